This design comes from an exercise in tuning for small area, a short achievable clock period and few clock cycles per item on the open sky130 flow, not from production work. Where RTL was checked, it was by simulation tests only, not by an equivalence proof against the original. Order is by start time. A run may have started before the one above it ended, and the first run may already hold edits. The series may have gaps, and a smaller design here may also do less where the tests do not look. For runs 2 to 10, 12, 14, 15 and 26, only the layout was checked, not whether the RTL still works. Power and IR drop assume default switching activity.

[config.mk]
export PLATFORM = sky130hd
export DESIGN_NAME = gated_pulse_count_accumulator
export DESIGN_NICKNAME = gated_pulse_count_accumulator
export VERILOG_FILES = /design/flow/design.v
export SDC_FILE = /design/flow/constraint.sdc
export NUM_CORES = 4
export LEC_CHECK = 0
export CAP_MARGIN = 20
export CORE_MARGIN = 2
export CORE_UTILIZATION = 40
export PLACE_DENSITY = 0.6
export SLEW_MARGIN = 20
[constraint.sdc]
create_clock -name core_clock -period 11.0 [get_ports {clk}]
set_input_delay 2.2000 -clock core_clock [delete_from_list [all_inputs] [get_ports {clk}]]
set_output_delay 2.2000 -clock core_clock [all_outputs]
set_load 0.01 [all_outputs]
[design.v]
`timescale 1ns / 1ps
package gpca_pkg;
	localparam int HW_COUNT_WIDTH = 16;
	localparam int TOTAL_W        = 32;
	localparam int FOLD_W         = 15;
	localparam int WINDOW_W       = 15;
	localparam int DEBOUNCE_W     = 24;
	localparam int CFG_DATA_W     = 24;
	localparam int CFG_IDX_W      = 2;
	localparam logic [CFG_IDX_W-1:0] CFG_ACTIVE_HIGH    = 2'd0;
	localparam logic [CFG_IDX_W-1:0] CFG_DEBOUNCE_US    = 2'd1;
	localparam logic [CFG_IDX_W-1:0] CFG_FOLD_THRESHOLD = 2'd2;
	localparam logic                RST_ACTIVE_HIGH    = 1'b1;
	localparam logic [FOLD_W-1:0]   RST_FOLD_THRESHOLD = 15'd16384;
	localparam int                  ROUND_W     = DEBOUNCE_W + 1;
	localparam logic [ROUND_W-1:0]  ROUND_UP    = 25'd999;
	localparam int                  RECIP_W     = 26;
	localparam logic [RECIP_W-1:0]  RECIP_1000  = 26'd34359739;
	localparam int                  RECIP_SHIFT = 35;
	typedef struct packed {
		logic [31:0]                       now_ms;
		logic signed [HW_COUNT_WIDTH-1:0]  hw_count;
		logic                              pin_level;
	} sample_t;
	typedef struct packed {
		logic               logical_on;
		logic [TOTAL_W-1:0] accepted_pulses;
		logic [TOTAL_W-1:0] raw_pulses;
		logic [TOTAL_W-1:0] ignored_pulses;
		logic [TOTAL_W-1:0] samples_taken;
		logic [TOTAL_W-1:0] folds_done;
		logic [TOTAL_W-1:0] last_accept_ms;
		logic               clear_request;
	} result_t;
	typedef struct packed {
		logic                active_high;
		logic [WINDOW_W-1:0] window_ms;
		logic [FOLD_W-1:0]   fold_threshold;
	} cfg_t;
endpackage
`timescale 1ns / 1ps
module gpca_cfg (
	input  logic                                 clk,
	input  logic                                 arst_n,
	input  logic                                 cfg_we,
	input  logic [gpca_pkg::CFG_IDX_W-1:0]       cfg_index,
	input  logic [gpca_pkg::CFG_DATA_W-1:0]      cfg_wdata,
	output logic                                 active_high,
	output logic [gpca_pkg::WINDOW_W-1:0]        win_q,
	output logic                                 win_rnz,
	output logic [gpca_pkg::FOLD_W-1:0]          fold_threshold,
	output logic                                 busy
);
	logic [9:0]  rem_q;      
	logic [3:0]  cnt_q;      
	logic [14:0] quo_q;      
	logic [10:0] trial;
	logic        qbit;
	assign trial = {rem_q, quo_q[14]};
	assign qbit  = (trial >= 11'd1000);
	assign busy  = (cnt_q != 4'd0);
	always_ff @(posedge clk or negedge arst_n) begin
		if (!arst_n) begin
			active_high    <= gpca_pkg::RST_ACTIVE_HIGH;
			fold_threshold <= gpca_pkg::RST_FOLD_THRESHOLD;
			rem_q          <= '0;
			quo_q          <= '0;
			cnt_q          <= '0;
		end else begin
			if (cfg_we && cfg_index == gpca_pkg::CFG_ACTIVE_HIGH) begin
				active_high <= cfg_wdata[0];
			end
			if (cfg_we && cfg_index == gpca_pkg::CFG_FOLD_THRESHOLD) begin
				fold_threshold <= cfg_wdata[gpca_pkg::FOLD_W-1:0];
			end
			if (cfg_we && cfg_index == gpca_pkg::CFG_DEBOUNCE_US) begin
				rem_q <= {1'b0, cfg_wdata[23:15]};
				quo_q <= cfg_wdata[14:0];
				cnt_q <= 4'd15;
			end else if (busy) begin
				rem_q <= qbit ? 10'(trial - 11'd1000) : trial[9:0];
				quo_q <= {quo_q[13:0], qbit};
				cnt_q <= cnt_q - 4'd1;
			end
		end
	end
	assign win_q   = quo_q;
	assign win_rnz = (rem_q != '0);
endmodule
`timescale 1ns / 1ps
module gpca_core (
	input  logic                            clk,
	input  logic                            arst_n,
	input  logic                            en,
	input  logic [48:0]                     sample,
	input  logic                            active_high,
	input  logic [gpca_pkg::WINDOW_W-1:0]   win_q,
	input  logic                            win_rnz,
	input  logic [gpca_pkg::FOLD_W-1:0]     thr,
	output logic [193:0]                    result
);
	localparam int TW = gpca_pkg::TOTAL_W;
	logic [15:0]   prev_q;
	logic [TW-1:0] idle_q;
	logic          armed_q;
	logic [TW-1:0] acc_q;
	logic [TW-1:0] raw_q;
	logic [TW-1:0] ign_q;
	logic [TW-1:0] smp_q;
	logic [TW-1:0] fold_q;
	logic [TW-1:0] acct_q;
	logic          on_q;
	logic          clr_q;
	logic [TW-1:0] now;
	logic [15:0]   hw;
	logic          on;
	logic          fold;
	logic          pos;
	logic          wz;
	logic [TW-1:0] hw_x;
	logic [TW-1:0] prev_n;
	logic [TW-1:0] diff;
	logic          late;
	logic          armed_t;
	logic          take;
	assign now = sample[48:17];
	assign hw  = sample[16:1];
	assign on  = active_high ? sample[0] : ~sample[0];
	always_comb begin
		if (hw[15]) fold = ({1'b0, thr} + {1'b0, hw[14:0]}) <= 16'h8000;
		else        fold = (hw[14:0] >= thr);
	end
	assign pos  = $signed(hw) > $signed(prev_q);
	assign wz   = (win_q == '0) && !win_rnz;
	assign hw_x = {{(TW-16){hw[15]}}, hw};
	assign prev_n = ~{{(TW-16){prev_q[15]}}, prev_q};    
	assign diff = now - idle_q;
	assign late = ({1'b0, diff} + {1'b0, ~{{(TW-gpca_pkg::WINDOW_W){1'b0}}, win_q}} + {32'd0, !win_rnz}) >> TW;
	assign armed_t = armed_q || (!on && (wz || ((idle_q != '0) && late)));
	assign take = pos && !wz && armed_t;
	always_ff @(posedge clk or negedge arst_n) begin
		if (!arst_n) begin
			prev_q  <= '0;
			idle_q  <= '0;
			armed_q <= 1'b0;
			acc_q   <= '0;
			raw_q   <= '0;
			ign_q   <= '0;
			smp_q   <= '0;
			fold_q  <= '0;
			acct_q  <= '0;
		end else if (en) begin
			prev_q  <= fold ? '0 : hw;
			if (on || take) begin
				idle_q <= '0;
			end else if (idle_q == '0) begin
				idle_q <= now;
			end
			armed_q <= armed_t && !take;
			if (pos) begin
				raw_q <= raw_q + hw_x + prev_n + TW'(1);
			end
			if (pos && wz) begin
				acc_q <= acc_q + hw_x + prev_n + TW'(1);
			end else if (take) begin
				acc_q <= acc_q + TW'(1);
			end
			if (pos && !wz) begin
				ign_q <= ign_q + hw_x + prev_n + TW'(!armed_t);
			end
			if (pos && (wz || armed_t)) begin
				acct_q <= now;
			end
			smp_q   <= smp_q + TW'(1);
			fold_q  <= fold_q + TW'(fold);
		end
	end
	always_ff @(posedge clk) begin
		if (en) begin
			on_q  <= on;
			clr_q <= fold;
		end
	end
	assign result = {on_q, acc_q, raw_q, ign_q, smp_q, fold_q, acct_q, clr_q};
endmodule
`timescale 1ns / 1ps
module gated_pulse_count_accumulator (
	input  logic                             clk,
	input  logic                             arst_n,
	input  logic                             sample_valid,
	output logic                             sample_ready,
	input  logic [48:0]                      sample,
	output logic                             result_valid,
	input  logic                             result_ready,
	output logic [193:0]                     result,
	input  logic                             cfg_we,
	input  logic [gpca_pkg::CFG_IDX_W-1:0]   cfg_index,
	input  logic [gpca_pkg::CFG_DATA_W-1:0]  cfg_wdata
);
	logic                          active_high;
	logic [gpca_pkg::WINDOW_W-1:0] win_q;
	logic                          win_rnz;
	logic [gpca_pkg::FOLD_W-1:0]   thr;
	logic                          busy;
	logic                          valid_q;
	logic                          take;
	assign sample_ready = !busy && (!valid_q || result_ready);
	assign take         = sample_valid && sample_ready;
	always_ff @(posedge clk or negedge arst_n) begin
		if (!arst_n) begin
			valid_q <= 1'b0;
		end else if (!valid_q || result_ready) begin
			valid_q <= take;
		end
	end
	gpca_cfg u_cfg (
		.clk            (clk),
		.arst_n         (arst_n),
		.cfg_we         (cfg_we),
		.cfg_index      (cfg_index),
		.cfg_wdata      (cfg_wdata),
		.active_high    (active_high),
		.win_q          (win_q),
		.win_rnz        (win_rnz),
		.fold_threshold (thr),
		.busy           (busy)
	);
	gpca_core u_core (
		.clk         (clk),
		.arst_n      (arst_n),
		.en          (take),
		.sample      (sample),
		.active_high (active_high),
		.win_q       (win_q),
		.win_rnz     (win_rnz),
		.thr         (thr),
		.result      (result)
	);
	assign result_valid = valid_q;
endmodule
[run.sh]
#!/bin/bash
# synth_recipe.tcl (not shown) runs the flow's synth.tcl, then flattens the netlist and writes it again
# the make line also repeats each setting of config.mk as NAME=value (left out here)
make -C /OpenROAD-flow-scripts/flow DESIGN_CONFIG=/design/flow/config.mk WORK_HOME=/design/flow/orfs CLKGATE_MAP_FILE= SYNTH_SCRIPT=/design/flow/synth_recipe.tcl finish
==> results of run 1 <==
## where the power goes
part / total (mW) / internal (mW) / switching, mW
sequential: 1.60 / 1.32 / 0.274
combinational: 4.96 / 2.20 / 2.76
clock: 1.22 / 0.727 / 0.496
## layout make-up
type,instances,area (sq um)
Inverter,426,1600
Sequential cell,289,7246
Timing Repair Buffer,295,2912
Clock inverter,8,100.1
Multi-Input combinational cell,1936,14620
Clock buffer,56,1087
Fill cell,5697,30260
Tap cell,773,967.2
Antenna cell,4,10.01
## metal layers
metal / part of all wire, % / global-route usage (%)
met3: 5.8 / 4.682
met4: 3.0 / 7.538
met1: 43 / 28.72
met2: 48 / 36.84
met5: 0.043 / 0
## synthesized netlist by cell type (all sizes together), types with 13 or more instances
| master | n |
|---|---|
| a31oi | 16 |
| o21a | 25 |
| clkbuf | 66 |
| ha | 195 |
| o21ai | 188 |
| xnor2 | 108 |
| inv | 426 |
| nand3 | 66 |
| nor2 | 148 |
| and2 | 13 |
| or2 | 13 |
| o21bai | 25 |
| a2bb2oi | 17 |
| xor2 | 62 |
| fa | 96 |
| dfrtp | 285 |
| and3 | 30 |
| a211oi | 16 |
| a22o | 32 |
| nor4 | 25 |
| or3 | 13 |
| o311ai | 31 |
| nor2b | 13 |
| o211ai | 15 |
| nand4 | 26 |
| nand2 | 245 |
| a21o | 50 |
| o31ai | 26 |
| nand2b | 30 |
| a21oi | 178 |
| mux2 | 51 |
| nor3 | 43 |
## worst max-delay path by stage
stage                    start          endpoint  slack (ns)  depth (start not counted)
finish              sample[24]  u_core.ign_q[31]        0.59                         34
global route        sample[24]  u_core.ign_q[31]        0.13                         34
CTS                 sample[24]  u_core.ign_q[31]        0.48                         34
detailed placement  sample[24]  u_core.ign_q[31]       -0.07                         34
global placement    sample[24]  u_core.ign_q[31]        0.06                         34
floorplan           sample[23]  u_core.ign_q[31]        1.12                         34
## logic make-up (layout without fill, tap and decap cells)
family,Yosys count,in the layout,synth area share (%)
mux,63,63,2.926
compound gates,710,710,19.60
buf+inv,504,785,8.141
flops,289,289,30.53
simple gates,702,702,14.15
xor+xnor,170,170,6.274
other cells,0,4,0
fa+ha+maj,291,291,18.38
## sequential cells by signal, summed over array words and instances (netlist names)
register / cells
u_cfg.fold_threshold: 15
u_core.idle_q: 32
u_core.armed_q: 1
valid_q: 1
u_cfg.cnt_q: 4
u_cfg.rem_q: 10
u_core.acc_q: 32
u_core.raw_q: 32
u_core.prev_q: 16
u_core.fold_q: 32
u_core.ign_q: 32
u_core.smp_q: 32
u_cfg.active_high: 1
u_cfg.quo_q: 15
u_core.acct_q: 32
u_core.clr_q: 1
u_core.on_q: 1
## stage by stage
step	cells	hold slack (ns)	util (%)	area, sq um
finish	3787	0.4731	48.54	28540
floorplan	2729	0.4747	-	23730
global placement	3719	0.4614	46.45	27310
global route	3786	0.4954	48.53	28530
CTS	3783	0.4797	48.47	28500
detailed placement	3719	0.4683	46.45	27310
## critical path: cells and delay by family
kind,cells,cell delay (ns)
compound gates,18,4.01
simple gates,8,2.50
fa+ha+maj,4,1.27
buf+inv,2,0.57
xor+xnor,2,0.31
==> flow_summary.json, run 1 <==
{
  "detailedRoute.firstPassIterationCount": 5,
  "yosys_most_used_dff": "dfrtp_1",
  "cts_hold_buf": 0,
  "timing.rr.end": "u_core.ign_q[31]",
  "worst_setup_slack_before_clock_tree_synthesis_ns": -0.06507,
  "synth_top_area_share_pct": 30.05,
  "cellLeakagePower_nw": 13.08,
  "worstHoldEndpoint": "u_core.fold_q[31]",
  "worst_ep_required_time_ns": 11.47,
  "syn_inst": 2729,
  "outcome": "no timing/DRC/antenna violations",
  "synth_warnings": 3,
  "post_drt_wl_per_cell_um": 17.88,
  "min_period_ns": 10.41,
  "avgViaCountPerCell": 5.367,
  "setup_viol": 0,
  "largest_net_degree_at_the_start_of_global_routing": 96,
  "drt_iter0_markers": 1156,
  "drt_drc_violations_left": 0,
  "grt_antenna_before_repair": 7,
  "power.density_nw_per_um2": 272.5,
  "timing.critical_path.slowest_cell_delay_ns": 0.60,
  "maximum_fanout_count_along_the_critical_path": 6,
  "total_track_usage_pct": 22.20,
  "place_hpwl_um": 51720,
  "drt-total-wl_um": 67700,
  "globalplace.congestion": 0.9073,
  "rsz0062_at_grt": "no",
  "std_cell_core_area_sq_um": 58800,
  "htree_num_levels": 2,
  "critPathArrivalTime_ns": 10.88,
  "post-synth-top-area-cell": "dfrtp_1",
  "gr-total-overflow": 0,
  "height_of_the_chip_um": 247.6,
  "syn_area_per_cell_sq_um": 8.696,
  "tritoncts": "built",
  "syn_area_sq_um": 23730,
  "critical_path.reg2reg.startpoint": "u_core.idle_q[7]",
  "cts_root_buffer": "clkbuf_16",
  "fp.dieArea_sq_um": 61290,
  "synthTopCellsByArea": "dfrtp_1, ha_1, fa_1",
  "timing_worst_setup_path_type": "in2reg",
  "finalHoldViolations": 0,
  "crit_slowest_cell": "or4_1",
  "numClockSinks": 289,
  "cts_setup_buffers": 0,
  "ant_nets": 0,
  "min_period_over_period_pct": 94.66,
  "syn2layout_area_growth_pct": 20.26,
  "critical_path.startpoint_type": "input pin",
  "yosysUniqueCellTypes": 84,
  "synth.ff_latch_count": 289,
  "postCtsResizedCells": 0,
  "final_layout_size_suffix_gt1_share_pct": 4.551,
  "regToRegSetupSlack_ns": 2.32,
  "max_slew_headroom_pct": 37.38,
  "worst_setup_path_end_kind": "register",
  "initial_standard_cell_utilization_of_the_core_pct": 40.36,
  "worstRegToRegCells": 34,
  "final_common_cell": "inv_1",
  "die_x_um": 247.6,
  "pin_slew_with_the_least_headroom_to_its_limit_ns": 0.9393,
  "achievable-frequency_mhz": 96.04,
  "total_clock_buffers_created_by_cts": 37,
  "hold_path_startpoint": "u_core.fold_q[31]",
  "cts_max_path_buffers": 3,
  "clock_insertion_delay_worst_skew_ns": 0.56,
  "ys_seq_area_share_pct": 30.53,
  "placement.io_buffers": 275,
  "synth_edf_count": 2,
  "cts.clk_slew.worst_paths_ns": 0.06,
  "cap_viol_max_count": 0,
  "postSynthNetCount": 3100,
  "drv_slew": 0,
  "worst_skew_ns": 0.02304,
  "grt_first_pass_wirelength_um": 108600,
  "number_of_global_route_vias_before_repair": 20460,
  "num-nets-final": 3356,
  "placement_rows": 89,
  "most-common-layout-cells": "inv_1, dfrtp_1, clkdlybuf4s50_1",
  "hold_depth": 1,
  "vias": 20320,
  "vdd_ir_drop_max_uv": 133.8,
  "holdCritPathClass": "reg2reg",
  "ioPinCount": 276,
  "fin_tns_setup_ns": 0,
  "setup_ws_ns": 0.5872,
  "async_sr_flop_fraction_pct": 99.31,
  "post-layout-total-power_mw": 7.777
}
Testbench counts, summed over its fixed seeds: cycles 24,120, items 24,000.
==> run 2, diff against run 1 <==
--- a/design.v
+++ b/design.v
@@ -91,7 +91,8 @@
 module gpca_core (
 	input  logic                            clk,
 	input  logic                            arst_n,
-	input  logic                            en,
+	input  logic                            take_in,    
+	input  logic                            en,         
 	input  logic [48:0]                     sample,
 	input  logic                            active_high,
 	input  logic [gpca_pkg::WINDOW_W-1:0]   win_q,
@@ -100,7 +101,37 @@
 	output logic [193:0]                    result
 );
 	localparam int TW = gpca_pkg::TOTAL_W;
-	logic [15:0]   prev_q;
+	logic [15:0]   prev_q;       
+	logic [TW-1:0] s_now;
+	logic [15:0]   s_dm1;        
+	logic          s_pos;
+	logic          s_on;
+	logic          s_fold;
+	logic [15:0]   hw;
+	logic          fold_in;
+	logic [16:0]   dm1_in;
+	assign hw = sample[16:1];
+	always_comb begin
+		if (hw[15]) fold_in = ({1'b0, thr} + {1'b0, hw[14:0]}) <= 16'h8000;
+		else        fold_in = (hw[14:0] >= thr);
+	end
+	assign dm1_in = {hw[15], hw} + ~{prev_q[15], prev_q};
+	always_ff @(posedge clk or negedge arst_n) begin
+		if (!arst_n) begin
+			prev_q <= '0;
+		end else if (take_in) begin
+			prev_q <= fold_in ? '0 : hw;
+		end
+	end
+	always_ff @(posedge clk) begin
+		if (take_in) begin
+			s_now  <= sample[48:17];
+			s_dm1  <= dm1_in[15:0];
+			s_pos  <= !dm1_in[16];
+			s_on   <= active_high ? sample[0] : ~sample[0];
+			s_fold <= fold_in;
+		end
+	end
 	logic [TW-1:0] idle_q;
 	logic          armed_q;
 	logic [TW-1:0] acc_q;
@@ -111,36 +142,30 @@
 	logic [TW-1:0] acct_q;
 	logic          on_q;
 	logic          clr_q;
-	logic [TW-1:0] now;
-	logic [15:0]   hw;
-	logic          on;
-	logic          fold;
-	logic          pos;
 	logic          wz;
-	logic [TW-1:0] hw_x;
-	logic [TW-1:0] prev_n;
+	logic          idle_nz;
 	logic [TW-1:0] diff;
-	logic          late;
+	logic [TW:0]   late_sum;
 	logic          armed_t;
 	logic          take;
-	assign now = sample[48:17];
-	assign hw  = sample[16:1];
-	assign on  = active_high ? sample[0] : ~sample[0];
-	always_comb begin
-		if (hw[15]) fold = ({1'b0, thr} + {1'b0, hw[14:0]}) <= 16'h8000;
-		else        fold = (hw[14:0] >= thr);
-	end
-	assign pos  = $signed(hw) > $signed(prev_q);
-	assign wz   = (win_q == '0) && !win_rnz;
-	assign hw_x = {{(TW-16){hw[15]}}, hw};
-	assign prev_n = ~{{(TW-16){prev_q[15]}}, prev_q};    
-	assign diff = now - idle_q;
-	assign late = ({1'b0, diff} + {1'b0, ~{{(TW-gpca_pkg::WINDOW_W){1'b0}}, win_q}} + {32'd0, !win_rnz}) >> TW;
-	assign armed_t = armed_q || (!on && (wz || ((idle_q != '0) && late)));
-	assign take = pos && !wz && armed_t;
-	always_ff @(posedge clk or negedge arst_n) begin
-		if (!arst_n) begin
-			prev_q  <= '0;
+	logic          hit;
+	logic [TW-1:0] d_x;
+	logic [TW:0]   raw_s;
+	logic [TW:0]   acc_s;
+	logic [TW:0]   ign_s;
+	assign wz      = (win_q == '0) && !win_rnz;
+	assign idle_nz = (idle_q != '0);
+	assign diff     = s_now - idle_q;
+	assign late_sum = {1'b0, diff} + {1'b0, ~{{(TW-gpca_pkg::WINDOW_W){1'b0}}, win_q}} + {32'd0, !win_rnz};
+	assign armed_t  = armed_q || (!s_on && (wz || (idle_nz && late_sum[TW])));
+	assign take     = s_pos && !wz && armed_t;     
+	assign hit      = s_pos && (wz || armed_t);    
+	assign d_x   = {{(TW-16){1'b0}}, s_dm1};
+	assign raw_s = {raw_q, 1'b1} + {d_x, 1'b1};                                
+	assign acc_s = {acc_q, 1'b1} + {(wz ? d_x : {TW{1'b0}}), 1'b1};           
+	assign ign_s = {ign_q, 1'b1} + {d_x, !armed_t};                            
+	always_ff @(posedge clk or negedge arst_n) begin
+		if (!arst_n) begin
 			idle_q  <= '0;
 			armed_q <= 1'b0;
 			acc_q   <= '0;
@@ -150,35 +175,30 @@
 			fold_q  <= '0;
 			acct_q  <= '0;
 		end else if (en) begin
-			prev_q  <= fold ? '0 : hw;
-			if (on || take) begin
+			if (s_on || take) begin
 				idle_q <= '0;
-			end else if (idle_q == '0) begin
-				idle_q <= now;
+			end else if (!idle_nz) begin
+				idle_q <= s_now;
 			end
 			armed_q <= armed_t && !take;
-			if (pos) begin
-				raw_q <= raw_q + hw_x + prev_n + TW'(1);
-			end
-			if (pos && wz) begin
-				acc_q <= acc_q + hw_x + prev_n + TW'(1);
-			end else if (take) begin
-				acc_q <= acc_q + TW'(1);
-			end
-			if (pos && !wz) begin
-				ign_q <= ign_q + hw_x + prev_n + TW'(!armed_t);
-			end
-			if (pos && (wz || armed_t)) begin
-				acct_q <= now;
-			end
-			smp_q   <= smp_q + TW'(1);
-			fold_q  <= fold_q + TW'(fold);
+			if (s_pos) begin
+				raw_q <= raw_s[TW:1];
+			end
+			if (hit) begin
+				acc_q  <= acc_s[TW:1];
+				acct_q <= s_now;
+			end
+			if (s_pos && !wz) begin
+				ign_q <= ign_s[TW:1];
+			end
+			smp_q  <= smp_q + TW'(1);
+			fold_q <= fold_q + TW'(s_fold);
 		end
 	end
 	always_ff @(posedge clk) begin
 		if (en) begin
-			on_q  <= on;
-			clr_q <= fold;
+			on_q  <= s_on;
+			clr_q <= s_fold;
 		end
 	end
 	assign result = {on_q, acc_q, raw_q, ign_q, smp_q, fold_q, acct_q, clr_q};
@@ -202,15 +222,24 @@
 	logic                          win_rnz;
 	logic [gpca_pkg::FOLD_W-1:0]   thr;
 	logic                          busy;
-	logic                          valid_q;
-	logic                          take;
-	assign sample_ready = !busy && (!valid_q || result_ready);
-	assign take         = sample_valid && sample_ready;
-	always_ff @(posedge clk or negedge arst_n) begin
-		if (!arst_n) begin
-			valid_q <= 1'b0;
-		end else if (!valid_q || result_ready) begin
-			valid_q <= take;
+	logic                          valid_s1;
+	logic                          valid_s2;
+	logic                          adv;
+	logic                          take_in;
+	assign adv          = valid_s1 && (!valid_s2 || result_ready);
+	assign sample_ready = !busy && (!valid_s1 || adv);
+	assign take_in      = sample_valid && sample_ready;
+	always_ff @(posedge clk or negedge arst_n) begin
+		if (!arst_n) begin
+			valid_s1 <= 1'b0;
+			valid_s2 <= 1'b0;
+		end else begin
+			if (!valid_s1 || adv) begin
+				valid_s1 <= take_in;
+			end
+			if (!valid_s2 || result_ready) begin
+				valid_s2 <= valid_s1;
+			end
 		end
 	end
 	gpca_cfg u_cfg (
@@ -228,7 +257,8 @@
 	gpca_core u_core (
 		.clk         (clk),
 		.arst_n      (arst_n),
-		.en          (take),
+		.take_in     (take_in),
+		.en          (adv),
 		.sample      (sample),
 		.active_high (active_high),
 		.win_q       (win_q),
@@ -236,5 +266,5 @@
 		.thr         (thr),
 		.result      (result)
 	);
-	assign result_valid = valid_q;
+	assign result_valid = valid_s2;
 endmodule
==> run 2 against run 1 <==
  * Synthesized area is 16% lower
  * Final area fell by 14%
  * Via count decreased by 21%
  * Sequential share of layout area is 10 points higher
  * First-iteration DRC count shrank 18%
  * Hold slack worse by 0.012 ns
  * Count of clock-buffer cells in the layout unchanged
  * Wire length is 21% lower
==> flow_summary.json, run 2 <==
{
  "globalplace.congestion": 0.8516,
  "most-common-layout-cells": "dfrtp_1, clkdlybuf4s50_1, nand2_1",
  "gr-total-overflow": 0,
  "synth_comb_area_leader": "simple AND/OR/NAND/NOR gates",
  "die_x_um": 226.8,
  "syn_area_sq_um": 19860,
  "drt_iter0_markers": 952,
  "synth_adder_area_share_pct": 9.868,
  "largest_net_degree_at_the_start_of_global_routing": 100,
  "critical_path.startpoint_type": "register",
  "fin_tns_setup_ns": 0,
  "outcome": "no timing/DRC/antenna violations",
  "placement_rows": 81,
  "clock_insertion_delay_worst_skew_ns": 0.57,
  "final_layout_size_suffix_gt1_share_pct": 5.474,
  "hold_path_startpoint": "u_core.smp_q[31]",
  "crit_buf_inv": 1,
  "syn_area_per_cell_sq_um": 9.569,
  "post-synth-top-count-cell": "dfrtp_1",
  "drt_drc_violations_left": 0,
  "tritoncts": "built",
  "holdCritPathClass": "reg2reg",
  "vdd_ir_drop_max_uv": 134.1,
  "post_route_cell_area_sq_um": 24650,
  "post_synth_xor_area_fraction_pct": 8.028,
  "antenna_cells": 0,
  "power.switching_fraction_pct": 36.90,
  "avgViaCountPerCell": 5.315,
  "hold_depth": 1,
  "cap_viol_max_count": 0,
  "number_of_global_route_vias_before_repair": 15870,
  "worst_setup_slack_before_clock_tree_synthesis_ns": 3.389,
  "place_hpwl_um": 40660,
  "cts.clk_slew.worst_paths_ns": 0.06,
  "std_cell_core_area_sq_um": 48950,
  "timing.rr.end": "u_core.ign_q[29]",
  "ant_nets": 0,
  "worst_ep_required_time_ns": 11.44,
  "fin_worst_hold_slack_ns": 0.4611,
  "yosysUniqueCellTypes": 75,
  "synth_edf_count": 53,
  "synthSimpleGateAreaFrac_pct": 16.64,
  "worstRegToRegCells": 31,
  "netlist_top_cells_count": "dfrtp_1, nand2_1, inv_1",
  "post_drt_wl_per_cell_um": 17.66,
  "cts_hold_buf": 0,
  "crit_family": "compound AO/OA/AOI/OAI gates",
  "yosys_most_used_dff": "dfrtp_1",
  "htree_num_levels": 2,
  "syn2layout_area_growth_pct": 24.14,
  "drv_slew": 0,
  "initial_standard_cell_utilization_of_the_core_pct": 40.56,
  "p_seq_share_pct": 33.3,
  "postCtsResizedCells": 0,
  "rsz0062_at_grt": "no",
  "synth_top_area_share_pct": 36.05,
  "synth.ff_latch_count": 341,
  "total_clock_buffers_created_by_cts": 40,
  "min_period_ns": 7.704,
  "crit_slowest_cell": "or4_1",
  "cellLeakagePower_nw": 10.93,
  "clock_power_share_pct": 25.4,
  "timing.critical_path.slowest_cell_delay_ns": 0.52,
  "syn_inst": 2075,
  "final_common_cell": "dfrtp_1",
  "switchingPower_mw": 1.986,
  "setup_ws_ns": 3.296,
  "synth_warnings": 3,
  "maximum_fanout_count_along_the_critical_path": 5,
  "cts_root_buffer": "clkbuf_16",
  "critical_path.reg2reg.startpoint": "u_core.idle_q[0]",
  "timing_worst_setup_path_type": "reg2reg",
  "power.combinational.fraction_pct": 41.3,
  "grt_first_pass_wirelength_um": 85590,
  "height_of_the_chip_um": 226.8,
  "num-nets-final": 2578,
  "achievable-frequency_mhz": 129.8,
  "ys_seq_area_share_pct": 44.33,
  "postSynthNetCount": 2308,
  "synth.area.mux_share_pct": 1.235,
  "max_slew_headroom_pct": 35.34,
  "cp_common_cell": "a21oi_1",
  "power_report.internal_total_mw": 3.396,
  "final_core_utilization_pct": 50.35,
  "worst_skew_ns": 0.02612,
  "finalHoldViolations": 0,
  "placement.io_buffers": 275,
  "critPathArrivalTime_ns": 8.15,
  "numClockSinks": 341,
  "drt-total-wl_um": 53660,
  "detailedRoute.firstPassIterationCount": 5,
  "setup_viol": 0,
  "worst_setup_path_end_kind": "register",
  "regToRegSetupSlack_ns": 3.30,
  "async_sr_flop_fraction_pct": 84.46,
  "dpl-instance-area_sq_um": 23300,
  "ioPinCount": 276,
  "total_track_usage_pct": 20.88,
  "fp.dieArea_sq_um": 51440,
  "cts_max_path_buffers": 3,
  "grt_antenna_before_repair": 1,
  "cts_setup_buffers": 0,
  "worstHoldEndpoint": "u_core.smp_q[31]",
  "power.density_nw_per_um2": 218.3,
  "vias": 16150,
  "min_period_over_period_pct": 70.03,
  "synth_compound_area_share_pct": 15.73,
  "pin_slew_with_the_least_headroom_to_its_limit_ns": 0.9700,
  "synthTopCellsByArea": "dfrtp_1, ha_1, edfxtp_1",
  "post-synth-top-area-cell": "dfrtp_1"
}
run 2: cell types whose count changed in the layout (fill, tap and decap cells not counted), moves of 17 or more:
cell       delta
ha_1         -48
nand2_1      +26
o311ai_0     -28
nor2_1       -31
a211oi_1     +22
edfxtp_1     +51
a2bb2oi_1    -17
o21ai_0      -60
a21oi_1      -64
inv_1       -278
a21o_1       -23
mux2_1       -29
fa_1         -90
run 2: layout make-up:
cell class	count	area, sq um
fillers	4587	24300
multi-input cells	1524	10250
flip-flops and latches	341	8801
repair buffers	289	2863
clock buffers	56	1144
well taps	664	830.8
inverters	149	559.3
clock inverters	16	203.9
run 2: kinds of logic after synthesis:
group,Yosys count
compound gates,477
simple gates,690
xor+xnor,182
mux,22
flops,341
fa+ha+maj,153
buf+inv,210
run 2: how the worst max path moves through the flow:
stage,from,endpoint,depth (start not counted)
finish,u_core.idle_q[0],u_core.ign_q[29],31
global route,u_core.idle_q[0],u_core.ign_q[29],31
CTS,u_core.idle_q[0],u_core.ign_q[29],31
detailed placement,u_core.idle_q[0],u_core.ign_q[29],31
global placement,u_core.idle_q[0],u_core.ign_q[31],31
floorplan,u_core.idle_q[0],u_core.ign_q[25],30
run 2: per-stage QoR:
step / cells / power [mW]
after floorplan: 2075 / 3.283
after global placement: 2967 / 3.984
after detailed placement: 2967 / 4.028
after CTS: 3039 / 5.431
after global routing: 3039 / 5.791
final: 3039 / 5.381
run 2: power groups by stage:
stage	clock, mW	sequential (mW)	combinational, mW
after floorplan	0	1.79	1.49
after global placement	0	1.81	2.18
after detailed placement	0	1.81	2.21
after CTS	1.41	1.79	2.23
after global routing	1.46	1.83	2.50
final	1.37	1.79	2.22
run 2: layer usage:
| layer | global-route usage, % | part of all wire, % |
|---|---|---|
| met2 | 33.83 | 47 |
| met4 | 5.772 | 2.4 |
| met3 | 3.888 | 5.6 |
| met1 | 28.55 | 45 |
| met5 | 0 | 0.022 |
==> run 3, diff against run 2 <==
--- a/config.mk
+++ b/config.mk
@@ -9,4 +9,5 @@
 export CORE_MARGIN = 2
 export CORE_UTILIZATION = 40
 export PLACE_DENSITY = 0.6
+export SETUP_SLACK_MARGIN = 5
 export SLEW_MARGIN = 20
==> run 3 against run 2 <==
  * Critical endpoint is now u_core.ign_q[5]
  * Global-route usage barely moved
  * Synthesized cell count is the same
  * Wire length up 0.55%
  * Sequential share of layout area shrank 0.95 points
  * Fmax rose by 19%
  * Count of clock-buffer cells in the layout is 6 higher
  * Highest routed layer is now met4
  * Flip-flop and latch count unchanged
  * Final area is 2.7% higher
  * Combinational power rose by 9%
  * Via count rose by 0.77%
==> flow_summary.json, run 3 <==
{
  "vdd_ir_drop_max_uv": 102.6,
  "placement.io_buffers": 275,
  "finalHoldViolations": 0,
  "holdCritPathClass": "reg2reg",
  "cellLeakagePower_nw": 11.21,
  "synth_compound_area_share_pct": 15.73,
  "synth_comb_area_leader": "simple AND/OR/NAND/NOR gates",
  "synth_edf_count": 53,
  "number_of_global_route_vias_before_repair": 15960,
  "post_drt_wl_per_cell_um": 17.52,
  "power.density_nw_per_um2": 220.3,
  "placement_rows": 81,
  "multiInputGateArea_sq_um": 10530,
  "synth_adder_area_share_pct": 9.868,
  "total_clock_buffers_created_by_cts": 42,
  "height_of_the_chip_um": 226.8,
  "worstHoldEndpoint": "u_core.raw_q[31]",
  "place_hpwl_um": 40070,
  "hold_depth": 1,
  "synthSimpleGateAreaFrac_pct": 16.64,
  "worst_ep_required_time_ns": 11.43,
  "crit_family": "compound AO/OA/AOI/OAI gates",
  "syn_inst": 2075,
  "num-nets-final": 2615,
  "worst_setup_path_end_kind": "register",
  "ant_nets": 0,
  "min_period_ns": 6.448,
  "drt-total-wl_um": 53950,
  "setup_viol": 0,
  "syn_area_sq_um": 19860,
  "hold_path_startpoint": "u_core.raw_q[31]",
  "drt_iter0_markers": 911,
  "final_layout_size_suffix_gt1_share_pct": 8.692,
  "achievable-frequency_mhz": 155.1,
  "die_x_um": 226.8,
  "post-synth-top-area-cell": "dfrtp_1",
  "yosysUniqueCellTypes": 75,
  "worst_skew_ns": 0.01820,
  "critical_path.reg2reg.startpoint": "u_core.s_now[1]",
  "pin_slew_with_the_least_headroom_to_its_limit_ns": 0.9327,
  "regToRegSetupSlack_ns": 4.55,
  "vias": 16280,
  "outcome": "no timing/DRC/antenna violations",
  "globalplace.congestion": 0.8888,
  "antenna_cells": 0,
  "cts_max_path_buffers": 3,
  "largest_net_degree_at_the_start_of_global_routing": 171,
  "grt_first_pass_wirelength_um": 85740,
  "synth.area.mux_share_pct": 1.235,
  "post-synth-top-count-cell": "dfrtp_1",
  "gr-total-overflow": 0,
  "worstRegToRegCells": 37,
  "most-common-layout-cells": "dfrtp_1, clkdlybuf4s50_1, nand2_1",
  "ys_seq_area_share_pct": 44.33,
  "cts_hold_buf": 0,
  "post_synth_xor_area_fraction_pct": 8.028,
  "total_track_usage_pct": 20.89,
  "avgViaCountPerCell": 5.285,
  "detailedRoute.firstPassIterationCount": 5,
  "fin_tns_setup_ns": 0,
  "clock_insertion_delay_worst_skew_ns": 0.57,
  "drv_slew": 0,
  "std_cell_core_area_sq_um": 48950,
  "numClockSinks": 341,
  "syn2layout_area_growth_pct": 27.54,
  "min_period_over_period_pct": 58.62,
  "crit_slowest_cell": "edfxtp_1",
  "tritoncts": "built",
  "htree_num_levels": 2,
  "area.sequential_sq_um": 8801,
  "netlist_top_cells_count": "dfrtp_1, nand2_1, inv_1",
  "fp.dieArea_sq_um": 51440,
  "cp_common_cell": "buf_6",
  "syn_area_per_cell_sq_um": 9.569,
  "synth_warnings": 3,
  "synthTopCellsByArea": "dfrtp_1, ha_1, edfxtp_1",
  "fin_worst_hold_slack_ns": 0.4697,
  "ioPinCount": 276,
  "grt_antenna_before_repair": 0,
  "rsz0062_at_grt": "yes",
  "cts.clk_slew.worst_paths_ns": 0.06,
  "n_fill_cell": 4472,
  "synth.ff_latch_count": 341,
  "initial_standard_cell_utilization_of_the_core_pct": 40.56,
  "timing.critical_path.slowest_cell_delay_ns": 0.45,
  "postSynthNetCount": 2308,
  "cts_root_buffer": "clkbuf_16",
  "cap_viol_max_count": 0,
  "crit_buf_inv": 15,
  "drt_drc_violations_left": 0,
  "async_sr_flop_fraction_pct": 84.46,
  "timing_worst_setup_path_type": "reg2reg",
  "timing.rr.end": "u_core.ign_q[5]",
  "max_slew_headroom_pct": 37.82,
  "maximum_fanout_count_along_the_critical_path": 3,
  "critPathArrivalTime_ns": 6.88,
  "critical_path.startpoint_type": "register",
  "yosys_most_used_dff": "dfrtp_1",
  "final_common_cell": "dfrtp_1",
  "synth_top_area_share_pct": 36.05
}
==> run 3: cell counts after synthesis <==
No cell type changed its count.
==> run 3: cells by family (layout without fill, tap and decap cells) <==
group / count (synthesis) / count (layout)
and+or+nand+nor: 690 / 690
AOI/OAI and AO/OA: 477 / 477
DFF: 341 / 341
buffers and inverters: 210 / 551
xor gates and xnor gates: 182 / 182
adders and majority gates: 153 / 153
muxes: 22 / 22
==> run 3: where the power goes <==
group	switching (mW)	total, mW	internal, mW
combinational	1.29	2.42	1.13
clock	0.563	1.37	0.811
sequential	0.219	1.79	1.57
==> run 3: routing by layer <==
| metal | global-route usage (%) | wire [um] | share of wire (%) | vias up |
|---|---|---|---|---|
| li1 | - | - | - | 7954 |
| met1 | 28.39 | 24370 | 45 | 7889 |
| met2 | 34.15 | 25290 | 47 | 349 |
| met3 | 3.071 | 2824 | 5.2 | 86 |
| met4 | 6.834 | 1468 | 2.7 | 0 |
| met5 | 0 | 0 | 0 | - |
==> run 3: worst max-delay path by stage <==
stage                startpoint                to  cells past startpoint
6_report        u_core.s_now[1]   u_core.ign_q[5]                     37
5_1_grt         u_core.s_now[1]  u_core.ign_q[19]                     30
4_1_cts         u_core.s_now[5]  u_core.ign_q[25]                     29
3_5_place_dp   u_core.idle_q[0]  u_core.ign_q[31]                     31
3_3_place_gp   u_core.idle_q[0]  u_core.ign_q[31]                     31
2_1_floorplan  u_core.idle_q[1]  u_core.ign_q[25]                     29
==> run 3: worst register-to-register path, delay by kind of cell, from the launching register on <==
family / cells / cell delay (ns)
AOI/OAI and AO/OA: 12 / 2.26
and+or+nand+nor: 6 / 1.38
buffers and inverters: 15 / 1.26
adders and majority gates: 3 / 0.88
DFF: 1 / 0.45
xor gates and xnor gates: 1 / 0.10
==> run 3: layout make-up <==
type	count	share of cell area, %
timing repair buffer	324	12.69
clock inverter	16	0.4249
clock buffer	62	5.054
multi-input combinational	1524	41.59
inverter	149	2.208
sequential	341	34.75
tap	664	3.281
==> run 3: stage by stage <==
step,power [mW],utilization (%),std cells,cell area [sq um],setup WS (ns)
floorplan,3.321,-,2075,19950,4.964
global placement,4.017,47.79,2966,23390,4.082
detailed placement,4.062,47.79,2966,23390,4.157
CTS,5.566,51.32,3074,25120,4.557
global route,6.007,51.73,3080,25320,4.247
finish,5.580,51.73,3080,25320,4.552
==> run 3: repair_timing <==
item,in CTS,in global routing
setup buffers,30,5
setup endpoints to repair,14,26
pin swaps,33,21
gates resized for setup,24,33
==> run 4, diff against run 3 <==
--- a/design.v
+++ b/design.v
@@ -49,7 +49,8 @@
 	output logic [gpca_pkg::WINDOW_W-1:0]        win_q,
 	output logic                                 win_rnz,
 	output logic [gpca_pkg::FOLD_W-1:0]          fold_threshold,
-	output logic                                 busy
+	output logic                                 busy,
+	output logic                                 busy_next    
 );
 	logic [9:0]  rem_q;      
 	logic [3:0]  cnt_q;      
@@ -59,6 +60,7 @@
 	assign trial = {rem_q, quo_q[14]};
 	assign qbit  = (trial >= 11'd1000);
 	assign busy  = (cnt_q != 4'd0);
+	assign busy_next = (cfg_we && cfg_index == gpca_pkg::CFG_DEBOUNCE_US) || (cnt_q > 4'd1);
 	always_ff @(posedge clk or negedge arst_n) begin
 		if (!arst_n) begin
 			active_high    <= gpca_pkg::RST_ACTIVE_HIGH;
@@ -91,8 +93,7 @@
 module gpca_core (
 	input  logic                            clk,
 	input  logic                            arst_n,
-	input  logic                            take_in,    
-	input  logic                            en,         
+	input  logic                            en,
 	input  logic [48:0]                     sample,
 	input  logic                            active_high,
 	input  logic [gpca_pkg::WINDOW_W-1:0]   win_q,
@@ -101,37 +102,7 @@
 	output logic [193:0]                    result
 );
 	localparam int TW = gpca_pkg::TOTAL_W;
-	logic [15:0]   prev_q;       
-	logic [TW-1:0] s_now;
-	logic [15:0]   s_dm1;        
-	logic          s_pos;
-	logic          s_on;
-	logic          s_fold;
-	logic [15:0]   hw;
-	logic          fold_in;
-	logic [16:0]   dm1_in;
-	assign hw = sample[16:1];
-	always_comb begin
-		if (hw[15]) fold_in = ({1'b0, thr} + {1'b0, hw[14:0]}) <= 16'h8000;
-		else        fold_in = (hw[14:0] >= thr);
-	end
-	assign dm1_in = {hw[15], hw} + ~{prev_q[15], prev_q};
-	always_ff @(posedge clk or negedge arst_n) begin
-		if (!arst_n) begin
-			prev_q <= '0;
-		end else if (take_in) begin
-			prev_q <= fold_in ? '0 : hw;
-		end
-	end
-	always_ff @(posedge clk) begin
-		if (take_in) begin
-			s_now  <= sample[48:17];
-			s_dm1  <= dm1_in[15:0];
-			s_pos  <= !dm1_in[16];
-			s_on   <= active_high ? sample[0] : ~sample[0];
-			s_fold <= fold_in;
-		end
-	end
+	logic [15:0]   prev_q;
 	logic [TW-1:0] idle_q;
 	logic          armed_q;
 	logic [TW-1:0] acc_q;
@@ -142,6 +113,12 @@
 	logic [TW-1:0] acct_q;
 	logic          on_q;
 	logic          clr_q;
+	logic [TW-1:0] now;
+	logic [15:0]   hw;
+	logic          on;
+	logic          fold;
+	logic [16:0]   dm1;
+	logic          pos;
 	logic          wz;
 	logic          idle_nz;
 	logic [TW-1:0] diff;
@@ -153,19 +130,29 @@
 	logic [TW:0]   raw_s;
 	logic [TW:0]   acc_s;
 	logic [TW:0]   ign_s;
+	assign now = sample[48:17];
+	assign hw  = sample[16:1];
+	assign on  = active_high ? sample[0] : ~sample[0];
+	always_comb begin
+		if (hw[15]) fold = ({1'b0, thr} + {1'b0, hw[14:0]}) <= 16'h8000;
+		else        fold = (hw[14:0] >= thr);
+	end
+	assign dm1 = {hw[15], hw} + ~{prev_q[15], prev_q};
+	assign pos = !dm1[16];
 	assign wz      = (win_q == '0) && !win_rnz;
 	assign idle_nz = (idle_q != '0);
-	assign diff     = s_now - idle_q;
+	assign diff     = now - idle_q;
 	assign late_sum = {1'b0, diff} + {1'b0, ~{{(TW-gpca_pkg::WINDOW_W){1'b0}}, win_q}} + {32'd0, !win_rnz};
-	assign armed_t  = armed_q || (!s_on && (wz || (idle_nz && late_sum[TW])));
-	assign take     = s_pos && !wz && armed_t;     
-	assign hit      = s_pos && (wz || armed_t);    
-	assign d_x   = {{(TW-16){1'b0}}, s_dm1};
+	assign armed_t  = armed_q || (!on && (wz || (idle_nz && late_sum[TW])));
+	assign take     = pos && !wz && armed_t;     
+	assign hit      = pos && (wz || armed_t);    
+	assign d_x   = {{(TW-16){1'b0}}, dm1[15:0]};
 	assign raw_s = {raw_q, 1'b1} + {d_x, 1'b1};                                
 	assign acc_s = {acc_q, 1'b1} + {(wz ? d_x : {TW{1'b0}}), 1'b1};           
 	assign ign_s = {ign_q, 1'b1} + {d_x, !armed_t};                            
 	always_ff @(posedge clk or negedge arst_n) begin
 		if (!arst_n) begin
+			prev_q  <= '0;
 			idle_q  <= '0;
 			armed_q <= 1'b0;
 			acc_q   <= '0;
@@ -175,30 +162,31 @@
 			fold_q  <= '0;
 			acct_q  <= '0;
 		end else if (en) begin
-			if (s_on || take) begin
+			prev_q <= fold ? '0 : hw;
+			if (on || take) begin
 				idle_q <= '0;
 			end else if (!idle_nz) begin
-				idle_q <= s_now;
+				idle_q <= now;
 			end
 			armed_q <= armed_t && !take;
-			if (s_pos) begin
+			if (pos) begin
 				raw_q <= raw_s[TW:1];
 			end
 			if (hit) begin
 				acc_q  <= acc_s[TW:1];
-				acct_q <= s_now;
-			end
-			if (s_pos && !wz) begin
+				acct_q <= now;
+			end
+			if (pos && !wz) begin
 				ign_q <= ign_s[TW:1];
 			end
 			smp_q  <= smp_q + TW'(1);
-			fold_q <= fold_q + TW'(s_fold);
+			fold_q <= fold_q + TW'(fold);
 		end
 	end
 	always_ff @(posedge clk) begin
 		if (en) begin
-			on_q  <= s_on;
-			clr_q <= s_fold;
+			on_q  <= on;
+			clr_q <= fold;
 		end
 	end
 	assign result = {on_q, acc_q, raw_q, ign_q, smp_q, fold_q, acct_q, clr_q};
@@ -222,24 +210,47 @@
 	logic                          win_rnz;
 	logic [gpca_pkg::FOLD_W-1:0]   thr;
 	logic                          busy;
+	logic                          busy_next;
+	logic                          ready_q;
+	logic                          valid_k;
 	logic                          valid_s1;
 	logic                          valid_s2;
 	logic                          adv;
+	logic                          load_s1;
 	logic                          take_in;
+	logic                          valid_k_n;
+	logic [48:0]                   skid_q;
+	logic [48:0]                   s1_q;
+	assign sample_ready = ready_q;
+	assign take_in      = sample_valid && ready_q;
 	assign adv          = valid_s1 && (!valid_s2 || result_ready);
-	assign sample_ready = !busy && (!valid_s1 || adv);
-	assign take_in      = sample_valid && sample_ready;
+	assign load_s1      = !valid_s1 || adv;
+	assign valid_k_n    = (valid_k || take_in) && !load_s1;
 	always_ff @(posedge clk or negedge arst_n) begin
 		if (!arst_n) begin
+			ready_q  <= 1'b1;
+			valid_k  <= 1'b0;
 			valid_s1 <= 1'b0;
 			valid_s2 <= 1'b0;
 		end else begin
-			if (!valid_s1 || adv) begin
-				valid_s1 <= take_in;
+			ready_q <= !valid_k_n && !busy_next;
+			valid_k <= valid_k_n;
+			if (load_s1) begin
+				valid_s1 <= valid_k || take_in;
 			end
 			if (!valid_s2 || result_ready) begin
 				valid_s2 <= valid_s1;
 			end
+		end
+	end
+	always_ff @(posedge clk) begin
+		if (!valid_k) begin
+			skid_q <= sample;
+		end
+	end
+	always_ff @(posedge clk) begin
+		if (load_s1) begin
+			s1_q <= valid_k ? skid_q : sample;
 		end
 	end
 	gpca_cfg u_cfg (
@@ -252,14 +263,14 @@
 		.win_q          (win_q),
 		.win_rnz        (win_rnz),
 		.fold_threshold (thr),
-		.busy           (busy)
+		.busy           (busy),
+		.busy_next      (busy_next)
 	);
 	gpca_core u_core (
 		.clk         (clk),
 		.arst_n      (arst_n),
-		.take_in     (take_in),
 		.en          (adv),
-		.sample      (sample),
+		.sample      (s1_q),
 		.active_high (active_high),
 		.win_q       (win_q),
 		.win_rnz     (win_rnz),
--- a/config.mk
+++ b/config.mk
@@ -9,5 +9,4 @@
 export CORE_MARGIN = 2
 export CORE_UTILIZATION = 40
 export PLACE_DENSITY = 0.6
-export SETUP_SLACK_MARGIN = 5
 export SLEW_MARGIN = 20
==> run 4 against run 3 <==
  * Still clean on timing, DRC and antenna
  * Setup slack got worse by 0.67 ns
  * Utilization fell by 1.3 points
  * Via count increased by 1.5%
  * Non-clock buffer count shrank 35
  * Register-to-register slack worse by 0.67 ns
  * Critical path depth decreased by 8
  * Power up 12%
  * First-iteration DRC count fell by 21%
  * Clock skew increased by 0.0077 ns
  * Wire length grew 2.5%
  * Global-route usage fell by 1.2 points
  * Critical endpoint is now u_core.ign_q[31]
  * Largest power group unchanged
  * Highest routed layer unchanged
==> flow_summary.json, run 4 <==
{
  "outcome": "no timing/DRC/antenna violations",
  "hold_path_startpoint": "skid_q[12]",
  "timing.rr.end": "u_core.ign_q[31]",
  "ant_nets": 0,
  "power.density_nw_per_um2": 234.6,
  "cts.clk_slew.worst_paths_ns": 0.06,
  "fp.dieArea_sq_um": 55650,
  "total_track_usage_pct": 19.72,
  "postCtsResizedCells": 0,
  "min_period_ns": 7.118,
  "worst_setup_path_end_kind": "register",
  "avgViaCountPerCell": 5.290,
  "pin_slew_with_the_least_headroom_to_its_limit_ns": 0.9646,
  "regToRegSetupSlack_ns": 3.88,
  "worst_setup_slack_before_clock_tree_synthesis_ns": 3.974,
  "final_common_cell": "dfrtp_1",
  "clock_insertion_delay_worst_skew_ns": 0.58,
  "syn2layout_area_growth_pct": 23.91,
  "placedCellCount": 3037,
  "htree_num_levels": 2,
  "post-synth-top-count-cell": "dfrtp_1",
  "placement.io_buffers": 275,
  "most-common-layout-cells": "dfrtp_1, clkdlybuf4s50_1, nand2_1",
  "height_of_the_chip_um": 235.9,
  "std_cell_core_area_sq_um": 52870,
  "cellLeakagePower_nw": 11.62,
  "final_layout_size_suffix_gt1_share_pct": 9.244,
  "syn_area_per_cell_sq_um": 10.15,
  "cts_root_buffer": "clkbuf_16",
  "maximum_fanout_count_along_the_critical_path": 7,
  "switchingPower_mw": 2.340,
  "largest_net_degree_at_the_start_of_global_routing": 89,
  "timing_worst_setup_path_type": "reg2reg",
  "min_period_over_period_pct": 64.71,
  "ys_seq_area_share_pct": 45.43,
  "synth_warnings": 3,
  "final_cell_count_no_fill": 3122,
  "finalHoldViolations": 0,
  "n_fill_cell": 4831,
  "critical_path.startpoint_type": "register",
  "worstRegToRegCells": 29,
  "power.switching_fraction_pct": 37.42,
  "cts_hold_buf": 0,
  "critPathArrivalTime_ns": 7.62,
  "max_slew_headroom_pct": 35.69,
  "synth.ff_latch_count": 390,
  "p_seq_share_pct": 31.2,
  "power.combinational.fraction_pct": 42.8,
  "num-nets-final": 2631,
  "post_route_cell_area_sq_um": 26660,
  "holdCritPathClass": "reg2reg",
  "die_x_um": 235.9,
  "drt_iter0_markers": 716,
  "hold_depth": 1,
  "achievable-frequency_mhz": 140.5,
  "power_report.internal_total_mw": 3.914,
  "placement_rows": 84,
  "yosysUniqueCellTypes": 79,
  "clock_power_share_pct": 26.0,
  "globalplace.congestion": 0.9223,
  "antenna_cells": 0,
  "cap_viol_max_count": 0,
  "number_of_global_route_vias_before_repair": 16290,
  "vias": 16520,
  "worstHoldEndpoint": "skid_q[12]",
  "largestRegisters": "s1_q (49), skid_q (49)",
  "rsz0062_at_grt": "no",
  "crit_slowest_cell": "fa_1",
  "drv_slew": 0,
  "grt_first_pass_wirelength_um": 88630,
  "tritoncts": "built",
  "cts_max_path_buffers": 3,
  "post_drt_wl_per_cell_um": 17.71,
  "worst_ep_required_time_ns": 11.50,
  "yosys_most_used_dff": "dfrtp_1",
  "drt-total-wl_um": 55300,
  "numClockSinks": 390,
  "gr-total-overflow": 0,
  "detailedRoute.firstPassIterationCount": 5,
  "timing.critical_path.slowest_cell_delay_ns": 0.47,
  "post-synth-top-area-cell": "dfrtp_1",
  "async_sr_flop_fraction_pct": 74.36,
  "vdd_ir_drop_max_uv": 145.7,
  "total_clock_buffers_created_by_cts": 46,
  "syn_area_sq_um": 21510,
  "place_hpwl_um": 41560,
  "initial_standard_cell_utilization_of_the_core_pct": 40.69,
  "critical_path.reg2reg.startpoint": "s1_q[17]",
  "drt_drc_violations_left": 0,
  "setup_ws_ns": 3.882,
  "fin_worst_hold_slack_ns": 0.4701,
  "netlist_top_cells_count": "dfrtp_1, nand2_1, ha_1",
  "fin_tns_setup_ns": 0,
  "syn_inst": 2119,
  "ioPinCount": 276,
  "grt_antenna_before_repair": 0,
  "setup_viol": 0,
  "dpl-instance-area_sq_um": 25020,
  "postSynthNetCount": 2353,
  "cp_common_cell": "a21oi_1",
  "synth_top_area_share_pct": 33.39,
  "synth_edf_count": 51,
  "cts_setup_buffers": 0,
  "synthTopCellsByArea": "dfrtp_1, ha_1, edfxtp_1",
  "worst_skew_ns": 0.02591
}
run 4: power by group through the flow:
| stage | registers [mW] | clock network [mW] | logic, mW |
|---|---|---|---|
| finish | 1.95 | 1.63 | 2.68 |
| floorplan | 1.96 | 0 | 1.82 |
| global placement | 1.97 | 0 | 2.63 |
| CTS | 1.95 | 1.67 | 2.70 |
| global route | 1.99 | 1.73 | 2.99 |
| detailed placement | 1.98 | 0 | 2.68 |
run 4: logic make-up (layout without fill, tap and decap cells):
group	Yosys count	after routing	share of synthesized area (%)
buffers and inverters	206	521	3.740
adder cells (fa/ha/maj)	154	154	9.167
flip-flops	390	390	45.43
XOR/XNOR	193	193	7.858
AO/OA/AOI/OAI	487	487	15.11
AND/OR/NAND/NOR	583	583	13.19
multiplexers	106	106	5.514
run 4: how the worst max path moves through the flow:
stage | slack (ns) | endpoint | from
floorplan | 5.09 | u_core.ign_q[31] | s1_q[17]
global placement | 4.19 | u_core.ign_q[31] | s1_q[17]
global route | 3.31 | u_core.ign_q[31] | s1_q[17]
CTS | 3.93 | u_core.ign_q[31] | s1_q[17]
finish | 3.88 | u_core.ign_q[31] | s1_q[17]
detailed placement | 3.97 | u_core.ign_q[31] | s1_q[17]
run 4: layout make-up:
cell class / count / area, sq um / area share [%]
repair buffers: 289 / 2867 / 10.75
inverters: 147 / 551.8 / 2.070
clock inverters: 22 / 285.3 / 1.070
flip-flops and latches: 390 / 9774 / 36.67
clock buffers: 63 / 1346 / 5.051
multi-input cells: 1523 / 10970 / 41.16
well taps: 688 / 860.8 / 3.229
run 4: metal layers:
metal  vias up  track usage (%)  wire length, um
li1       8128                -                -
met1      7993            25.59            24660
met2       323            33.99            26950
met3        72            2.996             2388
met4         0            5.829             1308
met5         -                0                0
run 4: per-stage QoR:
step	utilization, %	power (mW)
4_1_cts	50.41	6.327
5_1_grt	50.42	6.708
6_report	50.42	6.255
3_5_place_dp	47.33	4.657
3_3_place_gp	47.31	4.601
2_1_floorplan	-	3.780
run 4: worst max-delay path, delay by kind of cell (launching register included):
family	cells	cell delay [ns]
buffers and inverters	1	0.06
AND/OR/NAND/NOR	7	1.39
adder cells (fa/ha/maj)	4	1.39
flip-flops	1	0.35
AO/OA/AOI/OAI	15	3.45
XOR/XNOR	2	0.37
==> run 5, diff against run 4 <==
--- a/design.v
+++ b/design.v
@@ -90,6 +90,40 @@
 	assign win_rnz = (rem_q != '0);
 endmodule
 `timescale 1ns / 1ps
+module gpca_add #(
+	parameter int W = 32
+) (
+	input  logic [W-1:0] a,
+	input  logic [W-1:0] b,
+	input  logic         cin,
+	output logic [W-1:0] s,
+	output logic         cout
+);
+	localparam int L = $clog2(W);
+	logic [W-1:0] g [0:L];
+	logic [W-1:0] p [0:L];
+	logic [W:0]   c;
+	assign g[0] = a & b;
+	assign p[0] = a ^ b;
+	for (genvar l = 0; l < L; l++) begin : g_lvl
+		for (genvar i = 0; i < W; i++) begin : g_bit
+			if (((i >> l) & 1) == 1) begin : g_node
+				localparam int J = ((i >> l) << l) - 1;
+				assign g[l+1][i] = g[l][i] | (p[l][i] & g[l][J]);
+				assign p[l+1][i] = p[l][i] & p[l][J];
+			end else begin : g_pass
+				assign g[l+1][i] = g[l][i];
+				assign p[l+1][i] = p[l][i];
+			end
+		end
+	end
+	assign c[0] = cin;
+	for (genvar i = 0; i < W; i++) begin : g_carry
+		assign c[i+1] = g[L][i] | (p[L][i] & cin);
+	end
+	assign s    = p[0] ^ c[W-1:0];
+	assign cout = c[W];
+endmodule
 module gpca_core (
 	input  logic                            clk,
 	input  logic                            arst_n,
@@ -116,40 +150,83 @@
 	logic [TW-1:0] now;
 	logic [15:0]   hw;
 	logic          on;
-	logic          fold;
-	logic [16:0]   dm1;
-	logic          pos;
-	logic          wz;
-	logic          idle_nz;
-	logic [TW-1:0] diff;
-	logic [TW:0]   late_sum;
-	logic          armed_t;
-	logic          take;
-	logic          hit;
-	logic [TW-1:0] d_x;
-	logic [TW:0]   raw_s;
-	logic [TW:0]   acc_s;
-	logic [TW:0]   ign_s;
 	assign now = sample[48:17];
 	assign hw  = sample[16:1];
 	assign on  = active_high ? sample[0] : ~sample[0];
-	always_comb begin
-		if (hw[15]) fold = ({1'b0, thr} + {1'b0, hw[14:0]}) <= 16'h8000;
-		else        fold = (hw[14:0] >= thr);
+	logic [14:0] fp_s;
+	logic        fp_c;
+	logic [14:0] fn_s;
+	logic        fn_c;
+	logic [14:0] fn_z;
+	logic        fold;
+	gpca_add #(.W(15)) u_fold_pos (.a(hw[14:0]), .b(~thr), .cin(1'b1), .s(fp_s), .cout(fp_c));
+	gpca_add #(.W(15)) u_fold_neg (.a(hw[14:0]), .b(thr), .cin(1'b0), .s(fn_s), .cout(fn_c));
+	assign fn_z[0] = hw[0] ^ thr[0];
+	for (genvar i = 1; i < 15; i++) begin : g_fz
+		assign fn_z[i] = (hw[i] ^ thr[i]) ^ (hw[i-1] | thr[i-1]);
 	end
-	assign dm1 = {hw[15], hw} + ~{prev_q[15], prev_q};
-	assign pos = !dm1[16];
+	assign fold = hw[15] ? (!fn_c || (fn_z == '0)) : fp_c;
+	logic [15:0] dm1;
+	logic        dm1_c;
+	logic        pos;
+	gpca_add #(.W(16)) u_dm1 (.a(hw), .b(~prev_q), .cin(1'b0), .s(dm1), .cout(dm1_c));
+	assign pos = !(hw[15] ^ !prev_q[15] ^ dm1_c);
+	logic        wz;
+	logic        idle_nz;
+	logic [14:0] la_s;
+	logic        la_c;
+	logic [14:0] csa_x;
+	logic [14:0] csa_y;
+	logic [15:0] lb_s;
+	logic        lb_c;
+	logic        lo_ge;
+	logic [16:0] hx;
+	logic [16:0] hy;
+	logic [16:0] hz;
+	logic        hi_eq0;
+	logic        hi_eq1;
+	logic        hi_zero;
+	logic        late;
 	assign wz      = (win_q == '0) && !win_rnz;
 	assign idle_nz = (idle_q != '0);
-	assign diff     = now - idle_q;
-	assign late_sum = {1'b0, diff} + {1'b0, ~{{(TW-gpca_pkg::WINDOW_W){1'b0}}, win_q}} + {32'd0, !win_rnz};
-	assign armed_t  = armed_q || (!on && (wz || (idle_nz && late_sum[TW])));
-	assign take     = pos && !wz && armed_t;     
-	assign hit      = pos && (wz || armed_t);    
-	assign d_x   = {{(TW-16){1'b0}}, dm1[15:0]};
-	assign raw_s = {raw_q, 1'b1} + {d_x, 1'b1};                                
-	assign acc_s = {acc_q, 1'b1} + {(wz ? d_x : {TW{1'b0}}), 1'b1};           
-	assign ign_s = {ign_q, 1'b1} + {d_x, !armed_t};                            
+	gpca_add #(.W(15)) u_lo_a (.a(now[14:0]), .b(~idle_q[14:0]), .cin(1'b1), .s(la_s), .cout(la_c));
+	assign csa_x = now[14:0] ^ ~idle_q[14:0] ^ ~win_q;
+	assign csa_y = (now[14:0] & ~idle_q[14:0]) | (now[14:0] & ~win_q) | (~idle_q[14:0] & ~win_q);
+	gpca_add #(.W(16)) u_lo_b (.a({1'b0, csa_x}), .b({csa_y, !win_rnz}), .cin(1'b1), .s(lb_s), .cout(lb_c));
+	assign lo_ge = la_c ? lb_c : (lb_c || lb_s[15]);
+	assign hx = now[31:15];
+	assign hy = ~idle_q[31:15];
+	assign hz[0] = hx[0] ^ hy[0];
+	for (genvar i = 1; i < 17; i++) begin : g_hz
+		assign hz[i] = (hx[i] ^ hy[i]) ^ (hx[i-1] | hy[i-1]);
+	end
+	assign hi_eq0  = (now[31:15] == idle_q[31:15]);
+	assign hi_eq1  = (hz == '0);
+	assign hi_zero = la_c ? hi_eq0 : hi_eq1;
+	assign late    = !hi_zero || lo_ge;
+	logic armed_t;
+	logic take;
+	logic hit;
+	assign armed_t = armed_q || (!on && (wz || (idle_nz && late)));
+	assign take    = pos && !wz && armed_t;     
+	assign hit     = pos && (wz || armed_t);    
+	logic [TW-1:0] d_x;
+	logic [TW-1:0] raw_s;
+	logic [TW-1:0] acc_s;
+	logic [TW-1:0] ign_s;
+	logic [TW-1:0] smp_s;
+	logic [TW-1:0] fold_s;
+	logic          raw_c;
+	logic          acc_c;
+	logic          ign_c;
+	logic          smp_c;
+	logic          fold_c;
+	assign d_x = {{(TW-16){1'b0}}, dm1};
+	gpca_add #(.W(TW)) u_raw  (.a(raw_q),  .b(d_x),                     .cin(1'b1),     .s(raw_s),  .cout(raw_c));
+	gpca_add #(.W(TW)) u_acc  (.a(acc_q),  .b(wz ? d_x : {TW{1'b0}}),   .cin(1'b1),     .s(acc_s),  .cout(acc_c));
+	gpca_add #(.W(TW)) u_ign  (.a(ign_q),  .b(d_x),                     .cin(!armed_t), .s(ign_s),  .cout(ign_c));
+	gpca_add #(.W(TW)) u_smp  (.a(smp_q),  .b({TW{1'b0}}),              .cin(1'b1),     .s(smp_s),  .cout(smp_c));
+	gpca_add #(.W(TW)) u_fold (.a(fold_q), .b({TW{1'b0}}),              .cin(fold),     .s(fold_s), .cout(fold_c));
 	always_ff @(posedge clk or negedge arst_n) begin
 		if (!arst_n) begin
 			prev_q  <= '0;
@@ -170,17 +247,17 @@
 			end
 			armed_q <= armed_t && !take;
 			if (pos) begin
-				raw_q <= raw_s[TW:1];
+				raw_q <= raw_s;
 			end
 			if (hit) begin
-				acc_q  <= acc_s[TW:1];
+				acc_q  <= acc_s;
 				acct_q <= now;
 			end
 			if (pos && !wz) begin
-				ign_q <= ign_s[TW:1];
+				ign_q <= ign_s;
 			end
-			smp_q  <= smp_q + TW'(1);
-			fold_q <= fold_q + TW'(fold);
+			smp_q  <= smp_s;
+			fold_q <= fold_s;
 		end
 	end
 	always_ff @(posedge clk) begin
==> run 5 against run 4 <==
  * First-iteration DRC count up 27%
  * Synthesized cell count down 14%
  * Wire length down 12%
  * Clock power down 12%
  * Sequential power up 2%
  * Fmax up 27%
  * Die area down 7.0%
  * Final cell count down 10%
  * Synthesized area down 7.1%
  * Final area down 6.7%
  * Setup slack better by 1.5 ns
  * Critical path type unchanged
==> flow_summary.json, run 5 <==
{
  "outcome": "no timing/DRC/antenna violations",
  "fp.dieArea_sq_um": 51770,
  "initial_standard_cell_utilization_of_the_core_pct": 40.66,
  "grt_first_pass_wirelength_um": 77650,
  "async_sr_flop_fraction_pct": 74.36,
  "yosysUniqueCellTypes": 73,
  "globalplace.congestion": 0.8689,
  "syn_area_per_cell_sq_um": 10.93,
  "post_drt_wl_per_cell_um": 17.40,
  "timing_worst_setup_path_type": "reg2reg",
  "dpl-instance-area_sq_um": 23460,
  "finalHoldViolations": 0,
  "cts_max_path_buffers": 3,
  "cts.clk_slew.worst_paths_ns": 0.06,
  "tritoncts": "built",
  "post-layout-total-power_mw": 5.935,
  "max_slew_headroom_pct": 29.24,
  "ioPinCount": 276,
  "crit_path_cell_trace": "or4_1, nor4_1, nand4_2, inv_1, nand2_1, ha_1, o21a_1, o21a_1, nor2_1, o21ai_0, a2111oi_0, o31ai_1, o31ai_1, a211oi_2, and4_1, nand3_1, xnor2_1",
  "number_of_global_route_vias_before_repair": 14400,
  "htree_num_levels": 2,
  "worstSetupStartpoint": "u_cfg.quo_q[12]",
  "place_hpwl_um": 36440,
  "cts_hold_buf": 0,
  "synth_edf_count": 51,
  "pin_slew_with_the_least_headroom_to_its_limit_ns": 1.061,
  "syn2layout_area_growth_pct": 24.43,
  "grt_antenna_before_repair": 1,
  "vdd_ir_drop_max_uv": 106.5,
  "cts_setup_buffers": 0,
  "cap_viol_max_count": 0,
  "avgViaCountPerCell": 5.059,
  "rsz0062_at_grt": "no",
  "total_clock_buffers_created_by_cts": 44,
  "placement_rows": 81,
  "min_period_over_period_pct": 50.92,
  "netlist_top_cells_count": "dfrtp_1, nand2_1, ha_1",
  "syn_area_sq_um": 19980,
  "maximum_fanout_count_along_the_critical_path": 12,
  "antenna_cells": 0,
  "power.density_nw_per_um2": 238.7,
  "largest_net_degree_at_the_start_of_global_routing": 104,
  "post-synth-top-area-cell": "dfrtp_1",
  "min_period_ns": 5.601,
  "total_track_usage_pct": 19.10,
  "post-synth-top-count-cell": "dfrtp_1",
  "critical_path.reg2reg.startpoint": "u_cfg.quo_q[12]",
  "postCtsResizedCells": 0,
  "cts_root_buffer": "clkbuf_16",
  "detailedRoute.firstPassIterationCount": 5,
  "cellLeakagePower_nw": 11.17,
  "critPathArrivalTime_ns": 6.06,
  "worstRegToRegCells": 17,
  "gr-total-overflow": 0,
  "postSynthNetCount": 2095,
  "final_layout_size_suffix_gt1_share_pct": 9.053,
  "height_of_the_chip_um": 227.5,
  "synthTopCellsByArea": "dfrtp_1, ha_1, edfxtp_1",
  "worst_skew_ns": 0.02874,
  "ys_seq_area_share_pct": 48.90,
  "vias": 14200,
  "drt_iter0_markers": 912,
  "worst_ep_required_time_ns": 11.46,
  "drt_drc_violations_left": 0,
  "synth_top_area_share_pct": 35.94,
  "timing.critical_path.slowest_cell_delay_ns": 0.66,
  "holdCritPathClass": "reg2reg",
  "placedCellCount": 2728,
  "largestRegisters": "s1_q (49), skid_q (49)",
  "post_route_cell_area_sq_um": 24870,
  "final_cell_count_no_fill": 2807,
  "numClockSinks": 390,
  "setup_viol": 0,
  "synth.ff_latch_count": 390,
  "hold_path_startpoint": "skid_q[46]",
  "placement.io_buffers": 275,
  "critical_path.startpoint_type": "register",
  "most-common-layout-cells": "dfrtp_1, clkdlybuf4s50_1, nand2_1",
  "achievable-frequency_mhz": 178.5,
  "yosys_most_used_dff": "dfrtp_1",
  "num-nets-final": 2376,
  "crit_slowest_cell": "a211oi_2",
  "syn_inst": 1829,
  "worst_setup_path_end_kind": "register",
  "final_common_cell": "dfrtp_1",
  "drv_slew": 0,
  "synth_warnings": 12,
  "std_cell_core_area_sq_um": 49150,
  "clock_insertion_delay_worst_skew_ns": 0.59,
  "ant_nets": 0,
  "drt-total-wl_um": 48830,
  "fin_tns_setup_ns": 0,
  "die_x_um": 227.5,
  "hold_depth": 1
}
==> run 5: changes by cell type after synthesis, moves of 13 or more <==
cell	delta
a21oi_1	-55
o21ai_0	-40
nor2_1	-36
ha_1	+18
o211ai_1	-18
a22o_1	-15
mux2_2	-15
nand2_1	-15
fa_1	+14
o22ai_1	+13
==> run 5: kinds of logic (layout without fill, tap and decap cells) <==
logic type      after synthesis  in the layout  share of synthesized area (%)
fa+ha+maj                   186            186                          12.40
mux                          92             92                          5.172
xor+xnor                    195            195                          8.546
flops                       390            390                          48.90
compound gates              300            300                          9.855
simple gates                475            475                          11.33
buf+inv                     191            505                          3.800
==> run 5: area by class of cell <==
class	count	area, sq um
Fill cell	4381	24290
Clock buffer	55	1202
Inverter	136	510.5
Sequential cell	390	9774
Multi-Input combinational cell	1248	9472
Tap cell	664	830.8
Timing Repair Buffer	290	2870
Clock inverter	24	206.4
==> run 5: path summary, 6_finish.rpt <==
| check | endpoint | slack, ns |
|---|---|---|
| max | u_core.acc_q[31] | 5.40 |
| min | skid_q[46] | 0.47 |
| max reg2reg | u_core.acc_q[31] | 5.40 |
| min reg2reg | skid_q[46] | 0.47 |
| max in group asynchronous | valid_k | 7.19 |
| min in group asynchronous | u_core.acc_q[29] | 1.62 |
==> run 5: power breakdown <==
part | switching [mW] | internal [mW]
sequential | 0.249 | 1.74
clock | 0.615 | 0.827
combinational | 1.30 | 1.20
total | 2.17 | 3.77
==> run 5: critical path: cells and delay by family (launching register included) <==
| family | cells | cell delay, ns |
|---|---|---|
| adders and majority gates | 1 | 0.31 |
| buffers and inverters | 1 | 0.42 |
| AOI/OAI and AO/OA | 7 | 2.39 |
| and+or+nand+nor | 7 | 1.81 |
| xor gates and xnor gates | 1 | 0.13 |
| DFF | 1 | 0.39 |
==> run 5: routing by layer <==
| layer | up-vias | global-route usage [%] | wire length [um] | part of all wire, % |
|---|---|---|---|---|
| met5 | - | 0 | 0 | 0 |
| met4 | 0 | 6.325 | 1318 | 2.7 |
| met3 | 81 | 2.736 | 2133 | 4.4 |
| met2 | 306 | 30.69 | 22520 | 46 |
| met1 | 6928 | 26.56 | 22850 | 47 |
| li1 | 6886 | - | - | - |
==> run 5: metrics by stage <==
stage               hold slack [ns]  utilization, %  worst slack [ns]
finish                       0.4693           50.59             5.399
global route                 0.4855           50.59             5.007
CTS                          0.4725           50.59             5.430
detailed placement           0.4583           47.72             5.491
global placement             0.4516           47.71             5.235
floorplan                    0.4461               -             6.581
==> run 6, diff against run 5 <==
--- a/config.mk
+++ b/config.mk
@@ -9,4 +9,5 @@
 export CORE_MARGIN = 2
 export CORE_UTILIZATION = 40
 export PLACE_DENSITY = 0.6
+export SETUP_SLACK_MARGIN = 5
 export SLEW_MARGIN = 20
==> run 6 against run 5 <==
  * Clock power about the same
  * Hold slack unchanged
  * Non-clock buffer count unchanged
  * Via count unchanged
  * Flip-flop and latch count unchanged
  * Largest power group unchanged
  * Highest routed layer unchanged
==> flow_summary.json, run 6 <==
{
  "grt_first_pass_wirelength_um": 77650,
  "numClockSinks": 390,
  "crit_slowest_cell": "a211oi_2",
  "crit_family": "compound AO/OA/AOI/OAI gates",
  "pin_slew_with_the_least_headroom_to_its_limit_ns": 1.061,
  "final_common_cell": "dfrtp_1",
  "min_period_over_period_pct": 50.92,
  "yosys_most_used_dff": "dfrtp_1",
  "placement_rows": 81,
  "drt_iter0_markers": 912,
  "globalplace.congestion": 0.8689,
  "hold_depth": 1,
  "fp.dieArea_sq_um": 51770,
  "syn2layout_area_growth_pct": 24.43,
  "timing.critical_path.slowest_cell_delay_ns": 0.66,
  "cellLeakagePower_nw": 11.17,
  "worst_setup_path_end_kind": "register",
  "setup_viol": 0,
  "worst_skew_ns": 0.02874,
  "critPathArrivalTime_ns": 6.06,
  "worstRegToRegCells": 17,
  "regToRegSetupSlack_ns": 5.40,
  "power_report.internal_total_mw": 3.769,
  "grt_antenna_before_repair": 1,
  "cts_hold_buf": 0,
  "total_track_usage_pct": 19.10,
  "cts_setup_buffers": 0,
  "cp.depth": 17,
  "synthTopCellsByArea": "dfrtp_1, ha_1, edfxtp_1",
  "power.density_nw_per_um2": 238.7,
  "worst_setup_slack_before_clock_tree_synthesis_ns": 5.491,
  "min_period_ns": 5.601,
  "ant_nets": 0,
  "post-synth-top-count-cell": "dfrtp_1",
  "tritoncts": "built",
  "synth.ff_latch_count": 390,
  "post-layout-total-power_mw": 5.935,
  "clock_insertion_delay_worst_skew_ns": 0.59,
  "timing.rr.end": "u_core.acc_q[31]",
  "clock_power_share_pct": 24.3,
  "std_cell_core_area_sq_um": 49150,
  "cts.clk_slew.worst_paths_ns": 0.06,
  "drv_slew": 0,
  "critical_path.startpoint_type": "register",
  "timing_worst_setup_path_type": "reg2reg",
  "power.switching_fraction_pct": 36.50,
  "p_seq_share_pct": 33.6,
  "die_x_um": 227.5,
  "synth_top_area_share_pct": 35.94,
  "max_slew_headroom_pct": 29.24,
  "crit_buf_inv": 1,
  "place_hpwl_um": 36440,
  "height_of_the_chip_um": 227.5,
  "dpl-instance-area_sq_um": 23460,
  "gr-total-overflow": 0,
  "worst_ep_required_time_ns": 11.46,
  "rsz0062_at_grt": "no",
  "fin_tns_setup_ns": 0,
  "cts_root_buffer": "clkbuf_16",
  "drt_drc_violations_left": 0,
  "crit_path_cell_trace": "or4_1, nor4_1, nand4_2, inv_1, nand2_1, ha_1, o21a_1, o21a_1, nor2_1, o21ai_0, a2111oi_0, o31ai_1, o31ai_1, a211oi_2, and4_1, nand3_1, xnor2_1",
  "fin_worst_hold_slack_ns": 0.4693,
  "worstHoldEndpoint": "skid_q[46]",
  "yosysUniqueCellTypes": 73,
  "largest_net_degree_at_the_start_of_global_routing": 104,
  "syn_area_per_cell_sq_um": 10.93,
  "finalHoldViolations": 0,
  "syn_inst": 1829,
  "achievable-frequency_mhz": 178.5,
  "cts_max_path_buffers": 3,
  "total_clock_buffers_created_by_cts": 44,
  "vdd_ir_drop_max_uv": 106.5,
  "synth_warnings": 12,
  "largestRegisters": "s1_q (49), skid_q (49)",
  "ys_seq_area_share_pct": 48.90,
  "most-common-layout-cells": "dfrtp_1, clkdlybuf4s50_1, nand2_1",
  "postCtsResizedCells": 0,
  "detailedRoute.firstPassIterationCount": 5,
  "switchingPower_mw": 2.166,
  "post-synth-top-area-cell": "dfrtp_1",
  "ioPinCount": 276,
  "placement.io_buffers": 275,
  "num-nets-final": 2376,
  "hold_path_startpoint": "skid_q[46]",
  "post_route_cell_area_sq_um": 24870,
  "critical_path.reg2reg.startpoint": "u_cfg.quo_q[12]",
  "final_cell_count_no_fill": 2807,
  "postSynthNetCount": 2095,
  "async_sr_flop_fraction_pct": 74.36,
  "drt-total-wl_um": 48830,
  "final_core_utilization_pct": 50.59,
  "initial_standard_cell_utilization_of_the_core_pct": 40.66,
  "netlist_top_cells_count": "dfrtp_1, nand2_1, ha_1",
  "setup_ws_ns": 5.399,
  "synth_edf_count": 51,
  "final_layout_size_suffix_gt1_share_pct": 9.053,
  "vias": 14200,
  "number_of_global_route_vias_before_repair": 14400,
  "avgViaCountPerCell": 5.059,
  "power.combinational.fraction_pct": 42.1,
  "htree_num_levels": 2,
  "holdCritPathClass": "reg2reg",
  "maximum_fanout_count_along_the_critical_path": 12,
  "outcome": "no timing/DRC/antenna violations",
  "antenna_cells": 0,
  "syn_area_sq_um": 19980,
  "post_drt_wl_per_cell_um": 17.40,
  "placedCellCount": 2728,
  "cap_viol_max_count": 0
}
run 6: power by group through the flow:
stage               Combinational (mW)  Sequential, mW  Clock (mW)
global route                      2.80            2.03        1.54
finish                            2.50            1.99        1.44
detailed placement                2.50            2.02           0
floorplan                         1.67            2.00           0
global placement                  2.43            2.00           0
CTS                               2.51            1.99        1.49
run 6: layout make-up:
class,count,area (sq um)
repair buffers,290,2870
well taps,664,830.8
fillers,4381,24290
inverters,136,510.5
multi-input cells,1248,9472
clock buffers,55,1202
clock inverters,24,206.4
flip-flops and latches,390,9774
run 6: worst max path at each step:
stage	from	end
2_1_floorplan	s1_q[1]	u_core.acc_q[31]
3_3_place_gp	u_cfg.quo_q[12]	u_core.acc_q[31]
3_5_place_dp	u_cfg.quo_q[12]	u_core.acc_q[31]
4_1_cts	u_cfg.quo_q[12]	u_core.acc_q[31]
5_1_grt	u_cfg.quo_q[12]	u_core.acc_q[31]
6_report	u_cfg.quo_q[12]	u_core.acc_q[31]
run 6: cell families after synthesis:
logic type / synth area share [%]
adder cells (fa/ha/maj): 12.40
multiplexers: 5.172
AO/OA/AOI/OAI: 9.855
buffers and inverters: 3.800
AND/OR/NAND/NOR: 11.33
XOR/XNOR: 8.546
flip-flops: 48.90
run 6: routing by layer:
layer  part of all wire, %  wire length [um]  up-vias  global-route usage, %
met1                    47             22850     6928                  26.56
met4                   2.7              1318        0                  6.325
li1                      -                 -     6886                      -
met3                   4.4              2133       81                  2.736
met2                    46             22520      306                  30.69
met5                     0                 0        -                      0
==> run 7, diff against run 6 <==
--- a/design.v
+++ b/design.v
@@ -48,6 +48,7 @@
 	output logic                                 active_high,
 	output logic [gpca_pkg::WINDOW_W-1:0]        win_q,
 	output logic                                 win_rnz,
+	output logic                                 win_zero,    
 	output logic [gpca_pkg::FOLD_W-1:0]          fold_threshold,
 	output logic                                 busy,
 	output logic                                 busy_next    
@@ -56,11 +57,26 @@
 	logic [3:0]  cnt_q;      
 	logic [14:0] quo_q;      
 	logic [10:0] trial;
+	logic [9:0]  rem_n;
+	logic [14:0] quo_n;
+	logic        rnz_q;
+	logic        wz_q;
 	logic        qbit;
 	assign trial = {rem_q, quo_q[14]};
 	assign qbit  = (trial >= 11'd1000);
 	assign busy  = (cnt_q != 4'd0);
 	assign busy_next = (cfg_we && cfg_index == gpca_pkg::CFG_DEBOUNCE_US) || (cnt_q > 4'd1);
+	always_comb begin
+		rem_n = rem_q;
+		quo_n = quo_q;
+		if (cfg_we && cfg_index == gpca_pkg::CFG_DEBOUNCE_US) begin
+			rem_n = {1'b0, cfg_wdata[23:15]};
+			quo_n = cfg_wdata[14:0];
+		end else if (busy) begin
+			rem_n = qbit ? 10'(trial - 11'd1000) : trial[9:0];
+			quo_n = {quo_q[13:0], qbit};
+		end
+	end
 	always_ff @(posedge clk or negedge arst_n) begin
 		if (!arst_n) begin
 			active_high    <= gpca_pkg::RST_ACTIVE_HIGH;
@@ -68,6 +84,8 @@
 			rem_q          <= '0;
 			quo_q          <= '0;
 			cnt_q          <= '0;
+			rnz_q          <= 1'b0;
+			wz_q           <= 1'b1;
 		end else begin
 			if (cfg_we && cfg_index == gpca_pkg::CFG_ACTIVE_HIGH) begin
 				active_high <= cfg_wdata[0];
@@ -76,18 +94,19 @@
 				fold_threshold <= cfg_wdata[gpca_pkg::FOLD_W-1:0];
 			end
 			if (cfg_we && cfg_index == gpca_pkg::CFG_DEBOUNCE_US) begin
-				rem_q <= {1'b0, cfg_wdata[23:15]};
-				quo_q <= cfg_wdata[14:0];
 				cnt_q <= 4'd15;
 			end else if (busy) begin
-				rem_q <= qbit ? 10'(trial - 11'd1000) : trial[9:0];
-				quo_q <= {quo_q[13:0], qbit};
 				cnt_q <= cnt_q - 4'd1;
 			end
+			rem_q <= rem_n;
+			quo_q <= quo_n;
+			rnz_q <= (rem_n != '0);
+			wz_q  <= (rem_n == '0) && (quo_n == '0);
 		end
 	end
-	assign win_q   = quo_q;
-	assign win_rnz = (rem_q != '0);
+	assign win_q    = quo_q;
+	assign win_rnz  = rnz_q;
+	assign win_zero = wz_q;
 endmodule
 `timescale 1ns / 1ps
 module gpca_add #(
@@ -132,6 +151,7 @@
 	input  logic                            active_high,
 	input  logic [gpca_pkg::WINDOW_W-1:0]   win_q,
 	input  logic                            win_rnz,
+	input  logic                            win_zero,
 	input  logic [gpca_pkg::FOLD_W-1:0]     thr,
 	output logic [193:0]                    result
 );
@@ -187,7 +207,7 @@
 	logic        hi_eq1;
 	logic        hi_zero;
 	logic        late;
-	assign wz      = (win_q == '0) && !win_rnz;
+	assign wz      = win_zero;
 	assign idle_nz = (idle_q != '0);
 	gpca_add #(.W(15)) u_lo_a (.a(now[14:0]), .b(~idle_q[14:0]), .cin(1'b1), .s(la_s), .cout(la_c));
 	assign csa_x = now[14:0] ^ ~idle_q[14:0] ^ ~win_q;
@@ -285,6 +305,7 @@
 	logic                          active_high;
 	logic [gpca_pkg::WINDOW_W-1:0] win_q;
 	logic                          win_rnz;
+	logic                          win_zero;
 	logic [gpca_pkg::FOLD_W-1:0]   thr;
 	logic                          busy;
 	logic                          busy_next;
@@ -339,6 +360,7 @@
 		.active_high    (active_high),
 		.win_q          (win_q),
 		.win_rnz        (win_rnz),
+		.win_zero       (win_zero),
 		.fold_threshold (thr),
 		.busy           (busy),
 		.busy_next      (busy_next)
@@ -351,6 +373,7 @@
 		.active_high (active_high),
 		.win_q       (win_q),
 		.win_rnz     (win_rnz),
+		.win_zero    (win_zero),
 		.thr         (thr),
 		.result      (result)
 	);
==> flow/run.sh (new file) <==
#!/bin/bash
# Own layout flow: the standard layout (standard.sh, unchanged synthesis,
# floorplan, power grid, placement, CTS and routing) with two changes:
#  - ports are buffered with sky130_fd_sc_hd__buf_2 instead of the default
#    delay buffer;
#  - timing repair aims for extra setup slack (SETUP_SLACK_MARGIN).
# Each tool's full output stays in orfs/logs; make's output goes to standard.log.
set -euo pipefail
export BUFFER_PORTS_ARGS="-buffer_cell sky130_fd_sc_hd__buf_2"
export SETUP_SLACK_MARGIN=6
bash standard.sh > standard.log 2>&1
==> standard.sh (new file) <==
#!/bin/bash
# synth_recipe.tcl (not shown) runs the flow's synth.tcl, then flattens the netlist and writes it again
# the make line also repeats each setting of config.mk as NAME=value (left out here)
make -C /OpenROAD-flow-scripts/flow DESIGN_CONFIG=/design/flow/config.mk WORK_HOME=/design/flow/orfs CLKGATE_MAP_FILE= SYNTH_SCRIPT=/design/flow/synth_recipe.tcl "${@:-finish}"
--- a/config.mk
+++ b/config.mk
@@ -9,5 +9,4 @@
 export CORE_MARGIN = 2
 export CORE_UTILIZATION = 40
 export PLACE_DENSITY = 0.6
-export SETUP_SLACK_MARGIN = 5
 export SLEW_MARGIN = 20
removed: run.sh
==> run 7 against run 6 <==
  * Still clean
  * Critical path depth rose by 4
  * Final cell count increased by 2.4%
  * Register-to-register slack improved by 0.92 ns
  * Utilization shrank 2.6 points
  * Via count grew 3.1%
  * Critical endpoint is now u_core.acc_q[24]
  * Largest cell class unchanged
==> flow_summary.json, run 7 <==
{
  "critPathArrivalTime_ns": 5.11,
  "max_slew_headroom_pct": 35.87,
  "antenna_cells": 0,
  "clock_insertion_delay_worst_skew_ns": 0.58,
  "yosysUniqueCellTypes": 73,
  "fin_tns_setup_ns": 0,
  "synth_comb_area_leader": "simple AND/OR/NAND/NOR gates",
  "drt-total-wl_um": 50400,
  "yosys_most_used_dff": "dfrtp_1",
  "maximum_fanout_count_along_the_critical_path": 8,
  "fin_worst_hold_slack_ns": 0.4596,
  "tritoncts": "built",
  "number_of_global_route_vias_before_repair": 14760,
  "synth_compound_area_share_pct": 9.882,
  "post-synth-top-count-cell": "dfrtp_1",
  "final_common_cell": "dfrtp_1",
  "ioPinCount": 276,
  "vdd_ir_drop_max_uv": 111.4,
  "cap_viol_max_count": 0,
  "avgViaCountPerCell": 5.096,
  "power.density_nw_per_um2": 261.1,
  "drt_iter0_markers": 793,
  "cts_max_path_buffers": 3,
  "syn_area_per_cell_sq_um": 10.75,
  "syn_inst": 1885,
  "ys_seq_area_share_pct": 48.47,
  "netlist_top_cells_count": "dfrtp_1, nand2_1, ha_1",
  "drv_slew": 0,
  "post-synth-top-area-cell": "dfrtp_1",
  "cts_root_buffer": "clkbuf_16",
  "largest_net_degree_at_the_start_of_global_routing": 97,
  "vias": 14640,
  "synthSimpleGateAreaFrac_pct": 12.75,
  "gr-total-overflow": 0,
  "largestRegisters": "s1_q (49), skid_q (49)",
  "timing_worst_setup_path_type": "reg2reg",
  "synth_top_area_share_pct": 35.55,
  "globalplace.congestion": 0.8654,
  "total_track_usage_pct": 19.14,
  "most-common-layout-cells": "dfrtp_1, buf_2, nand2_1",
  "initial_standard_cell_utilization_of_the_core_pct": 40.49,
  "synth.area.mux_share_pct": 4.592,
  "placement.io_buffers": 275,
  "place_hpwl_um": 36850,
  "finalHoldViolations": 0,
  "grt_antenna_before_repair": 0,
  "setup_viol": 0,
  "num-nets-final": 2430,
  "grt_first_pass_wirelength_um": 80320,
  "std_cell_core_area_sq_um": 50070,
  "htree_num_levels": 2,
  "drt_drc_violations_left": 0,
  "die_x_um": 229.1,
  "timing.rr.end": "u_core.acc_q[24]",
  "syn2layout_area_growth_pct": 18.43,
  "achievable-frequency_mhz": 213.6,
  "height_of_the_chip_um": 229.1,
  "worst_setup_path_end_kind": "register",
  "outcome": "no timing/DRC/antenna violations",
  "total_clock_buffers_created_by_cts": 45,
  "holdCritPathClass": "reg2reg",
  "worstRegToRegCells": 21,
  "synth_warnings": 12,
  "synth_edf_count": 51,
  "rsz0062_at_grt": "yes",
  "hold_depth": 1,
  "syn_area_sq_um": 20270,
  "pin_slew_with_the_least_headroom_to_its_limit_ns": 0.9619,
  "worstHoldEndpoint": "u_core.ign_q[31]",
  "ant_nets": 0,
  "synth_adder_area_share_pct": 12.10,
  "numClockSinks": 392,
  "worst_ep_required_time_ns": 11.43,
  "critical_path.startpoint_type": "register",
  "post_drt_wl_per_cell_um": 17.54,
  "cts.clk_slew.worst_paths_ns": 0.06,
  "cellLeakagePower_nw": 11.68,
  "hold_path_startpoint": "u_core.ign_q[31]",
  "final_layout_size_suffix_gt1_share_pct": 22.26,
  "synthTopCellsByArea": "dfrtp_1, ha_1, edfxtp_1",
  "min_period_over_period_pct": 42.56,
  "placement_rows": 82,
  "critical_path.reg2reg.startpoint": "s1_q[1]",
  "min_period_ns": 4.682,
  "postSynthNetCount": 2149,
  "async_sr_flop_fraction_pct": 74.49,
  "regToRegSetupSlack_ns": 6.32,
  "synth.ff_latch_count": 392,
  "post_synth_xor_area_fraction_pct": 8.259,
  "worst_skew_ns": 0.03522,
  "fp.dieArea_sq_um": 52490,
  "detailedRoute.firstPassIterationCount": 5
}
## run 7: worst max-delay path, cell delays in order, from the launching register on
cell and delay (ns):
edfxtp_1 0.46, ha_1 0.26, fa_2 0.41, a211oi_2 0.24, o21ai_1 0.15, and3_1 0.21
nor2_1 0.18, o21bai_1 0.09, a21oi_1 0.18, xnor2_1 0.18, and2_1 0.21, ha_1 0.28
inv_1 0.07, o21bai_1 0.15, a21o_1 0.14, a21o_1 0.15, a221oi_2 0.10, o21ai_1 0.27
nand2_1 0.17, nor2_2 0.32, nand4_1 0.16, xnor2_1 0.15
## run 7: worst max path at each step
stage               startpoint               end  slack (ns)  depth (start not counted)
global placement       s1_q[1]  u_core.acc_q[27]        6.05                         21
finish                 s1_q[1]  u_core.acc_q[24]        6.32                         21
CTS                    s1_q[1]  u_core.acc_q[24]        6.05                         21
floorplan              s1_q[1]  u_core.raw_q[25]        6.66                         19
detailed placement     s1_q[1]  u_core.acc_q[24]        5.87                         21
global route           s1_q[1]  u_core.acc_q[24]        5.97                         21
## run 7: stage by stage
step	utilization (%)	setup WS, ns	instance area [sq um]	cells	total power, mW
6_report	47.95	6.318	24010	2873	6.269
5_1_grt	47.95	5.968	24010	2873	6.753
4_1_cts	47.85	6.050	23960	2872	6.324
3_5_place_dp	44.69	5.871	22380	2790	4.723
3_3_place_gp	44.69	6.047	22380	2790	4.640
2_1_floorplan	-	6.656	20270	1885	3.942
## run 7: power breakdown
part / switching [mW] / internal, mW / total, mW
Sequential: 0.273 / 1.78 / 2.05
Combinational: 1.51 / 1.16 / 2.67
Clock: 0.617 / 0.931 / 1.55
## run 7: layout make-up
type / instances / area (sq um)
Fill cell: 4693 / 26060
Sequential cell: 392 / 9826
Multi-Input combinational cell: 1289 / 9727
Timing Repair Buffer: 291 / 1514
Clock buffer: 63 / 1315
Tap cell: 672 / 840.8
Inverter: 147 / 551.8
Clock inverter: 19 / 232.7
## run 7: timing repair
action | in CTS | in global routing
cloned | 0 | 0
setup buffers | 0 | 0
gates resized for setup | 7 | 8
setup endpoints to repair | 23 | 50
hold buffers | 0 | 0
## run 7: logic make-up (layout without fill, tap and decap cells)
logic type | after synthesis | count (layout)
XOR/XNOR | 189 | 189
flip-flops | 392 | 392
AND/OR/NAND/NOR | 525 | 525
multiplexers | 83 | 83
adder cells (fa/ha/maj) | 184 | 184
AO/OA/AOI/OAI | 308 | 308
buffers and inverters | 204 | 520
## run 7: metal layers
| metal | share of wire, % | wire (um) | track usage (%) |
|---|---|---|---|
| met5 | 0 | 0 | 0 |
| met4 | 2.0 | 1020 | 4.911 |
| met3 | 4.9 | 2461 | 3.573 |
| met2 | 47 | 23540 | 31.35 |
| met1 | 46 | 23370 | 26.12 |
==> run 8, diff against run 7 <==
==> run.sh (new file) <==
#!/bin/bash
# synth_recipe.tcl (not shown) runs the flow's synth.tcl, then flattens the netlist and writes it again
# the make line also repeats each setting of config.mk as NAME=value (left out here)
make -C /OpenROAD-flow-scripts/flow DESIGN_CONFIG=/design/flow/config.mk WORK_HOME=/design/flow/orfs CLKGATE_MAP_FILE= SYNTH_SCRIPT=/design/flow/synth_recipe.tcl finish
removed: flow/run.sh
removed: standard.sh
==> run 8 against run 7 <==
  * Count of clock-buffer cells in the layout rose by 7
  * Fmax decreased by 6.5%
  * Critical endpoint is now u_core.acc_q[27]
  * Highest routed layer unchanged
  * Combinational power is 5% higher
  * Utilization increased by 2.6 points
  * Still clean
==> flow_summary.json, run 8 <==
{
  "height_of_the_chip_um": 229.1,
  "total_track_usage_pct": 19.22,
  "maximum_fanout_count_along_the_critical_path": 8,
  "clock_power_share_pct": 24.2,
  "syn_area_per_cell_sq_um": 10.75,
  "placement.io_buffers": 275,
  "outcome": "no timing/DRC/antenna violations",
  "power.combinational.fraction_pct": 43.7,
  "final_cell_count_no_fill": 2877,
  "place_hpwl_um": 37080,
  "synth_adder_area_share_pct": 12.10,
  "drt-total-wl_um": 50340,
  "drv_slew": 0,
  "critical_path.startpoint_type": "register",
  "numClockSinks": 392,
  "syn2layout_area_growth_pct": 24.78,
  "post-synth-top-area-cell": "dfrtp_1",
  "synth_comb_area_leader": "simple AND/OR/NAND/NOR gates",
  "placement_rows": 82,
  "final_common_cell": "dfrtp_1",
  "synth_warnings": 12,
  "finalHoldViolations": 0,
  "vias": 14630,
  "post-synth-top-count-cell": "dfrtp_1",
  "cts_setup_buffers": 0,
  "drt_drc_violations_left": 0,
  "fin_tns_setup_ns": 0,
  "yosysUniqueCellTypes": 73,
  "critPathArrivalTime_ns": 5.46,
  "htree_num_levels": 2,
  "crit_slowest_cell": "fa_1",
  "ioPinCount": 276,
  "fp.dieArea_sq_um": 52490,
  "post_synth_xor_area_fraction_pct": 8.259,
  "vdd_ir_drop_max_uv": 130.2,
  "synth_edf_count": 51,
  "synthSimpleGateAreaFrac_pct": 12.75,
  "initial_standard_cell_utilization_of_the_core_pct": 40.49,
  "cellLeakagePower_nw": 11.31,
  "async_sr_flop_fraction_pct": 74.49,
  "power_report.internal_total_mw": 4.015,
  "placedCellCount": 2790,
  "worst_setup_slack_before_clock_tree_synthesis_ns": 5.682,
  "timing_worst_setup_path_type": "reg2reg",
  "die_x_um": 229.1,
  "cts_root_buffer": "clkbuf_16",
  "worst_skew_ns": 0.01572,
  "std_cell_core_area_sq_um": 50070,
  "yosys_most_used_dff": "dfrtp_1",
  "n_fill_cell": 4566,
  "synth_top_area_share_pct": 35.55,
  "number_of_global_route_vias_before_repair": 14760,
  "syn_area_sq_um": 20270,
  "avgViaCountPerCell": 5.086,
  "switchingPower_mw": 2.389,
  "holdCritPathClass": "reg2reg",
  "total_clock_buffers_created_by_cts": 46,
  "cts.clk_slew.worst_paths_ns": 0.06,
  "setup_viol": 0,
  "postSynthNetCount": 2149,
  "final_layout_size_suffix_gt1_share_pct": 8.711,
  "clock_insertion_delay_worst_skew_ns": 0.58,
  "drt_iter0_markers": 937,
  "crit_path_cell_trace": "ha_1, fa_1, a211oi_1, o21ai_1, and3_1, nor2_1, o21bai_1, a21oi_1, xnor2_1, and2_1, ha_1, inv_1, o21bai_1, a21o_1, a21o_1, a221oi_1, o21ai_0, nand2_1, nor2_1, nand4_1, xnor2_1",
  "min_period_over_period_pct": 45.54,
  "achievable-frequency_mhz": 199.6,
  "tritoncts": "built",
  "grt_first_pass_wirelength_um": 80650,
  "timing.critical_path.slowest_cell_delay_ns": 0.47,
  "synth.ff_latch_count": 392,
  "synth_compound_area_share_pct": 9.882,
  "pin_slew_with_the_least_headroom_to_its_limit_ns": 0.9790,
  "synth.area.mux_share_pct": 4.592,
  "postCtsResizedCells": 0,
  "ys_seq_area_share_pct": 48.47,
  "cap_viol_max_count": 0,
  "ant_nets": 0,
  "syn_inst": 1885,
  "power.switching_fraction_pct": 37.31,
  "min_period_ns": 5.010,
  "worst_ep_required_time_ns": 11.45,
  "detailedRoute.firstPassIterationCount": 5,
  "p_seq_share_pct": 32.1,
  "cts_hold_buf": 0,
  "grt_antenna_before_repair": 1,
  "largestRegisters": "s1_q (49), skid_q (49)",
  "most-common-layout-cells": "dfrtp_1, clkdlybuf4s50_1, nand2_1",
  "gr-total-overflow": 0,
  "num-nets-final": 2430,
  "largest_net_degree_at_the_start_of_global_routing": 91,
  "setup_ws_ns": 5.990,
  "worst_setup_path_end_kind": "register",
  "netlist_top_cells_count": "dfrtp_1, nand2_1, ha_1",
  "rsz0062_at_grt": "no",
  "post_drt_wl_per_cell_um": 17.50,
  "cts_max_path_buffers": 3,
  "max_slew_headroom_pct": 34.73,
  "globalplace.congestion": 0.8662,
  "power.density_nw_per_um2": 253.2,
  "synthTopCellsByArea": "dfrtp_1, ha_1, edfxtp_1"
}
-- run 8: cell families (layout without fill, tap and decap cells) --
family,count (synthesis),in the layout
adder cells (fa/ha/maj),184,184
other,0,1
XOR/XNOR,189,189
AND/OR/NAND/NOR,525,525
flip-flops,392,392
buffers and inverters,204,523
multiplexers,83,83
AO/OA/AOI/OAI,308,308
-- run 8: area by class of cell --
cell class,instances,area [sq um],share of cell area [%]
Antenna cell,1,2.502,0.009893
Inverter,147,551.8,2.181
Clock inverter,16,178.9,0.7074
Clock buffer,70,1365,5.397
Sequential cell,392,9826,38.85
Tap cell,672,840.8,3.324
Multi-Input combinational cell,1289,9659,38.19
Timing Repair Buffer,290,2870,11.35
-- run 8: power groups by stage --
stage                     sequential (mW)  combinational [mW]  clock [mW]
final                                2.06                2.80        1.55
after global routing                 2.10                3.14        1.66
after CTS                            2.06                2.82        1.59
after detailed placement             2.08                2.81           0
after global placement               2.08                2.73           0
after floorplan                      2.05                1.89           0
-- run 8: through the flow --
step	hold slack, ns	utilization, %	power (mW)	instance area [sq um]
after CTS	0.4730	50.51	6.475	25290
after floorplan	0.4461	-	3.942	20270
after global routing	0.4820	50.52	6.898	25290
after global placement	0.4536	47.43	4.804	23750
after detailed placement	0.4591	47.43	4.890	23750
final	0.4674	50.52	6.404	25290
-- run 8: critical path, delay by kind of cell, from the launching register on --
kind	cells	cell delay, ns
and+or+nand+nor	6	1.38
xor gates and xnor gates	2	0.35
DFF	1	0.46
buffers and inverters	1	0.07
adders and majority gates	3	1.01
AOI/OAI and AO/OA	9	1.60
-- run 8: final timing paths --
check,startpoint,to,slack [ns],cells past startpoint
max,s1_q[1],u_core.acc_q[27],5.99,21
max in group asynchronous,arst_n,u_core.acc_q[31],7.10,3
min in group asynchronous,arst_n,u_core.fold_q[12],1.59,1
max reg2reg,s1_q[1],u_core.acc_q[27],5.99,21
min,u_core.smp_q[31],u_core.smp_q[31],0.47,1
min reg2reg,u_core.smp_q[31],u_core.smp_q[31],0.47,1
-- run 8: routing by layer --
layer | part of all wire [%] | routed length [um] | track usage (%)
met1 | 46 | 23060 | 26.17
met2 | 47 | 23870 | 31.50
met3 | 4.5 | 2275 | 2.913
met4 | 2.3 | 1143 | 6.189
met5 | 0 | 0 | 0
==> run 9, diff against run 8 <==
--- a/design.v
+++ b/design.v
@@ -308,33 +308,21 @@
 	logic                          win_zero;
 	logic [gpca_pkg::FOLD_W-1:0]   thr;
 	logic                          busy;
-	logic                          busy_next;
-	logic                          ready_q;
-	logic                          valid_k;
 	logic                          valid_s1;
 	logic                          valid_s2;
 	logic                          adv;
-	logic                          load_s1;
 	logic                          take_in;
-	logic                          valid_k_n;
-	logic [48:0]                   skid_q;
 	logic [48:0]                   s1_q;
-	assign sample_ready = ready_q;
-	assign take_in      = sample_valid && ready_q;
 	assign adv          = valid_s1 && (!valid_s2 || result_ready);
-	assign load_s1      = !valid_s1 || adv;
-	assign valid_k_n    = (valid_k || take_in) && !load_s1;
+	assign sample_ready = !busy && (!valid_s1 || adv);
+	assign take_in      = sample_valid && sample_ready;
 	always_ff @(posedge clk or negedge arst_n) begin
 		if (!arst_n) begin
-			ready_q  <= 1'b1;
-			valid_k  <= 1'b0;
 			valid_s1 <= 1'b0;
 			valid_s2 <= 1'b0;
 		end else begin
-			ready_q <= !valid_k_n && !busy_next;
-			valid_k <= valid_k_n;
-			if (load_s1) begin
-				valid_s1 <= valid_k || take_in;
+			if (!valid_s1 || adv) begin
+				valid_s1 <= take_in;
 			end
 			if (!valid_s2 || result_ready) begin
 				valid_s2 <= valid_s1;
@@ -342,13 +330,8 @@
 		end
 	end
 	always_ff @(posedge clk) begin
-		if (!valid_k) begin
-			skid_q <= sample;
-		end
-	end
-	always_ff @(posedge clk) begin
-		if (load_s1) begin
-			s1_q <= valid_k ? skid_q : sample;
+		if (take_in) begin
+			s1_q <= sample;
 		end
 	end
 	gpca_cfg u_cfg (
@@ -363,7 +346,7 @@
 		.win_zero       (win_zero),
 		.fold_threshold (thr),
 		.busy           (busy),
-		.busy_next      (busy_next)
+		.busy_next      ()
 	);
 	gpca_core u_core (
 		.clk         (clk),
==> flow/run.sh (new file) <==
#!/bin/bash
# Own layout flow: the standard layout (standard.sh, unchanged synthesis,
# floorplan, power grid, placement, CTS and routing) with two changes:
#  - ports are buffered with sky130_fd_sc_hd__buf_2 instead of the default
#    delay buffer;
#  - timing repair aims for extra setup slack (SETUP_SLACK_MARGIN).
# Each tool's full output stays in orfs/logs; make's output goes to standard.log.
set -euo pipefail
export BUFFER_PORTS_ARGS="-buffer_cell sky130_fd_sc_hd__buf_2"
export SETUP_SLACK_MARGIN=6.5
bash standard.sh > standard.log 2>&1
==> standard.sh (new file) <==
#!/bin/bash
# synth_recipe.tcl (not shown) runs the flow's synth.tcl, then flattens the netlist and writes it again
# the make line also repeats each setting of config.mk as NAME=value (left out here)
make -C /OpenROAD-flow-scripts/flow DESIGN_CONFIG=/design/flow/config.mk WORK_HOME=/design/flow/orfs CLKGATE_MAP_FILE= SYNTH_SCRIPT=/design/flow/synth_recipe.tcl "${@:-finish}"
removed: run.sh
==> run 9 against run 8 <==
  * Synthesized cell count fell by 3.2%
  * Still clean on timing, DRC and antenna
  * Final cell count decreased by 3.8%
  * Via count shrank 2.5%
  * Largest power group unchanged
  * Largest cell class is now multi-input gates
==> flow_summary.json, run 9 <==
{
  "syn_area_per_cell_sq_um": 10.25,
  "placement_rows": 79,
  "syn_area_sq_um": 18690,
  "avgViaCountPerCell": 5.151,
  "regMostFlops": "s1_q",
  "placement.io_buffers": 275,
  "synth.ff_latch_count": 341,
  "vdd_ir_drop_max_uv": 140.5,
  "gr-total-overflow": 0,
  "power_report.internal_total_mw": 3.617,
  "crit_slowest_cell": "buf_2",
  "final_layout_size_suffix_gt1_share_pct": 23.97,
  "synth_top_area_share_pct": 38.43,
  "syn_inst": 1824,
  "synth_warnings": 12,
  "tritoncts": "built",
  "drt-total-wl_um": 48030,
  "min_period_ns": 4.850,
  "drt_drc_violations_left": 0,
  "drt_iter0_markers": 798,
  "maximum_fanout_count_along_the_critical_path": 2,
  "post-layout-total-power_mw": 5.922,
  "hold_path_startpoint": "u_core.acc_q[31]",
  "grt_antenna_before_repair": 3,
  "pin_slew_with_the_least_headroom_to_its_limit_ns": 0.9370,
  "power.combinational.fraction_pct": 47.0,
  "crit_path_cell_trace": "buf_8, nor2b_4, a21oi_2, buf_2",
  "netlist_top_cells_count": "dfrtp_1, nand2_1, ha_1",
  "power.density_nw_per_um2": 256.7,
  "numClockSinks": 341,
  "cts_root_buffer": "clkbuf_16",
  "cellLeakagePower_nw": 11.44,
  "vias": 14260,
  "outcome": "no timing/DRC/antenna violations",
  "globalplace.congestion": 0.8629,
  "die_x_um": 220.2,
  "postSynthNetCount": 2087,
  "drv_slew": 0,
  "post-synth-top-count-cell": "dfrtp_1",
  "fp.dieArea_sq_um": 48470,
  "most-common-layout-cells": "dfrtp_1, buf_2, nand2_1",
  "yosysUniqueCellTypes": 69,
  "clock_insertion_delay_worst_skew_ns": 0.57,
  "final_common_cell": "dfrtp_1",
  "crit_buf_inv": 2,
  "final_cell_count_no_fill": 2769,
  "achievable-frequency_mhz": 206.2,
  "timing.critical_path.slowest_cell_delay_ns": 0.18,
  "ys_seq_area_share_pct": 47.04,
  "max_slew_headroom_pct": 37.53,
  "htree_num_levels": 2,
  "placedCellCount": 2663,
  "num-nets-final": 2393,
  "synth_edf_count": 51,
  "yosys_most_used_dff": "dfrtp_1",
  "height_of_the_chip_um": 220.2,
  "total_track_usage_pct": 19.70,
  "p_seq_share_pct": 29.8,
  "detailedRoute.firstPassIterationCount": 5,
  "ioPinCount": 276,
  "worst_setup_path_end_kind": "output pin",
  "largest_register_ffs": 49,
  "critPathArrivalTime_ns": 2.65,
  "regToRegSetupSlack_ns": 6.50,
  "clock_power_share_pct": 23.2,
  "timing_worst_setup_path_type": "in2out",
  "finalHoldViolations": 0,
  "place_hpwl_um": 34180,
  "crit_family": "buffers and inverters",
  "grt_first_pass_wirelength_um": 75260,
  "setup_viol": 0,
  "min_period_over_period_pct": 44.09,
  "cap_viol_max_count": 0,
  "switchingPower_mw": 2.304,
  "fin_worst_hold_slack_ns": 0.4652,
  "cts.clk_slew.worst_paths_ns": 0.06,
  "fin_tns_setup_ns": 0,
  "worst_skew_ns": 0.01992,
  "worstSetupStartpoint": "result_ready",
  "worst_ep_required_time_ns": 8.80,
  "power.switching_fraction_pct": 38.91,
  "holdCritPathClass": "reg2reg",
  "largest_net_degree_at_the_start_of_global_routing": 97,
  "worst_setup_slack_before_clock_tree_synthesis_ns": 5.472,
  "async_sr_flop_fraction_pct": 85.04,
  "synthTopCellsByArea": "dfrtp_1, ha_1, edfxtp_1",
  "syn2layout_area_growth_pct": 23.45,
  "rsz0062_at_grt": "yes",
  "post_drt_wl_per_cell_um": 17.34,
  "post-synth-top-area-cell": "dfrtp_1",
  "std_cell_core_area_sq_um": 46360,
  "ant_nets": 0,
  "initial_standard_cell_utilization_of_the_core_pct": 40.31,
  "critical_path.reg2reg.startpoint": "s1_q[1]",
  "number_of_global_route_vias_before_repair": 13970,
  "total_clock_buffers_created_by_cts": 40,
  "setup_ws_ns": 6.150,
  "critical_path.startpoint_type": "input pin",
  "cts_max_path_buffers": 3
}
run 9: changes by cell type in the layout (fill, tap and decap cells not counted), moves of 21 or more:
cell,previous run,this run
o21ai_0,81,128
clkdlybuf4s50_1,274,0
nand2_1,209,259
a22o_1,32,0
mux2_2,80,32
dfxtp_1,49,0
buf_2,0,273
xnor2_1,123,102
run 9: kinds of logic after synthesis:
family                     after synthesis  share of synthesized area, %
xor gates and xnor gates               195                         9.138
buffers and inverters                  187                         3.850
muxes                                   33                         1.982
DFF                                    341                         47.04
AOI/OAI and AO/OA                      324                         10.44
adders and majority gates              183                         13.05
and+or+nand+nor                        561                         14.49
run 9: path summary, 6_finish.rpt:
kind,to,cells past startpoint
setup reg to reg,u_core.ign_q[28],19
max in group asynchronous,u_cfg.cnt_q[1],3
setup / recovery,sample_ready,4
min in group asynchronous,u_core.ign_q[30],1
hold / removal,u_core.acc_q[31],1
hold reg to reg,u_core.acc_q[31],1
run 9: power groups by stage:
stage / combinational, mW / sequential [mW] / clock, mW
after global placement: 2.24 / 1.77 / 0
after floorplan: 1.62 / 1.77 / 0
after detailed placement: 2.30 / 1.78 / 0
after CTS: 2.55 / 1.76 / 1.41
after global routing: 3.10 / 1.80 / 1.46
final: 2.78 / 1.77 / 1.37
run 9: area by class of cell:
type,instances,area [sq um]
clock inverters,15,190.2
inverters,131,491.7
well taps,607,759.5
fillers,4247,23290
multi-input cells,1297,9854
diodes,1,2.502
flip-flops and latches,341,8792
clock buffers,58,1160
repair buffers,319,1822
run 9: worst reg2reg max path: cells and delay by family (launching register included):
family	cells	cell delay, ns
flops	1	0.39
xor+xnor	2	0.41
buf+inv	4	0.55
simple gates	7	1.49
compound gates	2	0.33
fa+ha+maj	4	1.25
run 9: per-layer routing:
layer	track usage, %	vias up	wire [um]
li1	-	6897	-
met1	26.77	6982	21720
met2	31.74	304	22620
met3	3.134	75	2219
met4	7.539	4	1441
met5	0	-	28
run 9: per-stage QoR:
| step | utilization (%) | cell area (sq um) |
|---|---|---|
| 5_1_grt | 49.77 | 23070 |
| 6_report | 49.77 | 23070 |
| 4_1_cts | 48.73 | 22590 |
| 3_3_place_gp | 44.74 | 20740 |
| 2_1_floorplan | - | 18720 |
| 3_5_place_dp | 44.74 | 20740 |
run 9: what timing repair did:
action,4_1_cts,5_1_grt
hold endpoints to repair,0,0
cloned,2,1
pin swaps,32,46
setup buffers,16,13
hold buffers,0,0
resized for setup,54,63
endpoints found under the setup margin,53,90
==> run 10, diff against run 9 <==
--- a/design.v
+++ b/design.v
@@ -308,21 +308,33 @@
 	logic                          win_zero;
 	logic [gpca_pkg::FOLD_W-1:0]   thr;
 	logic                          busy;
+	logic                          busy_next;
+	logic                          ready_q;
+	logic                          valid_k;
 	logic                          valid_s1;
 	logic                          valid_s2;
 	logic                          adv;
+	logic                          load_s1;
 	logic                          take_in;
+	logic                          valid_k_n;
+	logic [48:0]                   skid_q;
 	logic [48:0]                   s1_q;
+	assign sample_ready = ready_q;
+	assign take_in      = sample_valid && ready_q;
 	assign adv          = valid_s1 && (!valid_s2 || result_ready);
-	assign sample_ready = !busy && (!valid_s1 || adv);
-	assign take_in      = sample_valid && sample_ready;
+	assign load_s1      = !valid_s1 || adv;
+	assign valid_k_n    = (valid_k || take_in) && !load_s1;
 	always_ff @(posedge clk or negedge arst_n) begin
 		if (!arst_n) begin
+			ready_q  <= 1'b1;
+			valid_k  <= 1'b0;
 			valid_s1 <= 1'b0;
 			valid_s2 <= 1'b0;
 		end else begin
-			if (!valid_s1 || adv) begin
-				valid_s1 <= take_in;
+			ready_q <= !valid_k_n && !busy_next;
+			valid_k <= valid_k_n;
+			if (load_s1) begin
+				valid_s1 <= valid_k || take_in;
 			end
 			if (!valid_s2 || result_ready) begin
 				valid_s2 <= valid_s1;
@@ -330,8 +342,13 @@
 		end
 	end
 	always_ff @(posedge clk) begin
-		if (take_in) begin
-			s1_q <= sample;
+		if (!valid_k) begin
+			skid_q <= sample;
+		end
+	end
+	always_ff @(posedge clk) begin
+		if (load_s1) begin
+			s1_q <= valid_k ? skid_q : sample;
 		end
 	end
 	gpca_cfg u_cfg (
@@ -346,7 +363,7 @@
 		.win_zero       (win_zero),
 		.fold_threshold (thr),
 		.busy           (busy),
-		.busy_next      ()
+		.busy_next      (busy_next)
 	);
 	gpca_core u_core (
 		.clk         (clk),
--- a/flow/run.sh
+++ b/flow/run.sh
@@ -7,5 +7,5 @@
 # Each tool's full output stays in orfs/logs; make's output goes to standard.log.
 set -euo pipefail
 export BUFFER_PORTS_ARGS="-buffer_cell sky130_fd_sc_hd__buf_2"
-export SETUP_SLACK_MARGIN=6.5
+export SETUP_SLACK_MARGIN=7.5
 bash standard.sh > standard.log 2>&1
==> run 10 against run 9 <==
  * Combinational power increased by 43%
  * Non-clock buffer count is 148 higher
  * Clock power grew 14%
  * Register-to-register slack better by 0.02 ns
  * Count of clock-buffer cells in the layout is 1 lower
  * Final cell count up 10%
  * Synthesized cell count is 3.3% higher
  * Sequential power grew 17%
  * Final area rose by 20%
  * Highest routed layer is now met4
==> flow_summary.json, run 10 <==
{
  "vias": 15950,
  "outcome": "no timing/DRC/antenna violations",
  "detailedRoute.firstPassIterationCount": 5,
  "min_period_ns": 4.480,
  "postSynthNetCount": 2149,
  "ioPinCount": 276,
  "drv_slew": 0,
  "cts_max_path_buffers": 3,
  "htree_num_levels": 2,
  "yosys_most_used_dff": "dfrtp_1",
  "total_track_usage_pct": 21.85,
  "worstRegToRegCells": 21,
  "fin_tns_setup_ns": 0,
  "ant_nets": 0,
  "post-synth-top-area-cell": "dfrtp_1",
  "hold_path_startpoint": "u_core.ign_q[31]",
  "initial_standard_cell_utilization_of_the_core_pct": 40.49,
  "syn_area_per_cell_sq_um": 10.75,
  "crit_slowest_cell": "fa_2",
  "dpl-instance-area_sq_um": 22740,
  "ys_seq_area_share_pct": 48.47,
  "syn_area_sq_um": 20270,
  "tritoncts": "built",
  "clock_insertion_delay_worst_skew_ns": 0.60,
  "top_usage_layer": "met2",
  "post-synth-top-count-cell": "dfrtp_1",
  "placement.io_buffers": 275,
  "synthTopCellsByArea": "dfrtp_1, ha_1, edfxtp_1",
  "maximum_fanout_count_along_the_critical_path": 4,
  "worstHoldEndpoint": "u_core.ign_q[31]",
  "yosysUniqueCellTypes": 73,
  "crit_path_cell_trace": "ha_2, fa_2, buf_4, buf_6, a21o_1, a21o_1, fa_2, buf_6, and2_4, ha_4, a21o_1, a21oi_4, a31oi_4, buf_6, buf_6, a21o_1, a21oi_2, o21bai_1, a21oi_1, xor2_1, o21ai_1",
  "rsz0062_at_grt": "yes",
  "synth_warnings": 12,
  "numClockSinks": 392,
  "avgViaCountPerCell": 5.219,
  "synth.ff_latch_count": 392,
  "grt_antenna_before_repair": 2,
  "placement_rows": 82,
  "holdCritPathClass": "reg2reg",
  "cap_viol_max_count": 0,
  "power.density_nw_per_um2": 274.1,
  "worst_skew_ns": 0.02923,
  "total_clock_buffers_created_by_cts": 46,
  "final_layout_size_suffix_gt1_share_pct": 37.31,
  "critical_path.reg2reg.startpoint": "s1_q[1]",
  "number_of_global_route_vias_before_repair": 16200,
  "regToRegSetupSlack_ns": 6.52,
  "cts.clk_slew.worst_paths_ns": 0.06,
  "setup_ws_ns": 6.520,
  "max_slew_headroom_pct": 39.58,
  "largestRegisters": "s1_q (49), skid_q (49)",
  "std_cell_core_area_sq_um": 50070,
  "gr-total-overflow": 0,
  "syn_inst": 1885,
  "fp.dieArea_sq_um": 52490,
  "grt_first_pass_wirelength_um": 90060,
  "setup_viol": 0,
  "globalRouteMet3Util_pct": 4.021,
  "met1_usage_pct": 29.06,
  "num-nets-final": 2609,
  "largest_net_degree_at_the_start_of_global_routing": 102,
  "pin_slew_with_the_least_headroom_to_its_limit_ns": 0.9063,
  "vdd_ir_drop_max_uv": 173.2,
  "synth_edf_count": 51,
  "post_route_cell_area_sq_um": 27780,
  "final_common_cell": "dfrtp_1",
  "syn2layout_area_growth_pct": 37.02,
  "finalHoldViolations": 0,
  "drt-total-wl_um": 58770,
  "most-common-layout-cells": "dfrtp_1, buf_2, nand2_1",
  "min_period_over_period_pct": 40.73,
  "drt_drc_violations_left": 0,
  "timing.rr.end": "u_core.acc_q[12]",
  "timing.critical_path.slowest_cell_delay_ns": 0.61,
  "critPathArrivalTime_ns": 4.95,
  "post_drt_wl_per_cell_um": 19.23,
  "timing_worst_setup_path_type": "reg2reg",
  "cts_root_buffer": "clkbuf_16",
  "globalplace.congestion": 0.8831,
  "netlist_top_cells_count": "dfrtp_1, nand2_1, ha_1",
  "async_sr_flop_fraction_pct": 74.49,
  "worst_setup_path_end_kind": "register",
  "height_of_the_chip_um": 229.1,
  "worst_setup_slack_before_clock_tree_synthesis_ns": 6.050,
  "achievable-frequency_mhz": 223.2,
  "cellLeakagePower_nw": 13.30,
  "critical_path.startpoint_type": "register",
  "place_hpwl_um": 37680,
  "worst_ep_required_time_ns": 11.46,
  "fin_worst_hold_slack_ns": 0.4578,
  "use_met2_pct": 35.81,
  "drt_iter0_markers": 803,
  "synth_top_area_share_pct": 35.55,
  "die_x_um": 229.1,
  "hold_depth": 1
}
## run 10: layout make-up
cell class / instances / area (sq um)
antenna: 1 / 2.502
multi-input combinational: 1289 / 11320
clock buffer: 57 / 1265
tap: 672 / 840.8
inverter: 147 / 575.6
timing repair buffer: 467 / 3637
timing repair inverter: 2 / 17.52
sequential: 392 / 9828
fill: 4326 / 22290
clock inverter: 29 / 286.5
## run 10: worst max path at each step
| stage | slack (ns) | end | startpoint |
|---|---|---|---|
| finish | 6.52 | u_core.acc_q[12] | s1_q[1] |
| global route | 6.34 | u_core.raw_q[25] | s1_q[1] |
| CTS | 6.50 | u_core.raw_q[25] | s1_q[1] |
| detailed placement | 6.05 | u_core.acct_q[9] | s1_q[24] |
| global placement | 6.09 | u_core.acct_q[9] | s1_q[24] |
| floorplan | 6.87 | u_core.raw_q[25] | s1_q[1] |
## run 10: timing repair
item                       4_1_cts  5_1_grt
setup buffers                  108       53
setup endpoints to repair      186      187
pin swaps                       92      116
cloned                          19        1
gates resized for setup        194      143
hold buffers                     0        0
## run 10: cell families (layout without fill, tap and decap cells)
group                      Yosys count  after routing  synth area share, %
AOI/OAI and AO/OA                  308            308                9.882
xor gates and xnor gates           189            189                8.259
adders and majority gates          184            184                12.10
buffers and inverters              204            702                3.950
DFF                                392            392                48.47
muxes                               83             83                4.592
other                                0              1                    0
and+or+nand+nor                    525            525                12.75
## run 10: report_power, final
part	internal, mW	switching [mW]	total (mW)
clock network	0.918	0.647	1.56
logic	1.92	2.06	3.98
registers	1.78	0.293	2.07
## run 10: per-layer routing
metal	wire [um]	part of all wire [%]	vias to the layer above
li1	-	-	7482
met1	25820	44	7915
met2	27950	48	444
met3	3098	5.3	108
met4	1895	3.2	0
met5	0	0	-
## run 10: stage by stage
stage / utilization, % / power, mW / std cells
3_5_place_dp: 45.43 / 4.806 / 2788
6_report: 55.48 / 7.612 / 3056
5_1_grt: 55.48 / 8.079 / 3056
2_1_floorplan: - / 4.017 / 1885
4_1_cts: 53.32 / 7.133 / 3001
3_3_place_gp: 45.43 / 4.733 / 2788
## run 10: worst max-delay path: cells and delay by family, from the launching register on
family	cells	cell delay, ns
AO/OA/AOI/OAI	10	1.59
buffers and inverters	5	0.63
adder cells (fa/ha/maj)	4	1.42
XOR/XNOR	1	0.15
AND/OR/NAND/NOR	1	0.14
flip-flops	1	0.42
==> run 11, diff against run 10 <==
--- a/design.v
+++ b/design.v
@@ -118,7 +118,7 @@
 	output logic [W-1:0] s,
 	output logic         cout
 );
-	localparam int L = $clog2(W);
+	localparam int L = (W <= 2) ? 1 : (W <= 4) ? 2 : (W <= 8) ? 3 : (W <= 16) ? 4 : (W <= 32) ? 5 : 6;
 	logic [W-1:0] g [0:L];
 	logic [W-1:0] p [0:L];
 	logic [W:0]   c;
@@ -308,33 +308,21 @@
 	logic                          win_zero;
 	logic [gpca_pkg::FOLD_W-1:0]   thr;
 	logic                          busy;
-	logic                          busy_next;
-	logic                          ready_q;
-	logic                          valid_k;
 	logic                          valid_s1;
 	logic                          valid_s2;
 	logic                          adv;
-	logic                          load_s1;
 	logic                          take_in;
-	logic                          valid_k_n;
-	logic [48:0]                   skid_q;
 	logic [48:0]                   s1_q;
-	assign sample_ready = ready_q;
-	assign take_in      = sample_valid && ready_q;
 	assign adv          = valid_s1 && (!valid_s2 || result_ready);
-	assign load_s1      = !valid_s1 || adv;
-	assign valid_k_n    = (valid_k || take_in) && !load_s1;
+	assign sample_ready = !busy && (!valid_s1 || adv);
+	assign take_in      = sample_valid && sample_ready;
 	always_ff @(posedge clk or negedge arst_n) begin
 		if (!arst_n) begin
-			ready_q  <= 1'b1;
-			valid_k  <= 1'b0;
 			valid_s1 <= 1'b0;
 			valid_s2 <= 1'b0;
 		end else begin
-			ready_q <= !valid_k_n && !busy_next;
-			valid_k <= valid_k_n;
-			if (load_s1) begin
-				valid_s1 <= valid_k || take_in;
+			if (!valid_s1 || adv) begin
+				valid_s1 <= take_in;
 			end
 			if (!valid_s2 || result_ready) begin
 				valid_s2 <= valid_s1;
@@ -342,13 +330,8 @@
 		end
 	end
 	always_ff @(posedge clk) begin
-		if (!valid_k) begin
-			skid_q <= sample;
-		end
-	end
-	always_ff @(posedge clk) begin
-		if (load_s1) begin
-			s1_q <= valid_k ? skid_q : sample;
+		if (take_in) begin
+			s1_q <= sample;
 		end
 	end
 	gpca_cfg u_cfg (
@@ -363,7 +346,7 @@
 		.win_zero       (win_zero),
 		.fold_threshold (thr),
 		.busy           (busy),
-		.busy_next      (busy_next)
+		.busy_next      ()
 	);
 	gpca_core u_core (
 		.clk         (clk),
--- a/flow/run.sh
+++ b/flow/run.sh
@@ -7,5 +7,5 @@
 # Each tool's full output stays in orfs/logs; make's output goes to standard.log.
 set -euo pipefail
 export BUFFER_PORTS_ARGS="-buffer_cell sky130_fd_sc_hd__buf_2"
-export SETUP_SLACK_MARGIN=7.5
+export SETUP_SLACK_MARGIN=6.5
 bash standard.sh > standard.log 2>&1
==> run 11 against run 10 <==
  * Fmax decreased by 7.6%
  * Sequential share of layout area grew 2.7 points
  * Clock skew fell by 0.0093 ns
  * Via count down 11%
  * Synthesized cell count down 3.2%
  * Global-route usage shrank 2.1 points
  * First-iteration DRC count down 0.62%
  * Final area shrank 17%
  * Count of clock-buffer cells in the layout up 1
  * Largest cell class unchanged
  * Highest routed layer is now met5
==> flow_summary.json, run 11 <==
{
  "largest_net_degree_at_the_start_of_global_routing": 97,
  "cts.clk_slew.worst_paths_ns": 0.06,
  "htree_num_levels": 2,
  "critPathArrivalTime_ns": 2.65,
  "maximum_fanout_count_along_the_critical_path": 2,
  "cp.depth": 4,
  "synth_top_area_share_pct": 38.43,
  "post-synth-top-count-cell": "dfrtp_1",
  "synthTopCellsByArea": "dfrtp_1, ha_1, edfxtp_1",
  "pin_slew_with_the_least_headroom_to_its_limit_ns": 0.9370,
  "ys_seq_area_share_pct": 47.04,
  "achievable-frequency_mhz": 206.2,
  "finalHoldViolations": 0,
  "fp.dieArea_sq_um": 48470,
  "crit_slowest_cell": "buf_2",
  "tritoncts": "built",
  "timing.critical_path.slowest_cell_delay_ns": 0.18,
  "most-common-layout-cells": "dfrtp_1, buf_2, nand2_1",
  "numClockSinks": 341,
  "syn_area_sq_um": 18690,
  "worst_skew_ns": 0.01992,
  "async_sr_flop_fraction_pct": 85.04,
  "gr-total-overflow": 0,
  "initial_standard_cell_utilization_of_the_core_pct": 40.31,
  "hold_depth": 1,
  "post_drt_wl_per_cell_um": 17.34,
  "rsz0062_at_grt": "yes",
  "drv_slew": 0,
  "yosysUniqueCellTypes": 69,
  "n_fill_cell": 4247,
  "cap_viol_max_count": 0,
  "regToRegSetupSlack_ns": 6.50,
  "final_common_cell": "dfrtp_1",
  "max_slew_headroom_pct": 37.53,
  "fin_tns_setup_ns": 0,
  "worst_ep_required_time_ns": 8.80,
  "post_route_m1_wl_um": 21720,
  "cts_root_buffer": "clkbuf_16",
  "regMostFlops": "s1_q",
  "crit_path_cell_trace": "buf_8, nor2b_4, a21oi_2, buf_2",
  "post-synth-top-area-cell": "dfrtp_1",
  "grt_first_pass_wirelength_um": 75260,
  "setup_viol": 0,
  "synth_edf_count": 51,
  "synth.ff_latch_count": 341,
  "drt_drc_violations_left": 0,
  "vias": 14260,
  "std_cell_core_area_sq_um": 46360,
  "num-nets-final": 2393,
  "timing_worst_setup_path_type": "in2out",
  "die_x_um": 220.2,
  "globalplace.congestion": 0.8629,
  "wl_met3_um": 2219,
  "postSynthNetCount": 2087,
  "outcome": "no timing/DRC/antenna violations",
  "clock_insertion_delay_worst_skew_ns": 0.57,
  "crit_buf_inv": 2,
  "placement.io_buffers": 275,
  "crit_family": "buffers and inverters",
  "ioPinCount": 276,
  "cts_max_path_buffers": 3,
  "grt_antenna_before_repair": 3,
  "routed.top_layer": "met5",
  "number_of_global_route_vias_before_repair": 13970,
  "total_track_usage_pct": 19.70,
  "placedCellCount": 2663,
  "avgViaCountPerCell": 5.151,
  "placement_rows": 79,
  "syn_inst": 1824,
  "height_of_the_chip_um": 220.2,
  "min_period_ns": 4.850,
  "min_period_over_period_pct": 44.09,
  "final_layout_size_suffix_gt1_share_pct": 23.97,
  "cellLeakagePower_nw": 11.44,
  "worst_setup_path_end_kind": "output pin",
  "final_cell_count_no_fill": 2769,
  "ant_nets": 0,
  "synth_warnings": 12,
  "vdd_ir_drop_max_uv": 140.5,
  "holdCritPathClass": "reg2reg",
  "drt-total-wl_um": 48030,
  "syn2layout_area_growth_pct": 23.45,
  "power.density_nw_per_um2": 256.7,
  "largest_register_ffs": 49,
  "worstRegToRegCells": 19,
  "detailedRoute.firstPassIterationCount": 5,
  "netlist_top_cells_count": "dfrtp_1, nand2_1, ha_1",
  "met2WireLength_um": 22620,
  "syn_area_per_cell_sq_um": 10.25,
  "place_hpwl_um": 34180,
  "yosys_most_used_dff": "dfrtp_1",
  "total_clock_buffers_created_by_cts": 40,
  "drt_iter0_markers": 798,
  "critical_path.startpoint_type": "input pin"
}
run 11: cell types whose count changed in the layout (fill, tap and decap cells not counted), sizes merged, moves of 16 or more:
cell / delta
xor2: +22
mux2: -48
a22o: -32
nand2: +53
buf: -145
inv: -18
xnor2: -16
o21ai: +37
dfxtp: -49
run 11: routing by layer:
layer,GRT usage [%],vias up
li1,-,6897
met2,31.74,304
met1,26.77,6982
met5,0,-
met3,3.134,75
met4,7.539,4
run 11: per-stage QoR:
| stage | worst slack [ns] | instance area, sq um | util, % | hold WS, ns | total power, mW |
|---|---|---|---|---|---|
| finish | 6.150 | 23070 | 49.77 | 0.4652 | 5.922 |
| global route | 6.118 | 23070 | 49.77 | 0.4949 | 6.360 |
| floorplan | 6.408 | 18720 | - | 0.4498 | 3.390 |
| global placement | 5.603 | 20740 | 44.74 | 0.4542 | 4.015 |
| detailed placement | 5.472 | 20740 | 44.74 | 0.4612 | 4.081 |
| CTS | 6.140 | 22590 | 48.73 | 0.4713 | 5.731 |
run 11: timing repair:
| action | CTS | global route |
|---|---|---|
| endpoints found under the setup margin | 53 | 90 |
| hold buffers | 0 | 0 |
| pin swaps | 32 | 46 |
| setup buffers | 16 | 13 |
| cloned | 2 | 1 |
| gates resized for setup | 54 | 63 |
run 11: final cells by class:
cell class	instances	area, sq um	share of cell area, %
clock buffers	58	1160	5.027
repair buffers	319	1822	7.896
multi-input cells	1297	9854	42.71
diodes	1	2.502	0.01085
flip-flops and latches	341	8792	38.11
clock inverters	15	190.2	0.8243
inverters	131	491.7	2.131
well taps	607	759.5	3.292
run 11: power by group:
| group | internal [mW] | total (mW) | switching, mW |
|---|---|---|---|
| Clock | 0.828 | 1.37 | 0.545 |
| Combinational | 1.25 | 2.78 | 1.53 |
| Sequential | 1.54 | 1.77 | 0.225 |
| Total | 3.62 | 5.92 | 2.30 |
run 11: path summary, 6_finish.rpt:
path                                  start          endpoint
max in group asynchronous            arst_n    u_cfg.cnt_q[1]
max reg2reg                         s1_q[1]  u_core.ign_q[28]
min in group asynchronous            arst_n  u_core.ign_q[30]
min                        u_core.acc_q[31]  u_core.acc_q[31]
max                            result_ready      sample_ready
min reg2reg                u_core.acc_q[31]  u_core.acc_q[31]
run 11: kinds of logic (layout without fill, tap and decap cells):
logic type	Yosys count	in the layout	share of synthesized area, %
multiplexers	33	33	1.982
AND/OR/NAND/NOR	561	562	14.49
flip-flops	341	341	47.04
AO/OA/AOI/OAI	324	324	10.44
buffers and inverters	187	523	3.850
XOR/XNOR	195	195	9.138
other	0	1	0
adder cells (fa/ha/maj)	183	183	13.05
Testbench counts for the RTL of run 11, summed over its fixed seeds: cycles 24,128, items 24,000.
==> run 12, diff against run 11 <==
--- a/design.v
+++ b/design.v
@@ -109,44 +109,11 @@
 	assign win_zero = wz_q;
 endmodule
 `timescale 1ns / 1ps
-module gpca_add #(
-	parameter int W = 32
-) (
-	input  logic [W-1:0] a,
-	input  logic [W-1:0] b,
-	input  logic         cin,
-	output logic [W-1:0] s,
-	output logic         cout
-);
-	localparam int L = (W <= 2) ? 1 : (W <= 4) ? 2 : (W <= 8) ? 3 : (W <= 16) ? 4 : (W <= 32) ? 5 : 6;
-	logic [W-1:0] g [0:L];
-	logic [W-1:0] p [0:L];
-	logic [W:0]   c;
-	assign g[0] = a & b;
-	assign p[0] = a ^ b;
-	for (genvar l = 0; l < L; l++) begin : g_lvl
-		for (genvar i = 0; i < W; i++) begin : g_bit
-			if (((i >> l) & 1) == 1) begin : g_node
-				localparam int J = ((i >> l) << l) - 1;
-				assign g[l+1][i] = g[l][i] | (p[l][i] & g[l][J]);
-				assign p[l+1][i] = p[l][i] & p[l][J];
-			end else begin : g_pass
-				assign g[l+1][i] = g[l][i];
-				assign p[l+1][i] = p[l][i];
-			end
-		end
-	end
-	assign c[0] = cin;
-	for (genvar i = 0; i < W; i++) begin : g_carry
-		assign c[i+1] = g[L][i] | (p[L][i] & cin);
-	end
-	assign s    = p[0] ^ c[W-1:0];
-	assign cout = c[W];
-endmodule
 module gpca_core (
 	input  logic                            clk,
 	input  logic                            arst_n,
-	input  logic                            en,
+	input  logic                            take_in,    
+	input  logic                            en,         
 	input  logic [48:0]                     sample,
 	input  logic                            active_high,
 	input  logic [gpca_pkg::WINDOW_W-1:0]   win_q,
@@ -155,50 +122,85 @@
 	input  logic [gpca_pkg::FOLD_W-1:0]     thr,
 	output logic [193:0]                    result
 );
-	localparam int TW = gpca_pkg::TOTAL_W;
-	logic [15:0]   prev_q;
-	logic [TW-1:0] idle_q;
-	logic          armed_q;
-	logic [TW-1:0] acc_q;
-	logic [TW-1:0] raw_q;
-	logic [TW-1:0] ign_q;
-	logic [TW-1:0] smp_q;
-	logic [TW-1:0] fold_q;
-	logic [TW-1:0] acct_q;
-	logic          on_q;
-	logic          clr_q;
-	logic [TW-1:0] now;
-	logic [15:0]   hw;
-	logic          on;
-	assign now = sample[48:17];
-	assign hw  = sample[16:1];
-	assign on  = active_high ? sample[0] : ~sample[0];
-	logic [14:0] fp_s;
-	logic        fp_c;
-	logic [14:0] fn_s;
-	logic        fn_c;
+	function automatic logic [32:0] add32(input logic [31:0] a, input logic [31:0] b, input logic cin);
+		logic [31:0] g;
+		logic [31:0] p;
+		logic [31:0] gn;
+		logic [31:0] pn;
+		logic [32:0] c;
+		g = a & b;
+		p = a ^ b;
+		for (int l = 0; l < 5; l++) begin
+			gn = g;
+			pn = p;
+			for (int i = 0; i < 32; i++) begin
+				if (((i >> l) & 1) == 1) begin
+					gn[i] = g[i] | (p[i] & g[((i >> l) << l) - 1]);
+					pn[i] = p[i] & p[((i >> l) << l) - 1];
+				end
+			end
+			g = gn;
+			p = pn;
+		end
+		c[0] = cin;
+		for (int i = 0; i < 32; i++) begin
+			c[i+1] = g[i] | (p[i] & cin);
+		end
+		add32 = {c[32], (a ^ b) ^ c[31:0]};
+	endfunction
+	logic [15:0] prev_q;       
+	logic [31:0] s_now;
+	logic [15:0] s_dm1;        
+	logic        s_pos;
+	logic        s_on;
+	logic        s_fold;
+	logic [15:0] hw;
+	logic [32:0] fp;
+	logic [32:0] fn;
 	logic [14:0] fn_z;
-	logic        fold;
-	gpca_add #(.W(15)) u_fold_pos (.a(hw[14:0]), .b(~thr), .cin(1'b1), .s(fp_s), .cout(fp_c));
-	gpca_add #(.W(15)) u_fold_neg (.a(hw[14:0]), .b(thr), .cin(1'b0), .s(fn_s), .cout(fn_c));
+	logic        fold_in;
+	logic [32:0] dm;
+	assign hw = sample[16:1];
+	assign fp = add32({17'd0, hw[14:0]}, {17'd0, ~thr}, 1'b1);
+	assign fn = add32({17'd0, hw[14:0]}, {17'd0, thr}, 1'b0);
 	assign fn_z[0] = hw[0] ^ thr[0];
 	for (genvar i = 1; i < 15; i++) begin : g_fz
 		assign fn_z[i] = (hw[i] ^ thr[i]) ^ (hw[i-1] | thr[i-1]);
 	end
-	assign fold = hw[15] ? (!fn_c || (fn_z == '0)) : fp_c;
-	logic [15:0] dm1;
-	logic        dm1_c;
-	logic        pos;
-	gpca_add #(.W(16)) u_dm1 (.a(hw), .b(~prev_q), .cin(1'b0), .s(dm1), .cout(dm1_c));
-	assign pos = !(hw[15] ^ !prev_q[15] ^ dm1_c);
+	assign fold_in = hw[15] ? (!fn[15] || (fn_z == '0)) : fp[15];
+	assign dm = add32({16'd0, hw}, {16'd0, ~prev_q}, 1'b0);
+	always_ff @(posedge clk or negedge arst_n) begin
+		if (!arst_n) begin
+			prev_q <= '0;
+		end else if (take_in) begin
+			prev_q <= fold_in ? '0 : hw;
+		end
+	end
+	always_ff @(posedge clk) begin
+		if (take_in) begin
+			s_now  <= sample[48:17];
+			s_dm1  <= dm[15:0];
+			s_pos  <= !(hw[15] ^ !prev_q[15] ^ dm[16]);
+			s_on   <= active_high ? sample[0] : ~sample[0];
+			s_fold <= fold_in;
+		end
+	end
+	logic [31:0] idle_q;
+	logic        armed_q;
+	logic [31:0] acc_q;
+	logic [31:0] raw_q;
+	logic [31:0] ign_q;
+	logic [31:0] smp_q;
+	logic [31:0] fold_q;
+	logic [31:0] acct_q;
+	logic        on_q;
+	logic        clr_q;
 	logic        wz;
 	logic        idle_nz;
-	logic [14:0] la_s;
-	logic        la_c;
+	logic [32:0] lo_a;
 	logic [14:0] csa_x;
 	logic [14:0] csa_y;
-	logic [15:0] lb_s;
-	logic        lb_c;
+	logic [32:0] lo_b;
 	logic        lo_ge;
 	logic [16:0] hx;
 	logic [16:0] hy;
@@ -209,47 +211,41 @@
 	logic        late;
 	assign wz      = win_zero;
 	assign idle_nz = (idle_q != '0);
-	gpca_add #(.W(15)) u_lo_a (.a(now[14:0]), .b(~idle_q[14:0]), .cin(1'b1), .s(la_s), .cout(la_c));
-	assign csa_x = now[14:0] ^ ~idle_q[14:0] ^ ~win_q;
-	assign csa_y = (now[14:0] & ~idle_q[14:0]) | (now[14:0] & ~win_q) | (~idle_q[14:0] & ~win_q);
-	gpca_add #(.W(16)) u_lo_b (.a({1'b0, csa_x}), .b({csa_y, !win_rnz}), .cin(1'b1), .s(lb_s), .cout(lb_c));
-	assign lo_ge = la_c ? lb_c : (lb_c || lb_s[15]);
-	assign hx = now[31:15];
+	assign lo_a  = add32({17'd0, s_now[14:0]}, {17'd0, ~idle_q[14:0]}, 1'b1);
+	assign csa_x = s_now[14:0] ^ ~idle_q[14:0] ^ ~win_q;
+	assign csa_y = (s_now[14:0] & ~idle_q[14:0]) | (s_now[14:0] & ~win_q) | (~idle_q[14:0] & ~win_q);
+	assign lo_b  = add32({17'd0, csa_x}, {16'd0, csa_y, !win_rnz}, 1'b1);
+	assign lo_ge = lo_a[15] ? lo_b[16] : (lo_b[16] || lo_b[15]);
+	assign hx = s_now[31:15];
 	assign hy = ~idle_q[31:15];
 	assign hz[0] = hx[0] ^ hy[0];
 	for (genvar i = 1; i < 17; i++) begin : g_hz
 		assign hz[i] = (hx[i] ^ hy[i]) ^ (hx[i-1] | hy[i-1]);
 	end
-	assign hi_eq0  = (now[31:15] == idle_q[31:15]);
+	assign hi_eq0  = (s_now[31:15] == idle_q[31:15]);
 	assign hi_eq1  = (hz == '0);
-	assign hi_zero = la_c ? hi_eq0 : hi_eq1;
+	assign hi_zero = lo_a[15] ? hi_eq0 : hi_eq1;
 	assign late    = !hi_zero || lo_ge;
 	logic armed_t;
 	logic take;
 	logic hit;
-	assign armed_t = armed_q || (!on && (wz || (idle_nz && late)));
-	assign take    = pos && !wz && armed_t;     
-	assign hit     = pos && (wz || armed_t);    
-	logic [TW-1:0] d_x;
-	logic [TW-1:0] raw_s;
-	logic [TW-1:0] acc_s;
-	logic [TW-1:0] ign_s;
-	logic [TW-1:0] smp_s;
-	logic [TW-1:0] fold_s;
-	logic          raw_c;
-	logic          acc_c;
-	logic          ign_c;
-	logic          smp_c;
-	logic          fold_c;
-	assign d_x = {{(TW-16){1'b0}}, dm1};
-	gpca_add #(.W(TW)) u_raw  (.a(raw_q),  .b(d_x),                     .cin(1'b1),     .s(raw_s),  .cout(raw_c));
-	gpca_add #(.W(TW)) u_acc  (.a(acc_q),  .b(wz ? d_x : {TW{1'b0}}),   .cin(1'b1),     .s(acc_s),  .cout(acc_c));
-	gpca_add #(.W(TW)) u_ign  (.a(ign_q),  .b(d_x),                     .cin(!armed_t), .s(ign_s),  .cout(ign_c));
-	gpca_add #(.W(TW)) u_smp  (.a(smp_q),  .b({TW{1'b0}}),              .cin(1'b1),     .s(smp_s),  .cout(smp_c));
-	gpca_add #(.W(TW)) u_fold (.a(fold_q), .b({TW{1'b0}}),              .cin(fold),     .s(fold_s), .cout(fold_c));
+	assign armed_t = armed_q || (!s_on && (wz || (idle_nz && late)));
+	assign take    = s_pos && !wz && armed_t;     
+	assign hit     = s_pos && (wz || armed_t);    
+	logic [31:0] d_x;
+	logic [32:0] raw_s;
+	logic [32:0] acc_s;
+	logic [32:0] ign_s;
+	logic [32:0] smp_s;
+	logic [32:0] fold_s;
+	assign d_x    = {16'd0, s_dm1};
+	assign raw_s  = add32(raw_q, d_x, 1'b1);                   
+	assign acc_s  = add32(acc_q, wz ? d_x : 32'd0, 1'b1);      
+	assign ign_s  = add32(ign_q, d_x, !armed_t);               
+	assign smp_s  = add32(smp_q, 32'd0, 1'b1);
+	assign fold_s = add32(fold_q, 32'd0, s_fold);
 	always_ff @(posedge clk or negedge arst_n) begin
 		if (!arst_n) begin
-			prev_q  <= '0;
 			idle_q  <= '0;
 			armed_q <= 1'b0;
 			acc_q   <= '0;
@@ -259,31 +255,30 @@
 			fold_q  <= '0;
 			acct_q  <= '0;
 		end else if (en) begin
-			prev_q <= fold ? '0 : hw;
-			if (on || take) begin
+			if (s_on || take) begin
 				idle_q <= '0;
 			end else if (!idle_nz) begin
-				idle_q <= now;
+				idle_q <= s_now;
 			end
 			armed_q <= armed_t && !take;
-			if (pos) begin
-				raw_q <= raw_s;
+			if (s_pos) begin
+				raw_q <= raw_s[31:0];
 			end
 			if (hit) begin
-				acc_q  <= acc_s;
-				acct_q <= now;
+				acc_q  <= acc_s[31:0];
+				acct_q <= s_now;
 			end
-			if (pos && !wz) begin
-				ign_q <= ign_s;
+			if (s_pos && !wz) begin
+				ign_q <= ign_s[31:0];
 			end
-			smp_q  <= smp_s;
-			fold_q <= fold_s;
+			smp_q  <= smp_s[31:0];
+			fold_q <= fold_s[31:0];
 		end
 	end
 	always_ff @(posedge clk) begin
 		if (en) begin
-			on_q  <= on;
-			clr_q <= fold;
+			on_q  <= s_on;
+			clr_q <= s_fold;
 		end
 	end
 	assign result = {on_q, acc_q, raw_q, ign_q, smp_q, fold_q, acct_q, clr_q};
@@ -312,7 +307,6 @@
 	logic                          valid_s2;
 	logic                          adv;
 	logic                          take_in;
-	logic [48:0]                   s1_q;
 	assign adv          = valid_s1 && (!valid_s2 || result_ready);
 	assign sample_ready = !busy && (!valid_s1 || adv);
 	assign take_in      = sample_valid && sample_ready;
@@ -329,11 +323,6 @@
 			end
 		end
 	end
-	always_ff @(posedge clk) begin
-		if (take_in) begin
-			s1_q <= sample;
-		end
-	end
 	gpca_cfg u_cfg (
 		.clk            (clk),
 		.arst_n         (arst_n),
@@ -351,8 +340,9 @@
 	gpca_core u_core (
 		.clk         (clk),
 		.arst_n      (arst_n),
+		.take_in     (take_in),
 		.en          (adv),
-		.sample      (s1_q),
+		.sample      (sample),
 		.active_high (active_high),
 		.win_q       (win_q),
 		.win_rnz     (win_rnz),
--- a/flow/run.sh
+++ b/flow/run.sh
@@ -7,5 +7,5 @@
 # Each tool's full output stays in orfs/logs; make's output goes to standard.log.
 set -euo pipefail
 export BUFFER_PORTS_ARGS="-buffer_cell sky130_fd_sc_hd__buf_2"
-export SETUP_SLACK_MARGIN=6.5
+export SETUP_SLACK_MARGIN=6.1
 bash standard.sh > standard.log 2>&1
==> run 12 against run 11 <==
  * Still clean
  * Power shrank 19%
  * Final area down 4.5%
  * Fmax shrank 0.68%
  * Final cell count is 2.2% lower
  * Non-clock buffer count shrank 34
  * Register-to-register slack improved by 0.07 ns
  * Via count shrank 3.0%
  * Wire length is 0.94% lower
  * First-iteration DRC count fell by 19%
  * Critical endpoint unchanged
==> flow_summary.json, run 12 <==
{
  "synth_warnings": 3,
  "numClockSinks": 343,
  "drt_drc_violations_left": 0,
  "worst_setup_path_end_kind": "output pin",
  "globalplace.congestion": 0.8751,
  "worstSetupStartpoint": "result_ready",
  "synth_edf_count": 53,
  "rsz0062_at_grt": "yes",
  "timing.rr.end": "u_core.acct_q[5]",
  "placement_rows": 79,
  "cellLeakagePower_nw": 10.93,
  "fin_tns_setup_ns": 0,
  "grt_antenna_before_repair": 3,
  "yosysUniqueCellTypes": 73,
  "placedCellCount": 2633,
  "height_of_the_chip_um": 219.7,
  "netlist_top_cells_count": "dfrtp_1, nand2_1, ha_1",
  "switchingPower_mw": 1.657,
  "grt_first_pass_wirelength_um": 75040,
  "syn_area_per_cell_sq_um": 10.41,
  "drt_iter0_markers": 650,
  "power.density_nw_per_um2": 216.3,
  "dpl-instance-area_sq_um": 20670,
  "final_common_cell": "dfrtp_1",
  "holdCritPathClass": "reg2reg",
  "critPathArrivalTime_ns": 2.68,
  "cts_max_path_buffers": 3,
  "max_slew_headroom_pct": 29.72,
  "most-common-layout-cells": "dfrtp_1, buf_2, nand2_1",
  "synth.ff_latch_count": 343,
  "power.combinational.fraction_pct": 33.7,
  "avgViaCountPerCell": 5.111,
  "vias": 13840,
  "min_period_over_period_pct": 44.40,
  "largest_net_degree_at_the_start_of_global_routing": 78,
  "critical_path.startpoint_type": "input pin",
  "detailedRoute.firstPassIterationCount": 5,
  "synth_top_area_share_pct": 38.58,
  "syn_inst": 1788,
  "achievable-frequency_mhz": 204.8,
  "ys_seq_area_share_pct": 47.55,
  "fp.dieArea_sq_um": 48290,
  "maximum_fanout_count_along_the_critical_path": 2,
  "post_route_cell_area_sq_um": 22040,
  "power.switching_fraction_pct": 34.77,
  "synthTopCellsByArea": "dfrtp_1, ha_1, edfxtp_1",
  "p_seq_share_pct": 37.5,
  "worstRegToRegCells": 13,
  "vdd_ir_drop_max_uv": 112.6,
  "worst_skew_ns": 0.01487,
  "cts_setup_buffers": 0,
  "min_period_ns": 4.884,
  "outcome": "no timing/DRC/antenna violations",
  "regToRegSetupSlack_ns": 6.57,
  "htree_num_levels": 2,
  "yosys_most_used_dff": "dfrtp_1",
  "async_sr_flop_fraction_pct": 84.55,
  "initial_standard_cell_utilization_of_the_core_pct": 40.25,
  "critical_path.reg2reg.startpoint": "u_core.s_now[4]",
  "final_layout_size_suffix_gt1_share_pct": 18.59,
  "cap_viol_max_count": 0,
  "finalHoldViolations": 0,
  "placement.io_buffers": 275,
  "clock_insertion_delay_worst_skew_ns": 0.56,
  "drv_slew": 0,
  "cts.clk_slew.worst_paths_ns": 0.06,
  "syn2layout_area_growth_pct": 18.39,
  "cts_root_buffer": "clkbuf_16",
  "gr-total-overflow": 0,
  "ant_nets": 0,
  "pin_slew_with_the_least_headroom_to_its_limit_ns": 1.052,
  "die_x_um": 219.7,
  "hold_path_startpoint": "u_core.smp_q[31]",
  "worstSetupEndpoint": "sample_ready",
  "std_cell_core_area_sq_um": 46260,
  "post-synth-top-area-cell": "dfrtp_1",
  "post_drt_wl_per_cell_um": 17.58,
  "postSynthNetCount": 2051,
  "final_cell_count_no_fill": 2707,
  "worst_ep_required_time_ns": 8.80,
  "setup_ws_ns": 6.116,
  "tritoncts": "built",
  "clock_power_share_pct": 28.8,
  "ioPinCount": 276,
  "fin_worst_hold_slack_ns": 0.4668,
  "post-synth-top-count-cell": "dfrtp_1",
  "total_track_usage_pct": 19.83,
  "setup_viol": 0,
  "drt-total-wl_um": 47580,
  "timing_worst_setup_path_type": "in2out",
  "total_clock_buffers_created_by_cts": 40,
  "syn_area_sq_um": 18620,
  "power_report.internal_total_mw": 3.110,
  "place_hpwl_um": 35700,
  "num-nets-final": 2331,
  "worst_setup_slack_before_clock_tree_synthesis_ns": 5.959,
  "number_of_global_route_vias_before_repair": 13740
}
[run 12: layout make-up]
type | count | area (sq um)
Fill cell | 4321 | 24220
Multi-Input combinational cell | 1243 | 9026
Sequential cell | 343 | 8852
Timing Repair Buffer | 285 | 1465
Clock buffer | 64 | 1232
Tap cell | 607 | 759.5
Inverter | 155 | 581.8
Clock inverter | 8 | 118.9
Antenna cell | 2 | 5.005
[run 12: cells by family (layout without fill, tap and decap cells)]
kind of cell / Yosys count / after routing / synth area share, %
xor gates and xnor gates: 188 / 188 / 8.844
muxes: 31 / 31 / 1.868
other: 0 / 2 / 0
DFF: 343 / 343 / 47.55
and+or+nand+nor: 517 / 517 / 13.33
adders and majority gates: 183 / 183 / 13.10
AOI/OAI and AO/OA: 324 / 324 / 11.08
buffers and inverters: 202 / 512 / 4.220
[run 12: per-layer routing]
layer | part of all wire [%] | GRT usage, % | vias to the layer above
met5 | 0.015 | 0 | -
met4 | 3.0 | 6.577 | 2
met3 | 4.2 | 3.506 | 84
met2 | 48 | 33.52 | 295
met1 | 45 | 25.68 | 6696
li1 | - | - | 6759
[run 12: metrics by stage]
stage | total power [mW] | utilization (%)
2_1_floorplan | 2.896 | -
3_3_place_gp | 3.375 | 44.67
3_5_place_dp | 3.424 | 44.67
4_1_cts | 4.827 | 47.60
5_1_grt | 5.122 | 47.64
6_report | 4.767 | 47.65
[run 12: worst min-delay path by stage]
stage / cells after the start / slack (ns) / endpoint
after floorplan: 0 / 0.45 / u_core.clr_q
after global placement: 1 / 0.45 / u_core.acc_q[31]
after detailed placement: 1 / 0.46 / u_core.acc_q[31]
after CTS: 1 / 0.47 / u_core.acc_q[31]
after global routing: 1 / 0.48 / u_core.acc_q[31]
final: 1 / 0.47 / u_core.smp_q[31]
[run 12: critical path: stages]
cell and delay [ns]:
buf_2 0.12, nor2b_4 0.12, a21oi_2 0.06, buf_2 0.18
[run 12: power by group through the flow]
stage | clock network (mW) | logic [mW] | registers (mW)
2_1_floorplan | 0 | 1.09 | 1.81
3_3_place_gp | 0 | 1.57 | 1.80
3_5_place_dp | 0 | 1.61 | 1.81
4_1_cts | 1.41 | 1.62 | 1.79
5_1_grt | 1.46 | 1.83 | 1.83
6_report | 1.37 | 1.61 | 1.79
[run 12: timing repair]
action,CTS,global route
hold buffers,0,0
gates cloned,0,0
gates resized for setup,1,3
setup endpoints to repair,1,8
hold endpoints to repair,0,0
==> run 13, diff against run 12 <==
--- a/design.v
+++ b/design.v
@@ -113,6 +113,9 @@
 	input  logic                            clk,
 	input  logic                            arst_n,
 	input  logic                            take_in,    
+	input  logic                            load_s1,    
+	input  logic                            use_skid,   
+	input  logic                            skid_load,  
 	input  logic                            en,         
 	input  logic [48:0]                     sample,
 	input  logic                            active_high,
@@ -176,13 +179,18 @@
 			prev_q <= fold_in ? '0 : hw;
 		end
 	end
+	logic [50:0] in_w;
+	logic [50:0] skid_q;
+	assign in_w = {sample[48:17], dm[15:0], !(hw[15] ^ !prev_q[15] ^ dm[16]),
+		active_high ? sample[0] : ~sample[0], fold_in};
 	always_ff @(posedge clk) begin
-		if (take_in) begin
-			s_now  <= sample[48:17];
-			s_dm1  <= dm[15:0];
-			s_pos  <= !(hw[15] ^ !prev_q[15] ^ dm[16]);
-			s_on   <= active_high ? sample[0] : ~sample[0];
-			s_fold <= fold_in;
+		if (skid_load) begin
+			skid_q <= in_w;
+		end
+	end
+	always_ff @(posedge clk) begin
+		if (load_s1) begin
+			{s_now, s_dm1, s_pos, s_on, s_fold} <= use_skid ? skid_q : in_w;
 		end
 	end
 	logic [31:0] idle_q;
@@ -303,20 +311,31 @@
 	logic                          win_zero;
 	logic [gpca_pkg::FOLD_W-1:0]   thr;
 	logic                          busy;
+	logic                          busy_next;
+	logic                          ready_q;
+	logic                          valid_k;
 	logic                          valid_s1;
 	logic                          valid_s2;
 	logic                          adv;
+	logic                          load_s1;
 	logic                          take_in;
+	logic                          valid_k_n;
+	assign sample_ready = ready_q;
+	assign take_in      = sample_valid && ready_q;
 	assign adv          = valid_s1 && (!valid_s2 || result_ready);
-	assign sample_ready = !busy && (!valid_s1 || adv);
-	assign take_in      = sample_valid && sample_ready;
+	assign load_s1      = !valid_s1 || adv;
+	assign valid_k_n    = (valid_k || take_in) && !load_s1;
 	always_ff @(posedge clk or negedge arst_n) begin
 		if (!arst_n) begin
+			ready_q  <= 1'b1;
+			valid_k  <= 1'b0;
 			valid_s1 <= 1'b0;
 			valid_s2 <= 1'b0;
 		end else begin
-			if (!valid_s1 || adv) begin
-				valid_s1 <= take_in;
+			ready_q <= !valid_k_n && !busy_next;
+			valid_k <= valid_k_n;
+			if (load_s1) begin
+				valid_s1 <= valid_k || take_in;
 			end
 			if (!valid_s2 || result_ready) begin
 				valid_s2 <= valid_s1;
@@ -335,12 +354,15 @@
 		.win_zero       (win_zero),
 		.fold_threshold (thr),
 		.busy           (busy),
-		.busy_next      ()
+		.busy_next      (busy_next)
 	);
 	gpca_core u_core (
 		.clk         (clk),
 		.arst_n      (arst_n),
 		.take_in     (take_in),
+		.load_s1     (load_s1),
+		.use_skid    (valid_k),
+		.skid_load   (!valid_k),
 		.en          (adv),
 		.sample      (sample),
 		.active_high (active_high),
--- a/flow/run.sh
+++ b/flow/run.sh
@@ -7,5 +7,5 @@
 # Each tool's full output stays in orfs/logs; make's output goes to standard.log.
 set -euo pipefail
 export BUFFER_PORTS_ARGS="-buffer_cell sky130_fd_sc_hd__buf_2"
-export SETUP_SLACK_MARGIN=6.1
+export SETUP_SLACK_MARGIN=7.2
 bash standard.sh > standard.log 2>&1
==> run 13 against run 12 <==
  * Flip-flop and latch count increased by 53
  * Final cell count rose by 6.4%
  * Largest power group is now combinational logic
  * Global-route usage shrank 0.52 points
  * Die area rose by 9.8%
  * First-iteration DRC count increased by 22%
  * Wire length increased by 9.0%
  * Fmax grew 22%
  * Power is 25% higher
  * Highest routed layer is now met4
  * Setup slack improved by 0.88 ns
==> flow_summary.json, run 13 <==
{
  "outcome": "no timing/DRC/antenna violations",
  "post_drt_wl_per_cell_um": 18.02,
  "synth_adder_area_share_pct": 11.98,
  "synth_warnings": 3,
  "syn_area_sq_um": 20470,
  "numClockSinks": 396,
  "cap_viol_max_count": 0,
  "cts.clk_slew.worst_paths_ns": 0.06,
  "gr-total-overflow": 0,
  "grt_first_pass_wirelength_um": 81470,
  "crit_slowest_cell": "fa_2",
  "post-synth-top-count-cell": "dfrtp_1",
  "crit_path_cell_trace": "buf_8, ha_4, fa_2, a21o_1, a21oi_2, o21bai_2, a31oi_2, o211a_1, nor2_2, a211o_1, nor3b_2, o31ai_2",
  "fin_worst_hold_slack_ns": 0.4523,
  "htree_num_levels": 2,
  "maximum_fanout_count_along_the_critical_path": 2,
  "async_sr_flop_fraction_pct": 73.74,
  "post_synth_xor_area_fraction_pct": 7.788,
  "drt-total-wl_um": 51880,
  "syn_area_per_cell_sq_um": 11.06,
  "regMostFlops": "u_core.skid_q",
  "placement.io_buffers": 275,
  "number_of_global_route_vias_before_repair": 14970,
  "cts_root_buffer": "clkbuf_16",
  "synthTopCellsByArea": "dfrtp_1, ha_1, edfxtp_1",
  "vias": 14790,
  "cts_max_path_buffers": 3,
  "cellLeakagePower_nw": 12.38,
  "power.density_nw_per_um2": 237.4,
  "clock_insertion_delay_worst_skew_ns": 0.57,
  "min_period_ns": 4.001,
  "critical_path.startpoint_type": "input pin",
  "std_cell_core_area_sq_um": 50380,
  "ant_nets": 0,
  "achievable-frequency_mhz": 249.9,
  "synth_compound_area_share_pct": 10.04,
  "syn2layout_area_growth_pct": 22.39,
  "die_x_um": 230.2,
  "drv_slew": 0,
  "finalHoldViolations": 0,
  "yosysUniqueCellTypes": 82,
  "synth_edf_count": 53,
  "yosys_most_used_dff": "dfrtp_1",
  "final_common_cell": "dfrtp_1",
  "worst_skew_ns": 0.01606,
  "synth.area.mux_share_pct": 6.345,
  "drt_iter0_markers": 792,
  "ys_seq_area_share_pct": 48.49,
  "synth_comb_area_leader": "adder cells",
  "worst_ep_required_time_ns": 11.28,
  "total_clock_buffers_created_by_cts": 45,
  "post-synth-top-area-cell": "dfrtp_1",
  "fp.dieArea_sq_um": 53000,
  "height_of_the_chip_um": 230.2,
  "avgViaCountPerCell": 5.137,
  "initial_standard_cell_utilization_of_the_core_pct": 40.63,
  "holdCritPathClass": "reg2reg",
  "final_layout_size_suffix_gt1_share_pct": 27.33,
  "ioPinCount": 276,
  "pin_slew_with_the_least_headroom_to_its_limit_ns": 0.9854,
  "n_fill_cell": 4550,
  "detailedRoute.firstPassIterationCount": 5,
  "timing.critical_path.slowest_cell_delay_ns": 0.34,
  "netlist_top_cells_count": "dfrtp_1, nand2_1, ha_1",
  "timing_worst_setup_path_type": "in2reg",
  "most-common-layout-cells": "dfrtp_1, buf_2, nand2_1",
  "num-nets-final": 2433,
  "crit_family": "compound AO/OA/AOI/OAI gates",
  "postSynthNetCount": 2115,
  "grt_antenna_before_repair": 1,
  "crit_buf_inv": 1,
  "vdd_ir_drop_max_uv": 140.1,
  "min_period_over_period_pct": 36.37,
  "max_slew_headroom_pct": 34.31,
  "fin_tns_setup_ns": 0,
  "placement_rows": 82,
  "rsz0062_at_grt": "yes",
  "synth.ff_latch_count": 396,
  "place_hpwl_um": 37380,
  "largest_register_ffs": 51,
  "drt_drc_violations_left": 0,
  "globalplace.congestion": 0.8564,
  "critPathArrivalTime_ns": 4.28,
  "largest_net_degree_at_the_start_of_global_routing": 119,
  "setup_viol": 0,
  "synthSimpleGateAreaFrac_pct": 11.36,
  "worst_setup_path_end_kind": "register",
  "tritoncts": "built",
  "syn_inst": 1851,
  "synth_top_area_share_pct": 35.21,
  "total_track_usage_pct": 19.30
}
run 13: changes by cell type after synthesis, sizes merged, moves of 8 or more:
cell	delta
o21ai	-35
nand2	-54
mux2i	+14
xor2	-8
o22ai	-15
and3	+9
dfxtp	+51
mux2	+72
nor3	-13
nor2	-9
run 13: logic make-up (layout without fill, tap and decap cells):
logic type / Yosys count / in the layout
flops: 396 / 396
buf+inv: 201 / 554
compound gates: 305 / 307
mux: 117 / 117
fa+ha+maj: 184 / 184
other cells: 0 / 1
xor+xnor: 182 / 182
simple gates: 466 / 466
run 13: timing repair:
item                                    CTS  global route
setup buffers                            21            12
gates resized for setup                  33            38
endpoints found under the setup margin  248           140
hold buffers                              0             0
cloned                                    1             1
pin swaps                                29            24
run 13: path summary, 6_finish.rpt:
check                             startpoint           endpoint  slack (ns)  cells after the start
max                                sample[1]       u_core.s_pos        7.00                     12
min                        u_core.skid_q[11]  u_core.skid_q[11]        0.45                      2
max reg2reg                   u_cfg.quo_q[6]   u_core.ign_q[31]        7.29                     15
min reg2reg                u_core.skid_q[11]  u_core.skid_q[11]        0.45                      2
max in group asynchronous             arst_n   u_core.idle_q[6]        7.77                      3
min in group asynchronous             arst_n   u_core.acc_q[17]        1.57                      1
run 13: layout make-up:
type,instances,area [sq um],share of cell area (%)
tap,672,840.8,3.356
antenna,1,2.502,0.009989
inverter,152,576.8,2.302
clock buffer,60,1275,5.089
multi-input combinational,1256,10300,41.12
timing repair buffer,318,1779,7.102
clock inverter,24,346.6,1.383
sequential,396,9928,39.63
run 13: tightest hold or removal path, delay by kind of cell, from the launching register on:
| kind | cells | cell delay, ns |
|---|---|---|
| flip-flops | 1 | 0.31 |
| AND/OR/NAND/NOR | 1 | 0.06 |
| AO/OA/AOI/OAI | 1 | 0.06 |
run 13: power breakdown:
group / total (mW) / switching, mW / internal, mW
sequential: 2.14 / 0.300 / 1.84
clock: 1.63 / 0.610 / 1.02
combinational: 2.18 / 1.19 / 0.984
total: 5.95 / 2.10 / 3.84
run 13: layer usage:
layer | vias to the layer above | track usage (%) | part of all wire, %
met5 | - | 0 | 0
met4 | 0 | 6.129 | 2.3
met3 | 72 | 3.435 | 4.5
met2 | 302 | 31.03 | 46
met1 | 7292 | 26.46 | 47
li1 | 7124 | - | -
run 13: metrics by stage:
stage / util [%] / setup slack, ns / cells / cell area (sq um) / power [mW]
after detailed placement: 45.24 / 5.333 / 2759 / 22790 / 4.178
after global routing: 49.73 / 6.929 / 2879 / 25050 / 6.370
after global placement: 45.24 / 5.437 / 2759 / 22790 / 4.106
after floorplan: - / 6.623 / 1851 / 20740 / 3.532
after CTS: 49.07 / 6.986 / 2865 / 24720 / 5.930
final: 49.73 / 6.999 / 2879 / 25050 / 5.947
Testbench counts for the RTL of run 13, summed over its fixed seeds: cycles 24,128, items 24,000.
==> run 14, diff against run 13 <==
==> design.v: back to that of run 12 <==
==> flow/run.sh (replaced) <==
#!/bin/bash
# Own layout flow: the standard layout (standard.sh, unchanged synthesis,
# floorplan, power grid, placement, CTS and routing) with two changes:
#  - ports are buffered with sky130_fd_sc_hd__buf_1 instead of the default
#    delay buffer;
#  - timing repair aims for extra setup slack (SETUP_SLACK_MARGIN).
# Each tool's full output stays in orfs/logs; make's output goes to standard.log.
set -euo pipefail
export BUFFER_PORTS_ARGS="-buffer_cell sky130_fd_sc_hd__buf_1"
export SETUP_SLACK_MARGIN=6.1
bash standard.sh > standard.log 2>&1
==> run 14 against run 13 <==
  * Still clean on timing, DRC and antenna
  * Power shrank 19%
  * Count of clock-buffer cells in the layout shrank 3
  * Die area is 8.9% lower
  * Final area fell by 13%
  * Synthesized cell count decreased by 3.4%
  * Flip-flop and latch count down 53
==> flow_summary.json, run 14 <==
{
  "drt_iter0_markers": 686,
  "post-layout-total-power_mw": 4.821,
  "critical_path.startpoint_type": "input pin",
  "vias": 13870,
  "worstSetupStartpoint": "result_ready",
  "grt_first_pass_wirelength_um": 75520,
  "syn_area_sq_um": 18620,
  "syn_area_per_cell_sq_um": 10.41,
  "critical_path.reg2reg.startpoint": "u_core.s_now[5]",
  "timing_worst_setup_path_type": "in2out",
  "rsz0062_at_grt": "no",
  "drt_drc_violations_left": 0,
  "detailedRoute.firstPassIterationCount": 5,
  "holdCritPathClass": "reg2reg",
  "avgViaCountPerCell": 5.114,
  "power.density_nw_per_um2": 220.9,
  "ys_seq_area_share_pct": 47.55,
  "ioPinCount": 276,
  "worst_ep_required_time_ns": 8.80,
  "most-common-layout-cells": "dfrtp_1, buf_1, nand2_1",
  "netlist_top_cells_count": "dfrtp_1, nand2_1, ha_1",
  "htree_num_levels": 2,
  "std_cell_core_area_sq_um": 46260,
  "synth_edf_count": 53,
  "placement.io_buffers": 275,
  "outcome": "no timing/DRC/antenna violations",
  "post-synth-top-area-cell": "dfrtp_1",
  "postSynthNetCount": 2051,
  "timing.rr.end": "u_core.acct_q[0]",
  "min_period_over_period_pct": 44.06,
  "ant_nets": 0,
  "cap_viol_max_count": 0,
  "setup_viol": 0,
  "routed.top_layer": "met4",
  "post-synth-top-count-cell": "dfrtp_1",
  "regToRegSetupSlack_ns": 6.64,
  "total_track_usage_pct": 19.88,
  "placement_rows": 79,
  "achievable-frequency_mhz": 206.4,
  "cts_setup_buffers": 0,
  "wl_met3_um": 2323,
  "synth_warnings": 3,
  "post_route_m1_wl_um": 20850,
  "cts_max_path_buffers": 3,
  "largest_net_degree_at_the_start_of_global_routing": 87,
  "num-nets-final": 2334,
  "worst_skew_ns": 0.02680,
  "die_x_um": 219.7,
  "maximum_fanout_count_along_the_critical_path": 2,
  "initial_standard_cell_utilization_of_the_core_pct": 40.25,
  "cts.clk_slew.worst_paths_ns": 0.06,
  "fp.dieArea_sq_um": 48290,
  "drt-total-wl_um": 47480,
  "worstSetupEndpoint": "sample_ready",
  "grt_antenna_before_repair": 1,
  "worst_setup_path_end_kind": "output pin",
  "drv_slew": 0,
  "clock_insertion_delay_worst_skew_ns": 0.57,
  "cts_hold_buf": 0,
  "total_clock_buffers_created_by_cts": 41,
  "vdd_ir_drop_max_uv": 146.7,
  "final_common_cell": "dfrtp_1",
  "tritoncts": "built",
  "synthTopCellsByArea": "dfrtp_1, ha_1, edfxtp_1",
  "max_slew_headroom_pct": 29.05,
  "yosys_most_used_dff": "dfrtp_1",
  "synth.ff_latch_count": 343,
  "syn2layout_area_growth_pct": 17.24,
  "gr-total-overflow": 0,
  "finalHoldViolations": 0,
  "syn_inst": 1788,
  "numClockSinks": 343,
  "cellLeakagePower_nw": 9.969,
  "synth_top_area_share_pct": 38.58,
  "pin_slew_with_the_least_headroom_to_its_limit_ns": 1.062,
  "globalplace.congestion": 0.8752,
  "final_layout_size_suffix_gt1_share_pct": 5.941,
  "yosysUniqueCellTypes": 73,
  "height_of_the_chip_um": 219.7,
  "place_hpwl_um": 35690,
  "number_of_global_route_vias_before_repair": 13970,
  "post_drt_wl_per_cell_um": 17.51,
  "critPathArrivalTime_ns": 2.65,
  "async_sr_flop_fraction_pct": 84.55,
  "cts_root_buffer": "clkbuf_16",
  "worstRegToRegCells": 11,
  "min_period_ns": 4.846,
  "fin_worst_hold_slack_ns": 0.4740,
  "met2WireLength_um": 22870,
  "fin_tns_setup_ns": 0
}
[run 14: changes by cell type after synthesis, moves of 24 or more]
| cell | change |
|---|---|
| mux2_2 | -82 |
| nand2_1 | +54 |
| o21ai_1 | +60 |
| dfxtp_1 | -51 |
| o21ai_0 | -24 |
[run 14: critical path, stage by stage]
cell	delay, ns
buf_6	0.10
nor2b_4	0.11
a21oi_2	0.06
buf_2	0.18
[run 14: worst min-delay path by stage]
stage                     start          endpoint  slack [ns]  cells after the start
2_1_floorplan     u_core.s_fold      u_core.clr_q        0.45                      0
3_3_place_gp   u_core.acc_q[31]  u_core.acc_q[31]        0.46                      1
3_5_place_dp   u_core.ign_q[31]  u_core.ign_q[31]        0.46                      1
4_1_cts        u_core.ign_q[31]  u_core.ign_q[31]        0.47                      1
5_1_grt        u_core.ign_q[31]  u_core.ign_q[31]        0.48                      1
6_report       u_core.ign_q[31]  u_core.ign_q[31]        0.47                      1
[run 14: logic make-up (layout without fill, tap and decap cells)]
family | after synthesis | in the layout | synth area share [%]
and+or+nand+nor | 517 | 517 | 13.33
adders and majority gates | 183 | 183 | 13.10
muxes | 31 | 31 | 1.868
DFF | 343 | 343 | 47.55
buffers and inverters | 202 | 518 | 4.220
xor gates and xnor gates | 188 | 188 | 8.844
AOI/OAI and AO/OA | 324 | 324 | 11.08
other | 0 | 1 | 0
[run 14: final cells by class]
cell class / instances / area (sq um)
fill: 4436 / 24430
multi-input combinational: 1243 / 9026
sequential: 343 / 8852
clock buffer: 57 / 1189
timing repair buffer: 287 / 1155
tap: 607 / 759.5
inverter: 155 / 581.8
clock inverter: 19 / 261.5
antenna: 1 / 2.502
[run 14: through the flow]
step / util, % / setup slack (ns) / area (sq um) / std cells
global placement: 43.93 / 5.963 / 20320 / 2634
finish: 47.18 / 6.154 / 21830 / 2712
floorplan: - / 6.314 / 18620 / 1788
detailed placement: 43.93 / 5.868 / 20320 / 2634
CTS: 47.07 / 6.094 / 21770 / 2710
global route: 47.18 / 6.121 / 21820 / 2711
[run 14: layer usage]
| layer | global-route usage, % | vias to the layer above |
|---|---|---|
| met5 | 0 | - |
| li1 | - | 6757 |
| met2 | 33.29 | 308 |
| met4 | 7.293 | 0 |
| met3 | 3.520 | 85 |
| met1 | 25.75 | 6718 |
[run 14: what timing repair did]
| action | 4_1_cts | 5_1_grt |
|---|---|---|
| pin swaps | 0 | 1 |
| setup endpoints to repair | 1 | 1 |
| gates resized for setup | 0 | 7 |
[run 14: power by group]
group	internal [mW]	switching [mW]	total [mW]
Combinational	0.666	0.905	1.57
Sequential	1.57	0.218	1.79
Clock	0.899	0.560	1.46
Total	3.14	1.68	4.82
==> run 15, diff against run 14 <==
--- a/design.v
+++ b/design.v
@@ -109,10 +109,66 @@
 	assign win_zero = wz_q;
 endmodule
 `timescale 1ns / 1ps
+module gpca_pre (
+	input  logic [15:0]                     hw,
+	input  logic                            pin,
+	input  logic [15:0]                     prev_q,
+	input  logic [gpca_pkg::FOLD_W-1:0]     thr,
+	input  logic                            active_high,
+	output logic [15:0]                     dm1,
+	output logic                            pos,
+	output logic                            on,
+	output logic                            fold
+);
+	function automatic logic [32:0] add32(input logic [31:0] a, input logic [31:0] b, input logic cin);
+		logic [31:0] g;
+		logic [31:0] p;
+		logic [31:0] gn;
+		logic [31:0] pn;
+		logic [32:0] c;
+		g = a & b;
+		p = a ^ b;
+		for (int l = 0; l < 5; l++) begin
+			gn = g;
+			pn = p;
+			for (int i = 0; i < 32; i++) begin
+				if (((i >> l) & 1) == 1) begin
+					gn[i] = g[i] | (p[i] & g[((i >> l) << l) - 1]);
+					pn[i] = p[i] & p[((i >> l) << l) - 1];
+				end
+			end
+			g = gn;
+			p = pn;
+		end
+		c[0] = cin;
+		for (int i = 0; i < 32; i++) begin
+			c[i+1] = g[i] | (p[i] & cin);
+		end
+		add32 = {c[32], (a ^ b) ^ c[31:0]};
+	endfunction
+	logic [32:0] fp;
+	logic [32:0] fn;
+	logic [14:0] fn_z;
+	logic [32:0] dm;
+	assign fp = add32({17'd0, hw[14:0]}, {17'd0, ~thr}, 1'b1);
+	assign fn = add32({17'd0, hw[14:0]}, {17'd0, thr}, 1'b0);
+	assign fn_z[0] = hw[0] ^ thr[0];
+	for (genvar i = 1; i < 15; i++) begin : g_fz
+		assign fn_z[i] = (hw[i] ^ thr[i]) ^ (hw[i-1] | thr[i-1]);
+	end
+	assign fold = hw[15] ? (!fn[15] || (fn_z == '0)) : fp[15];
+	assign dm = add32({16'd0, hw}, {16'd0, ~prev_q}, 1'b0);
+	assign dm1 = dm[15:0];
+	assign pos = !(hw[15] ^ !prev_q[15] ^ dm[16]);
+	assign on  = active_high ? pin : ~pin;
+endmodule
 module gpca_core (
 	input  logic                            clk,
 	input  logic                            arst_n,
 	input  logic                            take_in,    
+	input  logic                            load_s1,    
+	input  logic                            use_skid,   
+	input  logic                            skid_load,  
 	input  logic                            en,         
 	input  logic [48:0]                     sample,
 	input  logic                            active_high,
@@ -155,20 +211,22 @@
 	logic        s_on;
 	logic        s_fold;
 	logic [15:0] hw;
-	logic [32:0] fp;
-	logic [32:0] fn;
-	logic [14:0] fn_z;
+	logic [15:0] dm1_in;
+	logic        pos_in;
+	logic        on_in;
 	logic        fold_in;
-	logic [32:0] dm;
 	assign hw = sample[16:1];
-	assign fp = add32({17'd0, hw[14:0]}, {17'd0, ~thr}, 1'b1);
-	assign fn = add32({17'd0, hw[14:0]}, {17'd0, thr}, 1'b0);
-	assign fn_z[0] = hw[0] ^ thr[0];
-	for (genvar i = 1; i < 15; i++) begin : g_fz
-		assign fn_z[i] = (hw[i] ^ thr[i]) ^ (hw[i-1] | thr[i-1]);
-	end
-	assign fold_in = hw[15] ? (!fn[15] || (fn_z == '0)) : fp[15];
-	assign dm = add32({16'd0, hw}, {16'd0, ~prev_q}, 1'b0);
+	gpca_pre u_pre (
+		.hw          (hw),
+		.pin         (sample[0]),
+		.prev_q      (prev_q),
+		.thr         (thr),
+		.active_high (active_high),
+		.dm1         (dm1_in),
+		.pos         (pos_in),
+		.on          (on_in),
+		.fold        (fold_in)
+	);
 	always_ff @(posedge clk or negedge arst_n) begin
 		if (!arst_n) begin
 			prev_q <= '0;
@@ -176,13 +234,17 @@
 			prev_q <= fold_in ? '0 : hw;
 		end
 	end
+	logic [50:0] in_w;
+	logic [50:0] skid_q;
+	assign in_w = {sample[48:17], dm1_in, pos_in, on_in, fold_in};
+	always_ff @(posedge clk) begin
+		if (skid_load) begin
+			skid_q <= in_w;
+		end
+	end
 	always_ff @(posedge clk) begin
-		if (take_in) begin
-			s_now  <= sample[48:17];
-			s_dm1  <= dm[15:0];
-			s_pos  <= !(hw[15] ^ !prev_q[15] ^ dm[16]);
-			s_on   <= active_high ? sample[0] : ~sample[0];
-			s_fold <= fold_in;
+		if (load_s1) begin
+			{s_now, s_dm1, s_pos, s_on, s_fold} <= use_skid ? skid_q : in_w;
 		end
 	end
 	logic [31:0] idle_q;
@@ -303,20 +365,31 @@
 	logic                          win_zero;
 	logic [gpca_pkg::FOLD_W-1:0]   thr;
 	logic                          busy;
+	logic                          busy_next;
+	logic                          ready_q;
+	logic                          valid_k;
 	logic                          valid_s1;
 	logic                          valid_s2;
 	logic                          adv;
+	logic                          load_s1;
 	logic                          take_in;
+	logic                          valid_k_n;
+	assign sample_ready = ready_q;
+	assign take_in      = sample_valid && ready_q;
 	assign adv          = valid_s1 && (!valid_s2 || result_ready);
-	assign sample_ready = !busy && (!valid_s1 || adv);
-	assign take_in      = sample_valid && sample_ready;
+	assign load_s1      = !valid_s1 || adv;
+	assign valid_k_n    = (valid_k || take_in) && !load_s1;
 	always_ff @(posedge clk or negedge arst_n) begin
 		if (!arst_n) begin
+			ready_q  <= 1'b1;
+			valid_k  <= 1'b0;
 			valid_s1 <= 1'b0;
 			valid_s2 <= 1'b0;
 		end else begin
-			if (!valid_s1 || adv) begin
-				valid_s1 <= take_in;
+			ready_q <= !valid_k_n && !busy_next;
+			valid_k <= valid_k_n;
+			if (load_s1) begin
+				valid_s1 <= valid_k || take_in;
 			end
 			if (!valid_s2 || result_ready) begin
 				valid_s2 <= valid_s1;
@@ -335,12 +408,15 @@
 		.win_zero       (win_zero),
 		.fold_threshold (thr),
 		.busy           (busy),
-		.busy_next      ()
+		.busy_next      (busy_next)
 	);
 	gpca_core u_core (
 		.clk         (clk),
 		.arst_n      (arst_n),
 		.take_in     (take_in),
+		.load_s1     (load_s1),
+		.use_skid    (valid_k),
+		.skid_load   (!valid_k),
 		.en          (adv),
 		.sample      (sample),
 		.active_high (active_high),
==> flow/run.sh (replaced) <==
#!/bin/bash
# Own layout flow: the standard layout (standard.sh, unchanged synthesis,
# floorplan, power grid, placement, CTS and routing) with two changes:
#  - ports are buffered with sky130_fd_sc_hd__buf_2 instead of the default
#    delay buffer;
#  - timing repair aims for extra setup slack (SETUP_SLACK_MARGIN).
# Each tool's full output stays in orfs/logs; make's output goes to standard.log.
set -euo pipefail
export BUFFER_PORTS_ARGS="-buffer_cell sky130_fd_sc_hd__buf_2"
export SETUP_SLACK_MARGIN=7.2
bash standard.sh > standard.log 2>&1
--- a/config.mk
+++ b/config.mk
@@ -10,3 +10,4 @@
 export CORE_UTILIZATION = 40
 export PLACE_DENSITY = 0.6
 export SLEW_MARGIN = 20
+export SYNTH_HIERARCHICAL = 1
==> run 15 against run 14 <==
  * Setup slack better by 0.94 ns
  * Utilization rose by 2.3 points
  * Critical endpoint is now u_core.fold_q[31]
  * Synthesized area grew 14%
  * Flip-flop and latch count increased by 53
  * Fmax is 24% higher
  * Final cell count grew 9.9%
  * Synthesized cell count is 7.3% higher
  * Global-route usage shrank 0.52 points
  * Still clean on timing, DRC and antenna
  * Die area rose by 14%
  * Critical path depth up 10
  * Register-to-register slack gained 0.69 ns
==> flow_summary.json, run 15 <==
{
  "holdCritPathClass": "reg2reg",
  "synth.area.mux_share_pct": 4.545,
  "critical_path.startpoint_type": "input pin",
  "synth_compound_area_share_pct": 10.65,
  "std_cell_core_area_sq_um": 52660,
  "initial_standard_cell_utilization_of_the_core_pct": 40.46,
  "cts_hold_buf": 0,
  "cp_common_cell": "and4_4",
  "async_sr_flop_fraction_pct": 73.74,
  "finalHoldViolations": 0,
  "largest_register_ffs": 51,
  "syn2layout_area_growth_pct": 22.29,
  "ioPinCount": 276,
  "height_of_the_chip_um": 234.8,
  "cellLeakagePower_nw": 12.51,
  "drt_drc_violations_left": 0,
  "tritoncts": "built",
  "vias": 15500,
  "place_hpwl_um": 38150,
  "synth_top_area_share_pct": 33.82,
  "worst_setup_slack_before_clock_tree_synthesis_ns": 5.941,
  "min_period_ns": 3.904,
  "max_slew_headroom_pct": 30.43,
  "crit_slowest_cell": "and4_4",
  "die_x_um": 234.8,
  "cts_root_buffer": "clkbuf_16",
  "timing_worst_setup_path_type": "in2reg",
  "htree_num_levels": 2,
  "syn_area_per_cell_sq_um": 11.11,
  "worst_ep_required_time_ns": 11.46,
  "drt-total-wl_um": 54390,
  "post_route_cell_area_sq_um": 26060,
  "gr-total-overflow": 0,
  "yosysUniqueCellTypes": 83,
  "postSynthNetCount": 2182,
  "pin_slew_with_the_least_headroom_to_its_limit_ns": 1.043,
  "setup_ws_ns": 7.096,
  "cts_max_path_buffers": 3,
  "post_synth_xor_area_fraction_pct": 7.564,
  "synth_adder_area_share_pct": 11.51,
  "synth.ff_latch_count": 396,
  "critPathArrivalTime_ns": 4.36,
  "netlist_top_cells_count": "dfrtp_1, inv_1, ha_1",
  "post-synth-top-area-cell": "dfrtp_1",
  "n_fill_cell": 4772,
  "total_clock_buffers_created_by_cts": 46,
  "rsz0062_at_grt": "yes",
  "regMostFlops": "u_core.skid_q",
  "setup_viol": 0,
  "synth_warnings": 10,
  "synth_comb_area_leader": "simple AND/OR/NAND/NOR gates",
  "ant_nets": 0,
  "largest_net_degree_at_the_start_of_global_routing": 147,
  "worst_setup_path_end_kind": "register",
  "post-synth-top-count-cell": "dfrtp_1",
  "synthSimpleGateAreaFrac_pct": 12.43,
  "yosys_most_used_dff": "dfrtp_1",
  "final_layout_size_suffix_gt1_share_pct": 26.52,
  "crit_path_cell_trace": "buf_6, nand2b_4, and2_4, buf_12, and4_4, and4_4, and4_4, nand4_1, buf_6, nor4_4, and3_4, and2_4, nand4_1, xnor2_1",
  "vdd_ir_drop_max_uv": 122.5,
  "min_period_over_period_pct": 35.49,
  "most-common-layout-cells": "dfrtp_1, buf_2, inv_1",
  "cap_viol_max_count": 0,
  "antenna_cells": 0,
  "clock_insertion_delay_worst_skew_ns": 0.58,
  "grt_first_pass_wirelength_um": 86300,
  "dpl-instance-area_sq_um": 23640,
  "power.density_nw_per_um2": 219.8,
  "syn_inst": 1918,
  "maximum_fanout_count_along_the_critical_path": 4,
  "number_of_global_route_vias_before_repair": 15600,
  "numClockSinks": 396,
  "grt_antenna_before_repair": 0,
  "placement_rows": 84,
  "outcome": "no timing/DRC/antenna violations",
  "cts.clk_slew.worst_paths_ns": 0.06,
  "fp.dieArea_sq_um": 55130,
  "achievable-frequency_mhz": 256.1,
  "timing.critical_path.slowest_cell_delay_ns": 0.23,
  "worst_skew_ns": 0.01264,
  "fin_tns_setup_ns": 0,
  "ys_seq_area_share_pct": 48.98,
  "placement.io_buffers": 275,
  "globalplace.congestion": 0.8508,
  "final_common_cell": "dfrtp_1",
  "detailedRoute.firstPassIterationCount": 5,
  "total_track_usage_pct": 19.37,
  "post_drt_wl_per_cell_um": 18.24,
  "avgViaCountPerCell": 5.200,
  "syn_area_sq_um": 21310,
  "synthTopCellsByArea": "dfrtp_1, edfxtp_1, ha_1",
  "num-nets-final": 2520,
  "synth_edf_count": 104,
  "drt_iter0_markers": 807,
  "drv_slew": 0
}
## run 15: changes by cell type in the layout (fill, tap and decap cells not counted), moves of 14 or more
cell | previous run | this run
buf_1 | 272 | 0
buf_2 | 1 | 261
buf_4 | 11 | 53
buf_6 | 1 | 16
edfxtp_1 | 53 | 104
ha_1 | 163 | 149
ha_4 | 0 | 15
mux2_2 | 16 | 85
nand2_1 | 219 | 148
nand3b_1 | 4 | 18
o21ai_0 | 48 | 91
o21ai_1 | 59 | 16
## run 15: modules after synthesis, one instance, submodules excluded
module	copies in the design	cells	area [sq um]
gpca_pre	1	221	1700
gated_pulse_count_accumulator	1	14	173.9
gpca_core	1	1441	17000
gpca_cfg	1	242	2437
## run 15: logic make-up after synthesis
group | after synthesis
buf+inv | 223
flops | 396
simple gates | 508
xor+xnor | 184
fa+ha+maj | 184
compound gates | 337
mux | 86
## run 15: critical path, delay by kind of cell
family / cells / cell delay (ns)
simple gates: 10 / 1.70
buf+inv: 3 / 0.33
xor+xnor: 1 / 0.14
## run 15: timing repair
item | 4_1_cts | 5_1_grt
pin swaps | 18 | 26
resized for setup | 37 | 61
setup endpoints to repair | 133 | 96
setup buffers | 21 | 32
gates cloned | 3 | 1
hold endpoints to repair | 0 | 0
## run 15: worst paths after layout
path,from,end,slack [ns],cells after the start
worst max-delay path,result_ready,u_core.fold_q[31],7.10,14
worst min-delay path,u_core.smp_q[31],u_core.smp_q[31],0.46,1
worst max register to register,u_core.s_now[14],u_core.ign_q[6],7.33,13
worst min register to register,u_core.smp_q[31],u_core.smp_q[31],0.46,1
max in group asynchronous,arst_n,u_core.acct_q[11],7.93,2
min in group asynchronous,arst_n,u_core.ign_q[27],1.70,1
## run 15: power by group
part | internal [mW] | switching [mW] | total, mW
Clock | 0.884 | 0.618 | 1.50
Combinational | 0.941 | 1.16 | 2.10
Sequential | 1.85 | 0.275 | 2.12
## run 15: per-stage QoR
| stage | cells | utilization, % | power, mW | hold slack [ns] |
|---|---|---|---|---|
| detailed placement | 2839 | 44.90 | 4.067 | 0.4590 |
| global route | 2981 | 49.48 | 6.121 | 0.4743 |
| floorplan | 1918 | - | 3.464 | 0.4551 |
| CTS | 2948 | 48.45 | 5.650 | 0.4685 |
| finish | 2981 | 49.48 | 5.726 | 0.4587 |
| global placement | 2839 | 44.90 | 3.997 | 0.4518 |
## run 15: per-layer routing
layer / track usage [%] / part of all wire (%) / routed length [um] / vias to the layer above
met3: 2.949 / 4.1 / 2237 / 69
met4: 5.159 / 2.3 / 1246 / 0
li1: - / - / - / 7450
met2: 33.51 / 49 / 26870 / 320
met5: 0 / 0 / 0 / -
met1: 25.27 / 44 / 24030 / 7661
## run 15: final cells by class
| class | count | area, sq um | share of cell area (%) |
|---|---|---|---|
| clock buffer | 70 | 1331 | 5.109 |
| timing repair buffer | 340 | 2074 | 7.962 |
| tap | 688 | 860.8 | 3.304 |
| multi-input combinational | 1302 | 10550 | 40.48 |
| inverter | 170 | 658.1 | 2.526 |
| clock inverter | 15 | 148.9 | 0.5714 |
| sequential | 396 | 10440 | 40.05 |
==> run 16, diff against run 15 <==
==> design.v: back to that of run 13 <==
--- a/config.mk
+++ b/config.mk
@@ -8,6 +8,6 @@
 export CAP_MARGIN = 20
 export CORE_MARGIN = 2
 export CORE_UTILIZATION = 40
+export CTS_BUF_LIST = sky130_fd_sc_hd__clkbuf_8
 export PLACE_DENSITY = 0.6
 export SLEW_MARGIN = 20
-export SYNTH_HIERARCHICAL = 1
==> run 16 against run 15 <==
  * Still clean on timing, DRC and antenna
  * Final cell count is 1.9% lower
  * Sequential share of layout area decreased by 0.14 points
  * Non-clock buffer count is 22 lower
  * Final area decreased by 4.5%
  * Die area is 3.9% lower
  * Via count fell by 3.8%
  * Synthesized cell count decreased by 3.5%
  * Fmax shrank 0.75%
  * Synthesized area fell by 3.9%
  * Utilization fell by 0.10 points
  * Count of clock-buffer cells in the layout is 20 higher
  * Largest power group is now combinational logic
==> flow_summary.json, run 16 <==
{
  "outcome": "no timing/DRC/antenna violations",
  "avgViaCountPerCell": 5.097,
  "most-common-layout-cells": "dfrtp_1, buf_2, inv_1",
  "ys_seq_area_share_pct": 48.49,
  "pin_slew_with_the_least_headroom_to_its_limit_ns": 1.003,
  "worst_setup_path_end_kind": "register",
  "numClockSinks": 396,
  "rsz0062_at_grt": "yes",
  "std_cell_core_area_sq_um": 50380,
  "drt-total-wl_um": 51550,
  "critPathArrivalTime_ns": 4.25,
  "total_track_usage_pct": 19.48,
  "post_route_cell_area_sq_um": 24880,
  "synthTopCellsByArea": "dfrtp_1, ha_1, edfxtp_1",
  "final_layout_size_suffix_gt1_share_pct": 28.06,
  "min_period_ns": 3.933,
  "fin_worst_hold_slack_ns": 0.4592,
  "worst_skew_ns": 0.03863,
  "clock_insertion_delay_worst_skew_ns": 0.64,
  "cts_root_buffer": "clkbuf_8",
  "drt_iter0_markers": 817,
  "fp.dieArea_sq_um": 53000,
  "synth_top_area_share_pct": 35.21,
  "globalplace.congestion": 0.8564,
  "final_common_cell": "dfrtp_1",
  "antenna_cells": 0,
  "num-nets-final": 2459,
  "largest_register_ffs": 51,
  "syn_area_sq_um": 20470,
  "synth_edf_count": 53,
  "finalHoldViolations": 0,
  "yosysUniqueCellTypes": 82,
  "die_x_um": 230.2,
  "postSynthNetCount": 2115,
  "regMostFlops": "u_core.skid_q",
  "initial_standard_cell_utilization_of_the_core_pct": 40.63,
  "cellLeakagePower_nw": 12.42,
  "post-synth-top-area-cell": "dfrtp_1",
  "place_hpwl_um": 37380,
  "grt_antenna_before_repair": 0,
  "cts_hold_buf": 0,
  "height_of_the_chip_um": 230.2,
  "detailedRoute.firstPassIterationCount": 5,
  "dpl-instance-area_sq_um": 22790,
  "syn2layout_area_growth_pct": 21.54,
  "max_slew_headroom_pct": 33.11,
  "cts.clk_slew.worst_paths_ns": 0.06,
  "fin_tns_setup_ns": 0,
  "yosys_most_used_dff": "dfrtp_1",
  "vdd_ir_drop_max_uv": 106.5,
  "largest_net_degree_at_the_start_of_global_routing": 119,
  "placement.io_buffers": 275,
  "placement_rows": 82,
  "total_clock_buffers_created_by_cts": 72,
  "holdCritPathClass": "reg2reg",
  "vias": 14910,
  "tritoncts": "built",
  "post-synth-top-count-cell": "dfrtp_1",
  "synth.ff_latch_count": 396,
  "post_drt_wl_per_cell_um": 17.63,
  "ant_nets": 0,
  "cap_viol_max_count": 0,
  "min_period_over_period_pct": 35.76,
  "setup_viol": 0,
  "gr-total-overflow": 0,
  "async_sr_flop_fraction_pct": 73.74,
  "grt_first_pass_wirelength_um": 81700,
  "drv_slew": 0,
  "synth_warnings": 3,
  "critical_path.startpoint_type": "input pin",
  "netlist_top_cells_count": "dfrtp_1, nand2_1, ha_1",
  "drt_drc_violations_left": 0,
  "ioPinCount": 276,
  "maximum_fanout_count_along_the_critical_path": 3,
  "syn_inst": 1851,
  "number_of_global_route_vias_before_repair": 15170,
  "timing_worst_setup_path_type": "in2reg",
  "post-layout-total-power_mw": 5.778,
  "htree_num_levels": 3,
  "syn_area_per_cell_sq_um": 11.06,
  "achievable-frequency_mhz": 254.2,
  "power.density_nw_per_um2": 232.3,
  "cts_max_path_buffers": 3,
  "worst_ep_required_time_ns": 11.32
}
run 16: cell types whose count changed in the layout (fill, tap and decap cells not counted), moves of 19 or more:
cell	previous run	this run
clkbuf_16	46	0
clkbuf_8	9	90
dfxtp_1	0	51
edfxtp_1	104	53
nor2_1	79	60
o21ai_0	91	64
run 16: power by group:
group	total, mW	switching, mW	internal, mW	leakage (nW)
clock	1.45	0.625	0.830	0.865
combinational	2.19	1.19	1.00	6.73
sequential	2.14	0.299	1.84	4.82
total	5.78	2.11	3.67	12.4
run 16: final timing paths:
kind                              startpoint                       to  slack, ns  cells past startpoint
hold / removal             u_core.skid_q[16]        u_core.skid_q[16]       0.46                      2
max in group asynchronous             arst_n  u_cfg.fold_threshold[6]       7.57                      3
hold reg to reg            u_core.skid_q[16]        u_core.skid_q[16]       0.46                      2
setup / recovery                   sample[1]          u_core.s_dm1[9]       7.07                     12
min in group asynchronous             arst_n         u_core.acc_q[17]       1.63                      1
setup reg to reg              u_cfg.quo_q[6]         u_core.ign_q[31]       7.38                     16
run 16: layer usage:
layer  GRT usage [%]  routed length (um)
met5               0                   0
met4           7.097                1304
met3           4.080                2641
met2           30.89               23670
met1           26.30               23930
run 16: stage by stage:
stage          instances  setup WS [ns]  util [%]
2_1_floorplan       1851          6.623         -
3_3_place_gp        2759          5.437     45.24
3_5_place_dp        2759          5.333     45.24
4_1_cts             2910          7.051     48.80
5_1_grt             2924          7.012     49.38
6_report            2924          7.067     49.38
run 16: cell type report:
cell class              count  area [sq um]
fillers                  4601         25500
multi-input cells        1255         10230
flip-flops and latches    396          9930
repair buffers            318          1784
clock buffers              90          1239
well taps                 672         840.8
inverters                 152         576.8
clock inverters            41         280.3
run 16: kinds of logic (layout without fill, tap and decap cells):
group	Yosys count	count (layout)	synth area share, %
simple gates	466	466	11.36
flops	396	396	48.49
compound gates	305	306	10.04
buf+inv	201	601	3.998
fa+ha+maj	184	184	11.98
xor+xnor	182	182	7.788
mux	117	117	6.345
run 16: critical path: stages:
cell,delay [ns]
buf_8,0.11
ha_4,0.15
fa_2,0.34
a21o_1,0.17
a21oi_2,0.17
o21bai_2,0.10
buf_4,0.15
a31o_4,0.23
a21oi_4,0.14
fa_2,0.24
xor2_2,0.15
o21ai_1,0.10
run 16: repair_timing:
| item | 4_1_cts | 5_1_grt |
|---|---|---|
| pin swaps | 20 | 21 |
| gates cloned | 1 | 0 |
| setup buffers | 19 | 14 |
| gates resized for setup | 20 | 41 |
| setup endpoints to repair | 179 | 156 |
Testbench counts for the RTL of run 16, summed over its fixed seeds: cycles 24,128, items 24,000.
==> run 17, diff against run 16 <==
==> flow/run.sh (replaced) <==
#!/bin/bash
# Own layout flow: the standard layout (standard.sh, unchanged synthesis,
# floorplan, power grid, placement, CTS and routing) with two changes:
#  - ports are buffered with sky130_fd_sc_hd__buf_1 instead of the default
#    delay buffer;
#  - timing repair aims for extra setup slack (SETUP_SLACK_MARGIN).
# Each tool's full output stays in orfs/logs; make's output goes to standard.log.
set -euo pipefail
export BUFFER_PORTS_ARGS="-buffer_cell sky130_fd_sc_hd__buf_1"
export SETUP_SLACK_MARGIN=7.2
bash standard.sh > standard.log 2>&1
--- a/config.mk
+++ b/config.mk
@@ -9,5 +9,6 @@
 export CORE_MARGIN = 2
 export CORE_UTILIZATION = 40
 export CTS_BUF_LIST = sky130_fd_sc_hd__clkbuf_8
+export CTS_CLUSTER_SIZE = 24
 export PLACE_DENSITY = 0.6
 export SLEW_MARGIN = 20
==> run 17 against run 16 <==
  * Flip-flop and latch count unchanged
  * Die area did not move
  * Still clean
  * Utilization fell by 0.72 points
  * Clock skew decreased by 0.0068 ns
  * Synthesized area unchanged
==> flow_summary.json, run 17 <==
{
  "worst_ep_required_time_ns": 11.34,
  "final_layout_size_suffix_gt1_share_pct": 16.54,
  "cts.clk_slew.worst_paths_ns": 0.06,
  "pin_slew_with_the_least_headroom_to_its_limit_ns": 0.9820,
  "ant_nets": 0,
  "grt_first_pass_wirelength_um": 82610,
  "number_of_global_route_vias_before_repair": 15120,
  "p_seq_share_pct": 37.5,
  "yosysUniqueCellTypes": 82,
  "setup_viol": 0,
  "cts_max_path_buffers": 3,
  "globalplace.congestion": 0.8406,
  "power.density_nw_per_um2": 233.1,
  "syn2layout_area_growth_pct": 19.77,
  "min_period_ns": 3.982,
  "cellLeakagePower_nw": 11.42,
  "cap_viol_max_count": 0,
  "syn_area_sq_um": 20470,
  "timing_worst_setup_path_type": "in2reg",
  "initial_standard_cell_utilization_of_the_core_pct": 40.63,
  "final_cell_count_no_fill": 2927,
  "netlist_top_cells_count": "dfrtp_1, nand2_1, ha_1",
  "avgViaCountPerCell": 5.117,
  "maximum_fanout_count_along_the_critical_path": 4,
  "async_sr_flop_fraction_pct": 73.74,
  "synthTopCellsByArea": "dfrtp_1, ha_1, edfxtp_1",
  "max_slew_headroom_pct": 34.38,
  "switchingPower_mw": 2.116,
  "crit_family": "compound AO/OA/AOI/OAI gates",
  "worst_setup_slack_before_clock_tree_synthesis_ns": 5.378,
  "synth_top_area_share_pct": 35.21,
  "ys_seq_area_share_pct": 48.49,
  "post_route_cell_area_sq_um": 24510,
  "drt-total-wl_um": 51660,
  "detailedRoute.firstPassIterationCount": 5,
  "total_track_usage_pct": 19.61,
  "std_cell_core_area_sq_um": 50380,
  "min_period_over_period_pct": 36.20,
  "tritoncts": "built",
  "rsz0062_at_grt": "yes",
  "yosys_most_used_dff": "dfrtp_1",
  "antenna_cells": 0,
  "critPathArrivalTime_ns": 4.32,
  "holdCritPathClass": "reg2reg",
  "numClockSinks": 396,
  "final_core_utilization_pct": 48.66,
  "synth_edf_count": 53,
  "crit_path_cell_trace": "buf_8, ha_4, fa_2, a21o_1, a21oi_2, o21bai_1, a31oi_1, o211a_1, nor2_2, a211o_1, nor3b_2, o31ai_2",
  "post_drt_wl_per_cell_um": 17.65,
  "most-common-layout-cells": "dfrtp_1, buf_1, inv_1",
  "setup_ws_ns": 7.018,
  "cp.depth": 12,
  "vias": 14980,
  "crit_slowest_cell": "fa_2",
  "dpl-instance-area_sq_um": 22450,
  "crit_buf_inv": 1,
  "achievable-frequency_mhz": 251.1,
  "clock_insertion_delay_worst_skew_ns": 0.64,
  "timing.critical_path.slowest_cell_delay_ns": 0.34,
  "synth.ff_latch_count": 396,
  "postSynthNetCount": 2115,
  "finalHoldViolations": 0,
  "hold_depth": 2,
  "critical_path.startpoint_type": "input pin",
  "total_clock_buffers_created_by_cts": 72,
  "largest_register_ffs": 51,
  "fp.dieArea_sq_um": 53000,
  "worst_setup_path_end_kind": "register",
  "placedCellCount": 2759,
  "height_of_the_chip_um": 230.2,
  "power_report.internal_total_mw": 3.597,
  "final_common_cell": "dfrtp_1",
  "n_fill_cell": 4672,
  "cts_root_buffer": "clkbuf_8",
  "grt_antenna_before_repair": 1,
  "clock_power_share_pct": 25.5,
  "drt_drc_violations_left": 0,
  "drt_iter0_markers": 698,
  "post-synth-top-count-cell": "dfrtp_1",
  "placement_rows": 82,
  "worst_skew_ns": 0.03186,
  "power.switching_fraction_pct": 37.04,
  "synth_warnings": 3,
  "ioPinCount": 276,
  "regMostFlops": "u_core.skid_q",
  "placement.io_buffers": 275,
  "die_x_um": 230.2,
  "htree_num_levels": 3,
  "place_hpwl_um": 37400,
  "drv_slew": 0,
  "fin_tns_setup_ns": 0,
  "largest_net_degree_at_the_start_of_global_routing": 158,
  "vdd_ir_drop_max_uv": 108.7,
  "regToRegSetupSlack_ns": 7.36,
  "syn_area_per_cell_sq_um": 11.06,
  "syn_inst": 1851,
  "gr-total-overflow": 0,
  "power.combinational.fraction_pct": 37.0,
  "fin_worst_hold_slack_ns": 0.4592,
  "num-nets-final": 2461,
  "outcome": "no timing/DRC/antenna violations",
  "worstRegToRegCells": 15,
  "post-synth-top-area-cell": "dfrtp_1",
  "post-layout-total-power_mw": 5.713
}
[run 17: cell counts after synthesis]
Identical to the previous run, type by type.
[run 17: per-layer routing]
metal	track usage (%)	part of all wire (%)
met1	26.82	46
met2	31.34	47
met3	3.832	5.2
met4	6.210	2.3
met5	0	0
[run 17: layout make-up]
class / count / area [sq um] / area share [%]
inverters: 152 / 576.8 / 2.353
clock buffers: 88 / 1211 / 4.941
well taps: 672 / 840.8 / 3.430
multi-input cells: 1255 / 10200 / 41.62
clock inverters: 44 / 311.5 / 1.271
repair buffers: 320 / 1444 / 5.890
flip-flops and latches: 396 / 9928 / 40.50
[run 17: kinds of logic after synthesis]
group / synth area share (%)
AO/OA/AOI/OAI: 10.04
AND/OR/NAND/NOR: 11.36
flip-flops: 48.49
XOR/XNOR: 7.788
buffers and inverters: 3.998
adder cells (fa/ha/maj): 11.98
multiplexers: 6.345
[run 17: what timing repair did]
item | CTS | global route
hold buffers | 0 | 0
hold endpoints to repair | 0 | 0
setup buffers | 18 | 16
gates cloned | 1 | 1
endpoints found under the setup margin | 180 | 155
pin swaps | 21 | 19
gates resized for setup | 26 | 38
[run 17: final timing paths]
path / to / start
max: u_core.s_pos / sample[1]
min: u_core.skid_q[18] / u_core.skid_q[18]
max reg2reg: u_core.ign_q[31] / u_core.idle_q[4]
min reg2reg: u_core.skid_q[18] / u_core.skid_q[18]
max in group asynchronous: valid_k / arst_n
min in group asynchronous: u_core.acc_q[19] / arst_n
[run 17: worst reg2reg max path, cell delays in order (launching register included)]
cell and delay [ns]:
dfrtp_2 0.44, fa_1 0.50, inv_1 0.04, ha_1 0.32, a22oi_1 0.21, nand2_1 0.09
a31oi_2 0.15, o211ai_1 0.10, buf_4 0.17, a221oi_4 0.44, buf_6 0.18, nand4_4 0.13
a2111oi_4 0.31, buf_4 0.19, nand4_1 0.11, xnor2_1 0.14
[run 17: power groups by stage]
stage                     Clock (mW)  Combinational, mW  Sequential [mW]
after CTS                       1.50               2.06             2.14
after global placement             0               1.93             2.15
after detailed placement           0               1.99             2.16
after floorplan                    0               1.43             2.10
final                           1.46               2.12             2.14
after global routing            1.57               2.39             2.19
==> run 18, diff against run 17 <==
--- a/config.mk
+++ b/config.mk
@@ -9,6 +9,6 @@
 export CORE_MARGIN = 2
 export CORE_UTILIZATION = 40
 export CTS_BUF_LIST = sky130_fd_sc_hd__clkbuf_8
-export CTS_CLUSTER_SIZE = 24
+export CTS_CLUSTER_SIZE = 32
 export PLACE_DENSITY = 0.6
 export SLEW_MARGIN = 20
==> run 18 against run 17 <==
  * Critical path depth unchanged
  * Wire length down 0.96%
  * Largest power group unchanged
  * Flip-flop and latch count did not move
  * Highest routed layer unchanged
  * Die area unchanged
  * Clock skew is 0.0049 ns higher
  * Utilization fell by 0.12 points
  * Hold slack lost 0.0038 ns
==> flow_summary.json, run 18 <==
{
  "outcome": "no timing/DRC/antenna violations",
  "worst_ep_required_time_ns": 11.35,
  "rsz0062_at_grt": "yes",
  "final_common_cell": "dfrtp_1",
  "final_core_utilization_pct": 48.54,
  "achievable-frequency_mhz": 252.6,
  "vias": 14870,
  "globalplace.congestion": 0.8406,
  "min_period_ns": 3.958,
  "ant_nets": 0,
  "post_route_cell_area_sq_um": 24450,
  "postSynthNetCount": 2115,
  "power.switching_fraction_pct": 36.78,
  "power.combinational.fraction_pct": 36.7,
  "largest_net_degree_at_the_start_of_global_routing": 158,
  "cap_viol_max_count": 0,
  "synth_top_area_share_pct": 35.21,
  "drt_drc_violations_left": 0,
  "antenna_cells": 0,
  "dpl-instance-area_sq_um": 22450,
  "timing_worst_setup_path_type": "in2reg",
  "post_drt_wl_per_cell_um": 17.53,
  "cts_hold_buf": 0,
  "min_period_over_period_pct": 35.98,
  "largest_register_ffs": 51,
  "power.density_nw_per_um2": 234.0,
  "p_seq_share_pct": 37.4,
  "number_of_global_route_vias_before_repair": 15070,
  "avgViaCountPerCell": 5.093,
  "die_x_um": 230.2,
  "vdd_ir_drop_max_uv": 108.3,
  "clock_insertion_delay_worst_skew_ns": 0.65,
  "syn_area_per_cell_sq_um": 11.06,
  "netlist_top_cells_count": "dfrtp_1, nand2_1, ha_1",
  "worst_skew_ns": 0.03678,
  "drt_iter0_markers": 839,
  "async_sr_flop_fraction_pct": 73.74,
  "final_layout_size_suffix_gt1_share_pct": 16.15,
  "synth_edf_count": 53,
  "fin_tns_setup_ns": 0,
  "total_track_usage_pct": 19.54,
  "maximum_fanout_count_along_the_critical_path": 4,
  "gr-total-overflow": 0,
  "power_report.internal_total_mw": 3.618,
  "ys_seq_area_share_pct": 48.49,
  "cts.clk_slew.worst_paths_ns": 0.06,
  "finalHoldViolations": 0,
  "synth.ff_latch_count": 396,
  "syn_inst": 1851,
  "critPathArrivalTime_ns": 4.30,
  "setup_viol": 0,
  "grt_first_pass_wirelength_um": 82340,
  "placement.io_buffers": 275,
  "pin_slew_with_the_least_headroom_to_its_limit_ns": 0.9734,
  "post-synth-top-count-cell": "dfrtp_1",
  "numClockSinks": 396,
  "tritoncts": "built",
  "placement_rows": 82,
  "ioPinCount": 276,
  "yosys_most_used_dff": "dfrtp_1",
  "clock_power_share_pct": 26.0,
  "drv_slew": 0,
  "htree_num_levels": 3,
  "synth_warnings": 3,
  "cts_max_path_buffers": 3,
  "synthTopCellsByArea": "dfrtp_1, ha_1, edfxtp_1",
  "syn2layout_area_growth_pct": 19.46,
  "height_of_the_chip_um": 230.2,
  "critical_path.startpoint_type": "input pin",
  "place_hpwl_um": 37400,
  "syn_area_sq_um": 20470,
  "holdCritPathClass": "reg2reg",
  "yosysUniqueCellTypes": 82,
  "fp.dieArea_sq_um": 53000,
  "num-nets-final": 2453,
  "std_cell_core_area_sq_um": 50380,
  "drt-total-wl_um": 51170,
  "cts_root_buffer": "clkbuf_8",
  "total_clock_buffers_created_by_cts": 72,
  "detailedRoute.firstPassIterationCount": 5,
  "switchingPower_mw": 2.105,
  "grt_antenna_before_repair": 1,
  "worst_setup_path_end_kind": "register",
  "most-common-layout-cells": "dfrtp_1, buf_1, inv_1",
  "initial_standard_cell_utilization_of_the_core_pct": 40.63,
  "post-synth-top-area-cell": "dfrtp_1",
  "regMostFlops": "u_core.skid_q",
  "cellLeakagePower_nw": 11.39,
  "max_slew_headroom_pct": 34.95
}
[run 18: layout make-up]
type                    instances  area (sq um)
multi-input cells            1254         10160
clock inverters                43         330.3
inverters                     152         576.8
fillers                      4688         25920
repair buffers                313          1389
clock buffers                  89          1225
flip-flops and latches        396          9928
well taps                     672         840.8
[run 18: kinds of logic after synthesis]
family / Yosys count / share of synthesized area (%)
buffers and inverters: 201 / 3.998
xor gates and xnor gates: 182 / 7.788
DFF: 396 / 48.49
adders and majority gates: 184 / 11.98
muxes: 117 / 6.345
AOI/OAI and AO/OA: 305 / 10.04
and+or+nand+nor: 466 / 11.36
[run 18: critical path, stage by stage]
cell and delay (ns):
buf_8 0.11, ha_4 0.15, fa_2 0.34, a21o_1 0.17, a21oi_2 0.15, o21bai_1 0.10
a31oi_1 0.20, o211a_1 0.20, nor2_2 0.06, a211o_1 0.34, nor3b_2 0.19, o31ai_2 0.09
[run 18: power by group through the flow]
stage / logic (mW) / clock network (mW) / registers (mW)
after floorplan: 1.43 / 0 / 2.10
after global placement: 1.93 / 0 / 2.15
after detailed placement: 1.99 / 0 / 2.16
after CTS: 2.06 / 1.53 / 2.14
after global routing: 2.37 / 1.60 / 2.18
final: 2.10 / 1.49 / 2.14
[run 18: path summary, 6_finish.rpt]
| kind | depth (start not counted) | end | startpoint | slack [ns] |
|---|---|---|---|---|
| worst min register to register | 2 | u_core.skid_q[2] | u_core.skid_q[2] | 0.46 |
| worst max register to register | 15 | u_core.ign_q[31] | u_core.idle_q[4] | 7.36 |
| min in group asynchronous | 2 | u_core.acc_q[19] | arst_n | 1.74 |
| worst min-delay path | 2 | u_core.skid_q[2] | u_core.skid_q[2] | 0.46 |
| worst max-delay path | 12 | u_core.s_pos | sample[1] | 7.04 |
| max in group asynchronous | 3 | u_core.idle_q[10] | arst_n | 7.70 |
[run 18: per-stage QoR]
step           power [mW]  hold slack, ns  cells  worst slack, ns
6_report            5.723          0.4553   2919            7.042
4_1_cts             5.737          0.4574   2907            7.036
3_3_place_gp        4.081          0.4428   2759            5.448
3_5_place_dp        4.159          0.4511   2759            5.378
2_1_floorplan       3.532          0.4170   1851            6.623
5_1_grt             6.158          0.4793   2919            6.972
[run 18: repair_timing]
| item | CTS | global route |
|---|---|---|
| gates resized for setup | 25 | 31 |
| endpoints found under the setup margin | 180 | 138 |
| setup buffers | 16 | 12 |
| pin swaps | 20 | 17 |
[run 18: metal layers]
metal	global-route usage (%)	vias up	wire, um
li1	-	7160	-
met1	26.82	7284	23670
met2	31.21	346	23890
met3	3.869	77	2462
met4	5.948	0	1143
met5	0	-	0
==> run 19, diff against run 18 <==
--- a/config.mk
+++ b/config.mk
@@ -7,8 +7,6 @@
 export LEC_CHECK = 0
 export CAP_MARGIN = 20
 export CORE_MARGIN = 2
-export CORE_UTILIZATION = 40
-export CTS_BUF_LIST = sky130_fd_sc_hd__clkbuf_8
-export CTS_CLUSTER_SIZE = 32
-export PLACE_DENSITY = 0.6
+export CORE_UTILIZATION = 60
+export PLACE_DENSITY = 0.75
 export SLEW_MARGIN = 20
==> run 19 against run 18 <==
  * Non-clock buffer count rose by 18
  * Count of clock-buffer cells in the layout fell by 36
  * Hold slack improved by 0.0050 ns
  * Clock power barely moved
  * Critical path depth did not move
  * Sequential power barely moved
  * Final area barely moved
  * Combinational power rose by 3%
  * Setup slack got worse by 0.057 ns
  * Critical endpoint unchanged
==> flow_summary.json, run 19 <==
{
  "rsz0062_at_grt": "yes",
  "htree_num_levels": 2,
  "antenna_cells": 0,
  "synth_top_area_share_pct": 35.21,
  "most-common-layout-cells": "dfrtp_1, buf_1, nand2_1",
  "holdCritPathClass": "reg2reg",
  "placement.io_buffers": 275,
  "min_period_over_period_pct": 36.50,
  "finalHoldViolations": 0,
  "ioPinCount": 276,
  "min_period_ns": 4.015,
  "avgViaCountPerCell": 5.653,
  "synth.ff_latch_count": 396,
  "timing_worst_setup_path_type": "in2reg",
  "total_track_usage_pct": 27.03,
  "synth_edf_count": 53,
  "height_of_the_chip_um": 188.7,
  "vdd_ir_drop_max_uv": 136.7,
  "crit_path_cell_trace": "buf_8, ha_4, fa_2, a21o_1, a21oi_2, o21bai_1, a31oi_1, o211a_1, nor2_2, a211o_1, nor3b_2, o31ai_2",
  "ys_seq_area_share_pct": 48.49,
  "outcome": "no timing/DRC/antenna violations",
  "n_fill_cell": 2338,
  "drt-total-wl_um": 48950,
  "hold_depth": 2,
  "crit_slowest_cell": "fa_2",
  "final_common_cell": "dfrtp_1",
  "postSynthNetCount": 2115,
  "syn2layout_area_growth_pct": 19.58,
  "netlist_top_cells_count": "dfrtp_1, nand2_1, ha_1",
  "ant_nets": 0,
  "num-nets-final": 2444,
  "cts_hold_buf": 0,
  "synthTopCellsByArea": "dfrtp_1, ha_1, edfxtp_1",
  "cts.clk_slew.worst_paths_ns": 0.05,
  "yosys_most_used_dff": "dfrtp_1",
  "vias": 15050,
  "globalplace.congestion": 0.9239,
  "drv_slew": 0,
  "drt_drc_violations_left": 0,
  "largest_register_ffs": 51,
  "die_x_um": 188.7,
  "syn_inst": 1851,
  "place_hpwl_um": 34510,
  "regMostFlops": "u_core.skid_q",
  "async_sr_flop_fraction_pct": 73.74,
  "timing.critical_path.slowest_cell_delay_ns": 0.33,
  "critPathArrivalTime_ns": 4.27,
  "gr-total-overflow": 0,
  "clock_insertion_delay_worst_skew_ns": 0.55,
  "post_drt_wl_per_cell_um": 18.39,
  "tritoncts": "built",
  "placement_rows": 67,
  "syn_area_sq_um": 20470,
  "pin_slew_with_the_least_headroom_to_its_limit_ns": 0.8756,
  "worst_skew_ns": 0.01731,
  "std_cell_core_area_sq_um": 33530,
  "maximum_fanout_count_along_the_critical_path": 2,
  "initial_standard_cell_utilization_of_the_core_pct": 61.04,
  "worst_ep_required_time_ns": 11.26,
  "critical_path.startpoint_type": "input pin",
  "largest_net_degree_at_the_start_of_global_routing": 83,
  "numClockSinks": 396,
  "detailedRoute.firstPassIterationCount": 5,
  "max_slew_headroom_pct": 41.49,
  "post-synth-top-area-cell": "dfrtp_1",
  "grt_antenna_before_repair": 0,
  "grt_first_pass_wirelength_um": 77470,
  "cts_root_buffer": "clkbuf_16",
  "power.density_nw_per_um2": 237.5,
  "cellLeakagePower_nw": 11.37,
  "syn_area_per_cell_sq_um": 11.06,
  "total_clock_buffers_created_by_cts": 42,
  "final_core_utilization_pct": 72.99,
  "worstRegToRegCells": 14,
  "cap_viol_max_count": 0,
  "achievable-frequency_mhz": 249.1,
  "fp.dieArea_sq_um": 35610,
  "drt_iter0_markers": 865,
  "number_of_global_route_vias_before_repair": 14970,
  "yosysUniqueCellTypes": 82,
  "fin_tns_setup_ns": 0,
  "setup_viol": 0,
  "final_layout_size_suffix_gt1_share_pct": 16.03,
  "post-synth-top-count-cell": "dfrtp_1",
  "cts_max_path_buffers": 3,
  "synth_warnings": 3,
  "worst_setup_path_end_kind": "register"
}
==> run 19: path summary, 6_finish.rpt <==
| path | startpoint | to | slack [ns] |
|---|---|---|---|
| min in group asynchronous | arst_n | u_core.raw_q[29] | 1.63 |
| worst min-delay path | u_core.skid_q[18] | u_core.skid_q[18] | 0.46 |
| worst max register to register | u_core.s_now[7] | u_core.acct_q[31] | 7.31 |
| max in group asynchronous | arst_n | u_core.fold_q[19] | 7.66 |
| worst min register to register | u_core.skid_q[18] | u_core.skid_q[18] | 0.46 |
| worst max-delay path | sample[1] | u_core.s_pos | 6.99 |
==> run 19: cell type report <==
type                       count  area, sq um  area share [%]
clock buffer                  53         1122           4.585
clock inverter                25        370.4           1.513
inverter                     152        579.3           2.367
multi-input combinational   1257        10300           42.08
sequential                   396         9928           40.56
tap                          448        560.5           2.290
timing repair buffer         331         1617           6.605
==> run 19: layer usage <==
layer / share of wire [%] / GRT usage (%) / vias to the layer above
met4: 2.6 / 8.233 / 0
met2: 49 / 45.87 / 431
met3: 5.4 / 4.042 / 91
met1: 43 / 36.02 / 7374
li1: - / - / 7153
met5: 0 / 0 / -
==> run 19: per-stage QoR <==
step	setup WS (ns)	cell area, sq um	hold WS [ns]	power [mW]	cells
floorplan	6.623	20740	0.4170	3.532	1851
global placement	5.424	22170	0.4439	4.010	2536
detailed placement	5.317	22170	0.4539	4.115	2536
CTS	6.909	24100	0.4625	5.752	2647
global route	6.894	24480	0.4867	6.196	2662
finish	6.985	24480	0.4603	5.814	2662
==> run 19: critical path: cells and delay by family <==
kind / cells / cell delay [ns]
and+or+nand+nor: 2 / 0.25
buffers and inverters: 1 / 0.10
adders and majority gates: 2 / 0.48
AOI/OAI and AO/OA: 7 / 1.24
==> run 19: timing repair <==
action	in CTS	in global routing
gates resized for setup	43	49
setup buffers	30	12
pin swaps	25	26
gates cloned	3	3
endpoints found under the setup margin	188	214
==> run 19: cell families after synthesis <==
logic type               synth area share, %
AO/OA/AOI/OAI                          10.04
XOR/XNOR                               7.788
adder cells (fa/ha/maj)                11.98
buffers and inverters                  3.998
flip-flops                             48.49
multiplexers                           6.345
AND/OR/NAND/NOR                        11.36
==> run 19: report_power, final <==
part	total, mW	leakage [nW]	internal, mW	switching (mW)
combinational	2.16	5.83	0.966	1.20
clock	1.52	0.721	0.938	0.582
sequential	2.13	4.83	1.84	0.296
==> run 20, diff against run 19 <==
--- a/config.mk
+++ b/config.mk
@@ -8,5 +8,8 @@
 export CAP_MARGIN = 20
 export CORE_MARGIN = 2
 export CORE_UTILIZATION = 60
+export CTS_BUF_LIST = sky130_fd_sc_hd__clkbuf_16
+export CTS_CLUSTER_DIAMETER = 80
+export CTS_CLUSTER_SIZE = 24
 export PLACE_DENSITY = 0.75
 export SLEW_MARGIN = 20
==> run 20 against run 19 <==
  * Critical endpoint unchanged
  * Register-to-register slack worse by 0.05 ns
  * Critical path type unchanged
  * Largest power group is now registers
  * Fmax hardly changed
  * Sequential power hardly changed
==> flow_summary.json, run 20 <==
{
  "total_clock_buffers_created_by_cts": 22,
  "post_drt_wl_per_cell_um": 18.09,
  "cts_root_buffer": "clkbuf_16",
  "post-synth-top-count-cell": "dfrtp_1",
  "finalHoldViolations": 0,
  "final_common_cell": "dfrtp_1",
  "critPathArrivalTime_ns": 4.27,
  "setup_viol": 0,
  "async_sr_flop_fraction_pct": 73.74,
  "die_x_um": 188.7,
  "drt_drc_violations_left": 0,
  "syn_area_sq_um": 20470,
  "numClockSinks": 396,
  "netlist_top_cells_count": "dfrtp_1, nand2_1, ha_1",
  "drt_iter0_markers": 715,
  "vias": 14790,
  "total_track_usage_pct": 25.94,
  "globalplace.congestion": 0.9239,
  "syn2layout_area_growth_pct": 15.26,
  "fin_tns_setup_ns": 0,
  "yosys_most_used_dff": "dfrtp_1",
  "outcome": "no timing/DRC/antenna violations",
  "syn_inst": 1851,
  "cts.clk_slew.worst_paths_ns": 0.08,
  "ys_seq_area_share_pct": 48.49,
  "synth_warnings": 3,
  "num-nets-final": 2417,
  "synth_edf_count": 53,
  "multiInputGateArea_sq_um": 10340,
  "power.density_nw_per_um2": 217.5,
  "largest_net_degree_at_the_start_of_global_routing": 83,
  "pin_slew_with_the_least_headroom_to_its_limit_ns": 0.8982,
  "post_route_cell_area_sq_um": 23590,
  "worst_setup_path_end_kind": "register",
  "regToRegSetupSlack_ns": 7.26,
  "setup_ws_ns": 6.987,
  "antenna_cells": 0,
  "min_period_over_period_pct": 36.48,
  "final_layout_size_suffix_gt1_share_pct": 14.71,
  "clock_insertion_delay_worst_skew_ns": 0.55,
  "fin_worst_hold_slack_ns": 0.4641,
  "drv_slew": 0,
  "cts_max_path_buffers": 3,
  "std_cell_core_area_sq_um": 33530,
  "syn_area_per_cell_sq_um": 11.06,
  "largest_register_ffs": 51,
  "gr-total-overflow": 0,
  "synthTopCellsByArea": "dfrtp_1, ha_1, edfxtp_1",
  "grt_first_pass_wirelength_um": 75040,
  "initial_standard_cell_utilization_of_the_core_pct": 61.04,
  "dpl-instance-area_sq_um": 22170,
  "critical_path.startpoint_type": "input pin",
  "n_fill_cell": 2501,
  "achievable-frequency_mhz": 249.2,
  "post-layout-total-power_mw": 5.131,
  "regMostFlops": "u_core.skid_q",
  "vdd_ir_drop_max_uv": 147.1,
  "ant_nets": 0,
  "drt-total-wl_um": 47330,
  "most-common-layout-cells": "dfrtp_1, buf_1, nand2_1",
  "synth_top_area_share_pct": 35.21,
  "place_hpwl_um": 34510,
  "placement_rows": 67,
  "htree_num_levels": 1,
  "final_cell_count_no_fill": 2616,
  "cap_viol_max_count": 0,
  "height_of_the_chip_um": 188.7,
  "placedCellCount": 2536,
  "fp.dieArea_sq_um": 35610,
  "post-synth-top-area-cell": "dfrtp_1",
  "rsz0062_at_grt": "yes",
  "cellLeakagePower_nw": 10.99,
  "min_period_ns": 4.013,
  "worst_ep_required_time_ns": 11.26,
  "max_slew_headroom_pct": 39.97,
  "tritoncts": "built",
  "worst_setup_slack_before_clock_tree_synthesis_ns": 5.317,
  "timing_worst_setup_path_type": "in2reg",
  "detailedRoute.firstPassIterationCount": 5,
  "postSynthNetCount": 2115,
  "avgViaCountPerCell": 5.652,
  "grt_antenna_before_repair": 1,
  "number_of_global_route_vias_before_repair": 14540,
  "worst_skew_ns": 0.02935,
  "holdCritPathClass": "reg2reg",
  "ioPinCount": 276,
  "area.sequential_sq_um": 9926,
  "synth.ff_latch_count": 396,
  "maximum_fanout_count_along_the_critical_path": 2,
  "yosysUniqueCellTypes": 82,
  "final_core_utilization_pct": 70.36,
  "placement.io_buffers": 275
}
-- run 20: area by class of cell --
| type | count | share of cell area (%) |
|---|---|---|
| Multi-Input combinational cell | 1257 | 43.81 |
| Sequential cell | 396 | 42.07 |
| Timing Repair Buffer | 324 | 6.412 |
| Inverter | 152 | 2.455 |
| Tap cell | 448 | 2.376 |
| Clock buffer | 22 | 2.333 |
| Clock inverter | 17 | 0.5409 |
-- run 20: layer usage --
layer | GRT usage [%] | wire length, um | vias to the layer above
met3 | 3.297 | 2579 | 72
met5 | 0 | 0 | -
li1 | - | - | 7074
met1 | 35.54 | 20600 | 7241
met2 | 44.23 | 23120 | 398
met4 | 6.010 | 1030 | 0
-- run 20: cell families after synthesis --
family	after synthesis	synth area share, %
muxes	117	6.345
adders and majority gates	184	11.98
AOI/OAI and AO/OA	305	10.04
buffers and inverters	201	3.998
and+or+nand+nor	466	11.36
DFF	396	48.49
xor gates and xnor gates	182	7.788
-- run 20: worst paths after layout --
path / start / cells after the start / to
max: sample[1] / 12 / u_core.s_pos
min: u_core.skid_q[18] / 2 / u_core.skid_q[18]
max reg2reg: u_core.s_now[6] / 15 / u_core.ign_q[30]
min reg2reg: u_core.skid_q[18] / 2 / u_core.skid_q[18]
max in group asynchronous: arst_n / 3 / u_core.fold_q[10]
min in group asynchronous: arst_n / 1 / u_core.raw_q[29]
-- run 20: power breakdown --
group,internal (mW),switching [mW],total [mW]
registers,1.83,0.295,2.13
clock network,0.381,0.490,0.870
logic,0.955,1.18,2.13
-- run 20: critical path, stage by stage --
cell      delay (ns)
buf_8           0.10
ha_4            0.15
fa_2            0.33
a21o_1          0.17
a21oi_2         0.15
o21bai_1        0.10
a31oi_1         0.21
o211a_1         0.20
nor2_2          0.05
a211o_1         0.33
nor3b_2         0.18
o31ai_2         0.09
-- run 20: repair_timing --
action                                  4_1_cts  5_1_grt
gates cloned                                  3        1
resized for setup                            38       61
setup buffers                                25       12
hold buffers                                  0        0
pin swaps                                    25       39
endpoints found under the setup margin      182      222
==> run 21, diff against run 20 <==
--- a/flow/run.sh
+++ b/flow/run.sh
@@ -7,5 +7,5 @@
 # Each tool's full output stays in orfs/logs; make's output goes to standard.log.
 set -euo pipefail
 export BUFFER_PORTS_ARGS="-buffer_cell sky130_fd_sc_hd__buf_1"
-export SETUP_SLACK_MARGIN=7.2
+export SETUP_SLACK_MARGIN=6.9
 bash standard.sh > standard.log 2>&1
==> run 21 against run 20 <==
  * Still clean on timing, DRC and antenna
  * Fmax decreased by 0.91%
  * Via count decreased by 0.76%
  * Power decreased by 2.7%
  * Global-route usage increased by 0.15 points
  * Sequential power about the same
  * Combinational power decreased by 5%
  * Final cell count decreased by 0.96%
  * Wire length decreased by 0.95%
  * Utilization decreased by 2.1 points
  * Synthesized area unchanged
  * Die area unchanged
  * Non-clock buffer count decreased by 21
  * Critical path type unchanged
  * Critical endpoint is now u_core.s_dm1[8]
  * Highest routed layer unchanged
==> flow_summary.json, run 21 <==
{
  "critPathArrivalTime_ns": 4.43,
  "final_layout_size_suffix_gt1_share_pct": 10.31,
  "syn_inst": 1851,
  "height_of_the_chip_um": 188.7,
  "worst_setup_path_end_kind": "register",
  "worst_ep_required_time_ns": 11.38,
  "yosys_most_used_dff": "dfrtp_1",
  "netlist_top_cells_count": "dfrtp_1, nand2_1, ha_1",
  "synth_warnings": 3,
  "synth_top_area_share_pct": 35.21,
  "synth_adder_area_share_pct": 11.98,
  "max_slew_headroom_pct": 35.36,
  "min_period_ns": 4.050,
  "largest_net_degree_at_the_start_of_global_routing": 79,
  "cellLeakagePower_nw": 10.76,
  "drt-total-wl_um": 46890,
  "timing_worst_setup_path_type": "in2reg",
  "total_track_usage_pct": 26.09,
  "min_period_over_period_pct": 36.81,
  "final_core_utilization_pct": 68.23,
  "placement_rows": 67,
  "worst_skew_ns": 0.01967,
  "post_synth_xor_area_fraction_pct": 7.788,
  "area.sequential_sq_um": 9926,
  "vias": 14670,
  "post-synth-top-area-cell": "dfrtp_1",
  "post-synth-top-count-cell": "dfrtp_1",
  "avgViaCountPerCell": 5.663,
  "timing.rr.end": "u_core.ign_q[1]",
  "fp.dieArea_sq_um": 35610,
  "achievable-frequency_mhz": 246.9,
  "cts_max_path_buffers": 3,
  "vdd_ir_drop_max_uv": 138.9,
  "die_x_um": 188.7,
  "syn2layout_area_growth_pct": 11.77,
  "synth_compound_area_share_pct": 10.04,
  "hold_path_startpoint": "u_core.skid_q[11]",
  "most-common-layout-cells": "dfrtp_1, buf_1, inv_1",
  "async_sr_flop_fraction_pct": 73.74,
  "multiInputGateArea_sq_um": 9941,
  "ioPinCount": 276,
  "synth.ff_latch_count": 396,
  "worstRegToRegCells": 14,
  "globalplace.congestion": 0.9176,
  "finalHoldViolations": 0,
  "largest_register_ffs": 51,
  "number_of_global_route_vias_before_repair": 14640,
  "drt_iter0_markers": 869,
  "setup_viol": 0,
  "critical_path.startpoint_type": "input pin",
  "hold_depth": 2,
  "numClockSinks": 396,
  "syn_area_sq_um": 20470,
  "post_drt_wl_per_cell_um": 18.10,
  "critical_path.reg2reg.startpoint": "u_core.s_now[6]",
  "synth_edf_count": 53,
  "synth_comb_area_leader": "adder cells",
  "maximum_fanout_count_along_the_critical_path": 5,
  "syn_area_per_cell_sq_um": 11.06,
  "regMostFlops": "u_core.skid_q",
  "regToRegSetupSlack_ns": 7.19,
  "grt_antenna_before_repair": 0,
  "final_common_cell": "dfrtp_1",
  "rsz0062_at_grt": "yes",
  "pin_slew_with_the_least_headroom_to_its_limit_ns": 0.9695,
  "initial_standard_cell_utilization_of_the_core_pct": 61.04,
  "postSynthNetCount": 2115,
  "ant_nets": 0,
  "antenna_cells": 0,
  "cts_hold_buf": 0,
  "drt_drc_violations_left": 0,
  "std_cell_core_area_sq_um": 33530,
  "power.density_nw_per_um2": 218.2,
  "cts_root_buffer": "clkbuf_16",
  "synthTopCellsByArea": "dfrtp_1, ha_1, edfxtp_1",
  "synth.area.mux_share_pct": 6.345,
  "worstHoldEndpoint": "u_core.skid_q[11]",
  "ys_seq_area_share_pct": 48.49,
  "grt_first_pass_wirelength_um": 75640,
  "yosysUniqueCellTypes": 82,
  "outcome": "no timing/DRC/antenna violations",
  "drv_slew": 0,
  "htree_num_levels": 1,
  "num-nets-final": 2393,
  "placement.io_buffers": 275,
  "cap_viol_max_count": 0,
  "holdCritPathClass": "reg2reg",
  "tritoncts": "built",
  "gr-total-overflow": 0,
  "detailedRoute.firstPassIterationCount": 5,
  "clock_insertion_delay_worst_skew_ns": 0.54,
  "place_hpwl_um": 34560,
  "total_clock_buffers_created_by_cts": 21,
  "n_fill_cell": 2596,
  "fin_tns_setup_ns": 0,
  "synthSimpleGateAreaFrac_pct": 11.36,
  "cts.clk_slew.worst_paths_ns": 0.10
}
[run 21: cell counts after synthesis]
Identical to the previous run, type by type.
[run 21: final cells by class]
class                      count  share of cell area [%]
tap                          448                   2.450
multi-input combinational   1255                   43.45
sequential                   396                   43.39
clock inverter                16                  0.3938
timing repair buffer         303                   5.518
inverter                     152                   2.505
clock buffer                  21                   2.297
[run 21: timing repair]
item                                    in CTS  in global routing
pin swaps                                   11                 18
setup buffers                                6                  9
endpoints found under the setup margin     132                149
gates resized for setup                     10                 25
cloned                                       1                  1
[run 21: routing by layer]
layer | track usage [%] | wire length (um)
met2 | 44.27 | 22600
met4 | 6.911 | 1334
met1 | 35.83 | 20610
met3 | 2.961 | 2347
met5 | 0 | 0
[run 21: power by group]
| group | switching (mW) | internal (mW) |
|---|---|---|
| Sequential | 0.299 | 1.83 |
| Clock | 0.481 | 0.358 |
| Combinational | 1.13 | 0.892 |
[run 21: cell families after synthesis]
kind of cell               after synthesis
and+or+nand+nor                        466
DFF                                    396
adders and majority gates              184
AOI/OAI and AO/OA                      305
xor gates and xnor gates               182
buffers and inverters                  201
muxes                                  117
[run 21: stage by stage]
stage	setup slack (ns)	hold WS [ns]	cells	total power, mW	area [sq um]
after floorplan	6.623	0.4170	1851	3.507	20540
after global placement	5.864	0.4436	2537	4.000	21990
after detailed placement	5.783	0.4416	2537	4.086	21990
after CTS	6.871	0.4672	2581	4.975	22700
after global routing	6.835	0.4858	2591	5.356	22880
final	6.950	0.4649	2591	4.993	22880
[run 21: how the worst max path moves through the flow]
stage / startpoint / end / depth (start not counted)
finish: sample[1] / u_core.s_dm1[8] / 11
global route: result_ready / u_core.fold_q[31] / 11
CTS: result_ready / u_core.smp_q[31] / 10
detailed placement: result_ready / u_core.acct_q[14] / 9
global placement: result_ready / u_core.acct_q[3] / 9
floorplan: sample[1] / u_core.s_pos / 11
[run 21: worst max-delay path: stages]
cell	delay, ns
buf_4	0.14
ha_4	0.16
fa_2	0.33
a21o_1	0.17
a21oi_2	0.16
o21bai_2	0.10
buf_4	0.15
a31o_2	0.26
a21oi_2	0.15
fa_2	0.45
o21ai_1	0.15
==> run 22, diff against run 21 <==
--- a/config.mk
+++ b/config.mk
@@ -7,9 +7,8 @@
 export LEC_CHECK = 0
 export CAP_MARGIN = 20
 export CORE_MARGIN = 2
-export CORE_UTILIZATION = 60
-export CTS_BUF_LIST = sky130_fd_sc_hd__clkbuf_16
-export CTS_CLUSTER_DIAMETER = 80
-export CTS_CLUSTER_SIZE = 24
-export PLACE_DENSITY = 0.75
+export CORE_UTILIZATION = 40
+export CTS_BUF_LIST = sky130_fd_sc_hd__clkbuf_8
+export CTS_CLUSTER_SIZE = 32
+export PLACE_DENSITY = 0.6
 export SLEW_MARGIN = 20
==> run 22 against run 21 <==
  * Fmax up 0.75%
  * First-iteration DRC count down 15%
  * Via count up 1.8%
  * Synthesized cell count unchanged
  * Hold slack worse by 0.012 ns
  * Combinational power about the same
  * Flip-flop and latch count unchanged
  * Critical path depth down 2
  * Clock skew up 0.012 ns
  * Power up 11%
  * Register-to-register slack about the same
  * Setup slack better by 0.030 ns
  * Largest cell class is now sequential cells
==> flow_summary.json, run 22 <==
{
  "cts.clk_slew.worst_paths_ns": 0.05,
  "final_layout_size_suffix_gt1_share_pct": 12.76,
  "vias": 14940,
  "worstSetupStartpoint": "sample[9]",
  "power.combinational.fraction_pct": 36.4,
  "height_of_the_chip_um": 230.2,
  "finalHoldViolations": 0,
  "drt-total-wl_um": 51280,
  "cap_viol_max_count": 0,
  "ant_nets": 0,
  "cts_max_path_buffers": 3,
  "async_sr_flop_fraction_pct": 73.74,
  "achievable-frequency_mhz": 248.8,
  "power.switching_fraction_pct": 37.51,
  "min_period_over_period_pct": 36.54,
  "synth_warnings": 3,
  "globalplace.congestion": 0.8448,
  "ys_seq_area_share_pct": 48.49,
  "worst_setup_path_end_kind": "register",
  "placement.io_buffers": 275,
  "synth_top_area_share_pct": 35.21,
  "fp.dieArea_sq_um": 53000,
  "final_common_cell": "dfrtp_1",
  "timing_worst_setup_path_type": "in2reg",
  "fin_tns_setup_ns": 0,
  "setup_viol": 0,
  "total_clock_buffers_created_by_cts": 73,
  "synth_edf_count": 53,
  "yosysUniqueCellTypes": 82,
  "worst_skew_ns": 0.03147,
  "critical_path.reg2reg.startpoint": "u_core.s_now[6]",
  "critPathArrivalTime_ns": 4.51,
  "worstRegToRegCells": 15,
  "timing.rr.end": "u_core.ign_q[10]",
  "initial_standard_cell_utilization_of_the_core_pct": 40.63,
  "cts_root_buffer": "clkbuf_8",
  "vdd_ir_drop_max_uv": 98.72,
  "avgViaCountPerCell": 5.143,
  "yosys_most_used_dff": "dfrtp_1",
  "synthTopCellsByArea": "dfrtp_1, ha_1, edfxtp_1",
  "htree_num_levels": 3,
  "syn2layout_area_growth_pct": 16.71,
  "postSynthNetCount": 2115,
  "clock_insertion_delay_worst_skew_ns": 0.65,
  "netlist_top_cells_count": "dfrtp_1, nand2_1, ha_1",
  "largest_net_degree_at_the_start_of_global_routing": 72,
  "grt_first_pass_wirelength_um": 80920,
  "p_seq_share_pct": 38.8,
  "syn_area_sq_um": 20470,
  "min_period_ns": 4.020,
  "rsz0062_at_grt": "no",
  "syn_area_per_cell_sq_um": 11.06,
  "worst_ep_required_time_ns": 11.49,
  "detailedRoute.firstPassIterationCount": 4,
  "numClockSinks": 396,
  "holdCritPathClass": "reg2reg",
  "antenna_cells": 0,
  "setup_ws_ns": 6.980,
  "most-common-layout-cells": "dfrtp_1, buf_1, inv_1",
  "placement_rows": 82,
  "tritoncts": "built",
  "critical_path.startpoint_type": "input pin",
  "number_of_global_route_vias_before_repair": 15140,
  "post_drt_wl_per_cell_um": 17.65,
  "outcome": "no timing/DRC/antenna violations",
  "std_cell_core_area_sq_um": 50380,
  "worstHoldEndpoint": "u_core.skid_q[2]",
  "drv_slew": 0,
  "pin_slew_with_the_least_headroom_to_its_limit_ns": 0.9641,
  "worst_setup_slack_before_clock_tree_synthesis_ns": 5.703,
  "max_slew_headroom_pct": 35.73,
  "largest_register_ffs": 51,
  "die_x_um": 230.2,
  "cellLeakagePower_nw": 11.15,
  "power_report.internal_total_mw": 3.455,
  "drt_drc_violations_left": 0,
  "regMostFlops": "u_core.skid_q",
  "syn_inst": 1851,
  "total_track_usage_pct": 19.20,
  "num-nets-final": 2438,
  "post-synth-top-count-cell": "dfrtp_1",
  "grt_antenna_before_repair": 0,
  "drt_iter0_markers": 741,
  "clock_power_share_pct": 24.8,
  "gr-total-overflow": 0,
  "power.density_nw_per_um2": 231.5,
  "maximum_fanout_count_along_the_critical_path": 5,
  "hold_path_startpoint": "u_core.skid_q[2]",
  "place_hpwl_um": 37540,
  "switchingPower_mw": 2.074,
  "post-synth-top-area-cell": "dfrtp_1",
  "hold_depth": 2,
  "regToRegSetupSlack_ns": 7.18,
  "ioPinCount": 276,
  "synth.ff_latch_count": 396
}
==> run 22: logic make-up after synthesis <==
kind of cell             synth area share, %
AO/OA/AOI/OAI                          10.04
adder cells (fa/ha/maj)                11.98
XOR/XNOR                               7.788
AND/OR/NAND/NOR                        11.36
multiplexers                           6.345
flip-flops                             48.49
buffers and inverters                  3.998
==> run 22: timing repair <==
action,in CTS,in global routing
setup buffers,1,8
endpoints found under the setup margin,134,96
gates cloned,0,1
hold buffers,0,0
gates resized for setup,12,9
pin swaps,5,14
==> run 22: per-stage QoR <==
stage                     total power, mW  hold WS, ns  instance area, sq um  cells  utilization, %
after floorplan                     3.507       0.4170                 20540   1851               -
after global placement              4.056       0.4469                 22270   2761           44.21
after detailed placement            4.138       0.4471                 22270   2761           44.21
after CTS                           5.559       0.4610                 23750   2896           47.15
after global routing                5.954       0.4695                 23890   2905           47.42
final                               5.529       0.4533                 23890   2905           47.42
==> run 22: routing by layer <==
metal,wire [um],track usage [%],vias to the layer above
li1,-,-,7131
met1,23140,25.39,7352
met2,24150,31.23,352
met3,2582,4.067,104
met4,1406,6.633,0
met5,0,0,-
==> run 22: worst max-delay path by stage <==
stage,cells after the start,slack (ns),end
after floorplan,11,6.62,u_core.s_pos
after global placement,11,5.77,u_core.acc_q[28]
after detailed placement,11,5.70,u_core.acc_q[25]
after CTS,13,6.90,u_core.ign_q[12]
after global routing,12,6.90,u_core.s_pos
final,9,6.98,u_core.s_fold
==> run 22: area by class of cell <==
cell class	instances	area [sq um]
clock buffers	86	1184
clock inverters	48	246.5
fillers	4707	26490
inverters	152	573.1
multi-input cells	1254	9878
flip-flops and latches	396	9926
well taps	672	840.8
repair buffers	297	1240
==> run 22: power groups by stage <==
stage	logic [mW]	registers (mW)	clock network [mW]
floorplan	1.41	2.10	0
global placement	1.90	2.16	0
detailed placement	1.97	2.17	0
CTS	1.99	2.15	1.42
global route	2.29	2.18	1.48
finish	2.01	2.14	1.37
==> run 22: critical path, stage by stage <==
cell and delay, ns:
buf_1 0.24, inv_1 0.16, ha_1 0.36, xnor2_1 0.15
or4_1 0.49, nor4_2 0.31, nor3_1 0.13, o41ai_2 0.29
buf_4 0.17
==> run 23, diff against run 22 <==
--- a/design.v
+++ b/design.v
@@ -153,8 +153,10 @@
 	endfunction
 	logic [15:0] prev_q;       
 	logic [31:0] s_now;
-	logic [15:0] s_dm1;        
-	logic        s_pos;
+	logic [7:0]  s_dml;        
+	logic        s_c8;         
+	logic [7:0]  s_php;        
+	logic [7:0]  s_phg;
 	logic        s_on;
 	logic        s_fold;
 	logic [15:0] hw;
@@ -171,7 +173,7 @@
 		assign fn_z[i] = (hw[i] ^ thr[i]) ^ (hw[i-1] | thr[i-1]);
 	end
 	assign fold_in = hw[15] ? (!fn[15] || (fn_z == '0)) : fp[15];
-	assign dm = add32({16'd0, hw}, {16'd0, ~prev_q}, 1'b0);
+	assign dm = add32({24'd0, hw[7:0]}, {24'd0, ~prev_q[7:0]}, 1'b0);
 	always_ff @(posedge clk or negedge arst_n) begin
 		if (!arst_n) begin
 			prev_q <= '0;
@@ -179,9 +181,9 @@
 			prev_q <= fold_in ? '0 : hw;
 		end
 	end
-	logic [50:0] in_w;
-	logic [50:0] skid_q;
-	assign in_w = {sample[48:17], dm[15:0], !(hw[15] ^ !prev_q[15] ^ dm[16]),
+	logic [58:0] in_w;
+	logic [58:0] skid_q;
+	assign in_w = {sample[48:17], dm[7:0], dm[8], hw[15:8] ^ ~prev_q[15:8], hw[15:8] & ~prev_q[15:8],
 		active_high ? sample[0] : ~sample[0], fold_in};
 	always_ff @(posedge clk) begin
 		if (skid_load) begin
@@ -190,7 +192,7 @@
 	end
 	always_ff @(posedge clk) begin
 		if (load_s1) begin
-			{s_now, s_dm1, s_pos, s_on, s_fold} <= use_skid ? skid_q : in_w;
+			{s_now, s_dml, s_c8, s_php, s_phg, s_on, s_fold} <= use_skid ? skid_q : in_w;
 		end
 	end
 	logic [31:0] idle_q;
@@ -234,6 +236,12 @@
 	assign hi_eq1  = (hz == '0);
 	assign hi_zero = lo_a[15] ? hi_eq0 : hi_eq1;
 	assign late    = !hi_zero || lo_ge;
+	logic [32:0] dmh;
+	logic [15:0] s_dm1;
+	logic        s_pos;
+	assign dmh   = add32({24'd0, s_php | s_phg}, {24'd0, s_phg}, s_c8);
+	assign s_dm1 = {dmh[7:0], s_dml};
+	assign s_pos = !(s_php[7] ^ dmh[8]);
 	logic armed_t;
 	logic take;
 	logic hit;
--- a/flow/run.sh
+++ b/flow/run.sh
@@ -7,5 +7,5 @@
 # Each tool's full output stays in orfs/logs; make's output goes to standard.log.
 set -euo pipefail
 export BUFFER_PORTS_ARGS="-buffer_cell sky130_fd_sc_hd__buf_1"
-export SETUP_SLACK_MARGIN=6.9
+export SETUP_SLACK_MARGIN=7.0
 bash standard.sh > standard.log 2>&1
--- a/config.mk
+++ b/config.mk
@@ -7,8 +7,9 @@
 export LEC_CHECK = 0
 export CAP_MARGIN = 20
 export CORE_MARGIN = 2
-export CORE_UTILIZATION = 40
-export CTS_BUF_LIST = sky130_fd_sc_hd__clkbuf_8
-export CTS_CLUSTER_SIZE = 32
-export PLACE_DENSITY = 0.6
+export CORE_UTILIZATION = 60
+export CTS_BUF_LIST = sky130_fd_sc_hd__clkbuf_16
+export CTS_CLUSTER_DIAMETER = 80
+export CTS_CLUSTER_SIZE = 24
+export PLACE_DENSITY = 0.75
 export SLEW_MARGIN = 20
==> run 23 against run 22 <==
  * Non-clock buffer count is 1 higher
  * Wire length fell by 6.3%
  * Critical path depth is 2 higher
  * Sequential power up 2%
  * Count of clock-buffer cells in the layout down 63
  * Largest power group is now combinational logic
  * Largest cell class unchanged
  * Synthesized area is 2.5% higher
  * Critical endpoint is now u_core.fold_q[31]
==> flow_summary.json, run 23 <==
{
  "final_cell_count_no_fill": 2694,
  "critPathArrivalTime_ns": 4.36,
  "worst_setup_slack_before_clock_tree_synthesis_ns": 5.889,
  "power.combinational.fraction_pct": 42.5,
  "post-layout-total-power_mw": 5.365,
  "detailedRoute.firstPassIterationCount": 7,
  "final_layout_size_suffix_gt1_share_pct": 8.799,
  "gr-total-overflow": 0,
  "min_period_over_period_pct": 35.66,
  "post-synth-top-area-cell": "dfrtp_1",
  "worstSetupStartpoint": "result_ready",
  "n_fill_cell": 2683,
  "min_period_ns": 3.922,
  "ant_nets": 0,
  "fp.dieArea_sq_um": 36480,
  "synth_edf_count": 61,
  "met1_usage_pct": 36.31,
  "async_sr_flop_fraction_pct": 70.87,
  "power.switching_fraction_pct": 39.04,
  "synth.ff_latch_count": 412,
  "synth_top_area_share_pct": 34.35,
  "largest_net_degree_at_the_start_of_global_routing": 85,
  "syn_area_sq_um": 20980,
  "synth_comb_area_leader": "simple AND/OR/NAND/NOR gates",
  "outcome": "no timing/DRC/antenna violations",
  "power_report.internal_total_mw": 3.270,
  "setup_ws_ns": 7.078,
  "place_hpwl_um": 35970,
  "switchingPower_mw": 2.095,
  "worst_setup_path_end_kind": "register",
  "finalHoldViolations": 0,
  "avgViaCountPerCell": 5.624,
  "fin_tns_setup_ns": 0,
  "clock_power_share_pct": 16.9,
  "post_drt_wl_per_cell_um": 17.84,
  "synth.area.mux_share_pct": 3.894,
  "post_synth_xor_area_fraction_pct": 8.181,
  "critical_path.reg2reg.startpoint": "u_core.s_c8",
  "placement_rows": 68,
  "total_clock_buffers_created_by_cts": 23,
  "synth_warnings": 3,
  "cts_max_path_buffers": 3,
  "use_met2_pct": 42.27,
  "vias": 15150,
  "rsz0062_at_grt": "yes",
  "drv_slew": 0,
  "largest_register_ffs": 59,
  "globalplace.congestion": 0.9126,
  "synth_adder_area_share_pct": 11.65,
  "placedCellCount": 2641,
  "numClockSinks": 412,
  "initial_standard_cell_utilization_of_the_core_pct": 60.89,
  "synthSimpleGateAreaFrac_pct": 12.93,
  "antenna_cells": 0,
  "num-nets-final": 2491,
  "placement.io_buffers": 275,
  "cts_root_buffer": "clkbuf_16",
  "ys_seq_area_share_pct": 49.21,
  "syn_inst": 1966,
  "cts_hold_buf": 0,
  "grt_first_pass_wirelength_um": 75550,
  "syn2layout_area_growth_pct": 11.69,
  "synth_compound_area_share_pct": 10.08,
  "max_slew_headroom_pct": 41.00,
  "top_usage_layer": "met2",
  "post-synth-top-count-cell": "dfrtp_1",
  "htree_num_levels": 1,
  "yosysUniqueCellTypes": 74,
  "worst_ep_required_time_ns": 11.43,
  "vdd_ir_drop_max_uv": 161.9,
  "setup_viol": 0,
  "postSynthNetCount": 2230,
  "worst_skew_ns": 0.02868,
  "ioPinCount": 276,
  "holdCritPathClass": "reg2reg",
  "synthTopCellsByArea": "dfrtp_1, ha_1, edfxtp_1",
  "std_cell_core_area_sq_um": 34460,
  "netlist_top_cells_count": "dfrtp_1, nand2_1, ha_1",
  "cts.clk_slew.worst_paths_ns": 0.09,
  "number_of_global_route_vias_before_repair": 14550,
  "pin_slew_with_the_least_headroom_to_its_limit_ns": 0.8850,
  "globalRouteMet3Util_pct": 3.470,
  "grt_antenna_before_repair": 1,
  "cap_viol_max_count": 0,
  "drt_drc_violations_left": 0,
  "height_of_the_chip_um": 191.0,
  "hold_path_startpoint": "u_core.skid_q[26]",
  "fin_worst_hold_slack_ns": 0.4652,
  "tritoncts": "built",
  "critical_path.startpoint_type": "input pin",
  "most-common-layout-cells": "dfrtp_1, buf_1, nand2_1",
  "clock_insertion_delay_worst_skew_ns": 0.55,
  "timing_worst_setup_path_type": "in2reg",
  "drt-total-wl_um": 48070,
  "power.density_nw_per_um2": 228.9,
  "die_x_um": 191.0,
  "yosys_most_used_dff": "dfrtp_1",
  "final_common_cell": "dfrtp_1",
  "drt_iter0_markers": 969,
  "p_seq_share_pct": 40.7,
  "total_track_usage_pct": 25.83,
  "regMostFlops": "u_core.skid_q",
  "syn_area_per_cell_sq_um": 10.67,
  "maximum_fanout_count_along_the_critical_path": 4,
  "cellLeakagePower_nw": 10.80,
  "achievable-frequency_mhz": 254.9
}
-- run 23: power groups by stage --
| stage | clock network (mW) | registers (mW) | logic, mW |
|---|---|---|---|
| after floorplan | 0 | 2.16 | 1.60 |
| after global routing | 0.978 | 2.22 | 2.57 |
| after global placement | 0 | 2.19 | 2.09 |
| after detailed placement | 0 | 2.21 | 2.18 |
| after CTS | 0.923 | 2.18 | 2.22 |
| final | 0.905 | 2.18 | 2.28 |
-- run 23: area by class of cell --
type                    instances  area [sq um]  area share [%]
clock buffers                  23         575.6           2.456
clock inverters                14         102.6          0.4378
flip-flops and latches        412         10330           44.08
repair buffers                298          1232           5.259
inverters                     139         525.5           2.242
well taps                     455         569.3           2.429
multi-input cells            1353         10100           43.10
-- run 23: final timing paths --
| kind | end | cells past startpoint | slack [ns] |
|---|---|---|---|
| max | u_core.fold_q[31] | 11 | 7.08 |
| min | u_core.skid_q[26] | 2 | 0.47 |
| max reg2reg | u_core.ign_q[30] | 14 | 7.12 |
| min reg2reg | u_core.skid_q[26] | 2 | 0.47 |
| max in group asynchronous | u_core.acct_q[28] | 3 | 7.51 |
| min in group asynchronous | u_core.ign_q[16] | 1 | 1.73 |
-- run 23: kinds of logic after synthesis --
| kind of cell | after synthesis |
|---|---|
| simple gates | 565 |
| flops | 412 |
| compound gates | 332 |
| buf+inv | 204 |
| xor+xnor | 196 |
| fa+ha+maj | 184 |
| mux | 73 |
-- run 23: what timing repair did --
action | in CTS | in global routing
setup buffers | 3 | 10
pin swaps | 2 | 16
resized for setup | 23 | 35
hold endpoints to repair | 0 | 0
gates cloned | 0 | 3
setup endpoints to repair | 147 | 207
-- run 23: metal layers --
layer | up-vias | wire length, um
li1 | 7282 | -
met4 | 0 | 1351
met3 | 77 | 2736
met2 | 392 | 22590
met1 | 7400 | 21390
met5 | - | 0
-- run 23: per-stage QoR --
step                instance area [sq um]  utilization [%]
detailed placement                  22410            65.02
global placement                    22410            65.02
finish                              23440            68.01
CTS                                 23190            67.30
global route                        23440            68.01
floorplan                           21080                -
-- run 23: critical path, stage by stage --
cell	delay, ns
buf_1	0.10
nand2b_1	0.22
nand4_1	0.21
nor4_2	0.25
and4_1	0.31
and3_4	0.23
nand4_1	0.17
nor2_1	0.22
and2_4	0.19
nand3_1	0.10
xnor2_1	0.14
Testbench counts for the RTL of run 23, summed over its fixed seeds: cycles 24,128, items 24,000.
==> run 24, diff against run 23 <==
--- a/flow/run.sh
+++ b/flow/run.sh
@@ -7,5 +7,5 @@
 # Each tool's full output stays in orfs/logs; make's output goes to standard.log.
 set -euo pipefail
 export BUFFER_PORTS_ARGS="-buffer_cell sky130_fd_sc_hd__buf_1"
-export SETUP_SLACK_MARGIN=7.0
+export SETUP_SLACK_MARGIN=7.3
 bash standard.sh > standard.log 2>&1
==> run 24 against run 23 <==
  * Wire length grew 4.2%
  * Final cell count grew 2.0%
  * Power grew 5.1%
  * Sequential power is essentially flat
  * Sequential share of layout area shrank 2.0 points
  * Hold slack gained 0.0079 ns
  * Critical path type unchanged
  * Largest cell class is now multi-input gates
==> flow_summary.json, run 24 <==
{
  "pin_slew_with_the_least_headroom_to_its_limit_ns": 0.8516,
  "syn_area_per_cell_sq_um": 10.67,
  "avgViaCountPerCell": 5.613,
  "total_clock_buffers_created_by_cts": 23,
  "final_cell_count_no_fill": 2749,
  "synth_top_area_share_pct": 34.35,
  "max_slew_headroom_pct": 43.23,
  "dpl-instance-area_sq_um": 22540,
  "placement_rows": 68,
  "yosys_most_used_dff": "dfrtp_1",
  "clock_insertion_delay_worst_skew_ns": 0.55,
  "syn_inst": 1966,
  "worst_ep_required_time_ns": 11.48,
  "cts_root_buffer": "clkbuf_16",
  "ant_nets": 0,
  "place_hpwl_um": 35590,
  "grt_first_pass_wirelength_um": 76420,
  "timing_worst_setup_path_type": "in2reg",
  "drt-total-wl_um": 50080,
  "post-synth-top-area-cell": "dfrtp_1",
  "initial_standard_cell_utilization_of_the_core_pct": 60.89,
  "power.density_nw_per_um2": 229.6,
  "drv_slew": 0,
  "post_route_cell_area_sq_um": 24560,
  "height_of_the_chip_um": 191.0,
  "detailedRoute.firstPassIterationCount": 7,
  "number_of_global_route_vias_before_repair": 14870,
  "placement.io_buffers": 275,
  "maximum_fanout_count_along_the_critical_path": 5,
  "syn2layout_area_growth_pct": 17.07,
  "critPathArrivalTime_ns": 4.23,
  "final_core_utilization_pct": 71.29,
  "fin_tns_setup_ns": 0,
  "tritoncts": "built",
  "largest_register_ffs": 59,
  "ys_seq_area_share_pct": 49.21,
  "vdd_ir_drop_max_uv": 174.5,
  "globalplace.congestion": 0.8798,
  "total_track_usage_pct": 26.16,
  "final_layout_size_suffix_gt1_share_pct": 14.57,
  "drt_iter0_markers": 774,
  "synth_edf_count": 61,
  "ioPinCount": 276,
  "setup_ws_ns": 7.249,
  "cts_max_path_buffers": 3,
  "numClockSinks": 412,
  "std_cell_core_area_sq_um": 34460,
  "min_period_ns": 3.751,
  "worstSetupStartpoint": "cfg_we",
  "outcome": "no timing/DRC/antenna violations",
  "critical_path.reg2reg.startpoint": "u_core.s_c8",
  "num-nets-final": 2542,
  "critical_path.startpoint_type": "input pin",
  "yosysUniqueCellTypes": 74,
  "hold_path_startpoint": "u_core.skid_q[26]",
  "post-synth-top-count-cell": "dfrtp_1",
  "worst_setup_path_end_kind": "register",
  "post_drt_wl_per_cell_um": 18.22,
  "holdCritPathClass": "reg2reg",
  "htree_num_levels": 1,
  "synth.ff_latch_count": 412,
  "grt_antenna_before_repair": 3,
  "fp.dieArea_sq_um": 36480,
  "cts.clk_slew.worst_paths_ns": 0.09,
  "finalHoldViolations": 0,
  "gr-total-overflow": 0,
  "syn_area_sq_um": 20980,
  "placedCellCount": 2642,
  "most-common-layout-cells": "dfrtp_1, buf_1, nand2_1",
  "regMostFlops": "u_core.skid_q",
  "final_common_cell": "dfrtp_1",
  "synthTopCellsByArea": "dfrtp_1, ha_1, edfxtp_1",
  "synth_warnings": 3,
  "min_period_over_period_pct": 34.10,
  "worst_setup_slack_before_clock_tree_synthesis_ns": 6.181,
  "die_x_um": 191.0,
  "largest_net_degree_at_the_start_of_global_routing": 70,
  "vias": 15430,
  "achievable-frequency_mhz": 266.6,
  "setup_viol": 0,
  "async_sr_flop_fraction_pct": 70.87,
  "n_fill_cell": 2536,
  "worst_skew_ns": 0.02508,
  "cellLeakagePower_nw": 11.25,
  "netlist_top_cells_count": "dfrtp_1, nand2_1, ha_1",
  "cap_viol_max_count": 0,
  "postSynthNetCount": 2230,
  "drt_drc_violations_left": 0,
  "rsz0062_at_grt": "yes"
}
==> run 24: cell counts after synthesis <==
Identical to the previous run, type by type.
==> run 24: logic make-up after synthesis <==
family,Yosys count,synth area share (%)
adders and majority gates,184,11.65
AOI/OAI and AO/OA,332,10.08
buffers and inverters,204,4.061
xor gates and xnor gates,196,8.181
DFF,412,49.21
muxes,73,3.894
and+or+nand+nor,565,12.93
==> run 24: routing by layer <==
metal | track usage (%) | vias to the layer above | wire (um)
li1 | - | 7392 | -
met1 | 35.13 | 7536 | 21550
met2 | 43.67 | 419 | 24030
met3 | 4.333 | 80 | 3049
met4 | 7.901 | 2 | 1441
met5 | 0 | - | 10
==> run 24: stage by stage <==
stage          hold WS (ns)  total power [mW]
6_report             0.4732             5.641
5_1_grt              0.4937             6.049
4_1_cts              0.4708             5.428
3_5_place_dp         0.4561             4.395
3_3_place_gp         0.4457             4.289
2_1_floorplan        0.4307             3.773
==> run 24: final timing paths <==
path / end / slack (ns) / cells after the start
setup / recovery: u_cfg.wz_q / 7.25 / 9
hold / removal: u_core.skid_q[26] / 0.47 / 2
setup reg to reg: u_core.raw_q[29] / 7.25 / 15
hold reg to reg: u_core.skid_q[26] / 0.47 / 2
max in group asynchronous: u_core.idle_q[19] / 7.67 / 3
min in group asynchronous: u_core.ign_q[22] / 1.72 / 1
==> run 24: final cells by class <==
class / count / area, sq um / area share [%]
flip-flops and latches: 412 / 10330 / 42.06
inverters: 139 / 545.5 / 2.221
clock buffers: 23 / 575.6 / 2.343
repair buffers: 348 / 1800 / 7.330
multi-input cells: 1354 / 10620 / 43.21
diodes: 2 / 5.005 / 0.02037
clock inverters: 16 / 121.4 / 0.4941
well taps: 455 / 569.3 / 2.318
==> run 24: timing repair <==
| action | in CTS | in global routing |
|---|---|---|
| resized for setup | 64 | 97 |
| setup buffers | 19 | 38 |
| hold buffers | 0 | 0 |
| pin swaps | 32 | 47 |
| gates cloned | 2 | 7 |
| endpoints found under the setup margin | 289 | 277 |
==> run 24: report_power, final <==
part / internal [mW] / leakage (nW) / switching (mW) / total (mW)
sequential: 1.90 / 4.98 / 0.277 / 2.18
clock: 0.397 / 0.365 / 0.518 / 0.914
combinational: 1.13 / 5.90 / 1.41 / 2.55
==> run 24: worst max-delay path, stage by stage <==
cell     delay (ns)
buf_4          0.11
nand2_4        0.06
or2_4          0.28
nor2_1         0.09
a31oi_1        0.05
or4_1          0.50
or3_1          0.34
or4_4          0.45
nor3_2         0.14
==> run 25, diff against run 24 <==
--- a/flow/run.sh
+++ b/flow/run.sh
@@ -7,5 +7,5 @@
 # Each tool's full output stays in orfs/logs; make's output goes to standard.log.
 set -euo pipefail
 export BUFFER_PORTS_ARGS="-buffer_cell sky130_fd_sc_hd__buf_1"
-export SETUP_SLACK_MARGIN=7.3
+export SETUP_SLACK_MARGIN=7.15
 bash standard.sh > standard.log 2>&1
--- a/config.mk
+++ b/config.mk
@@ -7,9 +7,9 @@
 export LEC_CHECK = 0
 export CAP_MARGIN = 20
 export CORE_MARGIN = 2
-export CORE_UTILIZATION = 60
+export CORE_UTILIZATION = 70
 export CTS_BUF_LIST = sky130_fd_sc_hd__clkbuf_16
-export CTS_CLUSTER_DIAMETER = 80
-export CTS_CLUSTER_SIZE = 24
-export PLACE_DENSITY = 0.75
+export CTS_CLUSTER_DIAMETER = 100
+export CTS_CLUSTER_SIZE = 30
+export PLACE_DENSITY = 0.85
 export SLEW_MARGIN = 20
==> run 25 against run 24 <==
  * Count of clock-buffer cells in the layout down 6
  * Fmax decreased by 1.2%
  * Global-route usage increased by 4.6 points
  * First-iteration DRC count grew 43%
  * Critical path type unchanged
  * Largest cell class is now sequential cells
  * Highest routed layer is now met4
==> flow_summary.json, run 25 <==
{
  "height_of_the_chip_um": 177.1,
  "critical_path.reg2reg.startpoint": "u_core.s_c8",
  "numClockSinks": 412,
  "largest_net_degree_at_the_start_of_global_routing": 85,
  "worst_setup_path_end_kind": "register",
  "fin_tns_setup_ns": 0,
  "vias": 15590,
  "post-synth-top-area-cell": "dfrtp_1",
  "synth.ff_latch_count": 412,
  "p_seq_share_pct": 40.8,
  "critical_path.startpoint_type": "input pin",
  "ys_seq_area_share_pct": 49.21,
  "outcome": "no timing/DRC/antenna violations",
  "detailedRoute.firstPassIterationCount": 6,
  "async_sr_flop_fraction_pct": 70.87,
  "critPathArrivalTime_ns": 4.26,
  "number_of_global_route_vias_before_repair": 15170,
  "clock_power_share_pct": 14.3,
  "fp.dieArea_sq_um": 31380,
  "achievable-frequency_mhz": 263.5,
  "worstRegToRegCells": 15,
  "final_layout_size_suffix_gt1_share_pct": 11.14,
  "drv_slew": 0,
  "antenna_cells": 0,
  "cts_hold_buf": 0,
  "rsz0062_at_grt": "yes",
  "yosysUniqueCellTypes": 74,
  "synth_warnings": 3,
  "vdd_ir_drop_max_uv": 189.2,
  "cap_viol_max_count": 0,
  "synthTopCellsByArea": "dfrtp_1, ha_1, edfxtp_1",
  "min_period_over_period_pct": 34.50,
  "total_track_usage_pct": 30.74,
  "num-nets-final": 2508,
  "power_report.internal_total_mw": 3.228,
  "ioPinCount": 276,
  "gr-total-overflow": 0,
  "maximum_fanout_count_along_the_critical_path": 7,
  "grt_antenna_before_repair": 0,
  "post_route_cell_area_sq_um": 23710,
  "cts_root_buffer": "clkbuf_16",
  "total_clock_buffers_created_by_cts": 17,
  "pin_slew_with_the_least_headroom_to_its_limit_ns": 0.8426,
  "largest_register_ffs": 59,
  "min_period_ns": 3.795,
  "most-common-layout-cells": "dfrtp_1, buf_1, nand2_1",
  "cts_max_path_buffers": 3,
  "avgViaCountPerCell": 5.896,
  "globalplace.congestion": 0.9129,
  "fin_worst_hold_slack_ns": 0.4738,
  "power.density_nw_per_um2": 225.6,
  "dpl-instance-area_sq_um": 22440,
  "regToRegSetupSlack_ns": 7.23,
  "synth_edf_count": 61,
  "grt_first_pass_wirelength_um": 77200,
  "finalHoldViolations": 0,
  "post-synth-top-count-cell": "dfrtp_1",
  "die_x_um": 177.1,
  "worstSetupStartpoint": "cfg_index[1]",
  "clock_insertion_delay_worst_skew_ns": 0.54,
  "switchingPower_mw": 2.121,
  "power.combinational.fraction_pct": 45.0,
  "ant_nets": 0,
  "max_slew_headroom_pct": 43.83,
  "syn_area_per_cell_sq_um": 10.67,
  "drt_drc_violations_left": 0,
  "timing.rr.end": "u_core.raw_q[31]",
  "htree_num_levels": 1,
  "final_core_utilization_pct": 80.22,
  "worst_ep_required_time_ns": 11.47,
  "placement_rows": 63,
  "power.switching_fraction_pct": 39.65,
  "cellLeakagePower_nw": 10.97,
  "drt_iter0_markers": 1103,
  "netlist_top_cells_count": "dfrtp_1, nand2_1, ha_1",
  "worstSetupEndpoint": "u_cfg.wz_q",
  "cts.clk_slew.worst_paths_ns": 0.12,
  "holdCritPathClass": "reg2reg",
  "post_drt_wl_per_cell_um": 18.87,
  "postSynthNetCount": 2230,
  "yosys_most_used_dff": "dfrtp_1",
  "synth_top_area_share_pct": 34.35,
  "post-layout-total-power_mw": 5.349,
  "place_hpwl_um": 35910,
  "regMostFlops": "u_core.skid_q",
  "timing_worst_setup_path_type": "in2reg",
  "tritoncts": "built",
  "setup_viol": 0,
  "syn_inst": 1966,
  "worst_skew_ns": 0.02473,
  "syn_area_sq_um": 20980,
  "initial_standard_cell_utilization_of_the_core_pct": 70.98,
  "syn2layout_area_growth_pct": 13.01,
  "drt-total-wl_um": 49890,
  "placement.io_buffers": 275,
  "final_common_cell": "dfrtp_1",
  "std_cell_core_area_sq_um": 29560
}
-- run 25: cell count changes in the layout (fill, tap and decap cells not counted), sizes merged --
cell / previous run / this run
clkinvlp: 2 / 0
o21ai: 117 / 116
clkbuf: 38 / 31
buf: 333 / 308
and3: 18 / 17
diode: 2 / 0
clkinv: 2 / 1
inv: 151 / 150
-- run 25: kinds of logic (layout without fill, tap and decap cells) --
family / Yosys count / after routing / synth area share [%]
AO/OA/AOI/OAI: 332 / 332 / 10.08
AND/OR/NAND/NOR: 565 / 567 / 12.93
buffers and inverters: 204 / 490 / 4.061
flip-flops: 412 / 412 / 49.21
multiplexers: 73 / 73 / 3.894
XOR/XNOR: 196 / 196 / 8.181
adder cells (fa/ha/maj): 184 / 184 / 11.65
-- run 25: worst max-delay path: stages --
cell	delay [ns]
buf_1	0.15
or2_4	0.32
nor2_1	0.10
a31oi_1	0.06
or4_1	0.50
or3_1	0.34
or4_4	0.46
nor3_4	0.13
-- run 25: routing by layer --
layer / share of wire [%] / global-route usage [%] / vias to the layer above
met5: 0 / 0 / -
met4: 3.6 / 10.85 / 0
met3: 6.8 / 3.823 / 112
met2: 49 / 51.41 / 571
met1: 41 / 41.63 / 7591
li1: - / - / 7315
-- run 25: cell type report --
cell class,instances,area [sq um]
Sequential cell,412,10330
Multi-Input combinational cell,1352,10320
Fill cell,1818,5848
Timing Repair Buffer,322,1556
Inverter,139,535.5
Tap cell,390,488.0
Clock buffer,17,425.4
Clock inverter,12,55.05
-- run 25: power by group through the flow --
stage / registers [mW] / clock network (mW) / logic, mW
after floorplan: 2.16 / 0 / 1.61
after global placement: 2.18 / 0 / 2.08
after detailed placement: 2.20 / 0 / 2.21
after CTS: 2.17 / 0.773 / 2.27
after global routing: 2.22 / 0.825 / 2.69
final: 2.18 / 0.763 / 2.41
-- run 25: worst min path at each step --
stage,startpoint,end,cells after the start
final,u_core.skid_q[26],u_core.skid_q[26],2
after global routing,u_core.skid_q[37],u_core.skid_q[37],1
after CTS,u_core.skid_q[26],u_core.skid_q[26],2
after detailed placement,u_core.skid_q[8],u_core.skid_q[8],1
after global placement,u_core.skid_q[25],u_core.skid_q[25],2
after floorplan,u_core.skid_q[1],u_core.skid_q[1],2
-- run 25: stage by stage --
step / instances / worst slack, ns
global route: 2644 / 7.040
detailed placement: 2577 / 6.143
finish: 2644 / 7.205
floorplan: 1966 / 6.570
global placement: 2577 / 6.244
CTS: 2613 / 7.088
-- run 25: repair_timing --
action | CTS | global route
resized for setup | 35 | 79
endpoints found under the setup margin | 215 | 285
gates cloned | 1 | 5
pin swaps | 10 | 36
setup buffers | 6 | 26
==> run 26, diff against run 25 <==
--- a/design.v
+++ b/design.v
@@ -153,10 +153,10 @@
 	endfunction
 	logic [15:0] prev_q;       
 	logic [31:0] s_now;
-	logic [7:0]  s_dml;        
+	logic [11:0] s_dml;        
 	logic        s_c8;         
-	logic [7:0]  s_php;        
-	logic [7:0]  s_phg;
+	logic [3:0]  s_php;        
+	logic [3:0]  s_phg;
 	logic        s_on;
 	logic        s_fold;
 	logic [15:0] hw;
@@ -173,7 +173,7 @@
 		assign fn_z[i] = (hw[i] ^ thr[i]) ^ (hw[i-1] | thr[i-1]);
 	end
 	assign fold_in = hw[15] ? (!fn[15] || (fn_z == '0)) : fp[15];
-	assign dm = add32({24'd0, hw[7:0]}, {24'd0, ~prev_q[7:0]}, 1'b0);
+	assign dm = add32({20'd0, hw[11:0]}, {20'd0, ~prev_q[11:0]}, 1'b0);
 	always_ff @(posedge clk or negedge arst_n) begin
 		if (!arst_n) begin
 			prev_q <= '0;
@@ -181,9 +181,9 @@
 			prev_q <= fold_in ? '0 : hw;
 		end
 	end
-	logic [58:0] in_w;
-	logic [58:0] skid_q;
-	assign in_w = {sample[48:17], dm[7:0], dm[8], hw[15:8] ^ ~prev_q[15:8], hw[15:8] & ~prev_q[15:8],
+	logic [54:0] in_w;
+	logic [54:0] skid_q;
+	assign in_w = {sample[48:17], dm[11:0], dm[12], hw[15:12] ^ ~prev_q[15:12], hw[15:12] & ~prev_q[15:12],
 		active_high ? sample[0] : ~sample[0], fold_in};
 	always_ff @(posedge clk) begin
 		if (skid_load) begin
@@ -239,9 +239,9 @@
 	logic [32:0] dmh;
 	logic [15:0] s_dm1;
 	logic        s_pos;
-	assign dmh   = add32({24'd0, s_php | s_phg}, {24'd0, s_phg}, s_c8);
-	assign s_dm1 = {dmh[7:0], s_dml};
-	assign s_pos = !(s_php[7] ^ dmh[8]);
+	assign dmh   = add32({28'd0, s_php | s_phg}, {28'd0, s_phg}, s_c8);
+	assign s_dm1 = {dmh[3:0], s_dml};
+	assign s_pos = !(s_php[3] ^ dmh[4]);
 	logic armed_t;
 	logic take;
 	logic hit;
--- a/config.mk
+++ b/config.mk
@@ -9,7 +9,7 @@
 export CORE_MARGIN = 2
 export CORE_UTILIZATION = 70
 export CTS_BUF_LIST = sky130_fd_sc_hd__clkbuf_16
-export CTS_CLUSTER_DIAMETER = 100
-export CTS_CLUSTER_SIZE = 30
+export CTS_CLUSTER_DIAMETER = 80
+export CTS_CLUSTER_SIZE = 26
 export PLACE_DENSITY = 0.85
 export SLEW_MARGIN = 20
==> run 26 against run 25 <==
  * Still clean on timing, DRC and antenna
  * Final area barely moved
  * Setup slack got worse by 0.14 ns
  * Synthesized cell count fell by 2.6%
  * Power rose by 4.8%
  * Non-clock buffer count rose by 14
  * Global-route usage rose by 1.8 points
  * Largest cell class is now multi-input gates
==> flow_summary.json, run 26 <==
{
  "drt_drc_violations_left": 0,
  "cts_hold_buf": 0,
  "worst_setup_slack_before_clock_tree_synthesis_ns": 5.845,
  "min_period_ns": 3.935,
  "dpl-instance-area_sq_um": 22220,
  "post-layout-total-power_mw": 5.607,
  "fin_tns_setup_ns": 0,
  "globalplace.congestion": 0.9434,
  "most-common-layout-cells": "dfrtp_1, buf_1, nand2_1",
  "setup_ws_ns": 7.065,
  "gr-total-overflow": 0,
  "finalHoldViolations": 0,
  "grt_first_pass_wirelength_um": 80410,
  "placement_rows": 62,
  "final_core_utilization_pct": 82.38,
  "post-synth-top-count-cell": "dfrtp_1",
  "total_clock_buffers_created_by_cts": 20,
  "vias": 15670,
  "cts.clk_slew.worst_paths_ns": 0.11,
  "async_sr_flop_fraction_pct": 72.28,
  "placedCellCount": 2530,
  "postSynthNetCount": 2179,
  "worst_setup_path_end_kind": "register",
  "crit_path_cell_trace": "buf_2, inv_2, ha_2, xnor2_1, or4_4, nor4_4, nor3_4, a41oi_4, buf_6, buf_4, o31ai_1",
  "synthTopCellsByArea": "dfrtp_1, ha_1, edfxtp_1",
  "yosysUniqueCellTypes": 68,
  "cap_viol_max_count": 0,
  "area.sequential_sq_um": 10130,
  "ys_seq_area_share_pct": 49.44,
  "placement.io_buffers": 275,
  "die_x_um": 175.0,
  "syn2layout_area_growth_pct": 15.78,
  "final_cell_count_no_fill": 2614,
  "cts_max_path_buffers": 3,
  "multiInputGateArea_sq_um": 10150,
  "yosys_most_used_dff": "dfrtp_1",
  "syn_area_per_cell_sq_um": 10.70,
  "initial_standard_cell_utilization_of_the_core_pct": 71.15,
  "cellLeakagePower_nw": 10.99,
  "timing.critical_path.slowest_cell_delay_ns": 0.53,
  "vdd_ir_drop_max_uv": 195.0,
  "synth_top_area_share_pct": 35.19,
  "avgViaCountPerCell": 5.993,
  "place_hpwl_um": 35270,
  "regMostFlops": "u_core.skid_q",
  "std_cell_core_area_sq_um": 28780,
  "post_drt_wl_per_cell_um": 19.25,
  "total_track_usage_pct": 32.57,
  "min_period_over_period_pct": 35.78,
  "numClockSinks": 404,
  "synth_edf_count": 57,
  "post-synth-top-area-cell": "dfrtp_1",
  "setup_viol": 0,
  "worst_skew_ns": 0.02046,
  "final_common_cell": "dfrtp_1",
  "antenna_cells": 0,
  "crit_slowest_cell": "or4_4",
  "largest_register_ffs": 55,
  "syn_area_sq_um": 20480,
  "drt_iter0_markers": 1088,
  "maximum_fanout_count_along_the_critical_path": 4,
  "pin_slew_with_the_least_headroom_to_its_limit_ns": 1.020,
  "largest_net_degree_at_the_start_of_global_routing": 74,
  "synth_warnings": 3,
  "achievable-frequency_mhz": 254.1,
  "synth.ff_latch_count": 404,
  "timing_worst_setup_path_type": "in2reg",
  "grt_antenna_before_repair": 0,
  "critical_path.startpoint_type": "input pin",
  "holdCritPathClass": "reg2reg",
  "max_slew_headroom_pct": 31.83,
  "htree_num_levels": 1,
  "num-nets-final": 2482,
  "fp.dieArea_sq_um": 30640,
  "clock_insertion_delay_worst_skew_ns": 0.54,
  "height_of_the_chip_um": 175.0,
  "cts_root_buffer": "clkbuf_16",
  "hold_depth": 2,
  "ant_nets": 0,
  "n_fill_cell": 1697,
  "number_of_global_route_vias_before_repair": 15710,
  "outcome": "no timing/DRC/antenna violations",
  "final_layout_size_suffix_gt1_share_pct": 11.93,
  "drt-total-wl_um": 50330,
  "drv_slew": 0,
  "worstRegToRegCells": 14,
  "rsz0062_at_grt": "yes",
  "detailedRoute.firstPassIterationCount": 5,
  "netlist_top_cells_count": "dfrtp_1, nand2_1, ha_1",
  "critPathArrivalTime_ns": 4.33,
  "ioPinCount": 276,
  "power.density_nw_per_um2": 236.5,
  "tritoncts": "built",
  "syn_inst": 1914,
  "fin_worst_hold_slack_ns": 0.4711,
  "worst_ep_required_time_ns": 11.40,
  "post_route_cell_area_sq_um": 23710
}
==> run 26: cell types whose count changed after synthesis, sizes merged, moves of 8 or more <==
cell,before,now
a211oi,4,12
a31oi,31,15
and2,28,19
buf,24,11
nand2,243,230
nand2b,15,6
nor2,87,76
xnor2,119,106
==> run 26: area by class of cell <==
| class | instances | share of cell area (%) |
|---|---|---|
| multi-input cells | 1310 | 42.81 |
| flip-flops and latches | 404 | 42.71 |
| repair buffers | 336 | 7.362 |
| inverters | 145 | 2.343 |
| clock buffers | 22 | 2.322 |
| well taps | 384 | 2.026 |
| clock inverters | 13 | 0.4222 |
==> run 26: worst paths after layout <==
check                                  start                end  slack (ns)
setup reg to reg             u_cfg.quo_q[11]   u_core.ign_q[12]        7.25
min in group asynchronous             arst_n   u_core.ign_q[20]        1.64
setup / recovery                   sample[5]  u_core.prev_q[13]        7.06
hold / removal             u_core.skid_q[19]  u_core.skid_q[19]        0.47
hold reg to reg            u_core.skid_q[19]  u_core.skid_q[19]        0.47
max in group asynchronous             arst_n  u_core.fold_q[12]        7.55
==> run 26: power breakdown <==
group | leakage [nW] | internal [mW] | switching [mW] | total [mW]
combinational | 5.72 | 1.07 | 1.46 | 2.53
clock | 0.349 | 0.393 | 0.480 | 0.873
sequential | 4.92 | 1.88 | 0.317 | 2.20
==> run 26: metal layers <==
metal | track usage (%) | share of wire, % | vias to the layer above
met1 | 43.21 | 41 | 7724
met2 | 55.14 | 49 | 559
met3 | 4.613 | 6.4 | 137
li1 | - | - | 7245
met5 | 0 | 0 | -
met4 | 11.74 | 4.0 | 0
==> run 26: timing repair <==
item,CTS,global route
setup buffers,20,21
endpoints found under the hold margin,0,0
gates cloned,6,2
pin swaps,30,36
gates resized for setup,45,56
setup endpoints to repair,138,172
==> run 26: cell families after synthesis <==
logic type      synth area share [%]
simple gates                   12.33
flops                          49.44
compound gates                 10.39
buf+inv                        3.727
xor+xnor                       8.126
fa+ha+maj                      12.04
mux                            3.947
==> run 26: worst max-delay path, delay by kind of cell <==
family	cells	cell delay, ns
AO/OA/AOI/OAI	2	0.36
adder cells (fa/ha/maj)	1	0.21
XOR/XNOR	1	0.13
AND/OR/NAND/NOR	3	0.95
buffers and inverters	4	0.49
==> run 27, diff against run 26 <==
--- a/design.v
+++ b/design.v
@@ -153,10 +153,10 @@
 	endfunction
 	logic [15:0] prev_q;       
 	logic [31:0] s_now;
-	logic [11:0] s_dml;        
+	logic [7:0]  s_dml;        
 	logic        s_c8;         
-	logic [3:0]  s_php;        
-	logic [3:0]  s_phg;
+	logic [7:0]  s_php;        
+	logic [7:0]  s_phg;
 	logic        s_on;
 	logic        s_fold;
 	logic [15:0] hw;
@@ -173,7 +173,7 @@
 		assign fn_z[i] = (hw[i] ^ thr[i]) ^ (hw[i-1] | thr[i-1]);
 	end
 	assign fold_in = hw[15] ? (!fn[15] || (fn_z == '0)) : fp[15];
-	assign dm = add32({20'd0, hw[11:0]}, {20'd0, ~prev_q[11:0]}, 1'b0);
+	assign dm = add32({24'd0, hw[7:0]}, {24'd0, ~prev_q[7:0]}, 1'b0);
 	always_ff @(posedge clk or negedge arst_n) begin
 		if (!arst_n) begin
 			prev_q <= '0;
@@ -181,9 +181,9 @@
 			prev_q <= fold_in ? '0 : hw;
 		end
 	end
-	logic [54:0] in_w;
-	logic [54:0] skid_q;
-	assign in_w = {sample[48:17], dm[11:0], dm[12], hw[15:12] ^ ~prev_q[15:12], hw[15:12] & ~prev_q[15:12],
+	logic [58:0] in_w;
+	logic [58:0] skid_q;
+	assign in_w = {sample[48:17], dm[7:0], dm[8], hw[15:8] ^ ~prev_q[15:8], hw[15:8] & ~prev_q[15:8],
 		active_high ? sample[0] : ~sample[0], fold_in};
 	always_ff @(posedge clk) begin
 		if (skid_load) begin
@@ -239,9 +239,9 @@
 	logic [32:0] dmh;
 	logic [15:0] s_dm1;
 	logic        s_pos;
-	assign dmh   = add32({28'd0, s_php | s_phg}, {28'd0, s_phg}, s_c8);
-	assign s_dm1 = {dmh[3:0], s_dml};
-	assign s_pos = !(s_php[3] ^ dmh[4]);
+	assign dmh   = add32({24'd0, s_php | s_phg}, {24'd0, s_phg}, s_c8);
+	assign s_dm1 = {dmh[7:0], s_dml};
+	assign s_pos = !(s_php[7] ^ dmh[8]);
 	logic armed_t;
 	logic take;
 	logic hit;
--- a/flow/run.sh
+++ b/flow/run.sh
@@ -7,5 +7,5 @@
 # Each tool's full output stays in orfs/logs; make's output goes to standard.log.
 set -euo pipefail
 export BUFFER_PORTS_ARGS="-buffer_cell sky130_fd_sc_hd__buf_1"
-export SETUP_SLACK_MARGIN=7.15
+export SETUP_SLACK_MARGIN=7.3
 bash standard.sh > standard.log 2>&1
==> run 27 against run 26 <==
  * Still clean
  * Flip-flop and latch count grew 8
  * Global-route usage down 0.96 points
  * Fmax up 1.1%
  * Synthesized cell count up 2.7%
  * Critical path type is now reg2reg
  * Critical endpoint is now u_core.raw_q[29]
==> flow_summary.json, run 27 <==
{
  "netlist_top_cells_count": "dfrtp_1, nand2_1, ha_1",
  "min_period_ns": 3.894,
  "critical_path.startpoint_type": "register",
  "drt_drc_violations_left": 0,
  "final_layout_size_suffix_gt1_share_pct": 14.02,
  "synth.ff_latch_count": 412,
  "clock_insertion_delay_worst_skew_ns": 0.54,
  "cts_max_path_buffers": 3,
  "vdd_ir_drop_max_uv": 178.3,
  "maximum_fanout_count_along_the_critical_path": 6,
  "worst_setup_path_end_kind": "register",
  "drv_slew": 0,
  "syn2layout_area_growth_pct": 16.43,
  "height_of_the_chip_um": 177.1,
  "post-synth-top-area-cell": "dfrtp_1",
  "total_clock_buffers_created_by_cts": 20,
  "max_slew_headroom_pct": 30.81,
  "cap_viol_max_count": 0,
  "globalplace.congestion": 0.9293,
  "postSynthNetCount": 2230,
  "ioPinCount": 276,
  "detailedRoute.firstPassIterationCount": 5,
  "n_fill_cell": 1696,
  "yosys_most_used_dff": "dfrtp_1",
  "holdCritPathClass": "reg2reg",
  "largest_net_degree_at_the_start_of_global_routing": 184,
  "worst_ep_required_time_ns": 11.43,
  "setup_viol": 0,
  "most-common-layout-cells": "dfrtp_1, buf_1, nand2_1",
  "fin_tns_setup_ns": 0,
  "post-layout-total-power_mw": 5.609,
  "synth_top_area_share_pct": 34.35,
  "number_of_global_route_vias_before_repair": 15400,
  "htree_num_levels": 1,
  "fp.dieArea_sq_um": 31380,
  "tritoncts": "built",
  "initial_standard_cell_utilization_of_the_core_pct": 70.98,
  "vias": 16070,
  "final_cell_count_no_fill": 2675,
  "post-synth-top-count-cell": "dfrtp_1",
  "place_hpwl_um": 36100,
  "num-nets-final": 2535,
  "finalHoldViolations": 0,
  "syn_inst": 1966,
  "achievable-frequency_mhz": 256.8,
  "rsz0062_at_grt": "yes",
  "avgViaCountPerCell": 6.007,
  "std_cell_core_area_sq_um": 29560,
  "critPathArrivalTime_ns": 4.32,
  "async_sr_flop_fraction_pct": 70.87,
  "post_drt_wl_per_cell_um": 20.01,
  "power.density_nw_per_um2": 229.6,
  "largest_register_ffs": 59,
  "outcome": "no timing/DRC/antenna violations",
  "min_period_over_period_pct": 35.40,
  "drt-total-wl_um": 53520,
  "cellLeakagePower_nw": 11.30,
  "setup_ws_ns": 7.106,
  "pin_slew_with_the_least_headroom_to_its_limit_ns": 1.038,
  "numClockSinks": 412,
  "drt_iter0_markers": 1214,
  "yosysUniqueCellTypes": 74,
  "regMostFlops": "u_core.skid_q",
  "timing_worst_setup_path_type": "reg2reg",
  "cts_root_buffer": "clkbuf_16",
  "worst_skew_ns": 0.02193,
  "syn_area_per_cell_sq_um": 10.67,
  "synth_warnings": 3,
  "synthTopCellsByArea": "dfrtp_1, ha_1, edfxtp_1",
  "area.sequential_sq_um": 10330,
  "placement.io_buffers": 275,
  "ant_nets": 0,
  "ys_seq_area_share_pct": 49.21,
  "cts_hold_buf": 0,
  "placement_rows": 63,
  "total_track_usage_pct": 31.61,
  "final_common_cell": "dfrtp_1",
  "cts.clk_slew.worst_paths_ns": 0.10,
  "fin_worst_hold_slack_ns": 0.4746,
  "synth_edf_count": 61,
  "multiInputGateArea_sq_um": 10640,
  "grt_antenna_before_repair": 2,
  "placedCellCount": 2575,
  "syn_area_sq_um": 20980,
  "grt_first_pass_wirelength_um": 79080,
  "gr-total-overflow": 0,
  "die_x_um": 177.1,
  "worst_setup_slack_before_clock_tree_synthesis_ns": 6.109
}
## run 27: metal layers
layer	up-vias	wire (um)	GRT usage (%)
li1	7372	-	-
met3	126	3800	4.832
met4	0	1944	9.642
met5	-	0	0
met2	644	26580	54.62
met1	7926	21200	41.24
## run 27: metrics by stage
step                      instance area [sq um]  utilization [%]
after floorplan                           21240                -
after global placement                    22460            75.98
after detailed placement                  22460            75.98
after CTS                                 23580            79.76
after global routing                      24420            82.63
final                                     24430            82.65
## run 27: worst max-delay path, stage by stage (launching register included)
cell       delay [ns]
edfxtp_1         0.43
a21o_1           0.18
a21o_1           0.20
a21o_4           0.25
a2111o_1         0.40
and2_4           0.19
a21oi_4          0.18
xnor2_4          0.16
ha_4             0.19
a2111oi_4        0.04
and2_1           0.16
a221o_1          0.39
nor4_4           0.42
and3_4           0.30
nand4_1          0.13
xnor2_1          0.16
## run 27: kinds of logic (layout without fill, tap and decap cells)
logic type      Yosys count  count (layout)  share of synthesized area, %
buf+inv                 204             518                         4.061
mux                      73              73                         3.894
other cells               0               2                             0
simple gates            565             568                         12.93
xor+xnor                196             196                         8.181
flops                   412             412                         49.21
fa+ha+maj               184             184                         11.65
compound gates          332             332                         10.08
## run 27: area by class of cell
type / count / area share, %
timing repair buffer: 345 / 7.457
clock inverter: 13 / 0.3022
tap: 390 / 1.997
clock buffer: 21 / 2.151
inverter: 139 / 2.233
sequential: 412 / 42.29
multi-input combinational: 1353 / 43.55
antenna: 2 / 0.02049
## run 27: worst paths after layout
| kind | startpoint | endpoint | slack (ns) | cells past startpoint |
|---|---|---|---|---|
| max in group asynchronous | arst_n | u_core.fold_q[18] | 7.88 | 2 |
| setup / recovery | u_core.s_c8 | u_core.raw_q[29] | 7.11 | 15 |
| hold / removal | u_core.skid_q[23] | u_core.skid_q[23] | 0.47 | 2 |
| setup reg to reg | u_core.s_c8 | u_core.raw_q[29] | 7.11 | 15 |
| min in group asynchronous | arst_n | u_core.acc_q[25] | 1.69 | 1 |
| hold reg to reg | u_core.skid_q[23] | u_core.skid_q[23] | 0.47 | 2 |
## run 27: power breakdown
group	switching, mW	leakage [nW]	internal, mW
clock	0.489	0.332	0.355
combinational	1.44	5.99	1.13
sequential	0.284	4.98	1.90
total	2.22	11.3	3.39
## run 27: timing repair
item	4_1_cts	5_1_grt
cloned	2	8
pin swaps	30	44
hold endpoints to repair	0	0
setup buffers	24	30
setup endpoints to repair	169	165
gates resized for setup	68	103
Testbench counts for the RTL of run 27, summed over its fixed seeds: cycles 24,128, items 24,000.
==> run 28, diff against run 27 <==
--- a/flow/run.sh
+++ b/flow/run.sh
@@ -7,5 +7,5 @@
 # Each tool's full output stays in orfs/logs; make's output goes to standard.log.
 set -euo pipefail
 export BUFFER_PORTS_ARGS="-buffer_cell sky130_fd_sc_hd__buf_1"
-export SETUP_SLACK_MARGIN=7.3
+export SETUP_SLACK_MARGIN=7.15
 bash standard.sh > standard.log 2>&1
--- a/config.mk
+++ b/config.mk
@@ -7,9 +7,9 @@
 export LEC_CHECK = 0
 export CAP_MARGIN = 20
 export CORE_MARGIN = 2
-export CORE_UTILIZATION = 70
+export CORE_UTILIZATION = 80
 export CTS_BUF_LIST = sky130_fd_sc_hd__clkbuf_16
 export CTS_CLUSTER_DIAMETER = 80
 export CTS_CLUSTER_SIZE = 26
-export PLACE_DENSITY = 0.85
+export PLACE_DENSITY = 0.9
 export SLEW_MARGIN = 20
==> run 28 against run 27 <==
  * Power down 1.7%
  * Count of clock-buffer cells in the layout stayed put
  * Setup slack better by 0.041 ns
  * Wire length rose by 0.76%
  * Die area fell by 12%
  * Fmax rose by 1.1%
  * Largest cell class unchanged
  * Critical path depth shrank 4
  * Final area is 3.3% lower
  * Combinational power fell by 4%
  * Clock skew rose by 0.0050 ns
  * Synthesized area stayed put
  * Clock power about the same
==> flow_summary.json, run 28 <==
{
  "worstHoldEndpoint": "u_core.fold_q[31]",
  "die_x_um": 166.0,
  "total_clock_buffers_created_by_cts": 20,
  "switchingPower_mw": 2.223,
  "placement_rows": 59,
  "fp.dieArea_sq_um": 27540,
  "timing.rr.end": "u_core.acct_q[14]",
  "drt-total-wl_um": 53930,
  "regToRegSetupSlack_ns": 7.23,
  "antenna_cells": 0,
  "syn_inst": 1966,
  "initial_standard_cell_utilization_of_the_core_pct": 80.98,
  "grt_antenna_before_repair": 0,
  "crit_buf_inv": 1,
  "setup_viol": 0,
  "final_layout_size_suffix_gt1_share_pct": 10.85,
  "post-synth-top-area-cell": "dfrtp_1",
  "maximum_fanout_count_along_the_critical_path": 4,
  "critical_path.startpoint_type": "input pin",
  "vias": 16420,
  "worst_skew_ns": 0.02694,
  "synth.ff_latch_count": 412,
  "cap_viol_max_count": 0,
  "critPathArrivalTime_ns": 4.29,
  "finalHoldViolations": 0,
  "met1_usage_pct": 48.30,
  "drv_slew": 0,
  "worstRegToRegCells": 13,
  "placement.io_buffers": 275,
  "ys_seq_area_share_pct": 49.21,
  "synth_warnings": 3,
  "largest_register_ffs": 59,
  "post-layout-total-power_mw": 5.516,
  "cts_root_buffer": "clkbuf_16",
  "num-nets-final": 2500,
  "crit_family": "simple AND/OR/NAND/NOR gates",
  "cts_hold_buf": 0,
  "htree_num_levels": 1,
  "final_common_cell": "dfrtp_1",
  "tritoncts": "built",
  "hold_path_startpoint": "u_core.fold_q[31]",
  "rsz0062_at_grt": "no",
  "syn_area_sq_um": 20980,
  "p_seq_share_pct": 39.9,
  "post_drt_wl_per_cell_um": 20.87,
  "pin_slew_with_the_least_headroom_to_its_limit_ns": 0.9340,
  "achievable-frequency_mhz": 259.5,
  "power.density_nw_per_um2": 233.6,
  "detailedRoute.firstPassIterationCount": 6,
  "fin_tns_setup_ns": 0,
  "clock_power_share_pct": 15.3,
  "holdCritPathClass": "reg2reg",
  "syn_area_per_cell_sq_um": 10.67,
  "cellLeakagePower_nw": 10.93,
  "regMostFlops": "u_core.skid_q",
  "drt_iter0_markers": 1715,
  "cts_max_path_buffers": 3,
  "std_cell_core_area_sq_um": 25910,
  "place_hpwl_um": 37010,
  "clock_insertion_delay_worst_skew_ns": 0.55,
  "fin_worst_hold_slack_ns": 0.4773,
  "cp_common_cell": "nand4_1",
  "crit_slowest_cell": "and4_2",
  "netlist_top_cells_count": "dfrtp_1, nand2_1, ha_1",
  "height_of_the_chip_um": 166.0,
  "n_fill_cell": 1063,
  "yosysUniqueCellTypes": 74,
  "critical_path.reg2reg.startpoint": "u_cfg.quo_q[14]",
  "use_met2_pct": 63.32,
  "number_of_global_route_vias_before_repair": 15910,
  "post-synth-top-count-cell": "dfrtp_1",
  "outcome": "no timing/DRC/antenna violations",
  "max_slew_headroom_pct": 37.73,
  "numClockSinks": 412,
  "grt_first_pass_wirelength_um": 82790,
  "power.switching_fraction_pct": 40.29,
  "largest_net_degree_at_the_start_of_global_routing": 162,
  "globalplace.congestion": 0.9228,
  "power_report.internal_total_mw": 3.294,
  "ant_nets": 0,
  "globalRouteMet3Util_pct": 6.125,
  "async_sr_flop_fraction_pct": 70.87,
  "worst_setup_path_end_kind": "register",
  "synthTopCellsByArea": "dfrtp_1, ha_1, edfxtp_1",
  "drt_drc_violations_left": 0,
  "total_track_usage_pct": 37.24,
  "crit_path_cell_trace": "buf_1, nand2b_4, nand4_1, nor4_4, and4_2, and3_4, nand4_1, nor2_2, and2_4, nand3_1, xnor2_1",
  "power.combinational.fraction_pct": 44.9,
  "worst_ep_required_time_ns": 11.43,
  "synth_edf_count": 61,
  "min_period_ns": 3.853,
  "synth_top_area_share_pct": 34.35,
  "avgViaCountPerCell": 6.354,
  "syn2layout_area_growth_pct": 12.56,
  "yosys_most_used_dff": "dfrtp_1",
  "top_usage_layer": "met2",
  "cts.clk_slew.worst_paths_ns": 0.10,
  "most-common-layout-cells": "dfrtp_1, buf_1, nand2_1",
  "ioPinCount": 276,
  "timing.critical_path.slowest_cell_delay_ns": 0.33,
  "min_period_over_period_pct": 35.03,
  "postSynthNetCount": 2230,
  "gr-total-overflow": 0,
  "vdd_ir_drop_max_uv": 190.8,
  "hold_depth": 1,
  "timing_worst_setup_path_type": "in2reg"
}
## run 28: cell counts after synthesis
Identical to the previous run, type by type.
## run 28: layer usage
metal,part of all wire [%],up-vias
met5,0,-
li1,-,7338
met2,49,948
met3,8.9,202
met4,4.8,0
met1,37,7931
## run 28: power groups by stage
| stage | Clock [mW] | Sequential [mW] | Combinational, mW |
|---|---|---|---|
| detailed placement | 0 | 2.20 | 2.21 |
| CTS | 0.844 | 2.18 | 2.32 |
| global placement | 0 | 2.18 | 2.07 |
| global route | 0.897 | 2.23 | 2.72 |
| finish | 0.843 | 2.20 | 2.47 |
| floorplan | 0 | 2.16 | 1.61 |
## run 28: per-stage QoR
step / util, % / setup WS (ns) / instance area [sq um] / cells
after floorplan: - / 6.570 / 21210 / 1966
after global placement: 86.30 / 6.269 / 22360 / 2519
after detailed placement: 86.30 / 6.199 / 22360 / 2519
after CTS: 89.73 / 7.107 / 23250 / 2567
after global routing: 91.15 / 7.028 / 23620 / 2584
final: 91.15 / 7.147 / 23620 / 2584
## run 28: layout make-up
type | count | area [sq um] | share of cell area [%]
clock buffers | 21 | 525.5 | 2.225
clock inverters | 14 | 75.07 | 0.3178
inverters | 139 | 535.5 | 2.267
multi-input cells | 1355 | 10370 | 43.89
flip-flops and latches | 412 | 10330 | 43.74
well taps | 335 | 419.2 | 1.775
repair buffers | 308 | 1366 | 5.785
## run 28: worst reg2reg max path, stage by stage, from the launching register on
cell and delay [ns]:
dfrtp_1 0.42, inv_1 0.12, fa_1 0.51, ha_1 0.38
a21oi_1 0.18, nand3_1 0.13, nor2_4 0.19, nand4_1 0.19
o21ai_1 0.27, a21oi_2 0.16, or2_4 0.36, o21ai_2 0.53
nand2_1 0.15, nand2_1 0.11
## run 28: cell families (layout without fill, tap and decap cells)
family                     Yosys count  in the layout  share of synthesized area (%)
buffers and inverters              204            482                          4.061
xor gates and xnor gates           196            196                          8.181
muxes                               73             73                          3.894
and+or+nand+nor                    565            568                          12.93
adders and majority gates          184            184                          11.65
DFF                                412            412                          49.21
AOI/OAI and AO/OA                  332            334                          10.08
## run 28: what timing repair did
item | CTS | global route
setup endpoints to repair | 221 | 230
setup buffers | 9 | 16
resized for setup | 51 | 56
pin swaps | 18 | 26
cloned | 4 | 1
## run 28: worst max-delay path by stage
stage	start	to	cells after the start
CTS	u_cfg.quo_q[14]	u_core.acc_q[10]	12
finish	result_ready	u_core.fold_q[31]	11
global placement	sample[1]	u_core.s_fold	11
global route	result_ready	u_core.fold_q[31]	11
floorplan	result_ready	u_core.s_c8	1
detailed placement	result_ready	u_core.raw_q[31]	8
==> run 29, diff against run 28 <==
--- a/config.mk
+++ b/config.mk
@@ -7,9 +7,9 @@
 export LEC_CHECK = 0
 export CAP_MARGIN = 20
 export CORE_MARGIN = 2
-export CORE_UTILIZATION = 80
+export CORE_UTILIZATION = 70
 export CTS_BUF_LIST = sky130_fd_sc_hd__clkbuf_16
 export CTS_CLUSTER_DIAMETER = 80
 export CTS_CLUSTER_SIZE = 26
-export PLACE_DENSITY = 0.9
+export PLACE_DENSITY = 0.85
 export SLEW_MARGIN = 20
==> run 29 against run 28 <==
  * Die area increased by 14%
  * Clock skew decreased by 0.0050 ns
  * Sequential share of layout area decreased by 0.062 points
  * Count of clock-buffer cells in the layout decreased by 1
  * Clock power decreased by 0.7%
  * Fmax increased by 0.40%
  * Setup slack improved by 0.015 ns
  * Register-to-register slack got worse by 0.03 ns
  * Critical path type unchanged
  * Critical endpoint unchanged
  * Largest cell class is now sequential cells
==> flow_summary.json, run 29 <==
{
  "synth_top_area_share_pct": 34.35,
  "regMostFlops": "u_core.skid_q",
  "syn2layout_area_growth_pct": 12.73,
  "final_layout_size_suffix_gt1_share_pct": 10.54,
  "post-layout-total-power_mw": 5.390,
  "ant_nets": 0,
  "crit_slowest_cell": "nor4_4",
  "ys_seq_area_share_pct": 49.21,
  "cp.depth": 11,
  "critical_path.startpoint_type": "input pin",
  "achievable-frequency_mhz": 260.6,
  "worst_setup_path_end_kind": "register",
  "avgViaCountPerCell": 5.865,
  "hold_depth": 1,
  "tritoncts": "built",
  "fin_tns_setup_ns": 0,
  "drv_slew": 0,
  "fp.dieArea_sq_um": 31380,
  "post-synth-top-count-cell": "dfrtp_1",
  "cellLeakagePower_nw": 10.91,
  "clock_insertion_delay_worst_skew_ns": 0.55,
  "final_core_utilization_pct": 80.02,
  "drt_iter0_markers": 1090,
  "total_clock_buffers_created_by_cts": 20,
  "synthTopCellsByArea": "dfrtp_1, ha_1, edfxtp_1",
  "worst_skew_ns": 0.02193,
  "most-common-layout-cells": "dfrtp_1, buf_1, nand2_1",
  "post_synth_xor_area_fraction_pct": 8.181,
  "die_x_um": 177.1,
  "worst_setup_slack_before_clock_tree_synthesis_ns": 6.143,
  "cts_root_buffer": "clkbuf_16",
  "htree_num_levels": 1,
  "synth_adder_area_share_pct": 11.65,
  "drt_drc_violations_left": 0,
  "placement.io_buffers": 275,
  "std_cell_core_area_sq_um": 29560,
  "post_drt_wl_per_cell_um": 18.58,
  "syn_area_per_cell_sq_um": 10.67,
  "async_sr_flop_fraction_pct": 70.87,
  "total_track_usage_pct": 30.69,
  "gr-total-overflow": 0,
  "initial_standard_cell_utilization_of_the_core_pct": 70.98,
  "timing_worst_setup_path_type": "in2reg",
  "antenna_cells": 0,
  "post-synth-top-area-cell": "dfrtp_1",
  "netlist_top_cells_count": "dfrtp_1, nand2_1, ha_1",
  "rsz0062_at_grt": "yes",
  "final_common_cell": "dfrtp_1",
  "postSynthNetCount": 2230,
  "num-nets-final": 2501,
  "max_slew_headroom_pct": 43.46,
  "vias": 15480,
  "placement_rows": 63,
  "min_period_ns": 3.838,
  "cap_viol_max_count": 0,
  "number_of_global_route_vias_before_repair": 15210,
  "largest_net_degree_at_the_start_of_global_routing": 85,
  "grt_first_pass_wirelength_um": 77250,
  "pin_slew_with_the_least_headroom_to_its_limit_ns": 0.8482,
  "cts_max_path_buffers": 3,
  "vdd_ir_drop_max_uv": 178.1,
  "outcome": "no timing/DRC/antenna violations",
  "yosys_most_used_dff": "dfrtp_1",
  "place_hpwl_um": 35910,
  "synth_edf_count": 61,
  "largest_register_ffs": 59,
  "crit_family": "simple AND/OR/NAND/NOR gates",
  "timing.critical_path.slowest_cell_delay_ns": 0.30,
  "crit_path_cell_trace": "buf_1, nand2b_2, nand4_1, nor4_4, and4_4, and3_4, nand4_1, nor2_2, and2_4, nand3_1, xnor2_1",
  "power.density_nw_per_um2": 227.9,
  "synth_warnings": 3,
  "height_of_the_chip_um": 177.1,
  "grt_antenna_before_repair": 0,
  "crit_buf_inv": 1,
  "maximum_fanout_count_along_the_critical_path": 4,
  "cp_common_cell": "nand4_1",
  "globalplace.congestion": 0.9129,
  "syn_inst": 1966,
  "fin_worst_hold_slack_ns": 0.4762,
  "setup_ws_ns": 7.162,
  "cts.clk_slew.worst_paths_ns": 0.10,
  "drt-total-wl_um": 49020,
  "worstRegToRegCells": 15,
  "synth_compound_area_share_pct": 10.08,
  "synth_comb_area_leader": "simple AND/OR/NAND/NOR gates",
  "finalHoldViolations": 0,
  "yosysUniqueCellTypes": 74,
  "worst_ep_required_time_ns": 11.44,
  "setup_viol": 0,
  "cts_hold_buf": 0,
  "synthSimpleGateAreaFrac_pct": 12.93,
  "ioPinCount": 276,
  "numClockSinks": 412,
  "critPathArrivalTime_ns": 4.27,
  "detailedRoute.firstPassIterationCount": 5,
  "min_period_over_period_pct": 34.89,
  "synth.area.mux_share_pct": 3.894,
  "holdCritPathClass": "reg2reg",
  "synth.ff_latch_count": 412,
  "syn_area_sq_um": 20980
}
-- run 29: cell counts after synthesis --
Identical to the previous run, type by type.
-- run 29: worst reg2reg max path, cell delays in order, from the launching register on --
cell and delay, ns:
edfxtp_1 0.44, a21o_1 0.18, a21o_1 0.19, a21o_1 0.25
a2111o_1 0.46, and2_4 0.17, a21oi_4 0.16, xnor2_2 0.17
ha_2 0.26, a2111oi_2 0.05, and2_1 0.14, a221o_1 0.37
nor4_4 0.27, and3_4 0.30, nand4_1 0.13, xnor2_1 0.15
-- run 29: metrics by stage --
| step | cells | cell area (sq um) |
|---|---|---|
| final | 2639 | 23650 |
| after global routing | 2639 | 23650 |
| after detailed placement | 2577 | 22440 |
| after CTS | 2617 | 23210 |
| after global placement | 2577 | 22440 |
| after floorplan | 1966 | 21210 |
-- run 29: cells by family (layout without fill, tap and decap cells) --
logic type	count (synthesis)	count (layout)
XOR/XNOR	196	196
flip-flops	412	412
adder cells (fa/ha/maj)	184	184
AO/OA/AOI/OAI	332	332
AND/OR/NAND/NOR	565	566
multiplexers	73	73
buffers and inverters	204	486
-- run 29: layer usage --
| metal | track usage (%) | wire, um |
|---|---|---|
| met5 | 0 | 0 |
| met2 | 51.56 | 24030 |
| met4 | 10.40 | 1644 |
| met3 | 3.544 | 2950 |
| met1 | 41.71 | 20400 |
-- run 29: area by class of cell --
| type | count | area, sq um |
|---|---|---|
| Sequential cell | 412 | 10330 |
| Multi-Input combinational cell | 1351 | 10280 |
| Fill cell | 1851 | 5907 |
| Timing Repair Buffer | 313 | 1433 |
| Inverter | 139 | 538.0 |
| Clock buffer | 20 | 500.5 |
| Tap cell | 390 | 488.0 |
| Clock inverter | 14 | 87.58 |
-- run 29: worst paths after layout --
path	from	end	slack, ns
worst max-delay path	result_ready	u_core.fold_q[31]	7.16
worst max register to register	u_core.s_c8	u_core.raw_q[31]	7.20
min in group asynchronous	arst_n	u_core.raw_q[26]	1.72
worst min register to register	u_core.smp_q[31]	u_core.smp_q[31]	0.48
worst min-delay path	u_core.smp_q[31]	u_core.smp_q[31]	0.48
max in group asynchronous	arst_n	valid_k	7.52
-- run 29: power breakdown --
part           internal (mW)  switching [mW]
sequential              1.90           0.279
combinational           1.02            1.35
clock                  0.343           0.494
total                   3.27            2.12
-- run 29: what timing repair did --
item                                    in CTS  in global routing
setup buffers                                5                 21
resized for setup                           36                 56
endpoints found under the setup margin     214                216
pin swaps                                   11                 31
cloned                                       1                  1

==> static timing again, ports no longer ideal <==
How much do the figures lean on ideal ports? The routed layouts below were timed once more, with nothing changed but the port constraints.
Step 1: set_driving_cell puts a clkbuf_16 on clk and a buf_2 on each other input, an assumption about the parent block.
Step 2 adds t to the input delays and takes it off the output delays; t is the mean of the earliest and latest rising clock arrival at the registers after step 1. Input paths then give back, and output paths get back, about the clock's delay inside the block.
a / b / c = ideal / step 1 / step 2; a / b = the first two.
| run | t, ns | slack for setup (ns) | worst data-port slew with drivers (ns) | cell pins on the clock port's net |
|---|---|---|---|---|
| run 1 | 0.611 | 0.587 / 0.616 / 0.005 | 0.09 | 1 |
| run 2 | 0.613 | 3.296 / 3.296 / 3.296 | 0.07 | 1 |
| run 3 | 0.623 | 4.552 / 4.552 / 4.552 | 0.08 | 1 |
| run 4 | 0.621 | 3.882 / 3.882 / 3.882 | 0.07 | 1 |
| run 5 | 0.633 | 5.399 / 5.399 / 5.399 | 0.09 | 1 |
| run 6 | 0.633 | 5.399 / 5.399 / 5.399 | 0.09 | 1 |
| run 7 | 0.625 | 6.318 / 6.318 / 6.206 | 0.07 | 1 |
| run 8 | 0.628 | 5.990 / 5.990 / 5.614 | 0.08 | 1 |
| run 9 | 0.617 | 6.150 / 6.104 / 5.978 | 0.08 | 1 |
| run 10 | 0.643 | 6.520 / 6.520 / 6.520 | 0.10 | 1 |
| run 11 | 0.617 | 6.150 / 6.104 / 5.978 | 0.08 | 1 |
| run 12 | 0.607 | 6.116 / 6.091 / 5.976 | 0.06 | 1 |
| run 13 | 0.614 | 6.999 / 7.012 / 6.398 | 0.07 | 1 |
| run 14 | 0.609 | 6.154 / 6.123 / 5.889 | 0.07 | 1 |
| run 15 | 0.625 | 7.096 / 7.046 / 6.421 | 0.10 | 1 |
| run 16 | 0.675 | 7.067 / 7.078 / 6.403 | 0.07 | 1 |
| run 17 | 0.678 | 7.018 / 7.018 / 6.340 | 0.08 | 1 |
| run 18 | 0.681 | 7.042 / 7.041 / 6.359 | 0.07 | 1 |
| run 19 | 0.601 | 6.985 / 6.986 / 6.385 | 0.08 | 1 |
| run 20 | 0.595 | 6.987 / 6.987 / 6.393 | 0.07 | 1 |
| run 21 | 0.581 | 6.950 / 6.981 / 6.399 | 0.06 | 1 |
| run 22 | 0.687 | 6.980 / 6.986 / 6.299 | 0.10 | 1 |
| run 23 | 0.587 | 7.078 / 7.103 / 6.516 | 0.05 | 1 |
| run 24 | 0.596 | 7.249 / 7.251 / 6.660 | 0.09 | 1 |
| run 25 | 0.585 | 7.205 / 7.226 / 6.645 | 0.05 | 1 |
| run 26 | 0.587 | 7.065 / 7.094 / 6.507 | 0.07 | 1 |
| run 27 | 0.583 | 7.106 / 7.106 / 6.711 | 0.07 | 1 |
| run 28 | 0.589 | 7.147 / 7.170 / 6.581 | 0.07 | 1 |
| run 29 | 0.587 | 7.162 / 7.166 / 6.580 | 0.05 | 1 |
After both steps every run listed still meets setup and hold. The setup slack of run 18, which loses most, moves by -0.001 ns with the drivers and by -0.683 ns with both steps.
